Background: an optimization exercise with open tools, aiming at small area and a short achievable clock period. Do not read the settings as production practice.
At most, simulation tests tie the RTL to the original design; equivalence was not proved.
Runs are listed by start time; runs that overlapped did not see each other's results, and the first one shown may already differ from the original design.
The series may have gaps, and a smaller design here may also do less where the tests do not look.
Function not checked in runs 5, 7 to 11, 16, 17, 19, 23 to 25, 31 to 33, 35 and 38 to 45: the RTL went through the layout flow alone.
Power figures rest on the tool's default switching activity, not on a simulated workload.

==> flow/design.v <==
package lsu_pkg;
    localparam int xlen = 32;
    localparam int mask_bits = 4;
    localparam int rob_id_bits = 4;
    localparam int pr_bits = 6;
    typedef enum logic [2:0] {
        load_f3_lb  = 3'b000,
        load_f3_lh  = 3'b001,
        load_f3_lw  = 3'b010,
        load_f3_lbu = 3'b100,
        load_f3_lhu = 3'b101
    } load_funct3_e;
    typedef union packed {
        logic [xlen-1:0]  word;
        logic [3:0][7:0]  bytes;
        logic [1:0][15:0] halves;
    } load_word_u;
endpackage
`timescale 1ns/1ps
module store_buffer #(
    parameter int sq_depth = 8
) (
    input  logic                            clk,
    input  logic                            rst,
    input  logic                            rob_flush,
    input  logic                            lsq_valid,
    input  logic                            lsq_ready,
    input  logic                            lsq_is_load,
    input  logic [lsu_pkg::xlen-1:0]        lsq_addr,
    input  logic [lsu_pkg::mask_bits-1:0]   lsq_mask,
    input  logic [lsu_pkg::xlen-1:0]        lsq_wdata,
    input  lsu_pkg::load_funct3_e           lsq_funct3,
    input  logic [lsu_pkg::rob_id_bits-1:0] lsq_rob_id,
    input  logic [lsu_pkg::pr_bits-1:0]     lsq_pr_dest,
    input  logic [lsu_pkg::rob_id_bits-1:0] rob_head_id,
    output logic                            lsq_dequeue,
    output logic [lsu_pkg::xlen-1:0]        dcache_addr,
    output logic [lsu_pkg::mask_bits-1:0]   dcache_rmask,
    output logic [lsu_pkg::mask_bits-1:0]   dcache_wmask,
    output logic [lsu_pkg::xlen-1:0]        dcache_wdata,
    input  logic [lsu_pkg::xlen-1:0]        dcache_rdata,
    input  logic                            dcache_resp,
    output logic                            cdb_valid,
    output logic [lsu_pkg::rob_id_bits-1:0] cdb_rob_id,
    output logic [lsu_pkg::pr_bits-1:0]     cdb_pr_dest,
    output logic [lsu_pkg::xlen-1:0]        cdb_result,
    output logic                            store_done
);
    localparam int ptr_bits = $clog2(sq_depth);
    localparam int aw       = lsu_pkg::xlen - 2;
    logic [sq_depth-1:0][aw-1:0] q_addr;
    logic [sq_depth-1:0][3:0]    q_mask;
    logic [sq_depth-1:0][31:0]   q_data;
    logic [sq_depth-1:0][3:0]    q_live;
    logic [sq_depth-1:0]         q_valid;
    logic [ptr_bits-1:0]         head_q;
    logic [ptr_bits-1:0]         tail_q;
    logic busy;         
    logic busy_load;    
    logic stale;        
    logic sq_full, sq_nonempty;
    assign sq_full     = &q_valid;
    assign sq_nonempty = |q_valid;
    logic head_ok, is_store, store_accept, load_head;
    assign head_ok      = lsq_valid && lsq_ready;
    assign is_store     = head_ok && !lsq_is_load;
    assign load_head    = head_ok && lsq_is_load;
    assign store_accept = is_store && (lsq_rob_id == rob_head_id) && !sq_full;
    logic [sq_depth-1:0]      match;
    logic [sq_depth-1:0][3:0] hit;
    logic [3:0]               any_hit;
    logic [31:0]              fwd_data;
    logic                     fwd_full;
    logic [sq_depth-1:0][31:0] hit_data;
    for (genvar i = 0; i < sq_depth; i++) begin : g_match
        assign match[i] = (q_addr[i] == lsq_addr[lsu_pkg::xlen-1:2]);
        assign hit[i]   = q_live[i] & {4{match[i] & q_valid[i]}};
        for (genvar b = 0; b < 4; b++) begin : g_byte
            assign hit_data[i][8*b +: 8] = q_data[i][8*b +: 8] & {8{hit[i][b]}};
        end
    end
    always_comb begin
        any_hit  = '0;
        fwd_data = '0;
        for (int i = 0; i < sq_depth; i++) begin
            any_hit  = any_hit | hit[i];
            fwd_data = fwd_data | hit_data[i];
        end
    end
    assign fwd_full = &(any_hit | ~lsq_mask);
    logic load_req, issue_load, issue_store, resp_ok;
    assign load_req    = load_head && !fwd_full;
    assign issue_load  = !busy && load_req;
    assign issue_store = !busy && !load_req && sq_nonempty;
    assign resp_ok     = busy && dcache_resp && !stale;
    logic sq_pop;
    assign sq_pop = resp_ok && !busy_load;
    always_ff @(posedge clk) begin
        if (rst) begin
            busy <= 1'b0;
        end else if (!busy) begin
            busy <= issue_load || issue_store;
        end else if (dcache_resp) begin
            busy <= 1'b0;
        end
    end
    always_ff @(posedge clk) begin
        if (!busy) busy_load <= load_req;
    end
    always_ff @(posedge clk) begin
        if (rst) begin
            stale <= 1'b0;
        end else if (rob_flush) begin
            stale <= 1'b1;
        end else if (dcache_resp) begin
            stale <= 1'b0;
        end
    end
    logic [aw-1:0] head_addr;
    logic [3:0]    head_mask;
    logic [31:0]   head_data;
    always_comb begin
        head_addr = '0;
        head_mask = '0;
        head_data = '0;
        for (int i = 0; i < sq_depth; i++) begin
            if (head_q == ptr_bits'(i)) begin
                head_addr = head_addr | q_addr[i];
                head_mask = head_mask | q_mask[i];
                head_data = head_data | q_data[i];
            end
        end
    end
    assign dcache_addr  = {(load_req ? lsq_addr[lsu_pkg::xlen-1:2] : head_addr), 2'b00};
    assign dcache_rmask = issue_load  ? lsq_mask  : 4'b0000;
    assign dcache_wmask = issue_store ? head_mask : 4'b0000;
    assign dcache_wdata = head_data;
    always_ff @(posedge clk) begin
        if (rst) begin
            head_q  <= '0;
            tail_q  <= '0;
            q_valid <= '0;
        end else begin
            if (store_accept) begin
                tail_q          <= tail_q + 1'b1;
                q_valid[tail_q] <= 1'b1;
            end
            if (sq_pop) begin
                head_q          <= head_q + 1'b1;
                q_valid[head_q] <= 1'b0;
            end
        end
    end
    always_ff @(posedge clk) begin
        for (int i = 0; i < sq_depth; i++) begin
            if (tail_q == ptr_bits'(i) && !q_valid[i]) begin
                q_addr[i] <= lsq_addr[lsu_pkg::xlen-1:2];
                q_mask[i] <= lsq_mask;
                q_data[i] <= lsq_wdata;
            end
        end
    end
    always_ff @(posedge clk) begin
        for (int i = 0; i < sq_depth; i++) begin
            if (store_accept && tail_q == ptr_bits'(i)) begin
                q_live[i] <= lsq_mask;
            end else if (store_accept && match[i]) begin
                q_live[i] <= q_live[i] & ~lsq_mask;
            end
        end
    end
    logic [31:0] merged;
    always_comb begin
        for (int b = 0; b < 4; b++)
            merged[8*b +: 8] = any_hit[b] ? fwd_data[8*b +: 8] : dcache_rdata[8*b +: 8];
    end
    logic is_word, is_half, sign_ext;
    logic [1:0] lo_sel;
    logic [7:0] lo_byte, hi_byte;
    assign is_word  = lsq_funct3[1];
    assign is_half  = !lsq_funct3[1] && lsq_funct3[0];
    assign sign_ext = !lsq_funct3[2];
    assign lo_sel   = is_word ? 2'b00 : (is_half ? {lsq_addr[1], 1'b0} : lsq_addr[1:0]);
    assign lo_byte  = merged[8*lo_sel +: 8];
    assign hi_byte  = lsq_addr[1] ? merged[31:24] : merged[15:8];
    logic ext_bit;
    assign ext_bit = sign_ext && (is_half ? hi_byte[7] : lo_byte[7]);
    assign cdb_result[7:0]   = lo_byte;
    assign cdb_result[15:8]  = is_word ? merged[15:8]  : (is_half ? hi_byte : {8{ext_bit}});
    assign cdb_result[31:16] = is_word ? merged[31:16] : {16{ext_bit}};
    assign cdb_valid   = (load_head && fwd_full) || (resp_ok && busy_load);
    assign cdb_rob_id  = lsq_rob_id;
    assign cdb_pr_dest = lsq_pr_dest;
    assign store_done  = store_accept;
    assign lsq_dequeue = store_accept || cdb_valid;
endmodule
==> flow/run.sh <==
#!/bin/bash
# synth_recipe.tcl (not shown) runs the flow's synth.tcl, then flattens the netlist and writes it again
# the make line also repeats each setting of config.mk as NAME=value (left out here)
make -C /OpenROAD-flow-scripts/flow DESIGN_CONFIG=/design/flow/config.mk WORK_HOME=/design/flow/orfs CLKGATE_MAP_FILE= SYNTH_SCRIPT=/design/flow/synth_recipe.tcl finish
==> flow/config.mk <==
export PLATFORM = sky130hd
export DESIGN_NAME = store_buffer
export DESIGN_NICKNAME = store_buffer
export VERILOG_FILES = /design/flow/design.v
export SDC_FILE = /design/flow/constraint.sdc
export NUM_CORES = 4
export LEC_CHECK = 0
export CAP_MARGIN = 20
export CORE_MARGIN = 2
export CORE_UTILIZATION = 35
export PLACE_DENSITY = 0.5
export SETUP_SLACK_MARGIN = 0.2
export SLEW_MARGIN = 20
==> flow/constraint.sdc <==
create_clock -name core_clock -period 10.0 [get_ports {clk}]
set_input_delay 2.0000 -clock core_clock [delete_from_list [all_inputs] [get_ports {clk}]]
set_output_delay 2.0000 -clock core_clock [all_outputs]
set_load 0.01 [all_outputs]
==> summary.md, run 1 <==
| Metric | Value |
|---|---|
| Status | `finished clean` |
| Post-synth EDFFs | `approximately 560` |
| Peak Freq | `105 MHz` |
| Final setup viols | `0` |
| HPWL after detailed placement | `74700 um` |
| Number of buffers created by CTS | `67` |
| RSZ-0062 raised after global routing | `false` |
| Fin area | `between 30000 and 40000 um2` |
| CP bufs+invs | `4` |
| Die Wd | `approximately 290 um` |
| WS Path Type | `input pin to output pin` |
| Psw | `1320 uW` |
| Clock Sinks | `577` |
| Setup Buffers After CTS | `0` |
| Crit. End Element | `output pin` |
| Vias | `21300` |
| Synth Cell Area | `28500 um2` |
| Fin crit period | `approximately 9.5 ns` |
| Final hold viol count | `0` |
| Distinct cells, synth | `around 70` |
| P_leak | `about 0.011 uW` |
| DP Area | `~32000 um2` |
| Final #Nets | `around 2500` |
| # rows | `104` |
| Clock Path Buffers | `3` |
| Yosys warning count | `1` |
| Via density per instance | `a little over 6` |
| Total global-route track usage | `roughly a quarter` |
| Flop pwr share | `47.1%` |
| Peak supply drop | `approximately 0.14 mV` |
| Post-synthesis cell count | `2198` |
| Tightest Pin Transition | `~1.1 ns` |
| Critical Path Source Type | `input pin` |
| Internal Pwr Total | `4390 uW` |
| Top cells by area, synth | `edfxtp_1, xnor2_1, a22oi_1, mux2_2, nand4_1` |
| # fillers | `approximately 7400` |
| Wire per inst | `around 32 um` |
| Most numerous cell in the Yosys netlist | `edfxtp_1` |
| Routed WL | `~110000 um` |
| Hold Crit Depth | `2` |
| Slowest stage cell on the critical path | `clkdlybuf4s50_1` |
| I/O pin count | `between 200 and 250` |
| DRT met1 WL | `between 40000 and 50000 um` |
| CTS Hold Bufs | `0` |
| Post-synthesis sequential area ratio | `60.3%` |
| Initial antenna violation count | `2` |
| Yosys reg bits | `577` |
| Worst rel slew slack | `around a quarter` |
| Starting Density | `~35%` |
| Port Buffer Count | `226` |
| Cell count of the worst reg-to-reg path | `10` |
| Post-CTS sizing | `0` |
| First-pass GRT wire length | `roughly 160000 um` |
| Largest net degree at the start of global routing | `55` |
| Crit-path max cell delay | `0.83 ns` |
| Max Used Layer | `met5` |
| Die ar. | `83700 um2` |
| WP data required | `8.00 ns` |
| H-tree Lvls | `3` |
| Synth Area per Inst | `13.0 um2` |
| Combinational power share | `under 10%` |
| CTS root buf | `clkbuf_16` |
| Overflow after GRT | `0` |
| CP delay by family, top | `simple AND/OR/NAND/NOR gates` |
| Placer congestion estimate | `0.945` |
| Crit-path max FO | `25` |
| Worst-Skew Late Latency | `about 0.62 ns` |
| Crit path DAT | `7.49 ns` |
| Max-cap viol count | `0` |
| Share of the synthesized area in the top cell type | `a little under 60%` |
| Height of the chip | `approximately 290 um` |
| WL met3 | `8320 um` |
| Hold Path Class | `flop to flop` |
| Setup_tns | `0 ns` |
| Met2 WL | `54300 um` |
| Top post-synthesis cells by count | `edfxtp_1, xnor2_1, a22oi_1, nand2_1, nand4_1` |
| Antenna-violating nets left | `0` |
| Total core area | `around 80000 um2` |
| Clock network power share | `43.9%` |
| Top cell type by total area after synthesis | `edfxtp_1` |
| Syn-to-layout area delta | `19.9%` |
| Pre-Repair DR Iteration Count | `6` |
| Ys flop type | `edfxtp_1` |
| Switch share | `23.1%` |
| Cell breakdown of the critical path | `clkdlybuf4s50_1, xnor2_1, nand4_1, nor4_1, buf_4, and3_1, a32o_1, a2111oi_0, buf_4, o21ai_0, nand4_4, o221ai_1, clkdlybuf4s50_1` |
| Fin crit share | `94.9%` |
| Reg clk slew, reported paths | `around 0.06 ns` |
| Layout Skew | `around 0.023 ns` |
| Share of layout cells above drive strength 1 | `between 10% and 20%` |
| Pwr dens | `~170 nW/um2` |
| Synth async-reset ratio | `0%` |
| CTS tree | `built` |
| Post-route DRC | `0` |
| DRT iter0 DRCs | `2500` |
| Vias in the first global route | `between 20000 and 25000` |
| WP depth | `13` |
| Slew Viols, Final | `0` |
-- worst paths after layout --
kind                          from             endpoint  slack, ns
max                   lsq_addr[25]       cdb_result[26]       0.51
min             stale$_SDFFE_PP0P_   stale$_SDFFE_PP0P_       0.54
max reg2reg  q_addr[127]$_DFFE_PP_  busy_load$_DFFE_PN_       5.92
min reg2reg     stale$_SDFFE_PP0P_   stale$_SDFFE_PP0P_       0.54
-- area by class of cell --
type,instances,area [um2],area share [%]
multi-input combinational,1416,10400,30.5
inverter,37,139,0.407
clock buffer,84,1770,5.19
tap,1060,1330,3.88
clock inverter,39,469,1.37
antenna,1,2.50,0.00733
sequential,577,17200,50.3
timing repair buffer,298,2860,8.36
-- layer usage --
layer  up-vias  global-route usage [%]
li1       9092                       -
met1     10900                    34.7
met2      1133                    43.6
met3       228                    4.54
met4         2                    9.63
met5         -                       0
-- worst reg2reg max path: cells and delay by family (launching register included) --
kind / cells / cell delay (ns)
and+or+nand+nor: 5 / 2.10
xor gates and xnor gates: 1 / 0.52
AOI/OAI and AO/OA: 2 / 0.44
DFF: 1 / 0.42
buffers and inverters: 2 / 0.36
-- state kept, by name, summed over array words and instances (netlist names) --
name       flops
busy           1
q_live        32
tail_q         3
stale          1
q_mask        32
q_valid        8
busy_load      1
head_q         3
q_data       256
q_addr       240
-- cell families after synthesis --
group,share of synthesized area (%)
AO/OA/AOI/OAI,12.5
XOR/XNOR,7.57
adder cells (fa/ha/maj),0.879
buffers and inverters,3.52
flip-flops,60.3
multiplexers,4.26
other,0.0132
AND/OR/NAND/NOR,10.9
-- power groups by stage --
| stage | combinational (uW) | sequential, uW | clock [uW] |
|---|---|---|---|
| after floorplan | 254 | 2740 | 0 |
| after global placement | 511 | 2740 | 0 |
| after detailed placement | 511 | 2740 | 0 |
| after CTS | 514 | 2690 | 2540 |
| after global routing | 542 | 2690 | 2630 |
| final | 512 | 2690 | 2510 |
-- through the flow --
| stage | setup slack (ns) | hold slack (ns) | util (%) | power [uW] | cells |
|---|---|---|---|---|---|
| CTS | 0.691 | 0.540 | 42.4 | 5750 | 3510 |
| detailed placement | 0.704 | 0.532 | 39.6 | 3250 | 3387 |
| global route | 0.497 | 0.560 | 42.4 | 5870 | 3512 |
| global placement | 0.649 | 0.510 | 39.5 | 3250 | 3386 |
| floorplan | 3.46 | 0.465 | - | 2990 | 2199 |
| finish | 0.509 | 0.542 | 42.4 | 5710 | 3512 |
-- cell usage in the layout, fill, tap and decap left out, types with 10 or more instances in the layout --
master,n
a21oi_1,17
a221oi_1,50
a222oi_1,14
a22o_1,48
a22oi_1,170
a31oi_1,10
a32oi_1,32
and3_1,33
and4_1,17
buf_4,69
clkbuf_1,15
clkbuf_16,68
clkdlybuf4s50_1,226
clkinv_1,12
clkinv_2,11
dfxtp_1,15
edfxtp_1,561
ha_1,14
inv_1,37
mux2_2,66
mux2_4,30
nand2_1,170
nand3_1,79
nand4_1,114
nor2_1,54
nor3_1,35
nor4_1,32
o211ai_1,19
o21ai_0,38
o21ai_1,10
xnor2_1,214
xor2_1,32
==> run 2: changes to the inputs <==
--- a/flow/config.mk
+++ b/flow/config.mk
@@ -9,5 +9,5 @@
 export CORE_MARGIN = 2
 export CORE_UTILIZATION = 35
 export PLACE_DENSITY = 0.5
-export SETUP_SLACK_MARGIN = 0.2
+export SETUP_SLACK_MARGIN = 3
 export SLEW_MARGIN = 20
==> summary.md, run 2 <==
| Metric | Value |
|---|---|
| Die Wd | `289 um` |
| Synth async-reset ratio | `0%` |
| Post-synthesis compound-gate area fraction | `around an eighth` |
| Clock Sinks | `just under 600` |
| Via density per instance | `roughly 6` |
| Crit path DAT | `approximately 5.3 ns` |
| Most common cell after layout, fill and taps aside | `edfxtp_1` |
| DP Area | `around 32000 um2` |
| Vias in the first global route | `about 22000` |
| CTS tree | `built` |
| Overflow after GRT | `0` |
| CTS Hold Bufs | `0` |
| Post-synthesis cell count | `2198` |
| Mux contribution to synthesized area | `4.26%` |
| CTS root buf | `clkbuf_16` |
| HPWL after detailed placement | `~75000 um` |
| Height of the chip | `289 um` |
| Total core area | `about 80000 um2` |
| Crit. End Element | `output pin` |
| First-pass GRT wire length | `163000 um` |
| Clock Path Buffers | `3` |
| Yosys reg bits | `about 580` |
| Crit-path max cell delay | `approximately 0.54 ns` |
| Final #Nets | `between 2000 and 3000` |
| Worst slack at placement | `~0.7 ns` |
| Final hold viol count | `0` |
| Xor and xnor area share after synthesis | `~7.6%` |
| Top cells by area, synth | `edfxtp_1, xnor2_1, a22oi_1, mux2_2, nand4_1` |
| Reg clk slew, reported paths | `around 0.06 ns` |
| Synthesized-area fraction occupied by adder cells | `0.879%` |
| Number of buffers created by CTS | `67` |
| Top cell type by total area after synthesis | `edfxtp_1` |
| Worst rel slew slack | `between 20% and 30%` |
| Peak Freq | `between 100 and 150 MHz` |
| Tightest Pin Transition | `1.16 ns` |
| Post-route DRC | `0` |
| Crit-path max FO | `7` |
| Peak supply drop | `around 0.14 mV` |
| Largest register FFs | `256` |
| Synth Area per Inst | `about 13 um2` |
| Final setup viols | `0` |
| Fin crit period | `between 7 and 8 ns` |
| Yosys warning count | `1` |
| Largest net degree at the start of global routing | `55` |
| Max-cap viol count | `0` |
| Post-synth EDFFs | `561` |
| Layout Skew | `about 0.023 ns` |
| Die ar. | `between 80000 and 90000 um2` |
| WP data required | `around 8.0 ns` |
| H-tree Lvls | `3` |
| WS Path Type | `input pin to output pin` |
| Initial antenna violation count | `4` |
| Simple-gate share of the synthesized area | `10.9%` |
| Distinct cells, synth | `slightly above 70` |
| Vias | `22200` |
| Top post-synthesis cells by count | `edfxtp_1, xnor2_1, a22oi_1, nand2_1, nand4_1` |
| Placer congestion estimate | `around 0.95` |
| DRT iter0 DRCs | `around 2500` |
| Critical Path Source Type | `input pin` |
| Share of the synthesized area in the top cell type | `59.2%` |
| Setup slack after layout | `2.71 ns` |
| CP dominant cell by count | `buf_6` |
| # rows | `~100` |
| Commonest non-fill, non-tap cells in the layout | `edfxtp_1, buf_4, a22oi_1` |
| Status | `finished clean` |
| Wire per inst | `31.6 um` |
| Worst-Skew Late Latency | `between 0.6 and 0.7 ns` |
| Ys flop type | `edfxtp_1` |
| I/O pin count | `between 200 and 250` |
| Routed WL | `around 120000 um` |
| Most numerous cell in the Yosys netlist | `edfxtp_1` |
| Syn-to-layout area delta | `31.5%` |
| Cell breakdown of the critical path | `buf_12, buf_8, buf_6, xnor2_2, nand4_1, nor4_4, buf_4, and3_4, a2111o_1, buf_6, buf_6, or4b_4, nand4_1, buf_4, buf_6, nand4_4, buf_6, o221ai_2, buf_2` |
| Largest family of logic cells by synthesized area | `compound AO/OA/AOI/OAI gates` |
| Synth Cell Area | `around 28000 um2` |
| RSZ-0062 raised after global routing | `true` |
| Fin crit share | `around 73%` |
| Hold Path Class | `flop to flop` |
| Antenna-violating nets left | `0` |
| Pre-Repair DR Iteration Count | `6` |
| Setup_tns | `0 ns` |
| Post-synthesis sequential area ratio | `60.3%` |
| Fin area | `37500 um2` |
| Port Buffer Count | `about 230` |
| Slowest stage cell on the critical path | `or4b_4` |
| Total global-route track usage | `~27%` |
| Slew Viols, Final | `0` |
| P_leak | `roughly 0.013 uW` |
| Share of layout cells above drive strength 1 | `29.1%` |
| Pwr dens | `155 nW/um2` |
| Starting Density | `approximately 35%` |
[run 2: cell counts after synthesis]
Identical to the previous run, type by type.
[run 2: timing repair]
action,in CTS,in global routing
setup buffers,110,59
setup endpoints to repair,72,72
gates resized for setup,674,188
pin swaps,81,47
cloned,7,2
[run 2: path summary, 6_finish.rpt]
check,from,end,slack (ns),depth (start not counted)
max reg2reg,q_addr[127]$_DFFE_PP_,busy_load$_DFFE_PN_,6.67,15
min reg2reg,stale$_SDFFE_PP0P_,stale$_SDFFE_PP0P_,0.54,2
min,stale$_SDFFE_PP0P_,stale$_SDFFE_PP0P_,0.54,2
max,lsq_addr[31],cdb_result[30],2.71,19
[run 2: worst max-delay path, delay by kind of cell]
kind            cells  cell delay (ns)
xor+xnor            1             0.13
compound gates      2             0.48
simple gates        6             1.33
buf+inv            10             1.32
[run 2: kinds of logic (layout without fill, tap and decap cells)]
| kind of cell | count (synthesis) | after routing |
|---|---|---|
| other | 1 | 3 |
| adder cells (fa/ha/maj) | 20 | 20 |
| flip-flops | 577 | 577 |
| AO/OA/AOI/OAI | 459 | 459 |
| buffers and inverters | 206 | 634 |
| XOR/XNOR | 246 | 246 |
| AND/OR/NAND/NOR | 591 | 593 |
| multiplexers | 98 | 98 |
[run 2: stage by stage]
step	utilization, %	total power (uW)	cells	hold WS (ns)
after global routing	46.5	5970	3690	0.563
after detailed placement	39.6	3250	3387	0.532
after floorplan	-	2990	2199	0.465
after CTS	45.1	5800	3627	0.540
final	46.5	5810	3690	0.543
after global placement	39.5	3250	3386	0.510
[run 2: area by class of cell]
| type | count | area (um2) |
|---|---|---|
| Timing Repair Buffer | 474 | 4580 |
| Clock buffer | 84 | 1770 |
| Clock inverter | 39 | 469 |
| Tap cell | 1060 | 1330 |
| Multi-Input combinational cell | 1418 | 12000 |
| Sequential cell | 577 | 17200 |
| Antenna cell | 1 | 2.50 |
| Inverter | 37 | 143 |
| Fill cell | 7142 | 43100 |
[run 2: routing by layer]
layer / part of all wire, % / up-vias / track usage (%)
met5: 0.041 / - / 0
met4: 4.1 / 4 / 10.8
met3: 7.7 / 258 / 4.67
met2: 49 / 1163 / 45.3
met1: 40 / 11400 / 35.7
li1: - / 9442 / -
[run 2: power breakdown]
part	internal [uW]	switching [uW]	total, uW
Sequential	2680	19.2	2690
Combinational	287	317	603
Clock	1480	1030	2510
==> run 3: changes to the inputs <==
--- a/flow/config.mk
+++ b/flow/config.mk
@@ -9,5 +9,5 @@
 export CORE_MARGIN = 2
 export CORE_UTILIZATION = 35
 export PLACE_DENSITY = 0.5
-export SETUP_SLACK_MARGIN = 3
+export SETUP_SLACK_MARGIN = 5
 export SLEW_MARGIN = 20
==> summary.md, run 3 <==
| Metric | Value |
|---|---|
| Starting Density | `approximately 35%` |
| Hold Path Class | `flop to flop` |
| WS Path Type | `input pin to output pin` |
| Via density per instance | `roughly 6.0` |
| Wire per inst | `about 31 um` |
| Placer congestion estimate | `about 0.91` |
| Yosys warning count | `1` |
| Largest register FFs | `around 260` |
| Synth Cell Area | `around 28000 um2` |
| Initial antenna violation count | `2` |
| Final hold viol count | `0` |
| Slew Viols, Final | `0` |
| Fin crit period | `between 7 and 8 ns` |
| First-pass GRT wire length | `162000 um` |
| Crit-path max FO | `8` |
| Routed WL | `roughly 120000 um` |
| Max-cap viol count | `0` |
| Vias in the first global route | `22200` |
| Total global-route track usage | `between 20% and 30%` |
| Top cells by area, synth | `edfxtp_1, xnor2_1, a22oi_1, mux2_2, nand4_1` |
| Top cell type by total area after synthesis | `edfxtp_1` |
| Die Wd | `just under 300 um` |
| Post-synthesis sequential area ratio | `between 60% and 70%` |
| Status | `finished clean` |
| Syn-to-layout area delta | `33.0%` |
| CTS root buf | `clkbuf_16` |
| Setup_tns | `0 ns` |
| Fin crit share | `70.3%` |
| DRT iter0 DRCs | `~2400` |
| Most common cell after layout, fill and taps aside | `edfxtp_1` |
| Antenna-violating nets left | `0` |
| Layout Skew | `a little over 0.02 ns` |
| Post-route DRC | `0` |
| Post-synth EDFFs | `roughly 560` |
| Height of the chip | `between 200 and 300 um` |
| Post-layout util | `47.0%` |
| Ys flop type | `edfxtp_1` |
| Pre-Repair DR Iteration Count | `8` |
| Reg clk slew, reported paths | `around 0.050 ns` |
| Vias | `22200` |
| CTS tree | `built` |
| Final #Nets | `2715` |
| Commonest non-fill, non-tap cells in the layout | `edfxtp_1, a22oi_1, nand2_1` |
| Critical Path Source Type | `input pin` |
| # rows | `104` |
| Clock Sinks | `about 580` |
| Fin cells | `between 3000 and 4000` |
| H-tree Lvls | `3` |
| Share of layout cells above drive strength 1 | `roughly 30%` |
| Number of buffers created by CTS | `67` |
| Total core area | `between 80000 and 90000 um2` |
| Crit path DAT | `between 5 and 6 ns` |
| Synth Area per Inst | `about 13 um2` |
| Clock Path Buffers | `3` |
| Worst rel slew slack | `approximately 17%` |
| WP data required | `8.00 ns` |
| Share of the synthesized area in the top cell type | `around three fifths` |
| Tot Pwr | `about 5800 uW` |
| I/O pin count | `roughly 240` |
| Pwr dens | `around 150 nW/um2` |
| Worst-Skew Late Latency | `a little over 0.6 ns` |
| Dpl cells | `~3400` |
| CTS Hold Bufs | `0` |
| Most numerous cell in the Yosys netlist | `edfxtp_1` |
| Tightest Pin Transition | `around 1.2 ns` |
| Largest net degree at the start of global routing | `~50` |
| Overflow after GRT | `0` |
| Synth async-reset ratio | `0%` |
| Peak supply drop | `~0.11 mV` |
| Crit. End Element | `output pin` |
| Port Buffer Count | `about 230` |
| Peak Freq | `~140 MHz` |
| Yosys reg bits | `around 580` |
| Post-synthesis cell count | `between 2000 and 2500` |
| Top post-synthesis cells by count | `edfxtp_1, xnor2_1, a22oi_1, nand2_1, nand4_1` |
| RSZ-0062 raised after global routing | `true` |
| HPWL after detailed placement | `71600 um` |
| Distinct cells, synth | `71` |
| P_leak | `about 0.013 uW` |
| Die ar. | `roughly 84000 um2` |
| Final setup viols | `0` |
run 3: kinds of logic after synthesis:
family / after synthesis / share of synthesized area (%)
compound gates: 459 / 12.5
xor+xnor: 246 / 7.57
fa+ha+maj: 20 / 0.879
buf+inv: 206 / 3.52
flops: 577 / 60.3
mux: 98 / 4.26
other cells: 1 / 0.0132
simple gates: 591 / 10.9
run 3: metal layers:
metal	GRT usage [%]	wire length, um
met5	0	13
met4	9.85	4640
met3	5.57	10200
met2	44.6	54600
met1	35.3	46100
run 3: power by group:
part | total [uW] | internal, uW | switching (uW)
Sequential | 2690 | 2680 | 17.0
Clock | 2520 | 1530 | 989
Combinational | 604 | 285 | 318
run 3: stage by stage:
stage / setup slack [ns] / instance area [um2] / hold slack, ns
after global routing: 2.88 / 37900 / 0.567
after CTS: 2.99 / 37500 / 0.536
after global placement: 0.423 / 32100 / 0.511
after detailed placement: 0.361 / 32100 / 0.522
final: 2.97 / 37900 / 0.539
after floorplan: 3.53 / 29000 / 0.465
run 3: final timing paths:
| check | start | endpoint | slack [ns] | cells after the start |
|---|---|---|---|---|
| worst max-delay path | lsq_addr[28] | dcache_addr[30] | 2.97 | 17 |
| worst min-delay path | stale$_SDFFE_PP0P_ | stale$_SDFFE_PP0P_ | 0.54 | 2 |
| worst max register to register | q_addr[95]$_DFFE_PP_ | busy$_SDFF_PP0_ | 6.74 | 14 |
| worst min register to register | stale$_SDFFE_PP0P_ | stale$_SDFFE_PP0P_ | 0.54 | 2 |
run 3: worst max-delay path, stage by stage:
cell and delay [ns]:
buf_12 0.11, buf_12 0.15, buf_6 0.12, xnor2_2 0.13
nand4_1 0.12, buf_6 0.16, nor4_4 0.37, and3_4 0.32
a2111o_1 0.17, or2_4 0.16, o2bb2ai_4 0.07, o21bai_4 0.27
buf_6 0.15, buf_12 0.11, buf_16 0.16, mux2_4 0.32
buf_6 0.12
run 3: final cells by class:
type | instances | area (um2)
antenna | 1 | 2.50
clock buffer | 89 | 1850
clock inverter | 31 | 377
fill | 7080 | 42700
inverter | 37 | 158
multi-input combinational | 1422 | 12300
sequential | 577 | 17200
tap | 1060 | 1330
timing repair buffer | 466 | 4730
run 3: repair_timing:
| action | 4_1_cts | 5_1_grt |
|---|---|---|
| pin swaps | 129 | 32 |
| setup endpoints to repair | 111 | 83 |
| gates cloned | 12 | 2 |
| setup buffers | 159 | 16 |
| resized for setup | 906 | 48 |
==> run 4: changes to the inputs <==
--- a/flow/config.mk
+++ b/flow/config.mk
@@ -8,6 +8,7 @@
 export CAP_MARGIN = 20
 export CORE_MARGIN = 2
 export CORE_UTILIZATION = 35
+export CTS_BUF_LIST = sky130_fd_sc_hd__clkbuf_4 sky130_fd_sc_hd__clkbuf_8
 export PLACE_DENSITY = 0.5
 export SETUP_SLACK_MARGIN = 5
 export SLEW_MARGIN = 20
==> summary.md, run 4 <==
| Metric | Value |
|---|---|
| Status | `finished clean` |
| Synth Area per Inst | `13.0 um2` |
| Post-synth EDFFs | `approximately 560` |
| Wire per inst | `about 31 um` |
| Peak Freq | `~140 MHz` |
| Total core area | `between 80000 and 90000 um2` |
| Hold Path Class | `flop to flop` |
| Number of buffers created by CTS | `99` |
| Pwr dens | `144 nW/um2` |
| Largest net degree at the start of global routing | `49` |
| Worst rel slew slack | `between 30% and 40%` |
| Final setup viols | `0` |
| Share of layout cells above drive strength 1 | `around a third` |
| Clock Path Buffers | `3` |
| Crit-path max FO | `7` |
| Fin crit period | `7.00 ns` |
| Syn-to-layout area delta | `33.8%` |
| DRT met1 WL | `about 47000 um` |
| Peak supply drop | `between 0.1 and 0.15 mV` |
| Cell count of the worst reg-to-reg path | `15` |
| H-tree Lvls | `3` |
| Hold slack | `0.541 ns` |
| Synth Cell Area | `28500 um2` |
| Top cells by area, synth | `edfxtp_1, xnor2_1, a22oi_1, mux2_2, nand4_1` |
| Hold Crit Start | `stale$_SDFFE_PP0P_` |
| RR Endpoint | `busy$_SDFF_PP0_` |
| RSZ-0062 raised after global routing | `true` |
| Yosys reg bits | `577` |
| Share of the synthesized area in the top cell type | `59.2%` |
| Max Used Layer | `met5` |
| Post-route DRC | `0` |
| Ys flop type | `edfxtp_1` |
| Met2 WL | `about 56000 um` |
| Tot Pwr | `~5500 uW` |
| Fin crit share | `70.0%` |
| Layout Skew | `around 0.033 ns` |
| Fin cells | `around 3800` |
| WP data required | `8.00 ns` |
| Overflow after GRT | `0` |
| Vias in the first global route | `roughly 23000` |
| Crit. End Element | `output pin` |
| Commonest non-fill, non-tap cells in the layout | `edfxtp_1, buf_4, a22oi_1` |
| Reg clk slew, reported paths | `0.05 ns` |
| Distinct cells, synth | `a little over 70` |
| Hold Crit Depth | `2` |
| Initial antenna violation count | `3` |
| Die Wd | `roughly 290 um` |
| CTS tree | `built` |
| Top cell type by total area after synthesis | `edfxtp_1` |
| Most numerous cell in the Yosys netlist | `edfxtp_1` |
| Clock Sinks | `approximately 580` |
| Tightest Pin Transition | `1.05 ns` |
| Fin area | `around 38000 um2` |
| R2R Setup Slk | `a little under 7 ns` |
| Setup_tns | `0 ns` |
| Total global-route track usage | `27.6%` |
| Via density per instance | `6.02` |
| Port Buffer Count | `between 200 and 250` |
| Post-synthesis sequential area ratio | `60.3%` |
| R2r startpoint | `q_addr[15]$_DFFE_PP_` |
| Height of the chip | `about 290 um` |
| WL met3 | `10700 um` |
| P_leak | `roughly 0.013 uW` |
| I/O pin count | `roughly 240` |
| Final #Nets | `around 2800` |
| Worst-Skew Late Latency | `0.73 ns` |
| Worst Hold End | `stale$_SDFFE_PP0P_` |
| Largest register FFs | `256` |
| DP Area | `roughly 32000 um2` |
| CTS Hold Bufs | `0` |
| WS Path Type | `input pin to output pin` |
| Vias | `22700` |
| Die ar. | `roughly 84000 um2` |
| Placer congestion estimate | `0.912` |
| Synth async-reset ratio | `0%` |
| Max-cap viol count | `0` |
| Critical Path Source Type | `input pin` |
| Final hold viol count | `0` |
| Pre-Repair DR Iteration Count | `9` |
| Top post-synthesis cells by count | `edfxtp_1, xnor2_1, a22oi_1, nand2_1, nand4_1` |
| Yosys warning count | `1` |
| Antenna-violating nets left | `0` |
| DRT iter0 DRCs | `2392` |
| Dpl cells | `3373` |
| # rows | `between 100 and 150` |
| # fillers | `between 7000 and 8000` |
| Crit path DAT | `roughly 5.0 ns` |
| Starting Density | `a little over a third` |
| CTS root buf | `clkbuf_8` |
| Routed WL | `roughly 120000 um` |
| Most common cell after layout, fill and taps aside | `edfxtp_1` |
| Slew Viols, Final | `0` |
| Post-synthesis cell count | `approximately 2200` |
| HPWL after detailed placement | `a little over 70000 um` |
| First-pass GRT wire length | `roughly 160000 um` |
## run 4: how the worst max path moves through the flow
stage / start / endpoint / slack [ns] / cells past startpoint
floorplan: lsq_addr[13] / cdb_result[16] / 3.53 / 12
global placement: lsq_addr[30] / cdb_result[19] / 0.42 / 12
detailed placement: lsq_addr[30] / cdb_result[19] / 0.36 / 12
CTS: lsq_addr[28] / cdb_result[19] / 2.97 / 16
global route: lsq_addr[20] / cdb_result[23] / 2.94 / 15
finish: lsq_addr[28] / dcache_addr[20] / 3.00 / 16
## run 4: per-stage QoR
| stage | util (%) | setup WS (ns) |
|---|---|---|
| floorplan | - | 3.53 |
| global placement | 39.8 | 0.423 |
| detailed placement | 39.8 | 0.361 |
| CTS | 46.3 | 2.97 |
| global route | 47.3 | 2.94 |
| finish | 47.3 | 3.00 |
## run 4: what timing repair did
item	CTS	global route
gates resized for setup	822	155
setup buffers	173	28
setup endpoints to repair	111	94
cloned	14	7
pin swaps	119	56
## run 4: layer usage
layer	vias up	track usage (%)
met1	11500	36.0
met4	4	10.3
li1	9593	-
met3	278	5.69
met2	1326	45.3
met5	-	0
## run 4: final cells by class
| cell class | instances | area, um2 | share of cell area (%) |
|---|---|---|---|
| Timing Repair Buffer | 499 | 5090 | 13.4 |
| Sequential cell | 577 | 17200 | 45.1 |
| Tap cell | 1060 | 1330 | 3.48 |
| Antenna cell | 2 | 5.00 | 0.0131 |
| Clock inverter | 48 | 349 | 0.916 |
| Clock buffer | 132 | 1620 | 4.26 |
| Inverter | 37 | 164 | 0.430 |
| Multi-Input combinational cell | 1422 | 12400 | 32.4 |
## run 4: power by group
| part | total (uW) | switching (uW) | internal, uW |
|---|---|---|---|
| combinational | 615 | 325 | 290 |
| sequential | 2690 | 18.1 | 2680 |
| clock | 2180 | 1000 | 1180 |
| total | 5490 | 1340 | 4150 |
## run 4: logic make-up after synthesis
| group | Yosys count | share of synthesized area, % |
|---|---|---|
| adders and majority gates | 20 | 0.879 |
| buffers and inverters | 206 | 3.52 |
| other | 1 | 0.0132 |
| and+or+nand+nor | 591 | 10.9 |
| AOI/OAI and AO/OA | 459 | 12.5 |
| xor gates and xnor gates | 246 | 7.57 |
| DFF | 577 | 60.3 |
| muxes | 98 | 4.26 |
## run 4: worst max-delay path: stages
cell	delay, ns
buf_12	0.09
buf_12	0.14
xor2_4	0.17
nor4_4	0.04
buf_4	0.16
and4_4	0.20
and3_4	0.19
or4_4	0.54
or2_4	0.27
o2bb2ai_4	0.17
o21bai_4	0.09
buf_12	0.16
buf_12	0.15
buf_16	0.15
mux2_4	0.29
buf_2	0.14
==> run 5: changes to the inputs <==
--- a/flow/design.v
+++ b/flow/design.v
@@ -46,21 +46,20 @@
     output logic [lsu_pkg::xlen-1:0]        cdb_result,
     output logic                            store_done
 );
-    localparam int ptr_bits = $clog2(sq_depth);
     localparam int aw       = lsu_pkg::xlen - 2;
     logic [sq_depth-1:0][aw-1:0] q_addr;
     logic [sq_depth-1:0][3:0]    q_mask;
     logic [sq_depth-1:0][31:0]   q_data;
     logic [sq_depth-1:0][3:0]    q_live;
-    logic [sq_depth-1:0]         q_valid;
-    logic [ptr_bits-1:0]         head_q;
-    logic [ptr_bits-1:0]         tail_q;
+    logic [sq_depth-1:0]         q_valid;    
+    logic [sq_depth-1:0]         head_oh;    
     logic busy;         
     logic busy_load;    
     logic stale;        
     logic sq_full, sq_nonempty;
-    assign sq_full     = &q_valid;
-    assign sq_nonempty = |q_valid;
+    assign sq_full     = q_valid[sq_depth-1];
+    assign sq_nonempty = q_valid[0];
+    assign head_oh     = q_valid & ~(q_valid >> 1);
     logic head_ok, is_store, store_accept, load_head;
     assign head_ok      = lsq_valid && lsq_ready;
     assign is_store     = head_ok && !lsq_is_load;
@@ -124,7 +123,7 @@
         head_mask = '0;
         head_data = '0;
         for (int i = 0; i < sq_depth; i++) begin
-            if (head_q == ptr_bits'(i)) begin
+            if (head_oh[i]) begin
                 head_addr = head_addr | q_addr[i];
                 head_mask = head_mask | q_mask[i];
                 head_data = head_data | q_data[i];
@@ -137,35 +136,26 @@
     assign dcache_wdata = head_data;
     always_ff @(posedge clk) begin
         if (rst) begin
-            head_q  <= '0;
-            tail_q  <= '0;
             q_valid <= '0;
         end else begin
-            if (store_accept) begin
-                tail_q          <= tail_q + 1'b1;
-                q_valid[tail_q] <= 1'b1;
-            end
-            if (sq_pop) begin
-                head_q          <= head_q + 1'b1;
-                q_valid[head_q] <= 1'b0;
-            end
+            case ({store_accept, sq_pop})
+                2'b10:   q_valid <= {q_valid[sq_depth-2:0], 1'b1};
+                2'b01:   q_valid <= q_valid >> 1;
+                default: q_valid <= q_valid;
+            endcase
         end
     end
     always_ff @(posedge clk) begin
-        for (int i = 0; i < sq_depth; i++) begin
-            if (tail_q == ptr_bits'(i) && !q_valid[i]) begin
-                q_addr[i] <= lsq_addr[lsu_pkg::xlen-1:2];
-                q_mask[i] <= lsq_mask;
-                q_data[i] <= lsq_wdata;
-            end
-        end
-    end
-    always_ff @(posedge clk) begin
-        for (int i = 0; i < sq_depth; i++) begin
-            if (store_accept && tail_q == ptr_bits'(i)) begin
-                q_live[i] <= lsq_mask;
-            end else if (store_accept && match[i]) begin
-                q_live[i] <= q_live[i] & ~lsq_mask;
+        if (store_accept) begin
+            q_addr[0] <= lsq_addr[lsu_pkg::xlen-1:2];
+            q_mask[0] <= lsq_mask;
+            q_data[0] <= lsq_wdata;
+            q_live[0] <= lsq_mask;
+            for (int i = 1; i < sq_depth; i++) begin
+                q_addr[i] <= q_addr[i-1];
+                q_mask[i] <= q_mask[i-1];
+                q_data[i] <= q_data[i-1];
+                q_live[i] <= match[i-1] ? (q_live[i-1] & ~lsq_mask) : q_live[i-1];
             end
         end
     end
--- a/flow/config.mk
+++ b/flow/config.mk
@@ -8,7 +8,6 @@
 export CAP_MARGIN = 20
 export CORE_MARGIN = 2
 export CORE_UTILIZATION = 35
-export CTS_BUF_LIST = sky130_fd_sc_hd__clkbuf_4 sky130_fd_sc_hd__clkbuf_8
 export PLACE_DENSITY = 0.5
 export SETUP_SLACK_MARGIN = 5
 export SLEW_MARGIN = 20
==> summary.md, run 5 <==
| Metric | Value |
|---|---|
| Height of the chip | `~280 um` |
| Final hold viol count | `0` |
| Post-synthesis cell count | `around 1900` |
| Vias in the first global route | `a little under 20000` |
| Routed WL | `97000 um` |
| Final #Nets | `2419` |
| # rows | `just over 100` |
| Pwr dens | `approximately 150 nW/um2` |
| Share of the synthesized area in the top cell type | `62.7%` |
| Commonest non-fill, non-tap cells in the layout | `edfxtp_1, xor2_1, buf_4` |
| H-tree Lvls | `3` |
| Status | `finished clean` |
| Total global-route track usage | `24.2%` |
| First-pass GRT wire length | `approximately 140000 um` |
| Crit-path max FO | `8` |
| Cell count of the worst reg-to-reg path | `10` |
| RSZ-0062 raised after global routing | `true` |
| Port Buffer Count | `roughly 230` |
| Top post-synthesis cells by count | `edfxtp_1, xor2_1, a221oi_1` |
| Crit. End Element | `output pin` |
| Yosys reg bits | `roughly 570` |
| P_leak | `0.0126 uW` |
| DRT iter0 DRCs | `approximately 2200` |
| Starting Density | `35.2%` |
| Synth async-reset ratio | `0%` |
| Worst Hold End | `q_mask[27]$_DFFE_PP_` |
| Xor and xnor area share after synthesis | `8.01%` |
| CTS tree | `built` |
| Wire per inst | `approximately 29 um` |
| Post-route DRC | `0` |
| Placer congestion estimate | `0.834` |
| Final setup viols | `0` |
| CP bufs+invs | `8` |
| RR Endpoint | `q_addr[131]$_DFFE_PP_` |
| Dpl cells | `3021` |
| Cell breakdown of the critical path | `buf_8, buf_12, xnor2_2, nand4_1, or3_4, nor4_4, buf_6, or4_4, nor4b_4, buf_4, a22o_4, o21ai_4, buf_12, buf_12, buf_12, nor2_4, a31oi_4, buf_2` |
| Max-cap viol count | `0` |
| Pre-Repair DR Iteration Count | `8` |
| Synth Area per Inst | `roughly 14 um2` |
| Reg clk slew, reported paths | `approximately 0.06 ns` |
| Share of layout cells above drive strength 1 | `between 30% and 40%` |
| Largest register FFs | `roughly 260` |
| CP delay by family, top | `simple AND/OR/NAND/NOR gates` |
| Critical Path Source Type | `input pin` |
| Post-layout util | `a little under 50%` |
| Antenna-violating nets left | `0` |
| CP dominant cell by count | `buf_12` |
| Total core area | `between 70000 and 80000 um2` |
| Peak Freq | `between 100 and 150 MHz` |
| Fin cells | `around 3300` |
| Distinct cells, synth | `70` |
| Area taken by multi-input logic gates | `between 10000 and 15000 um2` |
| Post-synthesis sequential area ratio | `63.5%` |
| Fin crit period | `about 7.3 ns` |
| Hold Crit Start | `q_mask[23]$_DFFE_PP_` |
| Number of buffers created by CTS | `66` |
| Post-synth EDFFs | `roughly 560` |
| HPWL after detailed placement | `59800 um` |
| Initial antenna violation count | `1` |
| Clock Sinks | `around 570` |
| Hold Path Class | `flop to flop` |
| Yosys warning count | `1` |
| Die Wd | `between 200 and 300 um` |
| Worst-Skew Late Latency | `0.60 ns` |
| Crit path DAT | `5.28 ns` |
| Top cell type by total area after synthesis | `edfxtp_1` |
| Worst rel slew slack | `28.0%` |
| Synthesized-area fraction occupied by adder cells | `less than 1%` |
| Synth Cell Area | `26700 um2` |
| Most common cell after layout, fill and taps aside | `edfxtp_1` |
| Mux contribution to synthesized area | `0.441%` |
| Largest family of logic cells by synthesized area | `compound AO/OA/AOI/OAI gates` |
| Tightest Pin Transition | `about 1.1 ns` |
| # fillers | `approximately 6400` |
| WS Path Type | `input pin to output pin` |
| CTS root buf | `clkbuf_16` |
| Via density per instance | `around 6.0` |
| WP depth | `18` |
| Most numerous cell in the Yosys netlist | `edfxtp_1` |
| Slowest stage cell on the critical path | `or3_4` |
| Simple-gate share of the synthesized area | `8.29%` |
| Die ar. | `78400 um2` |
| Largest net degree at the start of global routing | `83` |
| Hold Crit Depth | `0` |
| Slew Viols, Final | `0` |
| WP data required | `~8.0 ns` |
| Vias | `about 20000` |
| Ys flop type | `edfxtp_1` |
| Crit-path max cell delay | `slightly below 0.5 ns` |
| I/O pin count | `241` |
| Overflow after GRT | `0` |
| Top cells by area, synth | `edfxtp_1, xor2_1, a221oi_1, a22o_1, a22oi_1` |
| Register area | `16900 um2` |
| Layout Skew | `0.0182 ns` |
| Post-synthesis compound-gate area fraction | `16.4%` |
| R2r startpoint | `q_valid[7]$_SDFFE_PP0P_` |
| Fin crit share | `72.8%` |
| Syn-to-layout area delta | `39.6%` |
| Peak supply drop | `around 0.075 mV` |
| Clock Path Buffers | `3` |
| R2R Setup Slk | `6.21 ns` |
| Setup_tns | `0 ns` |
==> run 5: worst reg2reg max path: stages, from the launching register on <==
cell and delay (ns):
dfxtp_4 0.46, nor2_1 0.15, nand4_1 0.49, nor4_4 0.43
buf_12 0.15, buf_6 0.08, buf_8 0.09, buf_4 0.15
buf_8 0.48, buf_12 0.41, buf_8 0.52
==> run 5: cells by family after synthesis <==
family                   Yosys count
AND/OR/NAND/NOR                  334
XOR/XNOR                         244
AO/OA/AOI/OAI                    550
other                              1
buffers and inverters            174
adder cells (fa/ha/maj)            1
flip-flops                       567
multiplexers                      11
==> run 5: worst max path at each step <==
stage | start | to | slack, ns
3_5_place_dp | lsq_addr[5] | dcache_addr[13] | 0.54
3_3_place_gp | lsq_addr[5] | dcache_addr[13] | 0.55
4_1_cts | lsq_addr[2] | dcache_addr[28] | 2.81
6_report | lsq_addr[30] | dcache_addr[28] | 2.72
5_1_grt | lsq_addr[15] | cdb_result[24] | 2.71
2_1_floorplan | rob_head_id[2] | lsq_dequeue | -12.76
==> run 5: metrics by stage <==
| step | cell area, um2 | power (uW) | hold WS (ns) | setup WS, ns |
|---|---|---|---|---|
| 5_1_grt | 37200 | 5590 | 0.460 | 2.71 |
| 4_1_cts | 36400 | 5450 | 0.449 | 2.81 |
| 3_3_place_gp | 31200 | 3040 | 0.431 | 0.552 |
| 2_1_floorplan | 28000 | 2870 | 0.427 | -12.76 |
| 6_report | 37200 | 5420 | 0.450 | 2.72 |
| 3_5_place_dp | 31200 | 3040 | 0.435 | 0.544 |
==> run 5: report_power, final <==
group          switching (uW)  total (uW)  internal [uW]
logic                     254         480            226
clock network             990        2350           1360
registers                8.59        2590           2590
==> run 5: layer usage <==
layer  GRT usage, %  wire length, um  vias up
met5              0                0        -
met3           3.65             6970      145
li1               -                -     8440
met1           34.1            41300    10300
met4           7.84             2900        0
met2           38.4            45800      986
==> run 5: final cells by class <==
type,instances,area share [%]
clock inverter,28,0.639
antenna,1,0.00672
inverter,41,0.413
clock buffer,85,4.80
tap,978,3.29
multi-input combinational,1147,32.0
timing repair buffer,471,13.3
sequential,567,45.5
==> run 5: repair_timing <==
item,CTS,global route
hold buffers,0,0
endpoints found under the setup margin,241,147
setup buffers,139,27
gates cloned,14,3
gates resized for setup,801,141
pin swaps,99,22
==> run 6: changes to the inputs <==
==> flow/design.v: back to that of run 1 <==
--- a/flow/config.mk
+++ b/flow/config.mk
@@ -8,6 +8,9 @@
 export CAP_MARGIN = 20
 export CORE_MARGIN = 2
 export CORE_UTILIZATION = 35
+export CTS_BUF_LIST = sky130_fd_sc_hd__clkbuf_16
+export CTS_CLUSTER_DIAMETER = 100
+export CTS_CLUSTER_SIZE = 30
 export PLACE_DENSITY = 0.5
 export SETUP_SLACK_MARGIN = 5
 export SLEW_MARGIN = 20
==> summary.md, run 6 <==
| Metric | Value |
|---|---|
| Status | `finished clean` |
| Port Buffer Count | `roughly 230` |
| Crit-path max FO | `17` |
| Top post-synthesis cells by count | `edfxtp_1, xnor2_1, a22oi_1, nand2_1, nand4_1` |
| Slew Viols, Final | `0` |
| Commonest non-fill, non-tap cells in the layout | `edfxtp_1, buf_4, a22oi_1, nand2_1, xnor2_1` |
| CP Capture Point | `dcache_addr[11]` |
| RSZ-0062 raised after global routing | `true` |
| Ys flop type | `edfxtp_1` |
| Initial antenna violation count | `5` |
| Hold Path Class | `flop to flop` |
| CTS Hold Bufs | `0` |
| WP data required | `roughly 8 ns` |
| Dpl cells | `~3400` |
| WS Path Type | `input pin to output pin` |
| First-pass GRT wire length | `160000 um` |
| Clock Sinks | `approximately 580` |
| Hold slack | `0.545 ns` |
| Via density per instance | `between 6 and 7` |
| Worst rel slew slack | `22.6%` |
| P_leak | `about 0.013 uW` |
| Final #Nets | `2712` |
| Worst-Skew Late Latency | `0.64 ns` |
| Layout Skew | `approximately 0.03 ns` |
| # rows | `between 100 and 150` |
| R2r startpoint | `q_addr[28]$_DFFE_PP_` |
| Share of the synthesized area in the top cell type | `between 50% and 60%` |
| Fin crit share | `~70%` |
| Vias | `about 22000` |
| Total global-route track usage | `between 20% and 30%` |
| Share of layout cells above drive strength 1 | `a little under a third` |
| Crit path DAT | `~5.0 ns` |
| Overflow after GRT | `0` |
| Peak supply drop | `approximately 0.12 mV` |
| Crit. End Element | `output pin` |
| Wire per inst | `between 30 and 40 um` |
| CTS tree | `built` |
| CTS root buf | `clkbuf_16` |
| Number of buffers created by CTS | `26` |
| Top cell type by total area after synthesis | `edfxtp_1` |
| Yosys warning count | `1` |
| Reg clk slew, reported paths | `approximately 0.10 ns` |
| Hold Crit Start | `stale$_SDFFE_PP0P_` |
| Largest net degree at the start of global routing | `49` |
| Max-cap viol count | `0` |
| # fillers | `approximately 7000` |
| Placer congestion estimate | `0.912` |
| Critical Path Source Type | `input pin` |
| Distinct cells, synth | `71` |
| Setup_tns | `0 ns` |
| Tightest Pin Transition | `1.16 ns` |
| Most numerous cell in the Yosys netlist | `edfxtp_1` |
| Total core area | `between 80000 and 90000 um2` |
| Worst Setup SP | `lsq_addr[27]` |
| HPWL after detailed placement | `between 70000 and 80000 um` |
| R2R Setup Slk | `6.62 ns` |
| Yosys reg bits | `a little under 600` |
| Cell count of the worst reg-to-reg path | `16` |
| RR Endpoint | `busy$_SDFF_PP0_` |
| Post-route DRC | `0` |
| Pre-Repair DR Iteration Count | `6` |
| Routed WL | `between 100000 and 150000 um` |
| Post-synthesis sequential area ratio | `around 60%` |
| Pwr dens | `125 nW/um2` |
| Post-synthesis cell count | `between 2000 and 2500` |
| Vias in the first global route | `~22000` |
| Top cells by area, synth | `edfxtp_1, xnor2_1, a22oi_1, mux2_2, nand4_1` |
| Most common cell after layout, fill and taps aside | `edfxtp_1` |
| Synth async-reset ratio | `0%` |
| Largest register FFs | `~260` |
| Post-synth EDFFs | `approximately 560` |
| Antenna-violating nets left | `0` |
| Synth Cell Area | `about 28000 um2` |
| DRT iter0 DRCs | `2434` |
| Starting Density | `a little over a third` |
| Peak Freq | `around 140 MHz` |
| Die ar. | `~84000 um2` |
| Syn-to-layout area delta | `30.7%` |
| H-tree Lvls | `1` |
| Final setup viols | `0` |
| Clock Path Buffers | `3` |
| I/O pin count | `approximately 240` |
| Synth Area per Inst | `around 13 um2` |
| Final hold viol count | `0` |
| Fin crit period | `6.97 ns` |
| Fin cells | `approximately 3600` |
| Die Wd | `289 um` |
| Height of the chip | `around 290 um` |
==> run 6: changes by cell type after synthesis, moves of 30 or more <==
cell,previous run,this run
nand4_1,30,114
a31oi_1,40,10
mux2_4,0,30
mux2_2,6,66
nor4_2,42,0
xor2_1,220,32
a22oi_1,117,170
nand2_1,34,170
xnor2_1,24,214
a22o_1,131,48
nand3_1,45,79
a221oi_1,133,50
a32oi_1,1,32
==> run 6: area by class of cell <==
cell class                      instances  area [um2]  share of cell area (%)
Sequential cell                       577       17200                    46.2
Multi-Input combinational cell       1421       12500                    33.6
Timing Repair Buffer                  505        5210                    14.0
Tap cell                             1060        1330                    3.56
Clock buffer                           26         651                    1.75
Clock inverter                         16         193                   0.518
Inverter                               37         158                   0.424
Antenna cell                            2        5.00                  0.0135
==> run 6: worst min path at each step <==
stage          slack, ns                  to  cells past startpoint
2_1_floorplan       0.46  stale$_SDFFE_PP0P_                      2
3_3_place_gp        0.51  stale$_SDFFE_PP0P_                      2
3_5_place_dp        0.52  stale$_SDFFE_PP0P_                      2
4_1_cts             0.54  stale$_SDFFE_PP0P_                      2
5_1_grt             0.57  stale$_SDFFE_PP0P_                      2
6_report            0.55  stale$_SDFFE_PP0P_                      2
==> run 6: metrics by stage <==
stage,utilization [%],cell area [um2],power [uW],worst slack (ns)
3_3_place_gp,39.8,32100,3260,0.423
6_report,46.2,37200,4660,3.03
4_1_cts,45.0,36300,4640,3.03
3_5_place_dp,39.8,32100,3260,0.361
5_1_grt,46.2,37200,4790,2.97
2_1_floorplan,-,29000,3010,3.53
==> run 6: layer usage <==
| metal | share of wire (%) | up-vias | global-route usage, % |
|---|---|---|---|
| met2 | 48 | 1186 | 44.7 |
| met4 | 3.8 | 4 | 9.03 |
| li1 | - | 9386 | - |
| met3 | 8.6 | 221 | 4.80 |
| met5 | 0.026 | - | 0 |
| met1 | 40 | 11300 | 35.4 |
==> run 6: critical path, cell delays in order <==
cell       delay, ns
buf_12          0.14
xnor2_2         0.14
nand4_1         0.11
buf_6           0.13
buf_6           0.13
nor2_1          0.04
buf_4           0.14
and3_4          0.17
or4_4           0.52
or2_4           0.29
o2bb2ai_4       0.17
o21bai_4        0.08
buf_12          0.16
buf_8           0.14
buf_16          0.15
mux2_4          0.31
buf_6           0.12
==> run 6: kinds of logic (layout without fill, tap and decap cells) <==
group / count (synthesis) / in the layout / share of synthesized area, %
and+or+nand+nor: 591 / 596 / 10.9
DFF: 577 / 577 / 60.3
AOI/OAI and AO/OA: 459 / 459 / 12.5
xor gates and xnor gates: 246 / 246 / 7.57
buffers and inverters: 206 / 584 / 3.52
muxes: 98 / 98 / 4.26
adders and majority gates: 20 / 20 / 0.879
other: 1 / 4 / 0.0132
==> run 6: timing repair <==
| action | 4_1_cts | 5_1_grt |
|---|---|---|
| pin swaps | 119 | 49 |
| cloned | 12 | 3 |
| setup endpoints to repair | 111 | 83 |
| setup buffers | 170 | 42 |
| resized for setup | 856 | 161 |
==> run 6: report_power, final <==
| group | total [uW] | switching [uW] | leakage (uW) | internal [uW] |
|---|---|---|---|---|
| Combinational | 622 | 324 | 0.00701 | 299 |
| Clock | 1350 | 817 | 0.000415 | 531 |
| Sequential | 2690 | 18.5 | 0.00528 | 2670 |
==> run 7: changes to the inputs <==
==> flow/design.v: back to that of run 5 <==
==> summary.md, run 7 <==
| Metric | Value |
|---|---|
| Crit. End Element | `output pin` |
| Cell count of the worst reg-to-reg path | `9` |
| Routed WL | `between 90000 and 100000 um` |
| Pwr dens | `126 nW/um2` |
| Tightest Pin Transition | `roughly 1.1 ns` |
| Vias in the first global route | `19500` |
| Commonest non-fill, non-tap cells in the layout | `edfxtp_1, xor2_1, a221oi_1, buf_4, a22o_1` |
| Fin crit period | `~7.3 ns` |
| Post-synth EDFFs | `roughly 560` |
| Die Wd | `280 um` |
| Share of the synthesized area in the top cell type | `62.7%` |
| Overflow after GRT | `0` |
| Yosys reg bits | `567` |
| Synth Area per Inst | `approximately 14 um2` |
| Max-cap viol count | `0` |
| RR Endpoint | `q_addr[235]$_DFFE_PP_` |
| HPWL after detailed placement | `approximately 60000 um` |
| Ys flop type | `edfxtp_1` |
| Fin cells | `3247` |
| Most common cell after layout, fill and taps aside | `edfxtp_1` |
| Largest register FFs | `approximately 260` |
| Slew Viols, Final | `0` |
| Wire per inst | `approximately 29 um` |
| Vias | `19600` |
| Reg clk slew, reported paths | `~0.11 ns` |
| Crit path DAT | `approximately 5.3 ns` |
| Most numerous cell in the Yosys netlist | `edfxtp_1` |
| WP data required | `~8 ns` |
| Antenna-violating nets left | `0` |
| CTS Hold Bufs | `0` |
| Number of buffers created by CTS | `28` |
| CTS tree | `built` |
| Pre-Repair DR Iteration Count | `5` |
| Final hold viol count | `0` |
| Final setup viols | `0` |
| Top cell type by total area after synthesis | `edfxtp_1` |
| Synth async-reset ratio | `0%` |
| CTS root buf | `clkbuf_16` |
| Worst Setup SP | `lsq_addr[5]` |
| Total core area | `roughly 76000 um2` |
| Final #Nets | `2373` |
| Top cells by area, synth | `edfxtp_1, xor2_1, a221oi_1, a22o_1, a22oi_1` |
| Initial antenna violation count | `2` |
| Hold Path Class | `flop to flop` |
| # fillers | `between 6000 and 7000` |
| Status | `finished clean` |
| Post-synthesis cell count | `~1900` |
| Total global-route track usage | `23.6%` |
| Yosys warning count | `1` |
| Peak Freq | `~140 MHz` |
| P_leak | `0.0120 uW` |
| Post-synthesis sequential area ratio | `63.5%` |
| DRT iter0 DRCs | `slightly above 2000` |
| Setup slack after layout | `around 2.7 ns` |
| Critical Path Source Type | `input pin` |
| Port Buffer Count | `226` |
| Via density per instance | `6.04` |
| Worst slack at placement | `~0.54 ns` |
| H-tree Lvls | `1` |
| Syn-to-layout area delta | `34.6%` |
| Clock Path Buffers | `3` |
| Synth Cell Area | `~27000 um2` |
| Dpl cells | `3021` |
| R2R Setup Slk | `6.10 ns` |
| Placer congestion estimate | `0.834` |
| Fin crit share | `72.5%` |
| Clock Sinks | `567` |
| Share of layout cells above drive strength 1 | `around 33%` |
| CP Capture Point | `dcache_addr[16]` |
| Worst rel slew slack | `between 20% and 30%` |
| WS Path Type | `input pin to output pin` |
| Starting Density | `35.2%` |
| RSZ-0062 raised after global routing | `true` |
| I/O pin count | `between 200 and 250` |
| Top post-synthesis cells by count | `edfxtp_1, xor2_1, a221oi_1` |
| Layout Skew | `0.0231 ns` |
| R2r startpoint | `q_valid[7]$_SDFFE_PP0P_` |
| Height of the chip | `roughly 280 um` |
| First-pass GRT wire length | `around 140000 um` |
| # rows | `~100` |
| Peak supply drop | `~0.13 mV` |
| Post-route DRC | `0` |
| Distinct cells, synth | `70` |
| Crit-path max FO | `10` |
| Largest net degree at the start of global routing | `between 80 and 90` |
| Worst-Skew Late Latency | `roughly 0.63 ns` |
| Die ar. | `approximately 78000 um2` |
[run 7: how the worst min path moves through the flow]
stage	startpoint	to	slack [ns]	cells after the start
floorplan	q_mask[20]$_DFFE_PP_	q_mask[24]$_DFFE_PP_	0.43	0
global placement	q_mask[5]$_DFFE_PP_	q_mask[9]$_DFFE_PP_	0.43	0
detailed placement	q_mask[23]$_DFFE_PP_	q_mask[27]$_DFFE_PP_	0.44	0
CTS	q_mask[15]$_DFFE_PP_	q_mask[19]$_DFFE_PP_	0.46	0
global route	q_mask[23]$_DFFE_PP_	q_mask[27]$_DFFE_PP_	0.47	0
finish	q_mask[15]$_DFFE_PP_	q_mask[19]$_DFFE_PP_	0.47	0
[run 7: per-stage QoR]
stage	setup TNS, ns	area [um2]	total power, uW	util [%]	hold WS [ns]
after floorplan	-5898.66	28000	2870	-	0.427
final	0	35900	4530	47.4	0.465
after global placement	0	31200	3040	41.2	0.431
after detailed placement	0	31200	3040	41.2	0.435
after global routing	0	35900	4660	47.4	0.474
after CTS	0	35200	4550	46.5	0.460
[run 7: final cells by class]
type                            instances  area (um2)  area share (%)
Antenna cell                            1        2.50         0.00697
Sequential cell                       567       16900            47.2
Clock buffer                           29         726            2.02
Timing Repair Buffer                  463        4790            13.3
Tap cell                              978        1220            3.41
Inverter                               41         154           0.429
Multi-Input combinational cell       1147       11800            32.9
Clock inverter                         21         256           0.714
[run 7: power breakdown]
| part | switching, uW | internal, uW | leakage [uW] |
|---|---|---|---|
| combinational | 251 | 219 | 0.00641 |
| clock | 870 | 600 | 0.000488 |
| sequential | 8.55 | 2580 | 0.00510 |
| total | 1130 | 3400 | 0.0120 |
[run 7: cell families after synthesis]
kind of cell / after synthesis / share of synthesized area [%]
flip-flops: 567 / 63.5
adder cells (fa/ha/maj): 1 / 0.0469
multiplexers: 11 / 0.441
AND/OR/NAND/NOR: 334 / 8.29
XOR/XNOR: 244 / 8.01
buffers and inverters: 174 / 3.28
other: 1 / 0.0141
AO/OA/AOI/OAI: 550 / 16.4
[run 7: routing by layer]
layer,GRT usage (%),up-vias,part of all wire (%)
met5,0,-,0.014
li1,-,8332,-
met2,38.4,921,48
met4,5.55,2,2.1
met3,2.57,111,6.9
met1,34.0,10300,43
[run 7: worst max-delay path: stages]
cell and delay (ns):
buf_6 0.15, xor2_1 0.20, nor4_4 0.45, nand4_4 0.22, nor4_4 0.43, buf_6 0.15, or4_4 0.12, nor4b_4 0.04
buf_4 0.15, a22o_4 0.23, o21ai_4 0.20, buf_4 0.15, buf_12 0.10, buf_16 0.13, buf_12 0.13, nor2_4 0.04
a31oi_4 0.21, buf_6 0.14
[run 7: what timing repair did]
action | in CTS | in global routing
setup buffers | 127 | 31
resized for setup | 809 | 108
pin swaps | 105 | 32
cloned | 17 | 0
endpoints found under the setup margin | 239 | 145
==> run 8: changes to the inputs <==
--- a/flow/design.v
+++ b/flow/design.v
@@ -16,6 +16,103 @@
         logic [1:0][15:0] halves;
     } load_word_u;
 endpackage
+`timescale 1ns/1ps
+module sb_word_eq #(
+    parameter int aw = 30
+) (
+    input  logic [aw-1:0] a,
+    input  logic [aw-1:0] b,
+    output logic          eq
+);
+    assign eq = (a == b);
+endmodule
+module sb_cover #(
+    parameter int sq_depth = 8
+) (
+    input  logic [sq_depth-1:0]      match,
+    input  logic [sq_depth-1:0][3:0] live,
+    input  logic [3:0]               load_mask,
+    output logic [3:0]               any_hit,
+    output logic                     fwd_full
+);
+    always_comb begin
+        any_hit = '0;
+        for (int i = 0; i < sq_depth; i++)
+            any_hit = any_hit | (live[i] & {4{match[i]}});
+    end
+    assign fwd_full = &(any_hit | ~load_mask);
+endmodule
+`timescale 1ns/1ps
+module dcache_arbiter #(
+    parameter int aw = 30
+) (
+    input  logic          load_head,
+    input  logic          fwd_full,
+    input  logic          busy,
+    input  logic          sq_nonempty,
+    input  logic [aw-1:0] load_addr,
+    input  logic [3:0]    load_mask,
+    input  logic [aw-1:0] head_addr,
+    input  logic [3:0]    head_mask,
+    output logic          load_req,
+    output logic [aw-1:0] req_addr,
+    output logic [3:0]    rmask,
+    output logic [3:0]    wmask
+);
+    assign load_req = load_head && !fwd_full;
+    assign req_addr = load_req ? load_addr : head_addr;
+    assign rmask    = (!busy && load_req) ? load_mask : 4'b0000;
+    assign wmask    = (!busy && !load_req && sq_nonempty) ? head_mask : 4'b0000;
+endmodule
+`timescale 1ns/1ps
+module load_align #(
+    parameter int sq_depth = 8
+) (
+    input  logic [sq_depth-1:0]       match,
+    input  logic [sq_depth-1:0][3:0]  live,
+    input  logic [sq_depth-1:0][31:0] data,
+    input  logic [31:0]               cache_rdata,
+    input  logic [1:0]                addr_low,
+    input  logic [2:0]                funct3,
+    output logic [31:0]               result
+);
+    logic [sq_depth-1:0][3:0]  hit;
+    logic [sq_depth-1:0][31:0] hit_data;
+    logic [3:0]                any_hit;
+    logic [31:0]               fwd_data;
+    logic [31:0]               merged;
+    for (genvar i = 0; i < sq_depth; i++) begin : g_entry
+        assign hit[i] = live[i] & {4{match[i]}};
+        for (genvar b = 0; b < 4; b++) begin : g_byte
+            assign hit_data[i][8*b +: 8] = data[i][8*b +: 8] & {8{hit[i][b]}};
+        end
+    end
+    always_comb begin
+        any_hit  = '0;
+        fwd_data = '0;
+        for (int i = 0; i < sq_depth; i++) begin
+            any_hit  = any_hit | hit[i];
+            fwd_data = fwd_data | hit_data[i];
+        end
+    end
+    for (genvar b = 0; b < 4; b++) begin : g_merge
+        assign merged[8*b +: 8] = any_hit[b] ? fwd_data[8*b +: 8] : cache_rdata[8*b +: 8];
+    end
+    logic is_word, is_half, sign_ext;
+    logic [1:0] lo_sel;
+    logic [7:0] lo_byte, hi_byte;
+    assign is_word  = funct3[1];
+    assign is_half  = !funct3[1] && funct3[0];
+    assign sign_ext = !funct3[2];
+    assign lo_sel   = is_word ? 2'b00 : (is_half ? {addr_low[1], 1'b0} : addr_low);
+    assign lo_byte  = merged[8*lo_sel +: 8];
+    assign hi_byte  = addr_low[1] ? merged[31:24] : merged[15:8];
+    logic ext_bit;
+    assign ext_bit = sign_ext && (is_half ? hi_byte[7] : lo_byte[7]);
+    assign result[7:0]   = lo_byte;
+    assign result[15:8]  = is_word ? merged[15:8]  : (is_half ? hi_byte : {8{ext_bit}});
+    assign result[31:16] = is_word ? merged[31:16] : {16{ext_bit}};
+endmodule
 `timescale 1ns/1ps
 module store_buffer #(
     parameter int sq_depth = 8
@@ -66,29 +163,26 @@
     assign load_head    = head_ok && lsq_is_load;
     assign store_accept = is_store && (lsq_rob_id == rob_head_id) && !sq_full;
     logic [sq_depth-1:0]      match;
-    logic [sq_depth-1:0][3:0] hit;
+    logic [sq_depth-1:0][3:0] vlive;
     logic [3:0]               any_hit;
-    logic [31:0]              fwd_data;
     logic                     fwd_full;
-    logic [sq_depth-1:0][31:0] hit_data;
     for (genvar i = 0; i < sq_depth; i++) begin : g_match
-        assign match[i] = (q_addr[i] == lsq_addr[lsu_pkg::xlen-1:2]);
-        assign hit[i]   = q_live[i] & {4{match[i] & q_valid[i]}};
-        for (genvar b = 0; b < 4; b++) begin : g_byte
-            assign hit_data[i][8*b +: 8] = q_data[i][8*b +: 8] & {8{hit[i][b]}};
-        end
-    end
-    always_comb begin
-        any_hit  = '0;
-        fwd_data = '0;
-        for (int i = 0; i < sq_depth; i++) begin
-            any_hit  = any_hit | hit[i];
-            fwd_data = fwd_data | hit_data[i];
-        end
-    end
-    assign fwd_full = &(any_hit | ~lsq_mask);
+        sb_word_eq #(.aw(aw)) i_eq (
+            .a  (q_addr[i]),
+            .b  (lsq_addr[lsu_pkg::xlen-1:2]),
+            .eq (match[i])
+        );
+        assign vlive[i] = q_live[i] & {4{q_valid[i]}};
+    end
+    sb_cover #(.sq_depth(sq_depth)) i_cover (
+        .match     (match),
+        .live      (vlive),
+        .load_mask (lsq_mask),
+        .any_hit   (any_hit),
+        .fwd_full  (fwd_full)
+    );
     logic load_req, issue_load, issue_store, resp_ok;
-    assign load_req    = load_head && !fwd_full;
+    logic [aw-1:0] req_addr;
     assign issue_load  = !busy && load_req;
     assign issue_store = !busy && !load_req && sq_nonempty;
     assign resp_ok     = busy && dcache_resp && !stale;
@@ -130,9 +224,21 @@
             end
         end
     end
-    assign dcache_addr  = {(load_req ? lsq_addr[lsu_pkg::xlen-1:2] : head_addr), 2'b00};
-    assign dcache_rmask = issue_load  ? lsq_mask  : 4'b0000;
-    assign dcache_wmask = issue_store ? head_mask : 4'b0000;
+    dcache_arbiter #(.aw(aw)) i_arb (
+        .load_head   (load_head),
+        .fwd_full    (fwd_full),
+        .busy        (busy),
+        .sq_nonempty (sq_nonempty),
+        .load_addr   (lsq_addr[lsu_pkg::xlen-1:2]),
+        .load_mask   (lsq_mask),
+        .head_addr   (head_addr),
+        .head_mask   (head_mask),
+        .load_req    (load_req),
+        .req_addr    (req_addr),
+        .rmask       (dcache_rmask),
+        .wmask       (dcache_wmask)
+    );
+    assign dcache_addr  = {req_addr, 2'b00};
     assign dcache_wdata = head_data;
     always_ff @(posedge clk) begin
         if (rst) begin
@@ -159,25 +265,15 @@
             end
         end
     end
-    logic [31:0] merged;
-    always_comb begin
-        for (int b = 0; b < 4; b++)
-            merged[8*b +: 8] = any_hit[b] ? fwd_data[8*b +: 8] : dcache_rdata[8*b +: 8];
-    end
-    logic is_word, is_half, sign_ext;
-    logic [1:0] lo_sel;
-    logic [7:0] lo_byte, hi_byte;
-    assign is_word  = lsq_funct3[1];
-    assign is_half  = !lsq_funct3[1] && lsq_funct3[0];
-    assign sign_ext = !lsq_funct3[2];
-    assign lo_sel   = is_word ? 2'b00 : (is_half ? {lsq_addr[1], 1'b0} : lsq_addr[1:0]);
-    assign lo_byte  = merged[8*lo_sel +: 8];
-    assign hi_byte  = lsq_addr[1] ? merged[31:24] : merged[15:8];
-    logic ext_bit;
-    assign ext_bit = sign_ext && (is_half ? hi_byte[7] : lo_byte[7]);
-    assign cdb_result[7:0]   = lo_byte;
-    assign cdb_result[15:8]  = is_word ? merged[15:8]  : (is_half ? hi_byte : {8{ext_bit}});
-    assign cdb_result[31:16] = is_word ? merged[31:16] : {16{ext_bit}};
+    load_align #(.sq_depth(sq_depth)) i_align (
+        .match       (match),
+        .live        (vlive),
+        .data        (q_data),
+        .cache_rdata (dcache_rdata),
+        .addr_low    (lsq_addr[1:0]),
+        .funct3      (lsq_funct3),
+        .result      (cdb_result)
+    );
     assign cdb_valid   = (load_head && fwd_full) || (resp_ok && busy_load);
     assign cdb_rob_id  = lsq_rob_id;
     assign cdb_pr_dest = lsq_pr_dest;
--- a/flow/config.mk
+++ b/flow/config.mk
@@ -14,3 +14,4 @@
 export PLACE_DENSITY = 0.5
 export SETUP_SLACK_MARGIN = 5
 export SLEW_MARGIN = 20
+export SYNTH_HIERARCHICAL = 1
==> summary.md, run 8 <==
| Metric | Value |
|---|---|
| Status | `finished clean` |
| Top cells by area, synth | `edfxtp_1, a22oi_1, xor2_1, xnor2_1, and2_1` |
| GR Layer Usage met2 | `between 30% and 40%` |
| H-tree Lvls | `1` |
| Register area | `about 17000 um2` |
| Hold Path Class | `flop to flop` |
| Share of the synthesized area in the top cell type | `between 60% and 70%` |
| CTS tree | `built` |
| Critical Path Source Type | `input pin` |
| Crit-path max FO | `10` |
| Total core area | `approximately 76000 um2` |
| Die ar. | `between 70000 and 80000 um2` |
| Commonest non-fill, non-tap cells in the layout | `edfxtp_1, a22oi_1, xor2_1` |
| Combinational power share | `8.2%` |
| Flop pwr share | `around 60%` |
| DRT iter0 DRCs | `about 2300` |
| Synth async-reset ratio | `0%` |
| GRT busiest layer | `met2` |
| Starting Density | `~35%` |
| Crit path DAT | `between 5 and 6 ns` |
| Worst-Skew Late Latency | `roughly 0.62 ns` |
| Final #Nets | `between 2000 and 2500` |
| Largest register FFs | `between 200 and 300` |
| Internal Pwr Total | `about 3300 uW` |
| Vias in the first global route | `just under 20000` |
| Fin area | `approximately 34000 um2` |
| Layout Skew | `0.0264 ns` |
| Die Wd | `approximately 280 um` |
| Via density per instance | `about 5.8` |
| Pwr dens | `roughly 120 nW/um2` |
| Yosys reg bits | `between 500 and 600` |
| DP Area | `30900 um2` |
| Worst slack at placement | `0.731 ns` |
| Placer congestion estimate | `approximately 0.86` |
| Largest net degree at the start of global routing | `~200` |
| Final setup viols | `0` |
| Wire per inst | `roughly 27 um` |
| Share of layout cells above drive strength 1 | `roughly a quarter` |
| Worst rel slew slack | `between 30% and 40%` |
| Syn-to-layout area delta | `27.6%` |
| First-pass GRT wire length | `approximately 130000 um` |
| Tightest Pin Transition | `1.03 ns` |
| Setup slack after layout | `2.57 ns` |
| Reg clk slew, reported paths | `between 0.1 and 0.15 ns` |
| Post-layout util | `45.2%` |
| Pre-Repair DR Iteration Count | `6` |
| Max-cap viol count | `0` |
| Synth Cell Area | `between 20000 and 30000 um2` |
| Routed WL | `90600 um` |
| # fillers | `6762` |
| Post-route DRC | `0` |
| Fin crit share | `between 70% and 80%` |
| Crit. End Element | `output pin` |
| Post-synth EDFFs | `about 560` |
| Antenna-violating nets left | `0` |
| RSZ-0062 raised after global routing | `true` |
| # rows | `slightly above 100` |
| Most common cell after layout, fill and taps aside | `edfxtp_1` |
| Area taken by multi-input logic gates | `between 10000 and 15000 um2` |
| Yosys warning count | `9` |
| I/O pin count | `around 240` |
| Initial antenna violation count | `7` |
| Synth Area per Inst | `about 14 um2` |
| Port Buffer Count | `around 230` |
| Switch share | `a little under a quarter` |
| Height of the chip | `282 um` |
| Distinct cells, synth | `a little under 60` |
| WP data required | `roughly 8 ns` |
| Peak Freq | `135 MHz` |
| Clock Path Buffers | `3` |
| Final hold viol count | `0` |
| Peak supply drop | `0.121 mV` |
| HPWL after detailed placement | `between 50000 and 60000 um` |
| Psw | `~1000 uW` |
| Post-synthesis sequential area ratio | `between 60% and 70%` |
| Ys flop type | `edfxtp_1` |
| P_leak | `0.0119 uW` |
| Slew Viols, Final | `0` |
| Top post-synthesis cells by count | `edfxtp_1, a22oi_1, xor2_1` |
| Total global-route track usage | `a little over a fifth` |
| Most numerous cell in the Yosys netlist | `edfxtp_1` |
| Overflow after GRT | `0` |
| Vias | `between 15000 and 20000` |
| Top cell type by total area after synthesis | `edfxtp_1` |
| Fin crit period | `about 7.4 ns` |
| GRT met3 Usage | `just under 3%` |
| Clock network power share | `between 30% and 40%` |
| Clock Sinks | `around 570` |
| WS Path Type | `input pin to output pin` |
| Post-synthesis cell count | `around 1900` |
| Number of buffers created by CTS | `26` |
| CTS root buf | `clkbuf_16` |
| M1 GR Usage | `31.4%` |
==> run 8: changes by cell type in the layout (fill, tap and decap cells not counted), moves of 35 or more <==
cell      delta
a22oi_1    +181
a221oi_1   -116
a31oi_4     -35
and3b_1     +64
xnor2_1     +77
a22o_1     -109
nand4_1     +64
and2_1      +65
nor4_4      -37
==> run 8: final timing paths <==
| path | start | to | slack [ns] | cells past startpoint |
|---|---|---|---|---|
| max | lsq_addr[21] | cdb_result[31] | 2.57 | 19 |
| min | q_mask[16]$_DFFE_PP_ | q_mask[20]$_DFFE_PP_ | 0.46 | 0 |
| max reg2reg | q_valid[7]$_SDFFE_PP0P_ | q_addr[94]$_DFFE_PP_ | 6.19 | 10 |
| min reg2reg | q_mask[16]$_DFFE_PP_ | q_mask[20]$_DFFE_PP_ | 0.46 | 0 |
==> run 8: power by group through the flow <==
| stage | clock network, uW | logic, uW | registers (uW) |
|---|---|---|---|
| CTS | 1410 | 331 | 2590 |
| detailed placement | 0 | 303 | 2640 |
| floorplan | 0 | 138 | 2640 |
| global route | 1470 | 372 | 2590 |
| global placement | 0 | 303 | 2640 |
| finish | 1370 | 352 | 2590 |
==> run 8: routing by layer <==
layer	wire length, um	vias to the layer above
met1	39300	9893
met3	6140	115
met4	2160	0
met2	43000	850
met5	0	-
li1	-	8343
==> run 8: worst max-delay path, cell delays in order <==
cell	delay, ns
buf_4	0.16
xor2_1	0.20
nor4_4	0.37
nand4_1	0.27
nor4_4	0.40
buf_6	0.19
buf_6	0.10
buf_6	0.09
and2_4	0.17
buf_6	0.10
a22oi_2	0.04
nand3_1	0.09
a211o_1	0.22
nand3b_1	0.19
o31ai_4	0.33
buf_12	0.17
buf_6	0.10
o21bai_4	0.11
buf_6	0.13
==> run 8: cell families (layout without fill, tap and decap cells) <==
family          count (synthesis)  after routing  synth area share (%)
fa+ha+maj                       1              1                0.0463
simple gates                  445            447                  10.7
mux                            57             57                  2.34
other cells                     1              7                0.0139
compound gates                478            478                  13.8
xor+xnor                      244            244                  7.91
buf+inv                       142            480                  2.52
flops                         567            567                  62.7
==> run 8: cell type report <==
type                    instances  share of cell area [%]
clock inverters                15                   0.548
clock buffers                  27                    1.96
repair buffers                428                    13.1
well taps                    1030                    3.74
inverters                      10                   0.109
multi-input cells            1229                    31.4
diodes                          5                  0.0363
flip-flops and latches        567                    49.2
==> run 8: per-stage QoR <==
stage	total power (uW)	TNS [ns]	hold WS (ns)	cells
2_1_floorplan	2780	-601.90	0.419	1936
3_3_place_gp	2950	0	0.429	3122
3_5_place_dp	2950	0	0.436	3123
4_1_cts	4330	0	0.462	3279
5_1_grt	4430	0	0.468	3311
6_report	4310	0	0.465	3311
==> run 8: repair_timing <==
item | in CTS | in global routing
gates resized for setup | 733 | 84
setup endpoints to repair | 227 | 228
hold buffers | 0 | 0
endpoints found under the hold margin | 0 | 0
setup buffers | 104 | 21
pin swaps | 83 | 33
gates cloned | 10 | 5
==> run 9: changes to the inputs <==
==> flow/design.v: back to that of run 5 <==
==> flow/config.mk (replaced) <==
export PLATFORM = sky130hd
export DESIGN_NAME = store_buffer
export DESIGN_NICKNAME = store_buffer
export VERILOG_FILES = /design/flow/design.v
export SDC_FILE = /design/flow/constraint.sdc
export NUM_CORES = 4
export LEC_CHECK = 0
export CAP_MARGIN = 20
export CORE_MARGIN = 2
export CORE_UTILIZATION = 65
export CTS_BUF_LIST = sky130_fd_sc_hd__clkbuf_16
export CTS_CLUSTER_DIAMETER = 60
export CTS_CLUSTER_SIZE = 20
export PLACE_DENSITY = 0.75
export SETUP_SLACK_MARGIN = 5
export SLEW_MARGIN = 20
==> summary.md, run 9 <==
| Metric | Value |
|---|---|
| Initial antenna violation count | `4` |
| Final #Nets | `between 2000 and 2500` |
| CTS Hold Bufs | `0` |
| RSZ-0062 raised after global routing | `true` |
| Share of layout cells above drive strength 1 | `slightly above 30%` |
| Clock network power share | `~38%` |
| Antenna cells | `0` |
| Cell count of the worst reg-to-reg path | `8` |
| Tightest Pin Transition | `about 1.1 ns` |
| Top post-synthesis cells by count | `edfxtp_1, xor2_1, a221oi_1` |
| Area taken by multi-input logic gates | `between 10000 and 15000 um2` |
| Die ar. | `about 43000 um2` |
| WP data required | `approximately 8.0 ns` |
| HPWL after detailed placement | `about 52000 um` |
| Internal Pwr Total | `about 3700 uW` |
| Final setup viols | `0` |
| Placer congestion estimate | `0.925` |
| Setup_tns | `0 ns` |
| Most common cell after layout, fill and taps aside | `edfxtp_1` |
| Hold Crit Depth | `0` |
| Synth Cell Area | `about 27000 um2` |
| Fin area | `34800 um2` |
| Pwr dens | `approximately 140 nW/um2` |
| DP Area | `~31000 um2` |
| Distinct cells, synth | `70` |
| CTS tree | `built` |
| Number of buffers created by CTS | `42` |
| H-tree Lvls | `2` |
| Peak Freq | `roughly 140 MHz` |
| Synth Area per Inst | `roughly 14 um2` |
| Antenna-violating nets left | `0` |
| First-pass GRT wire length | `128000 um` |
| Post-synth EDFFs | `around 560` |
| Top cells by area, synth | `edfxtp_1, xor2_1, a221oi_1, a22o_1, a22oi_1` |
| Final hold viol count | `0` |
| Syn-to-layout area delta | `30.5%` |
| Top cell type by total area after synthesis | `edfxtp_1` |
| Hold Path Class | `flop to flop` |
| RR Endpoint | `q_data[87]$_DFFE_PP_` |
| # fillers | `1876` |
| Psw | `between 1000 and 1500 uW` |
| Vias | `between 20000 and 25000` |
| Yosys reg bits | `about 570` |
| Status | `finished clean` |
| Critical Path Source Type | `input pin` |
| Most numerous cell in the Yosys netlist | `edfxtp_1` |
| Via density per instance | `between 7 and 8` |
| Synth async-reset ratio | `0%` |
| Ys flop type | `edfxtp_1` |
| Yosys warning count | `1` |
| I/O pin count | `around 240` |
| Height of the chip | `roughly 210 um` |
| Total global-route track usage | `between 40% and 50%` |
| Slowest stage cell on the critical path | `or4_4` |
| Max-cap viol count | `0` |
| DRT iter0 DRCs | `between 3000 and 4000` |
| Worst Setup SP | `lsq_addr[31]` |
| Port Buffer Count | `between 200 and 250` |
| Overflow after GRT | `0` |
| Crit-path max FO | `8` |
| Crit-path max cell delay | `between 0.6 and 0.7 ns` |
| R2r startpoint | `q_valid[7]$_SDFFE_PP0P_` |
| Wire per inst | `around 32 um` |
| Worst-Skew Late Latency | `0.60 ns` |
| Share of the synthesized area in the top cell type | `62.7%` |
| Combinational power share | `a little under a tenth` |
| Reg clk slew, reported paths | `around 0.080 ns` |
| Fin crit period | `7.30 ns` |
| WS Path Type | `input pin to output pin` |
| Layout Skew | `around 0.017 ns` |
| Fin crit share | `about 73%` |
| Post-synthesis sequential area ratio | `63.5%` |
| Largest register FFs | `around 260` |
| Flop pwr share | `52.9%` |
| Tot Pwr | `between 4000 and 5000 uW` |
| Crit path DAT | `5.30 ns` |
| Register area | `16900 um2` |
| Routed WL | `between 80000 and 90000 um` |
| Peak supply drop | `0.155 mV` |
| Vias in the first global route | `19900` |
| # rows | `74` |
| Worst Hold End | `q_mask[18]$_DFFE_PP_` |
| Cell breakdown of the critical path | `buf_8, buf_12, buf_8, xnor2_2, nand4_1, or4_4, nor3_4, buf_6, a2111o_1, o2111a_2, or3_4, o211a_4, buf_6, o21ai_4, buf_12, a31o_1, buf_2` |
| Starting Density | `approximately two thirds` |
| Post-route DRC | `0` |
| Commonest non-fill, non-tap cells in the layout | `edfxtp_1, xor2_1, a221oi_1` |
| Clock Path Buffers | `3` |
| Die Wd | `roughly 210 um` |
| Slew Viols, Final | `0` |
| CTS root buf | `clkbuf_16` |
| Worst rel slew slack | `28.6%` |
| Switch share | `roughly a quarter` |
| Clock Sinks | `567` |
| Hold Crit Start | `q_mask[14]$_DFFE_PP_` |
| Pre-Repair DR Iteration Count | `8` |
| R2R Setup Slk | `a little over 6 ns` |
| Largest net degree at the start of global routing | `161` |
| P_leak | `0.0118 uW` |
| Total core area | `between 40000 and 50000 um2` |
| Post-synthesis cell count | `about 1900` |
| Crit. End Element | `output pin` |
## run 9: per-stage QoR
step	instances	setup WS [ns]	utilization, %	hold WS, ns
global placement	2560	0.585	75.0	0.429
CTS	2764	2.85	84.5	0.454
finish	2779	2.70	85.6	0.455
floorplan	1883	-12.76	-	0.427
global route	2779	2.63	85.6	0.464
detailed placement	2560	0.523	75.0	0.435
## run 9: final cells by class
class	instances	area share (%)
clock buffer	45	3.24
clock inverter	31	0.957
inverter	41	0.442
multi-input combinational	1148	32.8
sequential	567	48.7
tap	532	1.91
timing repair buffer	415	12.0
## run 9: cells by family after synthesis
kind of cell | synth area share (%)
xor gates and xnor gates | 8.01
muxes | 0.441
adders and majority gates | 0.0469
and+or+nand+nor | 8.29
other | 0.0141
buffers and inverters | 3.28
AOI/OAI and AO/OA | 16.4
DFF | 63.5
## run 9: power groups by stage
stage,logic (uW),registers (uW),clock network (uW)
floorplan,223,2650,0
global placement,374,2640,0
detailed placement,377,2640,0
CTS,422,2590,1850
global route,467,2590,1940
finish,449,2590,1860
## run 9: how the worst max path moves through the flow
stage               cells after the start              end  slack (ns)
global route                           17   cdb_result[24]        2.63
floorplan                               4      lsq_dequeue      -12.76
CTS                                    17   cdb_result[28]        2.85
finish                                 17   cdb_result[27]        2.70
global placement                       13  dcache_addr[14]        0.58
detailed placement                     13  dcache_addr[14]        0.52
## run 9: worst max-delay path: cells and delay by family
kind            cells  cell delay, ns
compound gates      5            1.01
xor+xnor            1            0.12
buf+inv             7            0.87
simple gates        4            1.26
## run 9: timing repair
action | 4_1_cts | 5_1_grt
hold endpoints to repair | 0 | 0
gates resized for setup | 781 | 66
setup buffers | 116 | 13
pin swaps | 92 | 31
cloned | 12 | 2
endpoints found under the setup margin | 266 | 104
## run 9: layer usage
layer | vias up | global-route usage (%) | wire, um
met5 | - | 0 | 57
met4 | 8 | 14.9 | 3180
li1 | 8287 | - | -
met2 | 1838 | 62.3 | 40900
met1 | 10200 | 57.2 | 31900
met3 | 264 | 10.8 | 12000
## Run 10: large edit since run 9, in outline
flow/design.v: 186 -> 274 lines; modules unchanged: 0
  sb_entry_hit: new, 10 lines
  sb_cover: new, 15 lines
  dcache_arbiter: new, 21 lines, not shown
  load_align: new, 45 lines, not shown
  store_buffer: edited, 167 -> 161 lines, shown in part
  code outside the modules changed too, not shown
==> module sb_entry_hit as of run 10 <==
module sb_entry_hit #(
    parameter int aw = 30
) (
    input  logic [aw-1:0] entry_addr,
    input  logic [3:0]    entry_live,
    input  logic [aw-1:0] addr,
    output logic [3:0]    hit
);
    assign hit = entry_live & {4{entry_addr == addr}};
endmodule
==> module sb_cover as of run 10 <==
module sb_cover #(
    parameter int sq_depth = 8
) (
    input  logic [sq_depth-1:0][3:0] hit,
    input  logic [3:0]               load_mask,
    output logic                     fwd_full
);
    logic [3:0] any_hit;
    always_comb begin
        any_hit = '0;
        for (int i = 0; i < sq_depth; i++)
            any_hit = any_hit | hit[i];
    end
    assign fwd_full = &(any_hit | ~load_mask);
endmodule
==> module store_buffer, changes in run 10, first 12 of 108 lines <==
@@ -46,30 +46,23 @@
     assign is_store     = head_ok && !lsq_is_load;
     assign load_head    = head_ok && lsq_is_load;
     assign store_accept = is_store && (lsq_rob_id == rob_head_id) && !sq_full;
-    logic [sq_depth-1:0]      match;
     logic [sq_depth-1:0][3:0] hit;
-    logic [3:0]               any_hit;
-    logic [31:0]              fwd_data;
     logic                     fwd_full;
-    logic [sq_depth-1:0][31:0] hit_data;
-    for (genvar i = 0; i < sq_depth; i++) begin : g_match
-        assign match[i] = (q_addr[i] == lsq_addr[lsu_pkg::xlen-1:2]);
--- a/flow/config.mk
+++ b/flow/config.mk
@@ -7,10 +7,11 @@
 export LEC_CHECK = 0
 export CAP_MARGIN = 20
 export CORE_MARGIN = 2
-export CORE_UTILIZATION = 65
+export CORE_UTILIZATION = 35
 export CTS_BUF_LIST = sky130_fd_sc_hd__clkbuf_16
-export CTS_CLUSTER_DIAMETER = 60
-export CTS_CLUSTER_SIZE = 20
-export PLACE_DENSITY = 0.75
+export CTS_CLUSTER_DIAMETER = 100
+export CTS_CLUSTER_SIZE = 30
+export PLACE_DENSITY = 0.5
 export SETUP_SLACK_MARGIN = 5
 export SLEW_MARGIN = 20
+export SYNTH_HIERARCHICAL = 1
==> summary.md, run 10 <==
| Metric | Value |
|---|---|
| Synthesized-area fraction occupied by adder cells | `less than 1%` |
| Most common cell after layout, fill and taps aside | `edfxtp_1` |
| Post-synthesis cell count | `1860` |
| Height of the chip | `around 280 um` |
| Simple-gate share of the synthesized area | `8.78%` |
| CP dominant cell by count | `buf_6` |
| Post-route DRC | `0` |
| CTS root buf | `clkbuf_16` |
| Crit-path max cell delay | `between 0.3 and 0.4 ns` |
| Synth Cell Area | `approximately 26000 um2` |
| WP depth | `18` |
| Starting Density | `35.4%` |
| Cell breakdown of the critical path | `buf_12, xor2_4, nor4_4, nand4_1, buf_6, buf_6, nor4_4, buf_6, nor4_4, nand3b_1, nor4_4, nor3_2, nand2b_4, buf_6, buf_12, buf_16, mux2_4, buf_6` |
| Post-synthesis sequential area ratio | `64.1%` |
| Peak supply drop | `about 0.12 mV` |
| Fin crit period | `7.03 ns` |
| # fillers | `between 6000 and 7000` |
| Peak Freq | `between 100 and 150 MHz` |
| Layout Skew | `0.0315 ns` |
| Syn-to-layout area delta | `34.9%` |
| Fin area | `about 36000 um2` |
| Final setup viols | `0` |
| Top cell type by total area after synthesis | `edfxtp_1` |
| Largest family of logic cells by synthesized area | `compound AO/OA/AOI/OAI gates` |
| Worst-Skew Late Latency | `around 0.63 ns` |
| DRT iter0 DRCs | `around 2100` |
| First-pass GRT wire length | `between 100000 and 150000 um` |
| Ys flop type | `edfxtp_1` |
| Setup slack after layout | `about 3.0 ns` |
| Die Wd | `around 280 um` |
| CTS Hold Bufs | `0` |
| Mux contribution to synthesized area | `2.34%` |
| Crit path DAT | `between 5 and 6 ns` |
| Xor and xnor area share after synthesis | `approximately 8.1%` |
| Total core area | `roughly 75000 um2` |
| HPWL after detailed placement | `between 50000 and 60000 um` |
| CTS tree | `built` |
| Overflow after GRT | `0` |
| Placer congestion estimate | `between 0.8 and 0.9` |
| Via density per instance | `roughly 6` |
| Crit. End Element | `output pin` |
| Critical Path Source Type | `input pin` |
| Clock Path Buffers | `3` |
| Worst slack at placement | `0.973 ns` |
| H-tree Lvls | `1` |
| Post-synthesis compound-gate area fraction | `~14%` |
| Area taken by multi-input logic gates | `between 10000 and 15000 um2` |
| Routed WL | `between 90000 and 100000 um` |
| Vias | `~19000` |
| I/O pin count | `241` |
| Pre-Repair DR Iteration Count | `6` |
| Worst rel slew slack | `28.7%` |
| Post-layout util | `between 40 and 50%` |
| Crit-path max FO | `10` |
| WP data required | `~8.0 ns` |
| Max-cap viol count | `0` |
| Cell count of the worst reg-to-reg path | `7` |
| # rows | `100` |
| Wire per inst | `about 28 um` |
| Status | `finished clean` |
| Slew Viols, Final | `0` |
| Total global-route track usage | `22.7%` |
| Post-synth EDFFs | `around 560` |
| Hold Path Class | `flop to flop` |
| Yosys reg bits | `567` |
| Clock Sinks | `~570` |
| Most numerous cell in the Yosys netlist | `edfxtp_1` |
| Tot Pwr | `around 4500 uW` |
| Tightest Pin Transition | `approximately 1.1 ns` |
| Largest register FFs | `around 260` |
| Yosys warning count | `9` |
| Final #Nets | `2369` |
| Pwr dens | `127 nW/um2` |
| Register area | `around 17000 um2` |
| Synth Area per Inst | `about 14 um2` |
| Final hold viol count | `0` |
| Hold Crit Depth | `0` |
| Share of layout cells above drive strength 1 | `roughly 32%` |
| Fin crit share | `between 70% and 80%` |
| Top cells by area, synth | `edfxtp_1, a22oi_1, xor2_1, nand4_1, nor4_1` |
| Reg clk slew, reported paths | `roughly 0.10 ns` |
| Commonest non-fill, non-tap cells in the layout | `edfxtp_1, a22oi_1, xor2_1` |
| DP Area | `30400 um2` |
| Share of the synthesized area in the top cell type | `63.4%` |
| Number of buffers created by CTS | `29` |
| WS Path Type | `input pin to output pin` |
| Top post-synthesis cells by count | `edfxtp_1, a22oi_1, xor2_1` |
| P_leak | `about 0.012 uW` |
| CP bufs+invs | `8` |
| Distinct cells, synth | `62` |
| Synth async-reset ratio | `0%` |
| RSZ-0062 raised after global routing | `true` |
| Slowest stage cell on the critical path | `nor4_4` |
| Initial antenna violation count | `2` |
| CP delay by family, top | `simple AND/OR/NAND/NOR gates` |
| Port Buffer Count | `approximately 230` |
| Die ar. | `just under 80000 um2` |
| Vias in the first global route | `about 19000` |
| Hold slack | `0.456 ns` |
| Antenna-violating nets left | `0` |
| Largest net degree at the start of global routing | `roughly 180` |
## run 10: cell count changes after synthesis, moves of 27 or more
| cell | change |
|---|---|
| a22o_1 | -110 |
| nor4_2 | -42 |
| a22oi_1 | +210 |
| nor2_1 | -40 |
| buf_2 | +47 |
| a221oi_1 | -110 |
| nand4_1 | +61 |
| and2_1 | +39 |
| a31oi_1 | -38 |
| mux2_2 | +28 |
| clkbuf_1 | -40 |
| nor4_1 | +58 |
| a21oi_1 | -27 |
| nand3_1 | -31 |
## run 10: repair_timing
action / CTS / global route
setup buffers: 151 / 24
resized for setup: 781 / 148
endpoints found under the setup margin: 176 / 157
pin swaps: 103 / 34
gates cloned: 14 / 2
## run 10: where the power goes
group,switching (uW),leakage [uW],internal [uW]
clock,884,0.000518,613
combinational,220,0.00636,220
sequential,10.6,0.00510,2580
## run 10: stage by stage
stage / instances / setup TNS (ns)
detailed placement: 2991 / 0
finish: 3236 / 0
global placement: 2990 / 0
global route: 3236 / 0
floorplan: 1861 / -601.90
CTS: 3209 / 0
## run 10: kinds of logic after synthesis
group / after synthesis
flip-flops: 567
AO/OA/AOI/OAI: 480
AND/OR/NAND/NOR: 385
XOR/XNOR: 244
buffers and inverters: 135
multiplexers: 47
adder cells (fa/ha/maj): 1
other: 1
## run 10: metal layers
metal	share of wire, %	vias up	track usage (%)
li1	-	8240	-
met1	44	9914	32.2
met2	48	835	37.1
met3	6.3	122	3.05
met4	2.5	0	5.51
met5	0	-	0
## run 10: worst paths after layout
path / start / to / slack [ns]
hold reg to reg: q_mask[10]$_DFFE_PP_ / q_mask[14]$_DFFE_PP_ / 0.46
setup / recovery: lsq_addr[21] / dcache_addr[5] / 2.97
setup reg to reg: q_valid[7]$_SDFFE_PP0P_ / q_addr[163]$_DFFE_PP_ / 6.33
hold / removal: q_mask[10]$_DFFE_PP_ / q_mask[14]$_DFFE_PP_ / 0.46
## run 10: final cells by class
| type | instances | share of cell area, % |
|---|---|---|
| Antenna cell | 1 | 0.00703 |
| Clock buffer | 29 | 2.04 |
| Clock inverter | 24 | 0.910 |
| Inverter | 15 | 0.169 |
| Multi-Input combinational cell | 1162 | 31.6 |
| Sequential cell | 567 | 47.6 |
| Tap cell | 969 | 3.40 |
| Timing Repair Buffer | 469 | 14.3 |
## run 10: worst reg2reg max path: cells and delay by family, from the launching register on
| family | cells | cell delay, ns |
|---|---|---|
| buffers and inverters | 4 | 2.30 |
| AND/OR/NAND/NOR | 3 | 0.50 |
| flip-flops | 1 | 0.45 |
==> run 11: changes to the inputs <==
--- a/flow/config.mk
+++ b/flow/config.mk
@@ -15,3 +15,4 @@
 export SETUP_SLACK_MARGIN = 5
 export SLEW_MARGIN = 20
 export SYNTH_HIERARCHICAL = 1
+export TNS_END_PERCENT = 10
==> summary.md, run 11 <==
| Metric | Value |
|---|---|
| Status | `finished clean` |
| Vias in the first global route | `around 19000` |
| Area taken by multi-input logic gates | `10300 um2` |
| Peak supply drop | `~0.11 mV` |
| DRT iter0 DRCs | `between 2000 and 2500` |
| Via density per instance | `between 5 and 6` |
| Crit path DAT | `approximately 5.2 ns` |
| Post-synth EDFFs | `about 560` |
| Most numerous cell in the Yosys netlist | `edfxtp_1` |
| Layout Skew | `0.0327 ns` |
| Port Buffer Count | `226` |
| Tightest Pin Transition | `1.14 ns` |
| Cell breakdown of the critical path | `buf_2, xor2_1, nor4_4, nand2_2, buf_4, nor4_4, buf_4, buf_6, a22oi_1, nand2_1, a2111oi_4, buf_4, a31oi_4, nand3_2, buf_4, buf_4, o221ai_1, buf_2` |
| Overflow after GRT | `0` |
| Share of the synthesized area in the top cell type | `a little under two thirds` |
| Clock Path Buffers | `3` |
| Pwr dens | `129 nW/um2` |
| H-tree Lvls | `1` |
| Post-route DRC | `0` |
| Number of buffers created by CTS | `25` |
| Internal Pwr Total | `around 3300 uW` |
| CP dominant cell by count | `buf_4` |
| Register area | `about 17000 um2` |
| Combinational power share | `between 8 and 9%` |
| Height of the chip | `279 um` |
| # rows | `100` |
| CTS Hold Bufs | `0` |
| Psw | `approximately 1000 uW` |
| Crit. End Element | `output pin` |
| Share of layout cells above drive strength 1 | `23.9%` |
| Most common cell after layout, fill and taps aside | `edfxtp_1` |
| Top post-synthesis cells by count | `edfxtp_1, a22oi_1, xor2_1` |
| Top cell type by total area after synthesis | `edfxtp_1` |
| Max-cap viol count | `0` |
| Yosys reg bits | `between 500 and 600` |
| Routed WL | `approximately 90000 um` |
| Clock Sinks | `567` |
| I/O pin count | `about 240` |
| Setup slack after layout | `about 2.8 ns` |
| RSZ-0062 raised after global routing | `true` |
| Antenna-violating nets left | `0` |
| Worst-Skew Late Latency | `0.62 ns` |
| Fin crit share | `71.8%` |
| Crit-path max FO | `10` |
| Top cells by area, synth | `edfxtp_1, a22oi_1, xor2_1, nand4_1, nor4_1` |
| Fin crit period | `around 7.2 ns` |
| WP data required | `about 8.0 ns` |
| Ys flop type | `edfxtp_1` |
| Largest net degree at the start of global routing | `about 180` |
| CP bufs+invs | `8` |
| First-pass GRT wire length | `between 100000 and 150000 um` |
| Final #Nets | `roughly 2300` |
| Die ar. | `about 78000 um2` |
| HPWL after detailed placement | `55500 um` |
| Total global-route track usage | `22.4%` |
| Final setup viols | `0` |
| Hold Path Class | `flop to flop` |
| Worst slack at placement | `between 0.5 and 0.6 ns` |
| Pre-Repair DR Iteration Count | `7` |
| Post-synthesis cell count | `about 1900` |
| Synth Area per Inst | `14.2 um2` |
| Flop pwr share | `about three fifths` |
| Synth Cell Area | `around 26000 um2` |
| Vias | `between 15000 and 20000` |
| Hold slack | `0.465 ns` |
| Commonest non-fill, non-tap cells in the layout | `edfxtp_1, a22oi_1, xor2_1` |
| Largest register FFs | `between 200 and 300` |
| Syn-to-layout area delta | `25.2%` |
| Peak Freq | `139 MHz` |
| Die Wd | `279 um` |
| Tot Pwr | `about 4300 uW` |
| WS Path Type | `input pin to output pin` |
| Crit-path max cell delay | `roughly 0.4 ns` |
| CP delay by family, top | `buffers and inverters` |
| Worst rel slew slack | `23.9%` |
| CTS tree | `built` |
| CTS root buf | `clkbuf_16` |
| Yosys warning count | `9` |
| Starting Density | `a little over a third` |
| Slew Viols, Final | `0` |
| Critical Path Source Type | `input pin` |
| Placer congestion estimate | `between 0.9 and 1` |
| Synth async-reset ratio | `0%` |
| Total core area | `approximately 75000 um2` |
| # fillers | `roughly 6800` |
| Post-synthesis sequential area ratio | `between 60% and 70%` |
| P_leak | `~0.011 uW` |
| Final hold viol count | `0` |
| Distinct cells, synth | `62` |
| Reg clk slew, reported paths | `0.10 ns` |
| Wire per inst | `28.4 um` |
| Initial antenna violation count | `7` |
| Clock network power share | `between 30% and 40%` |
| Slowest stage cell on the critical path | `nor4_4` |
| Switch share | `about a quarter` |
[run 11: cell type report]
| cell class | count | area share (%) |
|---|---|---|
| timing repair buffer | 393 | 11.3 |
| multi-input combinational | 1162 | 31.1 |
| inverter | 15 | 0.170 |
| clock inverter | 20 | 0.541 |
| clock buffer | 25 | 1.89 |
| antenna | 3 | 0.0227 |
| tap | 969 | 3.67 |
| sequential | 567 | 51.2 |
[run 11: worst register-to-register path, stage by stage, from the launching register on]
cell and delay [ns]:
dfxtp_4 0.51, nor2_1 0.16, nand4_1 0.19, nor2_4 0.43
buf_12 0.75, buf_4 1.05
[run 11: final timing paths]
check,startpoint,end,slack (ns),cells after the start
worst min-delay path,q_mask[24]$_DFFE_PP_,q_mask[28]$_DFFE_PP_,0.47,0
worst max register to register,q_valid[7]$_SDFFE_PP0P_,q_addr[70]$_DFFE_PP_,6.42,5
worst min register to register,q_mask[24]$_DFFE_PP_,q_mask[28]$_DFFE_PP_,0.47,0
worst max-delay path,lsq_addr[4],cdb_result[13],2.82,18
[run 11: repair_timing]
item / CTS / global route
pin swaps: 82 / 33
gates resized for setup: 667 / 49
cloned: 7 / 0
endpoints found under the setup margin: 112 / 260
setup buffers: 99 / 7
[run 11: power by group through the flow]
stage | Clock (uW) | Combinational, uW | Sequential, uW
global placement | 0 | 323 | 2640
finish | 1300 | 364 | 2590
CTS | 1350 | 358 | 2590
detailed placement | 0 | 322 | 2640
global route | 1420 | 385 | 2590
floorplan | 0 | 139 | 2640
[run 11: logic make-up after synthesis]
| group | share of synthesized area (%) |
|---|---|
| DFF | 64.1 |
| AOI/OAI and AO/OA | 13.9 |
| and+or+nand+nor | 8.78 |
| xor gates and xnor gates | 8.10 |
| buffers and inverters | 2.74 |
| muxes | 2.34 |
| adders and majority gates | 0.0474 |
| other | 0.0142 |
[run 11: layer usage]
layer | routed length (um) | track usage [%] | part of all wire [%]
met1 | 38700 | 31.6 | 43
met2 | 42500 | 35.9 | 47
met3 | 5650 | 2.56 | 6.3
met4 | 2760 | 7.44 | 3.1
met5 | 16 | 0 | 0.018
[run 11: through the flow]
stage	TNS (ns)	std cells	area, um2	util [%]
after floorplan	-601.90	1861	26400	-
after global placement	0	2993	29900	40.1
after detailed placement	0	2993	29900	40.1
after CTS	0	3144	32800	43.9
after global routing	0	3154	33000	44.3
final	0	3154	33000	44.3
==> run 12: changes to the inputs <==
--- a/flow/design.v
+++ b/flow/design.v
@@ -17,30 +17,32 @@
     } load_word_u;
 endpackage
 `timescale 1ns/1ps
-module sb_entry_hit #(
+module sb_entry_cmp #(
     parameter int aw = 30
 ) (
     input  logic [aw-1:0] entry_addr,
-    input  logic [3:0]    entry_live,
     input  logic [aw-1:0] addr,
-    output logic [3:0]    hit
-);
-    assign hit = entry_live & {4{entry_addr == addr}};
+    output logic [1:0]    eq_part
+);
+    localparam int lo = aw / 2;
+    assign eq_part[0] = (entry_addr[lo-1:0]  == addr[lo-1:0]);
+    assign eq_part[1] = (entry_addr[aw-1:lo] == addr[aw-1:lo]);
 endmodule
 module sb_cover #(
     parameter int sq_depth = 8
 ) (
-    input  logic [sq_depth-1:0][3:0] hit,
+    input  logic [sq_depth-1:0][1:0] eq_part,
+    input  logic [sq_depth-1:0][3:0] live,
     input  logic [3:0]               load_mask,
     output logic                     fwd_full
 );
-    logic [3:0] any_hit;
+    logic [3:0] none;    
     always_comb begin
-        any_hit = '0;
+        none = '1;
         for (int i = 0; i < sq_depth; i++)
-            any_hit = any_hit | hit[i];
-    end
-    assign fwd_full = &(any_hit | ~load_mask);
+            none = none & ~(live[i] & {4{eq_part[i][0] & eq_part[i][1]}});
+    end
+    assign fwd_full = !(|(load_mask & none));
 endmodule
 `timescale 1ns/1ps
 module dcache_arbiter #(
@@ -60,7 +62,7 @@
     output logic [3:0]    wmask
 );
     assign load_req = load_head && !fwd_full;
-    assign req_addr = load_req ? load_addr : head_addr;
+    assign req_addr = (load_addr & {aw{load_req}}) | (head_addr & {aw{!load_req}});
     assign rmask    = (!busy && load_req) ? load_mask : 4'b0000;
     assign wmask    = (!busy && !load_req && sq_nonempty) ? head_mask : 4'b0000;
 endmodule
@@ -68,18 +70,21 @@
 module load_align #(
     parameter int sq_depth = 8
 ) (
-    input  logic [sq_depth-1:0][3:0]  hit,
+    input  logic [sq_depth-1:0][1:0]  eq_part,
+    input  logic [sq_depth-1:0][3:0]  live,
     input  logic [sq_depth-1:0][31:0] data,
     input  logic [31:0]               cache_rdata,
     input  logic [1:0]                addr_low,
     input  logic [2:0]                funct3,
     output logic [31:0]               result
 );
+    logic [sq_depth-1:0][3:0]  hit;
     logic [sq_depth-1:0][31:0] hit_data;
     logic [3:0]                any_hit;
     logic [31:0]               fwd_data;
     logic [31:0]               merged;
     for (genvar i = 0; i < sq_depth; i++) begin : g_entry
+        assign hit[i] = live[i] & {4{eq_part[i][0] & eq_part[i][1]}};
         for (genvar b = 0; b < 4; b++) begin : g_byte
             assign hit_data[i][8*b +: 8] = data[i][8*b +: 8] & {8{hit[i][b]}};
         end
@@ -159,18 +164,22 @@
     assign is_store     = head_ok && !lsq_is_load;
     assign load_head    = head_ok && lsq_is_load;
     assign store_accept = is_store && (lsq_rob_id == rob_head_id) && !sq_full;
+    logic [sq_depth-1:0][1:0] eq_part;
+    logic [sq_depth-1:0][3:0] vlive;
     logic [sq_depth-1:0][3:0] hit;
     logic                     fwd_full;
     for (genvar i = 0; i < sq_depth; i++) begin : g_entry
-        sb_entry_hit #(.aw(aw)) i_hit (
+        sb_entry_cmp #(.aw(aw)) i_cmp (
             .entry_addr (q_addr[i]),
-            .entry_live (q_live[i] & {4{q_valid[i]}}),
             .addr       (lsq_addr[lsu_pkg::xlen-1:2]),
-            .hit        (hit[i])
+            .eq_part    (eq_part[i])
         );
+        assign vlive[i] = q_live[i] & {4{q_valid[i]}};
+        assign hit[i]   = q_live[i] & {4{eq_part[i][0] & eq_part[i][1]}};
     end
     sb_cover #(.sq_depth(sq_depth)) i_cover (
-        .hit       (hit),
+        .eq_part   (eq_part),
+        .live      (vlive),
         .load_mask (lsq_mask),
         .fwd_full  (fwd_full)
     );
@@ -259,7 +268,8 @@
         end
     end
     load_align #(.sq_depth(sq_depth)) i_align (
-        .hit         (hit),
+        .eq_part     (eq_part),
+        .live        (vlive),
         .data        (q_data),
         .cache_rdata (dcache_rdata),
         .addr_low    (lsq_addr[1:0]),
--- a/flow/config.mk
+++ b/flow/config.mk
@@ -15,4 +15,3 @@
 export SETUP_SLACK_MARGIN = 5
 export SLEW_MARGIN = 20
 export SYNTH_HIERARCHICAL = 1
-export TNS_END_PERCENT = 10
==> summary.md, run 12 <==
| Metric | Value |
|---|---|
| Status | `finished clean` |
| Syn-to-layout area delta | `27.3%` |
| Die Wd | `about 280 um` |
| Synth Area per Inst | `roughly 14 um2` |
| Fin crit share | `approximately 70%` |
| Top cells by area, synth | `edfxtp_1, a22oi_1, xnor2_1, nand4_1, mux2_2` |
| Synth Cell Area | `between 20000 and 30000 um2` |
| Routed WL | `between 90000 and 100000 um` |
| First-pass GRT wire length | `~130000 um` |
| Layout Skew | `between 0.02 and 0.025 ns` |
| CTS tree | `built` |
| Peak Freq | `~140 MHz` |
| Vias | `~19000` |
| Port Buffer Count | `between 200 and 250` |
| Post-route DRC | `0` |
| Peak supply drop | `~0.13 mV` |
| Wire per inst | `around 28 um` |
| Switch share | `a little under a quarter` |
| Fin area | `34300 um2` |
| Critical Path Source Type | `input pin` |
| Share of layout cells above drive strength 1 | `a little over a quarter` |
| Distinct cells, synth | `55` |
| H-tree Lvls | `1` |
| Via density per instance | `5.91` |
| P_leak | `around 0.012 uW` |
| WS Path Type | `input pin to output pin` |
| Post-synth EDFFs | `557` |
| Total core area | `roughly 76000 um2` |
| Most numerous cell in the Yosys netlist | `edfxtp_1` |
| Tightest Pin Transition | `between 1 and 1.5 ns` |
| Crit-path max FO | `10` |
| Slew Viols, Final | `0` |
| CTS Hold Bufs | `0` |
| DP Area | `30600 um2` |
| Post-synthesis cell count | `approximately 1900` |
| Combinational power share | `between 8 and 9%` |
| Clock Sinks | `around 570` |
| Post-synthesis sequential area ratio | `62.9%` |
| CTS root buf | `clkbuf_16` |
| Vias in the first global route | `~19000` |
| Number of buffers created by CTS | `27` |
| # rows | `101` |
| Hold Path Class | `flop to flop` |
| Ys flop type | `edfxtp_1` |
| Pwr dens | `130 nW/um2` |
| DRT iter0 DRCs | `between 2000 and 2500` |
| Antenna-violating nets left | `0` |
| Internal Pwr Total | `~3400 uW` |
| Final hold viol count | `0` |
| HPWL after detailed placement | `roughly 56000 um` |
| Starting Density | `35.4%` |
| Final setup viols | `0` |
| I/O pin count | `241` |
| Flop pwr share | `roughly three fifths` |
| R2R Setup Slk | `around 6.0 ns` |
| Pre-Repair DR Iteration Count | `7` |
| Share of the synthesized area in the top cell type | `roughly 62%` |
| Worst-Skew Late Latency | `roughly 0.63 ns` |
| Max-cap viol count | `0` |
| # fillers | `slightly below 7000` |
| Total global-route track usage | `between 20 and 25%` |
| Commonest non-fill, non-tap cells in the layout | `edfxtp_1, a22oi_1, xnor2_1` |
| Psw | `approximately 1000 uW` |
| Clock Path Buffers | `3` |
| Clock network power share | `33.4%` |
| Height of the chip | `approximately 280 um` |
| Largest net degree at the start of global routing | `around 160` |
| Most common cell after layout, fill and taps aside | `edfxtp_1` |
| WP data required | `roughly 8.0 ns` |
| Fin crit period | `a little over 7 ns` |
| Overflow after GRT | `0` |
| RSZ-0062 raised after global routing | `true` |
| Yosys reg bits | `between 500 and 600` |
| Yosys warning count | `9` |
| Largest register FFs | `about 260` |
| Initial antenna violation count | `1` |
| Final #Nets | `about 2300` |
| Crit path DAT | `between 5 and 6 ns` |
| Placer congestion estimate | `between 0.8 and 0.9` |
| Synth async-reset ratio | `0%` |
| Top cell type by total area after synthesis | `edfxtp_1` |
| Crit. End Element | `output pin` |
| Worst rel slew slack | `25.5%` |
| Top post-synthesis cells by count | `edfxtp_1, a22oi_1, xnor2_1` |
| Hold slack | `0.456 ns` |
| Reg clk slew, reported paths | `approximately 0.11 ns` |
| Die ar. | `between 70000 and 80000 um2` |
-- run 12: cell type report --
class | instances | area (um2) | area share (%)
inverters | 8 | 30.0 | 0.0876
well taps | 1030 | 1290 | 3.76
clock inverters | 21 | 293 | 0.855
repair buffers | 399 | 4260 | 12.4
clock buffers | 27 | 676 | 1.97
multi-input cells | 1201 | 10800 | 31.4
diodes | 2 | 5.00 | 0.0146
flip-flops and latches | 567 | 16900 | 49.4
-- run 12: worst paths after layout --
check	from	endpoint	depth (start not counted)
max	lsq_addr[31]	cdb_result[19]	17
min	q_mask[24]$_DFFE_PP_	q_mask[28]$_DFFE_PP_	0
max reg2reg	q_valid[7]$_SDFFE_PP0P_	q_data[58]$_DFFE_PP_	10
min reg2reg	q_mask[24]$_DFFE_PP_	q_mask[28]$_DFFE_PP_	0
-- run 12: power by group through the flow --
stage | Clock [uW] | Combinational, uW | Sequential [uW]
6_report | 1490 | 374 | 2590
5_1_grt | 1590 | 395 | 2590
3_5_place_dp | 0 | 321 | 2640
3_3_place_gp | 0 | 321 | 2640
4_1_cts | 1530 | 345 | 2590
2_1_floorplan | 0 | 151 | 2650
-- run 12: what timing repair did --
item | CTS | global route
pin swaps | 56 | 77
setup buffers | 87 | 42
endpoints found under the setup margin | 337 | 170
cloned | 7 | 5
resized for setup | 528 | 252
-- run 12: critical path, stage by stage --
cell and delay, ns:
buf_6 0.14, xnor2_4 0.14, nand4_1 0.24, nor4_4 0.07, buf_12 0.15, buf_4 0.14
and3_4 0.16, or4_4 0.55, or3_4 0.41, a32oi_2 0.22, and3b_2 0.24, buf_6 0.10
a21o_4 0.14, buf_12 0.11, buf_12 0.09, a21o_1 0.10, buf_2 0.14
-- run 12: through the flow --
step	utilization (%)	power [uW]	setup slack, ns	instances	TNS, ns
after global placement	40.2	2960	0.585	3064	0
after detailed placement	40.2	2960	0.616	3064	0
final	45.0	4450	2.84	3255	0
after floorplan	-	2800	-2.33	1891	-601.90
after CTS	43.3	4460	2.82	3206	0
after global routing	45.0	4580	2.76	3253	0
-- run 12: kinds of logic after synthesis --
kind of cell / count (synthesis) / share of synthesized area (%)
xor+xnor: 244 / 7.94
simple gates: 439 / 10.4
other cells: 1 / 0.0139
fa+ha+maj: 1 / 0.0465
mux: 71 / 3.26
buf+inv: 128 / 2.65
compound gates: 439 / 12.8
flops: 567 / 62.9
-- run 12: per-layer routing --
layer  vias up  share of wire [%]  GRT usage [%]
li1       8277                  -              -
met5         -                  0              0
met4         0                2.4           5.71
met2       950                 48           37.1
met1      9857                 43           30.9
met3       152                6.6           3.11
==> run 13: changes to the inputs <==
--- a/flow/config.mk
+++ b/flow/config.mk
@@ -9,9 +9,10 @@
 export CORE_MARGIN = 2
 export CORE_UTILIZATION = 35
 export CTS_BUF_LIST = sky130_fd_sc_hd__clkbuf_16
-export CTS_CLUSTER_DIAMETER = 100
-export CTS_CLUSTER_SIZE = 30
+export CTS_CLUSTER_DIAMETER = 80
+export CTS_CLUSTER_SIZE = 25
 export PLACE_DENSITY = 0.5
 export SETUP_SLACK_MARGIN = 5
 export SLEW_MARGIN = 20
 export SYNTH_HIERARCHICAL = 1
+export TNS_END_PERCENT = 10
==> summary.md, run 13 <==
| Metric | Value |
|---|---|
| Status | `finished clean` |
| Yosys reg bits | `567` |
| I/O pin count | `about 240` |
| Syn-to-layout area delta | `25.0%` |
| Crit-path max FO | `10` |
| Top cell type by total area after synthesis | `edfxtp_1` |
| Top cells by area, synth | `edfxtp_1, a22oi_1, xnor2_1, nand4_1, mux2_2` |
| Largest register FFs | `between 200 and 300` |
| Hold slack | `0.444 ns` |
| HPWL after detailed placement | `54800 um` |
| Die Wd | `approximately 280 um` |
| Synth Cell Area | `about 27000 um2` |
| Hold Path Class | `flop to flop` |
| Die ar. | `around 79000 um2` |
| Pwr dens | `roughly 140 nW/um2` |
| Share of the synthesized area in the top cell type | `62.1%` |
| Wire per inst | `~27 um` |
| # rows | `between 100 and 150` |
| Reg clk slew, reported paths | `around 0.10 ns` |
| Top post-synthesis cells by count | `edfxtp_1, a22oi_1, xnor2_1` |
| Fin crit period | `around 7.1 ns` |
| R2R Setup Slk | `6.06 ns` |
| Post-synthesis cell count | `1890` |
| Post-route DRC | `0` |
| H-tree Lvls | `2` |
| Critical Path Source Type | `input pin` |
| First-pass GRT wire length | `roughly 130000 um` |
| Crit path DAT | `5.12 ns` |
| Hold Crit Depth | `0` |
| Vias | `19200` |
| Final setup viols | `0` |
| Fin cells | `~3200` |
| CTS tree | `built` |
| Most numerous cell in the Yosys netlist | `edfxtp_1` |
| Most common cell after layout, fill and taps aside | `edfxtp_1` |
| Port Buffer Count | `between 200 and 250` |
| Number of buffers created by CTS | `36` |
| Cell count of the worst reg-to-reg path | `6` |
| Share of layout cells above drive strength 1 | `between 20% and 30%` |
| Placer congestion estimate | `approximately 0.85` |
| RSZ-0062 raised after global routing | `true` |
| P_leak | `about 0.011 uW` |
| Pre-Repair DR Iteration Count | `6` |
| DRT iter0 DRCs | `roughly 2400` |
| Total core area | `76100 um2` |
| Height of the chip | `around 280 um` |
| Synth async-reset ratio | `0%` |
| Crit-path max cell delay | `0.51 ns` |
| Ys flop type | `edfxtp_1` |
| Slowest stage cell on the critical path | `or4_4` |
| Largest net degree at the start of global routing | `around 190` |
| Post-layout util | `44.2%` |
| Layout Skew | `0.0227 ns` |
| WS Path Type | `input pin to output pin` |
| Tightest Pin Transition | `approximately 1.2 ns` |
| Antenna-violating nets left | `0` |
| Worst rel slew slack | `between 20% and 30%` |
| Distinct cells, synth | `55` |
| Commonest non-fill, non-tap cells in the layout | `edfxtp_1, a22oi_1, xnor2_1` |
| CTS root buf | `clkbuf_16` |
| Peak supply drop | `approximately 0.14 mV` |
| Vias in the first global route | `roughly 19000` |
| Post-synthesis sequential area ratio | `around 63%` |
| Cell breakdown of the critical path | `buf_8, xnor2_2, nand4_1, nor4_4, buf_4, buf_6, buf_4, and3_4, or4_4, nor2_8, mux2_4, a32oi_4, buf_6, a21o_4, buf_6, o21bai_1, buf_2` |
| CTS Hold Bufs | `0` |
| Starting Density | `a little over a third` |
| Synth Area per Inst | `14.2 um2` |
| Routed WL | `around 89000 um` |
| WP data required | `8.00 ns` |
| Post-synth EDFFs | `approximately 560` |
| Crit. End Element | `output pin` |
| Clock Path Buffers | `3` |
| Via density per instance | `5.91` |
| Initial antenna violation count | `3` |
| Slew Viols, Final | `0` |
| Clock Sinks | `between 500 and 600` |
| CP dominant cell by count | `buf_6` |
| Dpl cells | `3061` |
| Fin crit share | `71.2%` |
| Max-cap viol count | `0` |
| Yosys warning count | `9` |
| Total global-route track usage | `21.7%` |
| Worst-Skew Late Latency | `approximately 0.59 ns` |
| Final #Nets | `roughly 2300` |
| Final hold viol count | `0` |
| Peak Freq | `140 MHz` |
| Overflow after GRT | `0` |
[run 13: final cells by class]
| type | instances | area [um2] |
|---|---|---|
| fillers | 6915 | 42400 |
| flip-flops and latches | 567 | 16900 |
| multi-input cells | 1201 | 10400 |
| repair buffers | 376 | 3680 |
| well taps | 1030 | 1290 |
| clock buffers | 37 | 926 |
| clock inverters | 24 | 354 |
| inverters | 8 | 30.0 |
| diodes | 2 | 5.00 |
[run 13: metrics by stage]
stage | power [uW] | worst slack, ns | instance area, um2 | setup TNS (ns)
after detailed placement | 2940 | 0.780 | 30200 | 0
after global routing | 4800 | 2.80 | 33600 | 0
after floorplan | 2780 | -2.33 | 27000 | -601.90
after CTS | 4680 | 2.82 | 32800 | 0
after global placement | 2940 | 0.388 | 30100 | 0
final | 4650 | 2.88 | 33600 | 0
[run 13: cell families (layout without fill, tap and decap cells)]
group | count (synthesis) | after routing | share of synthesized area (%)
muxes | 71 | 71 | 3.26
and+or+nand+nor | 439 | 443 | 10.4
AOI/OAI and AO/OA | 439 | 440 | 12.8
other | 1 | 4 | 0.0139
adders and majority gates | 1 | 1 | 0.0465
xor gates and xnor gates | 244 | 244 | 7.94
buffers and inverters | 128 | 445 | 2.65
DFF | 567 | 567 | 62.9
[run 13: critical path: cells and delay by family]
kind	cells	cell delay (ns)
AOI/OAI and AO/OA	3	0.52
buffers and inverters	7	0.97
and+or+nand+nor	5	1.08
muxes	1	0.39
xor gates and xnor gates	1	0.14
[run 13: worst paths after layout]
check                               start                     to
setup / recovery             lsq_addr[12]         cdb_result[31]
hold reg to reg      q_mask[18]$_DFFE_PP_   q_mask[22]$_DFFE_PP_
setup reg to reg  q_valid[7]$_SDFFE_PP0P_  q_addr[125]$_DFFE_PP_
hold / removal       q_mask[18]$_DFFE_PP_   q_mask[22]$_DFFE_PP_
[run 13: power by group]
group | switching, uW | leakage, uW | internal (uW)
sequential | 6.09 | 0.00510 | 2580
clock | 904 | 0.000623 | 826
combinational | 166 | 0.00565 | 169
[run 13: routing by layer]
layer  wire length (um)  GRT usage (%)  part of all wire, %
met1              38300           30.4                   43
met2              42300           35.5                   48
met3               5400           3.03                  6.1
met4               2520           5.76                  2.8
met5                  0              0                    0
[run 13: repair_timing]
item                                    4_1_cts  5_1_grt
pin swaps                                    54       63
setup buffers                                85       28
endpoints found under the setup margin      195      193
gates resized for setup                     441      154
cloned                                        7        1
==> run 14: changes to the inputs <==
--- a/flow/config.mk
+++ b/flow/config.mk
@@ -15,4 +15,4 @@
 export SETUP_SLACK_MARGIN = 5
 export SLEW_MARGIN = 20
 export SYNTH_HIERARCHICAL = 1
-export TNS_END_PERCENT = 10
+export TNS_END_PERCENT = 2
==> summary.md, run 14 <==
| Metric | Value |
|---|---|
| Status | `finished clean` |
| Initial antenna violation count | `2` |
| Via density per instance | `slightly below 6` |
| # rows | `between 100 and 150` |
| CTS tree | `built` |
| Most common cell after layout, fill and taps aside | `edfxtp_1` |
| H-tree Lvls | `2` |
| DRT iter0 DRCs | `around 2500` |
| CTS root buf | `clkbuf_16` |
| Placer congestion estimate | `0.855` |
| Starting Density | `a little over a third` |
| Share of layout cells above drive strength 1 | `a little over a fifth` |
| Vias in the first global route | `~19000` |
| Peak Freq | `about 140 MHz` |
| Crit. End Element | `output pin` |
| CP delay by family, top | `simple AND/OR/NAND/NOR gates` |
| First-pass GRT wire length | `between 100000 and 150000 um` |
| Largest net degree at the start of global routing | `about 190` |
| Post-route DRC | `0` |
| Ys flop type | `edfxtp_1` |
| Slowest stage cell on the critical path | `or4_4` |
| Pwr dens | `approximately 140 nW/um2` |
| Hold Path Class | `flop to flop` |
| Hold slack | `~0.45 ns` |
| Largest register FFs | `256` |
| Total global-route track usage | `21.7%` |
| Reg clk slew, reported paths | `0.10 ns` |
| Number of buffers created by CTS | `36` |
| Antenna-violating nets left | `0` |
| Top post-synthesis cells by count | `edfxtp_1, a22oi_1, xnor2_1` |
| Post-layout util | `around 44%` |
| Die Wd | `between 200 and 300 um` |
| Fin crit period | `just over 7 ns` |
| Die ar. | `79100 um2` |
| Most numerous cell in the Yosys netlist | `edfxtp_1` |
| CP dominant cell by count | `buf_6` |
| WP data required | `8.00 ns` |
| Max-cap viol count | `0` |
| Final hold viol count | `0` |
| Clock Sinks | `roughly 570` |
| Final setup viols | `0` |
| Top cells by area, synth | `edfxtp_1, a22oi_1, xnor2_1, nand4_1, mux2_2` |
| Crit-path max FO | `6` |
| Wire per inst | `approximately 27 um` |
| Yosys warning count | `9` |
| Fin cells | `~3300` |
| Overflow after GRT | `0` |
| Fin crit share | `a little over two thirds` |
| Synth Area per Inst | `~14 um2` |
| Vias | `between 15000 and 20000` |
| Post-synthesis sequential area ratio | `a little over three fifths` |
| Peak supply drop | `between 0.1 and 0.15 mV` |
| Post-synth EDFFs | `557` |
| Tot Pwr | `about 4700 uW` |
| Distinct cells, synth | `between 50 and 60` |
| Hold Crit Start | `q_mask[10]$_DFFE_PP_` |
| Dpl cells | `between 3000 and 4000` |
| P_leak | `around 0.012 uW` |
| Cell breakdown of the critical path | `buf_12, xnor2_2, nand4_1, nor4_4, buf_4, buf_6, and3_4, or4_4, or3_4, a32oi_2, and3b_2, buf_6, a21o_4, buf_6, o21bai_1, buf_2` |
| RSZ-0062 raised after global routing | `true` |
| I/O pin count | `around 240` |
| HPWL after detailed placement | `around 55000 um` |
| Share of the synthesized area in the top cell type | `roughly 62%` |
| Tightest Pin Transition | `1.21 ns` |
| Slew Viols, Final | `0` |
| Worst Setup SP | `lsq_addr[12]` |
| Height of the chip | `between 200 and 300 um` |
| Synth async-reset ratio | `0%` |
| Clock Path Buffers | `3` |
| Worst rel slew slack | `19.1%` |
| Crit path DAT | `~5.1 ns` |
| Routed WL | `88900 um` |
| CP bufs+invs | `6` |
| # fillers | `6912` |
| Setup_tns | `0 ns` |
| Synth Cell Area | `26900 um2` |
| Crit-path max cell delay | `0.55 ns` |
| Pre-Repair DR Iteration Count | `5` |
| Syn-to-layout area delta | `25.7%` |
| Layout Skew | `between 0.02 and 0.025 ns` |
| Commonest non-fill, non-tap cells in the layout | `edfxtp_1, a22oi_1, xnor2_1` |
| Critical Path Source Type | `input pin` |
| Yosys reg bits | `approximately 570` |
| Worst-Skew Late Latency | `approximately 0.58 ns` |
| Top cell type by total area after synthesis | `edfxtp_1` |
| R2r startpoint | `q_valid[7]$_SDFFE_PP0P_` |
| Post-synthesis cell count | `about 1900` |
| WS Path Type | `input pin to output pin` |
| Port Buffer Count | `between 200 and 250` |
| Total core area | `76100 um2` |
| Final #Nets | `between 2000 and 2500` |
[run 14: cell counts after synthesis]
No cell type changed its count.
[run 14: timing repair]
| item | in CTS | in global routing |
|---|---|---|
| endpoints found under the setup margin | 195 | 193 |
| hold buffers | 0 | 0 |
| gates cloned | 6 | 5 |
| pin swaps | 54 | 58 |
| setup buffers | 80 | 37 |
| gates resized for setup | 403 | 151 |
[run 14: kinds of logic (layout without fill, tap and decap cells)]
kind of cell / after synthesis / count (layout) / synth area share, %
fa+ha+maj: 1 / 1 / 0.0465
mux: 71 / 71 / 3.26
flops: 567 / 567 / 62.9
buf+inv: 128 / 452 / 2.65
other cells: 1 / 3 / 0.0139
simple gates: 439 / 443 / 10.4
compound gates: 439 / 440 / 12.8
xor+xnor: 244 / 244 / 7.94
[run 14: worst reg2reg max path: stages, from the launching register on]
cell and delay [ns]:
dfxtp_4 0.34, buf_4 0.38, nor2_1 0.22, nand4_1 0.19, nor2_4 0.81, buf_12 0.65
buf_6 0.90
[run 14: worst paths after layout]
kind	end	slack [ns]	cells after the start
worst min-delay path	q_mask[14]$_DFFE_PP_	0.45	0
worst max register to register	q_addr[125]$_DFFE_PP_	6.05	6
worst max-delay path	cdb_result[31]	2.93	16
worst min register to register	q_mask[14]$_DFFE_PP_	0.45	0
[run 14: area by class of cell]
class	instances	area, um2	share of cell area (%)
clock buffer	37	926	2.74
timing repair buffer	383	3950	11.7
antenna	1	2.50	0.00740
sequential	567	16900	50.1
inverter	8	30.0	0.0888
multi-input combinational	1201	10300	30.6
clock inverter	24	354	1.05
tap	1030	1290	3.81
[run 14: per-stage QoR]
stage                     area, um2  worst slack [ns]
after floorplan               27000             -2.33
after CTS                     32700              2.82
final                         33800              2.93
after global routing          33800              2.86
after detailed placement      30200             0.780
after global placement        30100             0.388
[run 14: where the power goes]
part | total (uW) | switching [uW] | internal, uW
Combinational | 341 | 166 | 176
Clock | 1730 | 904 | 826
Sequential | 2590 | 6.05 | 2580
[run 14: routing by layer]
metal / vias to the layer above / GRT usage, % / wire, um
met1: 9848 / 30.4 / 38000
met3: 137 / 2.99 / 5850
met4: 0 / 5.80 / 2470
met2: 882 / 35.4 / 42600
met5: - / 0 / 0
li1: 8256 / - / -
==> run 15: changes to the inputs <==
==> flow/flow/run.sh (new file) <==
#!/bin/bash
# Layout: the standard flow, with the port buffers made from the smallest
# buffer cell instead of the one buffer_ports picks by itself. Timing repair
# resizes the ones on critical paths later, as usual.
set -euo pipefail
export BUFFER_PORTS_ARGS="-buffer_cell sky130_fd_sc_hd__buf_1"
bash standard.sh synth > synth.log 2>&1
bash standard.sh > layout.log 2>&1
==> flow/standard.sh (new file) <==
#!/bin/bash
# synth_recipe.tcl (not shown) runs the flow's synth.tcl, then flattens the netlist and writes it again
# the make line also repeats each setting of config.mk as NAME=value (left out here)
make -C /OpenROAD-flow-scripts/flow DESIGN_CONFIG=/design/flow/config.mk WORK_HOME=/design/flow/orfs CLKGATE_MAP_FILE= SYNTH_SCRIPT=/design/flow/synth_recipe.tcl "${@:-finish}"
removed: flow/run.sh
==> summary.md, run 15 <==
| Metric | Value |
|---|---|
| Worst-Skew Late Latency | `0.62 ns` |
| Distinct cells, synth | `55` |
| Total global-route track usage | `a little over a fifth` |
| Top post-synthesis cells by count | `edfxtp_1, a22oi_1, xnor2_1` |
| Synth Area per Inst | `between 10 and 15 um2` |
| Worst Hold End | `q_mask[27]$_DFFE_PP_` |
| WS Path Type | `input pin to output pin` |
| Antenna cells | `0` |
| Fin crit period | `6.96 ns` |
| Commonest non-fill, non-tap cells in the layout | `edfxtp_1, a22oi_1, xnor2_1` |
| HPWL after detailed placement | `~54000 um` |
| Overflow after GRT | `0` |
| Status | `finished clean` |
| Height of the chip | `~280 um` |
| Fin cells | `between 3000 and 4000` |
| Die ar. | `79100 um2` |
| Most common cell after layout, fill and taps aside | `edfxtp_1` |
| Via density per instance | `5.84` |
| Crit-path max cell delay | `between 0.5 and 0.6 ns` |
| Layout Skew | `~0.033 ns` |
| Slew Viols, Final | `0` |
| I/O pin count | `~240` |
| Reg clk slew, reported paths | `around 0.10 ns` |
| R2r startpoint | `q_valid[7]$_SDFFE_PP0P_` |
| Worst rel slew slack | `approximately 26%` |
| CP bufs+invs | `4` |
| CTS tree | `built` |
| Setup slack after layout | `~3.0 ns` |
| Post-synthesis sequential area ratio | `62.9%` |
| Largest register FFs | `256` |
| Synth async-reset ratio | `0%` |
| Synth Cell Area | `about 27000 um2` |
| Yosys warning count | `9` |
| CTS Hold Bufs | `0` |
| Share of layout cells above drive strength 1 | `a little under a fifth` |
| Hold Path Class | `flop to flop` |
| Slowest stage cell on the critical path | `or4_4` |
| Crit path DAT | `4.96 ns` |
| H-tree Lvls | `2` |
| RR Endpoint | `q_addr[185]$_DFFE_PP_` |
| DRT iter0 DRCs | `between 2000 and 2500` |
| Post-synthesis cell count | `about 1900` |
| Max-cap viol count | `0` |
| Clock Sinks | `about 570` |
| Pwr dens | `about 150 nW/um2` |
| Peak supply drop | `about 0.1 mV` |
| Crit. End Element | `output pin` |
| Final hold viol count | `0` |
| Most numerous cell in the Yosys netlist | `edfxtp_1` |
| Largest net degree at the start of global routing | `~180` |
| Clock Path Buffers | `3` |
| Die Wd | `around 280 um` |
| Dpl cells | `3066` |
| Port Buffer Count | `between 200 and 250` |
| Share of the synthesized area in the top cell type | `62.1%` |
| WP data required | `8.00 ns` |
| Fin crit share | `between 60% and 70%` |
| Post-layout util | `about two fifths` |
| P_leak | `0.0101 uW` |
| CP dominant cell by count | `a21o_1` |
| Starting Density | `a little over a third` |
| Hold Crit Start | `q_mask[23]$_DFFE_PP_` |
| Placer congestion estimate | `0.870` |
| Vias in the first global route | `18700` |
| Final setup viols | `0` |
| R2R Setup Slk | `around 5.8 ns` |
| Post-route DRC | `0` |
| Antenna-violating nets left | `0` |
| Hold slack | `roughly 0.45 ns` |
| Number of buffers created by CTS | `38` |
| CP delay by family, top | `simple AND/OR/NAND/NOR gates` |
| Ys flop type | `edfxtp_1` |
| Cell breakdown of the critical path | `buf_12, xnor2_2, nand4_1, nor4_4, clkbuf_16, buf_8, and3_4, or4_4, or3_4, a21o_1, a32oi_4, a21o_4, a21o_1, buf_2` |
| Cell count of the worst reg-to-reg path | `7` |
| Total core area | `roughly 76000 um2` |
| RSZ-0062 raised after global routing | `true` |
| First-pass GRT wire length | `126000 um` |
| Tot Pwr | `roughly 4600 uW` |
| Top cell type by total area after synthesis | `edfxtp_1` |
| Crit-path max FO | `8` |
| Hold Crit Depth | `0` |
| Peak Freq | `144 MHz` |
| CTS root buf | `clkbuf_16` |
| Initial antenna violation count | `0` |
| Yosys reg bits | `567` |
| # rows | `just over 100` |
| Tightest Pin Transition | `1.12 ns` |
| Syn-to-layout area delta | `18.2%` |
| Post-synth EDFFs | `roughly 560` |
| Top cells by area, synth | `edfxtp_1, a22oi_1, xnor2_1, nand4_1, mux2_2` |
| Pre-Repair DR Iteration Count | `6` |
| Routed WL | `87600 um` |
| Worst slack at placement | `~1.7 ns` |
| Worst Setup SP | `lsq_addr[9]` |
| Vias | `~19000` |
| Final #Nets | `between 2000 and 2500` |
| Critical Path Source Type | `input pin` |
| Wire per inst | `roughly 27 um` |
[run 15: cell types whose count changed in the layout (fill, tap and decap cells not counted), sizes merged, moves of 3 or more]
cell	delta
buf	+127
clkbuf	+3
clkdlybuf4s15	-7
clkdlybuf4s50	-126
clkinv	+9
dlygate4sd2	-15
dlymetal6s2s	-35
[run 15: how the worst max path moves through the flow]
stage                            endpoint  slack [ns]  cells after the start
after floorplan                store_done       -2.33                      3
after global placement    dcache_addr[20]        1.75                     12
after detailed placement  dcache_addr[20]        1.67                     12
after CTS                  cdb_result[18]        3.09                     14
after global routing      dcache_addr[21]        2.94                     15
final                      cdb_result[18]        3.04                     14
[run 15: per-stage QoR]
stage	TNS, ns	instance area, um2
after floorplan	-601.90	27000
after global placement	0	28700
after detailed placement	0	28800
after CTS	0	31200
after global routing	0	31800
final	0	31800
[run 15: area by class of cell]
cell class,instances,area (um2)
fillers,7073,44300
flip-flops and latches,567,16900
multi-input cells,1199,10000
repair buffers,330,2240
well taps,1030,1290
clock buffers,39,976
clock inverters,29,348
inverters,8,30.0
[run 15: repair_timing]
item / CTS / global route
setup buffers: 29 / 25
resized for setup: 226 / 52
pin swaps: 44 / 41
gates cloned: 8 / 5
endpoints found under the setup margin: 160 / 158
[run 15: report_power, final]
| group | internal, uW | total, uW | leakage (uW) | switching, uW |
|---|---|---|---|---|
| Combinational | 122 | 279 | 0.00437 | 157 |
| Clock | 813 | 1750 | 0.000647 | 934 |
| Sequential | 2580 | 2590 | 0.00510 | 6.69 |
[run 15: metal layers]
layer	share of wire (%)	track usage (%)
met3	7.3	3.77
met2	47	34.0
met1	43	29.6
met5	0	0
met4	2.5	6.66
[run 15: worst reg2reg max path, stage by stage (launching register included)]
cell	delay, ns
dfxtp_4	0.56
nor2_1	0.19
nand4_1	0.19
nor2_4	0.52
buf_4	0.84
buf_4	0.53
buf_16	0.31
buf_4	0.66
[run 15: cells by family (layout without fill, tap and decap cells)]
logic type	after synthesis	after routing	synth area share [%]
flops	567	567	62.9
simple gates	439	441	10.4
compound gates	439	440	12.8
other cells	1	2	0.0139
buf+inv	128	406	2.65
fa+ha+maj	1	1	0.0465
mux	71	71	3.26
xor+xnor	244	244	7.94
==> run 16: changes to the inputs <==
--- a/flow/design.v
+++ b/flow/design.v
@@ -67,6 +67,35 @@
     assign wmask    = (!busy && !load_req && sq_nonempty) ? head_mask : 4'b0000;
 endmodule
 `timescale 1ns/1ps
+module sb_lane #(
+    parameter int sq_depth = 8
+) (
+    input  logic [sq_depth-1:0][1:0] eq_part,
+    input  logic [sq_depth-1:0]      live,
+    input  logic [sq_depth-1:0][7:0] data,
+    input  logic [7:0]               cache,
+    output logic [7:0]               merged
+);
+    logic [sq_depth-1:0] hit;
+    logic                any;
+    always_comb begin
+        merged = '0;
+        any    = 1'b0;
+        for (int i = 0; i < sq_depth; i++) begin
+            hit[i] = live[i] & eq_part[i][0] & eq_part[i][1];
+            merged = merged | (data[i] & {8{hit[i]}});
+            any    = any | hit[i];
+        end
+        merged = merged | (cache & {8{!any}});
+    end
+endmodule
+module sb_ext (
+    input  logic [3:0] top_bits,
+    input  logic [3:0] sel,
+    output logic       ext
+);
+    assign ext = |(top_bits & sel);
+endmodule
 module load_align #(
     parameter int sq_depth = 8
 ) (
@@ -78,42 +107,46 @@
     input  logic [2:0]                funct3,
     output logic [31:0]               result
 );
-    logic [sq_depth-1:0][3:0]  hit;
-    logic [sq_depth-1:0][31:0] hit_data;
-    logic [3:0]                any_hit;
-    logic [31:0]               fwd_data;
-    logic [31:0]               merged;
-    for (genvar i = 0; i < sq_depth; i++) begin : g_entry
-        assign hit[i] = live[i] & {4{eq_part[i][0] & eq_part[i][1]}};
-        for (genvar b = 0; b < 4; b++) begin : g_byte
-            assign hit_data[i][8*b +: 8] = data[i][8*b +: 8] & {8{hit[i][b]}};
-        end
-    end
-    always_comb begin
-        any_hit  = '0;
-        fwd_data = '0;
-        for (int i = 0; i < sq_depth; i++) begin
-            any_hit  = any_hit | hit[i];
-            fwd_data = fwd_data | hit_data[i];
+    logic [31:0] merged;
+    logic [3:0][sq_depth-1:0]      lane_live;
+    logic [3:0][sq_depth-1:0][7:0] lane_data;
+    for (genvar b = 0; b < 4; b++) begin : g_lane
+        for (genvar i = 0; i < sq_depth; i++) begin : g_entry
+            assign lane_live[b][i] = live[i][b];
+            assign lane_data[b][i] = data[i][8*b +: 8];
         end
-    end
-    for (genvar b = 0; b < 4; b++) begin : g_merge
-        assign merged[8*b +: 8] = any_hit[b] ? fwd_data[8*b +: 8] : cache_rdata[8*b +: 8];
+        sb_lane #(.sq_depth(sq_depth)) i_lane (
+            .eq_part (eq_part),
+            .live    (lane_live[b]),
+            .data    (lane_data[b]),
+            .cache   (cache_rdata[8*b +: 8]),
+            .merged  (merged[8*b +: 8])
+        );
     end
     logic is_word, is_half, sign_ext;
-    logic [1:0] lo_sel;
+    logic [1:0] lo_sel, sign_lane;
+    logic [3:0] sign_sel;
     logic [7:0] lo_byte, hi_byte;
-    assign is_word  = funct3[1];
-    assign is_half  = !funct3[1] && funct3[0];
-    assign sign_ext = !funct3[2];
-    assign lo_sel   = is_word ? 2'b00 : (is_half ? {addr_low[1], 1'b0} : addr_low);
-    assign lo_byte  = merged[8*lo_sel +: 8];
-    assign hi_byte  = addr_low[1] ? merged[31:24] : merged[15:8];
-    logic ext_bit;
-    assign ext_bit = sign_ext && (is_half ? hi_byte[7] : lo_byte[7]);
+    assign is_word   = funct3[1];
+    assign is_half   = !funct3[1] && funct3[0];
+    assign sign_ext  = !funct3[2];
+    assign lo_sel    = is_word ? 2'b00 : (is_half ? {addr_low[1], 1'b0} : addr_low);
+    assign sign_lane = is_half ? {addr_low[1], 1'b1} : lo_sel;
+    assign sign_sel  = (sign_ext && !is_word) ? (4'b0001 << sign_lane) : 4'b0000;
+    assign lo_byte   = merged[8*lo_sel +: 8];
+    assign hi_byte   = addr_low[1] ? merged[31:24] : merged[15:8];
+    logic [3:1] ext;
+    for (genvar k = 1; k < 4; k++) begin : g_ext
+        sb_ext i_ext (
+            .top_bits ({merged[31], merged[23], merged[15], merged[7]}),
+            .sel      (sign_sel),
+            .ext      (ext[k])
+        );
+    end
     assign result[7:0]   = lo_byte;
-    assign result[15:8]  = is_word ? merged[15:8]  : (is_half ? hi_byte : {8{ext_bit}});
-    assign result[31:16] = is_word ? merged[31:16] : {16{ext_bit}};
+    assign result[15:8]  = is_word ? merged[15:8]  : (is_half ? hi_byte : {8{ext[1]}});
+    assign result[23:16] = is_word ? merged[23:16] : {8{ext[2]}};
+    assign result[31:24] = is_word ? merged[31:24] : {8{ext[3]}};
 endmodule
 `timescale 1ns/1ps
 module store_buffer #(
==> summary.md, run 16 <==
| Metric | Value |
|---|---|
| Cell breakdown of the critical path | `buf_4, xnor2_1, nand4_1, nor4_4, buf_4, buf_2, nand3_1, nand3_2, nor3_2, nor4_4, buf_12, nand2b_4, buf_12, mux2_2, buf_2` |
| Post-synth EDFFs | `around 560` |
| Port Buffer Count | `about 230` |
| Placer congestion estimate | `slightly below 0.9` |
| Ys flop type | `edfxtp_1` |
| Share of the synthesized area in the top cell type | `61.7%` |
| Final hold viol count | `0` |
| I/O pin count | `241` |
| Pre-Repair DR Iteration Count | `6` |
| Top cells by area, synth | `edfxtp_1, a22oi_1, xnor2_1, nand4_1, nand2_1` |
| Fin crit share | `68.0%` |
| Setup_tns | `0 ns` |
| Top cell type by total area after synthesis | `edfxtp_1` |
| Cell count of the worst reg-to-reg path | `6` |
| Fin crit period | `6.80 ns` |
| R2R Setup Slk | `about 6 ns` |
| Slew Viols, Final | `0` |
| Crit. End Element | `output pin` |
| Worst Setup SP | `lsq_addr[24]` |
| Tightest Pin Transition | `approximately 1.3 ns` |
| Worst rel slew slack | `roughly 15%` |
| Synth Area per Inst | `about 14 um2` |
| Commonest non-fill, non-tap cells in the layout | `edfxtp_1, a22oi_1, xnor2_1` |
| Yosys reg bits | `around 570` |
| Starting Density | `35.2%` |
| Synth Cell Area | `roughly 27000 um2` |
| Number of buffers created by CTS | `35` |
| Crit-path max cell delay | `0.33 ns` |
| Crit path DAT | `approximately 4.8 ns` |
| Peak supply drop | `~0.11 mV` |
| RR Endpoint | `q_data[122]$_DFFE_PP_` |
| Most numerous cell in the Yosys netlist | `edfxtp_1` |
| Total global-route track usage | `between 20% and 30%` |
| Slowest stage cell on the critical path | `mux2_2` |
| Post-synthesis sequential area ratio | `between 60% and 70%` |
| Die Wd | `between 200 and 300 um` |
| Max-cap viol count | `0` |
| Post-synthesis cell count | `a little under 2000` |
| Critical Path Source Type | `input pin` |
| Worst-Skew Late Latency | `around 0.6 ns` |
| Hold Path Class | `flop to flop` |
| Distinct cells, synth | `53` |
| Overflow after GRT | `0` |
| Vias | `~19000` |
| Final setup viols | `0` |
| DRT iter0 DRCs | `about 2200` |
| Largest register FFs | `approximately 260` |
| Status | `finished clean` |
| H-tree Lvls | `2` |
| Clock Sinks | `~570` |
| Tot Pwr | `4490 uW` |
| CP Capture Point | `dcache_addr[29]` |
| Routed WL | `88400 um` |
| Largest net degree at the start of global routing | `approximately 200` |
| R2r startpoint | `q_valid[7]$_SDFFE_PP0P_` |
| RSZ-0062 raised after global routing | `true` |
| Die ar. | `79700 um2` |
| Share of layout cells above drive strength 1 | `between 10% and 20%` |
| Antenna-violating nets left | `0` |
| Setup slack after layout | `3.20 ns` |
| Total core area | `approximately 77000 um2` |
| CTS root buf | `clkbuf_16` |
| HPWL after detailed placement | `around 55000 um` |
| Clock Path Buffers | `3` |
| CTS tree | `built` |
| Top post-synthesis cells by count | `edfxtp_1, a22oi_1, xnor2_1` |
| # rows | `about 100` |
| Initial antenna violation count | `1` |
| Most common cell after layout, fill and taps aside | `edfxtp_1` |
| Vias in the first global route | `18500` |
| Worst slack at placement | `approximately 1.7 ns` |
| WS Path Type | `input pin to output pin` |
| Yosys warning count | `9` |
| P_leak | `~0.011 uW` |
| Peak Freq | `roughly 150 MHz` |
| Synth async-reset ratio | `0%` |
| Layout Skew | `~0.034 ns` |
| WP data required | `approximately 8.0 ns` |
| Post-route DRC | `0` |
| Crit-path max FO | `10` |
| Reg clk slew, reported paths | `approximately 0.1 ns` |
| Height of the chip | `around 280 um` |
| First-pass GRT wire length | `128000 um` |
| Hold Crit Start | `q_mask[25]$_DFFE_PP_` |
| Syn-to-layout area delta | `18.9%` |
| Wire per inst | `around 27 um` |
| Final #Nets | `between 2000 and 2500` |
| Via density per instance | `5.75` |
| Hold slack | `between 0.4 and 0.5 ns` |
| Pwr dens | `139 nW/um2` |
[run 16: repair_timing]
action / CTS / global route
hold buffers: 0 / 0
setup buffers: 87 / 9
pin swaps: 67 / 64
gates resized for setup: 221 / 97
cloned: 7 / 3
setup endpoints to repair: 101 / 351
[run 16: kinds of logic after synthesis]
| logic type | share of synthesized area (%) |
|---|---|
| and+or+nand+nor | 10.6 |
| other | 0.0138 |
| DFF | 62.5 |
| buffers and inverters | 2.95 |
| muxes | 2.03 |
| AOI/OAI and AO/OA | 14.0 |
| xor gates and xnor gates | 7.89 |
| adders and majority gates | 0.0462 |
[run 16: area by class of cell]
type | instances | area (um2)
inverters | 6 | 22.5
diodes | 2 | 5.00
repair buffers | 357 | 2410
clock buffers | 37 | 926
clock inverters | 22 | 221
flip-flops and latches | 567 | 16900
multi-input cells | 1254 | 10400
fillers | 7214 | 44900
well taps | 1040 | 1300
[run 16: metal layers]
metal | GRT usage (%) | part of all wire [%] | up-vias
met5 | 0 | 0.015 | -
met4 | 6.21 | 2.8 | 2
met3 | 3.46 | 6.7 | 137
met2 | 34.4 | 47 | 831
met1 | 30.5 | 44 | 9625
li1 | - | - | 8309
[run 16: Yosys stat by module (local to each module, per instance), a selection]
module	copies in the design	flops+latches	cells
store_buffer	1	567	1116
sb_ext	3	0	3
[run 16: where the power goes]
part	internal [uW]	leakage, uW	switching (uW)	total [uW]
Sequential	2580	0.00510	7.12	2590
Combinational	127	0.00512	166	294
Clock	731	0.000559	876	1610
[run 16: how the worst min path moves through the flow]
stage,endpoint,depth (start not counted),slack (ns)
after CTS,q_mask[29]$_DFFE_PP_,0,0.46
after floorplan,q_mask[17]$_DFFE_PP_,0,0.42
after global placement,q_mask[28]$_DFFE_PP_,0,0.43
final,q_mask[29]$_DFFE_PP_,0,0.46
after detailed placement,q_mask[29]$_DFFE_PP_,0,0.43
after global routing,q_mask[28]$_DFFE_PP_,0,0.47
[run 16: worst max-delay path, delay by kind of cell]
kind,cells,cell delay [ns]
xor gates and xnor gates,1,0.20
buffers and inverters,6,1.01
and+or+nand+nor,7,1.25
muxes,1,0.33
[run 16: per-stage QoR]
stage          instance area (um2)  utilization, %  std cells
6_report                     32200            41.8       3285
5_1_grt                      32200            41.8       3283
4_1_cts                      31600            41.0       3270
3_5_place_dp                 28800            37.3       3117
3_3_place_gp                 28700            37.3       3114
2_1_floorplan                27100               -       1947
==> run 17: changes to the inputs <==
--- a/flow/config.mk
+++ b/flow/config.mk
@@ -12,7 +12,7 @@
 export CTS_CLUSTER_DIAMETER = 80
 export CTS_CLUSTER_SIZE = 25
 export PLACE_DENSITY = 0.5
-export SETUP_SLACK_MARGIN = 5
+export SETUP_SLACK_MARGIN = 3.5
 export SLEW_MARGIN = 20
 export SYNTH_HIERARCHICAL = 1
 export TNS_END_PERCENT = 2
==> summary.md, run 17 <==
| Metric | Value |
|---|---|
| Number of buffers created by CTS | `35` |
| Pwr dens | `between 100 and 150 nW/um2` |
| Worst rel slew slack | `between 20% and 30%` |
| Synth Area per Inst | `roughly 14 um2` |
| Fin area | `32100 um2` |
| CTS root buf | `clkbuf_16` |
| DRT iter0 DRCs | `about 2200` |
| Peak supply drop | `about 0.11 mV` |
| RSZ-0062 raised after global routing | `true` |
| Initial antenna violation count | `1` |
| Critical Path Source Type | `input pin` |
| Most common cell after layout, fill and taps aside | `edfxtp_1` |
| Pre-Repair DR Iteration Count | `5` |
| Final setup viols | `0` |
| Status | `finished clean` |
| Total global-route track usage | `a little over a fifth` |
| Height of the chip | `about 280 um` |
| Top cells by area, synth | `edfxtp_1, a22oi_1, xnor2_1, nand4_1, nand2_1` |
| Yosys reg bits | `roughly 570` |
| CTS Hold Bufs | `0` |
| Hold slack | `between 0.4 and 0.5 ns` |
| Top cell type by total area after synthesis | `edfxtp_1` |
| Ys flop type | `edfxtp_1` |
| WP data required | `8.00 ns` |
| Crit-path max FO | `8` |
| Syn-to-layout area delta | `18.6%` |
| Fin crit share | `67.5%` |
| Antenna-violating nets left | `0` |
| Hold Path Class | `flop to flop` |
| Final #Nets | `between 2000 and 2500` |
| CTS tree | `built` |
| P_leak | `0.0107 uW` |
| Share of layout cells above drive strength 1 | `roughly a fifth` |
| # rows | `102` |
| DP Area | `roughly 29000 um2` |
| Synth Cell Area | `27100 um2` |
| Worst-Skew Late Latency | `0.60 ns` |
| Synth async-reset ratio | `0%` |
| Commonest non-fill, non-tap cells in the layout | `edfxtp_1, a22oi_1, xnor2_1` |
| Total core area | `just under 80000 um2` |
| Share of the synthesized area in the top cell type | `between 60 and 70%` |
| Routed WL | `a little under 90000 um` |
| I/O pin count | `241` |
| Die Wd | `~280 um` |
| Largest register FFs | `about 260` |
| Tightest Pin Transition | `1.16 ns` |
| Max-cap viol count | `0` |
| Peak Freq | `about 150 MHz` |
| Vias | `about 19000` |
| WS Path Type | `input pin to output pin` |
| Post-layout util | `between 40% and 50%` |
| Slew Viols, Final | `0` |
| Post-synth EDFFs | `about 560` |
| Fin crit period | `6.75 ns` |
| Die ar. | `79700 um2` |
| Reg clk slew, reported paths | `0.10 ns` |
| H-tree Lvls | `2` |
| Yosys warning count | `9` |
| Final hold viol count | `0` |
| First-pass GRT wire length | `around 130000 um` |
| Wire per inst | `about 27 um` |
| Post-route DRC | `0` |
| Top post-synthesis cells by count | `edfxtp_1, a22oi_1, xnor2_1` |
| Vias in the first global route | `between 15000 and 20000` |
| Placer congestion estimate | `a little under 0.9` |
| Post-synthesis sequential area ratio | `62.5%` |
| Port Buffer Count | `between 200 and 250` |
| Crit. End Element | `output pin` |
| Clock Path Buffers | `3` |
| Starting Density | `35.2%` |
| Clock Sinks | `between 500 and 600` |
| Post-synthesis cell count | `~1900` |
| Layout Skew | `~0.034 ns` |
| Distinct cells, synth | `between 50 and 60` |
| Overflow after GRT | `0` |
| Largest net degree at the start of global routing | `197` |
| Tot Pwr | `4480 uW` |
| Via density per instance | `around 5.8` |
| Crit path DAT | `approximately 4.8 ns` |
| HPWL after detailed placement | `~55000 um` |
| Most numerous cell in the Yosys netlist | `edfxtp_1` |
| Setup_tns | `0 ns` |
run 17: cell counts after synthesis:
No cell type changed its count.
run 17: report_power, final:
part | internal (uW) | total (uW) | switching, uW | leakage (uW)
logic | 125 | 291 | 166 | 0.00508
clock network | 731 | 1600 | 873 | 0.000559
registers | 2580 | 2590 | 7.11 | 0.00510
total | 3440 | 4480 | 1050 | 0.0107
run 17: modules after synthesis, one instance, submodules excluded, excerpt:
module | cells | copies in the design | flops+latches
sb_ext | 3 | 3 | 0
store_buffer | 1116 | 1 | 567
run 17: area by class of cell:
cell class	count	area [um2]
Fill cell	7222	44900
Clock inverter	22	221
Clock buffer	37	926
Antenna cell	2	5.00
Timing Repair Buffer	354	2340
Multi-Input combinational cell	1254	10400
Tap cell	1040	1300
Inverter	6	22.5
Sequential cell	567	16900
run 17: timing repair:
| action | CTS | global route |
|---|---|---|
| gates cloned | 7 | 2 |
| endpoints found under the setup margin | 72 | 72 |
| pin swaps | 67 | 63 |
| endpoints found under the hold margin | 0 | 0 |
| setup buffers | 87 | 7 |
| gates resized for setup | 219 | 92 |
run 17: critical path: stages:
cell and delay [ns]:
bufbuf_16 0.26, xnor2_4 0.14, nand4_1 0.16, nor4_4 0.33, buf_6 0.17, buf_12 0.12, and3_4 0.23, or4_4 0.16
nor2_8 0.04, a211o_4 0.37, a22oi_2 0.16, nand2_1 0.08, nor2b_4 0.17, a21oi_2 0.15, o2bb2ai_2 0.06, buf_2 0.14
run 17: through the flow:
stage / worst slack, ns / cells
floorplan: -2.33 / 1947
global placement: 1.15 / 3114
detailed placement: 1.67 / 3117
CTS: 3.24 / 3270
global route: 3.09 / 3280
finish: 3.25 / 3282
run 17: logic make-up (layout without fill, tap and decap cells):
logic type | count (synthesis) | after routing | share of synthesized area [%]
DFF | 567 | 567 | 62.5
other | 1 | 4 | 0.0138
muxes | 50 | 50 | 2.03
and+or+nand+nor | 467 | 471 | 10.6
AOI/OAI and AO/OA | 486 | 486 | 14.0
adders and majority gates | 1 | 1 | 0.0462
buffers and inverters | 130 | 419 | 2.95
xor gates and xnor gates | 244 | 244 | 7.89
run 17: per-layer routing:
layer / vias to the layer above / global-route usage (%) / part of all wire (%)
met5: - / 0 / 0.015
met2: 807 / 34.4 / 47
met1: 9666 / 30.5 / 43
li1: 8294 / - / -
met4: 2 / 6.21 / 2.8
met3: 135 / 3.46 / 6.7
run 17: path summary, 6_finish.rpt:
path / from / to / slack [ns] / cells past startpoint
setup / recovery: lsq_addr[27] / cdb_result[14] / 3.25 / 16
setup reg to reg: q_valid[7]$_SDFFE_PP0P_ / q_addr[151]$_DFFE_PP_ / 6.01 / 6
hold reg to reg: q_mask[26]$_DFFE_PP_ / q_mask[30]$_DFFE_PP_ / 0.46 / 0
hold / removal: q_mask[26]$_DFFE_PP_ / q_mask[30]$_DFFE_PP_ / 0.46 / 0
==> run 18: changes to the inputs <==
--- a/flow/design.v
+++ b/flow/design.v
@@ -34,7 +34,8 @@
     input  logic [sq_depth-1:0][1:0] eq_part,
     input  logic [sq_depth-1:0][3:0] live,
     input  logic [3:0]               load_mask,
-    output logic                     fwd_full
+    output logic                     fwd_full,
+    output logic                     fwd_miss
 );
     logic [3:0] none;    
     always_comb begin
@@ -42,7 +43,8 @@
         for (int i = 0; i < sq_depth; i++)
             none = none & ~(live[i] & {4{eq_part[i][0] & eq_part[i][1]}});
     end
-    assign fwd_full = !(|(load_mask & none));
+    assign fwd_miss = |(load_mask & none);
+    assign fwd_full = !fwd_miss;
 endmodule
 `timescale 1ns/1ps
 module dcache_arbiter #(
@@ -50,6 +52,7 @@
 ) (
     input  logic          load_head,
     input  logic          fwd_full,
+    input  logic          fwd_miss,
     input  logic          busy,
     input  logic          sq_nonempty,
     input  logic [aw-1:0] load_addr,
@@ -61,10 +64,12 @@
     output logic [3:0]    rmask,
     output logic [3:0]    wmask
 );
-    assign load_req = load_head && !fwd_full;
-    assign req_addr = (load_addr & {aw{load_req}}) | (head_addr & {aw{!load_req}});
-    assign rmask    = (!busy && load_req) ? load_mask : 4'b0000;
-    assign wmask    = (!busy && !load_req && sq_nonempty) ? head_mask : 4'b0000;
+    logic load_req_n;
+    assign load_req   = load_head && fwd_miss;
+    assign load_req_n = !load_head || fwd_full;
+    assign req_addr   = (load_addr & {aw{load_req}}) | (head_addr & {aw{load_req_n}});
+    assign rmask      = load_mask & {4{!busy && load_req}};
+    assign wmask      = head_mask & {4{!busy && load_req_n && sq_nonempty}};
 endmodule
 `timescale 1ns/1ps
 module sb_lane #(
@@ -200,7 +205,7 @@
     logic [sq_depth-1:0][1:0] eq_part;
     logic [sq_depth-1:0][3:0] vlive;
     logic [sq_depth-1:0][3:0] hit;
-    logic                     fwd_full;
+    logic                     fwd_full, fwd_miss;
     for (genvar i = 0; i < sq_depth; i++) begin : g_entry
         sb_entry_cmp #(.aw(aw)) i_cmp (
             .entry_addr (q_addr[i]),
@@ -214,7 +219,8 @@
         .eq_part   (eq_part),
         .live      (vlive),
         .load_mask (lsq_mask),
-        .fwd_full  (fwd_full)
+        .fwd_full  (fwd_full),
+        .fwd_miss  (fwd_miss)
     );
     logic load_req, issue_load, issue_store, resp_ok;
     logic [aw-1:0] req_addr;
@@ -262,6 +268,7 @@
     dcache_arbiter #(.aw(aw)) i_arb (
         .load_head   (load_head),
         .fwd_full    (fwd_full),
+        .fwd_miss    (fwd_miss),
         .busy        (busy),
         .sq_nonempty (sq_nonempty),
         .load_addr   (lsq_addr[lsu_pkg::xlen-1:2]),
--- a/flow/config.mk
+++ b/flow/config.mk
@@ -12,7 +12,7 @@
 export CTS_CLUSTER_DIAMETER = 80
 export CTS_CLUSTER_SIZE = 25
 export PLACE_DENSITY = 0.5
-export SETUP_SLACK_MARGIN = 3.5
+export SETUP_SLACK_MARGIN = 5
 export SLEW_MARGIN = 20
 export SYNTH_HIERARCHICAL = 1
 export TNS_END_PERCENT = 2
==> summary.md, run 18 <==
| Metric | Value |
|---|---|
| Syn-to-layout area delta | `17.6%` |
| Final hold viol count | `0` |
| Synth async-reset ratio | `0%` |
| GR Layer Usage met2 | `roughly a third` |
| Tot Pwr | `~4600 uW` |
| Crit path DAT | `4.81 ns` |
| Placer congestion estimate | `~0.87` |
| Top cell type by total area after synthesis | `edfxtp_1` |
| Layout Skew | `0.0337 ns` |
| Commonest non-fill, non-tap cells in the layout | `edfxtp_1, a22oi_1, xnor2_1` |
| Vias in the first global route | `around 19000` |
| Synth Cell Area | `between 20000 and 30000 um2` |
| Crit. End Element | `output pin` |
| CTS root buf | `clkbuf_16` |
| First-pass GRT wire length | `128000 um` |
| Die Wd | `282 um` |
| CTS Hold Bufs | `0` |
| Total global-route track usage | `21.8%` |
| HPWL after detailed placement | `55700 um` |
| Largest net degree at the start of global routing | `approximately 160` |
| H-tree Lvls | `2` |
| Most numerous cell in the Yosys netlist | `edfxtp_1` |
| Post-synth EDFFs | `557` |
| Pwr dens | `~150 nW/um2` |
| Die ar. | `between 70000 and 80000 um2` |
| Post-synthesis cell count | `between 1500 and 2000` |
| Clock Path Buffers | `3` |
| Fin crit share | `between 60% and 70%` |
| Peak Freq | `between 100 and 150 MHz` |
| Post-synthesis sequential area ratio | `between 60% and 70%` |
| Initial antenna violation count | `4` |
| Final #Nets | `2332` |
| RSZ-0062 raised after global routing | `true` |
| WS Path Type | `input pin to output pin` |
| Worst rel slew slack | `24.1%` |
| Most common cell after layout, fill and taps aside | `edfxtp_1` |
| Number of buffers created by CTS | `37` |
| P_leak | `around 0.011 uW` |
| Largest register FFs | `roughly 260` |
| I/O pin count | `about 240` |
| Register area | `~17000 um2` |
| Hold slack | `roughly 0.45 ns` |
| Yosys reg bits | `567` |
| Share of layout cells above drive strength 1 | `approximately 17%` |
| Post-route DRC | `0` |
| # rows | `101` |
| Hold Path Class | `flop to flop` |
| Distinct cells, synth | `57` |
| Top post-synthesis cells by count | `edfxtp_1, a22oi_1, xnor2_1` |
| Final setup viols | `0` |
| Yosys warning count | `9` |
| Starting Density | `between 30% and 40%` |
| Vias | `between 15000 and 20000` |
| Worst-Skew Late Latency | `roughly 0.60 ns` |
| Post-layout util | `a little over two fifths` |
| Port Buffer Count | `roughly 230` |
| Antenna-violating nets left | `0` |
| Via density per instance | `~5.8` |
| Overflow after GRT | `0` |
| Area taken by multi-input logic gates | `~10000 um2` |
| Routed WL | `between 80000 and 90000 um` |
| Reg clk slew, reported paths | `0.10 ns` |
| Max-cap viol count | `0` |
| Share of the synthesized area in the top cell type | `between 60% and 70%` |
| Antenna cells | `0` |
| Synth Area per Inst | `~14 um2` |
| Top cells by area, synth | `edfxtp_1, a22oi_1, xnor2_1, nand4_1, nand2_1` |
| Total core area | `approximately 76000 um2` |
| GRT met3 Usage | `approximately 3.2%` |
| GRT busiest layer | `met2` |
| CTS tree | `built` |
| Pre-Repair DR Iteration Count | `5` |
| Slew Viols, Final | `0` |
| Critical Path Source Type | `input pin` |
| Status | `finished clean` |
| Ys flop type | `edfxtp_1` |
| Tightest Pin Transition | `~1.1 ns` |
| Wire per inst | `around 27 um` |
| M1 GR Usage | `between 30% and 40%` |
| Peak supply drop | `0.116 mV` |
| # fillers | `7075` |
| Clock Sinks | `roughly 570` |
| WP data required | `roughly 8 ns` |
| Crit-path max FO | `5` |
| Fin crit period | `a little under 7 ns` |
| Height of the chip | `around 280 um` |
| DRT iter0 DRCs | `between 2000 and 2500` |
-- run 18: changes by cell type in the layout (fill, tap and decap cells not counted), sizes merged --
cell / previous run / this run
a22o: 0 / 30
mux2: 36 / 6
buf: 352 / 339
clkinv: 6 / 13
nand2b: 8 / 5
bufbuf: 1 / 3
diode: 2 / 0
bufinv: 1 / 2
clkbuf: 38 / 39
clkinvlp: 3 / 2
nand2: 113 / 114
or4: 8 / 9
-- run 18: layer usage --
layer  vias up  part of all wire [%]
met5         -                 0.013
met4         2                   2.4
met3       121                   6.3
met2       826                    47
met1      9721                    44
li1       8299                     -
-- run 18: worst max-delay path, cell delays in order --
cell and delay, ns:
buf_12 0.12, xnor2_4 0.13, nand4_1 0.28, nor4_4 0.35, buf_6 0.16, buf_12 0.11
buf_16 0.10, nand3_1 0.07, nand4_1 0.09, nor3_2 0.08, nor4_4 0.34, buf_12 0.17
nand2b_4 0.14, buf_12 0.14, buf_4 0.17, a22o_1 0.15, buf_1 0.16
-- run 18: cells by family after synthesis --
logic type	Yosys count	share of synthesized area [%]
xor+xnor	244	7.89
fa+ha+maj	1	0.0462
mux	20	0.767
buf+inv	133	3.05
compound gates	516	15.0
other cells	1	0.0139
simple gates	469	10.7
flops	567	62.5
-- run 18: layout make-up --
cell class / instances / share of cell area [%]
Timing Repair Buffer: 342 / 6.99
Tap cell: 1030 / 4.05
Sequential cell: 567 / 53.2
Inverter: 6 / 0.110
Clock inverter: 29 / 1.08
Clock buffer: 39 / 3.06
Multi-Input combinational cell: 1253 / 31.6
-- run 18: what timing repair did --
action | 4_1_cts | 5_1_grt
cloned | 5 | 0
setup buffers | 88 | 0
pin swaps | 83 | 2
setup endpoints to repair | 106 | 104
resized for setup | 229 | 6
-- run 18: metrics by stage --
stage | setup WS [ns] | setup TNS [ns] | instance area, um2 | cells
finish | 3.19 | 0 | 31900 | 3266
global route | 3.10 | 0 | 31900 | 3266
CTS | 3.26 | 0 | 31800 | 3266
detailed placement | 1.28 | 0 | 28700 | 3105
global placement | 0.884 | 0 | 28700 | 3104
floorplan | -2.33 | -601.90 | 27100 | 1952
-- run 18: Yosys stat by module (local to each module, per instance), excerpt --
module	times used	area, um2
store_buffer	1	20900
sb_ext	3	18.8
-- run 18: power breakdown --
group	internal (uW)	total, uW	switching (uW)
Sequential	2580	2590	7.90
Clock	812	1750	941
Combinational	116	285	169
Total	3510	4630	1120
-- run 18: final timing paths --
path / start / end / slack (ns) / cells after the start
worst max-delay path: lsq_addr[27] / dcache_addr[6] / 3.19 / 17
worst min-delay path: q_mask[5]$_DFFE_PP_ / q_mask[9]$_DFFE_PP_ / 0.45 / 0
worst max register to register: q_valid[7]$_SDFFE_PP0P_ / q_data[57]$_DFFE_PP_ / 5.82 / 7
worst min register to register: q_mask[5]$_DFFE_PP_ / q_mask[9]$_DFFE_PP_ / 0.45 / 0
==> run 19: changes to the inputs <==
--- a/flow/design.v
+++ b/flow/design.v
@@ -34,10 +34,10 @@
     input  logic [sq_depth-1:0][1:0] eq_part,
     input  logic [sq_depth-1:0][3:0] live,
     input  logic [3:0]               load_mask,
+    output logic [3:0]               none,      
     output logic                     fwd_full,
     output logic                     fwd_miss
 );
-    logic [3:0] none;    
     always_comb begin
         none = '1;
         for (int i = 0; i < sq_depth; i++)
@@ -64,12 +64,16 @@
     output logic [3:0]    rmask,
     output logic [3:0]    wmask
 );
-    logic load_req_n;
-    assign load_req   = load_head && fwd_miss;
-    assign load_req_n = !load_head || fwd_full;
-    assign req_addr   = (load_addr & {aw{load_req}}) | (head_addr & {aw{load_req_n}});
-    assign rmask      = load_mask & {4{!busy && load_req}};
-    assign wmask      = head_mask & {4{!busy && load_req_n && sq_nonempty}};
+    logic [aw-1:0] load_addr_q, head_addr_q;
+    logic [3:0]    rmask_q, wmask_q;
+    assign load_addr_q = load_addr & {aw{load_head}};
+    assign head_addr_q = head_addr & {aw{!load_head}};
+    assign rmask_q     = load_mask & {4{!busy && load_head}};
+    assign wmask_q     = head_mask & {4{!busy && sq_nonempty}};
+    assign load_req = load_head && fwd_miss;
+    assign req_addr = (load_addr_q & {aw{fwd_miss}}) | (head_addr & {aw{fwd_full}}) | head_addr_q;
+    assign rmask    = rmask_q & {4{fwd_miss}};
+    assign wmask    = (wmask_q & {4{!load_head}}) | (wmask_q & {4{fwd_full}});
 endmodule
 `timescale 1ns/1ps
 module sb_lane #(
@@ -79,19 +83,17 @@
     input  logic [sq_depth-1:0]      live,
     input  logic [sq_depth-1:0][7:0] data,
     input  logic [7:0]               cache,
+    input  logic                     cache_sel,
     output logic [7:0]               merged
 );
     logic [sq_depth-1:0] hit;
-    logic                any;
     always_comb begin
         merged = '0;
-        any    = 1'b0;
         for (int i = 0; i < sq_depth; i++) begin
             hit[i] = live[i] & eq_part[i][0] & eq_part[i][1];
             merged = merged | (data[i] & {8{hit[i]}});
-            any    = any | hit[i];
         end
-        merged = merged | (cache & {8{!any}});
+        merged = merged | (cache & {8{cache_sel}});
     end
 endmodule
 module sb_ext (
@@ -108,6 +110,7 @@
     input  logic [sq_depth-1:0][3:0]  live,
     input  logic [sq_depth-1:0][31:0] data,
     input  logic [31:0]               cache_rdata,
+    input  logic [3:0]                cache_sel,
     input  logic [1:0]                addr_low,
     input  logic [2:0]                funct3,
     output logic [31:0]               result
@@ -125,6 +128,7 @@
             .live    (lane_live[b]),
             .data    (lane_data[b]),
             .cache   (cache_rdata[8*b +: 8]),
+            .cache_sel (cache_sel[b]),
             .merged  (merged[8*b +: 8])
         );
     end
@@ -206,6 +210,7 @@
     logic [sq_depth-1:0][3:0] vlive;
     logic [sq_depth-1:0][3:0] hit;
     logic                     fwd_full, fwd_miss;
+    logic [3:0]               fwd_none;
     for (genvar i = 0; i < sq_depth; i++) begin : g_entry
         sb_entry_cmp #(.aw(aw)) i_cmp (
             .entry_addr (q_addr[i]),
@@ -219,6 +224,7 @@
         .eq_part   (eq_part),
         .live      (vlive),
         .load_mask (lsq_mask),
+        .none      (fwd_none),
         .fwd_full  (fwd_full),
         .fwd_miss  (fwd_miss)
     );
@@ -238,8 +244,12 @@
             busy <= 1'b0;
         end
     end
+    logic [3:0] none_q;
     always_ff @(posedge clk) begin
-        if (!busy) busy_load <= load_req;
+        if (!busy) begin
+            busy_load <= load_req;
+            none_q    <= fwd_none;
+        end
     end
     always_ff @(posedge clk) begin
         if (rst) begin
@@ -312,6 +322,7 @@
         .live        (vlive),
         .data        (q_data),
         .cache_rdata (dcache_rdata),
+        .cache_sel   (none_q & {4{resp_ok && busy_load}}),
         .addr_low    (lsq_addr[1:0]),
         .funct3      (lsq_funct3),
         .result      (cdb_result)
==> summary.md, run 19 <==
| Metric | Value |
|---|---|
| Status | `finished clean` |
| Synth Area per Inst | `around 14 um2` |
| Psw | `about 1100 uW` |
| Tightest Pin Transition | `1.10 ns` |
| Combinational power share | `under 10%` |
| Peak Freq | `142 MHz` |
| Hold Path Class | `flop to flop` |
| Max-cap viol count | `0` |
| Distinct cells, synth | `53` |
| Tot Pwr | `4470 uW` |
| HPWL after detailed placement | `~60000 um` |
| Die Wd | `approximately 290 um` |
| Setup slack after layout | `2.96 ns` |
| Largest net degree at the start of global routing | `slightly above 80` |
| Final hold viol count | `0` |
| Share of layout cells above drive strength 1 | `~17%` |
| P_leak | `0.0106 uW` |
| Wire per inst | `about 30 um` |
| Initial antenna violation count | `4` |
| Height of the chip | `between 200 and 300 um` |
| Worst rel slew slack | `between 20% and 30%` |
| Die ar. | `around 82000 um2` |
| Top cells by area, synth | `edfxtp_1, xnor2_1, a22oi_1, nand4_1, and4_1` |
| Routed WL | `101000 um` |
| Clock Path Buffers | `3` |
| Register area | `~17000 um2` |
| WP data required | `8.00 ns` |
| CTS root buf | `clkbuf_16` |
| Fin area | `approximately 33000 um2` |
| Yosys reg bits | `approximately 570` |
| CTS Hold Bufs | `0` |
| Clock Sinks | `between 500 and 600` |
| DRT iter0 DRCs | `approximately 2500` |
| Ys flop type | `edfxtp_1` |
| Port Buffer Count | `226` |
| Crit path DAT | `slightly above 5 ns` |
| Syn-to-layout area delta | `17.9%` |
| Via density per instance | `roughly 6.1` |
| Vias | `between 20000 and 25000` |
| Switch share | `a little under a quarter` |
| I/O pin count | `around 240` |
| Worst-Skew Late Latency | `0.61 ns` |
| Reg clk slew, reported paths | `approximately 0.11 ns` |
| Internal Pwr Total | `approximately 3400 uW` |
| Total core area | `a little under 80000 um2` |
| Share of the synthesized area in the top cell type | `60.1%` |
| Post-synthesis sequential area ratio | `60.8%` |
| Largest register FFs | `~260` |
| Crit-path max FO | `10` |
| Fin crit period | `about 7.0 ns` |
| Flop pwr share | `between 50% and 60%` |
| Top post-synthesis cells by count | `edfxtp_1, xnor2_1, a22oi_1` |
| Post-synth EDFFs | `between 500 and 600` |
| Crit. End Element | `output pin` |
| CTS tree | `built` |
| Pre-Repair DR Iteration Count | `5` |
| WS Path Type | `input pin to output pin` |
| Post-route DRC | `0` |
| Worst slack at placement | `1.38 ns` |
| First-pass GRT wire length | `approximately 140000 um` |
| # fillers | `between 7000 and 8000` |
| Placer congestion estimate | `between 0.8 and 0.9` |
| Slew Viols, Final | `0` |
| Top cell type by total area after synthesis | `edfxtp_1` |
| RSZ-0062 raised after global routing | `true` |
| Clock network power share | `about a third` |
| Number of buffers created by CTS | `34` |
| Commonest non-fill, non-tap cells in the layout | `edfxtp_1, a22oi_1, nand4_1` |
| Peak supply drop | `between 0.09 and 0.1 mV` |
| Final setup viols | `0` |
| H-tree Lvls | `2` |
| Total global-route track usage | `23.9%` |
| Vias in the first global route | `approximately 20000` |
| Starting Density | `35.4%` |
| Pwr dens | `approximately 140 nW/um2` |
| Most numerous cell in the Yosys netlist | `edfxtp_1` |
| Yosys warning count | `9` |
| Final #Nets | `approximately 2400` |
| Layout Skew | `between 0.03 and 0.04 ns` |
| Synth Cell Area | `around 28000 um2` |
| Critical Path Source Type | `input pin` |
| Synth async-reset ratio | `0%` |
| Antenna-violating nets left | `0` |
| Most common cell after layout, fill and taps aside | `edfxtp_1` |
| Overflow after GRT | `0` |
| Post-synthesis cell count | `~2100` |
| R2R Setup Slk | `~6.3 ns` |
| DP Area | `between 20000 and 30000 um2` |
| Fin crit share | `between 70% and 80%` |
| Area taken by multi-input logic gates | `~11000 um2` |
| # rows | `just over 100` |
-- run 19: repair_timing --
| action | in CTS | in global routing |
|---|---|---|
| gates cloned | 12 | 1 |
| endpoints found under the setup margin | 106 | 163 |
| setup buffers | 62 | 9 |
| gates resized for setup | 195 | 60 |
| pin swaps | 49 | 28 |
-- run 19: logic make-up (layout without fill, tap and decap cells) --
| logic type | count (synthesis) | count (layout) | synth area share (%) |
|---|---|---|---|
| DFF | 571 | 571 | 60.8 |
| and+or+nand+nor | 652 | 654 | 15.4 |
| xor gates and xnor gates | 244 | 244 | 7.63 |
| other | 1 | 3 | 0.0134 |
| AOI/OAI and AO/OA | 407 | 407 | 12.5 |
| muxes | 18 | 18 | 0.665 |
| adders and majority gates | 1 | 1 | 0.0446 |
| buffers and inverters | 172 | 410 | 3.01 |
-- run 19: layout make-up --
type | instances | area share, %
Sequential cell | 571 | 51.6
Multi-Input combinational cell | 1326 | 33.3
Timing Repair Buffer | 350 | 7.79
Tap cell | 1050 | 3.97
Clock buffer | 37 | 2.80
Clock inverter | 18 | 0.485
Inverter | 5 | 0.0568
Antenna cell | 1 | 0.00757
-- run 19: metrics by stage --
stage	utilization (%)	cells	TNS [ns]	hold slack (ns)
after CTS	41.2	3347	0	0.457
final	41.8	3358	0	0.458
after global routing	41.8	3358	0	0.464
after detailed placement	37.8	3218	0	0.433
after floorplan	-	2067	-601.90	0.418
after global placement	37.8	3217	0	0.423
-- run 19: worst paths after layout --
path                                              start                   end  cells after the start
worst max-delay path                       lsq_addr[11]       dcache_addr[19]                     14
worst min-delay path               q_data[53]$_DFFE_PP_  q_data[85]$_DFFE_PP_                      0
worst max register to register  q_valid[7]$_SDFFE_PP0P_  q_data[75]$_DFFE_PP_                      6
worst min register to register     q_data[53]$_DFFE_PP_  q_data[85]$_DFFE_PP_                      0
-- run 19: metal layers --
metal  wire length [um]  global-route usage [%]  up-vias
met4               2510                    6.32        6
met3               8270                    4.09      141
met1              43800                    34.2    10600
met5                 36                       0        -
li1                   -                       -     8796
met2              46600                    37.3     1078
-- run 19: Yosys stat by module (local to each module, per instance), excerpt --
module | times used | flip-flops and latches | area (um2)
sb_ext | 3 | 0 | 18.8
store_buffer | 1 | 571 | 21300
-- run 19: power by group through the flow --
stage | registers (uW) | clock network [uW] | logic, uW
2_1_floorplan | 2660 | 0 | 137
3_3_place_gp | 2660 | 0 | 242
3_5_place_dp | 2660 | 0 | 242
4_1_cts | 2610 | 1620 | 277
5_1_grt | 2610 | 1680 | 308
6_report | 2610 | 1570 | 289
-- run 19: worst max-delay path: stages --
cell,delay (ns)
buf_6,0.13
xnor2_2,0.16
nand4_1,0.20
nor4_4,0.44
buf_12,0.17
buf_6,0.10
nand3_2,0.05
and4_1,0.17
and4_4,0.19
or4_4,0.58
and2_4,0.27
buf_12,0.18
a22o_4,0.25
buf_6,0.12
==> run 20: changes to the inputs <==
==> flow/design.v: back to that of run 18 <==
==> flow/flow/run.sh (replaced) <==
#!/bin/bash
# Layout: the standard flow with two changes to how cells are picked.
#  - The port buffers use the smallest buffer cell instead of the one
#    buffer_ports picks by itself; timing repair resizes the critical ones.
#  - Slow wide OR/NOR cells (three or four series PMOS) are added to the
#    platform's don't-use list, so mapping and repair build the wide ORs of
#    the forwarding logic from NAND/AOI stages instead.
set -euo pipefail
export BUFFER_PORTS_ARGS="-buffer_cell sky130_fd_sc_hd__buf_1"
plat=$(make -s -C "$FLOW_HOME" DESIGN_CONFIG="$PWD/config.mk" WORK_HOME="$PWD/orfs" \
       print-DONT_USE_CELLS 2> print_dont_use.log | sed -n 's/^DONT_USE_CELLS: //p')
slow=""
for c in or3_1 or3_2 or3_4 or3b_1 or3b_2 or3b_4 or4_1 or4_2 or4_4 or4b_1 or4b_2 or4b_4 \
         or4bb_1 or4bb_2 or4bb_4 nor4_1 nor4_2 nor4_4 nor4b_1 nor4b_2 nor4b_4 nor4bb_1 \
         nor4bb_2 nor4bb_4 a2111o_1 a2111o_2 a2111o_4 a2111oi_0 a2111oi_1 a2111oi_2 \
         a2111oi_4 o2111a_1 o2111a_2 o2111a_4 o2111ai_1 o2111ai_2 o2111ai_4; do
  slow="$slow sky130_fd_sc_hd__$c"
done
echo "DONT_USE_CELLS=$plat$slow" > dont_use.txt
bash standard.sh "DONT_USE_CELLS=$plat$slow" synth > synth.log 2>&1
bash standard.sh "DONT_USE_CELLS=$plat$slow" finish > layout.log 2>&1
==> summary.md, run 20 <==
| Metric | Value |
|---|---|
| Status | `finished clean` |
| CTS tree | `built` |
| Top cell type by total area after synthesis | `edfxtp_1` |
| Synth Cell Area | `between 20000 and 30000 um2` |
| Placer congestion estimate | `around 0.86` |
| Post-route DRC | `0` |
| Peak Freq | `151 MHz` |
| Synth async-reset ratio | `0%` |
| Worst slack at placement | `2.03 ns` |
| Syn-to-layout area delta | `22.9%` |
| Crit. End Element | `output pin` |
| Die Wd | `280 um` |
| Tot Pwr | `between 4000 and 5000 uW` |
| Top cells by area, synth | `edfxtp_1, a22oi_1, xnor2_1, nand4_1, xor2_1` |
| First-pass GRT wire length | `around 130000 um` |
| Top post-synthesis cells by count | `edfxtp_1, a22oi_1, xnor2_1` |
| Cell breakdown of the critical path | `buf_12, xnor2_2, nand4_1, buf_4, buf_6, buf_6, buf_6, and4b_2, nand3_2, nand4_1, and4_4, nand2b_4, clkbuf_16, and4b_1, buf_2` |
| CTS Hold Bufs | `0` |
| Crit path DAT | `~4.6 ns` |
| Via density per instance | `~6.1` |
| Critical Path Source Type | `input pin` |
| WP data required | `roughly 8 ns` |
| Routed WL | `~92000 um` |
| Tightest Pin Transition | `approximately 1.2 ns` |
| Post-synthesis sequential area ratio | `63.3%` |
| Final #Nets | `2338` |
| Height of the chip | `about 280 um` |
| Post-synthesis cell count | `about 1900` |
| Die ar. | `a little under 80000 um2` |
| Yosys reg bits | `approximately 570` |
| Fin cells | `about 3200` |
| Worst rel slew slack | `21.0%` |
| Fin crit period | `6.60 ns` |
| Vias in the first global route | `19200` |
| Slew Viols, Final | `0` |
| HPWL after detailed placement | `~55000 um` |
| Hold Path Class | `flop to flop` |
| Hold slack | `around 0.46 ns` |
| Clock Sinks | `around 570` |
| CTS root buf | `clkbuf_16` |
| Most common cell after layout, fill and taps aside | `edfxtp_1` |
| Total core area | `about 76000 um2` |
| Initial antenna violation count | `8` |
| I/O pin count | `roughly 240` |
| Peak supply drop | `0.104 mV` |
| DRT iter0 DRCs | `2534` |
| Crit-path max FO | `10` |
| Ys flop type | `edfxtp_1` |
| Max-cap viol count | `0` |
| Fin crit share | `66.0%` |
| Distinct cells, synth | `between 40 and 50` |
| H-tree Lvls | `2` |
| Dpl cells | `2989` |
| # rows | `around 100` |
| Share of layout cells above drive strength 1 | `about a quarter` |
| Number of buffers created by CTS | `36` |
| Layout Skew | `about 0.028 ns` |
| CP dominant cell by count | `buf_6` |
| Final setup viols | `0` |
| WS Path Type | `input pin to output pin` |
| Pre-Repair DR Iteration Count | `6` |
| Commonest non-fill, non-tap cells in the layout | `edfxtp_1, a22oi_1, buf_1` |
| RSZ-0062 raised after global routing | `true` |
| Setup_tns | `0 ns` |
| Largest net degree at the start of global routing | `186` |
| Vias | `between 15000 and 20000` |
| Share of the synthesized area in the top cell type | `62.5%` |
| Final hold viol count | `0` |
| Port Buffer Count | `226` |
| Reg clk slew, reported paths | `~0.090 ns` |
| Post-synth EDFFs | `around 560` |
| CP delay by family, top | `simple AND/OR/NAND/NOR gates` |
| Yosys warning count | `9` |
| Largest register FFs | `256` |
| Slowest stage cell on the critical path | `and4b_2` |
| P_leak | `0.0108 uW` |
| Synth Area per Inst | `14.1 um2` |
| Pwr dens | `about 140 nW/um2` |
| Starting Density | `about a third` |
| CP bufs+invs | `7` |
| Worst-Skew Late Latency | `roughly 0.60 ns` |
| Wire per inst | `28.4 um` |
| Setup slack after layout | `~3.4 ns` |
| Crit-path max cell delay | `~0.35 ns` |
| Total global-route track usage | `about 22%` |
| Overflow after GRT | `0` |
| Most numerous cell in the Yosys netlist | `edfxtp_1` |
| Clock Path Buffers | `3` |
| Antenna-violating nets left | `0` |
==> run 20: modules after synthesis (local to each module, per instance), excerpt <==
module        cells inside  area (um2)
store_buffer          1091       20700
sb_ext                   3        18.8
==> run 20: kinds of logic after synthesis <==
| group | Yosys count | synth area share [%] |
|---|---|---|
| adders and majority gates | 1 | 0.0468 |
| DFF | 567 | 63.3 |
| AOI/OAI and AO/OA | 513 | 14.6 |
| buffers and inverters | 131 | 3.44 |
| other | 1 | 0.0140 |
| and+or+nand+nor | 401 | 9.39 |
| muxes | 34 | 1.30 |
| xor gates and xnor gates | 244 | 7.99 |
==> run 20: path summary, 6_finish.rpt <==
kind,startpoint,to,slack [ns],cells past startpoint
worst max-delay path,lsq_addr[16],dcache_wmask[3],3.40,15
worst min-delay path,q_mask[11]$_DFFE_PP_,q_mask[15]$_DFFE_PP_,0.46,0
worst max register to register,q_valid[7]$_SDFFE_PP0P_,q_addr[60]$_DFFE_PP_,5.70,5
worst min register to register,q_mask[11]$_DFFE_PP_,q_mask[15]$_DFFE_PP_,0.46,0
==> run 20: layout make-up <==
| cell class | instances | area, um2 |
|---|---|---|
| clock inverter | 25 | 308 |
| antenna | 3 | 7.51 |
| inverter | 6 | 30.0 |
| multi-input combinational | 1203 | 10700 |
| sequential | 567 | 16900 |
| tap | 978 | 1220 |
| timing repair buffer | 399 | 2800 |
| fill | 6854 | 42900 |
| clock buffer | 37 | 926 |
==> run 20: through the flow <==
stage                     cell area (um2)  util [%]
after floorplan                     26800         -
after global placement              28100      37.1
after detailed placement            28100      37.1
after CTS                           31900      42.1
after global routing                32900      43.4
final                               32900      43.4
==> run 20: where the power goes <==
part	switching, uW	total [uW]	leakage [uW]	internal, uW
Combinational	193	344	0.00514	151
Sequential	8.39	2590	0.00510	2580
Clock	905	1680	0.000595	774
Total	1110	4610	0.0108	3510
==> run 20: worst register-to-register path, stage by stage (launching register included) <==
cell     delay [ns]
dfxtp_4        0.46
buf_4          0.48
nor2_1         0.33
and4_4         0.72
buf_12         0.63
buf_12         1.13
==> run 20: what timing repair did <==
item	in CTS	in global routing
pin swaps	121	105
setup buffers	125	26
endpoints found under the setup margin	105	289
gates resized for setup	401	102
cloned	9	4
==> run 20: per-layer routing <==
metal | vias up | global-route usage [%] | wire length [um]
li1 | 8313 | - | -
met1 | 9921 | 30.9 | 38400
met2 | 1064 | 35.9 | 43100
met3 | 179 | 3.27 | 6860
met4 | 2 | 8.46 | 3200
met5 | - | 0 | 13
==> run 21: changes to the inputs <==
==> flow/flow/run.sh (replaced) <==
#!/bin/bash
# Layout: the standard flow, with the port buffers made from the smallest
# buffer cell instead of the one buffer_ports picks by itself. Timing repair
# resizes the ones on critical paths later, as usual.
set -euo pipefail
export BUFFER_PORTS_ARGS="-buffer_cell sky130_fd_sc_hd__buf_1"
bash standard.sh synth > synth.log 2>&1
bash standard.sh > layout.log 2>&1
--- a/flow/config.mk
+++ b/flow/config.mk
@@ -7,11 +7,11 @@
 export LEC_CHECK = 0
 export CAP_MARGIN = 20
 export CORE_MARGIN = 2
-export CORE_UTILIZATION = 35
+export CORE_UTILIZATION = 50
 export CTS_BUF_LIST = sky130_fd_sc_hd__clkbuf_16
 export CTS_CLUSTER_DIAMETER = 80
 export CTS_CLUSTER_SIZE = 25
-export PLACE_DENSITY = 0.5
+export PLACE_DENSITY = 0.6
 export SETUP_SLACK_MARGIN = 5
 export SLEW_MARGIN = 20
 export SYNTH_HIERARCHICAL = 1
==> summary.md, run 21 <==
| Metric | Value |
|---|---|
| Most numerous cell in the Yosys netlist | `edfxtp_1` |
| Post-synthesis compound-gate area fraction | `around 15%` |
| Fin crit period | `around 6.8 ns` |
| Tightest Pin Transition | `approximately 1.1 ns` |
| # rows | `85` |
| Post-synthesis sequential area ratio | `between 60% and 70%` |
| Via density per instance | `between 6 and 7` |
| Share of the synthesized area in the top cell type | `~62%` |
| Yosys reg bits | `approximately 570` |
| Number of buffers created by CTS | `34` |
| Dpl cells | `2768` |
| Synth Area per Inst | `~14 um2` |
| Height of the chip | `around 240 um` |
| Largest net degree at the start of global routing | `approximately 180` |
| I/O pin count | `between 200 and 250` |
| Pwr dens | `between 100 and 150 nW/um2` |
| Slew Viols, Final | `0` |
| Xor and xnor area share after synthesis | `around 7.9%` |
| RSZ-0062 raised after global routing | `true` |
| Crit. End Element | `output pin` |
| Synth Cell Area | `around 27000 um2` |
| Antenna-violating nets left | `0` |
| Clock Sinks | `around 570` |
| CP delay by family, top | `simple AND/OR/NAND/NOR gates` |
| Worst rel slew slack | `about a quarter` |
| CTS root buf | `clkbuf_16` |
| Status | `finished clean` |
| DP Area | `28300 um2` |
| Top post-synthesis cells by count | `edfxtp_1, a22oi_1, xnor2_1` |
| Peak supply drop | `0.103 mV` |
| Crit path DAT | `a little under 5 ns` |
| Fin crit share | `between 60% and 70%` |
| Vias | `a little under 20000` |
| Hold slack | `between 0.4 and 0.5 ns` |
| Final hold viol count | `0` |
| Die Wd | `about 240 um` |
| Simple-gate share of the synthesized area | `10.7%` |
| Mux contribution to synthesized area | `less than 1%` |
| Distinct cells, synth | `57` |
| DRT iter0 DRCs | `2691` |
| P_leak | `between 0.01 and 0.015 uW` |
| Synthesized-area fraction occupied by adder cells | `less than 1%` |
| Worst slack at placement | `1.48 ns` |
| Die ar. | `about 56000 um2` |
| Commonest non-fill, non-tap cells in the layout | `edfxtp_1, a22oi_1, xnor2_1` |
| First-pass GRT wire length | `around 120000 um` |
| Slowest stage cell on the critical path | `a211o_4` |
| Hold Path Class | `flop to flop` |
| Final #Nets | `around 2300` |
| Yosys warning count | `9` |
| Critical Path Source Type | `input pin` |
| Total core area | `roughly 54000 um2` |
| Cell breakdown of the critical path | `bufbuf_16, xnor2_4, nand4_1, nor4_4, buf_6, buf_12, and3_4, or4_4, nor2_8, a211o_4, buf_4, a22oi_1, nand2_2, nand2b_4, nand2_1, buf_2` |
| Largest family of logic cells by synthesized area | `compound AO/OA/AOI/OAI gates` |
| Overflow after GRT | `0` |
| Initial antenna violation count | `2` |
| CTS tree | `built` |
| Most common cell after layout, fill and taps aside | `edfxtp_1` |
| Post-synthesis cell count | `1951` |
| # fillers | `~4200` |
| Top cells by area, synth | `edfxtp_1, a22oi_1, xnor2_1, nand4_1, nand2_1` |
| Total global-route track usage | `roughly 29%` |
| Wire per inst | `roughly 28 um` |
| Synth async-reset ratio | `0%` |
| Post-synth EDFFs | `around 560` |
| Ys flop type | `edfxtp_1` |
| Reg clk slew, reported paths | `0.10 ns` |
| CP bufs+invs | `5` |
| Crit-path max cell delay | `between 0.3 and 0.4 ns` |
| Layout Skew | `about 0.032 ns` |
| Clock Path Buffers | `3` |
| Final setup viols | `0` |
| CTS Hold Bufs | `0` |
| Peak Freq | `147 MHz` |
| H-tree Lvls | `2` |
| Largest register FFs | `256` |
| Fin cells | `just under 3000` |
| Setup slack after layout | `approximately 3.2 ns` |
| Vias in the first global route | `between 15000 and 20000` |
| Placer congestion estimate | `between 0.9 and 1` |
| WS Path Type | `input pin to output pin` |
| Worst-Skew Late Latency | `approximately 0.59 ns` |
| Routed WL | `slightly above 80000 um` |
| HPWL after detailed placement | `~50000 um` |
| Share of layout cells above drive strength 1 | `roughly 18%` |
| Crit-path max FO | `8` |
| Top cell type by total area after synthesis | `edfxtp_1` |
| Max-cap viol count | `0` |
| Pre-Repair DR Iteration Count | `6` |
| Syn-to-layout area delta | `16.3%` |
| WP data required | `~8.0 ns` |
| Post-route DRC | `0` |
| Port Buffer Count | `approximately 230` |
| Starting Density | `about half` |
| Post-layout util | `between 50% and 60%` |
| Fin area | `31500 um2` |
[run 21: cell count changes after synthesis, sizes merged, moves of 16 or more]
cell / change
nand2: +76
xnor2: +51
xor2: -51
and4: -42
a211o: +32
a21o: -32
nand3: +31
and3b: +22
nor4: +20
clkbuf: +19
buf: -17
and4b: -16
[run 21: per-module statistics from Yosys (local to each module, per instance), a selection]
module,cells inside,flops+latches,cell area (um2)
sb_ext,3,0,18.8
store_buffer,1116,567,20900
[run 21: cell families after synthesis]
family                     after synthesis
buffers and inverters                  133
AOI/OAI and AO/OA                      516
xor gates and xnor gates               244
and+or+nand+nor                        469
DFF                                    567
adders and majority gates                1
other                                    1
muxes                                   20
[run 21: worst paths after layout]
check,cells after the start,from,slack [ns],end
setup reg to reg,6,q_valid[7]$_SDFFE_PP0P_,5.97,q_addr[183]$_DFFE_PP_
hold / removal,0,q_mask[20]$_DFFE_PP_,0.46,q_mask[24]$_DFFE_PP_
setup / recovery,16,lsq_addr[17],3.18,cdb_result[23]
hold reg to reg,0,q_mask[20]$_DFFE_PP_,0.46,q_mask[24]$_DFFE_PP_
[run 21: where the power goes]
group          total [uW]  internal (uW)  switching [uW]
sequential           2590           2580            7.59
combinational         283            119             164
clock                1580            728             850
total                4450           3430            1020
[run 21: final cells by class]
type	count	area, um2	share of cell area, %
clock inverters	22	209	0.664
repair buffers	358	2390	7.60
well taps	696	871	2.77
diodes	2	5.00	0.0159
multi-input cells	1254	10100	32.1
flip-flops and latches	567	16900	53.8
inverters	6	35.0	0.111
clock buffers	37	926	2.94
[run 21: per-stage QoR]
stage          setup TNS (ns)  power (uW)
2_1_floorplan         -601.90        2780
3_3_place_gp                0        2880
3_5_place_dp                0        2880
4_1_cts                     0        4480
5_1_grt                     0        4580
6_report                    0        4450
[run 21: layer usage]
metal / vias to the layer above / track usage, % / part of all wire, %
met1: 9777 / 41.8 / 43
met3: 167 / 4.19 / 8.3
met5: - / 0 / 0.016
met4: 2 / 8.98 / 2.7
li1: 8332 / - / -
met2: 1096 / 44.0 / 46
[run 21: timing repair]
item	CTS	global route
pin swaps	90	25
setup buffers	100	8
endpoints found under the setup margin	105	187
gates resized for setup	267	8
gates cloned	4	1
==> run 22: changes to the inputs <==
==> flow/flow/run.sh (replaced) <==
#!/bin/bash
# Layout: the standard flow with two changes to how cells are picked.
#  - The port buffers use the smallest buffer cell instead of the one
#    buffer_ports picks by itself; timing repair resizes the critical ones.
#  - Slow wide OR/NOR cells (three or four series PMOS) are added to the
#    platform's don't-use list, so mapping and repair build the wide ORs of
#    the forwarding logic from NAND/AOI stages instead.
set -euo pipefail
export BUFFER_PORTS_ARGS="-buffer_cell sky130_fd_sc_hd__buf_1"
plat=$(make -s -C "$FLOW_HOME" DESIGN_CONFIG="$PWD/config.mk" WORK_HOME="$PWD/orfs" \
       print-DONT_USE_CELLS 2> print_dont_use.log | sed -n 's/^DONT_USE_CELLS: //p')
slow=""
for c in or3_1 or3_2 or3_4 or3b_1 or3b_2 or3b_4 or4_1 or4_2 or4_4 or4b_1 or4b_2 or4b_4 \
         or4bb_1 or4bb_2 or4bb_4 nor4_1 nor4_2 nor4_4 nor4b_1 nor4b_2 nor4b_4 nor4bb_1 \
         nor4bb_2 nor4bb_4 a2111o_1 a2111o_2 a2111o_4 a2111oi_0 a2111oi_1 a2111oi_2 \
         a2111oi_4 o2111a_1 o2111a_2 o2111a_4 o2111ai_1 o2111ai_2 o2111ai_4; do
  slow="$slow sky130_fd_sc_hd__$c"
done
echo "DONT_USE_CELLS=$plat$slow" > dont_use.txt
bash standard.sh "DONT_USE_CELLS=$plat$slow" synth > synth.log 2>&1
bash standard.sh "DONT_USE_CELLS=$plat$slow" finish > layout.log 2>&1
--- a/flow/config.mk
+++ b/flow/config.mk
@@ -7,12 +7,12 @@
 export LEC_CHECK = 0
 export CAP_MARGIN = 20
 export CORE_MARGIN = 2
-export CORE_UTILIZATION = 50
+export CORE_UTILIZATION = 35
 export CTS_BUF_LIST = sky130_fd_sc_hd__clkbuf_16
 export CTS_CLUSTER_DIAMETER = 80
 export CTS_CLUSTER_SIZE = 25
-export PLACE_DENSITY = 0.6
-export SETUP_SLACK_MARGIN = 5
+export PLACE_DENSITY = 0.5
+export SETUP_SLACK_MARGIN = 3.2
 export SLEW_MARGIN = 20
 export SYNTH_HIERARCHICAL = 1
 export TNS_END_PERCENT = 2
==> summary.md, run 22 <==
| Metric | Value |
|---|---|
| R2r startpoint | `q_valid[7]$_SDFFE_PP0P_` |
| Hold Path Class | `flop to flop` |
| Number of buffers created by CTS | `36` |
| Area taken by multi-input logic gates | `9720 um2` |
| WS Path Type | `input pin to output pin` |
| Share of the synthesized area in the top cell type | `a little over three fifths` |
| Hold Crit Start | `q_mask[11]$_DFFE_PP_` |
| Syn-to-layout area delta | `16.5%` |
| Post-layout util | `41.1%` |
| P_leak | `between 0.009 and 0.01 uW` |
| Hold Crit Depth | `0` |
| Vias in the first global route | `between 15000 and 20000` |
| WP data required | `around 8.0 ns` |
| Die ar. | `just under 80000 um2` |
| Fin crit share | `between 60% and 70%` |
| Crit-path max FO | `32` |
| Via density per instance | `a little over 6` |
| Max-cap viol count | `0` |
| Ys flop type | `edfxtp_1` |
| Final setup viols | `0` |
| Post-synthesis cell count | `between 1500 and 2000` |
| Peak Freq | `147 MHz` |
| # fillers | `7040` |
| RR Endpoint | `q_data[25]$_DFFE_PP_` |
| Top cells by area, synth | `edfxtp_1, a22oi_1, xnor2_1, nand4_1, xor2_1` |
| Status | `finished clean` |
| CTS tree | `built` |
| R2R Setup Slk | `approximately 5.7 ns` |
| Pre-Repair DR Iteration Count | `6` |
| Distinct cells, synth | `44` |
| Top cell type by total area after synthesis | `edfxtp_1` |
| Overflow after GRT | `0` |
| Met2 WL | `between 40000 and 50000 um` |
| Starting Density | `35.3%` |
| Post-synthesis sequential area ratio | `a little over three fifths` |
| Share of layout cells above drive strength 1 | `around 18%` |
| Setup_tns | `0 ns` |
| WL met3 | `approximately 7200 um` |
| Synth Area per Inst | `~14 um2` |
| First-pass GRT wire length | `roughly 130000 um` |
| Height of the chip | `~280 um` |
| Register area | `around 17000 um2` |
| Commonest non-fill, non-tap cells in the layout | `edfxtp_1, a22oi_1, buf_1` |
| Post-route DRC | `0` |
| Layout Skew | `0.0281 ns` |
| Wire per inst | `around 28 um` |
| Clock Path Buffers | `3` |
| Max Used Layer | `met4` |
| Most common cell after layout, fill and taps aside | `edfxtp_1` |
| Reg clk slew, reported paths | `0.09 ns` |
| Placer congestion estimate | `between 0.8 and 0.9` |
| Routed WL | `approximately 90000 um` |
| Tightest Pin Transition | `about 1.2 ns` |
| Cell count of the worst reg-to-reg path | `5` |
| Worst Hold End | `q_mask[15]$_DFFE_PP_` |
| # rows | `between 100 and 150` |
| Synth Cell Area | `about 27000 um2` |
| Worst-Skew Late Latency | `about 0.6 ns` |
| Crit. End Element | `output pin` |
| Yosys reg bits | `between 500 and 600` |
| Peak supply drop | `between 0.1 and 0.15 mV` |
| CTS root buf | `clkbuf_16` |
| Vias | `roughly 19000` |
| Critical Path Source Type | `input pin` |
| Crit path DAT | `approximately 4.8 ns` |
| Top post-synthesis cells by count | `edfxtp_1, a22oi_1, xnor2_1` |
| Port Buffer Count | `around 230` |
| Largest net degree at the start of global routing | `between 150 and 200` |
| Yosys warning count | `9` |
| Initial antenna violation count | `2` |
| Die Wd | `280 um` |
| Pwr dens | `between 100 and 150 nW/um2` |
| DRT met1 WL | `38100 um` |
| Fin crit period | `~7 ns` |
| Most numerous cell in the Yosys netlist | `edfxtp_1` |
| Total core area | `75800 um2` |
| Largest register FFs | `about 260` |
| Post-synth EDFFs | `about 560` |
| Worst rel slew slack | `20.9%` |
| Clock Sinks | `approximately 570` |
| RSZ-0062 raised after global routing | `true` |
| Total global-route track usage | `between 20% and 30%` |
| H-tree Lvls | `2` |
| Antenna-violating nets left | `0` |
| Final hold viol count | `0` |
| Synth async-reset ratio | `0%` |
| DRT iter0 DRCs | `about 2500` |
| I/O pin count | `between 200 and 250` |
| Final #Nets | `approximately 2300` |
| HPWL after detailed placement | `around 55000 um` |
| Slew Viols, Final | `0` |
==> run 22: changes by cell type after synthesis, moves of 18 or more <==
| cell | before | now |
|---|---|---|
| a211o_1 | 32 | 0 |
| a21o_1 | 1 | 33 |
| and3b_1 | 22 | 0 |
| and4_1 | 0 | 42 |
| clkbuf_1 | 30 | 12 |
| nand2_1 | 112 | 38 |
| nand3_1 | 61 | 32 |
| xnor2_1 | 244 | 193 |
| xor2_1 | 0 | 51 |
==> run 22: per-layer routing <==
metal	vias to the layer above	GRT usage, %
met1	9741	30.8
met5	-	0
li1	8224	-
met3	151	3.22
met2	1021	34.9
met4	0	8.13
==> run 22: area by class of cell <==
| cell class | count | area share (%) |
|---|---|---|
| clock inverter | 25 | 0.987 |
| multi-input combinational | 1205 | 31.2 |
| sequential | 567 | 54.3 |
| antenna | 3 | 0.0241 |
| clock buffer | 37 | 2.97 |
| timing repair buffer | 352 | 6.48 |
| tap | 978 | 3.93 |
| inverter | 6 | 0.116 |
==> run 22: logic make-up after synthesis <==
kind of cell / count (synthesis) / share of synthesized area, %
buffers and inverters: 131 / 3.44
other: 1 / 0.0140
multiplexers: 34 / 1.30
AO/OA/AOI/OAI: 513 / 14.6
flip-flops: 567 / 63.3
adder cells (fa/ha/maj): 1 / 0.0468
XOR/XNOR: 244 / 7.99
AND/OR/NAND/NOR: 401 / 9.39
==> run 22: per-module statistics from Yosys, one instance, submodules excluded, excerpt <==
module	times used	area, um2	flip-flops and latches
store_buffer	1	20700	567
sb_ext	3	18.8	0
==> run 22: repair_timing <==
| item | 4_1_cts | 5_1_grt |
|---|---|---|
| hold buffers | 0 | 0 |
| gates cloned | 7 | 3 |
| gates resized for setup | 190 | 76 |
| pin swaps | 50 | 33 |
| setup buffers | 88 | 21 |
| setup endpoints to repair | 70 | 64 |
==> run 22: worst max-delay path, cell delays in order <==
cell      delay, ns
buf_4          0.17
xnor2_1        0.19
nand4_1        0.23
buf_4          0.21
buf_4          0.14
and4b_2        0.33
nand3_1        0.11
and4_1         0.18
nand4_1        0.10
nand4_1        0.13
nand2_2        0.22
bufinv_8       0.29
a22o_1         0.27
buf_1          0.14
==> run 22: how the worst max path moves through the flow <==
stage	from	end	slack (ns)
2_1_floorplan	rob_head_id[3]	store_done	1.68
3_3_place_gp	lsq_addr[25]	cdb_result[15]	2.00
3_5_place_dp	lsq_addr[18]	cdb_result[14]	2.03
4_1_cts	lsq_addr[15]	cdb_result[14]	3.18
5_1_grt	lsq_addr[21]	cdb_result[15]	3.14
6_report	lsq_addr[3]	dcache_addr[13]	3.20
==> run 22: report_power, final <==
group	switching (uW)	total (uW)	internal, uW	leakage [uW]
registers	7.97	2590	2580	0.00510
logic	180	294	114	0.00426
clock network	901	1670	774	0.000595
total	1090	4560	3470	0.00995
==> run 22: per-stage QoR <==
stage / cell area (um2) / total power [uW] / setup WS [ns] / hold slack (ns) / std cells
floorplan: 26800 / 2790 / 1.68 / 0.427 / 1893
global placement: 28100 / 2900 / 2.00 / 0.431 / 2989
detailed placement: 28100 / 2900 / 2.03 / 0.435 / 2989
CTS: 30600 / 4600 / 3.18 / 0.457 / 3146
global route: 31200 / 4710 / 3.14 / 0.473 / 3171
finish: 31200 / 4560 / 3.20 / 0.461 / 3173
## Run 23: large edit since run 22, in outline
flow/design.v: 324 -> 396 lines; modules unchanged: 1
  sb_xnor2: new, 3 lines
  sb_nand2: new, 3 lines
  sb_nand4: new, 3 lines, not shown
  sb_nor2: new, 3 lines
  sb_and2: new, 3 lines
  sb_a22oi: new, 3 lines, not shown
  sb_a21o: new, 3 lines
  sb_a221o: new, 3 lines, not shown
  sb_o21a: new, 3 lines, not shown
  sb_entry_cmp: edited, 11 -> 28 lines, not shown
  sb_cover: edited, 18 -> 26 lines, not shown
  dcache_arbiter: edited, 24 -> 33 lines, not shown
  sb_lane: edited, 22 -> 25 lines, not shown
  load_align: edited, 52 -> 54 lines, not shown
  store_buffer: edited, 168 -> 173 lines, shown in part
  code outside the modules changed too, not shown
==> module sb_xnor2 as of run 23 <==
module sb_xnor2 (input logic a, b, output logic y);
    assign y = ~(a ^ b);
endmodule
==> module sb_nand2 as of run 23 <==
module sb_nand2 (input logic a, b, output logic y);
    assign y = ~(a & b);
endmodule
==> module sb_nor2 as of run 23 <==
module sb_nor2 (input logic a, b, output logic y);
    assign y = ~(a | b);
endmodule
==> module sb_and2 as of run 23 <==
module sb_and2 (input logic a, b, output logic y);
    assign y = a & b;
endmodule
==> module sb_a21o as of run 23 <==
module sb_a21o (input logic a1, a2, b1, output logic y);
    assign y = (a1 & a2) | b1;
endmodule
==> module store_buffer, changes in run 23, first 10 of 63 lines <==
@@ -46,23 +46,23 @@
     assign is_store     = head_ok && !lsq_is_load;
     assign load_head    = head_ok && lsq_is_load;
     assign store_accept = is_store && (lsq_rob_id == rob_head_id) && !sq_full;
-    logic [sq_depth-1:0][1:0] eq_part;
+    logic [sq_depth-1:0]      eq;
     logic [sq_depth-1:0][3:0] vlive;
-    logic [sq_depth-1:0][3:0] hit;
     logic                     fwd_full, fwd_miss;
+    logic [3:0]               fwd_none;
--- a/flow/config.mk
+++ b/flow/config.mk
@@ -12,7 +12,7 @@
 export CTS_CLUSTER_DIAMETER = 80
 export CTS_CLUSTER_SIZE = 25
 export PLACE_DENSITY = 0.5
-export SETUP_SLACK_MARGIN = 3.2
+export SETUP_SLACK_MARGIN = 5
 export SLEW_MARGIN = 20
 export SYNTH_HIERARCHICAL = 1
 export TNS_END_PERCENT = 2
==> summary.md, run 23 <==
| Metric | Value |
|---|---|
| Peak supply drop | `about 0.084 mV` |
| Initial antenna violation count | `2` |
| Total global-route track usage | `between 20% and 30%` |
| WS Path Type | `input pin to output pin` |
| Final setup viols | `0` |
| Synth Cell Area | `between 20000 and 30000 um2` |
| # rows | `roughly 100` |
| Pre-Repair DR Iteration Count | `5` |
| Xor and xnor area share after synthesis | `under 10%` |
| HPWL after detailed placement | `55600 um` |
| CTS root buf | `clkbuf_16` |
| Largest net degree at the start of global routing | `86` |
| Status | `finished clean` |
| Synth async-reset ratio | `0%` |
| Setup_tns | `0 ns` |
| Clock Path Buffers | `3` |
| Max-cap viol count | `0` |
| R2R Setup Slk | `about 5.7 ns` |
| Yosys warning count | `7` |
| Largest family of logic cells by synthesized area | `compound AO/OA/AOI/OAI gates` |
| I/O pin count | `241` |
| Slew Viols, Final | `0` |
| Largest register FFs | `roughly 260` |
| Number of buffers created by CTS | `34` |
| Wire per inst | `27.4 um` |
| Hold Path Class | `flop to flop` |
| Die ar. | `~80000 um2` |
| Top cell type by total area after synthesis | `edfxtp_1` |
| Fin crit period | `6.67 ns` |
| Tightest Pin Transition | `approximately 1.1 ns` |
| Post-route DRC | `0` |
| Port Buffer Count | `between 200 and 250` |
| Share of the synthesized area in the top cell type | `between 60% and 70%` |
| Most numerous cell in the Yosys netlist | `edfxtp_1` |
| Commonest non-fill, non-tap cells in the layout | `edfxtp_1, a22oi_1, buf_1` |
| Final hold viol count | `0` |
| H-tree Lvls | `2` |
| CP dominant cell by count | `buf_12` |
| P_leak | `around 0.010 uW` |
| Crit. End Element | `output pin` |
| Die Wd | `roughly 280 um` |
| Worst-Skew Late Latency | `around 0.60 ns` |
| DRT iter0 DRCs | `2028` |
| DRT met1 WL | `between 30000 and 40000 um` |
| Worst rel slew slack | `between 20% and 30%` |
| Yosys reg bits | `571` |
| Post-synthesis compound-gate area fraction | `between 15 and 20%` |
| Crit-path max FO | `10` |
| Synth Area per Inst | `14.1 um2` |
| First-pass GRT wire length | `around 130000 um` |
| Antenna-violating nets left | `0` |
| Post-synth EDFFs | `between 500 and 600` |
| Met2 WL | `about 42000 um` |
| CTS Hold Bufs | `0` |
| Fin crit share | `66.7%` |
| Via density per instance | `a little under 6` |
| Critical Path Source Type | `input pin` |
| Starting Density | `a little over a third` |
| Hold Crit Start | `q_mask[16]$_DFFE_PP_` |
| Reg clk slew, reported paths | `around 0.10 ns` |
| Worst Hold End | `q_mask[20]$_DFFE_PP_` |
| Vias | `~19000` |
| Vias in the first global route | `19300` |
| Cell breakdown of the critical path | `buf_12, xnor2_2, nand4_1, nor2_2, nand2_2, nor2_4, buf_12, buf_4, nand2_1, nand4_1, nor2_2, a22oi_2, buf_12, and2_4, buf_12, a221o_1, buf_2` |
| Total core area | `about 78000 um2` |
| Routed WL | `roughly 90000 um` |
| CTS tree | `built` |
| Ys flop type | `edfxtp_1` |
| Share of layout cells above drive strength 1 | `23.9%` |
| RSZ-0062 raised after global routing | `true` |
| Pwr dens | `roughly 140 nW/um2` |
| Most common cell after layout, fill and taps aside | `edfxtp_1` |
| Post-synthesis cell count | `1952` |
| Mux contribution to synthesized area | `around 1.3%` |
| Layout Skew | `0.0317 ns` |
| Peak Freq | `150 MHz` |
| Final #Nets | `~2300` |
| Slowest stage cell on the critical path | `a221o_1` |
| Top cells by area, synth | `edfxtp_1, xnor2_1, a22oi_1, a22oi_2, nand4_1` |
| Placer congestion estimate | `0.878` |
| Syn-to-layout area delta | `17.8%` |
| Worst Setup SP | `lsq_addr[25]` |
| Distinct cells, synth | `47` |
| Post-synthesis sequential area ratio | `between 60% and 70%` |
| RR Endpoint | `q_data[168]$_DFFE_PP_` |
| Simple-gate share of the synthesized area | `roughly a tenth` |
| Hold Crit Depth | `0` |
| Clock Sinks | `between 500 and 600` |
| WL met3 | `between 5000 and 6000 um` |
| Synthesized-area fraction occupied by adder cells | `less than 1%` |
| Max Used Layer | `met4` |
| Height of the chip | `~280 um` |
| Crit-path max cell delay | `roughly 0.25 ns` |
| Crit path DAT | `about 4.7 ns` |
| Worst slack at placement | `approximately 1.6 ns` |
| Overflow after GRT | `0` |
| Setup slack after layout | `between 3 and 4 ns` |
| WP data required | `8.00 ns` |
| Cell count of the worst reg-to-reg path | `5` |
| R2r startpoint | `q_valid[7]$_SDFFE_PP0P_` |
| Top post-synthesis cells by count | `edfxtp_1, xnor2_1, a22oi_1` |
## run 23: changes by cell type in the layout (fill, tap and decap cells not counted), moves of 44 or more
cell	change
a22oi_2	+126
xnor2_2	+46
a32oi_1	+44
a22oi_1	-168
xor2_1	-46
buf_4	-47
## run 23: area by class of cell
| type | instances | area (um2) |
|---|---|---|
| Antenna cell | 2 | 5.00 |
| Clock buffer | 37 | 926 |
| Clock inverter | 21 | 216 |
| Fill cell | 7122 | 45300 |
| Inverter | 6 | 23.8 |
| Multi-Input combinational cell | 1284 | 10900 |
| Sequential cell | 571 | 17100 |
| Tap cell | 1040 | 1300 |
| Timing Repair Buffer | 327 | 2030 |
## run 23: how the worst max path moves through the flow
stage,to,slack [ns],cells after the start
3_5_place_dp,cdb_result[15],1.62,16
2_1_floorplan,store_done,1.68,3
5_1_grt,dcache_addr[30],3.27,16
6_report,dcache_addr[30],3.33,17
3_3_place_gp,cdb_result[15],1.62,16
4_1_cts,dcache_addr[24],3.40,16
## run 23: routing by layer
layer | up-vias | GRT usage [%]
li1 | 8368 | -
met1 | 9793 | 29.3
met2 | 709 | 33.9
met3 | 160 | 3.89
met4 | 0 | 8.34
met5 | - | 0
## run 23: modules after synthesis (local to each module, per instance), excerpt
| module | cells inside | flip-flops and latches | area (um2) |
|---|---|---|---|
| sb_xnor2 | 1 | 0 | 8.76 |
| sb_a221o | 1 | 0 | 10.0 |
| sb_nor2 | 1 | 0 | 3.75 |
| sb_a21o | 1 | 0 | 7.51 |
| sb_a22oi | 1 | 0 | 12.5 |
| sb_ext | 3 | 0 | 18.8 |
| sb_o21a | 1 | 0 | 7.51 |
| sb_nand4 | 1 | 0 | 6.26 |
| sb_and2 | 1 | 0 | 6.26 |
| store_buffer | 1098 | 571 | 20800 |
## run 23: per-stage QoR
step | cells | utilization, % | power [uW] | cell area (um2) | hold WS [ns]
final | 3288 | 41.8 | 4500 | 32500 | 0.461
after global routing | 3287 | 41.8 | 4640 | 32500 | 0.473
after CTS | 3277 | 41.0 | 4530 | 31900 | 0.460
after detailed placement | 3146 | 37.7 | 2900 | 29300 | 0.438
after global placement | 3146 | 37.7 | 2900 | 29300 | 0.433
after floorplan | 1953 | - | 2800 | 27600 | 0.427
## run 23: repair_timing
item                       in CTS  in global routing
setup buffers                  69                  7
resized for setup             234                 89
setup endpoints to repair     248                346
pin swaps                      53                 52
gates cloned                    4                  2
## run 23: kinds of logic (layout without fill, tap and decap cells)
kind of cell | after synthesis | count (layout)
fa+ha+maj | 1 | 1
buf+inv | 101 | 391
flops | 571 | 571
simple gates | 481 | 484
mux | 34 | 34
xor+xnor | 244 | 244
compound gates | 519 | 519
other cells | 1 | 4
## run 23: worst max-delay path: cells and delay by family
| kind | cells | cell delay, ns |
|---|---|---|
| AO/OA/AOI/OAI | 2 | 0.46 |
| AND/OR/NAND/NOR | 8 | 1.09 |
| XOR/XNOR | 1 | 0.17 |
| buffers and inverters | 6 | 0.90 |
## run 23: report_power, final
group	internal, uW	switching [uW]
combinational	114	165
sequential	2600	11.3
clock	729	879
## Run 24: large edit since run 23, in outline
flow/design.v: 396 -> 423 lines; modules unchanged: 10
  sb_a22o: new, 3 lines
  sb_entry_cmp: edited, 28 -> 30 lines, not shown
  sb_cover: edited, 26 -> 18 lines, not shown
  sb_miss: new, 12 lines
  dcache_arbiter: edited, 33 -> 33 lines, not shown
  sb_lane: edited, 25 -> 26 lines, not shown
  load_align: edited, 54 -> 65 lines, shown in part
  store_buffer: edited, 173 -> 179 lines, not shown
==> module sb_a22o as of run 24 <==
module sb_a22o (input logic a1, a2, b1, b2, output logic y);
    assign y = (a1 & a2) | (b1 & b2);
endmodule
==> module sb_miss as of run 24 <==
module sb_miss (
    input  logic [3:0] none,
    input  logic [3:0] load_mask,
    output logic       fwd_full,
    output logic       fwd_miss
);
    logic [1:0] r;       
    sb_a22oi i_r0 (.a1(load_mask[0]), .a2(none[0]), .b1(load_mask[1]), .b2(none[1]), .y(r[0]));
    sb_a22oi i_r1 (.a1(load_mask[2]), .a2(none[2]), .b1(load_mask[3]), .b2(none[3]), .y(r[1]));
    sb_nand2 i_miss (.a(r[0]), .b(r[1]), .y(fwd_miss));
    sb_and2  i_full (.a(r[0]), .b(r[1]), .y(fwd_full));
endmodule
==> module load_align, changes in run 24, first 21 of 48 lines <==
@@ -27,18 +27,21 @@
             .merged  (merged[8*b +: 8])
         );
     end
-    logic is_word, is_half, sign_ext;
+    logic is_word, is_half, is_byte, sign_ext;
     logic [1:0] lo_sel, sign_lane;
-    logic [3:0] sign_sel;
-    logic [7:0] lo_byte, hi_byte;
+    logic [3:0] lo_oh, sign_sel;
+    logic       s1, s3, sx;
     assign is_word   = funct3[1];
     assign is_half   = !funct3[1] && funct3[0];
+    assign is_byte   = !funct3[1] && !funct3[0];
     assign sign_ext  = !funct3[2];
     assign lo_sel    = is_word ? 2'b00 : (is_half ? {addr_low[1], 1'b0} : addr_low);
+    assign lo_oh     = 4'b0001 << lo_sel;
     assign sign_lane = is_half ? {addr_low[1], 1'b1} : lo_sel;
     assign sign_sel  = (sign_ext && !is_word) ? (4'b0001 << sign_lane) : 4'b0000;
-    assign lo_byte   = merged[8*lo_sel +: 8];
-    assign hi_byte   = addr_low[1] ? merged[31:24] : merged[15:8];
==> summary.md, run 24 <==
| Metric | Value |
|---|---|
| P_leak | `between 0.01 and 0.015 uW` |
| Peak Freq | `154 MHz` |
| Combinational power share | `between 6 and 7%` |
| Psw | `~1100 uW` |
| Synth Cell Area | `roughly 28000 um2` |
| Pre-Repair DR Iteration Count | `5` |
| Fin crit share | `between 60% and 70%` |
| Height of the chip | `287 um` |
| # rows | `103` |
| # fillers | `7234` |
| RSZ-0062 raised after global routing | `true` |
| Starting Density | `a little over a third` |
| Wire per inst | `between 20 and 30 um` |
| CTS root buf | `clkbuf_16` |
| Clock Path Buffers | `3` |
| RR Endpoint | `q_data[24]$_DFFE_PP_` |
| Crit. End Element | `output pin` |
| Fin crit period | `between 6 and 7 ns` |
| Clock network power share | `a little under two fifths` |
| I/O pin count | `between 200 and 250` |
| Worst rel slew slack | `between 20% and 30%` |
| Crit-path max cell delay | `0.24 ns` |
| Status | `finished clean` |
| Port Buffer Count | `226` |
| R2R Setup Slk | `about 5.6 ns` |
| Internal Pwr Total | `between 3000 and 4000 uW` |
| Share of layout cells above drive strength 1 | `about a quarter` |
| Synth Area per Inst | `between 10 and 15 um2` |
| WS Path Type | `input pin to output pin` |
| Switch share | `between 20% and 30%` |
| Final setup viols | `0` |
| DRT iter0 DRCs | `around 2200` |
| Placer congestion estimate | `0.876` |
| Hold Crit Start | `q_mask[24]$_DFFE_PP_` |
| Most common cell after layout, fill and taps aside | `edfxtp_1` |
| Yosys warning count | `7` |
| Worst Setup SP | `lsq_addr[17]` |
| H-tree Lvls | `2` |
| Post-layout util | `a little over two fifths` |
| Vias in the first global route | `slightly below 20000` |
| Initial antenna violation count | `2` |
| Post-route DRC | `0` |
| Syn-to-layout area delta | `18.7%` |
| Hold Crit Depth | `0` |
| Routed WL | `between 90000 and 100000 um` |
| Flop pwr share | `between 50% and 60%` |
| Post-synthesis cell count | `1991` |
| Antenna cells | `0` |
| R2r startpoint | `q_valid[7]$_SDFFE_PP0P_` |
| Hold Path Class | `flop to flop` |
| Cell breakdown of the critical path | `buf_4, xnor2_2, nand4_1, nor2_2, nand2_2, nor2_4, nand2_1, nand4_1, nor2_4, a22oi_2, buf_6, buf_4, and2_4, a221o_1, buf_1` |
| Pwr dens | `approximately 140 nW/um2` |
| HPWL after detailed placement | `~60000 um` |
| CTS tree | `built` |
| Setup_tns | `0 ns` |
| CTS Hold Bufs | `0` |
| Clock Sinks | `571` |
| Antenna-violating nets left | `0` |
| Max-cap viol count | `0` |
| Final hold viol count | `0` |
| Slowest stage cell on the critical path | `nor2_4` |
| WP data required | `8.00 ns` |
| Total global-route track usage | `between 20% and 30%` |
| Peak supply drop | `approximately 0.097 mV` |
| Cell count of the worst reg-to-reg path | `5` |
| Crit-path max FO | `10` |
| Largest net degree at the start of global routing | `~190` |
| Slew Viols, Final | `0` |
| Layout Skew | `between 0.03 and 0.04 ns` |
| Largest register FFs | `approximately 260` |
| Via density per instance | `between 5 and 6` |
| Die Wd | `between 200 and 300 um` |
| Vias | `19600` |
| Die ar. | `82100 um2` |
| Critical Path Source Type | `input pin` |
| Overflow after GRT | `0` |
| Number of buffers created by CTS | `38` |
| Tightest Pin Transition | `around 1.2 ns` |
| Commonest non-fill, non-tap cells in the layout | `edfxtp_1, a22oi_1, xnor2_1, a22oi_2, buf_1` |
| Final #Nets | `2368` |
| Crit path DAT | `around 4.5 ns` |
| Total core area | `79000 um2` |
| First-pass GRT wire length | `~140000 um` |
| Worst-Skew Late Latency | `roughly 0.6 ns` |
| Worst Hold End | `q_mask[28]$_DFFE_PP_` |
| Reg clk slew, reported paths | `approximately 0.1 ns` |
run 24: changes by cell type in the layout (fill, tap and decap cells not counted), moves of 14 or more:
cell | previous run | this run
a22o_1 | 0 | 16
mux2i_1 | 29 | 5
and2_2 | 1 | 18
buf_4 | 91 | 52
a22oi_2 | 130 | 168
nand2_1 | 80 | 66
buf_2 | 12 | 30
and2_1 | 72 | 98
run 24: per-stage QoR:
stage | total power (uW) | setup slack (ns) | hold slack [ns] | std cells | area (um2)
finish | 4660 | 3.49 | 0.457 | 3321 | 33200
global route | 4810 | 3.42 | 0.463 | 3321 | 33200
CTS | 4700 | 3.54 | 0.450 | 3317 | 32700
detailed placement | 2910 | 2.16 | 0.435 | 3205 | 29800
global placement | 2910 | 2.12 | 0.436 | 3205 | 29800
floorplan | 2800 | 1.68 | 0.427 | 1992 | 28000
run 24: area by class of cell:
class	instances	area [um2]	share of cell area [%]
tap	1050	1310	3.96
multi-input combinational	1331	11500	34.6
clock inverter	29	338	1.02
clock buffer	39	976	2.94
inverter	7	27.5	0.0830
sequential	571	17100	51.4
timing repair buffer	294	1980	5.98
run 24: layer usage:
layer  up-vias  track usage (%)  share of wire [%]
met5         -                0              0.020
met4         4             6.81                2.9
met3       148             3.11                6.6
met2       809             34.8                 46
met1     10200             31.8                 44
li1       8521                -                  -
run 24: how the worst max path moves through the flow:
stage,to,slack (ns),cells past startpoint
3_3_place_gp,cdb_result[31],2.12,14
3_5_place_dp,cdb_result[25],2.16,14
5_1_grt,cdb_result[23],3.42,15
2_1_floorplan,store_done,1.68,3
4_1_cts,dcache_addr[9],3.54,14
6_report,dcache_addr[4],3.49,15
run 24: critical path: cells and delay by family:
family,cells,cell delay (ns)
simple gates,8,1.31
buf+inv,4,0.68
compound gates,2,0.33
xor+xnor,1,0.19
run 24: what timing repair did:
item | CTS | global route
setup buffers | 36 | 1
cloned | 8 | 2
pin swaps | 104 | 55
gates resized for setup | 340 | 69
setup endpoints to repair | 105 | 370
run 24: power by group through the flow:
stage / registers, uW / logic [uW] / clock network, uW
final: 2610 / 291 / 1760
after global routing: 2610 / 310 / 1890
after floorplan: 2660 / 138 / 0
after global placement: 2660 / 244 / 0
after detailed placement: 2660 / 244 / 0
after CTS: 2610 / 277 / 1810
==> run 25: changes to the inputs <==
--- a/flow/config.mk
+++ b/flow/config.mk
@@ -12,7 +12,7 @@
 export CTS_CLUSTER_DIAMETER = 80
 export CTS_CLUSTER_SIZE = 25
 export PLACE_DENSITY = 0.5
-export SETUP_SLACK_MARGIN = 5
+export SETUP_SLACK_MARGIN = 3.2
 export SLEW_MARGIN = 20
 export SYNTH_HIERARCHICAL = 1
 export TNS_END_PERCENT = 2
==> summary.md, run 25 <==
| Metric | Value |
|---|---|
| Slowest stage cell on the critical path | `a221o_1` |
| Pwr dens | `approximately 150 nW/um2` |
| Internal Pwr Total | `3510 uW` |
| Max-cap viol count | `0` |
| Synth Area per Inst | `approximately 14 um2` |
| Fin crit period | `~6.7 ns` |
| CTS root buf | `clkbuf_16` |
| WS Path Type | `input pin to output pin` |
| Post-route DRC | `0` |
| H-tree Lvls | `2` |
| RSZ-0062 raised after global routing | `true` |
| Crit-path max FO | `10` |
| Fin crit share | `between 60% and 70%` |
| Worst rel slew slack | `21.2%` |
| DRT iter0 DRCs | `between 2000 and 2500` |
| First-pass GRT wire length | `around 130000 um` |
| Height of the chip | `287 um` |
| Total core area | `79000 um2` |
| CTS tree | `built` |
| Commonest non-fill, non-tap cells in the layout | `edfxtp_1, xnor2_1, a22oi_1` |
| Crit-path max cell delay | `0.39 ns` |
| CP delay by family, top | `simple AND/OR/NAND/NOR gates` |
| Worst-Skew Late Latency | `0.60 ns` |
| # rows | `between 100 and 150` |
| Syn-to-layout area delta | `13.7%` |
| Largest register FFs | `between 200 and 300` |
| Total global-route track usage | `a little over a fifth` |
| Vias in the first global route | `~19000` |
| Post-synthesis cell count | `about 2000` |
| Initial antenna violation count | `4` |
| Peak supply drop | `approximately 0.1 mV` |
| Placer congestion estimate | `0.876` |
| Number of buffers created by CTS | `38` |
| Final setup viols | `0` |
| Critical Path Source Type | `input pin` |
| Reg clk slew, reported paths | `about 0.1 ns` |
| Clock Sinks | `approximately 570` |
| Die Wd | `287 um` |
| Flop pwr share | `between 50% and 60%` |
| CP bufs+invs | `3` |
| Crit. End Element | `output pin` |
| Antenna-violating nets left | `0` |
| Vias | `around 20000` |
| Antenna cells | `0` |
| Crit path DAT | `~4.7 ns` |
| Hold Path Class | `flop to flop` |
| Combinational power share | `between 5 and 6%` |
| Most common cell after layout, fill and taps aside | `edfxtp_1` |
| Starting Density | `between 30% and 40%` |
| Die ar. | `about 80000 um2` |
| Routed WL | `between 90000 and 100000 um` |
| Via density per instance | `slightly below 6` |
| HPWL after detailed placement | `59700 um` |
| Final #Nets | `roughly 2300` |
| I/O pin count | `around 240` |
| WP data required | `~8.0 ns` |
| Layout Skew | `between 0.03 and 0.04 ns` |
| Cell breakdown of the critical path | `clkbuf_4, xnor2_1, nand4_1, nor2_1, nand2_1, nor2_4, nand2_1, nand4_1, nor2_2, a22oi_2, buf_4, nand2_4, a221o_1, buf_1` |
| Tightest Pin Transition | `1.18 ns` |
| Peak Freq | `roughly 150 MHz` |
| Share of layout cells above drive strength 1 | `~19%` |
| Wire per inst | `around 28 um` |
| Yosys warning count | `7` |
| P_leak | `roughly 0.0097 uW` |
| Switch share | `roughly a quarter` |
| Slew Viols, Final | `0` |
| Psw | `approximately 1100 uW` |
| Setup_tns | `0 ns` |
| Status | `finished clean` |
| Synth Cell Area | `approximately 28000 um2` |
| Final hold viol count | `0` |
| Port Buffer Count | `approximately 230` |
| Clock Path Buffers | `3` |
| Pre-Repair DR Iteration Count | `5` |
| Overflow after GRT | `0` |
| Post-layout util | `between 40% and 50%` |
| Largest net degree at the start of global routing | `roughly 190` |
| # fillers | `between 7000 and 8000` |
| Clock network power share | `38.1%` |
run 25: cell count changes in the layout (fill, tap and decap cells not counted), moves of 16 or more:
cell	before	now
buf_1	165	196
nor2_1	16	38
and2_2	18	34
xnor2_2	67	9
xnor2_1	168	232
and2_4	26	5
run 25: final cells by class:
cell class	instances	area [um2]	share of cell area [%]
sequential	571	17100	53.7
multi-input combinational	1331	10700	33.7
timing repair buffer	270	1370	4.31
tap	1050	1310	4.13
clock buffer	39	976	3.07
clock inverter	29	338	1.06
inverter	7	27.5	0.0866
run 25: power groups by stage:
| stage | logic [uW] | registers, uW | clock network [uW] |
|---|---|---|---|
| after floorplan | 138 | 2660 | 0 |
| after global placement | 244 | 2660 | 0 |
| after detailed placement | 244 | 2660 | 0 |
| after CTS | 249 | 2610 | 1810 |
| after global routing | 274 | 2610 | 1890 |
| final | 256 | 2610 | 1760 |
run 25: metrics by stage:
step	cells	total power [uW]	instance area, um2	hold WS, ns	worst slack [ns]
finish	3297	4630	31800	0.455	3.27
global route	3297	4770	31800	0.464	3.17
CTS	3284	4670	31400	0.450	3.19
detailed placement	3205	2910	29800	0.435	2.16
global placement	3205	2910	29800	0.436	2.12
floorplan	1992	2800	28000	0.427	1.68
run 25: worst paths after layout:
kind,slack (ns),end,from,cells past startpoint
max,3.27,dcache_addr[9],lsq_addr[22],14
min,0.46,q_mask[23]$_DFFE_PP_,q_mask[19]$_DFFE_PP_,0
max reg2reg,5.64,q_data[48]$_DFFE_PP_,q_valid[7]$_SDFFE_PP0P_,5
min reg2reg,0.46,q_mask[23]$_DFFE_PP_,q_mask[19]$_DFFE_PP_,0
run 25: layer usage:
metal	share of wire [%]	wire length (um)	global-route usage, %	vias to the layer above
met5	0.025	23	0	-
met4	3.0	2770	6.11	4
met3	6.6	6110	2.71	162
met2	46	42300	33.8	856
met1	44	40700	31.5	10100
li1	-	-	-	8448
run 25: worst reg2reg max path, cell delays in order (launching register included):
cell and delay [ns]:
dfxtp_4 0.49, buf_4 0.49, nor2_1 0.30, and4_4 0.69, buf_12 0.74, buf_4 1.18
run 25: what timing repair did:
action | in CTS | in global routing
setup buffers | 11 | 10
resized for setup | 74 | 84
endpoints found under the setup margin | 72 | 60
cloned | 0 | 2
endpoints found under the hold margin | 0 | 0
pin swaps | 6 | 19
hold buffers | 0 | 0
==> run 26: changes to the inputs <==
--- a/flow/design.v
+++ b/flow/design.v
@@ -47,6 +47,12 @@
 module sb_a22o (input logic a1, a2, b1, b2, output logic y);
     assign y = (a1 & a2) | (b1 & b2);
 endmodule
+module sb_nand3 (input logic a, b, c, output logic y);
+    assign y = ~(a & b & c);
+endmodule
+module sb_a211o (input logic a1, a2, b1, c1, output logic y);
+    assign y = (a1 & a2) | b1 | c1;
+endmodule
 `timescale 1ns/1ps
 module sb_entry_cmp (
     input  logic [29:0] entry_addr,
@@ -159,14 +165,14 @@
         sb_and2 i_h1 (.a(eq[i]), .b(live[i]), .y(hit[1][i]));
     end
     for (genvar k = 0; k < 8; k++) begin : g_bit
-        logic [3:0] t;
-        logic       f;
-        for (genvar j = 0; j < 4; j++) begin : g_pair
-            sb_a22oi i_t (.a1(data[2*j][k]), .a2(hit[k/4][2*j]), .b1(data[2*j+1][k]),
-                          .b2(hit[k/4][2*j+1]), .y(t[j]));
+        logic [7:0] n;
+        logic [1:0] p;
+        for (genvar i = 0; i < 8; i++) begin : g_entry
+            sb_nand2 i_n (.a(data[i][k]), .b(hit[k/4][i]), .y(n[i]));
         end
-        sb_nand4 i_f (.a(t[0]), .b(t[1]), .c(t[2]), .d(t[3]), .y(f));
-        sb_a21o  i_m (.a1(cache[k]), .a2(cache_sel), .b1(f), .y(merged[k]));
+        sb_nand4 i_p0 (.a(n[0]), .b(n[1]), .c(n[2]), .d(n[3]), .y(p[0]));
+        sb_nand4 i_p1 (.a(n[4]), .b(n[5]), .c(n[6]), .d(n[7]), .y(p[1]));
+        sb_a211o i_m  (.a1(cache[k]), .a2(cache_sel), .b1(p[0]), .c1(p[1]), .y(merged[k]));
     end
 endmodule
 module sb_ext (
@@ -229,14 +235,16 @@
         );
     end
     for (genvar k = 0; k < 8; k++) begin : g_res
-        logic [1:0] t;
-        sb_a22oi i_t0 (.a1(lo_oh[0]), .a2(merged[k]),      .b1(lo_oh[1]), .b2(merged[8+k]),  .y(t[0]));
-        sb_a22oi i_t1 (.a1(lo_oh[2]), .a2(merged[16+k]),   .b1(lo_oh[3]), .b2(merged[24+k]), .y(t[1]));
-        sb_nand2 i_r0 (.a(t[0]), .b(t[1]), .y(result[k]));
-        logic u0, u1;
-        sb_a22oi i_u0 (.a1(s1), .a2(merged[8+k]), .b1(s3), .b2(merged[24+k]), .y(u0));
-        sb_nand2 i_u1 (.a(sx), .b(ext[1]), .y(u1));
-        sb_nand2 i_r1 (.a(u0), .b(u1), .y(result[8+k]));
+        logic [3:0] t;
+        for (genvar l = 0; l < 4; l++) begin : g_lo
+            sb_nand2 i_t (.a(lo_oh[l]), .b(merged[8*l+k]), .y(t[l]));
+        end
+        sb_nand4 i_r0 (.a(t[0]), .b(t[1]), .c(t[2]), .d(t[3]), .y(result[k]));
+        logic u0, u1, u2;
+        sb_nand2 i_u0 (.a(s1), .b(merged[8+k]),  .y(u0));
+        sb_nand2 i_u1 (.a(s3), .b(merged[24+k]), .y(u1));
+        sb_nand2 i_u2 (.a(sx), .b(ext[1]),       .y(u2));
+        sb_nand3 i_r1 (.a(u0), .b(u1), .c(u2), .y(result[8+k]));
         sb_a22o  i_r2 (.a1(is_word), .a2(merged[16+k]), .b1(!is_word), .b2(ext[2]), .y(result[16+k]));
         sb_a22o  i_r3 (.a1(is_word), .a2(merged[24+k]), .b1(!is_word), .b2(ext[3]), .y(result[24+k]));
     end
--- a/flow/config.mk
+++ b/flow/config.mk
@@ -12,7 +12,7 @@
 export CTS_CLUSTER_DIAMETER = 80
 export CTS_CLUSTER_SIZE = 25
 export PLACE_DENSITY = 0.5
-export SETUP_SLACK_MARGIN = 3.2
+export SETUP_SLACK_MARGIN = 4
 export SLEW_MARGIN = 20
 export SYNTH_HIERARCHICAL = 1
 export TNS_END_PERCENT = 2
==> summary.md, run 26 <==
| Metric | Value |
|---|---|
| Pre-Repair DR Iteration Count | `6` |
| Peak supply drop | `0.102 mV` |
| Antenna-violating nets left | `0` |
| WP data required | `roughly 8.0 ns` |
| Clock Sinks | `571` |
| Die Wd | `between 200 and 300 um` |
| Crit path DAT | `4.49 ns` |
| Reg clk slew, reported paths | `0.10 ns` |
| Critical Path Source Type | `input pin` |
| GRT busiest layer | `met2` |
| Largest register FFs | `256` |
| Vias | `between 20000 and 25000` |
| H-tree Lvls | `2` |
| Slew Viols, Final | `0` |
| Setup_tns | `0 ns` |
| Share of layout cells above drive strength 1 | `approximately 16%` |
| Starting Density | `roughly 35%` |
| Area taken by multi-input logic gates | `11000 um2` |
| Status | `finished clean` |
| Max-cap viol count | `0` |
| # fillers | `7411` |
| Initial antenna violation count | `4` |
| RSZ-0062 raised after global routing | `true` |
| R2R Setup Slk | `between 6 and 7 ns` |
| Largest net degree at the start of global routing | `approximately 170` |
| CTS Hold Bufs | `0` |
| # rows | `102` |
| Hold Crit Start | `q_mask[12]$_DFFE_PP_` |
| P_leak | `slightly above 0.01 uW` |
| WS Path Type | `input pin to output pin` |
| Most common cell after layout, fill and taps aside | `edfxtp_1` |
| HPWL after detailed placement | `61300 um` |
| Die ar. | `~81000 um2` |
| Fin crit period | `between 6 and 7 ns` |
| Final hold viol count | `0` |
| Pwr dens | `144 nW/um2` |
| Hold Path Class | `flop to flop` |
| Total global-route track usage | `between 20 and 25%` |
| Synth Cell Area | `between 20000 and 30000 um2` |
| Via density per instance | `a little under 6` |
| I/O pin count | `approximately 240` |
| GRT met3 Usage | `3.13%` |
| Commonest non-fill, non-tap cells in the layout | `edfxtp_1, nand2_1, a22oi_1` |
| Fin crit share | `about two thirds` |
| R2r startpoint | `q_valid[7]$_SDFFE_PP0P_` |
| Layout Skew | `about 0.043 ns` |
| Worst-Skew Late Latency | `just over 0.6 ns` |
| GR Layer Usage met2 | `a little under two fifths` |
| Wire per inst | `27.2 um` |
| Crit-path max cell delay | `between 0.2 and 0.3 ns` |
| Routed WL | `94300 um` |
| RR Endpoint | `q_data[0]$_DFFE_PP_` |
| CP dominant cell by count | `nand4_1` |
| DRT iter0 DRCs | `approximately 2100` |
| Slowest stage cell on the critical path | `and2_1` |
| CP delay by family, top | `simple AND/OR/NAND/NOR gates` |
| Final #Nets | `around 2500` |
| Post-route DRC | `0` |
| Syn-to-layout area delta | `17.4%` |
| Worst Hold End | `q_mask[16]$_DFFE_PP_` |
| Hold Crit Depth | `0` |
| CP bufs+invs | `3` |
| Placer congestion estimate | `0.861` |
| CTS tree | `built` |
| Register area | `about 17000 um2` |
| Cell breakdown of the critical path | `buf_6, xnor2_1, nand4_1, nor2_2, nand2_2, nor2_4, clkbuf_4, and2_1, nand2_1, nand4_1, a211o_1, nand2_1, nand4_1, buf_1` |
| Overflow after GRT | `0` |
| Post-synthesis cell count | `around 2200` |
| Height of the chip | `about 280 um` |
| Crit. End Element | `output pin` |
| Port Buffer Count | `~230` |
| Total core area | `between 70000 and 80000 um2` |
| Peak Freq | `154 MHz` |
| Tightest Pin Transition | `approximately 1.2 ns` |
| Yosys warning count | `7` |
| Synth Area per Inst | `around 13 um2` |
| Clock Path Buffers | `3` |
| Cell count of the worst reg-to-reg path | `4` |
| First-pass GRT wire length | `approximately 140000 um` |
| Vias in the first global route | `approximately 20000` |
| Crit-path max FO | `10` |
| M1 GR Usage | `between 30% and 40%` |
| Worst rel slew slack | `21.8%` |
| Final setup viols | `0` |
| Number of buffers created by CTS | `37` |
| Post-layout util | `between 40% and 50%` |
| CTS root buf | `clkbuf_16` |
==> run 26: cell count changes in the layout (fill, tap and decap cells not counted), moves of 31 or more <==
| cell | delta |
|---|---|
| xnor2_2 | +61 |
| a21o_1 | -31 |
| xnor2_1 | -71 |
| nand2_1 | +284 |
| nand4_1 | +40 |
| a22oi_2 | -148 |
==> run 26: report_power, final <==
part	switching [uW]	leakage, uW	internal [uW]
Combinational	169	0.00455	113
Clock	930	0.000619	816
Sequential	10.5	0.00513	2600
Total	1110	0.0103	3530
==> run 26: per-layer routing <==
layer,part of all wire (%),vias up,wire length (um)
met2,47,928,44500
met4,3.2,2,2970
met3,7.0,171,6630
li1,-,8825,-
met1,43,10300,40200
met5,0.017,-,16
==> run 26: per-stage QoR <==
step                      hold slack [ns]  total power (uW)  worst slack (ns)  cell area, um2  cells
after floorplan                     0.427              2800              1.68           27500   2176
after global placement              0.432              2910              2.31           29300   3380
after detailed placement            0.435              2910              2.23           29300   3380
after CTS                           0.423              4680              3.60           32000   3461
after global routing                0.448              4770              3.48           32200   3467
final                               0.429              4640              3.51           32200   3468
==> run 26: area by class of cell <==
| cell class | instances | share of cell area (%) |
|---|---|---|
| antenna | 3 | 0.0233 |
| multi-input combinational | 1515 | 34.2 |
| tap | 1040 | 4.04 |
| clock inverter | 25 | 1.06 |
| clock buffer | 38 | 2.95 |
| timing repair buffer | 269 | 4.71 |
| inverter | 7 | 0.0854 |
| sequential | 571 | 52.9 |
==> run 26: what timing repair did <==
| action | in CTS | in global routing |
|---|---|---|
| gates cloned | 2 | 1 |
| pin swaps | 89 | 47 |
| setup buffers | 16 | 3 |
| endpoints found under the setup margin | 72 | 72 |
| resized for setup | 301 | 50 |
==> run 26: worst max-delay path by stage <==
stage	startpoint	end	slack, ns	cells past startpoint
finish	lsq_addr[13]	cdb_result[3]	3.51	14
global route	lsq_addr[20]	dcache_addr[22]	3.48	15
CTS	lsq_addr[17]	dcache_addr[22]	3.60	15
detailed placement	lsq_addr[17]	cdb_result[28]	2.23	14
global placement	lsq_addr[17]	cdb_result[23]	2.31	14
floorplan	rob_head_id[3]	store_done	1.68	3
==> run 27: changes to the inputs <==
--- a/flow/config.mk
+++ b/flow/config.mk
@@ -12,7 +12,7 @@
 export CTS_CLUSTER_DIAMETER = 80
 export CTS_CLUSTER_SIZE = 25
 export PLACE_DENSITY = 0.5
-export SETUP_SLACK_MARGIN = 4
+export SETUP_SLACK_MARGIN = 3.2
 export SLEW_MARGIN = 20
 export SYNTH_HIERARCHICAL = 1
 export TNS_END_PERCENT = 2
==> summary.md, run 27 <==
| Metric | Value |
|---|---|
| Post-route DRC | `0` |
| Die ar. | `between 80000 and 90000 um2` |
| Largest net degree at the start of global routing | `167` |
| Peak Freq | `approximately 150 MHz` |
| Commonest non-fill, non-tap cells in the layout | `edfxtp_1, nand2_1, xnor2_1` |
| Total global-route track usage | `between 20% and 30%` |
| Slew Viols, Final | `0` |
| Number of buffers created by CTS | `37` |
| Crit path DAT | `4.73 ns` |
| Largest register FFs | `256` |
| Setup_tns | `0 ns` |
| Final #Nets | `2507` |
| Clock Sinks | `571` |
| WP data required | `roughly 8.0 ns` |
| Synth Cell Area | `between 20000 and 30000 um2` |
| Die Wd | `284 um` |
| Vias | `approximately 20000` |
| First-pass GRT wire length | `roughly 130000 um` |
| Share of layout cells above drive strength 1 | `a little under a tenth` |
| Pre-Repair DR Iteration Count | `6` |
| Post-synthesis cell count | `about 2200` |
| Total core area | `just under 80000 um2` |
| Most common cell after layout, fill and taps aside | `edfxtp_1` |
| Crit-path max FO | `10` |
| Worst-Skew Late Latency | `slightly above 0.6 ns` |
| CTS root buf | `clkbuf_16` |
| Critical Path Source Type | `input pin` |
| WS Path Type | `input pin to output pin` |
| Post-layout util | `about 40%` |
| Fin crit share | `67.3%` |
| Layout Skew | `about 0.04 ns` |
| Final hold viol count | `0` |
| RSZ-0062 raised after global routing | `true` |
| Fin crit period | `around 6.7 ns` |
| Antenna-violating nets left | `0` |
| Final setup viols | `0` |
| Placer congestion estimate | `~0.86` |
| Yosys warning count | `7` |
| Syn-to-layout area delta | `12.4%` |
| HPWL after detailed placement | `slightly above 60000 um` |
| CTS Hold Bufs | `0` |
| Routed WL | `93000 um` |
| Tightest Pin Transition | `between 1 and 1.5 ns` |
| # rows | `102` |
| Worst slack at placement | `roughly 2.2 ns` |
| Crit. End Element | `output pin` |
| Tot Pwr | `~4600 uW` |
| Setup slack after layout | `about 3.3 ns` |
| Clock Path Buffers | `3` |
| Max-cap viol count | `0` |
| DRT iter0 DRCs | `between 2000 and 2500` |
| Hold Path Class | `flop to flop` |
| CTS tree | `built` |
| Worst rel slew slack | `between 20% and 30%` |
| Wire per inst | `27.0 um` |
| Height of the chip | `approximately 280 um` |
| Synth Area per Inst | `12.6 um2` |
| Via density per instance | `around 5.8` |
| Pwr dens | `149 nW/um2` |
| Initial antenna violation count | `5` |
| P_leak | `0.00952 uW` |
| Vias in the first global route | `between 15000 and 20000` |
| Peak supply drop | `between 0.1 and 0.15 mV` |
| Reg clk slew, reported paths | `roughly 0.10 ns` |
| Port Buffer Count | `226` |
| Starting Density | `approximately 35%` |
| Status | `finished clean` |
| H-tree Lvls | `2` |
| Overflow after GRT | `0` |
| I/O pin count | `roughly 240` |
==> run 27: path summary, 6_finish.rpt <==
| kind | start | to | slack, ns | cells past startpoint |
|---|---|---|---|---|
| setup / recovery | lsq_addr[17] | dcache_addr[30] | 3.27 | 13 |
| hold reg to reg | q_mask[12]$_DFFE_PP_ | q_mask[16]$_DFFE_PP_ | 0.43 | 0 |
| hold / removal | q_mask[12]$_DFFE_PP_ | q_mask[16]$_DFFE_PP_ | 0.43 | 0 |
| setup reg to reg | q_valid[7]$_SDFFE_PP0P_ | q_addr[140]$_DFFE_PP_ | 6.23 | 4 |
==> run 27: per-layer routing <==
metal / wire length [um] / global-route usage [%]
met5: 23 / 0
met3: 6420 / 2.82
met4: 2500 / 6.32
met2: 44200 / 36.2
met1: 39900 / 30.8
==> run 27: where the power goes <==
part,internal [uW],switching (uW)
Clock,817,930
Combinational,88.4,158
Sequential,2600,10.2
==> run 27: metrics by stage <==
| stage | instances | hold slack, ns | instance area, um2 |
|---|---|---|---|
| finish | 3449 | 0.432 | 30900 |
| global route | 3448 | 0.448 | 30800 |
| CTS | 3445 | 0.423 | 30800 |
| detailed placement | 3380 | 0.435 | 29300 |
| global placement | 3380 | 0.432 | 29300 |
| floorplan | 2176 | 0.427 | 27500 |
==> run 27: timing repair <==
item / CTS / global route
gates resized for setup: 65 / 25
setup buffers: 2 / 1
pin swaps: 1 / 1
setup endpoints to repair: 72 / 57
==> run 27: worst max-delay path, stage by stage <==
cell,delay [ns]
buf_2,0.19
xnor2_1,0.25
nand4_1,0.18
nor2_2,0.25
nand2_2,0.18
nor2_4,0.20
nand2_1,0.08
nand4_1,0.19
nor2_2,0.12
a22oi_2,0.30
nand2_4,0.20
a221o_1,0.41
buf_1,0.16
==> run 27: area by class of cell <==
cell class	count	area [um2]
inverters	7	27.5
flip-flops and latches	571	17100
fillers	7559	46700
clock buffers	38	951
multi-input cells	1513	10000
well taps	1040	1300
repair buffers	252	1130
clock inverters	25	343
diodes	3	7.51
==> run 28: changes to the inputs <==
--- a/flow/config.mk
+++ b/flow/config.mk
@@ -8,9 +8,9 @@
 export CAP_MARGIN = 20
 export CORE_MARGIN = 2
 export CORE_UTILIZATION = 35
-export CTS_BUF_LIST = sky130_fd_sc_hd__clkbuf_16
-export CTS_CLUSTER_DIAMETER = 80
-export CTS_CLUSTER_SIZE = 25
+export CTS_BUF_LIST = sky130_fd_sc_hd__clkbuf_8
+export CTS_CLUSTER_DIAMETER = 50
+export CTS_CLUSTER_SIZE = 14
 export PLACE_DENSITY = 0.5
 export SETUP_SLACK_MARGIN = 3.2
 export SLEW_MARGIN = 20
==> summary.md, run 28 <==
| Metric | Value |
|---|---|
| Crit path DAT | `4.76 ns` |
| Placer congestion estimate | `approximately 0.86` |
| Share of layout cells above drive strength 1 | `a little under an eighth` |
| DRT iter0 DRCs | `2108` |
| Reg clk slew, reported paths | `around 0.08 ns` |
| Port Buffer Count | `between 200 and 250` |
| Critical Path Source Type | `input pin` |
| Max Used Layer | `met5` |
| WS Path Type | `input pin to output pin` |
| Cell breakdown of the critical path | `buf_2, xnor2_1, nand4_1, nor2_2, nand2_2, nor2_4, nand2_1, nand4_1, nor2_2, a22oi_2, nand2_4, a221o_1, buf_1` |
| Status | `finished clean` |
| Switch share | `25.1%` |
| Hold Crit Depth | `0` |
| Via density per instance | `5.76` |
| Yosys warning count | `7` |
| Tot Pwr | `roughly 5000 uW` |
| Internal Pwr Total | `3690 uW` |
| Total core area | `between 70000 and 80000 um2` |
| Most common cell after layout, fill and taps aside | `edfxtp_1` |
| Initial antenna violation count | `6` |
| WP data required | `roughly 8.0 ns` |
| Combinational power share | `under 10%` |
| Starting Density | `around 35%` |
| Pre-Repair DR Iteration Count | `7` |
| Fin cells | `roughly 3500` |
| Hold Path Class | `flop to flop` |
| Clock network power share | `42.0%` |
| CTS tree | `built` |
| Height of the chip | `approximately 280 um` |
| Synth Cell Area | `27500 um2` |
| RSZ-0062 raised after global routing | `true` |
| R2R Setup Slk | `approximately 6.3 ns` |
| R2r startpoint | `q_valid[7]$_SDFFE_PP0P_` |
| Area taken by multi-input logic gates | `10000 um2` |
| Max-cap viol count | `0` |
| Peak supply drop | `between 0.08 and 0.09 mV` |
| Fin crit period | `6.76 ns` |
| # fillers | `7533` |
| Antenna-violating nets left | `0` |
| Vias | `20400` |
| RR Endpoint | `q_data[2]$_DFFE_PP_` |
| Pwr dens | `roughly 160 nW/um2` |
| WL met3 | `around 6400 um` |
| Final #Nets | `approximately 2600` |
| Met2 WL | `between 40000 and 50000 um` |
| I/O pin count | `241` |
| Vias in the first global route | `a little over 20000` |
| Post-synthesis cell count | `between 2000 and 2500` |
| Final setup viols | `0` |
| DRT met1 WL | `between 40000 and 50000 um` |
| Worst-Skew Late Latency | `0.69 ns` |
| Layout Skew | `0.0350 ns` |
| Wire per inst | `roughly 27 um` |
| Die ar. | `80700 um2` |
| Fin crit share | `67.6%` |
| Post-route DRC | `0` |
| Clock Sinks | `around 570` |
| H-tree Lvls | `3` |
| Largest register FFs | `256` |
| P_leak | `between 0.009 and 0.01 uW` |
| Number of buffers created by CTS | `slightly above 80` |
| First-pass GRT wire length | `roughly 140000 um` |
| Tightest Pin Transition | `~1.2 ns` |
| Peak Freq | `about 150 MHz` |
| Slew Viols, Final | `0` |
| Dpl cells | `~3400` |
| # rows | `102` |
| HPWL after detailed placement | `61300 um` |
| Slowest stage cell on the critical path | `a221o_1` |
| Setup slack after layout | `between 3 and 4 ns` |
| Overflow after GRT | `0` |
| Syn-to-layout area delta | `14.2%` |
| Final hold viol count | `0` |
| Crit-path max FO | `10` |
| Synth Area per Inst | `roughly 13 um2` |
| CTS Hold Bufs | `0` |
| Worst rel slew slack | `between 20% and 30%` |
| Worst slack at placement | `roughly 2.2 ns` |
| Flop pwr share | `between 50% and 60%` |
| Setup_tns | `0 ns` |
| Routed WL | `between 90000 and 100000 um` |
| Total global-route track usage | `between 20% and 30%` |
| CTS root buf | `clkbuf_8` |
| Clock Path Buffers | `3` |
| Largest net degree at the start of global routing | `about 170` |
| Register area | `17100 um2` |
| Cell count of the worst reg-to-reg path | `4` |
| Hold Crit Start | `q_mask[12]$_DFFE_PP_` |
| Commonest non-fill, non-tap cells in the layout | `edfxtp_1, nand2_1, xnor2_1` |
| Die Wd | `between 200 and 300 um` |
| Crit. End Element | `output pin` |
| Worst Hold End | `q_mask[16]$_DFFE_PP_` |
| Psw | `around 1200 uW` |
| Crit-path max cell delay | `0.42 ns` |
-- run 28: area by class of cell --
class                      count  area share (%)
timing repair buffer         252            3.61
antenna                        4          0.0319
multi-input combinational   1513            32.0
inverter                       7          0.0878
sequential                   571            54.4
clock inverter                66            2.01
tap                         1040            4.15
clock buffer                  84            3.69
-- run 28: per-layer routing --
metal,GRT usage (%),vias to the layer above
met2,36.1,961
li1,-,8905
met1,30.8,10300
met3,3.21,192
met4,7.97,4
met5,0,-
-- run 28: worst max-delay path by stage --
stage / start / to / slack (ns) / depth (start not counted)
floorplan: rob_head_id[3] / store_done / 1.68 / 3
global placement: lsq_addr[17] / cdb_result[23] / 2.31 / 14
detailed placement: lsq_addr[17] / cdb_result[28] / 2.23 / 14
CTS: lsq_addr[17] / cdb_result[28] / 3.16 / 15
global route: lsq_addr[20] / cdb_result[22] / 3.12 / 15
finish: lsq_addr[17] / dcache_addr[30] / 3.24 / 13
-- run 28: power by group through the flow --
| stage | sequential [uW] | clock [uW] | combinational (uW) |
|---|---|---|---|
| 4_1_cts | 2610 | 2130 | 246 |
| 3_5_place_dp | 2660 | 0 | 241 |
| 5_1_grt | 2610 | 2220 | 263 |
| 2_1_floorplan | 2660 | 0 | 136 |
| 6_report | 2610 | 2070 | 246 |
| 3_3_place_gp | 2660 | 0 | 241 |
-- run 28: timing repair --
item	CTS	global route
gates resized for setup	65	24
pin swaps	1	1
setup buffers	2	1
setup endpoints to repair	72	58
-- run 28: stage by stage --
| stage | hold WS (ns) | area [um2] | utilization, % |
|---|---|---|---|
| final | 0.445 | 31300 | 40.4 |
| after detailed placement | 0.435 | 29300 | 37.8 |
| after floorplan | 0.427 | 27500 | - |
| after global routing | 0.468 | 31300 | 40.4 |
| after global placement | 0.432 | 29300 | 37.8 |
| after CTS | 0.438 | 31200 | 40.3 |
-- run 28: worst max-delay path, delay by kind of cell --
kind | cells | cell delay (ns)
AO/OA/AOI/OAI | 2 | 0.71
XOR/XNOR | 1 | 0.26
buffers and inverters | 2 | 0.35
AND/OR/NAND/NOR | 8 | 1.43
==> run 29: changes to the inputs <==
--- a/flow/config.mk
+++ b/flow/config.mk
@@ -8,11 +8,11 @@
 export CAP_MARGIN = 20
 export CORE_MARGIN = 2
 export CORE_UTILIZATION = 35
-export CTS_BUF_LIST = sky130_fd_sc_hd__clkbuf_8
-export CTS_CLUSTER_DIAMETER = 50
-export CTS_CLUSTER_SIZE = 14
+export CTS_BUF_LIST = sky130_fd_sc_hd__clkbuf_16
+export CTS_CLUSTER_DIAMETER = 80
+export CTS_CLUSTER_SIZE = 25
 export PLACE_DENSITY = 0.5
-export SETUP_SLACK_MARGIN = 3.2
+export SETUP_SLACK_MARGIN = 3.6
 export SLEW_MARGIN = 20
 export SYNTH_HIERARCHICAL = 1
 export TNS_END_PERCENT = 2
==> summary.md, run 29 <==
| Metric | Value |
|---|---|
| Status | `finished clean` |
| Hold Path Class | `flop to flop` |
| Vias in the first global route | `~20000` |
| Hold Crit Start | `q_mask[12]$_DFFE_PP_` |
| Cell count of the worst reg-to-reg path | `4` |
| I/O pin count | `241` |
| Worst Setup SP | `lsq_addr[12]` |
| Share of layout cells above drive strength 1 | `approximately 15%` |
| Hold slack | `~0.43 ns` |
| RR Endpoint | `q_addr[140]$_DFFE_PP_` |
| Yosys warning count | `7` |
| Slowest stage cell on the critical path | `a211o_1` |
| P_leak | `~0.01 uW` |
| Final #Nets | `approximately 2500` |
| Clock network power share | `between 30% and 40%` |
| Cell breakdown of the critical path | `buf_6, xnor2_1, nand4_1, nor2_2, nand2_2, nor2_4, buf_6, and2_2, nand2_1, nand4_1, a211o_1, nand2_1, nand4_1, buf_1` |
| CP dominant cell by count | `nand4_1` |
| Via density per instance | `about 5.8` |
| Total core area | `between 70000 and 80000 um2` |
| Antenna-violating nets left | `0` |
| RSZ-0062 raised after global routing | `true` |
| Commonest non-fill, non-tap cells in the layout | `edfxtp_1, nand2_1, a22oi_1` |
| CP bufs+invs | `3` |
| Crit path DAT | `4.47 ns` |
| Starting Density | `between 30% and 40%` |
| Fin crit period | `6.47 ns` |
| Synth Cell Area | `approximately 27000 um2` |
| Vias | `approximately 20000` |
| # fillers | `between 7000 and 8000` |
| Post-synthesis cell count | `2175` |
| Crit-path max FO | `10` |
| Critical Path Source Type | `input pin` |
| Peak Freq | `between 150 and 200 MHz` |
| Worst Hold End | `q_mask[16]$_DFFE_PP_` |
| CP delay by family, top | `simple AND/OR/NAND/NOR gates` |
| Crit-path max cell delay | `0.37 ns` |
| Initial antenna violation count | `4` |
| Hold Crit Depth | `0` |
| Placer congestion estimate | `0.861` |
| Fin crit share | `roughly 65%` |
| Dpl cells | `3380` |
| CTS root buf | `clkbuf_16` |
| Worst-Skew Late Latency | `between 0.6 and 0.7 ns` |
| Pre-Repair DR Iteration Count | `6` |
| Die ar. | `~81000 um2` |
| Most common cell after layout, fill and taps aside | `edfxtp_1` |
| Final setup viols | `0` |
| Reg clk slew, reported paths | `approximately 0.10 ns` |
| WS Path Type | `input pin to output pin` |
| R2R Setup Slk | `around 6.3 ns` |
| First-pass GRT wire length | `135000 um` |
| Synth Area per Inst | `12.6 um2` |
| Port Buffer Count | `around 230` |
| Internal Pwr Total | `between 3000 and 4000 uW` |
| # rows | `102` |
| Height of the chip | `roughly 280 um` |
| Post-route DRC | `0` |
| Clock Sinks | `~570` |
| Layout Skew | `0.0399 ns` |
| Tightest Pin Transition | `approximately 1.2 ns` |
| H-tree Lvls | `2` |
| Peak supply drop | `0.104 mV` |
| Psw | `1100 uW` |
| Slew Viols, Final | `0` |
| Fin cells | `~3500` |
| Crit. End Element | `output pin` |
| Combinational power share | `~6%` |
| Setup_tns | `0 ns` |
| Largest register FFs | `about 260` |
| CTS tree | `built` |
| Pwr dens | `about 140 nW/um2` |
| HPWL after detailed placement | `61300 um` |
| Total global-route track usage | `between 20 and 25%` |
| DRT iter0 DRCs | `between 2000 and 2500` |
| Syn-to-layout area delta | `16.6%` |
| Switch share | `23.8%` |
| Die Wd | `approximately 280 um` |
| Largest net degree at the start of global routing | `about 170` |
| WP data required | `around 8.0 ns` |
| Final hold viol count | `0` |
| Flop pwr share | `a little under three fifths` |
| Routed WL | `94200 um` |
| Overflow after GRT | `0` |
| Number of buffers created by CTS | `37` |
| Clock Path Buffers | `3` |
| Wire per inst | `roughly 27 um` |
| Max-cap viol count | `0` |
| Worst rel slew slack | `roughly 20%` |
| R2r startpoint | `q_valid[7]$_SDFFE_PP0P_` |
[run 29: cell count changes in the layout (fill, tap and decap cells not counted), sizes merged]
cell / previous run / this run
inv: 29 / 14
nand2: 376 / 377
buf: 252 / 258
clkinv: 28 / 11
diode: 4 / 3
bufinv: 6 / 3
clkinvlp: 10 / 4
clkbuf: 84 / 48
and2: 141 / 142
[run 29: layout make-up]
| cell class | count | area, um2 | share of cell area (%) |
|---|---|---|---|
| sequential | 571 | 17100 | 53.3 |
| multi-input combinational | 1515 | 10900 | 33.9 |
| timing repair buffer | 268 | 1480 | 4.62 |
| tap | 1040 | 1300 | 4.06 |
| clock buffer | 38 | 951 | 2.97 |
| clock inverter | 25 | 343 | 1.07 |
| inverter | 7 | 27.5 | 0.0860 |
| antenna | 3 | 7.51 | 0.0234 |
[run 29: through the flow]
step,power [uW],util (%),instance area [um2],worst slack (ns)
after floorplan,2800,-,27500,1.68
after global placement,2910,37.8,29300,2.31
after detailed placement,2910,37.8,29300,2.23
after CTS,4670,40.8,31700,3.57
after global routing,4760,41.3,32000,3.46
final,4630,41.3,32000,3.53
[run 29: worst max path at each step]
stage / end / slack [ns] / cells past startpoint
final: cdb_result[5] / 3.53 / 14
after global routing: dcache_addr[30] / 3.46 / 14
after CTS: dcache_addr[22] / 3.57 / 15
after detailed placement: cdb_result[28] / 2.23 / 14
after global placement: cdb_result[23] / 2.31 / 14
after floorplan: store_done / 1.68 / 3
[run 29: worst register-to-register path: cells and delay by family, from the launching register on]
| kind | cells | cell delay, ns |
|---|---|---|
| buffers and inverters | 2 | 1.53 |
| AND/OR/NAND/NOR | 2 | 1.02 |
| flip-flops | 1 | 0.53 |
[run 29: power groups by stage]
stage | Sequential (uW) | Combinational, uW | Clock [uW]
CTS | 2610 | 269 | 1790
global route | 2610 | 292 | 1860
finish | 2610 | 275 | 1740
detailed placement | 2660 | 241 | 0
floorplan | 2660 | 136 | 0
global placement | 2660 | 241 | 0
[run 29: metal layers]
metal | routed length (um) | up-vias | GRT usage (%)
met5 | 16 | - | 0
met4 | 3160 | 2 | 6.91
met3 | 7300 | 177 | 2.94
met2 | 44100 | 1021 | 36.5
met1 | 39600 | 10200 | 30.9
li1 | - | 8818 | -
[run 29: what timing repair did]
action                                  4_1_cts  5_1_grt
resized for setup                           246       69
setup buffers                                13        5
endpoints found under the setup margin       72       68
hold buffers                                  0        0
pin swaps                                    65       44
gates cloned                                  2        1
==> run 30: changes to the inputs <==
--- a/flow/config.mk
+++ b/flow/config.mk
@@ -9,10 +9,10 @@
 export CORE_MARGIN = 2
 export CORE_UTILIZATION = 35
 export CTS_BUF_LIST = sky130_fd_sc_hd__clkbuf_16
-export CTS_CLUSTER_DIAMETER = 80
+export CTS_CLUSTER_DIAMETER = 120
 export CTS_CLUSTER_SIZE = 25
 export PLACE_DENSITY = 0.5
-export SETUP_SLACK_MARGIN = 3.6
+export SETUP_SLACK_MARGIN = 3.2
 export SLEW_MARGIN = 20
 export SYNTH_HIERARCHICAL = 1
 export TNS_END_PERCENT = 2
==> summary.md, run 30 <==
| Metric | Value |
|---|---|
| Flop pwr share | `around 63%` |
| Hold Path Class | `flop to flop` |
| Crit-path max FO | `10` |
| Final hold viol count | `0` |
| Vias | `between 15000 and 20000` |
| Most common cell after layout, fill and taps aside | `edfxtp_1` |
| Routed WL | `a little over 90000 um` |
| # rows | `102` |
| Placer congestion estimate | `approximately 0.86` |
| Worst Setup SP | `lsq_addr[17]` |
| Synth Area per Inst | `approximately 13 um2` |
| WS Path Type | `input pin to output pin` |
| Starting Density | `35.4%` |
| Crit. End Element | `output pin` |
| Final setup viols | `0` |
| Port Buffer Count | `roughly 230` |
| Setup slack after layout | `3.25 ns` |
| Status | `finished clean` |
| Antenna-violating nets left | `0` |
| Wire per inst | `about 27 um` |
| R2r startpoint | `q_valid[7]$_SDFFE_PP0P_` |
| Critical Path Source Type | `input pin` |
| I/O pin count | `~240` |
| Setup_tns | `0 ns` |
| Peak supply drop | `between 0.1 and 0.15 mV` |
| Largest net degree at the start of global routing | `~170` |
| Yosys warning count | `7` |
| Max-cap viol count | `0` |
| P_leak | `about 0.0094 uW` |
| Total core area | `~78000 um2` |
| Switch share | `a little under a quarter` |
| CTS root buf | `clkbuf_16` |
| Combinational power share | `5.9%` |
| Number of buffers created by CTS | `27` |
| Hold Crit Start | `q_mask[12]$_DFFE_PP_` |
| CTS Hold Bufs | `0` |
| Initial antenna violation count | `5` |
| RSZ-0062 raised after global routing | `true` |
| Psw | `a little under 1000 uW` |
| Fin crit share | `~68%` |
| Commonest non-fill, non-tap cells in the layout | `edfxtp_1, nand2_1, xnor2_1` |
| H-tree Lvls | `1` |
| Pwr dens | `138 nW/um2` |
| Pre-Repair DR Iteration Count | `6` |
| Die Wd | `around 280 um` |
| Worst slack at placement | `2.23 ns` |
| Clock network power share | `about a third` |
| Height of the chip | `approximately 280 um` |
| Reg clk slew, reported paths | `0.10 ns` |
| Synth Cell Area | `about 27000 um2` |
| WP data required | `~8 ns` |
| Final #Nets | `between 2000 and 2500` |
| Total global-route track usage | `22.0%` |
| Clock Path Buffers | `3` |
| Share of layout cells above drive strength 1 | `~8%` |
| Post-route DRC | `0` |
| Peak Freq | `~150 MHz` |
| Worst rel slew slack | `about a fifth` |
| Slew Viols, Final | `0` |
| Crit path DAT | `approximately 4.8 ns` |
| HPWL after detailed placement | `around 60000 um` |
| Post-synthesis cell count | `2175` |
| Die ar. | `a little over 80000 um2` |
| Overflow after GRT | `0` |
| Clock Sinks | `between 500 and 600` |
| Via density per instance | `around 5.8` |
| # fillers | `around 7600` |
| Vias in the first global route | `roughly 20000` |
| CTS tree | `built` |
| Internal Pwr Total | `3210 uW` |
| Slowest stage cell on the critical path | `a221o_1` |
| DRT iter0 DRCs | `2325` |
| First-pass GRT wire length | `~130000 um` |
| Largest register FFs | `between 200 and 300` |
| Layout Skew | `around 0.03 ns` |
| Syn-to-layout area delta | `10.6%` |
| Crit-path max cell delay | `0.41 ns` |
| Fin crit period | `6.75 ns` |
| Cell breakdown of the critical path | `buf_2, xnor2_1, nand4_1, nor2_2, nand2_2, nor2_4, nand2_1, nand4_1, nor2_2, a22oi_2, nand2_4, a221o_1, buf_1` |
| Tightest Pin Transition | `roughly 1.2 ns` |
| Worst-Skew Late Latency | `roughly 0.63 ns` |
## run 30: changes by cell type in the layout (fill, tap and decap cells not counted), moves of 12 or more
cell	previous run	this run
buf_6	24	0
nor2_2	24	10
and2_4	16	1
xnor2_2	59	1
nor2_1	24	49
buf_4	37	22
inv_1	6	24
xnor2_1	176	240
buf_2	2	30
and2_1	108	120
## run 30: final timing paths
check / end / depth (start not counted) / slack, ns
max: dcache_addr[30] / 13 / 3.25
min: q_mask[16]$_DFFE_PP_ / 0 / 0.46
max reg2reg: q_addr[144]$_DFFE_PP_ / 4 / 6.30
min reg2reg: q_mask[16]$_DFFE_PP_ / 0 / 0.46
## run 30: layer usage
layer / part of all wire, % / vias to the layer above / GRT usage, % / wire length (um)
li1: - / 8724 / - / -
met1: 43 / 10100 / 30.9 / 40100
met2: 47 / 864 / 36.1 / 43800
met3: 6.7 / 153 / 2.46 / 6240
met4: 2.7 / 4 / 5.97 / 2490
met5: 0.022 / - / 0 / 20
## run 30: per-stage QoR
stage,std cells,cell area (um2),hold WS [ns],util (%),total power [uW]
2_1_floorplan,2176,27500,0.427,-,2800
3_3_place_gp,3380,29300,0.432,37.8,2910
3_5_place_dp,3380,29300,0.435,37.8,2910
4_1_cts,3432,30300,0.460,39.0,4220
5_1_grt,3435,30400,0.476,39.1,4300
6_report,3436,30400,0.465,39.1,4180
## run 30: area by class of cell
cell class                 count  area (um2)  area share, %
clock buffer                  28         701           2.31
sequential                   571       17100           56.1
clock inverter                22         114          0.375
inverter                       7        27.5         0.0906
antenna                        3        7.51         0.0247
timing repair buffer         252        1130           3.72
tap                         1040        1300           4.28
multi-input combinational   1513       10000           33.1
## run 30: what timing repair did
action / 4_1_cts / 5_1_grt
resized for setup: 66 / 24
setup endpoints to repair: 72 / 58
setup buffers: 2 / 1
gates cloned: 0 / 0
pin swaps: 1 / 1
## run 30: worst max-delay path: cells and delay by family
family / cells / cell delay [ns]
compound gates: 2 / 0.70
buf+inv: 2 / 0.35
xor+xnor: 1 / 0.26
simple gates: 8 / 1.43
## run 30: power groups by stage
stage | combinational [uW] | clock [uW] | sequential, uW
3_3_place_gp | 241 | 0 | 2660
3_5_place_dp | 241 | 0 | 2660
4_1_cts | 246 | 1370 | 2610
6_report | 246 | 1320 | 2610
2_1_floorplan | 136 | 0 | 2660
5_1_grt | 263 | 1430 | 2610
==> run 31: changes to the inputs <==
--- a/flow/design.v
+++ b/flow/design.v
@@ -53,41 +53,36 @@
 module sb_a211o (input logic a1, a2, b1, c1, output logic y);
     assign y = (a1 & a2) | b1 | c1;
 endmodule
+module sb_nor3 (input logic a, b, c, output logic y);
+    assign y = ~(a | b | c);
+endmodule
+module sb_and4 (input logic a, b, c, d, output logic y);
+    assign y = a & b & c & d;
+endmodule
 `timescale 1ns/1ps
 module sb_entry_cmp (
     input  logic [29:0] entry_addr,
     input  logic [29:0] addr,
-    output logic        eq_c,
-    output logic        eq_l
+    output logic [2:0]  eq_c,
+    output logic [2:0]  eq_l
 );
-    logic [31:0] x;      
-    logic [7:0]  g;      
-    logic [3:0]  h;      
-    logic [1:0]  k;      
+    logic [29:0]     x;      
+    logic [2:0][2:0] g;      
     for (genvar j = 0; j < 30; j++) begin : g_bit
         sb_xnor2 i_x (.a(entry_addr[j]), .b(addr[j]), .y(x[j]));
     end
-    assign x[31:30] = 2'b11;
-    for (genvar j = 0; j < 8; j++) begin : g_g
-        if (j < 7) begin : g_n4
-            sb_nand4 i_g (.a(x[4*j]), .b(x[4*j+1]), .c(x[4*j+2]), .d(x[4*j+3]), .y(g[j]));
-        end else begin : g_n2
-            sb_nand2 i_g (.a(x[28]), .b(x[29]), .y(g[j]));
-        end
-    end
-    for (genvar j = 0; j < 4; j++) begin : g_h
-        sb_nor2 i_h (.a(g[2*j]), .b(g[2*j+1]), .y(h[j]));
-    end
-    for (genvar j = 0; j < 2; j++) begin : g_k
-        sb_nand2 i_k (.a(h[2*j]), .b(h[2*j+1]), .y(k[j]));
+    for (genvar t = 0; t < 3; t++) begin : g_third
+        sb_nand4 i_g0 (.a(x[10*t]),   .b(x[10*t+1]), .c(x[10*t+2]), .d(x[10*t+3]), .y(g[t][0]));
+        sb_nand4 i_g1 (.a(x[10*t+4]), .b(x[10*t+5]), .c(x[10*t+6]), .d(x[10*t+7]), .y(g[t][1]));
+        sb_nand2 i_g2 (.a(x[10*t+8]), .b(x[10*t+9]), .y(g[t][2]));
+        sb_nor3  i_c  (.a(g[t][0]), .b(g[t][1]), .c(g[t][2]), .y(eq_c[t]));
+        sb_nor3  i_l  (.a(g[t][0]), .b(g[t][1]), .c(g[t][2]), .y(eq_l[t]));
     end
-    sb_nor2 i_eq_c (.a(k[0]), .b(k[1]), .y(eq_c));
-    sb_nor2 i_eq_l (.a(k[0]), .b(k[1]), .y(eq_l));
 endmodule
 module sb_cover #(
     parameter int sq_depth = 8
 ) (
-    input  logic [sq_depth-1:0]      eq,
+    input  logic [sq_depth-1:0][2:0] eq,
     input  logic [sq_depth-1:0][3:0] live,
     output logic [3:0]               none
 );
@@ -95,7 +90,7 @@
     logic [3:0][1:0] p;      
     for (genvar b = 0; b < 4; b++) begin : g_lane
         for (genvar i = 0; i < 8; i++) begin : g_entry
-            sb_nand2 i_u (.a(eq[i]), .b(live[i][b]), .y(u[b][i]));
+            sb_nand4 i_u (.a(eq[i][0]), .b(eq[i][1]), .c(eq[i][2]), .d(live[i][b]), .y(u[b][i]));
         end
         sb_nand4 i_p0 (.a(u[b][0]), .b(u[b][1]), .c(u[b][2]), .d(u[b][3]), .y(p[b][0]));
         sb_nand4 i_p1 (.a(u[b][4]), .b(u[b][5]), .c(u[b][6]), .d(u[b][7]), .y(p[b][1]));
@@ -152,7 +147,7 @@
 module sb_lane #(
     parameter int sq_depth = 8
 ) (
-    input  logic [sq_depth-1:0]      eq,
+    input  logic [sq_depth-1:0][2:0] eq,
     input  logic [sq_depth-1:0]      live,
     input  logic [sq_depth-1:0][7:0] data,
     input  logic [7:0]               cache,
@@ -161,8 +156,8 @@
 );
     logic [1:0][sq_depth-1:0] hit;
     for (genvar i = 0; i < sq_depth; i++) begin : g_hit
-        sb_and2 i_h0 (.a(eq[i]), .b(live[i]), .y(hit[0][i]));
-        sb_and2 i_h1 (.a(eq[i]), .b(live[i]), .y(hit[1][i]));
+        sb_and4 i_h0 (.a(eq[i][0]), .b(eq[i][1]), .c(eq[i][2]), .d(live[i]), .y(hit[0][i]));
+        sb_and4 i_h1 (.a(eq[i][0]), .b(eq[i][1]), .c(eq[i][2]), .d(live[i]), .y(hit[1][i]));
     end
     for (genvar k = 0; k < 8; k++) begin : g_bit
         logic [7:0] n;
@@ -185,7 +180,7 @@
 module load_align #(
     parameter int sq_depth = 8
 ) (
-    input  logic [sq_depth-1:0]       eq,
+    input  logic [sq_depth-1:0][2:0]  eq,
     input  logic [sq_depth-1:0][3:0]  live,
     input  logic [sq_depth-1:0][31:0] data,
     input  logic [31:0]               cache_rdata,
@@ -298,7 +293,7 @@
     assign is_store     = head_ok && !lsq_is_load;
     assign load_head    = head_ok && lsq_is_load;
     assign store_accept = is_store && (lsq_rob_id == rob_head_id) && !sq_full;
-    logic [sq_depth-1:0]      eq_c, eq_l;
+    logic [sq_depth-1:0][2:0] eq_c, eq_l;    
     logic [sq_depth-1:0][3:0] vlive;
     logic [4:0]               fwd_full, fwd_miss;     
     logic [3:0]               fwd_none;
@@ -409,7 +404,7 @@
                 q_addr[i] <= q_addr[i-1];
                 q_mask[i] <= q_mask[i-1];
                 q_data[i] <= q_data[i-1];
-                q_live[i] <= q_live[i-1] & ~({4{eq_l[i-1]}} & lsq_mask);
+                q_live[i] <= q_live[i-1] & ~({4{&eq_l[i-1]}} & lsq_mask);
             end
         end
     end
--- a/flow/config.mk
+++ b/flow/config.mk
@@ -9,10 +9,10 @@
 export CORE_MARGIN = 2
 export CORE_UTILIZATION = 35
 export CTS_BUF_LIST = sky130_fd_sc_hd__clkbuf_16
-export CTS_CLUSTER_DIAMETER = 120
+export CTS_CLUSTER_DIAMETER = 80
 export CTS_CLUSTER_SIZE = 25
 export PLACE_DENSITY = 0.5
-export SETUP_SLACK_MARGIN = 3.2
+export SETUP_SLACK_MARGIN = 3.4
 export SLEW_MARGIN = 20
 export SYNTH_HIERARCHICAL = 1
 export TNS_END_PERCENT = 2
==> summary.md, run 31 <==
| Metric | Value |
|---|---|
| H-tree Lvls | `2` |
| Height of the chip | `287 um` |
| Crit path DAT | `~4.6 ns` |
| Synth Area per Inst | `between 10 and 15 um2` |
| Clock network power share | `between 30% and 40%` |
| Wire per inst | `~28 um` |
| Final #Nets | `~2600` |
| Tightest Pin Transition | `1.07 ns` |
| Final hold viol count | `0` |
| Post-route DRC | `0` |
| Fin crit period | `about 6.6 ns` |
| Critical Path Source Type | `input pin` |
| Peak Freq | `between 150 and 200 MHz` |
| Yosys warning count | `7` |
| Fin crit share | `between 60% and 70%` |
| Initial antenna violation count | `1` |
| Setup slack after layout | `roughly 3.4 ns` |
| Pwr dens | `about 140 nW/um2` |
| Routed WL | `97700 um` |
| Vias | `approximately 21000` |
| Hold Path Class | `flop to flop` |
| Pre-Repair DR Iteration Count | `6` |
| Hold Crit Start | `q_mask[19]$_DFFE_PP_` |
| Total global-route track usage | `23.2%` |
| WS Path Type | `input pin to output pin` |
| CTS tree | `built` |
| Clock Sinks | `571` |
| Commonest non-fill, non-tap cells in the layout | `edfxtp_1, nand2_1, a22oi_1` |
| Setup_tns | `0 ns` |
| Flop pwr share | `a little under three fifths` |
| Vias in the first global route | `a little over 20000` |
| I/O pin count | `about 240` |
| Largest register FFs | `256` |
| Reg clk slew, reported paths | `0.10 ns` |
| Post-synthesis cell count | `roughly 2200` |
| Antenna-violating nets left | `0` |
| Combinational power share | `6.0%` |
| Clock Path Buffers | `3` |
| DRT iter0 DRCs | `between 2000 and 2500` |
| Final setup viols | `0` |
| Syn-to-layout area delta | `16.9%` |
| Layout Skew | `0.0282 ns` |
| HPWL after detailed placement | `between 60000 and 70000 um` |
| Die ar. | `approximately 80000 um2` |
| Worst slack at placement | `between 2 and 2.5 ns` |
| Via density per instance | `6.00` |
| Most common cell after layout, fill and taps aside | `edfxtp_1` |
| Switch share | `approximately a quarter` |
| Worst rel slew slack | `about 29%` |
| Status | `finished clean` |
| Starting Density | `around 35%` |
| # fillers | `between 7000 and 8000` |
| Internal Pwr Total | `roughly 3500 uW` |
| Largest net degree at the start of global routing | `around 170` |
| RSZ-0062 raised after global routing | `true` |
| Number of buffers created by CTS | `34` |
| Overflow after GRT | `0` |
| # rows | `around 100` |
| R2r startpoint | `q_valid[7]$_SDFFE_PP0P_` |
| First-pass GRT wire length | `142000 um` |
| Synth Cell Area | `about 28000 um2` |
| CTS root buf | `clkbuf_16` |
| Port Buffer Count | `226` |
| Die Wd | `between 200 and 300 um` |
| Slew Viols, Final | `0` |
| Crit-path max FO | `10` |
| Placer congestion estimate | `between 0.9 and 1` |
| Worst-Skew Late Latency | `approximately 0.6 ns` |
| Peak supply drop | `around 0.094 mV` |
| Psw | `1080 uW` |
| Share of layout cells above drive strength 1 | `between 10 and 15%` |
| Worst Setup SP | `lsq_addr[9]` |
| Max-cap viol count | `0` |
| WP data required | `~8.0 ns` |
| P_leak | `0.0107 uW` |
| Crit. End Element | `output pin` |
| Total core area | `79000 um2` |
==> run 31: path summary, 6_finish.rpt <==
check                              end  slack, ns  cells past startpoint
setup / recovery        cdb_result[15]       3.42                     15
hold / removal    q_mask[23]$_DFFE_PP_       0.46                      0
setup reg to reg  q_data[12]$_DFFE_PP_       5.87                      5
hold reg to reg   q_mask[23]$_DFFE_PP_       0.46                      0
==> run 31: layout make-up <==
cell class                 instances  area [um2]  share of cell area, %
multi-input combinational       1512       10900                   33.3
clock buffer                      37         926                   2.83
antenna                            2        5.00                 0.0153
timing repair buffer             347        2170                   6.65
inverter                           7        26.3                 0.0804
tap                             1050        1310                   4.02
sequential                       571       17100                   52.2
clock inverter                    24         303                  0.926
==> run 31: power by group through the flow <==
stage,sequential [uW],clock [uW],combinational [uW]
5_1_grt,2610,1820,297
6_report,2610,1700,277
3_3_place_gp,2670,0,249
3_5_place_dp,2670,0,251
4_1_cts,2610,1740,269
2_1_floorplan,2660,0,142
==> run 31: timing repair <==
action                                  in CTS  in global routing
hold endpoints to repair                     0                  0
hold buffers                                 0                  0
setup buffers                               85                 16
pin swaps                                   59                 22
endpoints found under the setup margin      72                 63
gates resized for setup                    100                 65
==> run 31: critical path: stages <==
cell      delay (ns)
clkbuf_4        0.20
xnor2_1         0.17
nand4_1         0.22
nor3_4          0.23
buf_4           0.19
buf_4           0.15
and4_2          0.28
nand2_1         0.07
nand4_1         0.11
a211o_1         0.27
a22oi_2         0.13
nand2_2         0.19
nand2_1         0.08
nand3_1         0.10
buf_1           0.16
==> run 31: metrics by stage <==
| stage | instances | util (%) | instance area (um2) | total power (uW) | hold WS [ns] |
|---|---|---|---|---|---|
| floorplan | 2174 | - | 28000 | 2800 | 0.427 |
| global placement | 3386 | 37.7 | 29800 | 2920 | 0.433 |
| detailed placement | 3386 | 37.7 | 29800 | 2920 | 0.435 |
| CTS | 3532 | 40.9 | 32300 | 4620 | 0.459 |
| global route | 3548 | 41.4 | 32700 | 4730 | 0.467 |
| finish | 3550 | 41.4 | 32700 | 4590 | 0.459 |
==> run 31: routing by layer <==
metal | global-route usage, % | routed length [um] | vias up
met5 | 0 | 12 | -
met4 | 8.68 | 3670 | 2
met3 | 3.25 | 7650 | 210
met2 | 36.4 | 44900 | 1054
met1 | 32.7 | 41500 | 10800
li1 | - | - | 9196
==> run 32: changes to the inputs <==
--- a/flow/config.mk
+++ b/flow/config.mk
@@ -9,7 +9,7 @@
 export CORE_MARGIN = 2
 export CORE_UTILIZATION = 35
 export CTS_BUF_LIST = sky130_fd_sc_hd__clkbuf_16
-export CTS_CLUSTER_DIAMETER = 80
+export CTS_CLUSTER_DIAMETER = 120
 export CTS_CLUSTER_SIZE = 25
 export PLACE_DENSITY = 0.5
 export SETUP_SLACK_MARGIN = 3.4
==> summary.md, run 32 <==
| Metric | Value |
|---|---|
| Peak supply drop | `~0.13 mV` |
| Clock Sinks | `between 500 and 600` |
| DP Area | `between 20000 and 30000 um2` |
| I/O pin count | `241` |
| Tightest Pin Transition | `around 1.0 ns` |
| Largest register FFs | `~260` |
| Post-synthesis cell count | `~2200` |
| Tot Pwr | `~4200 uW` |
| Cell breakdown of the critical path | `buf_4, xnor2_1, nand4_1, buf_4, nor3_4, buf_12, and4_1, nand2_1, nand4_1, a211o_1, a22oi_2, nand2_2, nand2_1, nand3_1, buf_1` |
| Post-layout util | `~41%` |
| CTS Hold Bufs | `0` |
| Die Wd | `roughly 290 um` |
| Fin area | `32200 um2` |
| Critical Path Source Type | `input pin` |
| DRT iter0 DRCs | `roughly 2500` |
| Overflow after GRT | `0` |
| HPWL after detailed placement | `between 60000 and 70000 um` |
| P_leak | `~0.011 uW` |
| Slew Viols, Final | `0` |
| Register area | `roughly 17000 um2` |
| Via density per instance | `6.01` |
| CP bufs+invs | `4` |
| Vias in the first global route | `a little over 20000` |
| Final hold viol count | `0` |
| Starting Density | `between 30% and 40%` |
| CTS tree | `built` |
| Commonest non-fill, non-tap cells in the layout | `edfxtp_1, nand2_1, xnor2_1` |
| WP data required | `~8.0 ns` |
| Yosys warning count | `7` |
| Max-cap viol count | `0` |
| Largest net degree at the start of global routing | `169` |
| Slowest stage cell on the critical path | `and4_1` |
| Routed WL | `97600 um` |
| Crit-path max FO | `10` |
| Total core area | `a little under 80000 um2` |
| Reg clk slew, reported paths | `roughly 0.11 ns` |
| Post-route DRC | `0` |
| # fillers | `~7500` |
| WS Path Type | `input pin to output pin` |
| CP delay by family, top | `simple AND/OR/NAND/NOR gates` |
| Share of layout cells above drive strength 1 | `13.2%` |
| # rows | `around 100` |
| Crit-path max cell delay | `roughly 0.33 ns` |
| Final setup viols | `0` |
| Antenna-violating nets left | `0` |
| Hold Path Class | `flop to flop` |
| Crit. End Element | `output pin` |
| Worst-Skew Late Latency | `approximately 0.63 ns` |
| Area taken by multi-input logic gates | `between 10000 and 15000 um2` |
| Synth Area per Inst | `12.9 um2` |
| Status | `finished clean` |
| Peak Freq | `between 150 and 200 MHz` |
| Initial antenna violation count | `0` |
| Final #Nets | `around 2600` |
| Synth Cell Area | `between 20000 and 30000 um2` |
| Port Buffer Count | `226` |
| Fin crit period | `~6.6 ns` |
| Vias | `~21000` |
| Worst rel slew slack | `between 30% and 40%` |
| Placer congestion estimate | `0.903` |
| Pre-Repair DR Iteration Count | `6` |
| Die ar. | `82200 um2` |
| First-pass GRT wire length | `141000 um` |
| Fin crit share | `about two thirds` |
| CTS root buf | `clkbuf_16` |
| Most common cell after layout, fill and taps aside | `edfxtp_1` |
| Total global-route track usage | `roughly 23%` |
| Number of buffers created by CTS | `26` |
| Crit path DAT | `between 4 and 5 ns` |
| Clock Path Buffers | `3` |
| H-tree Lvls | `1` |
| Height of the chip | `~290 um` |
| Setup_tns | `0 ns` |
| Layout Skew | `around 0.031 ns` |
| Syn-to-layout area delta | `15.1%` |
| Pwr dens | `about 130 nW/um2` |
| RSZ-0062 raised after global routing | `true` |
| Wire per inst | `between 20 and 30 um` |
## run 32: repair_timing
| item | 4_1_cts | 5_1_grt |
|---|---|---|
| setup buffers | 85 | 17 |
| cloned | 0 | 0 |
| hold endpoints to repair | 0 | 0 |
| resized for setup | 100 | 62 |
| pin swaps | 59 | 23 |
| endpoints found under the setup margin | 72 | 63 |
## run 32: final cells by class
type	count	area share, %
Timing Repair Buffer	348	6.78
Clock inverter	12	0.222
Sequential cell	571	53.0
Multi-Input combinational cell	1512	33.8
Tap cell	1050	4.08
Clock buffer	27	2.10
Inverter	7	0.0816
Antenna cell	2	0.0155
## run 32: per-layer routing
metal	GRT usage [%]	vias up	share of wire, %
met5	0	-	0
met4	7.32	0	3.3
met3	2.99	179	8.1
met2	36.5	1070	46
met1	32.6	10800	43
li1	-	9147	-
## run 32: worst paths after layout
| kind | slack (ns) | start | depth (start not counted) | end |
|---|---|---|---|---|
| hold reg to reg | 0.46 | q_mask[19]$_DFFE_PP_ | 0 | q_mask[23]$_DFFE_PP_ |
| setup reg to reg | 5.84 | q_valid[7]$_SDFFE_PP0P_ | 5 | q_data[8]$_DFFE_PP_ |
| hold / removal | 0.46 | q_mask[19]$_DFFE_PP_ | 0 | q_mask[23]$_DFFE_PP_ |
| setup / recovery | 3.41 | lsq_addr[28] | 15 | cdb_result[15] |
## run 32: report_power, final
| part | switching, uW | internal (uW) |
|---|---|---|
| Sequential | 11.9 | 2600 |
| Clock | 769 | 515 |
| Combinational | 177 | 100 |
## run 32: stage by stage
step,hold WS (ns),cells,worst slack (ns)
2_1_floorplan,0.427,2174,1.68
3_3_place_gp,0.433,3386,2.28
3_5_place_dp,0.435,3386,2.28
4_1_cts,0.461,3510,3.38
5_1_grt,0.472,3527,3.29
6_report,0.462,3529,3.41
==> run 33: changes to the inputs <==
--- a/flow/design.v
+++ b/flow/design.v
@@ -53,36 +53,41 @@
 module sb_a211o (input logic a1, a2, b1, c1, output logic y);
     assign y = (a1 & a2) | b1 | c1;
 endmodule
-module sb_nor3 (input logic a, b, c, output logic y);
-    assign y = ~(a | b | c);
-endmodule
-module sb_and4 (input logic a, b, c, d, output logic y);
-    assign y = a & b & c & d;
-endmodule
 `timescale 1ns/1ps
 module sb_entry_cmp (
     input  logic [29:0] entry_addr,
     input  logic [29:0] addr,
-    output logic [2:0]  eq_c,
-    output logic [2:0]  eq_l
+    output logic        eq_c,
+    output logic        eq_l
 );
-    logic [29:0]     x;      
-    logic [2:0][2:0] g;      
+    logic [31:0] x;      
+    logic [7:0]  g;      
+    logic [3:0]  h;      
+    logic [1:0]  k;      
     for (genvar j = 0; j < 30; j++) begin : g_bit
         sb_xnor2 i_x (.a(entry_addr[j]), .b(addr[j]), .y(x[j]));
     end
-    for (genvar t = 0; t < 3; t++) begin : g_third
-        sb_nand4 i_g0 (.a(x[10*t]),   .b(x[10*t+1]), .c(x[10*t+2]), .d(x[10*t+3]), .y(g[t][0]));
-        sb_nand4 i_g1 (.a(x[10*t+4]), .b(x[10*t+5]), .c(x[10*t+6]), .d(x[10*t+7]), .y(g[t][1]));
-        sb_nand2 i_g2 (.a(x[10*t+8]), .b(x[10*t+9]), .y(g[t][2]));
-        sb_nor3  i_c  (.a(g[t][0]), .b(g[t][1]), .c(g[t][2]), .y(eq_c[t]));
-        sb_nor3  i_l  (.a(g[t][0]), .b(g[t][1]), .c(g[t][2]), .y(eq_l[t]));
+    assign x[31:30] = 2'b11;
+    for (genvar j = 0; j < 8; j++) begin : g_g
+        if (j < 7) begin : g_n4
+            sb_nand4 i_g (.a(x[4*j]), .b(x[4*j+1]), .c(x[4*j+2]), .d(x[4*j+3]), .y(g[j]));
+        end else begin : g_n2
+            sb_nand2 i_g (.a(x[28]), .b(x[29]), .y(g[j]));
+        end
+    end
+    for (genvar j = 0; j < 4; j++) begin : g_h
+        sb_nor2 i_h (.a(g[2*j]), .b(g[2*j+1]), .y(h[j]));
+    end
+    for (genvar j = 0; j < 2; j++) begin : g_k
+        sb_nand2 i_k (.a(h[2*j]), .b(h[2*j+1]), .y(k[j]));
     end
+    sb_nor2 i_eq_c (.a(k[0]), .b(k[1]), .y(eq_c));
+    sb_nor2 i_eq_l (.a(k[0]), .b(k[1]), .y(eq_l));
 endmodule
 module sb_cover #(
     parameter int sq_depth = 8
 ) (
-    input  logic [sq_depth-1:0][2:0] eq,
+    input  logic [sq_depth-1:0]      eq,
     input  logic [sq_depth-1:0][3:0] live,
     output logic [3:0]               none
 );
@@ -90,7 +95,7 @@
     logic [3:0][1:0] p;      
     for (genvar b = 0; b < 4; b++) begin : g_lane
         for (genvar i = 0; i < 8; i++) begin : g_entry
-            sb_nand4 i_u (.a(eq[i][0]), .b(eq[i][1]), .c(eq[i][2]), .d(live[i][b]), .y(u[b][i]));
+            sb_nand2 i_u (.a(eq[i]), .b(live[i][b]), .y(u[b][i]));
         end
         sb_nand4 i_p0 (.a(u[b][0]), .b(u[b][1]), .c(u[b][2]), .d(u[b][3]), .y(p[b][0]));
         sb_nand4 i_p1 (.a(u[b][4]), .b(u[b][5]), .c(u[b][6]), .d(u[b][7]), .y(p[b][1]));
@@ -127,16 +132,18 @@
     output logic [3:0]    rmask,
     output logic [3:0]    wmask
 );
-    logic [aw-1:0] load_addr_q, head_addr_q;
-    logic [3:0]    rmask_q, wmask_q;
-    assign load_addr_q = load_addr & {aw{load_head}};
-    assign head_addr_q = head_addr & {aw{!load_head}};
-    assign rmask_q     = load_mask & {4{!busy && load_head}};
-    assign wmask_q     = head_mask & {4{!busy && sq_nonempty}};
-    sb_and2 i_req (.a(load_head), .b(fwd_miss[3]), .y(load_req));
+    logic [3:0] sel_load, sel_head;    
+    logic [3:0] rmask_q, wmask_q;
+    assign rmask_q = load_mask & {4{!busy && load_head}};
+    assign wmask_q = head_mask & {4{!busy && sq_nonempty}};
+    for (genvar c = 0; c < 4; c++) begin : g_sel
+        sb_and2  i_l (.a(load_head), .b(fwd_miss[c]), .y(sel_load[c]));
+        sb_nand2 i_h (.a(load_head), .b(fwd_miss[c]), .y(sel_head[c]));
+    end
+    assign load_req = sel_load[3];
     for (genvar k = 0; k < aw; k++) begin : g_addr
-        sb_a221o i_a (.a1(load_addr_q[k]), .a2(fwd_miss[k/10]), .b1(head_addr[k]), .b2(fwd_full[k/10]),
-                      .c1(head_addr_q[k]), .y(req_addr[k]));
+        sb_a22o i_a (.a1(load_addr[k]), .a2(sel_load[k/10]), .b1(head_addr[k]), .b2(sel_head[k/10]),
+                     .y(req_addr[k]));
     end
     for (genvar k = 0; k < 4; k++) begin : g_mask
         sb_and2 i_r (.a(rmask_q[k]), .b(fwd_miss[3]), .y(rmask[k]));
@@ -147,7 +154,7 @@
 module sb_lane #(
     parameter int sq_depth = 8
 ) (
-    input  logic [sq_depth-1:0][2:0] eq,
+    input  logic [sq_depth-1:0]      eq,
     input  logic [sq_depth-1:0]      live,
     input  logic [sq_depth-1:0][7:0] data,
     input  logic [7:0]               cache,
@@ -156,8 +163,8 @@
 );
     logic [1:0][sq_depth-1:0] hit;
     for (genvar i = 0; i < sq_depth; i++) begin : g_hit
-        sb_and4 i_h0 (.a(eq[i][0]), .b(eq[i][1]), .c(eq[i][2]), .d(live[i]), .y(hit[0][i]));
-        sb_and4 i_h1 (.a(eq[i][0]), .b(eq[i][1]), .c(eq[i][2]), .d(live[i]), .y(hit[1][i]));
+        sb_and2 i_h0 (.a(eq[i]), .b(live[i]), .y(hit[0][i]));
+        sb_and2 i_h1 (.a(eq[i]), .b(live[i]), .y(hit[1][i]));
     end
     for (genvar k = 0; k < 8; k++) begin : g_bit
         logic [7:0] n;
@@ -180,7 +187,7 @@
 module load_align #(
     parameter int sq_depth = 8
 ) (
-    input  logic [sq_depth-1:0][2:0]  eq,
+    input  logic [sq_depth-1:0]       eq,
     input  logic [sq_depth-1:0][3:0]  live,
     input  logic [sq_depth-1:0][31:0] data,
     input  logic [31:0]               cache_rdata,
@@ -293,7 +300,7 @@
     assign is_store     = head_ok && !lsq_is_load;
     assign load_head    = head_ok && lsq_is_load;
     assign store_accept = is_store && (lsq_rob_id == rob_head_id) && !sq_full;
-    logic [sq_depth-1:0][2:0] eq_c, eq_l;    
+    logic [sq_depth-1:0]      eq_c, eq_l;
     logic [sq_depth-1:0][3:0] vlive;
     logic [4:0]               fwd_full, fwd_miss;     
     logic [3:0]               fwd_none;
@@ -404,7 +411,7 @@
                 q_addr[i] <= q_addr[i-1];
                 q_mask[i] <= q_mask[i-1];
                 q_data[i] <= q_data[i-1];
-                q_live[i] <= q_live[i-1] & ~({4{&eq_l[i-1]}} & lsq_mask);
+                q_live[i] <= q_live[i-1] & ~({4{eq_l[i-1]}} & lsq_mask);
             end
         end
     end
==> summary.md, run 33 <==
| Metric | Value |
|---|---|
| Status | `finished clean` |
| Setup_tns | `0 ns` |
| Slowest stage cell on the critical path | `and2_1` |
| Crit path DAT | `about 4.6 ns` |
| Fin crit period | `approximately 6.6 ns` |
| CTS root buf | `clkbuf_16` |
| Worst rel slew slack | `13.9%` |
| Crit. End Element | `output pin` |
| Wire per inst | `26.9 um` |
| Placer congestion estimate | `between 0.8 and 0.9` |
| CTS tree | `built` |
| Die Wd | `282 um` |
| Routed WL | `91000 um` |
| Peak supply drop | `about 0.12 mV` |
| First-pass GRT wire length | `about 130000 um` |
| H-tree Lvls | `1` |
| Fin crit share | `about two thirds` |
| Setup slack after layout | `around 3.4 ns` |
| Critical Path Source Type | `input pin` |
| I/O pin count | `241` |
| Crit-path max FO | `12` |
| Largest register FFs | `between 200 and 300` |
| Commonest non-fill, non-tap cells in the layout | `edfxtp_1, nand2_1, xnor2_1` |
| RSZ-0062 raised after global routing | `true` |
| Tightest Pin Transition | `1.29 ns` |
| Total core area | `76100 um2` |
| Antenna-violating nets left | `0` |
| Synth Cell Area | `27000 um2` |
| Final hold viol count | `0` |
| Hold Path Class | `flop to flop` |
| Height of the chip | `around 280 um` |
| Crit-path max cell delay | `approximately 0.27 ns` |
| Peak Freq | `between 150 and 200 MHz` |
| Slew Viols, Final | `0` |
| Pwr dens | `approximately 140 nW/um2` |
| Initial antenna violation count | `6` |
| Final setup viols | `0` |
| Clock Sinks | `roughly 570` |
| Overflow after GRT | `0` |
| Layout Skew | `about 0.021 ns` |
| Post-route DRC | `0` |
| Port Buffer Count | `~230` |
| Worst-Skew Late Latency | `a little over 0.6 ns` |
| Total global-route track usage | `between 20% and 30%` |
| Pre-Repair DR Iteration Count | `6` |
| Most common cell after layout, fill and taps aside | `edfxtp_1` |
| Cell breakdown of the critical path | `buf_4, xnor2_1, nand4_1, nor2_1, nand2_2, nor2_4, buf_12, and2_1, nand2_1, nand4_1, a211o_4, a22oi_1, nand2_2, nand2_1, nand3_1, clkbuf_2` |
| Via density per instance | `5.79` |
| Post-synthesis cell count | `between 2000 and 2500` |
| # rows | `roughly 100` |
| WP data required | `8.00 ns` |
| Starting Density | `between 30% and 40%` |
| Syn-to-layout area delta | `12.3%` |
| Vias | `around 20000` |
| Synth Area per Inst | `between 10 and 15 um2` |
| Final #Nets | `about 2400` |
| Clock Path Buffers | `3` |
| HPWL after detailed placement | `~60000 um` |
| Number of buffers created by CTS | `26` |
| Die ar. | `79300 um2` |
| Max-cap viol count | `0` |
| CP bufs+invs | `3` |
| # fillers | `between 7000 and 8000` |
| Largest net degree at the start of global routing | `roughly 190` |
| DRT iter0 DRCs | `2327` |
| WS Path Type | `input pin to output pin` |
| Share of layout cells above drive strength 1 | `just under 10%` |
| Reg clk slew, reported paths | `between 0.1 and 0.15 ns` |
| Vias in the first global route | `~19000` |
| Worst slack at placement | `2.22 ns` |
| P_leak | `0.00935 uW` |
| Yosys warning count | `7` |
| CP delay by family, top | `simple AND/OR/NAND/NOR gates` |
run 33: power by group:
group          total [uW]  internal, uW  switching [uW]
Sequential           2610          2600            9.74
Clock                1300           521             781
Combinational         242          87.8             154
run 33: layout make-up:
class	count	area, um2	area share, %
clock inverter	21	105	0.347
multi-input combinational	1456	9790	32.3
timing repair buffer	262	1330	4.40
inverter	7	27.5	0.0909
sequential	571	17100	56.3
tap	1030	1290	4.26
clock buffer	27	676	2.23
antenna	3	7.51	0.0248
run 33: what timing repair did:
| action | 4_1_cts | 5_1_grt |
|---|---|---|
| setup buffers | 12 | 1 |
| pin swaps | 7 | 19 |
| endpoints found under the hold margin | 0 | 0 |
| hold buffers | 0 | 0 |
| setup endpoints to repair | 72 | 68 |
| resized for setup | 97 | 85 |
| gates cloned | 0 | 1 |
run 33: final timing paths:
path | end | slack [ns] | cells after the start | startpoint
worst min register to register | q_mask[9]$_DFFE_PP_ | 0.45 | 0 | q_mask[5]$_DFFE_PP_
worst min-delay path | q_mask[9]$_DFFE_PP_ | 0.45 | 0 | q_mask[5]$_DFFE_PP_
worst max register to register | busy$_SDFF_PP0_ | 6.75 | 10 | q_valid[0]$_SDFFE_PP0P_
worst max-delay path | cdb_result[14] | 3.39 | 16 | lsq_addr[12]
run 33: metal layers:
layer	global-route usage, %	share of wire [%]	vias to the layer above
met5	0	0.033	-
met4	5.43	2.3	4
met3	2.84	7.2	123
met2	35.6	47	904
met1	31.7	44	9967
li1	-	-	8547
run 33: worst register-to-register path: cells and delay by family, from the launching register on:
kind / cells / cell delay (ns)
simple gates: 7 / 1.16
flops: 1 / 0.97
compound gates: 2 / 0.36
buf+inv: 1 / 0.63
run 33: per-stage QoR:
| step | power (uW) | hold WS [ns] | cells | cell area (um2) | utilization, % |
|---|---|---|---|---|---|
| after CTS | 4190 | 0.457 | 3372 | 30000 | 39.4 |
| after floorplan | 2790 | 0.427 | 2112 | 27000 | - |
| after global placement | 2900 | 0.432 | 3311 | 28800 | 37.9 |
| after global routing | 4280 | 0.477 | 3375 | 30300 | 39.8 |
| after detailed placement | 2900 | 0.436 | 3312 | 28900 | 37.9 |
| final | 4150 | 0.453 | 3377 | 30300 | 39.8 |
==> run 34: changes to the inputs <==
--- a/flow/design.v
+++ b/flow/design.v
@@ -132,18 +132,16 @@
     output logic [3:0]    rmask,
     output logic [3:0]    wmask
 );
-    logic [3:0] sel_load, sel_head;    
-    logic [3:0] rmask_q, wmask_q;
-    assign rmask_q = load_mask & {4{!busy && load_head}};
-    assign wmask_q = head_mask & {4{!busy && sq_nonempty}};
-    for (genvar c = 0; c < 4; c++) begin : g_sel
-        sb_and2  i_l (.a(load_head), .b(fwd_miss[c]), .y(sel_load[c]));
-        sb_nand2 i_h (.a(load_head), .b(fwd_miss[c]), .y(sel_head[c]));
-    end
-    assign load_req = sel_load[3];
+    logic [aw-1:0] load_addr_q, head_addr_q;
+    logic [3:0]    rmask_q, wmask_q;
+    assign load_addr_q = load_addr & {aw{load_head}};
+    assign head_addr_q = head_addr & {aw{!load_head}};
+    assign rmask_q     = load_mask & {4{!busy && load_head}};
+    assign wmask_q     = head_mask & {4{!busy && sq_nonempty}};
+    sb_and2 i_req (.a(load_head), .b(fwd_miss[3]), .y(load_req));
     for (genvar k = 0; k < aw; k++) begin : g_addr
-        sb_a22o i_a (.a1(load_addr[k]), .a2(sel_load[k/10]), .b1(head_addr[k]), .b2(sel_head[k/10]),
-                     .y(req_addr[k]));
+        sb_a221o i_a (.a1(load_addr_q[k]), .a2(fwd_miss[k/10]), .b1(head_addr[k]), .b2(fwd_full[k/10]),
+                      .c1(head_addr_q[k]), .y(req_addr[k]));
     end
     for (genvar k = 0; k < 4; k++) begin : g_mask
         sb_and2 i_r (.a(rmask_q[k]), .b(fwd_miss[3]), .y(rmask[k]));
==> summary.md, run 34 <==
| Metric | Value |
|---|---|
| Status | `finished clean` |
| Yosys warning count | `7` |
| H-tree Lvls | `1` |
| Post-route DRC | `0` |
| Fin crit share | `65.8%` |
| Layout Skew | `approximately 0.033 ns` |
| Hold Path Class | `flop to flop` |
| Setup_tns | `0 ns` |
| Fin cells | `~3500` |
| Slew Viols, Final | `0` |
| WP depth | `14` |
| Number of buffers created by CTS | `27` |
| Max Used Layer | `met5` |
| Synth Area per Inst | `about 13 um2` |
| Peak Freq | `152 MHz` |
| Met2 WL | `about 44000 um` |
| Cell breakdown of the critical path | `buf_6, xnor2_2, nand4_1, nor2_2, nand2_2, nor2_4, nand2_1, nand4_1, nor2_4, a22oi_2, buf_4, nand2_4, a221o_1, buf_2` |
| HPWL after detailed placement | `~61000 um` |
| Wire per inst | `27.2 um` |
| Final #Nets | `about 2500` |
| I/O pin count | `241` |
| Crit-path max cell delay | `0.41 ns` |
| Crit-path max FO | `10` |
| Post-synthesis cell count | `between 2000 and 2500` |
| Placer congestion estimate | `about 0.86` |
| Switch share | `23.3%` |
| Synth Cell Area | `27500 um2` |
| Overflow after GRT | `0` |
| Largest register FFs | `256` |
| Setup slack after layout | `~3.4 ns` |
| Pre-Repair DR Iteration Count | `6` |
| Vias | `between 20000 and 25000` |
| WL met3 | `around 6600 um` |
| Final setup viols | `0` |
| Crit path DAT | `roughly 4.6 ns` |
| Port Buffer Count | `226` |
| DRT iter0 DRCs | `between 2000 and 2500` |
| Die Wd | `between 200 and 300 um` |
| Total global-route track usage | `~22%` |
| RSZ-0062 raised after global routing | `false` |
| Max-cap viol count | `0` |
| Hold Crit Depth | `0` |
| Combinational power share | `under 10%` |
| Clock network power share | `about a third` |
| Internal Pwr Total | `3230 uW` |
| Fin crit period | `approximately 6.6 ns` |
| Commonest non-fill, non-tap cells in the layout | `edfxtp_1, nand2_1, a22oi_1` |
| Flop pwr share | `between 60% and 70%` |
| Worst slack at placement | `2.23 ns` |
| WP data required | `8.00 ns` |
| # fillers | `around 7500` |
| Psw | `a little under 1000 uW` |
| Share of layout cells above drive strength 1 | `14.0%` |
| Largest net degree at the start of global routing | `167` |
| Via density per instance | `5.81` |
| Starting Density | `between 30% and 40%` |
| DRT met1 WL | `40100 um` |
| First-pass GRT wire length | `134000 um` |
| Worst rel slew slack | `slightly above 20%` |
| # rows | `102` |
| Syn-to-layout area delta | `14.6%` |
| WS Path Type | `input pin to output pin` |
| Die ar. | `80700 um2` |
| Peak supply drop | `0.121 mV` |
| CP delay by family, top | `simple AND/OR/NAND/NOR gates` |
| Initial antenna violation count | `4` |
| Crit. End Element | `output pin` |
| Routed WL | `about 94000 um` |
| CP bufs+invs | `3` |
| Vias in the first global route | `between 15000 and 20000` |
| Clock Path Buffers | `3` |
| Critical Path Source Type | `input pin` |
| Pwr dens | `approximately 130 nW/um2` |
| Total core area | `around 78000 um2` |
| Post-layout util | `40.5%` |
| Height of the chip | `284 um` |
| Slowest stage cell on the critical path | `a221o_1` |
| Tightest Pin Transition | `approximately 1.2 ns` |
| CTS root buf | `clkbuf_16` |
| Worst-Skew Late Latency | `between 0.6 and 0.7 ns` |
| P_leak | `roughly 0.01 uW` |
| Cell count of the worst reg-to-reg path | `4` |
| Reg clk slew, reported paths | `0.10 ns` |
| Dpl cells | `3380` |
| Clock Sinks | `571` |
| CTS Hold Bufs | `0` |
| Most common cell after layout, fill and taps aside | `edfxtp_1` |
| CTS tree | `built` |
| Antenna-violating nets left | `0` |
| Final hold viol count | `0` |
## run 34: worst paths after layout
check	startpoint	slack, ns	end
worst max register to register	q_valid[7]$_SDFFE_PP0P_	6.29	q_addr[204]$_DFFE_PP_
worst min-delay path	q_mask[12]$_DFFE_PP_	0.46	q_mask[16]$_DFFE_PP_
worst max-delay path	lsq_addr[15]	3.42	dcache_addr[30]
worst min register to register	q_mask[12]$_DFFE_PP_	0.46	q_mask[16]$_DFFE_PP_
## run 34: per-layer routing
layer / vias up / GRT usage (%)
met2: 921 / 36.3
met1: 10200 / 30.9
met4: 2 / 5.88
li1: 8772 / -
met3: 151 / 2.43
met5: - / 0
## run 34: power groups by stage
stage / registers [uW] / logic (uW) / clock network, uW
global placement: 2660 / 241 / 0
detailed placement: 2660 / 241 / 0
CTS: 2610 / 248 / 1370
floorplan: 2660 / 136 / 0
finish: 2610 / 273 / 1320
global route: 2610 / 289 / 1430
## run 34: cell type report
cell class	count	area, um2	share of cell area (%)
diodes	3	7.51	0.0239
clock buffers	28	701	2.23
clock inverters	22	114	0.362
inverters	7	27.5	0.0875
multi-input cells	1515	10900	34.6
flip-flops and latches	571	17100	54.2
well taps	1040	1300	4.14
repair buffers	264	1350	4.29
## run 34: timing repair
| action | 4_1_cts | 5_1_grt |
|---|---|---|
| setup endpoints to repair | 72 | 66 |
| setup buffers | 4 | 10 |
| endpoints found under the hold margin | 0 | 0 |
| pin swaps | 5 | 68 |
| gates cloned | 0 | 3 |
| resized for setup | 104 | 199 |
## run 34: stage by stage
stage	cell area (um2)	hold slack (ns)	total power, uW
floorplan	27500	0.427	2800
global placement	29300	0.432	2910
detailed placement	29300	0.435	2910
CTS	30400	0.460	4220
global route	31400	0.476	4330
finish	31400	0.463	4200
==> run 35: changes to the inputs <==
--- a/flow/design.v
+++ b/flow/design.v
@@ -132,16 +132,18 @@
     output logic [3:0]    rmask,
     output logic [3:0]    wmask
 );
-    logic [aw-1:0] load_addr_q, head_addr_q;
-    logic [3:0]    rmask_q, wmask_q;
-    assign load_addr_q = load_addr & {aw{load_head}};
-    assign head_addr_q = head_addr & {aw{!load_head}};
-    assign rmask_q     = load_mask & {4{!busy && load_head}};
-    assign wmask_q     = head_mask & {4{!busy && sq_nonempty}};
-    sb_and2 i_req (.a(load_head), .b(fwd_miss[3]), .y(load_req));
+    logic [3:0] sel_load, sel_head;    
+    logic [3:0] rmask_q, wmask_q;
+    assign rmask_q = load_mask & {4{!busy && load_head}};
+    assign wmask_q = head_mask & {4{!busy && sq_nonempty}};
+    for (genvar c = 0; c < 4; c++) begin : g_sel
+        sb_and2  i_l (.a(load_head), .b(fwd_miss[c]), .y(sel_load[c]));
+        sb_nand2 i_h (.a(load_head), .b(fwd_miss[c]), .y(sel_head[c]));
+    end
+    assign load_req = sel_load[3];
     for (genvar k = 0; k < aw; k++) begin : g_addr
-        sb_a221o i_a (.a1(load_addr_q[k]), .a2(fwd_miss[k/10]), .b1(head_addr[k]), .b2(fwd_full[k/10]),
-                      .c1(head_addr_q[k]), .y(req_addr[k]));
+        sb_a22o i_a (.a1(load_addr[k]), .a2(sel_load[k/10]), .b1(head_addr[k]), .b2(sel_head[k/10]),
+                     .y(req_addr[k]));
     end
     for (genvar k = 0; k < 4; k++) begin : g_mask
         sb_and2 i_r (.a(rmask_q[k]), .b(fwd_miss[3]), .y(rmask[k]));
--- a/flow/config.mk
+++ b/flow/config.mk
@@ -12,7 +12,7 @@
 export CTS_CLUSTER_DIAMETER = 120
 export CTS_CLUSTER_SIZE = 25
 export PLACE_DENSITY = 0.5
-export SETUP_SLACK_MARGIN = 3.4
+export SETUP_SLACK_MARGIN = 3.8
 export SLEW_MARGIN = 20
 export SYNTH_HIERARCHICAL = 1
 export TNS_END_PERCENT = 2
==> summary.md, run 35 <==
| Metric | Value |
|---|---|
| Flop pwr share | `between 60% and 70%` |
| Fin crit share | `~64%` |
| Combinational power share | `about 6.3%` |
| Final #Nets | `2464` |
| DP Area | `approximately 29000 um2` |
| Fin area | `between 30000 and 40000 um2` |
| CTS root buf | `clkbuf_16` |
| Switch share | `22.8%` |
| CP delay by family, top | `simple AND/OR/NAND/NOR gates` |
| Status | `finished clean` |
| Pre-Repair DR Iteration Count | `5` |
| Clock Path Buffers | `3` |
| Total global-route track usage | `between 20% and 30%` |
| Internal Pwr Total | `3220 uW` |
| Port Buffer Count | `226` |
| WS Path Type | `input pin to output pin` |
| Synth Cell Area | `~27000 um2` |
| Commonest non-fill, non-tap cells in the layout | `edfxtp_1, nand2_1, a22oi_1` |
| Vias | `roughly 20000` |
| Most common cell after layout, fill and taps aside | `edfxtp_1` |
| Layout Skew | `0.0215 ns` |
| WP data required | `approximately 8 ns` |
| Final hold viol count | `0` |
| Tightest Pin Transition | `about 1.1 ns` |
| DRT iter0 DRCs | `2200` |
| Synth Area per Inst | `roughly 13 um2` |
| Antenna-violating nets left | `0` |
| Die Wd | `about 280 um` |
| Peak supply drop | `0.120 mV` |
| Dpl cells | `3312` |
| Overflow after GRT | `0` |
| Max-cap viol count | `0` |
| RSZ-0062 raised after global routing | `true` |
| Yosys warning count | `7` |
| Worst rel slew slack | `between 20 and 25%` |
| Placer congestion estimate | `between 0.8 and 0.9` |
| Height of the chip | `~280 um` |
| Fin crit period | `roughly 6.4 ns` |
| Clock Sinks | `around 570` |
| Hold Path Class | `flop to flop` |
| Slowest stage cell on the critical path | `a211o_4` |
| Pwr dens | `around 130 nW/um2` |
| Fin cells | `between 3000 and 4000` |
| Post-route DRC | `0` |
| Largest net degree at the start of global routing | `approximately 190` |
| Largest register FFs | `about 260` |
| Crit. End Element | `output pin` |
| CTS tree | `built` |
| I/O pin count | `roughly 240` |
| Syn-to-layout area delta | `15.4%` |
| Number of buffers created by CTS | `26` |
| Die ar. | `79300 um2` |
| Post-synthesis cell count | `between 2000 and 2500` |
| Peak Freq | `about 160 MHz` |
| Final setup viols | `0` |
| # rows | `approximately 100` |
| Clock network power share | `between 30% and 40%` |
| # fillers | `approximately 7300` |
| Critical Path Source Type | `input pin` |
| Crit path DAT | `about 4.4 ns` |
| Crit-path max FO | `12` |
| Slew Viols, Final | `0` |
| H-tree Lvls | `1` |
| Setup slack after layout | `around 3.6 ns` |
| Total core area | `roughly 76000 um2` |
| First-pass GRT wire length | `133000 um` |
| Routed WL | `about 90000 um` |
| Cell breakdown of the critical path | `buf_12, xnor2_1, nand4_1, nor2_2, nand2_2, nor2_4, buf_12, and2_1, nand2_1, nand4_1, a211o_4, a22oi_2, nand2_4, nand2_1, nand3_1, buf_2` |
| Crit-path max cell delay | `about 0.38 ns` |
| Worst slack at placement | `about 2.2 ns` |
| P_leak | `around 0.0098 uW` |
| Starting Density | `between 30% and 40%` |
| Setup_tns | `0 ns` |
| Initial antenna violation count | `6` |
| Vias in the first global route | `19300` |
| CTS Hold Bufs | `0` |
| Reg clk slew, reported paths | `around 0.12 ns` |
| CP bufs+invs | `3` |
| Via density per instance | `between 5 and 6` |
| Share of layout cells above drive strength 1 | `14.0%` |
| Worst-Skew Late Latency | `0.62 ns` |
| Wire per inst | `between 20 and 30 um` |
| Psw | `approximately 950 uW` |
| HPWL after detailed placement | `between 50000 and 60000 um` |
==> run 35: layer usage <==
layer	vias up	track usage [%]	routed length, um
met3	151	2.79	6850
met4	6	5.88	2410
met5	-	0	37
met2	956	36.3	43100
met1	10000	32.0	39600
li1	8588	-	-
==> run 35: layout make-up <==
class                           instances  area (um2)  share of cell area, %
Antenna cell                            2        5.00                 0.0161
Clock buffer                           27         676                   2.17
Clock inverter                         21         105                  0.338
Inverter                                7        27.5                 0.0885
Multi-Input combinational cell       1457       10300                   33.2
Sequential cell                       571       17100                   54.8
Tap cell                             1030        1290                   4.14
Timing Repair Buffer                  276        1630                   5.22
==> run 35: worst reg2reg max path: stages, from the launching register on <==
cell	delay (ns)
dfxtp_2	0.99
buf_4	0.64
and2_1	0.37
nand2_1	0.08
nand4_1	0.20
nor2_4	0.10
a22oi_2	0.17
nand2_1	0.18
and2_1	0.20
o31ai_1	0.19
nor2_1	0.07
==> run 35: path summary, 6_finish.rpt <==
| kind | end | cells after the start | start | slack (ns) |
|---|---|---|---|---|
| setup / recovery | cdb_result[13] | 16 | lsq_addr[12] | 3.57 |
| hold reg to reg | q_mask[26]$_DFFE_PP_ | 0 | q_mask[22]$_DFFE_PP_ | 0.45 |
| hold / removal | q_mask[26]$_DFFE_PP_ | 0 | q_mask[22]$_DFFE_PP_ | 0.45 |
| setup reg to reg | busy$_SDFF_PP0_ | 10 | q_valid[0]$_SDFFE_PP0P_ | 6.69 |
==> run 35: power groups by stage <==
stage	combinational, uW	clock, uW	sequential (uW)
4_1_cts	259	1340	2610
6_report	263	1300	2610
3_3_place_gp	231	0	2660
3_5_place_dp	231	0	2660
2_1_floorplan	125	0	2660
5_1_grt	280	1410	2610
==> run 35: stage by stage <==
stage / total power [uW] / hold WS, ns / utilization (%)
final: 4170 / 0.455 / 40.9
after global routing: 4310 / 0.477 / 40.9
after CTS: 4210 / 0.457 / 40.6
after detailed placement: 2900 / 0.436 / 37.9
after floorplan: 2790 / 0.427 / -
after global placement: 2900 / 0.432 / 37.9
==> run 35: timing repair <==
item / in CTS / in global routing
pin swaps: 71 / 52
setup buffers: 23 / 2
gates cloned: 3 / 1
endpoints found under the setup margin: 72 / 72
resized for setup: 285 / 62
==> run 36: changes to the inputs <==
--- a/flow/design.v
+++ b/flow/design.v
@@ -53,6 +53,19 @@
 module sb_a211o (input logic a1, a2, b1, c1, output logic y);
     assign y = (a1 & a2) | b1 | c1;
 endmodule
+module sb_hold #(
+    parameter int w = 1
+) (
+    input  logic         en,
+    input  logic         hold,
+    input  logic [w-1:0] d,
+    input  logic [w-1:0] q,
+    output logic [w-1:0] y
+);
+    for (genvar k = 0; k < w; k++) begin : g_bit
+        sb_a22o i_m (.a1(en), .a2(d[k]), .b1(hold), .b2(q[k]), .y(y[k]));
+    end
+endmodule
 `timescale 1ns/1ps
 module sb_entry_cmp (
     input  logic [29:0] entry_addr,
@@ -401,18 +414,29 @@
             endcase
         end
     end
+    localparam int ew = aw + 4 + 32 + 4;     
+    logic [sq_depth-1:0][ew-1:0] q_ent, q_shift, q_next;
+    logic                        accept_n;
+    assign accept_n = !store_accept;
+    for (genvar i = 0; i < sq_depth; i++) begin : g_ent
+        assign q_ent[i] = {q_addr[i], q_mask[i], q_data[i], q_live[i]};
+        if (i == 0) begin : g_in
+            assign q_shift[i] = {lsq_addr[lsu_pkg::xlen-1:2], lsq_mask, lsq_wdata, lsq_mask};
+        end else begin : g_up
+            assign q_shift[i] = {q_addr[i-1], q_mask[i-1], q_data[i-1],
+                                 q_live[i-1] & ~({4{eq_l[i-1]}} & lsq_mask)};
+        end
+        sb_hold #(.w(ew)) i_hold (
+            .en   (store_accept),
+            .hold (accept_n),
+            .d    (q_shift[i]),
+            .q    (q_ent[i]),
+            .y    (q_next[i])
+        );
+    end
     always_ff @(posedge clk) begin
-        if (store_accept) begin
-            q_addr[0] <= lsq_addr[lsu_pkg::xlen-1:2];
-            q_mask[0] <= lsq_mask;
-            q_data[0] <= lsq_wdata;
-            q_live[0] <= lsq_mask;
-            for (int i = 1; i < sq_depth; i++) begin
-                q_addr[i] <= q_addr[i-1];
-                q_mask[i] <= q_mask[i-1];
-                q_data[i] <= q_data[i-1];
-                q_live[i] <= q_live[i-1] & ~({4{eq_l[i-1]}} & lsq_mask);
-            end
+        for (int i = 0; i < sq_depth; i++) begin
+            {q_addr[i], q_mask[i], q_data[i], q_live[i]} <= q_next[i];
         end
     end
     load_align #(.sq_depth(sq_depth)) i_align (
--- a/flow/config.mk
+++ b/flow/config.mk
@@ -12,7 +12,7 @@
 export CTS_CLUSTER_DIAMETER = 120
 export CTS_CLUSTER_SIZE = 25
 export PLACE_DENSITY = 0.5
-export SETUP_SLACK_MARGIN = 3.8
+export SETUP_SLACK_MARGIN = 3.4
 export SLEW_MARGIN = 20
 export SYNTH_HIERARCHICAL = 1
 export TNS_END_PERCENT = 2
==> summary.md, run 36 <==
| Metric | Value |
|---|---|
| Pre-Repair DR Iteration Count | `5` |
| P_leak | `between 0.01 and 0.015 uW` |
| Antenna-violating nets left | `0` |
| HPWL after detailed placement | `roughly 63000 um` |
| Hold slack | `approximately 0.48 ns` |
| Overflow after GRT | `0` |
| Worst-Skew Late Latency | `between 0.6 and 0.7 ns` |
| Critical Path Source Type | `input pin` |
| Routed WL | `96600 um` |
| Slew Viols, Final | `0` |
| I/O pin count | `between 200 and 250` |
| Fin crit share | `between 60% and 70%` |
| Peak Freq | `151 MHz` |
| Clock Path Buffers | `3` |
| Share of layout cells above drive strength 1 | `under 10%` |
| Crit. End Element | `output pin` |
| CTS tree | `built` |
| Total core area | `74300 um2` |
| Final hold viol count | `0` |
| Placer congestion estimate | `between 0.8 and 0.9` |
| WP data required | `~8.0 ns` |
| R2R Setup Slk | `roughly 5.1 ns` |
| Total global-route track usage | `around a quarter` |
| Fin crit period | `between 6 and 7 ns` |
| CTS Hold Bufs | `0` |
| DRT iter0 DRCs | `~2200` |
| Largest net degree at the start of global routing | `196` |
| Commonest non-fill, non-tap cells in the layout | `a22o_1, dfxtp_1, nand2_1` |
| Port Buffer Count | `between 200 and 250` |
| Crit-path max FO | `10` |
| Clock Sinks | `575` |
| Wire per inst | `~25 um` |
| Pwr dens | `approximately 140 nW/um2` |
| RSZ-0062 raised after global routing | `true` |
| Hold Path Class | `flop to flop` |
| Initial antenna violation count | `2` |
| WS Path Type | `input pin to output pin` |
| Final #Nets | `approximately 3000` |
| First-pass GRT wire length | `between 100000 and 150000 um` |
| Yosys warning count | `7` |
| Status | `finished clean` |
| Tightest Pin Transition | `1.19 ns` |
| Worst rel slew slack | `about 20%` |
| Post-synthesis cell count | `2668` |
| Height of the chip | `278 um` |
| # rows | `100` |
| Synth Cell Area | `26200 um2` |
| Vias in the first global route | `about 23000` |
| Tot Pwr | `4050 uW` |
| Number of buffers created by CTS | `27` |
| Final setup viols | `0` |
| Synth Area per Inst | `a little under 10 um2` |
| H-tree Lvls | `1` |
| Most common cell after layout, fill and taps aside | `a22o_1` |
| Die ar. | `77200 um2` |
| Max-cap viol count | `0` |
| Die Wd | `278 um` |
| Largest register FFs | `256` |
| Layout Skew | `0.0396 ns` |
| CTS root buf | `clkbuf_16` |
| # fillers | `7456` |
| Via density per instance | `approximately 6.1` |
| Vias | `approximately 24000` |
| Peak supply drop | `about 0.11 mV` |
| Starting Density | `about a third` |
| Crit path DAT | `roughly 4.6 ns` |
| Syn-to-layout area delta | `12.4%` |
| Reg clk slew, reported paths | `0.10 ns` |
| Post-route DRC | `0` |
==> run 36: stage by stage <==
stage	instances	setup WS [ns]	TNS [ns]	area [um2]	util, %
global route	3868	3.35	0	29500	39.7
CTS	3863	3.34	0	29200	39.3
finish	3870	3.39	0	29500	39.7
detailed placement	3818	2.39	0	28100	37.9
global placement	3818	2.10	0	28100	37.9
floorplan	2669	-8.02	-3599.28	26300	-
==> run 36: worst paths after layout <==
kind | depth (start not counted) | to | from
worst max-delay path | 14 | dcache_addr[22] | lsq_addr[26]
worst max register to register | 7 | q_data[44]$_DFF_P_ | q_valid[7]$_SDFFE_PP0P_
worst min-delay path | 1 | q_live[29]$_DFF_P_ | q_live[29]$_DFF_P_
worst min register to register | 1 | q_live[29]$_DFF_P_ | q_live[29]$_DFF_P_
==> run 36: where the power goes <==
part           leakage, uW  switching, uW  internal, uW  total (uW)
logic              0.00534            156           149         305
registers          0.00465            107          2380        2480
clock network     0.000380            769           493        1260
total               0.0104           1030          3020        4050
==> run 36: layout make-up <==
cell class | count | area, um2 | share of cell area, %
multi-input cells | 2017 | 14600 | 49.7
flip-flops and latches | 575 | 11600 | 39.2
repair buffers | 264 | 1310 | 4.43
well taps | 969 | 1210 | 4.11
clock buffers | 27 | 676 | 2.29
clock inverters | 9 | 52.6 | 0.178
inverters | 6 | 22.5 | 0.0764
diodes | 3 | 7.51 | 0.0255
==> run 36: worst max-delay path, cell delays in order <==
cell     delay, ns
buf_2         0.24
xnor2_1       0.16
nand4_1       0.21
nor2_4        0.20
nand2_2       0.17
nor2_4        0.26
nand2_1       0.09
nand4_1       0.16
nor2_4        0.11
a22oi_2       0.19
nand2_2       0.16
and2_2        0.28
a22o_1        0.23
buf_1         0.13
==> run 36: timing repair <==
item,4_1_cts,5_1_grt
cloned,1,1
setup buffers,8,2
endpoints found under the setup margin,72,67
pin swaps,8,17
resized for setup,90,68
==> run 36: metal layers <==
metal	global-route usage, %	part of all wire (%)
met5	0	0.0083
met4	7.28	2.9
met1	33.4	45
met2	37.4	45
met3	3.16	6.8
==> run 37: changes to the inputs <==
--- a/flow/config.mk
+++ b/flow/config.mk
@@ -12,7 +12,7 @@
 export CTS_CLUSTER_DIAMETER = 120
 export CTS_CLUSTER_SIZE = 25
 export PLACE_DENSITY = 0.5
-export SETUP_SLACK_MARGIN = 3.4
+export SETUP_SLACK_MARGIN = 3.8
 export SLEW_MARGIN = 20
 export SYNTH_HIERARCHICAL = 1
 export TNS_END_PERCENT = 2
==> summary.md, run 37 <==
| Metric | Value |
|---|---|
| RSZ-0062 raised after global routing | `true` |
| Total core area | `~74000 um2` |
| Syn-to-layout area delta | `16.1%` |
| CTS root buf | `clkbuf_16` |
| Crit-path max cell delay | `roughly 0.27 ns` |
| Synth Cell Area | `approximately 26000 um2` |
| Port Buffer Count | `about 230` |
| Max-cap viol count | `0` |
| Die ar. | `77200 um2` |
| Worst-Skew Late Latency | `a little over 0.6 ns` |
| Hold Path Class | `flop to flop` |
| DRT iter0 DRCs | `2409` |
| Pre-Repair DR Iteration Count | `5` |
| I/O pin count | `roughly 240` |
| Initial antenna violation count | `2` |
| Worst rel slew slack | `around a fifth` |
| Placer congestion estimate | `slightly below 0.9` |
| Peak supply drop | `roughly 0.12 mV` |
| Dpl cells | `3818` |
| Setup_tns | `0 ns` |
| Slowest stage cell on the critical path | `a22o_1` |
| Cell count of the worst reg-to-reg path | `7` |
| Antenna-violating nets left | `0` |
| Commonest non-fill, non-tap cells in the layout | `a22o_1, dfxtp_1, nand2_1` |
| CTS tree | `built` |
| Worst Hold End | `q_live[28]$_DFF_P_` |
| HPWL after detailed placement | `between 60000 and 70000 um` |
| Tightest Pin Transition | `approximately 1.2 ns` |
| Fin cells | `just under 4000` |
| WS Path Type | `input pin to output pin` |
| # fillers | `approximately 7400` |
| Hold Crit Depth | `1` |
| Slew Viols, Final | `0` |
| Hold Crit Start | `q_live[28]$_DFF_P_` |
| Status | `finished clean` |
| Die Wd | `around 280 um` |
| Reg clk slew, reported paths | `approximately 0.1 ns` |
| Clock Path Buffers | `3` |
| H-tree Lvls | `1` |
| Final setup viols | `0` |
| Fin area | `30500 um2` |
| WP data required | `approximately 8.0 ns` |
| Final #Nets | `approximately 3000` |
| Most common cell after layout, fill and taps aside | `a22o_1` |
| Share of layout cells above drive strength 1 | `roughly an eighth` |
| Routed WL | `97700 um` |
| CP delay by family, top | `simple AND/OR/NAND/NOR gates` |
| Post-route DRC | `0` |
| Height of the chip | `around 280 um` |
| Crit-path max FO | `10` |
| Fin crit period | `around 6.5 ns` |
| DP Area | `approximately 28000 um2` |
| Critical Path Source Type | `input pin` |
| Overflow after GRT | `0` |
| Clock Sinks | `about 580` |
| Wire per inst | `25.2 um` |
| CP bufs+invs | `2` |
| Post-synthesis cell count | `roughly 2700` |
| Fin crit share | `around 65%` |
| Largest register FFs | `256` |
| R2r startpoint | `q_valid[7]$_SDFFE_PP0P_` |
| RR Endpoint | `q_data[113]$_DFF_P_` |
| Peak Freq | `155 MHz` |
| First-pass GRT wire length | `about 140000 um` |
| Vias in the first global route | `approximately 23000` |
| Vias | `between 20000 and 25000` |
| Via density per instance | `approximately 6.2` |
| Starting Density | `a little over a third` |
| Pwr dens | `134 nW/um2` |
| Crit path DAT | `roughly 4.5 ns` |
| # rows | `100` |
| Layout Skew | `about 0.037 ns` |
| Number of buffers created by CTS | `27` |
| P_leak | `0.0110 uW` |
| Yosys warning count | `7` |
| Post-layout util | `41.0%` |
| Total global-route track usage | `a little under a quarter` |
| Largest net degree at the start of global routing | `196` |
| Synth Area per Inst | `just under 10 um2` |
| Final hold viol count | `0` |
| Crit. End Element | `output pin` |
| Cell breakdown of the critical path | `buf_6, xnor2_2, nand4_1, nor2_2, nand2_4, nor2_4, nand2_1, nand4_1, nor2_4, a22oi_2, nand2_4, and2_4, a22o_1, buf_2` |
| R2R Setup Slk | `just over 5 ns` |
| Hold slack | `around 0.48 ns` |
## run 37: per-layer routing
layer  track usage (%)  vias to the layer above  part of all wire (%)
met5                 0                        -                0.0082
met4              7.37                        2                   2.9
met3              3.29                      158                   6.7
met2              37.6                      986                    45
met1              33.7                    11900                    45
li1                  -                    10800                     -
## run 37: final cells by class
| class | instances | area, um2 | area share [%] |
|---|---|---|---|
| antenna | 1 | 2.50 | 0.00821 |
| sequential | 575 | 11600 | 37.9 |
| tap | 969 | 1210 | 3.98 |
| inverter | 6 | 22.5 | 0.0739 |
| timing repair buffer | 273 | 1580 | 5.17 |
| multi-input combinational | 2019 | 15400 | 50.4 |
| clock inverter | 9 | 52.6 | 0.172 |
| clock buffer | 27 | 676 | 2.22 |
## run 37: power by group
group          internal, uW  switching (uW)  leakage (uW)
sequential             2380             108       0.00465
clock                   493             765      0.000380
combinational           167             164       0.00602
total                  3040            1040        0.0110
## run 37: worst max-delay path by stage
stage / from / cells after the start / end / slack [ns]
6_report: lsq_addr[20] / 14 / dcache_addr[5] / 3.54
5_1_grt: lsq_addr[27] / 14 / dcache_addr[5] / 3.52
4_1_cts: lsq_addr[27] / 14 / dcache_addr[5] / 3.59
3_5_place_dp: lsq_addr[20] / 14 / cdb_result[22] / 2.39
3_3_place_gp: lsq_addr[29] / 15 / cdb_result[13] / 2.10
2_1_floorplan: rob_head_id[3] / 7 / q_valid[0]$_SDFFE_PP0P_ / -8.02
## run 37: metrics by stage
step / setup WS, ns / power [uW]
2_1_floorplan: -8.02 / 2690
3_3_place_gp: 2.10 / 2820
3_5_place_dp: 2.39 / 2820
4_1_cts: 3.59 / 4090
5_1_grt: 3.52 / 4230
6_report: 3.54 / 4070
## run 37: timing repair
| item | CTS | global route |
|---|---|---|
| hold buffers | 0 | 0 |
| endpoints found under the setup margin | 72 | 72 |
| pin swaps | 46 | 88 |
| gates cloned | 3 | 2 |
| resized for setup | 229 | 127 |
| setup buffers | 15 | 3 |
==> run 38: changes to the inputs <==
--- a/flow/design.v
+++ b/flow/design.v
@@ -66,6 +66,23 @@
         sb_a22o i_m (.a1(en), .a2(d[k]), .b1(hold), .b2(q[k]), .y(y[k]));
     end
 endmodule
+module sb_and3 (input logic a, b, c, output logic y);
+    assign y = a & b & c;
+endmodule
+module sb_a222oi (input logic a1, a2, b1, b2, c1, c2, output logic y);
+    assign y = ~((a1 & a2) | (b1 & b2) | (c1 & c2));
+endmodule
+module sb_sel8 (
+    input  logic [7:0] sel,
+    input  logic [7:0] d,
+    output logic       y
+);
+    logic [2:0] t;
+    sb_a222oi i_t0 (.a1(sel[0]), .a2(d[0]), .b1(sel[1]), .b2(d[1]), .c1(sel[2]), .c2(d[2]), .y(t[0]));
+    sb_a222oi i_t1 (.a1(sel[3]), .a2(d[3]), .b1(sel[4]), .b2(d[4]), .c1(sel[5]), .c2(d[5]), .y(t[1]));
+    sb_a22oi  i_t2 (.a1(sel[6]), .a2(d[6]), .b1(sel[7]), .b2(d[7]), .y(t[2]));
+    sb_nand3  i_y  (.a(t[0]), .b(t[1]), .c(t[2]), .y(y));
+endmodule
 `timescale 1ns/1ps
 module sb_entry_cmp (
     input  logic [29:0] entry_addr,
@@ -101,6 +118,7 @@
     parameter int sq_depth = 8
 ) (
     input  logic [sq_depth-1:0]      eq,
+    input  logic [sq_depth-1:0]      valid,
     input  logic [sq_depth-1:0][3:0] live,
     output logic [3:0]               none
 );
@@ -108,7 +126,7 @@
     logic [3:0][1:0] p;      
     for (genvar b = 0; b < 4; b++) begin : g_lane
         for (genvar i = 0; i < 8; i++) begin : g_entry
-            sb_nand2 i_u (.a(eq[i]), .b(live[i][b]), .y(u[b][i]));
+            sb_nand3 i_u (.a(eq[i]), .b(live[i][b]), .c(valid[i]), .y(u[b][i]));
         end
         sb_nand4 i_p0 (.a(u[b][0]), .b(u[b][1]), .c(u[b][2]), .d(u[b][3]), .y(p[b][0]));
         sb_nand4 i_p1 (.a(u[b][4]), .b(u[b][5]), .c(u[b][6]), .d(u[b][7]), .y(p[b][1]));
@@ -168,6 +186,7 @@
     parameter int sq_depth = 8
 ) (
     input  logic [sq_depth-1:0]      eq,
+    input  logic [sq_depth-1:0]      valid,
     input  logic [sq_depth-1:0]      live,
     input  logic [sq_depth-1:0][7:0] data,
     input  logic [7:0]               cache,
@@ -176,8 +195,8 @@
 );
     logic [1:0][sq_depth-1:0] hit;
     for (genvar i = 0; i < sq_depth; i++) begin : g_hit
-        sb_and2 i_h0 (.a(eq[i]), .b(live[i]), .y(hit[0][i]));
-        sb_and2 i_h1 (.a(eq[i]), .b(live[i]), .y(hit[1][i]));
+        sb_and3 i_h0 (.a(eq[i]), .b(live[i]), .c(valid[i]), .y(hit[0][i]));
+        sb_and3 i_h1 (.a(eq[i]), .b(live[i]), .c(valid[i]), .y(hit[1][i]));
     end
     for (genvar k = 0; k < 8; k++) begin : g_bit
         logic [7:0] n;
@@ -201,6 +220,7 @@
     parameter int sq_depth = 8
 ) (
     input  logic [sq_depth-1:0]       eq,
+    input  logic [sq_depth-1:0]       valid,
     input  logic [sq_depth-1:0][3:0]  live,
     input  logic [sq_depth-1:0][31:0] data,
     input  logic [31:0]               cache_rdata,
@@ -219,6 +239,7 @@
         end
         sb_lane #(.sq_depth(sq_depth)) i_lane (
             .eq      (eq),
+            .valid   (valid),
             .live    (lane_live[b]),
             .data    (lane_data[b]),
             .cache   (cache_rdata[8*b +: 8]),
@@ -301,6 +322,8 @@
     logic [sq_depth-1:0][3:0]    q_live;
     logic [sq_depth-1:0]         q_valid;    
     logic [sq_depth-1:0]         head_oh;    
+    localparam int ew = aw + 4 + 32 + 4;     
+    logic [sq_depth-1:0][ew-1:0] q_ent;
     logic busy;         
     logic busy_load;    
     logic stale;        
@@ -314,7 +337,6 @@
     assign load_head    = head_ok && lsq_is_load;
     assign store_accept = is_store && (lsq_rob_id == rob_head_id) && !sq_full;
     logic [sq_depth-1:0]      eq_c, eq_l;
-    logic [sq_depth-1:0][3:0] vlive;
     logic [4:0]               fwd_full, fwd_miss;     
     logic [3:0]               fwd_none;
     for (genvar i = 0; i < sq_depth; i++) begin : g_entry
@@ -324,11 +346,11 @@
             .eq_c       (eq_c[i]),
             .eq_l       (eq_l[i])
         );
-        assign vlive[i] = q_live[i] & {4{q_valid[i]}};
     end
     sb_cover #(.sq_depth(sq_depth)) i_cover (
-        .eq   (eq_c),
-        .live (vlive),
+        .eq    (eq_c),
+        .valid (q_valid),
+        .live  (q_live),
         .none (fwd_none)
     );
     for (genvar c = 0; c < 5; c++) begin : g_miss
@@ -374,18 +396,17 @@
     logic [aw-1:0] head_addr;
     logic [3:0]    head_mask;
     logic [31:0]   head_data;
-    always_comb begin
-        head_addr = '0;
-        head_mask = '0;
-        head_data = '0;
-        for (int i = 0; i < sq_depth; i++) begin
-            if (head_oh[i]) begin
-                head_addr = head_addr | q_addr[i];
-                head_mask = head_mask | q_mask[i];
-                head_data = head_data | q_data[i];
-            end
+    logic [aw+4+32-1:0][sq_depth-1:0] head_in;
+    logic [aw+4+32-1:0]               head_q;
+    for (genvar i = 0; i < sq_depth; i++) begin : g_head_in
+        for (genvar k = 0; k < aw + 36; k++) begin : g_bit
+            assign head_in[k][i] = q_ent[i][ew-1-(aw+36-1)+k];
         end
     end
+    for (genvar k = 0; k < aw + 36; k++) begin : g_head
+        sb_sel8 i_sel (.sel(head_oh), .d(head_in[k]), .y(head_q[k]));
+    end
+    assign {head_addr, head_mask, head_data} = head_q;
     dcache_arbiter #(.aw(aw)) i_arb (
         .load_head   (load_head),
         .fwd_full    (fwd_full[3:0]),
@@ -414,8 +435,7 @@
             endcase
         end
     end
-    localparam int ew = aw + 4 + 32 + 4;     
-    logic [sq_depth-1:0][ew-1:0] q_ent, q_shift, q_next;
+    logic [sq_depth-1:0][ew-1:0] q_shift, q_next;
     logic                        accept_n;
     assign accept_n = !store_accept;
     for (genvar i = 0; i < sq_depth; i++) begin : g_ent
@@ -441,7 +461,8 @@
     end
     load_align #(.sq_depth(sq_depth)) i_align (
         .eq          (eq_l),
-        .live        (vlive),
+        .valid       (q_valid),
+        .live        (q_live),
         .data        (q_data),
         .cache_rdata (dcache_rdata),
         .cache_sel   (none_q & {4{resp_ok && busy_load}}),
--- a/flow/config.mk
+++ b/flow/config.mk
@@ -12,7 +12,7 @@
 export CTS_CLUSTER_DIAMETER = 120
 export CTS_CLUSTER_SIZE = 25
 export PLACE_DENSITY = 0.5
-export SETUP_SLACK_MARGIN = 3.8
+export SETUP_SLACK_MARGIN = 3.4
 export SLEW_MARGIN = 20
 export SYNTH_HIERARCHICAL = 1
 export TNS_END_PERCENT = 2
==> summary.md, run 38 <==
| Metric | Value |
|---|---|
| Tot Pwr | `4020 uW` |
| Worst-Skew Late Latency | `approximately 0.62 ns` |
| Port Buffer Count | `around 230` |
| Crit-path max cell delay | `approximately 0.26 ns` |
| Setup_tns | `0 ns` |
| Peak supply drop | `just over 0.1 mV` |
| P_leak | `approximately 0.011 uW` |
| Hold Crit Depth | `1` |
| Tightest Pin Transition | `about 1.3 ns` |
| CTS root buf | `clkbuf_16` |
| Hold slack | `between 0.5 and 0.6 ns` |
| Post-route DRC | `0` |
| Height of the chip | `about 280 um` |
| Die Wd | `between 200 and 300 um` |
| Total core area | `73100 um2` |
| Vias in the first global route | `between 20000 and 25000` |
| Synth Area per Inst | `between 10 and 15 um2` |
| Largest register FFs | `256` |
| Clock Path Buffers | `3` |
| Status | `finished clean` |
| Worst Setup SP | `lsq_addr[15]` |
| Post-synthesis cell count | `around 2500` |
| Cell count of the worst reg-to-reg path | `7` |
| Final setup viols | `0` |
| Routed WL | `94500 um` |
| Hold Path Class | `flop to flop` |
| Die ar. | `around 76000 um2` |
| Peak Freq | `between 150 and 200 MHz` |
| # fillers | `7218` |
| Setup slack after layout | `between 3 and 4 ns` |
| HPWL after detailed placement | `just over 60000 um` |
| Yosys warning count | `7` |
| Initial antenna violation count | `7` |
| WS Path Type | `input pin to output pin` |
| Final #Nets | `2922` |
| CTS tree | `built` |
| Starting Density | `between 30% and 40%` |
| RR Endpoint | `q_data[4]$_DFF_P_` |
| Via density per instance | `6.20` |
| Cell breakdown of the critical path | `clkbuf_4, xnor2_1, nand4_1, nor2_1, nand2_2, nor2_2, nand3_1, nand4_1, nor2_2, a22oi_2, nand2_1, and2_4, a22o_1, buf_1` |
| Crit-path max FO | `10` |
| H-tree Lvls | `1` |
| Overflow after GRT | `0` |
| Worst rel slew slack | `a little under an eighth` |
| Critical Path Source Type | `input pin` |
| Pre-Repair DR Iteration Count | `23` |
| Number of buffers created by CTS | `26` |
| Crit. End Element | `output pin` |
| Antenna-violating nets left | `0` |
| Largest net degree at the start of global routing | `~230` |
| RSZ-0062 raised after global routing | `true` |
| WP data required | `approximately 8 ns` |
| Fin crit share | `65.8%` |
| Max-cap viol count | `0` |
| DRT iter0 DRCs | `2981` |
| CTS Hold Bufs | `0` |
| CP Capture Point | `dcache_addr[4]` |
| Layout Skew | `~0.023 ns` |
| Crit path DAT | `approximately 4.6 ns` |
| Fin crit period | `around 6.6 ns` |
| Total global-route track usage | `around a quarter` |
| Reg clk slew, reported paths | `0.10 ns` |
| Most common cell after layout, fill and taps aside | `a22o_1` |
| Vias | `23300` |
| Clock Sinks | `between 500 and 600` |
| I/O pin count | `around 240` |
| Synth Cell Area | `~26000 um2` |
| Syn-to-layout area delta | `14.0%` |
| Share of layout cells above drive strength 1 | `roughly 11%` |
| Placer congestion estimate | `a little under 0.9` |
| Worst slack at placement | `around 2.3 ns` |
| Slew Viols, Final | `0` |
| Commonest non-fill, non-tap cells in the layout | `a22o_1, dfxtp_1, nand2_1` |
| First-pass GRT wire length | `roughly 140000 um` |
| R2R Setup Slk | `5.03 ns` |
| Final hold viol count | `0` |
| Slowest stage cell on the critical path | `a22o_1` |
| # rows | `99` |
| Wire per inst | `about 25 um` |
| R2r startpoint | `q_valid[7]$_SDFFE_PP0P_` |
| Pwr dens | `roughly 140 nW/um2` |
[run 38: cell count changes in the layout (fill, tap and decap cells not counted), moves of 17 or more]
cell	before	now
a222oi_1	0	132
a22oi_1	264	6
a22oi_2	16	76
and2_1	74	10
and2_2	23	4
and3_1	3	33
and3_2	0	31
buf_6	17	0
nand2_1	354	324
nand3_1	8	106
nand4_1	203	137
xnor2_1	177	234
xnor2_2	58	7
[run 38: layer usage]
metal | vias up | global-route usage (%) | wire length, um
li1 | 10600 | - | -
met1 | 11600 | 32.4 | 41500
met2 | 862 | 37.8 | 43700
met3 | 143 | 3.42 | 6360
met4 | 10 | 8.02 | 2920
met5 | - | 0 | 59
[run 38: what timing repair did]
action / 4_1_cts / 5_1_grt
resized for setup: 106 / 84
endpoints found under the hold margin: 0 / 0
pin swaps: 8 / 18
gates cloned: 0 / 0
setup buffers: 18 / 3
endpoints found under the setup margin: 72 / 63
[run 38: power breakdown]
| group | total (uW) | internal (uW) | switching [uW] |
|---|---|---|---|
| clock network | 1240 | 484 | 754 |
| registers | 2480 | 2380 | 104 |
| logic | 305 | 150 | 155 |
| total | 4020 | 3010 | 1010 |
[run 38: worst min-delay path by stage]
stage	start	endpoint	slack (ns)
CTS	q_mask[28]$_DFF_P_	q_mask[28]$_DFF_P_	0.51
floorplan	q_mask[28]$_DFF_P_	q_mask[28]$_DFF_P_	0.46
global route	q_mask[15]$_DFF_P_	q_mask[15]$_DFF_P_	0.53
detailed placement	q_mask[28]$_DFF_P_	q_mask[28]$_DFF_P_	0.48
global placement	q_mask[30]$_DFF_P_	q_mask[30]$_DFF_P_	0.47
finish	q_mask[28]$_DFF_P_	q_mask[28]$_DFF_P_	0.50
[run 38: worst max-delay path, delay by kind of cell]
kind            cells  cell delay [ns]
compound gates      2             0.43
xor+xnor            1             0.21
buf+inv             2             0.32
simple gates        9             1.59
[run 38: area by class of cell]
type | instances | area (um2) | share of cell area, %
Clock inverter | 3 | 11.3 | 0.0382
Tap cell | 959 | 1200 | 4.07
Inverter | 6 | 22.5 | 0.0764
Antenna cell | 1 | 2.50 | 0.00849
Multi-Input combinational cell | 1918 | 14600 | 49.6
Timing Repair Buffer | 270 | 1380 | 4.67
Clock buffer | 27 | 676 | 2.29
Sequential cell | 575 | 11600 | 39.2
[run 38: through the flow]
stage	cell area [um2]	util, %	instances
after floorplan	25900	-	2514
after global placement	28100	38.4	3707
after detailed placement	28100	38.4	3707
after CTS	29200	39.9	3755
after global routing	29500	40.3	3759
final	29500	40.3	3759
--- run 39: outline of the changes from run 38 ---
flow/design.v: 478 -> 481 lines; modules unchanged: 18
  sb_and4: new, 3 lines
  sb_o22ai: new, 3 lines
  sb_entry_cmp: edited, 30 -> 25 lines, not shown
  sb_cover: edited, 19 -> 17 lines, not shown
  sb_miss: edited, 12 -> 13 lines
  sb_lane: edited, 27 -> 26 lines, not shown
  load_align: edited, 69 -> 67 lines, not shown
  store_buffer: edited, 190 -> 196 lines, shown in part
==> module sb_and4 as of run 39 <==
module sb_and4 (input logic a, b, c, d, output logic y);
    assign y = a & b & c & d;
endmodule
==> module sb_o22ai as of run 39 <==
module sb_o22ai (input logic a1, a2, b1, b2, output logic y);
    assign y = ~((a1 | a2) & (b1 | b2));
endmodule
==> module sb_miss as of run 39 <==
module sb_miss (
    input  logic [3:0][1:0] none,
    input  logic [3:0]      load_mask,
    output logic            fwd_full,
    output logic            fwd_miss
);
    logic [3:0] v;       
    for (genvar b = 0; b < 4; b++) begin : g_lane
        sb_nand3 i_v (.a(load_mask[b]), .b(none[b][0]), .c(none[b][1]), .y(v[b]));
    end
    sb_nand4 i_miss (.a(v[0]), .b(v[1]), .c(v[2]), .d(v[3]), .y(fwd_miss));
    sb_and4  i_full (.a(v[0]), .b(v[1]), .c(v[2]), .d(v[3]), .y(fwd_full));
endmodule
==> module store_buffer, changes in run 39, first 20 of 63 lines <==
@@ -48,26 +48,33 @@
     assign is_store     = head_ok && !lsq_is_load;
     assign load_head    = head_ok && lsq_is_load;
     assign store_accept = is_store && (lsq_rob_id == rob_head_id) && !sq_full;
-    logic [sq_depth-1:0]      eq_c, eq_l;
+    logic [sq_depth-1:0]      neq_c, neq_l;      
+    logic [sq_depth-1:0][3:0] nlv;               
     logic [4:0]               fwd_full, fwd_miss;     
+    logic [3:0][1:0]          fwd_none_h;
     logic [3:0]               fwd_none;
     for (genvar i = 0; i < sq_depth; i++) begin : g_entry
         sb_entry_cmp i_cmp (
             .entry_addr (q_addr[i]),
             .addr       (lsq_addr[lsu_pkg::xlen-1:2]),
-            .eq_c       (eq_c[i]),
-            .eq_l       (eq_l[i])
+            .neq_c      (neq_c[i]),
+            .neq_l      (neq_l[i])
         );
     end
==> summary.md, run 39 <==
| Metric | Value |
|---|---|
| Status | `finished clean` |
| Post-layout util | `between 40% and 50%` |
| Pwr dens | `137 nW/um2` |
| Area taken by multi-input logic gates | `approximately 15000 um2` |
| R2r startpoint | `q_valid[7]$_SDFFE_PP0P_` |
| Layout Skew | `approximately 0.016 ns` |
| Crit-path max cell delay | `0.28 ns` |
| Largest register FFs | `256` |
| Height of the chip | `roughly 280 um` |
| Combinational power share | `7.8%` |
| Register area | `about 12000 um2` |
| CTS Hold Bufs | `0` |
| Peak supply drop | `0.117 mV` |
| I/O pin count | `between 200 and 250` |
| Most common cell after layout, fill and taps aside | `a22o_1` |
| DRT iter0 DRCs | `a little over 3000` |
| RR Endpoint | `q_live[11]$_DFF_P_` |
| WP data required | `approximately 8 ns` |
| WS Path Type | `input pin to output pin` |
| Die ar. | `about 76000 um2` |
| Synth Cell Area | `around 26000 um2` |
| Post-route DRC | `0` |
| Post-synthesis cell count | `between 2000 and 3000` |
| Crit. End Element | `output pin` |
| Reg clk slew, reported paths | `~0.10 ns` |
| Clock Path Buffers | `3` |
| Clock network power share | `a little under a third` |
| Critical Path Source Type | `input pin` |
| Largest net degree at the start of global routing | `201` |
| Switch share | `between 20% and 30%` |
| Internal Pwr Total | `3020 uW` |
| P_leak | `0.0103 uW` |
| Port Buffer Count | `~230` |
| Hold slack | `slightly below 0.5 ns` |
| Pre-Repair DR Iteration Count | `9` |
| Overflow after GRT | `0` |
| Total global-route track usage | `24.4%` |
| Yosys warning count | `7` |
| Hold Path Class | `flop to flop` |
| Final #Nets | `roughly 3000` |
| Number of buffers created by CTS | `27` |
| Fin crit period | `6.61 ns` |
| Vias | `roughly 24000` |
| # fillers | `7115` |
| R2R Setup Slk | `slightly above 5 ns` |
| Slew Viols, Final | `0` |
| Hold Crit Start | `q_live[28]$_DFF_P_` |
| Worst-Skew Late Latency | `just over 0.6 ns` |
| Max-cap viol count | `0` |
| Hold Crit Depth | `1` |
| CP bufs+invs | `5` |
| Crit-path max FO | `10` |
| Commonest non-fill, non-tap cells in the layout | `a22o_1, dfxtp_1, nand2_1` |
| First-pass GRT wire length | `143000 um` |
| CP dominant cell by count | `nand4_1` |
| Flop pwr share | `61.1%` |
| Synth Area per Inst | `between 10 and 15 um2` |
| Slowest stage cell on the critical path | `a211o_1` |
| CTS root buf | `clkbuf_16` |
| Worst rel slew slack | `around a quarter` |
| Die Wd | `approximately 280 um` |
| Share of layout cells above drive strength 1 | `about 12%` |
| Clock Sinks | `between 500 and 600` |
| Starting Density | `around a third` |
| Wire per inst | `approximately 26 um` |
| CP delay by family, top | `simple AND/OR/NAND/NOR gates` |
| Placer congestion estimate | `0.892` |
| Fin crit share | `about two thirds` |
| Syn-to-layout area delta | `14.7%` |
| Tightest Pin Transition | `1.14 ns` |
| Peak Freq | `about 150 MHz` |
| Worst Hold End | `q_live[28]$_DFF_P_` |
| # rows | `about 100` |
| Cell count of the worst reg-to-reg path | `7` |
| Psw | `between 1000 and 1500 uW` |
| Total core area | `73000 um2` |
| Cell breakdown of the critical path | `buf_4, xnor2_1, nand4_1, nor2_4, nand4_1, buf_4, buf_12, buf_4, nor2_2, nand2_1, nand4_1, a211o_1, nand2_1, nand4_1, buf_1` |
| Routed WL | `around 97000 um` |
| Final setup viols | `0` |
| RSZ-0062 raised after global routing | `true` |
| Antenna-violating nets left | `0` |
| HPWL after detailed placement | `~63000 um` |
| Tot Pwr | `between 4000 and 5000 uW` |
| Initial antenna violation count | `6` |
| H-tree Lvls | `1` |
| Crit path DAT | `4.61 ns` |
| Via density per instance | `~6.2` |
| Final hold viol count | `0` |
| CTS tree | `built` |
| Vias in the first global route | `22300` |
## run 39: area by class of cell
class / instances / share of cell area (%)
multi-input cells: 1930 / 49.3
flip-flops and latches: 575 / 39.1
well taps: 959 / 4.06
diodes: 3 / 0.0254
inverters: 13 / 0.165
clock inverters: 6 / 0.140
repair buffers: 285 / 4.92
clock buffers: 27 / 2.29
## run 39: how the worst max path moves through the flow
| stage | cells past startpoint | start | slack (ns) | endpoint |
|---|---|---|---|---|
| 2_1_floorplan | 8 | rob_head_id[3] | -8.05 | q_valid[6]$_SDFFE_PP0P_ |
| 3_3_place_gp | 13 | lsq_addr[2] | 2.02 | cdb_result[23] |
| 3_5_place_dp | 13 | lsq_addr[3] | 2.01 | cdb_result[21] |
| 4_1_cts | 14 | lsq_addr[3] | 3.39 | cdb_result[1] |
| 5_1_grt | 15 | lsq_addr[25] | 3.34 | cdb_result[1] |
| 6_report | 15 | lsq_addr[2] | 3.39 | cdb_result[1] |
## run 39: per-stage QoR
step                std cells  setup TNS [ns]  instance area [um2]  setup slack [ns]
finish                   3798               0                29600              3.39
global route             3798               0                29600              3.34
CTS                      3789               0                29100              3.39
detailed placement       3726               0                27900              2.01
global placement         3726               0                27900              2.02
floorplan                2537        -3588.79                25800             -8.05
## run 39: power by group through the flow
stage | sequential (uW) | clock, uW | combinational (uW)
after global routing | 2490 | 1370 | 339
after CTS | 2480 | 1300 | 306
final | 2480 | 1260 | 315
after floorplan | 2500 | 0 | 197
after detailed placement | 2530 | 0 | 299
after global placement | 2520 | 0 | 297
## run 39: metal layers
metal / up-vias / track usage, % / part of all wire, % / wire length (um)
met5: - / 0 / 0.024 / 23
met4: 4 / 7.88 / 3.0 / 2900
met1: 11800 / 35.4 / 46 / 44400
li1: 10700 / - / - / -
met2: 1040 / 36.8 / 43 / 42200
met3: 156 / 3.89 / 7.8 / 7560
## run 39: what timing repair did
action | 4_1_cts | 5_1_grt
pin swaps | 18 | 23
setup endpoints to repair | 72 | 62
gates cloned | 0 | 2
setup buffers | 30 | 3
gates resized for setup | 89 | 103
endpoints found under the hold margin | 0 | 0
==> run 40: changes to the inputs <==
--- a/flow/design.v
+++ b/flow/design.v
@@ -77,11 +77,12 @@
     input  logic [7:0] d,
     output logic       y
 );
-    logic [2:0] t;
+    logic [3:0] t;
     sb_a222oi i_t0 (.a1(sel[0]), .a2(d[0]), .b1(sel[1]), .b2(d[1]), .c1(sel[2]), .c2(d[2]), .y(t[0]));
     sb_a222oi i_t1 (.a1(sel[3]), .a2(d[3]), .b1(sel[4]), .b2(d[4]), .c1(sel[5]), .c2(d[5]), .y(t[1]));
-    sb_a22oi  i_t2 (.a1(sel[6]), .a2(d[6]), .b1(sel[7]), .b2(d[7]), .y(t[2]));
-    sb_nand3  i_y  (.a(t[0]), .b(t[1]), .c(t[2]), .y(y));
+    sb_nand2  i_t2 (.a(sel[6]), .b(d[6]), .y(t[2]));
+    sb_nand2  i_t3 (.a(sel[7]), .b(d[7]), .y(t[3]));
+    sb_nand4  i_y  (.a(t[0]), .b(t[1]), .c(t[2]), .d(t[3]), .y(y));
 endmodule
 module sb_and4 (input logic a, b, c, d, output logic y);
     assign y = a & b & c & d;
@@ -94,7 +95,8 @@
     input  logic [29:0] entry_addr,
     input  logic [29:0] addr,
     output logic        neq_c,
-    output logic        neq_l
+    output logic [1:0]  neq_l,
+    output logic        neq_k
 );
     logic [29:0] x;      
     logic [7:0]  g;      
@@ -113,7 +115,9 @@
         sb_nor2 i_h (.a(g[2*j]), .b(g[2*j+1]), .y(h[j]));
     end
     sb_nand4 i_neq_c (.a(h[0]), .b(h[1]), .c(h[2]), .d(h[3]), .y(neq_c));
-    sb_nand4 i_neq_l (.a(h[0]), .b(h[1]), .c(h[2]), .d(h[3]), .y(neq_l));
+    sb_nand4 i_neq_l0 (.a(h[0]), .b(h[1]), .c(h[2]), .d(h[3]), .y(neq_l[0]));
+    sb_nand4 i_neq_l1 (.a(h[0]), .b(h[1]), .c(h[2]), .d(h[3]), .y(neq_l[1]));
+    sb_nand4 i_neq_k  (.a(h[0]), .b(h[1]), .c(h[2]), .d(h[3]), .y(neq_k));
 endmodule
 module sb_cover #(
     parameter int sq_depth = 8
@@ -218,7 +222,7 @@
 module load_align #(
     parameter int sq_depth = 8
 ) (
-    input  logic [sq_depth-1:0]       neq,
+    input  logic [1:0][sq_depth-1:0]  neq,       
     input  logic [sq_depth-1:0][3:0]  nlv,
     input  logic [sq_depth-1:0][31:0] data,
     input  logic [31:0]               cache_rdata,
@@ -236,7 +240,7 @@
             assign lane_data[b][i] = data[i][8*b +: 8];
         end
         sb_lane #(.sq_depth(sq_depth)) i_lane (
-            .neq     (neq),
+            .neq     (neq[b/2]),
             .nlv     (lane_nlv[b]),
             .data    (lane_data[b]),
             .cache   (cache_rdata[8*b +: 8]),
@@ -333,7 +337,8 @@
     assign is_store     = head_ok && !lsq_is_load;
     assign load_head    = head_ok && lsq_is_load;
     assign store_accept = is_store && (lsq_rob_id == rob_head_id) && !sq_full;
-    logic [sq_depth-1:0]      neq_c, neq_l;      
+    logic [sq_depth-1:0]      neq_c, neq_k;      
+    logic [1:0][sq_depth-1:0] neq_l;
     logic [sq_depth-1:0][3:0] nlv;               
     logic [4:0]               fwd_full, fwd_miss;     
     logic [3:0][1:0]          fwd_none_h;
@@ -343,7 +348,8 @@
             .entry_addr (q_addr[i]),
             .addr       (lsq_addr[lsu_pkg::xlen-1:2]),
             .neq_c      (neq_c[i]),
-            .neq_l      (neq_l[i])
+            .neq_l      ({neq_l[1][i], neq_l[0][i]}),
+            .neq_k      (neq_k[i])
         );
     end
     sb_cover #(.sq_depth(sq_depth)) i_cover (
@@ -448,7 +454,7 @@
             assign q_shift[i] = {lsq_addr[lsu_pkg::xlen-1:2], lsq_mask, lsq_wdata, lsq_mask};
         end else begin : g_up
             assign q_shift[i] = {q_addr[i-1], q_mask[i-1], q_data[i-1],
-                                 q_live[i-1] & ~({4{!neq_l[i-1]}} & lsq_mask)};
+                                 q_live[i-1] & ~({4{!neq_k[i-1]}} & lsq_mask)};
         end
         sb_hold #(.w(ew)) i_hold (
             .en   (store_accept),
==> summary.md, run 40 <==
| Metric | Value |
|---|---|
| Status | `finished clean` |
| # rows | `99` |
| Largest net degree at the start of global routing | `slightly above 200` |
| Post-synthesis cell count | `2617` |
| Final #Nets | `between 3000 and 4000` |
| Setup slack after layout | `about 3.4 ns` |
| Overflow after GRT | `0` |
| Commonest non-fill, non-tap cells in the layout | `a22o_1, dfxtp_1, nand2_1` |
| WS Path Type | `input pin to output pin` |
| Clock Path Buffers | `3` |
| Worst-Skew Late Latency | `between 0.6 and 0.7 ns` |
| WP data required | `roughly 8.0 ns` |
| RR Endpoint | `q_data[153]$_DFF_P_` |
| CTS Hold Bufs | `0` |
| H-tree Lvls | `1` |
| Initial antenna violation count | `2` |
| Most common cell after layout, fill and taps aside | `a22o_1` |
| Pre-Repair DR Iteration Count | `11` |
| Fin crit period | `6.57 ns` |
| Critical Path Source Type | `input pin` |
| Area taken by multi-input logic gates | `14600 um2` |
| RSZ-0062 raised after global routing | `true` |
| Setup_tns | `0 ns` |
| Peak supply drop | `between 0.09 and 0.1 mV` |
| Hold Path Class | `flop to flop` |
| Vias | `between 20000 and 25000` |
| Synth Area per Inst | `9.79 um2` |
| First-pass GRT wire length | `~140000 um` |
| Largest register FFs | `around 260` |
| Height of the chip | `~270 um` |
| Worst Hold End | `q_mask[28]$_DFF_P_` |
| Worst slack at placement | `roughly 2.4 ns` |
| Port Buffer Count | `226` |
| Cell count of the worst reg-to-reg path | `6` |
| DRT iter0 DRCs | `approximately 3600` |
| Syn-to-layout area delta | `15.2%` |
| Slew Viols, Final | `0` |
| I/O pin count | `around 240` |
| Peak Freq | `152 MHz` |
| Reg clk slew, reported paths | `0.10 ns` |
| Tightest Pin Transition | `1.27 ns` |
| R2R Setup Slk | `a little under 6 ns` |
| Max-cap viol count | `0` |
| Final setup viols | `0` |
| Crit path DAT | `approximately 4.6 ns` |
| Worst rel slew slack | `roughly 16%` |
| Hold Crit Depth | `1` |
| Layout Skew | `roughly 0.014 ns` |
| CTS root buf | `clkbuf_16` |
| Share of layout cells above drive strength 1 | `about 9%` |
| Total global-route track usage | `24.3%` |
| Final hold viol count | `0` |
| Total core area | `72700 um2` |
| Crit-path max FO | `10` |
| Tot Pwr | `~4000 uW` |
| Fin crit share | `between 60% and 70%` |
| Register area | `about 12000 um2` |
| HPWL after detailed placement | `around 63000 um` |
| R2r startpoint | `q_valid[7]$_SDFFE_PP0P_` |
| Synth Cell Area | `roughly 26000 um2` |
| Starting Density | `approximately a third` |
| Clock Sinks | `between 500 and 600` |
| Via density per instance | `around 6.2` |
| Post-route DRC | `0` |
| Yosys warning count | `7` |
| Number of buffers created by CTS | `26` |
| Die ar. | `75400 um2` |
| Crit. End Element | `output pin` |
| Routed WL | `between 90000 and 100000 um` |
| Vias in the first global route | `22300` |
| Die Wd | `275 um` |
| # fillers | `around 7100` |
| Placer congestion estimate | `0.909` |
| P_leak | `0.0102 uW` |
| Post-layout util | `approximately two fifths` |
| Antenna-violating nets left | `0` |
| Hold Crit Start | `q_mask[28]$_DFF_P_` |
| Pwr dens | `between 100 and 150 nW/um2` |
| CTS tree | `built` |
| Worst Setup SP | `lsq_addr[22]` |
| Wire per inst | `around 25 um` |
[run 40: through the flow]
| stage | cells | area (um2) | hold slack, ns |
|---|---|---|---|
| 2_1_floorplan | 2618 | 25600 | 0.439 |
| 3_3_place_gp | 3806 | 27800 | 0.454 |
| 3_5_place_dp | 3808 | 27900 | 0.453 |
| 4_1_cts | 3864 | 29000 | 0.484 |
| 5_1_grt | 3873 | 29500 | 0.496 |
| 6_report | 3874 | 29500 | 0.482 |
[run 40: critical path, cell delays in order]
cell	delay, ns
clkbuf_4	0.20
xnor2_1	0.23
nand4_1	0.21
nor2_2	0.28
nand4_1	0.13
buf_4	0.19
nor2_1	0.47
nand2_1	0.13
nand4_1	0.10
a211o_1	0.23
nand2_1	0.09
nand4_1	0.12
buf_1	0.16
[run 40: what timing repair did]
item,4_1_cts,5_1_grt
setup endpoints to repair,72,67
setup buffers,26,7
gates cloned,1,2
pin swaps,24,28
gates resized for setup,109,95
[run 40: cell type report]
cell class / count / area share [%]
sequential: 575 / 39.2
clock inverter: 2 / 0.0255
timing repair buffer: 285 / 4.90
tap: 959 / 4.07
inverter: 13 / 0.165
multi-input combinational: 2012 / 49.3
clock buffer: 27 / 2.29
antenna: 1 / 0.00848
[run 40: layer usage]
layer	routed length, um	up-vias	GRT usage, %
li1	-	10900	-
met1	43600	12000	35.3
met2	43400	1023	37.5
met3	6780	148	2.58
met4	2680	2	7.57
met5	13	-	0
[run 40: power by group]
| group | switching (uW) | internal (uW) |
|---|---|---|
| registers | 106 | 2380 |
| logic | 166 | 154 |
| clock network | 757 | 484 |
[run 40: worst max-delay path by stage]
| stage | endpoint | slack, ns | cells after the start |
|---|---|---|---|
| 2_1_floorplan | q_valid[6]$_SDFFE_PP0P_ | -8.05 | 8 |
| 3_3_place_gp | dcache_addr[23] | 2.41 | 12 |
| 3_5_place_dp | dcache_addr[23] | 2.42 | 12 |
| 4_1_cts | dcache_addr[16] | 3.36 | 13 |
| 5_1_grt | cdb_result[10] | 3.40 | 15 |
| 6_report | cdb_result[0] | 3.43 | 13 |
==> run 41: changes to the inputs <==
--- a/flow/design.v
+++ b/flow/design.v
@@ -138,24 +138,24 @@
 endmodule
 module sb_miss (
     input  logic [3:0][1:0] none,
-    input  logic [3:0]      load_mask,
-    output logic            fwd_full,
-    output logic            fwd_miss
+    input  logic [3:0]      load_lanes,
+    output logic            sel_load,
+    output logic            sel_head
 );
     logic [3:0] v;       
     for (genvar b = 0; b < 4; b++) begin : g_lane
-        sb_nand3 i_v (.a(load_mask[b]), .b(none[b][0]), .c(none[b][1]), .y(v[b]));
+        sb_nand3 i_v (.a(load_lanes[b]), .b(none[b][0]), .c(none[b][1]), .y(v[b]));
     end
-    sb_nand4 i_miss (.a(v[0]), .b(v[1]), .c(v[2]), .d(v[3]), .y(fwd_miss));
-    sb_and4  i_full (.a(v[0]), .b(v[1]), .c(v[2]), .d(v[3]), .y(fwd_full));
+    sb_nand4 i_load (.a(v[0]), .b(v[1]), .c(v[2]), .d(v[3]), .y(sel_load));
+    sb_and4  i_head (.a(v[0]), .b(v[1]), .c(v[2]), .d(v[3]), .y(sel_head));
 endmodule
 `timescale 1ns/1ps
 module dcache_arbiter #(
     parameter int aw = 30
 ) (
     input  logic          load_head,
-    input  logic [3:0]    fwd_full,      
-    input  logic [3:0]    fwd_miss,
+    input  logic [3:0]    sel_load,      
+    input  logic [3:0]    sel_head,
     input  logic          busy,
     input  logic          sq_nonempty,
     input  logic [aw-1:0] load_addr,
@@ -167,22 +167,17 @@
     output logic [3:0]    rmask,
     output logic [3:0]    wmask
 );
-    logic [3:0] sel_load, sel_head;    
     logic [3:0] rmask_q, wmask_q;
     assign rmask_q = load_mask & {4{!busy && load_head}};
     assign wmask_q = head_mask & {4{!busy && sq_nonempty}};
-    for (genvar c = 0; c < 4; c++) begin : g_sel
-        sb_and2  i_l (.a(load_head), .b(fwd_miss[c]), .y(sel_load[c]));
-        sb_nand2 i_h (.a(load_head), .b(fwd_miss[c]), .y(sel_head[c]));
-    end
     assign load_req = sel_load[3];
     for (genvar k = 0; k < aw; k++) begin : g_addr
         sb_a22o i_a (.a1(load_addr[k]), .a2(sel_load[k/10]), .b1(head_addr[k]), .b2(sel_head[k/10]),
                      .y(req_addr[k]));
     end
     for (genvar k = 0; k < 4; k++) begin : g_mask
-        sb_and2 i_r (.a(rmask_q[k]), .b(fwd_miss[3]), .y(rmask[k]));
-        sb_o21a i_w (.a1(!load_head), .a2(fwd_full[3]), .b1(wmask_q[k]), .y(wmask[k]));
+        sb_and2 i_r (.a(rmask_q[k]), .b(sel_load[3]), .y(rmask[k]));
+        sb_and2 i_w (.a(wmask_q[k]), .b(sel_head[3]), .y(wmask[k]));
     end
 endmodule
 `timescale 1ns/1ps
@@ -340,7 +335,9 @@
     logic [sq_depth-1:0]      neq_c, neq_k;      
     logic [1:0][sq_depth-1:0] neq_l;
     logic [sq_depth-1:0][3:0] nlv;               
-    logic [4:0]               fwd_full, fwd_miss;     
+    logic [4:0]               sel_load, sel_head;     
+    logic [3:0]               load_lanes;
+    assign load_lanes = lsq_mask & {4{load_head}};
     logic [3:0][1:0]          fwd_none_h;
     logic [3:0]               fwd_none;
     for (genvar i = 0; i < sq_depth; i++) begin : g_entry
@@ -366,9 +363,9 @@
     for (genvar c = 0; c < 5; c++) begin : g_miss
         sb_miss i_miss (
             .none      (fwd_none_h),
-            .load_mask (lsq_mask),
-            .fwd_full  (fwd_full[c]),
-            .fwd_miss  (fwd_miss[c])
+            .load_lanes (load_lanes),
+            .sel_load   (sel_load[c]),
+            .sel_head   (sel_head[c])
         );
     end
     logic load_req, issue_load, issue_store, resp_ok;
@@ -419,8 +416,8 @@
     assign {head_addr, head_mask, head_data} = head_q;
     dcache_arbiter #(.aw(aw)) i_arb (
         .load_head   (load_head),
-        .fwd_full    (fwd_full[3:0]),
-        .fwd_miss    (fwd_miss[3:0]),
+        .sel_load    (sel_load[3:0]),
+        .sel_head    (sel_head[3:0]),
         .busy        (busy),
         .sq_nonempty (sq_nonempty),
         .load_addr   (lsq_addr[lsu_pkg::xlen-1:2]),
@@ -479,7 +476,7 @@
         .funct3      (lsq_funct3),
         .result      (cdb_result)
     );
-    assign cdb_valid   = (load_head && fwd_full[4]) || (resp_ok && busy_load);
+    assign cdb_valid   = (load_head && sel_head[4]) || (resp_ok && busy_load);
     assign cdb_rob_id  = lsq_rob_id;
     assign cdb_pr_dest = lsq_pr_dest;
     assign store_done  = store_accept;
==> summary.md, run 41 <==
| Metric | Value |
|---|---|
| Status | `finished clean` |
| Synth Area per Inst | `between 9 and 10 um2` |
| Largest net degree at the start of global routing | `a little under 200` |
| Fin crit share | `66.7%` |
| Flop pwr share | `between 60% and 70%` |
| Slew Viols, Final | `0` |
| CP dominant cell by count | `nand4_1` |
| RSZ-0062 raised after global routing | `true` |
| # rows | `99` |
| Slowest stage cell on the critical path | `nand4_1` |
| Post-route DRC | `0` |
| Combinational power share | `8.5%` |
| Vias in the first global route | `roughly 22000` |
| H-tree Lvls | `1` |
| Peak Freq | `roughly 150 MHz` |
| Share of layout cells above drive strength 1 | `under 10%` |
| Starting Density | `35.2%` |
| Psw | `1050 uW` |
| CTS Hold Bufs | `0` |
| Height of the chip | `~270 um` |
| Via density per instance | `between 6 and 7` |
| WP data required | `~8 ns` |
| P_leak | `0.0101 uW` |
| Tightest Pin Transition | `1.07 ns` |
| First-pass GRT wire length | `143000 um` |
| Clock Sinks | `around 580` |
| Fin cells | `just under 4000` |
| Syn-to-layout area delta | `13.8%` |
| Cell breakdown of the critical path | `clkbuf_4, xnor2_1, nand4_1, nor2_4, nand4_1, buf_4, nor2_4, nand2_1, nand4_1, a211o_1, a22oi_1, nand2_2, nand2_1, nand3_1, buf_1` |
| Pwr dens | `139 nW/um2` |
| Initial antenna violation count | `1` |
| WS Path Type | `input pin to output pin` |
| Antenna-violating nets left | `0` |
| Routed WL | `97200 um` |
| Synth Cell Area | `25600 um2` |
| Critical Path Source Type | `input pin` |
| Fin crit period | `between 6 and 7 ns` |
| Worst rel slew slack | `between 20% and 30%` |
| DRT iter0 DRCs | `between 3000 and 4000` |
| HPWL after detailed placement | `approximately 65000 um` |
| Crit path DAT | `4.67 ns` |
| CTS tree | `built` |
| Final hold viol count | `0` |
| Number of buffers created by CTS | `26` |
| Crit-path max cell delay | `between 0.2 and 0.3 ns` |
| Peak supply drop | `approximately 0.12 mV` |
| Yosys warning count | `7` |
| Total core area | `72700 um2` |
| Internal Pwr Total | `about 3000 uW` |
| Largest register FFs | `256` |
| Die ar. | `roughly 75000 um2` |
| Die Wd | `around 270 um` |
| Final #Nets | `approximately 3000` |
| Wire per inst | `around 25 um` |
| CP delay by family, top | `simple AND/OR/NAND/NOR gates` |
| Vias | `~24000` |
| Post-layout util | `40.1%` |
| Reg clk slew, reported paths | `0.10 ns` |
| I/O pin count | `roughly 240` |
| Placer congestion estimate | `between 0.9 and 1` |
| Overflow after GRT | `0` |
| Post-synthesis cell count | `2618` |
| CP bufs+invs | `3` |
| Clock Path Buffers | `3` |
| Port Buffer Count | `roughly 230` |
| Layout Skew | `about 0.033 ns` |
| Final setup viols | `0` |
| Total global-route track usage | `between 20 and 25%` |
| Hold slack | `between 0.4 and 0.5 ns` |
| Dpl cells | `between 3000 and 4000` |
| Pre-Repair DR Iteration Count | `10` |
| Most common cell after layout, fill and taps aside | `a22o_1` |
| Max-cap viol count | `0` |
| Clock network power share | `between 30% and 40%` |
| Worst-Skew Late Latency | `0.63 ns` |
| Switch share | `roughly a quarter` |
| Crit-path max FO | `10` |
| CTS root buf | `clkbuf_16` |
| Hold Path Class | `flop to flop` |
| Crit. End Element | `output pin` |
| Commonest non-fill, non-tap cells in the layout | `a22o_1, dfxtp_1, nand2_1` |
## run 41: routing by layer
metal  wire [um]  global-route usage, %
met5           0                      0
met4        2740                   7.42
met3        7070                   2.79
met2       43900                   38.2
met1       43500                   35.0
## run 41: metrics by stage
| stage | power (uW) | TNS, ns | instance area, um2 | setup WS (ns) |
|---|---|---|---|---|
| 6_report | 4060 | 0 | 29200 | 3.33 |
| 5_1_grt | 4210 | 0 | 29200 | 3.27 |
| 4_1_cts | 4090 | 0 | 28900 | 3.30 |
| 3_5_place_dp | 2860 | 0 | 27800 | 2.25 |
| 3_3_place_gp | 2860 | 0 | 27800 | 2.30 |
| 2_1_floorplan | 2710 | -3590.75 | 25600 | -8.01 |
## run 41: path summary, 6_finish.rpt
kind,from,endpoint,slack (ns),cells past startpoint
setup reg to reg,q_valid[7]$_SDFFE_PP0P_,q_data[57]$_DFF_P_,5.22,7
hold reg to reg,q_live[28]$_DFF_P_,q_live[28]$_DFF_P_,0.48,1
hold / removal,q_live[28]$_DFF_P_,q_live[28]$_DFF_P_,0.48,1
setup / recovery,lsq_addr[20],cdb_result[15],3.33,15
## run 41: area by class of cell
cell class                 count  area [um2]
fill                        7178       43600
clock buffer                  26         651
inverter                      12        45.0
antenna                        3        7.51
sequential                   575       11600
timing repair buffer         286        1370
multi-input combinational   2009       14300
clock inverter                 3        23.8
tap                          959        1200
## run 41: repair_timing
action | in CTS | in global routing
resized for setup | 101 | 51
pin swaps | 23 | 13
endpoints found under the setup margin | 72 | 69
setup buffers | 29 | 5
## run 41: power by group through the flow
stage               logic (uW)  registers [uW]  clock network, uW
global route               372            2500               1340
detailed placement         328            2530                  0
global placement           325            2530                  0
CTS                        339            2480               1270
finish                     346            2480               1230
floorplan                  215            2500                  0
==> run 42: changes to the inputs <==
==> flow/design.v: back to that of run 38 <==
--- a/flow/config.mk
+++ b/flow/config.mk
@@ -7,11 +7,11 @@
 export LEC_CHECK = 0
 export CAP_MARGIN = 20
 export CORE_MARGIN = 2
-export CORE_UTILIZATION = 35
+export CORE_UTILIZATION = 45
 export CTS_BUF_LIST = sky130_fd_sc_hd__clkbuf_16
 export CTS_CLUSTER_DIAMETER = 120
 export CTS_CLUSTER_SIZE = 25
-export PLACE_DENSITY = 0.5
+export PLACE_DENSITY = 0.6
 export SETUP_SLACK_MARGIN = 3.4
 export SLEW_MARGIN = 20
 export SYNTH_HIERARCHICAL = 1
==> summary.md, run 42 <==
| Metric | Value |
|---|---|
| Status | `finished clean` |
| Critical Path Source Type | `input pin` |
| Worst Setup SP | `lsq_addr[16]` |
| RSZ-0062 raised after global routing | `true` |
| Largest register FFs | `256` |
| Post-layout util | `52.0%` |
| Port Buffer Count | `approximately 230` |
| Worst-Skew Late Latency | `~0.6 ns` |
| Final setup viols | `0` |
| Antenna-violating nets left | `0` |
| Worst rel slew slack | `between 10% and 20%` |
| Final hold viol count | `0` |
| Psw | `about 1000 uW` |
| Switch share | `about 25%` |
| First-pass GRT wire length | `135000 um` |
| Placer congestion estimate | `0.893` |
| Routed WL | `approximately 90000 um` |
| HPWL after detailed placement | `roughly 57000 um` |
| Largest net degree at the start of global routing | `about 210` |
| Peak Freq | `approximately 150 MHz` |
| Total global-route track usage | `28.5%` |
| Slew Viols, Final | `0` |
| CTS root buf | `clkbuf_16` |
| Height of the chip | `approximately 240 um` |
| Reg clk slew, reported paths | `0.10 ns` |
| Tightest Pin Transition | `between 1 and 1.5 ns` |
| I/O pin count | `241` |
| Pwr dens | `between 100 and 150 nW/um2` |
| DRT iter0 DRCs | `3146` |
| Synth Area per Inst | `10.3 um2` |
| Clock Path Buffers | `3` |
| WP data required | `8.00 ns` |
| Yosys warning count | `7` |
| Hold Crit Start | `q_mask[31]$_DFF_P_` |
| Most common cell after layout, fill and taps aside | `a22o_1` |
| Vias in the first global route | `22400` |
| Internal Pwr Total | `~3000 uW` |
| Wire per inst | `25.1 um` |
| Vias | `23600` |
| Crit-path max FO | `10` |
| CTS tree | `built` |
| Peak supply drop | `0.131 mV` |
| Crit path DAT | `roughly 4.6 ns` |
| Tot Pwr | `~4000 uW` |
| Clock Sinks | `575` |
| Pre-Repair DR Iteration Count | `10` |
| Combinational power share | `between 7 and 8%` |
| Via density per instance | `~6.6` |
| P_leak | `~0.011 uW` |
| Layout Skew | `about 0.025 ns` |
| Max-cap viol count | `0` |
| Final #Nets | `between 2000 and 3000` |
| Synth Cell Area | `roughly 26000 um2` |
| Total core area | `56600 um2` |
| Syn-to-layout area delta | `13.9%` |
| H-tree Lvls | `1` |
| Flop pwr share | `around three fifths` |
| Hold Path Class | `flop to flop` |
| Fin crit share | `around two thirds` |
| # rows | `87` |
| Overflow after GRT | `0` |
| Share of layout cells above drive strength 1 | `about an eighth` |
| R2r startpoint | `q_valid[7]$_SDFFE_PP0P_` |
| WS Path Type | `input pin to output pin` |
| Fin crit period | `between 6 and 7 ns` |
| Hold slack | `between 0.5 and 0.6 ns` |
| R2R Setup Slk | `~5.3 ns` |
| Die Wd | `approximately 240 um` |
| Clock network power share | `a little under a third` |
| Crit. End Element | `output pin` |
| Post-synthesis cell count | `2513` |
| Initial antenna violation count | `6` |
| Commonest non-fill, non-tap cells in the layout | `a22o_1, dfxtp_1, nand2_1` |
| Die ar. | `between 50000 and 60000 um2` |
| Starting Density | `between 40% and 50%` |
| Post-route DRC | `0` |
| Number of buffers created by CTS | `26` |
-- run 42: cell types whose count changed in the layout (fill, tap and decap cells not counted), sizes merged, moves of 4 or more --
cell    before  now
o21a         0    4
buf        277  249
inv         14    9
a22oi        6   82
clkbuf      35   50
nand4      230  137
o22ai       16    0
and4         6    1
nand2      488  347
nor2       121   69
and3         3   67
nand3       28  106
and2        23   17
-- run 42: final timing paths --
kind | cells past startpoint | end
hold / removal | 1 | q_mask[31]$_DFF_P_
hold reg to reg | 1 | q_mask[31]$_DFF_P_
setup / recovery | 14 | cdb_result[0]
setup reg to reg | 7 | q_data[9]$_DFF_P_
-- run 42: per-layer routing --
metal	wire [um]	track usage [%]	vias to the layer above
met5	57	0	-
met4	2800	9.43	8
met3	6940	3.59	171
met2	40400	44.6	1060
met1	39200	40.5	11700
li1	-	-	10700
-- run 42: power by group through the flow --
stage | Combinational (uW) | Clock (uW) | Sequential (uW)
2_1_floorplan | 197 | 0 | 2500
3_3_place_gp | 285 | 0 | 2520
3_5_place_dp | 290 | 0 | 2530
4_1_cts | 295 | 1250 | 2470
5_1_grt | 336 | 1320 | 2490
6_report | 312 | 1220 | 2480
-- run 42: worst max-delay path, cell delays in order --
cell	delay, ns
clkbuf_4	0.20
xnor2_1	0.20
nand4_1	0.23
nor2_4	0.20
nand2_4	0.11
nor2_4	0.27
buf_4	0.19
and3_2	0.29
nand2_1	0.09
nand4_1	0.12
a211o_1	0.23
nand2_1	0.12
nand4_1	0.14
buf_1	0.16
-- run 42: stage by stage --
stage               cells  cell area [um2]  setup TNS [ns]  setup WS [ns]
floorplan            2514            25900        -3588.81          -8.05
global placement     3505            27800               0           2.35
detailed placement   3505            27800               0           2.33
CTS                  3549            28800               0           3.34
global route         3558            29400               0           3.33
finish               3559            29400               0           3.44
-- run 42: repair_timing --
| item | in CTS | in global routing |
|---|---|---|
| endpoints found under the hold margin | 0 | 0 |
| setup endpoints to repair | 72 | 62 |
| pin swaps | 7 | 26 |
| hold buffers | 0 | 0 |
| cloned | 0 | 1 |
| setup buffers | 14 | 7 |
| resized for setup | 89 | 130 |
-- run 42: cell type report --
class | count | area, um2
inverters | 6 | 22.5
flip-flops and latches | 575 | 11600
multi-input cells | 1918 | 14800
clock buffers | 27 | 676
well taps | 756 | 946
repair buffers | 272 | 1380
fillers | 5252 | 27200
clock inverters | 3 | 11.3
diodes | 2 | 5.00
==> run 43: changes to the inputs <==
==> flow/design.v: back to that of run 41 <==
--- a/flow/config.mk
+++ b/flow/config.mk
@@ -7,12 +7,12 @@
 export LEC_CHECK = 0
 export CAP_MARGIN = 20
 export CORE_MARGIN = 2
-export CORE_UTILIZATION = 45
+export CORE_UTILIZATION = 35
 export CTS_BUF_LIST = sky130_fd_sc_hd__clkbuf_16
 export CTS_CLUSTER_DIAMETER = 120
 export CTS_CLUSTER_SIZE = 25
-export PLACE_DENSITY = 0.6
-export SETUP_SLACK_MARGIN = 3.4
+export PLACE_DENSITY = 0.5
+export SETUP_SLACK_MARGIN = 3.0
 export SLEW_MARGIN = 20
 export SYNTH_HIERARCHICAL = 1
 export TNS_END_PERCENT = 2
==> summary.md, run 43 <==
| Metric | Value |
|---|---|
| Status | `finished clean` |
| Crit. End Element | `output pin` |
| Pre-Repair DR Iteration Count | `8` |
| Most common cell after layout, fill and taps aside | `a22o_1` |
| Psw | `roughly 1000 uW` |
| Share of layout cells above drive strength 1 | `under 10%` |
| Antenna-violating nets left | `0` |
| Clock Sinks | `575` |
| Final #Nets | `3024` |
| Commonest non-fill, non-tap cells in the layout | `a22o_1, dfxtp_1, nand2_1` |
| Post-synthesis cell count | `between 2000 and 3000` |
| Total core area | `around 73000 um2` |
| Worst-Skew Late Latency | `between 0.6 and 0.7 ns` |
| Die ar. | `approximately 75000 um2` |
| Placer congestion estimate | `0.927` |
| Layout Skew | `~0.042 ns` |
| Crit path DAT | `approximately 5.0 ns` |
| Synth Area per Inst | `9.79 um2` |
| # fillers | `between 7000 and 8000` |
| CTS tree | `built` |
| Vias | `24100` |
| Reg clk slew, reported paths | `0.10 ns` |
| Cell count of the worst reg-to-reg path | `7` |
| Yosys warning count | `7` |
| Slew Viols, Final | `0` |
| Area taken by multi-input logic gates | `about 14000 um2` |
| Synth Cell Area | `25600 um2` |
| Tightest Pin Transition | `1.09 ns` |
| Fin area | `a little under 30000 um2` |
| Starting Density | `35.2%` |
| Critical Path Source Type | `input pin` |
| Hold Crit Depth | `1` |
| Die Wd | `roughly 270 um` |
| Initial antenna violation count | `1` |
| HPWL after detailed placement | `between 60000 and 70000 um` |
| Fin crit period | `around 7.0 ns` |
| Switch share | `25.8%` |
| Via density per instance | `6.24` |
| Peak supply drop | `0.121 mV` |
| Final setup viols | `0` |
| Max-cap viol count | `0` |
| Internal Pwr Total | `about 3000 uW` |
| Clock network power share | `a little under a third` |
| Number of buffers created by CTS | `26` |
| Hold Path Class | `flop to flop` |
| Total global-route track usage | `around a quarter` |
| Height of the chip | `~270 um` |
| I/O pin count | `241` |
| Peak Freq | `about 140 MHz` |
| CTS Hold Bufs | `0` |
| Port Buffer Count | `approximately 230` |
| DRT iter0 DRCs | `roughly 3500` |
| WP data required | `~8.0 ns` |
| Largest net degree at the start of global routing | `a little under 200` |
| # rows | `between 90 and 100` |
| Largest register FFs | `approximately 260` |
| Pwr dens | `140 nW/um2` |
| Flop pwr share | `between 60% and 70%` |
| Combinational power share | `8.3%` |
| RSZ-0062 raised after global routing | `true` |
| Crit-path max FO | `10` |
| Worst rel slew slack | `about 28%` |
| Syn-to-layout area delta | `12.6%` |
| Register area | `between 10000 and 15000 um2` |
| Dpl cells | `about 3800` |
| DP Area | `around 28000 um2` |
| Final hold viol count | `0` |
| Wire per inst | `between 20 and 30 um` |
| H-tree Lvls | `1` |
| First-pass GRT wire length | `around 140000 um` |
| Post-route DRC | `0` |
| WS Path Type | `input pin to output pin` |
| CTS root buf | `clkbuf_16` |
| Overflow after GRT | `0` |
| Vias in the first global route | `between 20000 and 25000` |
| Clock Path Buffers | `3` |
| Routed WL | `just under 100000 um` |
| Fin crit share | `69.6%` |
| Fin cells | `just under 4000` |
| P_leak | `0.0100 uW` |
[run 43: metrics by stage]
step | power [uW] | hold slack, ns | worst slack (ns) | utilization [%] | TNS [ns]
6_report | 4050 | 0.484 | 3.04 | 39.7 | 0
5_1_grt | 4200 | 0.493 | 2.93 | 39.7 | 0
4_1_cts | 4080 | 0.485 | 2.93 | 39.5 | 0
3_5_place_dp | 2860 | 0.454 | 2.25 | 38.2 | 0
3_3_place_gp | 2860 | 0.454 | 2.30 | 38.2 | 0
2_1_floorplan | 2710 | 0.439 | -8.01 | - | -3590.75
[run 43: power groups by stage]
stage / clock [uW] / combinational [uW] / sequential (uW)
2_1_floorplan: 0 / 215 / 2500
3_3_place_gp: 0 / 325 / 2530
3_5_place_dp: 0 / 328 / 2530
4_1_cts: 1270 / 335 / 2480
5_1_grt: 1340 / 364 / 2500
6_report: 1230 / 338 / 2480
[run 43: path summary, 6_finish.rpt]
| kind | startpoint | end | slack [ns] |
|---|---|---|---|
| min | q_mask[29]$_DFF_P_ | q_mask[29]$_DFF_P_ | 0.48 |
| max | lsq_addr[29] | dcache_addr[22] | 3.04 |
| max reg2reg | q_valid[7]$_SDFFE_PP0P_ | q_data[57]$_DFF_P_ | 5.20 |
| min reg2reg | q_mask[29]$_DFF_P_ | q_mask[29]$_DFF_P_ | 0.48 |
[run 43: layer usage]
layer	share of wire (%)	vias up	GRT usage, %
met5	0	-	0
met4	2.7	0	7.07
met3	7.6	156	2.84
met2	45	1080	38.4
met1	45	12000	34.9
li1	-	10900	-
[run 43: critical path: stages]
cell and delay [ns]:
buf_2 0.25, xnor2_1 0.19, nand4_1 0.23, nor2_1 0.43
nand4_1 0.37, o22ai_1 0.27, nor2_1 0.14, nand3_1 0.13
and4_2 0.49, a22o_1 0.26, buf_1 0.17
[run 43: area by class of cell]
class	count	area share (%)
sequential	575	40.1
clock buffer	26	2.25
timing repair buffer	275	4.39
antenna	1	0.00867
multi-input combinational	2009	48.9
tap	959	4.16
clock inverter	3	0.0824
inverter	12	0.156
[run 43: repair_timing]
action | 4_1_cts | 5_1_grt
resized for setup | 58 | 32
pin swaps | 9 | 7
setup buffers | 14 | 9
setup endpoints to repair | 71 | 62
==> run 44: changes to the inputs <==
==> flow/design.v: back to that of run 38 <==
--- a/flow/config.mk
+++ b/flow/config.mk
@@ -12,7 +12,7 @@
 export CTS_CLUSTER_DIAMETER = 120
 export CTS_CLUSTER_SIZE = 25
 export PLACE_DENSITY = 0.5
-export SETUP_SLACK_MARGIN = 3.0
+export SETUP_SLACK_MARGIN = 3.4
 export SLEW_MARGIN = 20
 export SYNTH_HIERARCHICAL = 1
-export TNS_END_PERCENT = 2
+export TNS_END_PERCENT = 20
==> summary.md, run 44 <==
| Metric | Value |
|---|---|
| Routed WL | `~95000 um` |
| Synth Area per Inst | `10.3 um2` |
| Final setup viols | `0` |
| Crit-path max FO | `10` |
| Wire per inst | `roughly 25 um` |
| Total core area | `~73000 um2` |
| RSZ-0062 raised after global routing | `true` |
| Number of buffers created by CTS | `27` |
| Synth Cell Area | `about 26000 um2` |
| Syn-to-layout area delta | `15.1%` |
| Commonest non-fill, non-tap cells in the layout | `a22o_1, dfxtp_1, nand2_1` |
| Total global-route track usage | `23.8%` |
| Largest net degree at the start of global routing | `244` |
| CTS tree | `built` |
| WP data required | `approximately 8 ns` |
| WS Path Type | `input pin to output pin` |
| Die ar. | `around 76000 um2` |
| P_leak | `between 0.01 and 0.015 uW` |
| Setup slack after layout | `between 3 and 4 ns` |
| Post-synthesis cell count | `around 2500` |
| Placer congestion estimate | `0.899` |
| # rows | `between 90 and 100` |
| Die Wd | `roughly 280 um` |
| Share of layout cells above drive strength 1 | `11.9%` |
| Reg clk slew, reported paths | `approximately 0.10 ns` |
| Status | `finished clean` |
| Crit path DAT | `4.55 ns` |
| Vias in the first global route | `22200` |
| DRT iter0 DRCs | `2987` |
| Hold Path Class | `flop to flop` |
| Worst-Skew Late Latency | `between 0.6 and 0.7 ns` |
| Max-cap viol count | `0` |
| Most common cell after layout, fill and taps aside | `a22o_1` |
| Pwr dens | `137 nW/um2` |
| Layout Skew | `roughly 0.031 ns` |
| CTS Hold Bufs | `0` |
| Final hold viol count | `0` |
| Initial antenna violation count | `5` |
| I/O pin count | `between 200 and 250` |
| Antenna-violating nets left | `0` |
| Tightest Pin Transition | `between 1 and 1.5 ns` |
| Overflow after GRT | `0` |
| Clock Sinks | `about 580` |
| Critical Path Source Type | `input pin` |
| Peak supply drop | `between 0.1 and 0.15 mV` |
| Starting Density | `between 30% and 40%` |
| Worst slack at placement | `2.17 ns` |
| Clock Path Buffers | `3` |
| HPWL after detailed placement | `between 60000 and 70000 um` |
| First-pass GRT wire length | `~140000 um` |
| Pre-Repair DR Iteration Count | `19` |
| Worst rel slew slack | `between 20% and 30%` |
| Height of the chip | `about 280 um` |
| Port Buffer Count | `~230` |
| Crit. End Element | `output pin` |
| CTS root buf | `clkbuf_16` |
| H-tree Lvls | `1` |
| Fin crit period | `~6.5 ns` |
| Fin crit share | `65.5%` |
| Peak Freq | `about 150 MHz` |
| Largest register FFs | `around 260` |
| Post-route DRC | `0` |
| DP Area | `around 28000 um2` |
| Yosys warning count | `7` |
| Vias | `~23000` |
| Fin area | `29800 um2` |
| Via density per instance | `approximately 6.2` |
| Slew Viols, Final | `0` |
| Final #Nets | `2925` |
run 44: changes by cell type in the layout (fill, tap and decap cells not counted), sizes merged, moves of 24 or more:
cell   previous run  this run
nor2            121        69
a22oi             6        82
and3              3        67
nand4           230       137
buf             275       251
nand2           488       347
nand3            28       106
run 44: final cells by class:
type	instances	area [um2]
fill	7243	43300
multi-input combinational	1918	14800
sequential	575	11600
clock buffer	27	676
inverter	6	22.5
timing repair buffer	272	1400
clock inverter	8	61.3
antenna	1	2.50
tap	959	1200
run 44: worst paths after layout:
path | start | endpoint | slack [ns] | cells after the start
hold reg to reg | q_mask[9]$_DFF_P_ | q_mask[13]$_DFF_P_ | 0.50 | 1
setup reg to reg | q_valid[7]$_SDFFE_PP0P_ | q_live[26]$_DFF_P_ | 5.34 | 7
setup / recovery | lsq_addr[2] | dcache_addr[20] | 3.45 | 15
hold / removal | q_mask[9]$_DFF_P_ | q_mask[13]$_DFF_P_ | 0.50 | 1
run 44: power breakdown:
part	leakage (uW)	internal, uW	total, uW	switching [uW]
clock network	0.000377	495	1280	783
registers	0.00465	2380	2480	105
logic	0.00570	154	312	158
run 44: critical path, cell delays in order:
cell,delay (ns)
clkbuf_4,0.19
xnor2_1,0.24
nand4_1,0.18
nor2_2,0.17
nand2_2,0.15
buf_4,0.18
nor2_4,0.14
nand3_1,0.10
nand4_1,0.17
nor2_4,0.08
a22oi_2,0.15
nand2_1,0.16
and2_4,0.25
a22o_1,0.25
buf_1,0.14
run 44: metrics by stage:
step                      setup TNS (ns)  total power (uW)  utilization (%)  cells  hold WS (ns)
final                                  0              4070             40.7   3766         0.504
after global routing                   0              4220             40.7   3765         0.530
after CTS                              0              4090             40.0   3759         0.504
after detailed placement               0              2820             38.4   3707         0.477
after global placement                 0              2820             38.4   3707         0.473
after floorplan                 -3588.81              2690                -   2514         0.459
run 44: repair_timing:
action	4_1_cts	5_1_grt
gates resized for setup	103	123
setup buffers	17	6
endpoints found under the setup margin	72	67
pin swaps	10	31
run 44: metal layers:
metal  track usage, %  part of all wire, %
met3             2.94                  6.5
met4             7.30                  2.9
met2             38.5                   47
met1             33.0                   44
met5                0                0.074
==> run 45: changes to the inputs <==
==> flow/flow/run.sh (replaced) <==
#!/bin/bash
# Layout: the standard flow, with the port buffers made from the smallest
# buffer cell instead of the one buffer_ports picks by itself. Timing repair
# resizes the ones on critical paths later, as usual.
set -euo pipefail
export BUFFER_PORTS_ARGS="-buffer_cell sky130_fd_sc_hd__buf_1"
bash standard.sh synth > synth.log 2>&1
bash standard.sh > layout.log 2>&1
--- a/flow/config.mk
+++ b/flow/config.mk
@@ -15,4 +15,4 @@
 export SETUP_SLACK_MARGIN = 3.4
 export SLEW_MARGIN = 20
 export SYNTH_HIERARCHICAL = 1
-export TNS_END_PERCENT = 20
+export TNS_END_PERCENT = 2
==> summary.md, run 45 <==
| Metric | Value |
|---|---|
| Status | `finished clean` |
| Slowest stage cell on the critical path | `nor2_4` |
| Via density per instance | `6.30` |
| Crit path DAT | `around 4.6 ns` |
| Critical Path Source Type | `input pin` |
| Initial antenna violation count | `4` |
| Port Buffer Count | `226` |
| Pre-Repair DR Iteration Count | `19` |
| Post-synthesis cell count | `~2500` |
| Layout Skew | `between 0.015 and 0.02 ns` |
| CTS Hold Bufs | `0` |
| Synth Area per Inst | `between 10 and 15 um2` |
| DRT iter0 DRCs | `about 2900` |
| Largest net degree at the start of global routing | `197` |
| Placer congestion estimate | `just under 0.9` |
| Total core area | `roughly 73000 um2` |
| Final setup viols | `0` |
| WL met3 | `between 6000 and 7000 um` |
| H-tree Lvls | `1` |
| Peak supply drop | `roughly 0.1 mV` |
| Die ar. | `about 76000 um2` |
| Final hold viol count | `0` |
| Hold slack | `slightly above 0.5 ns` |
| Max-cap viol count | `0` |
| CTS tree | `built` |
| Slew Viols, Final | `0` |
| WS Path Type | `input pin to output pin` |
| Syn-to-layout area delta | `15.3%` |
| Crit-path max FO | `10` |
| Tightest Pin Transition | `around 1.2 ns` |
| Final #Nets | `2929` |
| Share of layout cells above drive strength 1 | `~13%` |
| Hold Path Class | `flop to flop` |
| Die Wd | `around 280 um` |
| Cell count of the worst reg-to-reg path | `10` |
| Hold Crit Depth | `1` |
| Most common cell after layout, fill and taps aside | `a22o_1` |
| Fin crit share | `65.7%` |
| Worst rel slew slack | `between 20% and 30%` |
| Vias in the first global route | `around 22000` |
| Total global-route track usage | `a little under a quarter` |
| Post-route DRC | `0` |
| Pwr dens | `approximately 140 nW/um2` |
| Crit-path max cell delay | `around 0.25 ns` |
| First-pass GRT wire length | `141000 um` |
| Peak Freq | `around 150 MHz` |
| CTS root buf | `clkbuf_16` |
| Wire per inst | `between 20 and 30 um` |
| Yosys warning count | `7` |
| Clock Path Buffers | `3` |
| WP data required | `~8 ns` |
| RSZ-0062 raised after global routing | `true` |
| Met2 WL | `roughly 44000 um` |
| Vias | `between 20000 and 25000` |
| Commonest non-fill, non-tap cells in the layout | `a22o_1, dfxtp_1, nand2_1` |
| CP dominant cell by count | `nand4_1` |
| Worst slack at placement | `roughly 2.2 ns` |
| Fin crit period | `6.57 ns` |
| Crit. End Element | `output pin` |
| Synth Cell Area | `~26000 um2` |
| Antenna-violating nets left | `0` |
| Routed WL | `between 90000 and 100000 um` |
| DRT met1 WL | `between 40000 and 50000 um` |
| P_leak | `0.0108 uW` |
| Largest register FFs | `~260` |
| Max Used Layer | `met5` |
| Number of buffers created by CTS | `27` |
| Setup slack after layout | `~3.4 ns` |
| Reg clk slew, reported paths | `roughly 0.1 ns` |
| Worst-Skew Late Latency | `0.61 ns` |
| # rows | `99` |
| Overflow after GRT | `0` |
| Starting Density | `between 30% and 40%` |
| Clock Sinks | `575` |
| I/O pin count | `241` |
| Height of the chip | `276 um` |
| HPWL after detailed placement | `61300 um` |
| Cell breakdown of the critical path | `buf_4, xnor2_2, nand4_1, nor2_4, nand2_4, nor2_4, buf_8, buf_4, and3_2, nand2_1, nand4_1, a211o_1, nand2_1, nand4_1, buf_1` |
run 45: area by class of cell:
cell class / instances / area [um2]
fill: 7209 / 43300
multi-input combinational: 1917 / 14900
sequential: 575 / 11600
timing repair buffer: 277 / 1400
tap: 959 / 1200
clock buffer: 28 / 701
clock inverter: 6 / 37.5
inverter: 6 / 22.5
antenna: 1 / 2.50
run 45: worst max-delay path, delay by kind of cell:
kind | cells | cell delay [ns]
and+or+nand+nor | 9 | 1.46
buffers and inverters | 4 | 0.65
AOI/OAI and AO/OA | 1 | 0.25
xor gates and xnor gates | 1 | 0.18
run 45: report_power, final:
part | leakage [uW] | switching [uW] | internal (uW) | total (uW)
clock | 0.000372 | 766 | 507 | 1270
combinational | 0.00576 | 159 | 158 | 317
sequential | 0.00465 | 111 | 2380 | 2490
run 45: final timing paths:
path / startpoint / end / slack, ns
worst max-delay path: lsq_addr[4] / cdb_result[2] / 3.43
worst min-delay path: q_mask[29]$_DFF_P_ / q_mask[29]$_DFF_P_ / 0.51
worst max register to register: q_valid[7]$_SDFFE_PP0P_ / q_data[19]$_DFF_P_ / 5.04
worst min register to register: q_mask[29]$_DFF_P_ / q_mask[29]$_DFF_P_ / 0.51
run 45: per-stage QoR:
step / util [%] / power (uW) / area [um2] / TNS (ns) / cells
after floorplan: - / 2690 / 25900 / -0.327 / 2512
after global placement: 38.4 / 2820 / 28100 / 0 / 3709
after detailed placement: 38.4 / 2830 / 28100 / 0 / 3709
after CTS: 40.0 / 4100 / 29200 / 0 / 3758
after global routing: 40.8 / 4230 / 29800 / 0 / 3768
final: 40.8 / 4080 / 29800 / 0 / 3769
run 45: layer usage:
metal  GRT usage, %  up-vias
li1               -    10700
met1           33.2    12000
met2           38.4      932
met3           2.84      155
met4           7.31        8
met5              0        -
run 45: what timing repair did:
item,CTS,global route
pin swaps,8,35
endpoints found under the setup margin,72,66
setup buffers,14,9
cloned,1,1
resized for setup,108,143
==> run 46: changes to the inputs <==
==> flow/design.v: back to that of run 36 <==
==> flow/flow/run.sh (replaced) <==
#!/bin/bash
# Layout: the standard flow with two changes to how cells are picked.
#  - The port buffers use the smallest buffer cell instead of the one
#    buffer_ports picks by itself; timing repair resizes the critical ones.
#  - Slow wide OR/NOR cells (three or four series PMOS) are added to the
#    platform's don't-use list, so mapping and repair build the wide ORs of
#    the forwarding logic from NAND/AOI stages instead.
set -euo pipefail
export BUFFER_PORTS_ARGS="-buffer_cell sky130_fd_sc_hd__buf_1"
plat=$(make -s -C "$FLOW_HOME" DESIGN_CONFIG="$PWD/config.mk" WORK_HOME="$PWD/orfs" \
       print-DONT_USE_CELLS 2> print_dont_use.log | sed -n 's/^DONT_USE_CELLS: //p')
slow=""
for c in or3_1 or3_2 or3_4 or3b_1 or3b_2 or3b_4 or4_1 or4_2 or4_4 or4b_1 or4b_2 or4b_4 \
         or4bb_1 or4bb_2 or4bb_4 nor4_1 nor4_2 nor4_4 nor4b_1 nor4b_2 nor4b_4 nor4bb_1 \
         nor4bb_2 nor4bb_4 a2111o_1 a2111o_2 a2111o_4 a2111oi_0 a2111oi_1 a2111oi_2 \
         a2111oi_4 o2111a_1 o2111a_2 o2111a_4 o2111ai_1 o2111ai_2 o2111ai_4; do
  slow="$slow sky130_fd_sc_hd__$c"
done
echo "DONT_USE_CELLS=$plat$slow" > dont_use.txt
bash standard.sh "DONT_USE_CELLS=$plat$slow" synth > synth.log 2>&1
bash standard.sh "DONT_USE_CELLS=$plat$slow" finish > layout.log 2>&1
--- a/flow/config.mk
+++ b/flow/config.mk
@@ -10,7 +10,7 @@
 export CORE_UTILIZATION = 35
 export CTS_BUF_LIST = sky130_fd_sc_hd__clkbuf_16
 export CTS_CLUSTER_DIAMETER = 120
-export CTS_CLUSTER_SIZE = 25
+export CTS_CLUSTER_SIZE = 30
 export PLACE_DENSITY = 0.5
 export SETUP_SLACK_MARGIN = 3.4
 export SLEW_MARGIN = 20
==> summary.md, run 46 <==
| Metric | Value |
|---|---|
| Crit path DAT | `around 4.6 ns` |
| RSZ-0062 raised after global routing | `true` |
| Internal Pwr Total | `roughly 3000 uW` |
| Overflow after GRT | `0` |
| Routed WL | `~96000 um` |
| Fin crit period | `about 6.6 ns` |
| Starting Density | `between 30% and 40%` |
| Total global-route track usage | `between 20% and 30%` |
| Pwr dens | `about 140 nW/um2` |
| Initial antenna violation count | `2` |
| Largest register FFs | `roughly 260` |
| Status | `finished clean` |
| DRT iter0 DRCs | `about 2300` |
| Via density per instance | `between 6 and 7` |
| Synth Cell Area | `between 20000 and 30000 um2` |
| Critical Path Source Type | `input pin` |
| # rows | `100` |
| Vias | `between 20000 and 25000` |
| CTS Hold Bufs | `0` |
| Layout Skew | `approximately 0.025 ns` |
| Clock Path Buffers | `3` |
| Crit. End Element | `output pin` |
| Dpl cells | `approximately 3800` |
| Synth Area per Inst | `between 9 and 10 um2` |
| Slowest stage cell on the critical path | `and2_2` |
| Cell count of the worst reg-to-reg path | `7` |
| Crit-path max cell delay | `~0.28 ns` |
| Final setup viols | `0` |
| CP Capture Point | `dcache_addr[22]` |
| Hold Crit Start | `q_live[31]$_DFF_P_` |
| Height of the chip | `around 280 um` |
| Placer congestion estimate | `0.887` |
| H-tree Lvls | `1` |
| CTS root buf | `clkbuf_16` |
| Post-route DRC | `0` |
| Hold Crit Depth | `1` |
| Most common cell after layout, fill and taps aside | `a22o_1` |
| Register area | `11600 um2` |
| Worst Setup SP | `lsq_addr[26]` |
| WP data required | `around 8 ns` |
| Post-synthesis cell count | `roughly 2700` |
| Peak supply drop | `approximately 0.11 mV` |
| # fillers | `roughly 7500` |
| WS Path Type | `input pin to output pin` |
| Fin cells | `around 3900` |
| Largest net degree at the start of global routing | `a little under 200` |
| Reg clk slew, reported paths | `approximately 0.12 ns` |
| Vias in the first global route | `between 20000 and 25000` |
| R2R Setup Slk | `just over 5 ns` |
| Pre-Repair DR Iteration Count | `6` |
| Total core area | `between 70000 and 80000 um2` |
| Die ar. | `77200 um2` |
| First-pass GRT wire length | `roughly 140000 um` |
| Flop pwr share | `between 60% and 70%` |
| Syn-to-layout area delta | `12.0%` |
| Share of layout cells above drive strength 1 | `7.15%` |
| P_leak | `0.0103 uW` |
| Commonest non-fill, non-tap cells in the layout | `a22o_1, dfxtp_1, nand2_1` |
| Slew Viols, Final | `0` |
| CP dominant cell by count | `nor2_4` |
| Crit-path max FO | `10` |
| HPWL after detailed placement | `around 63000 um` |
| Clock Sinks | `between 500 and 600` |
| CP delay by family, top | `simple AND/OR/NAND/NOR gates` |
| Yosys warning count | `7` |
| Clock network power share | `a little under a third` |
| Tightest Pin Transition | `about 1.2 ns` |
| Switch share | `between 20% and 30%` |
| Port Buffer Count | `around 230` |
| Cell breakdown of the critical path | `buf_2, xnor2_1, nand4_1, nor2_4, nand2_2, nor2_4, nand2_1, nand4_1, nor2_4, a22oi_2, nand2_2, and2_2, a22o_1, buf_1` |
| Combinational power share | `under 10%` |
| Area taken by multi-input logic gates | `~15000 um2` |
| Fin crit share | `about two thirds` |
| R2r startpoint | `q_valid[7]$_SDFFE_PP0P_` |
| Worst rel slew slack | `21.2%` |
| Final hold viol count | `0` |
| CTS tree | `built` |
| Max-cap viol count | `0` |
| WP depth | `14` |
| Worst-Skew Late Latency | `slightly above 0.6 ns` |
| Final #Nets | `approximately 3000` |
| Hold Path Class | `flop to flop` |
| CP bufs+invs | `2` |
| Peak Freq | `~150 MHz` |
| Wire per inst | `around 25 um` |
| Antenna-violating nets left | `0` |
| Number of buffers created by CTS | `23` |
| I/O pin count | `241` |
| Psw | `between 1000 and 1500 uW` |
| Post-layout util | `around two fifths` |
| RR Endpoint | `q_data[81]$_DFF_P_` |
| Die Wd | `278 um` |
[run 46: power by group through the flow]
stage          combinational, uW  sequential (uW)  clock [uW]
2_1_floorplan                198             2500           0
3_3_place_gp                 290             2530           0
3_5_place_dp                 292             2530           0
4_1_cts                      298             2480        1240
5_1_grt                      330             2500        1310
6_report                     304             2480        1200
[run 46: stage by stage]
step / area [um2] / total power [uW] / worst slack (ns) / setup TNS, ns / hold slack (ns)
3_5_place_dp: 28100 / 2820 / 2.39 / 0 / 0.447
3_3_place_gp: 28100 / 2820 / 2.10 / 0 / 0.446
6_report: 29400 / 3990 / 3.41 / 0 / 0.478
4_1_cts: 29100 / 4020 / 3.34 / 0 / 0.482
2_1_floorplan: 26300 / 2690 / -8.02 / -3599.28 / 0.432
5_1_grt: 29400 / 4140 / 3.35 / 0 / 0.498
[run 46: per-layer routing]
metal	GRT usage (%)	part of all wire (%)	vias to the layer above	wire length, um
li1	-	-	10800	-
met3	3.14	6.5	125	6310
met2	37.8	46	929	44000
met5	0	0.0083	-	8
met4	6.92	2.5	2	2390
met1	33.1	45	11900	43700
[run 46: final cells by class]
| cell class | count | area share, % |
|---|---|---|
| antenna | 1 | 0.00852 |
| clock buffer | 23 | 1.96 |
| clock inverter | 10 | 0.260 |
| inverter | 6 | 0.0766 |
| multi-input combinational | 2017 | 49.8 |
| sequential | 575 | 39.4 |
| tap | 969 | 4.13 |
| timing repair buffer | 264 | 4.44 |
[run 46: repair_timing]
item,CTS,global route
gates cloned,1,1
gates resized for setup,90,65
endpoints found under the setup margin,72,68
pin swaps,8,17
endpoints found under the hold margin,0,0
setup buffers,8,2
[run 46: worst min path at each step]
stage                                     to
after floorplan           q_live[28]$_DFF_P_
after global placement    q_live[28]$_DFF_P_
after detailed placement  q_live[29]$_DFF_P_
after CTS                 q_live[29]$_DFF_P_
after global routing      q_live[28]$_DFF_P_
final                     q_live[31]$_DFF_P_
==> run 47: changes to the inputs <==
--- a/flow/config.mk
+++ b/flow/config.mk
@@ -7,11 +7,11 @@
 export LEC_CHECK = 0
 export CAP_MARGIN = 20
 export CORE_MARGIN = 2
-export CORE_UTILIZATION = 35
+export CORE_UTILIZATION = 30
 export CTS_BUF_LIST = sky130_fd_sc_hd__clkbuf_16
 export CTS_CLUSTER_DIAMETER = 120
-export CTS_CLUSTER_SIZE = 30
-export PLACE_DENSITY = 0.5
+export CTS_CLUSTER_SIZE = 25
+export PLACE_DENSITY = 0.45
 export SETUP_SLACK_MARGIN = 3.4
 export SLEW_MARGIN = 20
 export SYNTH_HIERARCHICAL = 1
==> summary.md, run 47 <==
| Metric | Value |
|---|---|
| Yosys warning count | `7` |
| Via density per instance | `5.81` |
| Vias | `roughly 24000` |
| Slowest stage cell on the critical path | `a211o_4` |
| Starting Density | `30.2%` |
| Overflow after GRT | `0` |
| Hold Path Class | `flop to flop` |
| Synth Area per Inst | `around 9.8 um2` |
| Critical Path Source Type | `input pin` |
| P_leak | `0.0105 uW` |
| Worst-Skew Late Latency | `0.63 ns` |
| # fillers | `about 9000` |
| Synth Cell Area | `approximately 26000 um2` |
| Peak supply drop | `approximately 0.13 mV` |
| Fin cells | `about 4100` |
| Routed WL | `roughly 100000 um` |
| Largest register FFs | `approximately 260` |
| Pre-Repair DR Iteration Count | `6` |
| Clock Sinks | `575` |
| Tightest Pin Transition | `approximately 1.1 ns` |
| DRT iter0 DRCs | `2305` |
| Reg clk slew, reported paths | `approximately 0.1 ns` |
| Crit-path max cell delay | `0.40 ns` |
| Max-cap viol count | `0` |
| Total core area | `86800 um2` |
| HPWL after detailed placement | `64500 um` |
| WP data required | `approximately 8 ns` |
| Area taken by multi-input logic gates | `14700 um2` |
| Final hold viol count | `0` |
| Port Buffer Count | `roughly 230` |
| Final #Nets | `between 3000 and 4000` |
| Cell breakdown of the critical path | `clkbuf_4, xnor2_1, nand4_1, nor2_2, nand2_2, nor2_4, buf_4, and2_2, nand2_1, nand4_1, a211o_4, a22oi_2, nand2_2, a22o_1, buf_1` |
| Die ar. | `between 80000 and 90000 um2` |
| Clock Path Buffers | `3` |
| # rows | `about 110` |
| Most common cell after layout, fill and taps aside | `a22o_1` |
| Vias in the first global route | `between 20000 and 25000` |
| Placer congestion estimate | `0.858` |
| Initial antenna violation count | `3` |
| Number of buffers created by CTS | `28` |
| Wire per inst | `approximately 24 um` |
| First-pass GRT wire length | `around 150000 um` |
| Final setup viols | `0` |
| Slew Viols, Final | `0` |
| Antenna-violating nets left | `0` |
| Crit. End Element | `output pin` |
| I/O pin count | `between 200 and 250` |
| H-tree Lvls | `1` |
| Status | `finished clean` |
| Post-synthesis cell count | `about 2700` |
| Register area | `~12000 um2` |
| Commonest non-fill, non-tap cells in the layout | `a22o_1, dfxtp_1, nand2_1` |
| Height of the chip | `300 um` |
| RSZ-0062 raised after global routing | `true` |
| Fin crit period | `between 6 and 7 ns` |
| Layout Skew | `~0.018 ns` |
| Die Wd | `between 200 and 300 um` |
| Peak Freq | `153 MHz` |
| Dpl cells | `between 4000 and 5000` |
| Fin area | `29900 um2` |
| Post-route DRC | `0` |
| Worst slack at placement | `between 2 and 3 ns` |
| Syn-to-layout area delta | `13.9%` |
| CTS tree | `built` |
| CTS root buf | `clkbuf_16` |
| Worst rel slew slack | `roughly 26%` |
| Pwr dens | `about 140 nW/um2` |
| Setup slack after layout | `3.47 ns` |
| Share of layout cells above drive strength 1 | `8.81%` |
| Crit-path max FO | `10` |
| DP Area | `28400 um2` |
| Fin crit share | `65.3%` |
| WS Path Type | `input pin to output pin` |
| Largest net degree at the start of global routing | `approximately 200` |
| Crit path DAT | `roughly 4.5 ns` |
| Antenna cells | `0` |
| Total global-route track usage | `a little over a fifth` |
[run 47: cell types whose count changed in the layout (fill, tap and decap cells not counted), sizes merged]
cell / before / now
buf: 250 / 254
inv: 13 / 8
nor2: 68 / 67
clkinvlp: 0 / 1
bufinv: 1 / 0
clkbuf: 37 / 45
clkinv: 2 / 6
diode: 1 / 0
[run 47: power breakdown]
group / internal, uW / leakage, uW / switching, uW
Combinational: 151 / 0.00540 / 160
Sequential: 2380 / 0.00465 / 103
Clock: 531 / 0.000398 / 807
[run 47: worst max-delay path: cells and delay by family]
family                 cells  cell delay (ns)
AO/OA/AOI/OAI              3             0.82
XOR/XNOR                   1             0.17
buffers and inverters      3             0.48
AND/OR/NAND/NOR            8             1.05
[run 47: layout make-up]
class	count	share of cell area, %
multi-input cells	2016	49.3
flip-flops and latches	575	38.7
well taps	1155	4.84
repair buffers	270	4.43
clock buffers	29	2.43
clock inverters	9	0.260
inverters	6	0.0754
[run 47: timing repair]
action / in CTS / in global routing
gates resized for setup: 67 / 130
hold buffers: 0 / 0
setup buffers: 0 / 11
endpoints found under the setup margin: 72 / 67
pin swaps: 1 / 30
[run 47: path summary, 6_finish.rpt]
path,from,end,depth (start not counted),slack (ns)
worst max register to register,q_valid[7]$_SDFFE_PP0P_,q_data[176]$_DFF_P_,6,5.96
worst min register to register,q_live[29]$_DFF_P_,q_live[29]$_DFF_P_,1,0.48
worst min-delay path,q_live[29]$_DFF_P_,q_live[29]$_DFF_P_,1,0.48
worst max-delay path,lsq_addr[28],cdb_result[30],15,3.47
[run 47: stage by stage]
stage,setup TNS [ns],hold WS (ns),util [%],power [uW]
5_1_grt,0,0.506,34.4,4290
2_1_floorplan,-3599.28,0.432,-,2690
3_3_place_gp,0,0.445,32.8,2820
4_1_cts,0,0.480,33.8,4170
3_5_place_dp,0,0.452,32.8,2830
6_report,0,0.479,34.4,4130
[run 47: per-layer routing]
metal / global-route usage [%] / share of wire [%]
met5: 0 / 0.033
met3: 2.67 / 5.9
met4: 6.93 / 3.4
met1: 29.3 / 45
met2: 33.3 / 45

## afterwards: timing with drivers on the ports
The results above use ideal ports. As a check the final layouts listed here were re-extracted and re-timed, cells and wires unchanged. Step 1 assumes that a clkbuf_16 drives the clock port and a buf_2 every other input. Step 2 also shifts input and output timing later by t, the mid clock arrival at the registers, as if the neighbouring blocks saw the same clock. Three values: ideal ports, drivers, drivers and shift; two values: the first two.
run | t, ns | setup WS [ns] | worst register clock-pin slew, ns | pins driven straight from the clock port
run 1 | 0.682 | 0.509 / 0.485 / 0.485 | 0.06 / 0.06 | 1
run 2 | 0.689 | 2.709 / 2.664 / 2.664 | 0.07 / 0.07 | 1
run 3 | 0.667 | 2.966 / 2.907 / 2.907 | 0.06 / 0.06 | 1
run 4 | 0.764 | 2.999 / 2.912 / 2.912 | 0.07 / 0.07 | 1
run 5 | 0.649 | 2.715 / 2.673 / 2.673 | 0.06 / 0.06 | 1
run 6 | 0.689 | 3.034 / 2.961 / 2.961 | 0.12 / 0.12 | 1
run 7 | 0.680 | 2.745 / 2.707 / 2.707 | 0.12 / 0.12 | 1
run 8 | 0.676 | 2.571 / 2.509 / 2.509 | 0.12 / 0.12 | 1
run 9 | 0.649 | 2.703 / 2.664 / 2.664 | 0.09 / 0.09 | 1
run 10 | 0.682 | 2.973 / 2.868 / 2.868 | 0.12 / 0.12 | 1
run 11 | 0.657 | 2.823 / 2.801 / 2.801 | 0.12 / 0.12 | 1
run 12 | 0.680 | 2.841 / 2.789 / 2.789 | 0.12 / 0.12 | 1
run 13 | 0.635 | 2.876 / 2.825 / 2.825 | 0.10 / 0.10 | 1
run 14 | 0.638 | 2.935 / 2.838 / 2.838 | 0.10 / 0.10 | 1
run 15 | 0.663 | 3.037 / 2.961 / 2.961 | 0.10 / 0.10 | 1
run 16 | 0.647 | 3.197 / 3.159 / 3.159 | 0.11 / 0.11 | 1
run 17 | 0.647 | 3.246 / 3.170 / 3.170 | 0.10 / 0.10 | 1
run 18 | 0.651 | 3.192 / 3.105 / 3.105 | 0.10 / 0.10 | 1
run 19 | 0.656 | 2.962 / 2.903 / 2.903 | 0.11 / 0.11 | 1
run 20 | 0.649 | 3.397 / 3.255 / 3.255 | 0.10 / 0.10 | 1
run 21 | 0.639 | 3.178 / 3.107 / 3.107 | 0.10 / 0.10 | 1
run 22 | 0.649 | 3.197 / 3.169 / 3.169 | 0.10 / 0.10 | 1
run 23 | 0.641 | 3.325 / 3.280 / 3.280 | 0.11 / 0.11 | 1
run 24 | 0.652 | 3.487 / 3.398 / 3.398 | 0.10 / 0.10 | 1
run 25 | 0.651 | 3.272 / 3.243 / 3.243 | 0.10 / 0.10 | 1
run 26 | 0.648 | 3.510 / 3.473 / 3.473 | 0.10 / 0.10 | 1
run 27 | 0.651 | 3.269 / 3.243 / 3.243 | 0.10 / 0.10 | 1
run 28 | 0.737 | 3.242 / 3.223 / 3.223 | 0.10 / 0.10 | 1
run 29 | 0.659 | 3.530 / 3.487 / 3.487 | 0.10 / 0.10 | 1
run 30 | 0.683 | 3.248 / 3.229 / 3.229 | 0.11 / 0.11 | 1
run 31 | 0.647 | 3.424 / 3.398 / 3.398 | 0.10 / 0.10 | 1
run 32 | 0.676 | 3.408 / 3.377 / 3.377 | 0.11 / 0.11 | 1
run 33 | 0.669 | 3.393 / 3.371 / 3.371 | 0.12 / 0.12 | 1
run 34 | 0.678 | 3.421 / 3.367 / 3.367 | 0.11 / 0.11 | 1
run 35 | 0.672 | 3.567 / 3.511 / 3.511 | 0.12 / 0.12 | 1
run 36 | 0.669 | 3.391 / 3.362 / 3.362 | 0.11 / 0.11 | 1
run 37 | 0.669 | 3.543 / 3.511 / 3.511 | 0.11 / 0.11 | 1
run 38 | 0.673 | 3.423 / 3.399 / 3.399 | 0.11 / 0.11 | 1
run 39 | 0.664 | 3.385 / 3.348 / 3.348 | 0.11 / 0.11 | 1
run 40 | 0.670 | 3.433 / 3.413 / 3.413 | 0.11 / 0.11 | 1
run 41 | 0.680 | 3.332 / 3.309 / 3.309 | 0.11 / 0.11 | 1
run 42 | 0.666 | 3.443 / 3.423 / 3.423 | 0.11 / 0.11 | 1
run 43 | 0.680 | 3.036 / 3.012 / 3.012 | 0.11 / 0.11 | 1
run 44 | 0.677 | 3.453 / 3.420 / 3.420 | 0.11 / 0.11 | 1
run 45 | 0.669 | 3.427 / 3.401 / 3.401 | 0.11 / 0.11 | 1
run 46 | 0.665 | 3.407 / 3.379 / 3.379 | 0.12 / 0.12 | 1
run 47 | 0.683 | 3.474 / 3.447 / 3.447 | 0.11 / 0.11 | 1
After both steps setup and hold are still met in every run listed. For run 20, which loses most, drivers alone change the setup slack by -0.142 ns; drivers and shift together by -0.142 ns.
